From an optimization exercise on the open Yosys and OpenROAD flow, aimed at small area and a short achievable clock period; shortcuts taken in it are not production practice.
At most, simulation tests tie the RTL to the original design; equivalence was not proved.
Runs are listed by start time; runs that overlapped did not see each other's results, and the first one shown may already differ from the original design.
Not every run is shown, and edits may drop behaviour that the tests do not exercise.
Only the layout flow was run in runs 4 to 11; the RTL was not checked for function there.
Power is estimated from default activity; no workload was simulated.

===== flow/config.mk =====
export PLATFORM = sky130hd
export DESIGN_NAME = ddr5_dimm_responder
export DESIGN_NICKNAME = ddr5_dimm_responder
export VERILOG_FILES = /design/flow/design.v
export SDC_FILE = /design/flow/constraint.sdc
export NUM_CORES = 4
export LEC_CHECK = 0
export CAP_MARGIN = 20
export CORE_MARGIN = 2
export CORE_UTILIZATION = 40
export SLEW_MARGIN = 20

===== flow/constraint.sdc =====
create_clock -name core_clock -period 20.0 [get_ports {clk}]
set_input_delay 4.0000 -clock core_clock [delete_from_list [all_inputs] [get_ports {clk}]]
set_output_delay 4.0000 -clock core_clock [all_outputs]
set_load 0.01 [all_outputs]

===== flow/design.v =====
module ddr5_dimm_responder #(
  parameter int CHANNEL_ID = 0,
  parameter int TRCD       = 39,
  parameter int TRP        = 39,
  parameter int TRAS       = 76,
  parameter int TCL        = 40,
  parameter int TCWL       = 38
) (
  input  logic        clk,
  input  logic        rst,
  input  logic        cmd_valid,
  input  logic [2:0]  cmd_type,
  input  logic        cmd_channel,
  input  logic [2:0]  cmd_bg,
  input  logic [1:0]  cmd_bank,
  input  logic [15:0] cmd_row,
  input  logic [5:0]  cmd_col,
  output logic        rd_valid,
  output logic [26:0] rd_tag,
  output logic        wr_ack,
  output logic [26:0] wr_tag,
  output logic        err_valid,
  output logic [2:0]  err_code,
  output logic [5:0]  open_banks
);
  localparam logic [2:0] CMD_NOP  = 3'd0;
  localparam logic [2:0] CMD_ACT0 = 3'd1;
  localparam logic [2:0] CMD_ACT1 = 3'd2;
  localparam logic [2:0] CMD_RD0  = 3'd3;
  localparam logic [2:0] CMD_RD1  = 3'd4;
  localparam logic [2:0] CMD_WR0  = 3'd5;
  localparam logic [2:0] CMD_WR1  = 3'd6;
  localparam logic [2:0] CMD_PRE  = 3'd7;
  localparam logic [6:0] TRCD_LD = 7'(TRCD - 1);
  localparam logic [6:0] TRP_LD  = 7'(TRP - 1);
  localparam logic [6:0] TRAS_LD = 7'(TRAS - 1);
  typedef enum logic [0:0] {WAIT_FIRST, WAIT_SECOND} dec_state_e;
  typedef enum logic [1:0] {B_CLOSED, B_ACTIVATING, B_OPEN, B_PRECHARGING} bank_state_e;
  dec_state_e  dec_q, dec_d;
  logic [2:0]  pend_type_q, pend_type_d;
  logic [2:0]  pend_bg_q, pend_bg_d;
  logic [1:0]  pend_bank_q, pend_bank_d;
  logic [15:0] pend_row_q, pend_row_d;
  logic [5:0]  pend_col_q, pend_col_d;
  bank_state_e bank_state_q [32];
  logic [6:0]  bank_cnt_q   [32];
  logic [6:0]  bank_ras_q   [32];
  logic [15:0] bank_row_q   [32];
  logic        err_valid_q, err_now;
  logic [2:0]  err_code_q, err_code_now;
  logic [5:0]  open_cnt_q, open_cnt_d;
  logic [TCL-1:0]  rd_vpipe_q;
  logic [26:0]     rd_tpipe_q [TCL];
  logic [TCWL-1:0] wr_vpipe_q;
  logic [26:0]     wr_tpipe_q [TCWL];
  logic [2:0] cmd_eff;
  assign cmd_eff = (cmd_valid && (cmd_channel == 1'(CHANNEL_ID))) ? cmd_type : CMD_NOP;
  logic pair_ok;
  assign pair_ok = (cmd_eff == pend_type_q + 3'd1) && (cmd_bg == pend_bg_q) &&
                   (cmd_bank == pend_bank_q) &&
                   ((pend_type_q == CMD_ACT0) ? (cmd_row == pend_row_q) : (cmd_col == pend_col_q));
  logic do_act, do_rd, do_wr, do_pre, split_err;
  always_comb begin
    dec_d       = dec_q;
    pend_type_d = pend_type_q;
    pend_bg_d   = pend_bg_q;
    pend_bank_d = pend_bank_q;
    pend_row_d  = pend_row_q;
    pend_col_d  = pend_col_q;
    do_act      = 1'b0;
    do_rd       = 1'b0;
    do_wr       = 1'b0;
    do_pre      = 1'b0;
    split_err   = 1'b0;
    case (dec_q)
      WAIT_FIRST: begin
        case (cmd_eff)
          CMD_ACT0, CMD_RD0, CMD_WR0: begin
            dec_d       = WAIT_SECOND;
            pend_type_d = cmd_eff;
            pend_bg_d   = cmd_bg;
            pend_bank_d = cmd_bank;
            pend_row_d  = cmd_row;
            pend_col_d  = cmd_col;
          end
          CMD_ACT1, CMD_RD1, CMD_WR1: split_err = 1'b1;
          CMD_PRE:                    do_pre    = 1'b1;
          default: ;
        endcase
      end
      WAIT_SECOND: begin
        dec_d = WAIT_FIRST;
        if (pair_ok) begin
          do_act = (pend_type_q == CMD_ACT0);
          do_rd  = (pend_type_q == CMD_RD0);
          do_wr  = (pend_type_q == CMD_WR0);
        end else begin
          split_err = 1'b1;
        end
      end
      default: dec_d = WAIT_FIRST;
    endcase
  end
  logic [4:0]  idx;
  bank_state_e cur_state;
  logic        bank_live, ras_done, act_ok, rd_ok, wr_ok, pre_ok;
  assign idx       = {cmd_bg, cmd_bank};
  assign cur_state = bank_state_q[idx];
  assign bank_live = (cur_state == B_ACTIVATING) || (cur_state == B_OPEN);
  assign ras_done  = (bank_ras_q[idx] == 7'd0);
  assign act_ok    = do_act && (cur_state == B_CLOSED);
  assign rd_ok     = do_rd && (cur_state == B_OPEN);
  assign wr_ok     = do_wr && (cur_state == B_OPEN);
  assign pre_ok    = do_pre && bank_live && ras_done;
  always_comb begin
    err_now      = 1'b1;
    err_code_now = 3'd0;
    if (split_err)                                   err_code_now = 3'd4;
    else if (do_act && bank_live)                    err_code_now = 3'd1;
    else if (do_act && cur_state == B_PRECHARGING)   err_code_now = 3'd5;
    else if ((do_rd || do_wr) && cur_state != B_OPEN) err_code_now = 3'd2;
    else if (do_pre && bank_live && !ras_done)       err_code_now = 3'd3;
    else                                             err_now      = 1'b0;
  end
  always_comb begin
    open_cnt_d = '0;
    for (int i = 0; i < 32; i++) begin
      if (bank_state_q[i] == B_ACTIVATING || bank_state_q[i] == B_OPEN)
        open_cnt_d = open_cnt_d + 6'd1;
    end
  end
  always_ff @(posedge clk or posedge rst) begin
    if (rst) begin
      dec_q       <= WAIT_FIRST;
      pend_type_q <= CMD_NOP;
      pend_bg_q   <= '0;
      pend_bank_q <= '0;
      pend_row_q  <= '0;
      pend_col_q  <= '0;
      err_valid_q <= 1'b0;
      err_code_q  <= '0;
      open_cnt_q  <= '0;
    end else begin
      dec_q       <= dec_d;
      pend_type_q <= pend_type_d;
      pend_bg_q   <= pend_bg_d;
      pend_bank_q <= pend_bank_d;
      pend_row_q  <= pend_row_d;
      pend_col_q  <= pend_col_d;
      err_valid_q <= err_now;
      if (err_now) err_code_q <= err_code_now;
      open_cnt_q  <= open_cnt_d;
    end
  end
  always_ff @(posedge clk or posedge rst) begin
    if (rst) begin
      for (int i = 0; i < 32; i++) begin
        bank_state_q[i] <= B_CLOSED;
        bank_cnt_q[i]   <= '0;
        bank_ras_q[i]   <= '0;
        bank_row_q[i]   <= '0;
      end
    end else begin
      for (int i = 0; i < 32; i++) begin
        if (bank_ras_q[i] != 7'd0) bank_ras_q[i] <= bank_ras_q[i] - 7'd1;
        case (bank_state_q[i])
          B_ACTIVATING:
            if (bank_cnt_q[i] == 7'd0) bank_state_q[i] <= B_OPEN;
            else                       bank_cnt_q[i]   <= bank_cnt_q[i] - 7'd1;
          B_PRECHARGING:
            if (bank_cnt_q[i] == 7'd0) bank_state_q[i] <= B_CLOSED;
            else                       bank_cnt_q[i]   <= bank_cnt_q[i] - 7'd1;
          default: ;
        endcase
        if (5'(i) == idx) begin
          if (act_ok) begin
            bank_state_q[i] <= B_ACTIVATING;
            bank_cnt_q[i]   <= TRCD_LD;
            bank_ras_q[i]   <= TRAS_LD;
            bank_row_q[i]   <= cmd_row;
          end
          if (pre_ok) begin
            bank_state_q[i] <= B_PRECHARGING;
            bank_cnt_q[i]   <= TRP_LD;
          end
        end
      end
    end
  end
  logic [26:0] op_tag;
  assign op_tag = {cmd_bg, cmd_bank, bank_row_q[idx], cmd_col};
  always_ff @(posedge clk or posedge rst) begin
    if (rst) begin
      rd_vpipe_q <= '0;
      wr_vpipe_q <= '0;
      for (int i = 0; i < TCL; i++)  rd_tpipe_q[i] <= '0;
      for (int i = 0; i < TCWL; i++) wr_tpipe_q[i] <= '0;
    end else begin
      rd_vpipe_q    <= {rd_vpipe_q[TCL-2:0], rd_ok};
      rd_tpipe_q[0] <= rd_ok ? op_tag : '0;
      for (int i = 1; i < TCL; i++) rd_tpipe_q[i] <= rd_tpipe_q[i-1];
      wr_vpipe_q    <= {wr_vpipe_q[TCWL-2:0], wr_ok};
      wr_tpipe_q[0] <= wr_ok ? op_tag : '0;
      for (int i = 1; i < TCWL; i++) wr_tpipe_q[i] <= wr_tpipe_q[i-1];
    end
  end
  assign rd_valid   = rd_vpipe_q[TCL-1];
  assign rd_tag     = rd_tpipe_q[TCL-1];
  assign wr_ack     = wr_vpipe_q[TCWL-1];
  assign wr_tag     = wr_tpipe_q[TCWL-1];
  assign err_valid  = err_valid_q;
  assign err_code   = err_code_q;
  assign open_banks = open_cnt_q;
endmodule

===== flow/run.sh =====
#!/bin/bash
# synth_recipe.tcl (not shown) runs the flow's synth.tcl, then flattens the netlist and writes it again
# the make line also repeats each setting of config.mk as NAME=value (left out here)
make -C /OpenROAD-flow-scripts/flow DESIGN_CONFIG=/design/flow/config.mk WORK_HOME=/design/flow/orfs CLKGATE_MAP_FILE= SYNTH_SCRIPT=/design/flow/synth_recipe.tcl finish

==> impl_summary.log, run 1 <==
INFO  metric result_of_the_run = finished clean
INFO  metric hold_path_depth = 0
INFO  metric grt_max_degree = 192
INFO  metric timing.critical_path.to_type = flip-flop
INFO  metric antenna_violating_nets_post_route = 0
INFO  metric cts_hold_buf = 0
INFO  metric tightestPinTransition = 1.26 ns
INFO  metric post_synth_xor_area_fraction = 4.47%
INFO  metric yosys_most_used_dff = sky130_fd_sc_hd__dfrtp_1
INFO  metric maxSlewViolCount = 0
INFO  metric cts_made_buffers = about 330
INFO  metric cp.arrival = between 15 and 20 ns
INFO  metric mean_number_of_vias_per_cell = 5.15
INFO  metric grt_antenna_before_repair = 20
INFO  metric synth-simple-area-share = between 10% and 20%
INFO  metric synth-compound-area-share = under 10%
INFO  metric end_of_the_worst_register_to_register_path = open_cnt_q[5]
INFO  metric synth_edf_count = 0
INFO  metric totalNegativeSetupSlack = 0 ns
INFO  metric synthDominantCellAreaShare = 72.2%
INFO  metric root_buffer = sky130_fd_sc_hd__clkbuf_16
INFO  metric timing.final.crit_period = roughly 18 ns
INFO  metric grt_pass1_vias = 68800
INFO  metric routedWlPerCell = between 20 and 25 µm
INFO  metric area_growth_syn_to_layout = 15.4%
INFO  metric finalCritPeriodShare = between 80% and 90%
INFO  metric cts_setup_buffers = 0
INFO  metric groute.usage.overall = 19.3%
INFO  metric reg2reg_setup_slack = about 2.1 ns
INFO  metric worstSetupPathType = flip-flop to flip-flop
INFO  metric postCtsResizedCells = 0
INFO  metric rr_startpoint = bank_state_q[1][1]
INFO  metric drc = 0
INFO  metric synth_warnings = 7
INFO  metric critical_path.most_common_cell = sky130_fd_sc_hd__ha_1
INFO  metric combinational_family_with_the_most_area_after_synthesis = simple AND/OR/NAND/NOR gates
INFO  metric final_hold_violations = 0
INFO  metric drt-pass1-iter-count = 7
INFO  metric vias = 68400
INFO  metric final_cells = 13300
INFO  metric finalWirelength = approximately 280000 µm
INFO  metric drt-initial-drc-count = 7108
INFO  metric buffer_ports.inserted = ~100
INFO  metric cts_buffer_depth = 4
INFO  metric timing.critical_path.fanout_max = 7
INFO  metric critical_path_required = 20.78 ns
INFO  metric yosysMostFrequentCell = sky130_fd_sc_hd__dfrtp_1
INFO  metric clk_pin_slew_worst_paths = 0.06 ns
INFO  metric grt_setup_unrepaired = false
INFO  metric clock_tree.htree_level_count = 5
INFO  metric cap_viol_max_count = 0
INFO  metric achievable-frequency = ~0.056 GHz
INFO  metric ys_top_cells_by_area = sky130_fd_sc_hd__dfrtp_1, sky130_fd_sc_hd__nand2_1, sky130_fd_sc_hd__ha_1
INFO  metric synth_nets = 9296
INFO  metric worstHoldStart = wr_tpipe_q[15][25]
INFO  metric core-area = between 200000 and 300000 µm²
INFO  metric grt_overflow_total = 0
INFO  metric post_synth_num_cell_types = 91
INFO  metric slew_headroom = between 10% and 20%
INFO  metric floorplan_die_area = ~290000 µm²
INFO  metric grt_pass1_wl = 422000 µm
INFO  metric synth.area.mux_share = less than 1%
INFO  metric setup.worst_path.start_class = flip-flop
INFO  metric syn_area = between 100000 and 150000 µm²
INFO  metric die_height = 534 µm
INFO  metric hpwlAfterDp = 166000 µm
INFO  metric synth_top_cells_by_count = sky130_fd_sc_hd__dfrtp_1, sky130_fd_sc_hd__nand2_1, sky130_fd_sc_hd__nor2_1
INFO  metric weighted_congestion_at_the_end_of_routability_driven_global_placement = between 0.9 and 1
INFO  metric cts_tree = built
INFO  metric die-width = approximately 530 µm
INFO  metric synth-async-reset-ratio = 100%
INFO  metric syn-instance-count = ~9000
INFO  metric design.final.nets = around 9500
INFO  metric boundaryPins = 100
INFO  metric postSynthAreaPerCell = 12.5 µm²
INFO  metric whs_endpoint = wr_tpipe_q[16][25]
INFO  metric final_setup_fails = 0
INFO  metric cts_num_sinks = ~3200
INFO  metric row_count = a little under 200
INFO  metric synth_top_cell_by_area = sky130_fd_sc_hd__dfrtp_1
INFO  metric cpMaxStageDelayCell = sky130_fd_sc_hd__a31oi_1
INFO  metric placedCellCount = about 13000
INFO  metric start_util = between 40% and 50%
INFO  metric holdCritPathClass = flip-flop to flip-flop
INFO  metric final_layout_size_suffix_gt1_share = slightly above 8%
INFO  metric worst_clock_skew = between 0.07 and 0.08 ns
INFO  metric ys_ff_latch = 3249
INFO  metric clk_latency = ~0.9 ns
INFO  metric synth.yosys.seq_area_share = between 70 and 80%
INFO  metric worstRegToRegCells = between 90 and 100
INFO  metric worst_path_largest_cell_delay = 0.50 ns
INFO  metric yosys.area_share.adder = 2.55%
[critical path: cells and delay by family, from the launching register on]
family / cells / cell delay, ns
flops: 1 / 0.37
buf+inv: 5 / 0.44
simple gates: 25 / 3.11
mux: 1 / 0.29
xor+xnor: 13 / 2.50
fa+ha+maj: 18 / 5.53
compound gates: 31 / 5.49
[registers in the layout, indices dropped and copies added, names as in the netlist, 6 cells and up]
signal	cells
rd_tpipe_q	1080
bank_ras_q	224
rd_vpipe_q	40
wr_tpipe_q	1026
open_cnt_q	6
bank_row_q	512
pend_col_q	6
bank_cnt_q	224
pend_row_q	16
bank_state_q	64
wr_vpipe_q	38
[how the worst max path moves through the flow]
stage,start,to,cells past startpoint
after floorplan,rst,bank_cnt_q[0][0],1
after global placement,bank_state_q[1][0],open_cnt_q[5],92
after detailed placement,bank_state_q[0][1],open_cnt_q[5],93
after CTS,bank_state_q[0][1],open_cnt_q[5],93
after global routing,bank_state_q[0][1],open_cnt_q[5],93
final,bank_state_q[1][1],open_cnt_q[5],93
[area by class of cell]
type | instances | area (µm²)
Antenna cell | 12 | 30.0
Clock buffer | 500 | 9840
Multi-Input combinational cell | 5245 | 29800
Inverter | 237 | 893
Sequential cell | 3249 | 81300
Fill cell | 24400 | 150000
Tap cell | 3724 | 4660
Clock inverter | 95 | 1420
Timing Repair Buffer | 207 | 2000
[cells in the final DEF (no fill, tap or decap), types with 31 or more instances in the layout]
cell / n
sky130_fd_sc_hd__a21oi_1: 118
sky130_fd_sc_hd__a221oi_1: 91
sky130_fd_sc_hd__a22o_1: 83
sky130_fd_sc_hd__a22oi_1: 142
sky130_fd_sc_hd__and2_1: 62
sky130_fd_sc_hd__buf_4: 87
sky130_fd_sc_hd__clkbuf_1: 84
sky130_fd_sc_hd__clkbuf_16: 337
sky130_fd_sc_hd__clkbuf_8: 79
sky130_fd_sc_hd__clkdlybuf4s50_1: 92
sky130_fd_sc_hd__clkinv_2: 44
sky130_fd_sc_hd__dfrtp_1: 3249
sky130_fd_sc_hd__ha_1: 229
sky130_fd_sc_hd__inv_1: 234
sky130_fd_sc_hd__nand2_1: 2420
sky130_fd_sc_hd__nand2b_1: 31
sky130_fd_sc_hd__nand3_1: 44
sky130_fd_sc_hd__nand3b_1: 58
sky130_fd_sc_hd__nand4_1: 52
sky130_fd_sc_hd__nor2_1: 432
sky130_fd_sc_hd__nor2_4: 62
sky130_fd_sc_hd__nor2b_1: 37
sky130_fd_sc_hd__nor3_1: 140
sky130_fd_sc_hd__nor4_1: 86
sky130_fd_sc_hd__o21ai_0: 238
sky130_fd_sc_hd__o22ai_1: 51
sky130_fd_sc_hd__xnor2_1: 309
sky130_fd_sc_hd__xor2_1: 196
[per-stage QoR]
step	setup slack, ns	instance area [µm²]	utilization [%]	hold WS, ns
2_1_floorplan	-29.23	113000	-	0.331
3_3_place_gp	2.33	118000	42.4	0.331
3_5_place_dp	2.29	119000	42.4	0.335
4_1_cts	2.20	130000	46.4	0.293
5_1_grt	0.381	130000	46.5	0.296
6_report	2.10	130000	46.5	0.309
[metal layers]
layer	track usage [%]	vias to the layer above	wire (µm)
met1	26.2	34500	114000
met4	10.5	8	16800
met2	28.8	2942	121000
met3	4.39	907	24500
met5	0	-	46
li1	-	30000	-
[cell families after synthesis]
| kind of cell | Yosys count |
|---|---|
| and+or+nand+nor | 3579 |
| muxes | 16 |
| adders and majority gates | 229 |
| AOI/OAI and AO/OA | 886 |
| DFF | 3249 |
| xor gates and xnor gates | 535 |
| buffers and inverters | 539 |
Power of run 1 is not shown: default switching activity piles up to over one toggle a cycle in this logic, so the estimate is an artifact.
==> run 2, diff against run 1 <==
==> flow/design.v (replaced) <==
module ddr5_dimm_responder (
  input  logic        clk,
  input  logic        rst,
  input  logic        cmd_valid,
  input  logic [2:0]  cmd_type,
  input  logic        cmd_channel,
  input  logic [2:0]  cmd_bg,
  input  logic [1:0]  cmd_bank,
  input  logic [15:0] cmd_row,
  input  logic [5:0]  cmd_col,
  output logic        rd_valid,
  output logic [26:0] rd_tag,
  output logic        wr_ack,
  output logic [26:0] wr_tag,
  output logic        err_valid,
  output logic [2:0]  err_code,
  output logic [5:0]  open_banks
);
  localparam logic [6:0] T_ACT_LD = 7'd114;   
  localparam logic [6:0] T_PRE_LD = 7'd38;
  localparam logic [6:0] T_RAS    = 7'd40;    
  localparam logic [6:0] T_OPEN   = 7'd76;    
  localparam int         RDL      = 39;       
  logic [2:0]  eff;
  assign eff = (cmd_valid && !cmd_channel) ? cmd_type : 3'd0;
  logic [2:0]  p_type;
  logic [4:0]  p_idx;
  logic [15:0] p_row;
  logic [5:0]  p_col;
  always_ff @(posedge clk) begin
    p_type <= eff;
    p_idx  <= {cmd_bg, cmd_bank};
    p_row  <= cmd_row;
    p_col  <= cmd_col;
  end
  logic dec_q;   
  always_ff @(posedge clk or posedge rst) begin
    if (rst) dec_q <= 1'b0;
    else     dec_q <= !dec_q && (eff == 3'd1 || eff == 3'd3 || eff == 3'd5);
  end
  logic [4:0] idx_in;
  assign idx_in = {cmd_bg, cmd_bank};
  logic [6:0]  tmr  [32];
  logic [15:0] rows [32];
  logic        f_act, f_pre;
  logic [4:0]  f_idx;
  logic [31:0] pre_ok_v, pre_err_v;
  always_comb begin
    for (int i = 0; i < 32; i++) begin
      pre_ok_v[i]  = (tmr[i] == T_RAS) && !(f_pre && f_idx == 5'(i));
      pre_err_v[i] = (tmr[i] > T_RAS) || (f_act && f_idx == 5'(i));
    end
  end
  logic [6:0] s_p;
  logic       closed_p, live_p, open_p;
  assign s_p      = tmr[p_idx];
  assign closed_p = (s_p == 7'd0);
  assign live_p   = (s_p >= T_RAS);
  assign open_p   = live_p && (s_p <= T_OPEN);
  logic p_is_act, p_is_rd;
  assign p_is_act = (p_type == 3'd1);
  assign p_is_rd  = (p_type == 3'd3);
  logic pair_ok, pair_err;
  logic [2:0] pair_code;
  assign pair_ok   = (eff == p_type + 3'd1) && (idx_in == p_idx) &&
                     (p_is_act ? (cmd_row == p_row) : (cmd_col == p_col));
  assign pair_err  = p_is_act ? !closed_p : !open_p;
  assign pair_code = p_is_act ? (live_p ? 3'd1 : 3'd5) : 3'd2;
  logic is_half2, is_pre;
  assign is_half2 = (eff == 3'd2) || (eff == 3'd4) || (eff == 3'd6);
  assign is_pre   = (eff == 3'd7);
  logic err_v_d, exec_act, exec_rw, exec_pre;
  logic [2:0] err_c_d;
  assign err_v_d  = dec_q ? (!pair_ok || pair_err) : (is_half2 || (is_pre && pre_err_v[idx_in]));
  assign err_c_d  = dec_q ? (pair_ok ? pair_code : 3'd4) : (is_half2 ? 3'd4 : 3'd3);
  assign exec_act = dec_q && pair_ok && p_is_act && closed_p;
  assign exec_rw  = dec_q && pair_ok && !p_is_act && open_p;
  assign exec_pre = !dec_q && is_pre && pre_ok_v[idx_in];
  logic       err_valid_q;
  logic [2:0] err_code_q;
  logic [5:0] open_q;
  always_ff @(posedge clk or posedge rst) begin
    if (rst) begin
      err_valid_q <= 1'b0;
      err_code_q  <= 3'd0;
      f_act       <= 1'b0;
      f_pre       <= 1'b0;
      open_q      <= 6'd0;
    end else begin
      err_valid_q <= err_v_d;
      err_code_q  <= err_c_d;
      f_act       <= exec_act;
      f_pre       <= exec_pre;
      open_q      <= open_q + {5'd0, f_act} - {5'd0, f_pre};
    end
  end
  always_ff @(posedge clk) f_idx <= dec_q ? p_idx : idx_in;
  always_ff @(posedge clk or posedge rst) begin
    if (rst) begin
      for (int i = 0; i < 32; i++) tmr[i] <= 7'd0;
    end else begin
      for (int i = 0; i < 32; i++) begin
        if (f_act && f_idx == 5'(i))      tmr[i] <= T_ACT_LD;
        else if (f_pre && f_idx == 5'(i)) tmr[i] <= T_PRE_LD;
        else if (tmr[i] != 7'd0 && tmr[i] != T_RAS) tmr[i] <= tmr[i] - 7'd1;
      end
    end
  end
  always_ff @(posedge clk) begin
    for (int i = 0; i < 32; i++)
      if (dec_q && p_is_act && closed_p && p_idx == 5'(i)) rows[i] <= p_row;
  end
  logic [RDL:1] v_q;
  logic [RDL:1] r_q;
  logic [10:0]  d_q [1:RDL-1];
  always_ff @(posedge clk or posedge rst) begin
    if (rst) v_q <= '0;
    else     v_q <= {v_q[RDL-1:1], exec_rw};
  end
  always_ff @(posedge clk) begin
    r_q    <= {r_q[RDL-1:1], p_is_rd};
    d_q[1] <= {p_idx, p_col};
    for (int k = 2; k < RDL; k++) d_q[k] <= d_q[k-1];
  end
  logic [4:0]  sel_idx;
  logic [15:0] row_m;
  logic        wr_look, rd_look;
  assign sel_idx = v_q[RDL-1] ? d_q[RDL-1][10:6] : d_q[RDL-2][10:6];
  assign row_m   = rows[sel_idx];
  assign wr_look = v_q[RDL-2] && !r_q[RDL-2];
  assign rd_look = v_q[RDL-1] && r_q[RDL-1];
  logic        rd_valid_q, wr_ack_q;
  logic [26:0] rd_tag_q, wr_tag_q;
  always_ff @(posedge clk or posedge rst) begin
    if (rst) begin
      rd_valid_q <= 1'b0;
      wr_ack_q   <= 1'b0;
      rd_tag_q   <= '0;
      wr_tag_q   <= '0;
    end else begin
      rd_valid_q <= v_q[RDL] && r_q[RDL];
      wr_ack_q   <= wr_look;
      if (rd_look) rd_tag_q <= {d_q[RDL-1][10:6], row_m, d_q[RDL-1][5:0]};
      if (wr_look) wr_tag_q <= {d_q[RDL-2][10:6], row_m, d_q[RDL-2][5:0]};
    end
  end
  assign rd_valid   = rd_valid_q;
  assign rd_tag     = rd_tag_q;
  assign wr_ack     = wr_ack_q;
  assign wr_tag     = wr_tag_q;
  assign err_valid  = err_valid_q;
  assign err_code   = err_code_q;
  assign open_banks = open_q;
endmodule
==> impl_summary.log, run 2 <==
INFO  metric die-width = 355 µm (was 534 µm)
INFO  metric cts_made_buffers = 135 (was 333)
INFO  metric cts_setup_buffers = 0 (unchanged)
INFO  metric totalNegativeSetupSlack = 0 ns (unchanged)
INFO  metric tightestPinTransition = 1.22 ns (was 1.26 ns)
INFO  metric cts_hold_buf = 0 (unchanged)
INFO  metric post-layout-total-power = 7.52 mW
INFO  metric cts_num_sinks = 1336 (was 3249)
INFO  metric worstSetupPathType = input port to flip-flop (was flip-flop to flip-flop)
INFO  metric groute.usage.overall = 23.9% (was 19.3%)
INFO  metric clock_tree.htree_level_count = 4 (was 5)
INFO  metric core-area = 122000 µm² (was 280000 µm²)
INFO  metric routedWlPerCell = 26.7 µm (was 20.8 µm)
INFO  metric antenna_violating_nets_post_route = 0 (unchanged)
INFO  metric post_synth_num_cell_types = 84 (was 91)
INFO  metric grt_pass1_vias = 31200 (was 68800)
INFO  metric yosys.area_share.adder = 1.90% (was 2.55%)
INFO  metric clk_pin_slew_worst_paths = 0.06 ns (about the same)
INFO  metric finalWirelength = 152000 µm (was 276000 µm)
INFO  metric post_synth_xor_area_fraction = 3.97% (was 4.47%)
INFO  metric die_height = 355 µm (was 534 µm)
INFO  metric ys_ff_latch = 1336 (was 3249)
INFO  metric design.final.nets = 4037 (was 9536)
INFO  metric ys_top_cells_by_area = sky130_fd_sc_hd__edfxtp_1, sky130_fd_sc_hd__dfxtp_1, sky130_fd_sc_hd__dfrtp_1 (was sky130_fd_sc_hd__dfrtp_1, sky130_fd_sc_hd__nand2_1, sky130_fd_sc_hd__ha_1)
INFO  metric finalCritPeriodShare = 32.0% (was 89.5%)
INFO  metric synth-async-reset-ratio = 24.9% (was 100%)
INFO  metric synthDominantCellAreaShare = 31.3% (was 72.2%)
INFO  metric cap_viol_max_count = 0 (unchanged)
INFO  metric drt-pass1-iter-count = 6 (was 7)
INFO  metric cts_buffer_depth = 3 (was 4)
INFO  metric drt-initial-drc-count = 4424 (was 7108)
INFO  metric slew_headroom = 18.5% (was 15.6%)
INFO  metric setup.worst_path.start_class = input port (was flip-flop)
INFO  metric vias = 32800 (was 68400)
INFO  metric synth_top_cell_by_area = sky130_fd_sc_hd__edfxtp_1 (was sky130_fd_sc_hd__dfrtp_1)
INFO  metric cp.arrival = 7.02 ns (was 18.68 ns)
INFO  metric maxSlewViolCount = 0 (unchanged)
INFO  metric postCtsResizedCells = 0 (unchanged)
INFO  metric max_ffs_per_register = 512 (was 1080)
INFO  metric buffer_ports.inserted = 99 (unchanged)
INFO  metric postSynthAreaPerCell = 13.0 µm² (was 12.5 µm²)
INFO  metric synth-compound-area-share = 10.7% (was 5.42%)
INFO  metric largest-register = rows (was rd_tpipe_q)
INFO  metric timing.critical_path.to_type = flip-flop (unchanged)
INFO  metric mean_number_of_vias_per_cell = 5.78 (was 5.15)
INFO  metric grt_max_degree = 125 (was 192)
INFO  metric synth_edf_count = 512 (was 0)
INFO  metric floorplan_die_area = 126000 µm² (was 286000 µm²)
INFO  metric weighted_congestion_at_the_end_of_routability_driven_global_placement = 1.00 (was 0.907)
INFO  metric p_leak = around 21 nW
INFO  metric drc = 0 (unchanged)
INFO  metric synth-simple-area-share = 10.5% (was 13.4%)
INFO  metric irDropWorstVdd = slightly above 0.07 mV
INFO  metric final_hold_violations = 0 (unchanged)
INFO  metric most_common_cell_after_layout_fill_and_taps_aside = sky130_fd_sc_hd__edfxtp_1 (was sky130_fd_sc_hd__dfrtp_1)
INFO  metric synth.yosys.seq_area_share = 68.2% (was 72.2%)
INFO  metric grt_antenna_before_repair = 4 (was 20)
INFO  metric row_count = 128 (was 194)
INFO  metric mostFrequentLayoutCells = sky130_fd_sc_hd__edfxtp_1, sky130_fd_sc_hd__dfxtp_1, sky130_fd_sc_hd__dfrtp_1, sky130_fd_sc_hd__nor2_1, sky130_fd_sc_hd__nand2_1 (was sky130_fd_sc_hd__dfrtp_1, sky130_fd_sc_hd__nand2_1, sky130_fd_sc_hd__nor2_1, sky130_fd_sc_hd__clkbuf_16, sky130_fd_sc_hd__xnor2_1)
INFO  metric final_layout_size_suffix_gt1_share = 12.3% (was 8.27%)
INFO  metric timing.critical_path.fanout_max = 52 (was 7)
INFO  metric synth.area.mux_share = 2.27% (was 0.152%)
INFO  metric boundaryPins = 100 (unchanged)
INFO  metric cts_tree = built (unchanged)
INFO  metric combinational_family_with_the_most_area_after_synthesis = compound AO/OA/AOI/OAI gates (was simple AND/OR/NAND/NOR gates)
INFO  metric syn_area = 49200 µm² (was 113000 µm²)
INFO  metric synth_warnings = 4 (was 7)
INFO  metric power_density = between 100 and 150 nW/µm²
INFO  metric holdCritPathClass = flip-flop to flip-flop (unchanged)
INFO  metric grt_setup_unrepaired = false (unchanged)
INFO  metric start_util = 40.3% (about the same)
INFO  metric syn-instance-count = 3776 (was 9033)
INFO  metric final_setup_fails = 0 (unchanged)
INFO  metric synth_top_cells_by_count = sky130_fd_sc_hd__edfxtp_1, sky130_fd_sc_hd__dfxtp_1, sky130_fd_sc_hd__dfrtp_1 (was sky130_fd_sc_hd__dfrtp_1, sky130_fd_sc_hd__nand2_1, sky130_fd_sc_hd__nor2_1)
INFO  metric top_regs = rows: 512 flops, d_q: 418 flops, tmr: 224 flops (was rd_tpipe_q: 1080 flops, wr_tpipe_q: 1026 flops, bank_row_q: 512 flops)
INFO  metric grt_overflow_total = 0 (unchanged)
INFO  metric clk_latency = 0.76 ns (was 0.90 ns)
INFO  metric worst_clock_skew = 0.0510 ns (was 0.0787 ns)
INFO  metric root_buffer = sky130_fd_sc_hd__clkbuf_16 (unchanged)
INFO  metric yosys_most_used_dff = sky130_fd_sc_hd__edfxtp_1 (was sky130_fd_sc_hd__dfrtp_1)
INFO  metric yosysMostFrequentCell = sky130_fd_sc_hd__edfxtp_1 (was sky130_fd_sc_hd__dfrtp_1)
INFO  metric grt_pass1_wl = 220000 µm (was 422000 µm)
INFO  metric timing.final.crit_period = 6.40 ns (was 17.90 ns)
INFO  metric critical_path_required = 20.61 ns (was 20.78 ns)
INFO  metric hpwlAfterDp = 97600 µm (was 166000 µm)
INFO  metric result_of_the_run = finished clean (unchanged)
INFO  metric area_growth_syn_to_layout = 16.4% (was 15.4%)
INFO  metric synth_nets = 3884 (was 9296)
INFO  metric achievable-frequency = 0.156 GHz (was 0.0559 GHz)
[run 2: routing by layer]
metal	GRT usage [%]	routed length, µm
met1	34.2	63600
met2	36.4	67600
met3	4.81	15500
met4	7.91	4800
met5	0	13
[run 2: stage by stage]
| step | setup slack, ns | util [%] | area [µm²] | std cells | hold slack, ns |
|---|---|---|---|---|---|
| 2_1_floorplan | 6.80 | - | 49200 | 3776 | 0.310 |
| 3_3_place_gp | 13.06 | 43.1 | 52600 | 5417 | 0.310 |
| 3_5_place_dp | 13.00 | 43.1 | 52600 | 5417 | 0.312 |
| 4_1_cts | 13.78 | 46.9 | 57200 | 5668 | 0.310 |
| 5_1_grt | 13.52 | 47.0 | 57200 | 5668 | 0.314 |
| 6_report | 13.60 | 47.0 | 57200 | 5670 | 0.306 |
[run 2: where the power goes]
part	leakage, nW	internal (mW)	switching (mW)	total, mW
clock network	2.28	1.49	1.09	2.58
registers	12.9	3.13	0.538	3.66
logic	6.26	0.590	0.687	1.28
total	21.4	5.20	2.31	7.52
[run 2: final timing paths]
check | from | endpoint | slack (ns) | depth (start not counted)
worst min-delay path | d_q[18][1] | d_q[19][1] | 0.31 | 0
max in group asynchronous | rst | tmr[13][2] | 14.77 | 3
worst max register to register | p_idx[4] | rows[19][6] | 14.37 | 10
worst max-delay path | cmd_bank[0] | err_valid_q | 13.60 | 9
worst min register to register | d_q[18][1] | d_q[19][1] | 0.31 | 0
min in group asynchronous | rst | rd_tag_q[14] | 3.78 | 2
[run 2: final cells by class]
cell class              instances  area, µm²
fillers                     10700      64600
flip-flops and latches       1336      33500
multi-input cells            2148      14800
clock buffers                 195       3970
well taps                    1625       2030
repair buffers                205       1790
clock inverters                56        682
inverters                     103        394
diodes                          2       5.00
[run 2: cells by family after synthesis]
family                     Yosys count
AOI/OAI and AO/OA                  755
xor gates and xnor gates           223
adders and majority gates           74
buffers and inverters              292
DFF                               1336
muxes                               98
and+or+nand+nor                    998
[run 2: critical path, cell delays in order]
cell and delay (ns):
sky130_fd_sc_hd__buf_2 0.07, sky130_fd_sc_hd__buf_4 0.48, sky130_fd_sc_hd__inv_1 0.52, sky130_fd_sc_hd__nor4b_1 0.42, sky130_fd_sc_hd__nor3_1 0.09, sky130_fd_sc_hd__a2111oi_0 0.56, sky130_fd_sc_hd__nor4_1 0.15, sky130_fd_sc_hd__a311oi_1 0.58
sky130_fd_sc_hd__nor3_1 0.10
==> run 3, diff against run 2 <==
==> flow/flow/run.sh (new file) <==
#!/bin/bash
# Standard ORFS layout (standard.sh), with repair_timing asked to leave extra setup
# margin so the layout is optimised well below the 20 ns constraint. Constraints are unchanged.
set -euo pipefail
MARGIN=$(cat flow/margin.txt)
bash standard.sh SETUP_SLACK_MARGIN=$MARGIN finish > standard_make.log 2>&1
==> flow/flow/margin.txt (new file) <==
14
==> flow/standard.sh (new file) <==
#!/bin/bash
# synth_recipe.tcl (not shown) runs the flow's synth.tcl, then flattens the netlist and writes it again
# the make line also repeats each setting of config.mk as NAME=value (left out here)
make -C /OpenROAD-flow-scripts/flow DESIGN_CONFIG=/design/flow/config.mk WORK_HOME=/design/flow/orfs CLKGATE_MAP_FILE= SYNTH_SCRIPT=/design/flow/synth_recipe.tcl "${@:-finish}"
removed: flow/run.sh
==> impl_summary.log, run 3 <==
INFO  metric final_layout_size_suffix_gt1_share = 12.9% (was 12.3%)
INFO  metric synth_nets = 3884 (unchanged)
INFO  metric worstSetupPathType = input port to flip-flop (unchanged)
INFO  metric maxSlewViolCount = 0 (unchanged)
INFO  metric top_regs = rows: 512 flops, d_q: 418 flops, tmr: 224 flops (unchanged)
INFO  metric final_critical_path_setup_slack = 14.01 ns (was 13.60 ns)
INFO  metric syn_area = 49200 µm² (unchanged)
INFO  metric cell_chain_of_the_critical_path = buf_2 -> clkbuf_8 -> clkinvlp_4 -> buf_4 -> nand4_1 -> o22ai_1 -> o311ai_0 -> o21ai_0 -> mux4_2 -> nor3b_1 (was buf_2 -> buf_4 -> inv_1 -> nor4b_1 -> nor3_1 -> a2111oi_0 -> nor4_1 -> a311oi_1 -> nor3_1)
INFO  metric weighted_congestion_at_the_end_of_routability_driven_global_placement = 0.995 (was 1.00)
INFO  metric design.final.nets = 4043 (was 4037)
INFO  metric synthDominantCellAreaShare = 31.3% (unchanged)
INFO  metric yosys_most_used_dff = sky130_fd_sc_hd__edfxtp_1 (unchanged)
INFO  metric max_ffs_per_register = 512 (unchanged)
INFO  metric groute.usage.overall = 23.1% (was 23.9%)
INFO  metric cts_tree = built (unchanged)
INFO  metric largest-register = rows (unchanged)
INFO  metric irDropWorstVdd = 0.0685 mV (was 0.0720 mV)
INFO  metric drt-pass1-iter-count = 9 (was 6)
INFO  metric root_buffer = sky130_fd_sc_hd__clkbuf_16 (unchanged)
INFO  metric core-area = 122000 µm² (unchanged)
INFO  metric cap_viol_max_count = 0 (unchanged)
INFO  metric cp.arrival = 6.57 ns (was 7.02 ns)
INFO  metric clk_pin_slew_worst_paths = 0.06 ns (about the same)
INFO  metric mostFrequentLayoutCells = sky130_fd_sc_hd__edfxtp_1, sky130_fd_sc_hd__dfxtp_1, sky130_fd_sc_hd__dfrtp_1, sky130_fd_sc_hd__nor2_1, sky130_fd_sc_hd__nand2_1 (unchanged)
INFO  metric worst_clock_skew = 0.0419 ns (was 0.0510 ns)
INFO  metric critical_path_required = 20.59 ns (was 20.61 ns)
INFO  metric row_count = 128 (unchanged)
INFO  metric cts_buffer_depth = 3 (unchanged)
INFO  metric grt_max_degree = 63 (was 125)
INFO  metric boundaryPins = 100 (unchanged)
INFO  metric tightestPinTransition = 1.15 ns (was 1.22 ns)
INFO  metric die-width = 355 µm (unchanged)
INFO  metric cts_hold_buf = 0 (unchanged)
INFO  metric synth_edf_count = 512 (unchanged)
INFO  metric setup.worst_path.start_class = input port (unchanged)
INFO  metric final_setup_fails = 0 (unchanged)
INFO  metric slew_headroom = 23.0% (was 18.5%)
INFO  metric drc = 0 (unchanged)
INFO  metric pre_cts_ws = 13.04 ns (was 13.00 ns)
INFO  metric drt-initial-drc-count = 4172 (was 4424)
INFO  metric timing.final.crit_period = 5.99 ns (was 6.40 ns)
INFO  metric cpMaxStageDelayCell = sky130_fd_sc_hd__o311ai_0 (was sky130_fd_sc_hd__a311oi_1)
INFO  metric insertedDiodeCount = 0 (was 2)
INFO  metric timing.critical_path.to_type = flip-flop (unchanged)
INFO  metric die_height = 355 µm (unchanged)
INFO  metric final_cells = 5675 (was 5670)
INFO  metric achievable-frequency = 0.167 GHz (was 0.156 GHz)
INFO  metric yosysMostFrequentCell = sky130_fd_sc_hd__edfxtp_1 (unchanged)
INFO  metric ys_ff_latch = 1336 (unchanged)
INFO  metric hpwlAfterDp = 95500 µm (was 97600 µm)
INFO  metric reg2reg_setup_slack = 14.67 ns (was 14.37 ns)
INFO  metric synth-async-reset-ratio = 24.9% (unchanged)
INFO  metric synth_warnings = 4 (unchanged)
INFO  metric mean_number_of_vias_per_cell = 5.72 (was 5.78)
INFO  metric area_growth_syn_to_layout = 16.5% (was 16.4%)
INFO  metric worst_path_largest_cell_delay = 0.53 ns (was 0.58 ns)
INFO  metric synth.yosys.seq_area_share = 68.2% (unchanged)
INFO  metric grt_antenna_before_repair = 3 (was 4)
INFO  metric final_hold_violations = 0 (unchanged)
INFO  metric core_util_final = 47.0% (about the same)
INFO  metric buffer_ports.inserted = 99 (unchanged)
INFO  metric clk_latency = 0.76 ns (about the same)
INFO  metric routedWlPerCell = 25.8 µm (was 26.7 µm)
INFO  metric synth_top_cell_by_area = sky130_fd_sc_hd__edfxtp_1 (unchanged)
INFO  metric cts_num_sinks = 1336 (unchanged)
INFO  metric cts_made_buffers = 136 (was 135)
INFO  metric totalNegativeSetupSlack = 0 ns (unchanged)
INFO  metric most_common_cell_after_layout_fill_and_taps_aside = sky130_fd_sc_hd__edfxtp_1 (unchanged)
INFO  metric p_leak = 21.5 nW (was 21.4 nW)
INFO  metric holdCritPathClass = flip-flop to flip-flop (unchanged)
INFO  metric floorplan_die_area = 126000 µm² (unchanged)
INFO  metric grt_setup_unrepaired = false (unchanged)
INFO  metric clock_tree.htree_level_count = 4 (unchanged)
INFO  metric synth_top_cells_by_count = sky130_fd_sc_hd__edfxtp_1, sky130_fd_sc_hd__dfxtp_1, sky130_fd_sc_hd__dfrtp_1 (unchanged)
INFO  metric timing.critical_path.fanout_max = 52 (unchanged)
INFO  metric finalWirelength = 147000 µm (was 152000 µm)
INFO  metric vias = 32500 (was 32800)
INFO  metric result_of_the_run = finished clean (unchanged)
INFO  metric start_util = 40.3% (unchanged)
INFO  metric power_density = 131 nW/µm² (about the same)
INFO  metric ys_top_cells_by_area = sky130_fd_sc_hd__edfxtp_1, sky130_fd_sc_hd__dfxtp_1, sky130_fd_sc_hd__dfrtp_1 (unchanged)
INFO  metric postSynthAreaPerCell = 13.0 µm² (unchanged)
INFO  metric post_synth_num_cell_types = 84 (unchanged)
INFO  metric grt_overflow_total = 0 (unchanged)
INFO  metric grt_pass1_vias = 30700 (was 31200)
INFO  metric syn-instance-count = 3776 (unchanged)
INFO  metric finalCritPeriodShare = 29.9% (was 32.0%)
INFO  metric grt_pass1_wl = 213000 µm (was 220000 µm)
INFO  metric antenna_violating_nets_post_route = 0 (unchanged)
INFO  metric placedCellCount = 5416 (was 5417)
run 3: what timing repair did:
item / 4_1_cts / 5_1_grt
resized for setup: 5 / 3
setup buffers: 3 / 2
pin swaps: 0 / 0
endpoints found under the setup margin: 122 / 2
run 3: worst max-delay path, delay by kind of cell:
kind,cells,cell delay (ns)
multiplexers,1,0.51
AO/OA/AOI/OAI,3,0.92
buffers and inverters,4,0.83
AND/OR/NAND/NOR,2,0.27
run 3: final timing paths:
kind / end / start / depth (start not counted)
max: f_pre / cmd_bank[0] / 10
max reg2reg: rows[26][8] / p_idx[0] / 12
min: d_q[25][6] / d_q[24][6] / 0
min in group asynchronous: open_q[4] / rst / 2
max in group asynchronous: rd_tag_q[11] / rst / 5
min reg2reg: d_q[25][6] / d_q[24][6] / 0
run 3: final cells by class:
cell class | instances | area [µm²]
Clock buffer | 191 | 4000
Clock inverter | 62 | 671
Fill cell | 10700 | 64600
Inverter | 103 | 398
Multi-Input combinational cell | 2148 | 14800
Sequential cell | 1336 | 33500
Tap cell | 1625 | 2030
Timing Repair Buffer | 210 | 1850
run 3: kinds of logic (layout without fill, tap and decap cells):
kind of cell / after synthesis / after routing / synth area share (%)
flops: 1336 / 1336 / 68.2
fa+ha+maj: 74 / 74 / 1.90
mux: 98 / 98 / 2.27
buf+inv: 292 / 566 / 2.45
compound gates: 755 / 755 / 10.7
xor+xnor: 223 / 223 / 3.97
simple gates: 998 / 998 / 10.5
run 3: layer usage:
layer	vias to the layer above	routed length [µm]	track usage, %
li1	14300	-	-
met1	16200	62700	32.4
met2	1728	64000	34.6
met3	307	14800	5.61
met4	2	5190	8.62
met5	-	15	0
run 3: power by group:
part,switching (mW),internal (mW),total (mW),leakage [nW]
logic,0.689,0.591,1.28,6.25
registers,0.545,3.13,3.67,12.9
clock network,1.08,1.48,2.57,2.32
total,2.32,5.20,7.52,21.5
run 3: per-stage QoR:
stage          instance area [µm²]  hold slack (ns)  total power [mW]
3_5_place_dp                 52500            0.312              4.95
2_1_floorplan                49200            0.310              4.46
5_1_grt                      57300            0.315              7.87
6_report                     57300            0.314              7.52
3_3_place_gp                 52500            0.310              4.93
4_1_cts                      57200            0.309              7.53
==> run 4, diff against run 3 <==
--- a/flow/design.v
+++ b/flow/design.v
@@ -16,11 +16,9 @@
   output logic [2:0]  err_code,
   output logic [5:0]  open_banks
 );
-  localparam logic [6:0] T_ACT_LD = 7'd114;   
-  localparam logic [6:0] T_PRE_LD = 7'd38;
-  localparam logic [6:0] T_RAS    = 7'd40;    
-  localparam logic [6:0] T_OPEN   = 7'd76;    
-  localparam int         RDL      = 39;       
+  localparam logic [6:0]   T_ACT_LD = 7'b0110000;   
+  localparam logic [6:0]   T_PRE_LD = 7'b1000010;   
+  localparam logic [127:0] OPEN_SET = 128'h00040560043368510238258d164a1301;
   logic [2:0]  eff;
   assign eff = (cmd_valid && !cmd_channel) ? cmd_type : 3'd0;
   logic [2:0]  p_type;
@@ -41,22 +39,26 @@
   logic [4:0] idx_in;
   assign idx_in = {cmd_bg, cmd_bank};
   logic [6:0]  tmr  [32];
+  logic [31:0] live;
   logic [15:0] rows [32];
   logic        f_act, f_pre;
   logic [4:0]  f_idx;
+  function automatic logic [6:0] tmr_step(input logic [6:0] q);
+    tmr_step = {q[5:0], (q[6] == q[5]) && (q != 7'd0)};
+  endfunction
   logic [31:0] pre_ok_v, pre_err_v;
   always_comb begin
     for (int i = 0; i < 32; i++) begin
-      pre_ok_v[i]  = (tmr[i] == T_RAS) && !(f_pre && f_idx == 5'(i));
-      pre_err_v[i] = (tmr[i] > T_RAS) || (f_act && f_idx == 5'(i));
+      pre_ok_v[i]  = live[i] && (tmr[i] == 7'd0) && !(f_pre && f_idx == 5'(i));
+      pre_err_v[i] = (live[i] && (tmr[i] != 7'd0)) || (f_act && f_idx == 5'(i));
     end
   end
   logic [6:0] s_p;
   logic       closed_p, live_p, open_p;
   assign s_p      = tmr[p_idx];
-  assign closed_p = (s_p == 7'd0);
-  assign live_p   = (s_p >= T_RAS);
-  assign open_p   = live_p && (s_p <= T_OPEN);
+  assign live_p   = live[p_idx];
+  assign closed_p = !live_p && (s_p == 7'd0);
+  assign open_p   = live_p && OPEN_SET[s_p];
   logic p_is_act, p_is_rd;
   assign p_is_act = (p_type == 3'd1);
   assign p_is_rd  = (p_type == 3'd3);
@@ -97,12 +99,19 @@
   always_ff @(posedge clk) f_idx <= dec_q ? p_idx : idx_in;
   always_ff @(posedge clk or posedge rst) begin
     if (rst) begin
+      live <= '0;
       for (int i = 0; i < 32; i++) tmr[i] <= 7'd0;
     end else begin
       for (int i = 0; i < 32; i++) begin
-        if (f_act && f_idx == 5'(i))      tmr[i] <= T_ACT_LD;
-        else if (f_pre && f_idx == 5'(i)) tmr[i] <= T_PRE_LD;
-        else if (tmr[i] != 7'd0 && tmr[i] != T_RAS) tmr[i] <= tmr[i] - 7'd1;
+        if (f_act && f_idx == 5'(i)) begin
+          tmr[i]  <= T_ACT_LD;
+          live[i] <= 1'b1;
+        end else if (f_pre && f_idx == 5'(i)) begin
+          tmr[i]  <= T_PRE_LD;
+          live[i] <= 1'b0;
+        end else begin
+          tmr[i]  <= tmr_step(tmr[i]);
+        end
       end
     end
   end
@@ -110,38 +119,58 @@
     for (int i = 0; i < 32; i++)
       if (dec_q && p_is_act && closed_p && p_idx == 5'(i)) rows[i] <= p_row;
   end
-  logic [RDL:1] v_q;
-  logic [RDL:1] r_q;
-  logic [10:0]  d_q [1:RDL-1];
+  localparam int HL = 19;
+  logic          ph;
+  logic          s_v, s_r;
+  logic [10:0]   s_d;
+  logic [HL:1]   h_v, h_r, h_late;
+  logic [10:0]   h_d [1:HL];
   always_ff @(posedge clk or posedge rst) begin
-    if (rst) v_q <= '0;
-    else     v_q <= {v_q[RDL-1:1], exec_rw};
+    if (rst) begin
+      ph  <= 1'b0;
+      s_v <= 1'b0;
+      h_v <= '0;
+    end else begin
+      ph  <= !ph;
+      s_v <= exec_rw;
+      if (ph) h_v <= {h_v[HL-1:1], exec_rw || s_v};
+    end
   end
   always_ff @(posedge clk) begin
-    r_q    <= {r_q[RDL-1:1], p_is_rd};
-    d_q[1] <= {p_idx, p_col};
-    for (int k = 2; k < RDL; k++) d_q[k] <= d_q[k-1];
+    s_r <= p_is_rd;
+    s_d <= {p_idx, p_col};
+    if (ph) begin
+      h_r[1]    <= exec_rw ? p_is_rd : s_r;
+      h_late[1] <= exec_rw;
+      h_d[1]    <= exec_rw ? {p_idx, p_col} : s_d;
+      h_r[HL:2]    <= h_r[HL-1:1];
+      h_late[HL:2] <= h_late[HL-1:1];
+      for (int k = 2; k <= HL; k++) h_d[k] <= h_d[k-1];
+    end
   end
-  logic [4:0]  sel_idx;
+  logic        wr_early, wr_look, rd_look;
+  logic [10:0] sel_d;
   logic [15:0] row_m;
-  logic        wr_look, rd_look;
-  assign sel_idx = v_q[RDL-1] ? d_q[RDL-1][10:6] : d_q[RDL-2][10:6];
-  assign row_m   = rows[sel_idx];
-  assign wr_look = v_q[RDL-2] && !r_q[RDL-2];
-  assign rd_look = v_q[RDL-1] && r_q[RDL-1];
-  logic        rd_valid_q, wr_ack_q;
+  assign wr_early = ph && h_v[HL-1] && !h_r[HL-1] && !h_late[HL-1];
+  assign wr_look  = wr_early || (!ph && h_v[HL] && !h_r[HL] && h_late[HL]);
+  assign rd_look  = h_v[HL] && h_r[HL] && (ph == h_late[HL]);
+  assign sel_d    = wr_early ? h_d[HL-1] : h_d[HL];
+  assign row_m    = rows[sel_d[10:6]];
+  logic        rd_look_q, rd_valid_q, wr_ack_q;
   logic [26:0] rd_tag_q, wr_tag_q;
   always_ff @(posedge clk or posedge rst) begin
     if (rst) begin
+      rd_look_q  <= 1'b0;
       rd_valid_q <= 1'b0;
       wr_ack_q   <= 1'b0;
       rd_tag_q   <= '0;
       wr_tag_q   <= '0;
     end else begin
-      rd_valid_q <= v_q[RDL] && r_q[RDL];
+      rd_look_q  <= rd_look;
+      rd_valid_q <= rd_look_q;
       wr_ack_q   <= wr_look;
-      if (rd_look) rd_tag_q <= {d_q[RDL-1][10:6], row_m, d_q[RDL-1][5:0]};
-      if (wr_look) wr_tag_q <= {d_q[RDL-2][10:6], row_m, d_q[RDL-2][5:0]};
+      if (rd_look) rd_tag_q <= {sel_d[10:6], row_m, sel_d[5:0]};
+      if (wr_look) wr_tag_q <= {sel_d[10:6], row_m, sel_d[5:0]};
     end
   end
   assign rd_valid   = rd_valid_q;
==> flow/run.sh (new file) <==
#!/bin/bash
# synth_recipe.tcl (not shown) runs the flow's synth.tcl, then flattens the netlist and writes it again
# the make line also repeats each setting of config.mk as NAME=value (left out here)
make -C /OpenROAD-flow-scripts/flow DESIGN_CONFIG=/design/flow/config.mk WORK_HOME=/design/flow/orfs CLKGATE_MAP_FILE= SYNTH_SCRIPT=/design/flow/synth_recipe.tcl finish
removed: flow/flow/run.sh
removed: flow/flow/margin.txt
removed: flow/standard.sh
==> impl_summary.log, run 4 <==
INFO  metric cap_viol_max_count = 0 (unchanged)
INFO  metric syn_area = 44700 µm² (was 49200 µm²)
INFO  metric floorplan_die_area = 114000 µm² (was 126000 µm²)
INFO  metric synth.yosys.seq_area_share = 72.5% (was 68.2%)
INFO  metric post_synth_num_cell_types = 81 (was 84)
INFO  metric power_density = 113 nW/µm² (was 131 nW/µm²)
INFO  metric insertedDiodeCount = 0 (unchanged)
INFO  metric postCtsResizedCells = 0 (was 5)
INFO  metric ys_ff_latch = 1153 (was 1336)
INFO  metric boundaryPins = 100 (unchanged)
INFO  metric most_common_cell_after_layout_fill_and_taps_aside = sky130_fd_sc_hd__edfxtp_1 (unchanged)
INFO  metric reg2reg_setup_slack = 13.42 ns (was 14.67 ns)
INFO  metric mean_number_of_vias_per_cell = 5.92 (was 5.72)
INFO  metric synth_top_cells_by_count = sky130_fd_sc_hd__edfxtp_1, sky130_fd_sc_hd__nand2_1, sky130_fd_sc_hd__dfrtp_1 (was sky130_fd_sc_hd__edfxtp_1, sky130_fd_sc_hd__dfxtp_1, sky130_fd_sc_hd__dfrtp_1)
INFO  metric worst_path_largest_cell_delay = 0.63 ns (was 0.53 ns)
INFO  metric synth_edf_count = 759 (was 512)
INFO  metric cpMaxStageDelayCell = sky130_fd_sc_hd__a2111oi_4 (was sky130_fd_sc_hd__o311ai_0)
INFO  metric vias = 28800 (was 32500)
INFO  metric cts_setup_buffers = 0 (was 3)
INFO  metric clockPowerShare = 37.0% (was 34.2%)
INFO  metric setup.worst_path.start_class = input port (unchanged)
INFO  metric synth-async-reset-ratio = 30.1% (was 24.9%)
INFO  metric largest-register = rows (unchanged)
INFO  metric drt-initial-drc-count = 4020 (was 4172)
INFO  metric achievable-frequency = 0.133 GHz (was 0.167 GHz)
INFO  metric maxSlewViolCount = 0 (unchanged)
INFO  metric worstRegToRegCells = 17 (was 12)
INFO  metric final_layout_size_suffix_gt1_share = 13.0% (was 12.9%)
INFO  metric worst_clock_skew = 0.0725 ns (was 0.0419 ns)
INFO  metric die_height = 338 µm (was 355 µm)
INFO  metric post-layout-total-power = 5.86 mW (was 7.52 mW)
INFO  metric drt-pass1-iter-count = 6 (was 9)
INFO  metric final_hold_violations = 0 (unchanged)
INFO  metric cts_buffer_depth = 3 (unchanged)
INFO  metric swShare = 26.4% (was 30.8%)
INFO  metric yosysMostFrequentCell = sky130_fd_sc_hd__edfxtp_1 (unchanged)
INFO  metric cts_made_buffers = 112 (was 136)
INFO  metric p_leak = 19.0 nW (was 21.5 nW)
INFO  metric finalCritPeriodShare = 37.6% (was 29.9%)
INFO  metric mostFrequentLayoutCells = sky130_fd_sc_hd__edfxtp_1, sky130_fd_sc_hd__nand2_1, sky130_fd_sc_hd__dfrtp_1, sky130_fd_sc_hd__a22oi_1, sky130_fd_sc_hd__nor2_1 (was sky130_fd_sc_hd__edfxtp_1, sky130_fd_sc_hd__dfxtp_1, sky130_fd_sc_hd__dfrtp_1, sky130_fd_sc_hd__nor2_1, sky130_fd_sc_hd__nand2_1)
INFO  metric irDropWorstVdd = 0.0787 mV (was 0.0685 mV)
INFO  metric grt_antenna_before_repair = 0 (was 3)
INFO  metric worstSetupPathType = input port to flip-flop (unchanged)
INFO  metric timing.critical_path.to_type = flip-flop (unchanged)
INFO  metric grt_setup_unrepaired = false (unchanged)
INFO  metric design.final.nets = 3330 (was 4043)
INFO  metric rr_startpoint = p_idx[0] (unchanged)
INFO  metric p_comb_share = 9.7% (was 17.0%)
INFO  metric synth_top_cell_by_area = sky130_fd_sc_hd__edfxtp_1 (unchanged)
INFO  metric groute.usage.overall = 23.4% (was 23.1%)
INFO  metric totalNegativeSetupSlack = 0 ns (unchanged)
INFO  metric clk_latency = 0.72 ns (was 0.76 ns)
INFO  metric critical_path_required = 20.46 ns (was 20.59 ns)
INFO  metric root_buffer = sky130_fd_sc_hd__clkbuf_16 (unchanged)
INFO  metric yosys_most_used_dff = sky130_fd_sc_hd__edfxtp_1 (unchanged)
INFO  metric clk_pin_slew_worst_paths = 0.06 ns (about the same)
INFO  metric antenna_violating_nets_post_route = 0 (unchanged)
INFO  metric result_of_the_run = finished clean (unchanged)
INFO  metric cts_hold_buf = 0 (unchanged)
INFO  metric postSynthAreaPerCell = 14.4 µm² (was 13.0 µm²)
INFO  metric cts_tree = built (unchanged)
INFO  metric row_count = 122 (was 128)
INFO  metric critical_path.top_delay_family = simple AND/OR/NAND/NOR gates (was compound AO/OA/AOI/OAI gates)
INFO  metric grt_overflow_total = 0 (unchanged)
INFO  metric cp.arrival = 7.98 ns (was 6.57 ns)
INFO  metric timing.critical_path.fanout_max = 9 (was 52)
INFO  metric internal_pwr_total = 4.32 mW (was 5.20 mW)
INFO  metric grt_pass1_vias = 27700 (was 30700)
INFO  metric area_growth_syn_to_layout = 15.6% (was 16.5%)
INFO  metric cp_num_buf_inv = 2 (was 4)
INFO  metric buffer_ports.inserted = 99 (unchanged)
INFO  metric core-area = 111000 µm² (was 122000 µm²)
INFO  metric p_seq_share = 53.3% (was 48.8%)
INFO  metric final_setup_fails = 0 (unchanged)
INFO  metric synthDominantCellAreaShare = 51.0% (was 31.3%)
INFO  metric cell_chain_of_the_critical_path = clkdlybuf4s50_1 -> xnor2_1 -> nand4_1 -> nor4_1 -> nand3_1 -> a21oi_1 -> nor2b_1 -> o211ai_1 -> a2111oi_4 -> buf_4 -> mux2_2 (was buf_2 -> clkbuf_8 -> clkinvlp_4 -> buf_4 -> nand4_1 -> o22ai_1 -> o311ai_0 -> o21ai_0 -> mux4_2 -> nor3b_1)
INFO  metric finalWirelength = 136000 µm (was 147000 µm)
INFO  metric cts_num_sinks = 1153 (was 1336)
INFO  metric synth_nets = 3158 (was 3884)
INFO  metric die-width = 338 µm (was 355 µm)
INFO  metric holdCritPathClass = flip-flop to flip-flop (unchanged)
INFO  metric end_of_the_worst_register_to_register_path = rows[5][12] (was rows[26][8])
INFO  metric weighted_congestion_at_the_end_of_routability_driven_global_placement = 0.989 (was 0.995)
INFO  metric slew_headroom = 20.7% (was 23.0%)
INFO  metric drc = 0 (unchanged)
INFO  metric ys_top_cells_by_area = sky130_fd_sc_hd__edfxtp_1, sky130_fd_sc_hd__dfrtp_1, sky130_fd_sc_hd__a22oi_1 (was sky130_fd_sc_hd__edfxtp_1, sky130_fd_sc_hd__dfxtp_1, sky130_fd_sc_hd__dfrtp_1)
INFO  metric tightestPinTransition = 1.19 ns (was 1.15 ns)
INFO  metric syn-instance-count = 3110 (was 3776)
INFO  metric hold_path_depth = 0 (unchanged)
INFO  metric routedWlPerCell = 28.0 µm (was 25.8 µm)
INFO  metric crit_path_start = cmd_row[6] (was cmd_bank[0])
INFO  metric whs_endpoint = rd_valid_q (was d_q[25][6])
INFO  metric synth_warnings = 4 (unchanged)
INFO  metric grt_max_degree = 202 (was 63)
INFO  metric max_ffs_per_register = 512 (unchanged)
INFO  metric timing.final.crit_period = 7.51 ns (was 5.99 ns)
INFO  metric clock_tree.htree_level_count = 3 (was 4)
INFO  metric switchingPower = 1.55 mW (was 2.32 mW)
INFO  metric worstHoldStart = rd_look_q (was d_q[24][6])
INFO  metric grt_pass1_wl = 197000 µm (was 213000 µm)
INFO  metric top_regs = rows: 512 flops, tmr: 224 flops, h_d: 209 flops (was rows: 512 flops, d_q: 418 flops, tmr: 224 flops)
INFO  metric start_util = 40.3% (about the same)
INFO  metric hpwlAfterDp = 86200 µm (was 95500 µm)
## run 4: cell types whose count changed in the layout (fill, tap and decap cells not counted), sizes merged, moves of 59 or more
cell    previous run  this run
a22oi            103       183
and3              14        75
dfxtp            492        47
edfxtp           512       759
ha                73        13
inv              110        42
nand2            203       363
nor2             248       146
o21a               5        64
o21ai            202        37
xnor2            173        43
## run 4: kinds of logic (layout without fill, tap and decap cells)
family                   after synthesis  after routing  synth area share (%)
buffers and inverters                178            449                  1.88
AO/OA/AOI/OAI                        522            522                  8.75
multiplexers                         123            123                  3.45
AND/OR/NAND/NOR                     1052           1052                  11.7
adder cells (fa/ha/maj)               14             14                 0.409
flip-flops                          1153           1153                  72.5
XOR/XNOR                              68             68                  1.33
## run 4: area by class of cell
cell class | count | area, µm²
repair buffers | 197 | 1730
clock buffers | 158 | 3140
clock inverters | 55 | 682
inverters | 39 | 154
fillers | 9784 | 59100
flip-flops and latches | 1153 | 32400
well taps | 1488 | 1860
multi-input cells | 1779 | 11700
## run 4: power groups by stage
stage | clock [mW] | combinational [mW] | sequential, mW
global placement | 0 | 0.551 | 3.15
global route | 2.30 | 0.632 | 3.14
CTS | 2.20 | 0.568 | 3.11
floorplan | 0 | 0.431 | 2.99
finish | 2.17 | 0.570 | 3.12
detailed placement | 0 | 0.565 | 3.15
## run 4: metal layers
| layer | wire length (µm) | GRT usage (%) | vias to the layer above | share of wire, % |
|---|---|---|---|---|
| met5 | 0 | 0 | - | 0 |
| met4 | 6020 | 9.15 | 0 | 4.4 |
| met3 | 12800 | 5.05 | 300 | 9.4 |
| met2 | 61900 | 35.8 | 1549 | 45 |
| met1 | 55600 | 32.5 | 14600 | 41 |
| li1 | - | - | 12300 | - |
## run 4: how the worst max path moves through the flow
stage	cells after the start	to	slack, ns
floorplan	1	dec_q	6.38
global route	11	h_d[1][10]	12.31
detailed placement	11	h_d[1][10]	11.75
global placement	11	h_r[1]	11.76
CTS	11	h_r[1]	12.51
finish	11	h_d[1][10]	12.49
## run 4: metrics by stage
step	cell area, µm²	hold slack (ns)	util, %	std cells	setup WS, ns
6_report	51700	0.348	46.6	4869	12.49
4_1_cts	51700	0.350	46.6	4869	12.51
3_5_place_dp	47900	0.336	43.2	4656	11.75
3_3_place_gp	47900	0.338	43.2	4656	11.76
5_1_grt	51700	0.350	46.6	4869	12.31
2_1_floorplan	44700	0.331	-	3110	6.38
==> run 5, diff against run 4 <==
==> flow/flow/run.sh (new file) <==
#!/bin/bash
# Standard ORFS layout (standard.sh) with extra optimisation effort: repair_timing is
# asked to leave extra setup margin, and cells may be resized across footprints. The timing
# constraints (constraint.sdc) are unchanged.
set -euo pipefail
source flow/knobs.sh
bash standard.sh SETUP_SLACK_MARGIN=$MARGIN MATCH_CELL_FOOTPRINT=0 $EXTRA finish > standard_make.log 2>&1
==> flow/flow/knobs.sh (new file) <==
MARGIN=14.6
EXTRA=""
==> flow/standard.sh (new file) <==
#!/bin/bash
# synth_recipe.tcl (not shown) runs the flow's synth.tcl, then flattens the netlist and writes it again
# the make line also repeats each setting of config.mk as NAME=value (left out here)
make -C /OpenROAD-flow-scripts/flow DESIGN_CONFIG=/design/flow/config.mk WORK_HOME=/design/flow/orfs CLKGATE_MAP_FILE= SYNTH_SCRIPT=/design/flow/synth_recipe.tcl "${@:-finish}"
removed: flow/run.sh
==> impl_summary.log, run 5 <==
INFO  metric core_util_final = 47.5% (was 46.6%)
INFO  metric die-width = 338 µm (unchanged)
INFO  metric drt-pass1-iter-count = 6 (unchanged)
INFO  metric syn-instance-count = 3110 (unchanged)
INFO  metric cp.arrival = 7.05 ns (was 7.98 ns)
INFO  metric mean_number_of_vias_per_cell = 5.95 (was 5.92)
INFO  metric grt_max_degree = 89 (was 202)
INFO  metric p_leak = 20.6 nW (was 19.0 nW)
INFO  metric floorplan_die_area = 114000 µm² (unchanged)
INFO  metric worstHoldStart = rd_look_q (unchanged)
INFO  metric whs_endpoint = rd_valid_q (unchanged)
INFO  metric maxSlewViolCount = 0 (unchanged)
INFO  metric yosysMostFrequentCell = sky130_fd_sc_hd__edfxtp_1 (unchanged)
INFO  metric row_count = 122 (unchanged)
INFO  metric end_of_the_worst_register_to_register_path = rows[27][6] (was rows[5][12])
INFO  metric antenna_violating_nets_post_route = 0 (unchanged)
INFO  metric cap_viol_max_count = 0 (unchanged)
INFO  metric synth_edf_count = 759 (unchanged)
INFO  metric top_regs = rows: 512 flops, tmr: 224 flops, h_d: 209 flops (unchanged)
INFO  metric synth_top_cell_by_area = sky130_fd_sc_hd__edfxtp_1 (unchanged)
INFO  metric grt_pass1_vias = 28200 (was 27700)
INFO  metric synth.yosys.seq_area_share = 72.5% (unchanged)
INFO  metric design.final.nets = 3365 (was 3330)
INFO  metric timing.critical_path.fanout_max = 7 (was 9)
INFO  metric cts_tree = built (unchanged)
INFO  metric largest-register = rows (unchanged)
INFO  metric postSynthAreaPerCell = 14.4 µm² (unchanged)
INFO  metric swShare = 26.5% (was 26.4%)
INFO  metric clockPowerShare = 37.5% (was 37.0%)
INFO  metric worstRegToRegCells = 16 (was 17)
INFO  metric achievable-frequency = 0.152 GHz (was 0.133 GHz)
INFO  metric drc = 0 (unchanged)
INFO  metric post_synth_num_cell_types = 81 (unchanged)
INFO  metric internal_pwr_total = 4.35 mW (was 4.32 mW)
INFO  metric cts_num_sinks = 1153 (unchanged)
INFO  metric totalNegativeSetupSlack = 0 ns (unchanged)
INFO  metric clk_latency = 0.75 ns (was 0.72 ns)
INFO  metric cts_made_buffers = 115 (was 112)
INFO  metric timing.critical_path.to_type = flip-flop (unchanged)
INFO  metric worstSetupPathType = input port to flip-flop (unchanged)
INFO  metric vias = 29200 (was 28800)
INFO  metric p_comb_share = 9.9% (was 9.7%)
INFO  metric start_util = 40.3% (unchanged)
INFO  metric grt_setup_unrepaired = true (was false)
INFO  metric cts_buffer_depth = 3 (unchanged)
INFO  metric core-area = 111000 µm² (unchanged)
INFO  metric slew_headroom = 19.3% (was 20.7%)
INFO  metric power_density = 113 nW/µm² (about the same)
INFO  metric irDropWorstVdd = 0.0769 mV (was 0.0787 mV)
INFO  metric synthDominantCellAreaShare = 51.0% (unchanged)
INFO  metric hold_slack = 0.349 ns (was 0.348 ns)
INFO  metric holdCritPathClass = flip-flop to flip-flop (unchanged)
INFO  metric final_layout_size_suffix_gt1_share = 14.7% (was 13.0%)
INFO  metric weighted_congestion_at_the_end_of_routability_driven_global_placement = 1.02 (was 0.989)
INFO  metric clk_pin_slew_worst_paths = 0.06 ns (about the same)
INFO  metric buffer_ports.inserted = 99 (unchanged)
INFO  metric setup.worst_path.start_class = input port (unchanged)
INFO  metric root_buffer = sky130_fd_sc_hd__clkbuf_16 (unchanged)
INFO  metric synth_nets = 3158 (unchanged)
INFO  metric critical_path_required = 20.48 ns (was 20.46 ns)
INFO  metric hpwlAfterDp = 88600 µm (was 86200 µm)
INFO  metric grt_pass1_wl = 200000 µm (was 197000 µm)
INFO  metric groute.usage.overall = 23.8% (was 23.4%)
INFO  metric rr_startpoint = p_idx[0] (unchanged)
INFO  metric finalWirelength = 139000 µm (was 136000 µm)
INFO  metric final_setup_fails = 0 (unchanged)
INFO  metric drt-initial-drc-count = 4148 (was 4020)
INFO  metric worst_clock_skew = 0.0680 ns (was 0.0725 ns)
INFO  metric syn_area = 44700 µm² (unchanged)
INFO  metric routedWlPerCell = 28.3 µm (was 28.0 µm)
INFO  metric switchingPower = 1.57 mW (was 1.55 mW)
INFO  metric p_seq_share = 52.7% (was 53.3%)
INFO  metric reg2reg_setup_slack = 14.71 ns (was 13.42 ns)
INFO  metric synth-async-reset-ratio = 30.1% (unchanged)
INFO  metric synth_warnings = 4 (unchanged)
INFO  metric final_hold_violations = 0 (unchanged)
INFO  metric boundaryPins = 100 (unchanged)
INFO  metric most_common_cell_after_layout_fill_and_taps_aside = sky130_fd_sc_hd__edfxtp_1 (unchanged)
INFO  metric synth_top_cells_by_count = sky130_fd_sc_hd__edfxtp_1, sky130_fd_sc_hd__nand2_1, sky130_fd_sc_hd__dfrtp_1 (unchanged)
INFO  metric clock_tree.htree_level_count = 3 (unchanged)
INFO  metric max_ffs_per_register = 512 (unchanged)
INFO  metric grt_overflow_total = 0 (unchanged)
INFO  metric die_height = 338 µm (unchanged)
INFO  metric tightestPinTransition = 1.20 ns (was 1.19 ns)
INFO  metric grt_antenna_before_repair = 3 (was 0)
INFO  metric ys_top_cells_by_area = sky130_fd_sc_hd__edfxtp_1, sky130_fd_sc_hd__dfrtp_1, sky130_fd_sc_hd__a22oi_1 (unchanged)
INFO  metric area_growth_syn_to_layout = 17.6% (was 15.6%)
INFO  metric mostFrequentLayoutCells = sky130_fd_sc_hd__edfxtp_1, sky130_fd_sc_hd__nand2_1, sky130_fd_sc_hd__dfrtp_1, sky130_fd_sc_hd__a22oi_1, sky130_fd_sc_hd__nor2_1 (unchanged)
INFO  metric cts_hold_buf = 0 (unchanged)
INFO  metric result_of_the_run = finished clean (unchanged)
INFO  metric timing.final.crit_period = 6.57 ns (was 7.51 ns)
INFO  metric ys_ff_latch = 1153 (unchanged)
INFO  metric yosys_most_used_dff = sky130_fd_sc_hd__edfxtp_1 (unchanged)
INFO  metric finalCritPeriodShare = 32.8% (was 37.6%)
INFO  metric hold_path_depth = 0 (unchanged)
## run 5: cell counts after synthesis
No cell type changed its count.
## run 5: layer usage
metal,vias up,wire (µm),share of wire [%],global-route usage [%]
met5,-,13,0.0094,0
li1,12400,-,-,-
met1,14700,55800,40,32.6
met3,378,12600,9.0,4.28
met2,1674,63200,45,36.8
met4,2,7360,5.3,11.8
## run 5: area by class of cell
type / instances / area, µm²
fill: 9718 / 58200
sequential: 1153 / 32400
clock inverter: 66 / 756
multi-input combinational: 1779 / 11900
inverter: 39 / 154
antenna: 3 / 7.51
clock buffer: 150 / 3190
tap: 1488 / 1860
timing repair buffer: 229 / 2300
## run 5: cell families after synthesis
logic type / synth area share [%]
flops: 72.5
simple gates: 11.7
compound gates: 8.75
buf+inv: 1.88
mux: 3.45
xor+xnor: 1.33
fa+ha+maj: 0.409
## run 5: worst max path at each step
stage	startpoint	endpoint	slack [ns]
6_report	cmd_row[0]	h_d[1][2]	13.43
5_1_grt	cmd_row[0]	h_d[1][10]	13.33
4_1_cts	cmd_row[13]	h_d[1][2]	13.32
3_5_place_dp	cmd_row[0]	h_d[1][4]	11.68
3_3_place_gp	cmd_row[0]	h_d[1][0]	11.74
2_1_floorplan	rst	dec_q	11.36
## run 5: critical path, stage by stage
cell and delay (ns):
sky130_fd_sc_hd__buf_8 0.10, sky130_fd_sc_hd__xnor2_4 0.12, sky130_fd_sc_hd__nand4_1 0.56, sky130_fd_sc_hd__nor4_4 0.66
sky130_fd_sc_hd__nand3_4 0.18, sky130_fd_sc_hd__a21oi_4 0.22, sky130_fd_sc_hd__nor2b_4 0.16, sky130_fd_sc_hd__o211ai_1 0.13
sky130_fd_sc_hd__a2111oi_4 0.26, sky130_fd_sc_hd__buf_4 0.20, sky130_fd_sc_hd__buf_8 0.13, sky130_fd_sc_hd__mux2_4 0.30
## run 5: per-stage QoR
| stage | instances | area [µm²] | total power [mW] | worst slack (ns) |
|---|---|---|---|---|
| floorplan | 3110 | 44800 | 3.43 | 11.36 |
| global placement | 4670 | 48000 | 3.70 | 11.74 |
| detailed placement | 4670 | 48000 | 3.72 | 11.68 |
| CTS | 4896 | 52400 | 5.93 | 13.32 |
| global route | 4904 | 52600 | 6.13 | 13.33 |
| finish | 4907 | 52600 | 5.92 | 13.43 |
## run 5: repair_timing
item                       in CTS  in global routing
resized for setup             122                 29
setup buffers                   8                  7
cloned                          2                  1
pin swaps                      10                 10
setup endpoints to repair     537                329
## run 5: power by group through the flow
stage	logic (mW)	clock network [mW]	registers, mW
final	0.583	2.22	3.12
after global routing	0.645	2.35	3.14
after CTS	0.577	2.26	3.10
after detailed placement	0.572	0	3.15
after global placement	0.556	0	3.15
after floorplan	0.433	0	2.99
==> run 6, diff against run 5 <==
==> flow/design.v (replaced) <==
module ddr5_dimm_responder (
  input  logic        clk,
  input  logic        rst,
  input  logic        cmd_valid,
  input  logic [2:0]  cmd_type,
  input  logic        cmd_channel,
  input  logic [2:0]  cmd_bg,
  input  logic [1:0]  cmd_bank,
  input  logic [15:0] cmd_row,
  input  logic [5:0]  cmd_col,
  output logic        rd_valid,
  output logic [26:0] rd_tag,
  output logic        wr_ack,
  output logic [26:0] wr_tag,
  output logic        err_valid,
  output logic [2:0]  err_code,
  output logic [5:0]  open_banks
);
  localparam logic [6:0]   T_ACT_LD = 7'b0110000;   
  localparam logic [6:0]   T_PRE_LD = 7'b1000010;   
  localparam logic [127:0] OPEN_SET = 128'h00040560043368510238258d164a1301;
  logic [2:0]  eff;
  assign eff = (cmd_valid && !cmd_channel) ? cmd_type : 3'd0;
  logic [2:0]  p_type;
  logic [4:0]  p_idx;
  logic [15:0] p_row;
  logic [5:0]  p_col;
  always_ff @(posedge clk) begin
    p_type <= eff;
    p_idx  <= {cmd_bg, cmd_bank};
    p_row  <= cmd_row;
    p_col  <= cmd_col;
  end
  logic dec_q;   
  always_ff @(posedge clk or posedge rst) begin
    if (rst) dec_q <= 1'b0;
    else     dec_q <= !dec_q && (eff == 3'd1 || eff == 3'd3 || eff == 3'd5);
  end
  logic [4:0] idx_in;
  assign idx_in = {cmd_bg, cmd_bank};
  logic [6:0]  tmr  [32];
  logic [31:0] live;
  logic [15:0] rows [32];
  logic        pok_q, pre_cand_q, c_q, o_q;
  logic        err_valid_q;
  logic        f_act, f_pre, f_rw;
  assign f_act = pok_q && (p_type == 3'd2) && c_q;
  assign f_rw  = pok_q && (p_type == 3'd4 || p_type == 3'd6) && o_q;
  assign f_pre = pre_cand_q && !err_valid_q && live[p_idx];
  function automatic logic [6:0] tmr_step(input logic [6:0] q);
    tmr_step = {q[5:0], (q[6] == q[5]) && (q != 7'd0)};
  endfunction
  logic [31:0] pre_err_v;
  always_comb begin
    for (int i = 0; i < 32; i++)
      pre_err_v[i] = (live[i] && (tmr[i] != 7'd0)) || (f_act && p_idx == 5'(i));
  end
  logic [6:0] s_p;
  logic       closed_p, live_p, open_p;
  assign s_p      = tmr[p_idx];
  assign live_p   = live[p_idx];
  assign closed_p = !live_p && (s_p == 7'd0);
  assign open_p   = live_p && OPEN_SET[s_p];
  logic p_is_act;
  assign p_is_act = (p_type == 3'd1);
  logic       mismatch, pair_err;
  logic [2:0] pair_code;
  assign mismatch  = (eff != p_type + 3'd1) || (idx_in != p_idx) ||
                     (p_is_act ? (cmd_row != p_row) : (cmd_col != p_col));
  assign pair_err  = p_is_act ? !closed_p : !open_p;
  assign pair_code = p_is_act ? (live_p ? 3'd1 : 3'd5) : 3'd2;
  logic is_half2, is_pre;
  assign is_half2 = (eff == 3'd2) || (eff == 3'd4) || (eff == 3'd6);
  assign is_pre   = (eff == 3'd7);
  logic       err_v_d;
  logic [2:0] err_c_d;
  assign err_v_d = dec_q ? (mismatch || pair_err) : (is_half2 || (is_pre && pre_err_v[idx_in]));
  assign err_c_d = dec_q ? (mismatch ? 3'd4 : pair_code) : (is_half2 ? 3'd4 : 3'd3);
  logic [2:0] err_code_q;
  logic [5:0] open_q;
  always_ff @(posedge clk or posedge rst) begin
    if (rst) begin
      err_valid_q <= 1'b0;
      err_code_q  <= 3'd0;
      pok_q       <= 1'b0;
      pre_cand_q  <= 1'b0;
      open_q      <= 6'd0;
    end else begin
      err_valid_q <= err_v_d;
      err_code_q  <= err_c_d;
      pok_q       <= dec_q && !mismatch;
      pre_cand_q  <= !dec_q && is_pre;
      open_q      <= open_q + {5'd0, f_act} - {5'd0, f_pre};
    end
  end
  always_ff @(posedge clk) begin
    c_q <= closed_p;
    o_q <= open_p;
  end
  always_ff @(posedge clk or posedge rst) begin
    if (rst) begin
      live <= '0;
      for (int i = 0; i < 32; i++) tmr[i] <= 7'd0;
    end else begin
      for (int i = 0; i < 32; i++) begin
        if (f_act && p_idx == 5'(i)) begin
          tmr[i]  <= T_ACT_LD;
          live[i] <= 1'b1;
        end else if (f_pre && p_idx == 5'(i)) begin
          tmr[i]  <= T_PRE_LD;
          live[i] <= 1'b0;
        end else begin
          tmr[i]  <= tmr_step(tmr[i]);
        end
      end
    end
  end
  always_ff @(posedge clk) begin
    for (int i = 0; i < 32; i++)
      if (dec_q && p_is_act && closed_p && p_idx == 5'(i)) rows[i] <= p_row;
  end
  localparam int HL = 19;
  logic          ph;
  logic          s_v, s_r;
  logic [10:0]   s_d;
  logic [HL:1]   h_v, h_r, h_late;
  logic [10:0]   h_d [1:HL];
  logic          f_rd;
  assign f_rd = (p_type == 3'd4);
  always_ff @(posedge clk or posedge rst) begin
    if (rst) begin
      ph  <= 1'b0;
      s_v <= 1'b0;
      h_v <= '0;
    end else begin
      ph  <= !ph;
      s_v <= f_rw;
      if (ph) h_v <= {h_v[HL-1:1], f_rw || s_v};
    end
  end
  always_ff @(posedge clk) begin
    s_r <= f_rd;
    s_d <= {p_idx, p_col};
    if (ph) begin
      h_r[1]    <= s_v ? s_r : f_rd;
      h_late[1] <= !s_v;
      h_d[1]    <= s_v ? s_d : {p_idx, p_col};
      h_r[HL:2]    <= h_r[HL-1:1];
      h_late[HL:2] <= h_late[HL-1:1];
      for (int k = 2; k <= HL; k++) h_d[k] <= h_d[k-1];
    end
  end
  logic        rd_late, wr_look, rd_look;
  logic [10:0] sel_d;
  logic [15:0] row_m;
  assign rd_late = !ph && h_v[HL] && h_r[HL] && h_late[HL];
  assign wr_look = h_v[HL-1] && !h_r[HL-1] && (ph == h_late[HL-1]);
  assign rd_look = rd_late || (ph && h_v[HL-1] && h_r[HL-1] && !h_late[HL-1]);
  assign sel_d   = rd_late ? h_d[HL] : h_d[HL-1];
  assign row_m   = rows[sel_d[10:6]];
  logic        rd_look_q, rd_valid_q, wr_ack_q;
  logic [26:0] rd_tag_q, wr_tag_q;
  always_ff @(posedge clk or posedge rst) begin
    if (rst) begin
      rd_look_q  <= 1'b0;
      rd_valid_q <= 1'b0;
      wr_ack_q   <= 1'b0;
      rd_tag_q   <= '0;
      wr_tag_q   <= '0;
    end else begin
      rd_look_q  <= rd_look;
      rd_valid_q <= rd_look_q;
      wr_ack_q   <= wr_look;
      if (rd_look) rd_tag_q <= {sel_d[10:6], row_m, sel_d[5:0]};
      wr_tag_q   <= {sel_d[10:6], row_m, sel_d[5:0]};
    end
  end
  assign rd_valid   = rd_valid_q;
  assign rd_tag     = rd_tag_q;
  assign wr_ack     = wr_ack_q;
  assign wr_tag     = wr_tag_q;
  assign err_valid  = err_valid_q;
  assign err_code   = err_code_q;
  assign open_banks = open_q;
endmodule
==> flow/run.sh (new file) <==
#!/bin/bash
# synth_recipe.tcl (not shown) runs the flow's synth.tcl, then flattens the netlist and writes it again
# the make line also repeats each setting of config.mk as NAME=value (left out here)
make -C /OpenROAD-flow-scripts/flow DESIGN_CONFIG=/design/flow/config.mk WORK_HOME=/design/flow/orfs CLKGATE_MAP_FILE= SYNTH_SCRIPT=/design/flow/synth_recipe.tcl finish
removed: flow/flow/run.sh
removed: flow/flow/knobs.sh
removed: flow/standard.sh
==> impl_summary.log, run 6 <==
INFO  metric p_leak = 18.8 nW (was 20.6 nW)
INFO  metric worstSetupPathType = input port to flip-flop (unchanged)
INFO  metric top_regs = rows: 512 flops, tmr: 224 flops, h_d: 209 flops (unchanged)
INFO  metric yosysMostFrequentCell = sky130_fd_sc_hd__edfxtp_1 (unchanged)
INFO  metric ys_top_cells_by_area = sky130_fd_sc_hd__edfxtp_1, sky130_fd_sc_hd__dfrtp_1, sky130_fd_sc_hd__a22oi_1 (unchanged)
INFO  metric syn-instance-count = 2974 (was 3110)
INFO  metric synthDominantCellAreaShare = 51.6% (was 51.0%)
INFO  metric postCtsResizedCells = 0 (was 122)
INFO  metric combinational_family_with_the_most_area_after_synthesis = simple AND/OR/NAND/NOR gates (unchanged)
INFO  metric groute.usage.overall = 24.0% (was 23.8%)
INFO  metric yosys.area_share.adder = 0.442% (was 0.409%)
INFO  metric cap_viol_max_count = 0 (unchanged)
INFO  metric die_height = 336 µm (was 338 µm)
INFO  metric swShare = 26.0% (was 26.5%)
INFO  metric timing.critical_path.fanout_max = 13 (was 7)
INFO  metric internal_pwr_total = 4.28 mW (was 4.35 mW)
INFO  metric grt_overflow_total = 0 (unchanged)
INFO  metric most_common_cell_after_layout_fill_and_taps_aside = sky130_fd_sc_hd__edfxtp_1 (unchanged)
INFO  metric finalWirelength = 136000 µm (was 139000 µm)
INFO  metric setup.worst_path.start_class = input port (unchanged)
INFO  metric max_ffs_per_register = 512 (unchanged)
INFO  metric finalCritPeriodShare = 32.4% (was 32.8%)
INFO  metric design.final.nets = 3214 (was 3365)
INFO  metric synth-compound-area-share = 9.61% (was 8.75%)
INFO  metric clockPowerShare = 37.7% (was 37.5%)
INFO  metric cts_buffer_depth = 3 (unchanged)
INFO  metric final_setup_fails = 0 (unchanged)
INFO  metric synth-async-reset-ratio = 30.2% (was 30.1%)
INFO  metric synth.yosys.seq_area_share = 73.3% (was 72.5%)
INFO  metric grt_pass1_wl = 195000 µm (was 200000 µm)
INFO  metric synth-simple-area-share = 10.0% (was 11.7%)
INFO  metric clock_tree.htree_level_count = 3 (unchanged)
INFO  metric timing.critical_path.to_type = flip-flop (unchanged)
INFO  metric die-width = 336 µm (was 338 µm)
INFO  metric synth_nets = 3023 (was 3158)
INFO  metric cp.arrival = 7.09 ns (was 7.05 ns)
INFO  metric boundaryPins = 100 (unchanged)
INFO  metric cts_hold_buf = 0 (unchanged)
INFO  metric cts_num_sinks = 1150 (was 1153)
INFO  metric holdCritPathClass = flip-flop to flip-flop (unchanged)
INFO  metric power_density = 113 nW/µm² (about the same)
INFO  metric tightestPinTransition = 1.22 ns (was 1.20 ns)
INFO  metric cts_made_buffers = 116 (was 115)
INFO  metric final_hold_violations = 0 (unchanged)
INFO  metric mostFrequentLayoutCells = sky130_fd_sc_hd__edfxtp_1, sky130_fd_sc_hd__dfrtp_1, sky130_fd_sc_hd__nor2_1, sky130_fd_sc_hd__a22oi_1, sky130_fd_sc_hd__nand2_1 (was sky130_fd_sc_hd__edfxtp_1, sky130_fd_sc_hd__nand2_1, sky130_fd_sc_hd__dfrtp_1, sky130_fd_sc_hd__a22oi_1, sky130_fd_sc_hd__nor2_1)
INFO  metric timing.final.crit_period = 6.47 ns (was 6.57 ns)
INFO  metric synth_warnings = 4 (unchanged)
INFO  metric switchingPower = 1.51 mW (was 1.57 mW)
INFO  metric vias = 27900 (was 29200)
INFO  metric synth.area.mux_share = 3.12% (was 3.45%)
INFO  metric grt_pass1_vias = 26700 (was 28200)
INFO  metric drc = 0 (unchanged)
INFO  metric critical_path_required = 20.62 ns (was 20.48 ns)
INFO  metric hold_slack = 0.351 ns (was 0.349 ns)
INFO  metric insertedDiodeCount = 0 (was 3)
INFO  metric buffer_ports.inserted = 99 (unchanged)
INFO  metric slew_headroom = 17.7% (was 19.3%)
INFO  metric post_synth_xor_area_fraction = 1.37% (was 1.33%)
INFO  metric final_critical_path_setup_slack = 13.53 ns (was 13.43 ns)
INFO  metric result_of_the_run = finished clean (unchanged)
INFO  metric row_count = 121 (was 122)
INFO  metric worst_clock_skew = 0.0443 ns (was 0.0680 ns)
INFO  metric p_seq_share = 53.7% (was 52.7%)
INFO  metric core-area = 109000 µm² (was 111000 µm²)
INFO  metric area_growth_syn_to_layout = 15.9% (was 17.6%)
INFO  metric floorplan_die_area = 113000 µm² (was 114000 µm²)
INFO  metric grt_antenna_before_repair = 3 (unchanged)
INFO  metric drt-initial-drc-count = 3882 (was 4148)
INFO  metric largest-register = rows (unchanged)
INFO  metric irDropWorstVdd = 0.0743 mV (was 0.0769 mV)
INFO  metric post_synth_num_cell_types = 96 (was 81)
INFO  metric clk_latency = 0.72 ns (was 0.75 ns)
INFO  metric postSynthAreaPerCell = 14.8 µm² (was 14.4 µm²)
INFO  metric achievable-frequency = 0.154 GHz (was 0.152 GHz)
INFO  metric start_util = 40.4% (was 40.3%)
INFO  metric syn_area = 44100 µm² (was 44700 µm²)
INFO  metric totalNegativeSetupSlack = 0 ns (unchanged)
INFO  metric grt_setup_unrepaired = false (was true)
INFO  metric synth_top_cell_by_area = sky130_fd_sc_hd__edfxtp_1 (unchanged)
INFO  metric pre_cts_ws = 12.87 ns (was 11.68 ns)
INFO  metric clk_pin_slew_worst_paths = 0.06 ns (about the same)
INFO  metric drt-pass1-iter-count = 9 (was 6)
INFO  metric ys_ff_latch = 1150 (was 1153)
INFO  metric weighted_congestion_at_the_end_of_routability_driven_global_placement = 1.06 (was 1.02)
INFO  metric root_buffer = sky130_fd_sc_hd__clkbuf_16 (unchanged)
INFO  metric yosys_most_used_dff = sky130_fd_sc_hd__edfxtp_1 (unchanged)
INFO  metric final_layout_size_suffix_gt1_share = 13.9% (was 14.7%)
INFO  metric synth_edf_count = 759 (unchanged)
INFO  metric grt_max_degree = 97 (was 89)
INFO  metric cts_tree = built (unchanged)
INFO  metric cts_setup_buffers = 0 (was 8)
INFO  metric routedWlPerCell = 28.7 µm (was 28.3 µm)
INFO  metric maxSlewViolCount = 0 (unchanged)
INFO  metric mean_number_of_vias_per_cell = 5.88 (was 5.95)
INFO  metric p_comb_share = 8.6% (was 9.9%)
INFO  metric hpwlAfterDp = 87400 µm (was 88600 µm)
INFO  metric synth_top_cells_by_count = sky130_fd_sc_hd__edfxtp_1, sky130_fd_sc_hd__dfrtp_1, sky130_fd_sc_hd__nor2_1 (was sky130_fd_sc_hd__edfxtp_1, sky130_fd_sc_hd__nand2_1, sky130_fd_sc_hd__dfrtp_1)
INFO  metric antenna_violating_nets_post_route = 0 (unchanged)
-- run 6: changes by cell type after synthesis, sizes merged, moves of 25 or more --
cell | before | now
a21o | 3 | 73
and2 | 7 | 32
and3 | 75 | 48
inv | 37 | 73
mux2 | 86 | 60
nand2 | 363 | 163
nand3 | 122 | 95
nand4 | 78 | 44
nor2 | 146 | 268
nor3 | 91 | 52
o21a | 64 | 1
-- run 6: power groups by stage --
stage,Combinational (mW),Clock (mW),Sequential (mW)
after CTS,0.492,2.22,3.08
final,0.497,2.18,3.10
after global routing,0.550,2.32,3.12
after global placement,0.479,0,3.13
after floorplan,0.374,0,2.97
after detailed placement,0.491,0,3.13
-- run 6: final cells by class --
| cell class | instances | area [µm²] |
|---|---|---|
| fill | 9437 | 58000 |
| clock buffer | 173 | 3300 |
| multi-input combinational | 1620 | 11000 |
| sequential | 1150 | 32400 |
| inverter | 74 | 285 |
| tap | 1476 | 1850 |
| clock inverter | 47 | 572 |
| timing repair buffer | 203 | 1790 |
-- run 6: path summary, 6_finish.rpt --
| path | slack (ns) | cells after the start | start | endpoint |
|---|---|---|---|---|
| setup / recovery | 13.53 | 10 | cmd_bank[0] | err_valid_q |
| hold / removal | 0.35 | 0 | rd_look_q | rd_valid_q |
| setup reg to reg | 13.90 | 13 | p_idx[4] | rows[19][12] |
| hold reg to reg | 0.35 | 0 | rd_look_q | rd_valid_q |
| max in group asynchronous | 13.89 | 4 | rst | tmr[17][0] |
| min in group asynchronous | 3.85 | 2 | rst | live[4] |
-- run 6: metrics by stage --
| step | utilization [%] | cells | total power, mW | cell area, µm² |
|---|---|---|---|---|
| after floorplan | - | 2974 | 3.35 | 44100 |
| after global placement | 43.3 | 4522 | 3.61 | 47200 |
| after detailed placement | 43.3 | 4523 | 3.62 | 47300 |
| after CTS | 46.8 | 4743 | 5.80 | 51100 |
| after global routing | 46.9 | 4743 | 5.98 | 51100 |
| final | 46.9 | 4743 | 5.78 | 51100 |
-- run 6: routing by layer --
metal,part of all wire [%],GRT usage [%],routed length [µm],up-vias
met1,40,32.9,54500,14100
met2,45,36.9,61700,1656
met5,0.010,0,14,-
li1,-,-,-,11800
met3,10,5.18,13700,289
met4,4.7,10.6,6400,2
-- run 6: cells by family after synthesis --
kind of cell / Yosys count
flops: 1150
simple gates: 868
compound gates: 563
buf+inv: 204
mux: 105
xor+xnor: 69
fa+ha+maj: 15
-- run 6: critical path: stages --
cell	delay (ns)
sky130_fd_sc_hd__clkdlybuf4s50_1	0.96
sky130_fd_sc_hd__inv_2	0.27
sky130_fd_sc_hd__o221a_2	0.19
sky130_fd_sc_hd__a311oi_1	0.31
sky130_fd_sc_hd__a21oi_1	0.11
sky130_fd_sc_hd__mux4_2	0.49
sky130_fd_sc_hd__nor2b_1	0.14
sky130_fd_sc_hd__a211oi_1	0.34
sky130_fd_sc_hd__o2bb2ai_1	0.12
sky130_fd_sc_hd__a31oi_1	0.14
==> run 7, diff against run 6 <==
==> flow/flow/run.sh (new file) <==
#!/bin/bash
# Standard ORFS layout (standard.sh) with extra optimisation effort: repair_timing is
# asked to leave extra setup margin, and cells may be resized across footprints. The timing
# constraints (constraint.sdc) are unchanged.
set -euo pipefail
source flow/knobs.sh
bash standard.sh SETUP_SLACK_MARGIN=$MARGIN MATCH_CELL_FOOTPRINT=0 $EXTRA finish > standard_make.log 2>&1
==> flow/flow/knobs.sh (new file) <==
MARGIN=14.6
EXTRA=""
==> flow/standard.sh (new file) <==
#!/bin/bash
# synth_recipe.tcl (not shown) runs the flow's synth.tcl, then flattens the netlist and writes it again
# the make line also repeats each setting of config.mk as NAME=value (left out here)
make -C /OpenROAD-flow-scripts/flow DESIGN_CONFIG=/design/flow/config.mk WORK_HOME=/design/flow/orfs CLKGATE_MAP_FILE= SYNTH_SCRIPT=/design/flow/synth_recipe.tcl "${@:-finish}"
removed: flow/run.sh
==> impl_summary.log, run 7 <==
INFO  metric result_of_the_run = finished clean (unchanged)
INFO  metric maxSlewViolCount = 0 (unchanged)
INFO  metric tightestPinTransition = 1.10 ns (was 1.22 ns)
INFO  metric buffer_ports.inserted = 99 (unchanged)
INFO  metric holdCritPathClass = flip-flop to flip-flop (unchanged)
INFO  metric postLayoutCellArea = 52100 µm² (was 51100 µm²)
INFO  metric drt-initial-drc-count = 3723 (was 3882)
INFO  metric most_common_cell_after_layout_fill_and_taps_aside = sky130_fd_sc_hd__edfxtp_1 (unchanged)
INFO  metric grt_max_degree = 160 (was 97)
INFO  metric post-layout-total-power = 5.84 mW (was 5.78 mW)
INFO  metric floorplan_die_area = 113000 µm² (unchanged)
INFO  metric die_height = 336 µm (unchanged)
INFO  metric routedWlPerCell = 28.7 µm (about the same)
INFO  metric setup.worst_path.start_class = input port (unchanged)
INFO  metric design.final.nets = 3236 (was 3214)
INFO  metric drc = 0 (unchanged)
INFO  metric hpwlAfterDp = 87700 µm (was 87400 µm)
INFO  metric synth_warnings = 4 (unchanged)
INFO  metric cts_hold_buf = 0 (unchanged)
INFO  metric placedCellCount = 4513 (was 4523)
INFO  metric die-width = 336 µm (unchanged)
INFO  metric timing.critical_path.fanout_max = 2 (was 13)
INFO  metric yosys_most_used_dff = sky130_fd_sc_hd__edfxtp_1 (unchanged)
INFO  metric worstSetupPathType = input port to flip-flop (unchanged)
INFO  metric post_synth_num_cell_types = 96 (unchanged)
INFO  metric yosysMostFrequentCell = sky130_fd_sc_hd__edfxtp_1 (unchanged)
INFO  metric grt_overflow_total = 0 (unchanged)
INFO  metric area_growth_syn_to_layout = 18.1% (was 15.9%)
INFO  metric clk_latency = 0.73 ns (was 0.72 ns)
INFO  metric synth_nets = 3023 (unchanged)
INFO  metric synth.yosys.seq_area_share = 73.3% (unchanged)
INFO  metric row_count = 121 (unchanged)
INFO  metric final_hold_violations = 0 (unchanged)
INFO  metric start_util = 40.4% (unchanged)
INFO  metric final_cells = 4763 (was 4743)
INFO  metric max_ffs_per_register = 512 (unchanged)
INFO  metric syn-instance-count = 2974 (unchanged)
INFO  metric cts_num_sinks = 1150 (unchanged)
INFO  metric cap_viol_max_count = 0 (unchanged)
INFO  metric totalNegativeSetupSlack = 0 ns (unchanged)
INFO  metric slew_headroom = 26.3% (was 17.7%)
INFO  metric grt_antenna_before_repair = 4 (was 3)
INFO  metric cp.arrival = 5.93 ns (was 7.09 ns)
INFO  metric cts_buffer_depth = 3 (unchanged)
INFO  metric critical_path_required = 20.57 ns (was 20.62 ns)
INFO  metric drt-pass1-iter-count = 8 (was 9)
INFO  metric clk_pin_slew_worst_paths = 0.06 ns (about the same)
INFO  metric groute.usage.overall = 24.1% (was 24.0%)
INFO  metric detailed_place.area = 47300 µm² (about the same)
INFO  metric mean_number_of_vias_per_cell = 5.89 (was 5.88)
INFO  metric synthDominantCellAreaShare = 51.6% (unchanged)
INFO  metric final_layout_size_suffix_gt1_share = 15.2% (was 13.9%)
INFO  metric cts_made_buffers = 116 (unchanged)
INFO  metric weighted_congestion_at_the_end_of_routability_driven_global_placement = 1.02 (was 1.06)
INFO  metric mostFrequentLayoutCells = sky130_fd_sc_hd__edfxtp_1, sky130_fd_sc_hd__dfrtp_1, sky130_fd_sc_hd__nor2_1, sky130_fd_sc_hd__a22oi_1, sky130_fd_sc_hd__nand2_1 (unchanged)
INFO  metric clock_tree.htree_level_count = 3 (unchanged)
INFO  metric synth-async-reset-ratio = 30.2% (unchanged)
INFO  metric layout_fillers = 9381 (was 9437)
INFO  metric final_setup_fails = 0 (unchanged)
INFO  metric grt_pass1_vias = 26900 (was 26700)
INFO  metric irDropWorstVdd = 0.0719 mV (was 0.0743 mV)
INFO  metric core-area = 109000 µm² (unchanged)
INFO  metric vias = 28100 (was 27900)
INFO  metric synth_edf_count = 759 (unchanged)
INFO  metric root_buffer = sky130_fd_sc_hd__clkbuf_16 (unchanged)
INFO  metric ys_top_cells_by_area = sky130_fd_sc_hd__edfxtp_1, sky130_fd_sc_hd__dfrtp_1, sky130_fd_sc_hd__a22oi_1 (unchanged)
INFO  metric top_regs = rows: 512 flops, tmr: 224 flops, h_d: 209 flops (unchanged)
INFO  metric hold_slack = 0.348 ns (was 0.351 ns)
INFO  metric worst_clock_skew = 0.0615 ns (was 0.0443 ns)
INFO  metric boundaryPins = 100 (unchanged)
INFO  metric antenna_violating_nets_post_route = 0 (unchanged)
INFO  metric postSynthAreaPerCell = 14.8 µm² (unchanged)
INFO  metric synth_top_cells_by_count = sky130_fd_sc_hd__edfxtp_1, sky130_fd_sc_hd__dfrtp_1, sky130_fd_sc_hd__nor2_1 (unchanged)
INFO  metric synth_top_cell_by_area = sky130_fd_sc_hd__edfxtp_1 (unchanged)
INFO  metric cts_tree = built (unchanged)
INFO  metric largest-register = rows (unchanged)
INFO  metric finalWirelength = 137000 µm (was 136000 µm)
INFO  metric timing.critical_path.to_type = flip-flop (unchanged)
INFO  metric p_leak = 20.1 nW (was 18.8 nW)
INFO  metric ys_ff_latch = 1150 (unchanged)
INFO  metric timing.final.crit_period = 5.36 ns (was 6.47 ns)
INFO  metric achievable-frequency = 0.187 GHz (was 0.154 GHz)
INFO  metric grt_pass1_wl = 196000 µm (was 195000 µm)
INFO  metric power_density = 112 nW/µm² (was 113 nW/µm²)
INFO  metric grt_setup_unrepaired = true (was false)
INFO  metric finalCritPeriodShare = 26.8% (was 32.4%)
INFO  metric syn_area = 44100 µm² (unchanged)
-- run 7: cell count changes in the layout (fill, tap and decap cells not counted), moves of 5 or more --
cell / before / now
sky130_fd_sc_hd__clkdlybuf4s50_1: 99 / 22
sky130_fd_sc_hd__dlymetal6s2s_1: 0 / 74
sky130_fd_sc_hd__buf_12: 0 / 20
sky130_fd_sc_hd__nor2_4: 4 / 17
sky130_fd_sc_hd__clkbuf_1: 37 / 26
sky130_fd_sc_hd__nor2_2: 28 / 20
sky130_fd_sc_hd__buf_4: 103 / 97
sky130_fd_sc_hd__buf_6: 0 / 5
sky130_fd_sc_hd__bufinv_16: 9 / 14
sky130_fd_sc_hd__nor2_1: 236 / 231
-- run 7: stage by stage --
| step | utilization (%) | worst slack, ns |
|---|---|---|
| floorplan | - | 11.36 |
| global placement | 43.3 | 13.22 |
| CTS | 47.6 | 14.61 |
| global route | 47.7 | 14.59 |
| detailed placement | 43.3 | 13.24 |
| finish | 47.7 | 14.64 |
-- run 7: final timing paths --
| check | startpoint | end | slack (ns) | depth (start not counted) |
|---|---|---|---|---|
| worst max register to register | p_idx[0] | rows[27][6] | 14.64 | 12 |
| worst min-delay path | rd_look_q | rd_valid_q | 0.35 | 0 |
| worst max-delay path | cmd_row[8] | err_valid_q | 14.64 | 10 |
| min in group asynchronous | rst | tmr[13][5] | 3.90 | 2 |
| worst min register to register | rd_look_q | rd_valid_q | 0.35 | 0 |
| max in group asynchronous | rst | ph | 14.84 | 3 |
-- run 7: kinds of logic after synthesis --
kind of cell,after synthesis,synth area share (%)
muxes,105,3.12
adders and majority gates,15,0.442
xor gates and xnor gates,69,1.37
DFF,1150,73.3
and+or+nand+nor,868,10.0
AOI/OAI and AO/OA,563,9.61
buffers and inverters,204,2.12
-- run 7: what timing repair did --
item | in CTS | in global routing
gates cloned | 1 | 1
resized for setup | 94 | 15
pin swaps | 25 | 8
setup endpoints to repair | 582 | 361
setup buffers | 24 | 6
-- run 7: layer usage --
layer	routed length (µm)	track usage [%]
met2	62800	37.6
met1	53900	33.1
met3	14000	5.14
met5	16	0
met4	6210	9.61
-- run 7: area by class of cell --
cell class / instances / area [µm²] / share of cell area, %
diodes: 3 / 7.51 / 0.0144
clock buffers: 161 / 3300 / 6.33
clock inverters: 54 / 713 / 1.37
inverters: 74 / 294 / 0.564
multi-input cells: 1621 / 11200 / 21.4
flip-flops and latches: 1150 / 32400 / 62.1
well taps: 1476 / 1850 / 3.54
repair buffers: 223 / 2400 / 4.61
repair inverters: 1 / 5.00 / 0.00961
-- run 7: where the power goes --
group | total (mW) | internal [mW] | switching, mW
logic | 0.504 | 0.242 | 0.263
clock network | 2.25 | 1.33 | 0.919
registers | 3.09 | 2.77 | 0.316
total | 5.84 | 4.35 | 1.50
-- run 7: critical path, cell delays in order --
cell                             delay [ns]
sky130_fd_sc_hd__dlymetal6s2s_1        0.16
sky130_fd_sc_hd__xnor2_2               0.24
sky130_fd_sc_hd__nand4_1               0.43
sky130_fd_sc_hd__nor4_4                0.51
sky130_fd_sc_hd__nor2_2                0.07
sky130_fd_sc_hd__nor2_1                0.13
sky130_fd_sc_hd__nand2_1               0.09
sky130_fd_sc_hd__inv_1                 0.12
sky130_fd_sc_hd__o2bb2ai_2             0.11
sky130_fd_sc_hd__a31oi_1               0.05
==> run 8, diff against run 7 <==
==> flow/flow/knobs.sh (replaced) <==
MARGIN=15.0
EXTRA=""
==> impl_summary.log, run 8 <==
INFO  metric timing.final.crit_period = 5.43 ns (was 5.36 ns)
INFO  metric holdCritPathClass = flip-flop to flip-flop (unchanged)
INFO  metric drt-initial-drc-count = 3760 (was 3723)
INFO  metric vias = 28100 (about the same)
INFO  metric weighted_congestion_at_the_end_of_routability_driven_global_placement = 1.01 (was 1.02)
INFO  metric maxSlewViolCount = 0 (unchanged)
INFO  metric design.final.nets = 3251 (was 3236)
INFO  metric final_critical_path_setup_slack = 14.57 ns (was 14.64 ns)
INFO  metric ys_top_cells_by_area = sky130_fd_sc_hd__edfxtp_1, sky130_fd_sc_hd__dfrtp_1, sky130_fd_sc_hd__a22oi_1 (unchanged)
INFO  metric grt_pass1_vias = 26800 (was 26900)
INFO  metric grt_setup_unrepaired = true (unchanged)
INFO  metric routedWlPerCell = 28.5 µm (was 28.7 µm)
INFO  metric worstSetupPathType = input port to flip-flop (unchanged)
INFO  metric clock_tree.htree_level_count = 3 (unchanged)
INFO  metric start_util = 40.4% (unchanged)
INFO  metric grt_overflow_total = 0 (unchanged)
INFO  metric postSynthAreaPerCell = 14.8 µm² (unchanged)
INFO  metric syn-instance-count = 2974 (unchanged)
INFO  metric final_hold_violations = 0 (unchanged)
INFO  metric yosysMostFrequentCell = sky130_fd_sc_hd__edfxtp_1 (unchanged)
INFO  metric cts_num_sinks = 1150 (unchanged)
INFO  metric power_density = 113 nW/µm² (was 112 nW/µm²)
INFO  metric post-layout-total-power = 5.83 mW (was 5.84 mW)
INFO  metric timing.critical_path.to_type = flip-flop (unchanged)
INFO  metric end_of_the_worst_register_to_register_path = rows[7][5] (was rows[27][6])
INFO  metric finalCritPeriodShare = 27.2% (was 26.8%)
INFO  metric slew_headroom = 29.1% (was 26.3%)
INFO  metric groute.usage.overall = 24.0% (was 24.1%)
INFO  metric timing.critical_path.fanout_max = 13 (was 2)
INFO  metric synth-async-reset-ratio = 30.2% (unchanged)
INFO  metric buffer_ports.inserted = 99 (unchanged)
INFO  metric clk_latency = 0.73 ns (about the same)
INFO  metric cts_buffer_depth = 3 (unchanged)
INFO  metric floorplan_die_area = 113000 µm² (unchanged)
INFO  metric pre_cts_ws = 12.79 ns (was 13.24 ns)
INFO  metric final_setup_fails = 0 (unchanged)
INFO  metric finalWirelength = 136000 µm (was 137000 µm)
INFO  metric yosys_most_used_dff = sky130_fd_sc_hd__edfxtp_1 (unchanged)
INFO  metric drt-pass1-iter-count = 9 (was 8)
INFO  metric cts_made_buffers = 116 (unchanged)
INFO  metric synth_edf_count = 759 (unchanged)
INFO  metric antenna_violating_nets_post_route = 0 (unchanged)
INFO  metric achievable-frequency = 0.184 GHz (was 0.187 GHz)
INFO  metric worstHoldStart = rd_look_q (unchanged)
INFO  metric final_layout_size_suffix_gt1_share = 17.7% (was 15.2%)
INFO  metric post_synth_num_cell_types = 96 (unchanged)
INFO  metric row_count = 121 (unchanged)
INFO  metric core-area = 109000 µm² (unchanged)
INFO  metric crit_path_start = cmd_bank[0] (was cmd_row[8])
INFO  metric critical_path.endpoint = err_valid_q (unchanged)
INFO  metric synth_nets = 3023 (unchanged)
INFO  metric p_leak = 19.3 nW (was 20.1 nW)
INFO  metric tightestPinTransition = 1.06 ns (was 1.10 ns)
INFO  metric cp.arrival = 6.03 ns (was 5.93 ns)
INFO  metric setup.worst_path.start_class = input port (unchanged)
INFO  metric max_ffs_per_register = 512 (unchanged)
INFO  metric cap_viol_max_count = 0 (unchanged)
INFO  metric die_height = 336 µm (unchanged)
INFO  metric grt_pass1_wl = 194000 µm (was 196000 µm)
INFO  metric boundaryPins = 100 (unchanged)
INFO  metric drc = 0 (unchanged)
INFO  metric area_growth_syn_to_layout = 17.4% (was 18.1%)
INFO  metric die-width = 336 µm (unchanged)
INFO  metric synth_top_cells_by_count = sky130_fd_sc_hd__edfxtp_1, sky130_fd_sc_hd__dfrtp_1, sky130_fd_sc_hd__nor2_1 (unchanged)
INFO  metric irDropWorstVdd = 0.0924 mV (was 0.0719 mV)
INFO  metric synthDominantCellAreaShare = 51.6% (unchanged)
INFO  metric root_buffer = sky130_fd_sc_hd__clkbuf_16 (unchanged)
INFO  metric mostFrequentLayoutCells = sky130_fd_sc_hd__edfxtp_1, sky130_fd_sc_hd__dfrtp_1, sky130_fd_sc_hd__nor2_1, sky130_fd_sc_hd__a22oi_1, sky130_fd_sc_hd__nand2_1 (unchanged)
INFO  metric ys_ff_latch = 1150 (unchanged)
INFO  metric syn_area = 44100 µm² (unchanged)
INFO  metric worst_clock_skew = 0.0630 ns (was 0.0615 ns)
INFO  metric largest-register = rows (unchanged)
INFO  metric reg2reg_setup_slack = 15.02 ns (was 14.64 ns)
INFO  metric grt_max_degree = 79 (was 160)
INFO  metric insertedDiodeCount = 0 (was 3)
INFO  metric synth_warnings = 4 (unchanged)
INFO  metric worstRegToRegCells = 13 (was 12)
INFO  metric rr_startpoint = p_idx[4] (was p_idx[0])
INFO  metric grt_antenna_before_repair = 2 (was 4)
INFO  metric top_regs = rows: 512 flops, tmr: 224 flops, h_d: 209 flops (unchanged)
INFO  metric mean_number_of_vias_per_cell = 5.89 (about the same)
INFO  metric totalNegativeSetupSlack = 0 ns (unchanged)
INFO  metric cts_hold_buf = 0 (unchanged)
INFO  metric synth_top_cell_by_area = sky130_fd_sc_hd__edfxtp_1 (unchanged)
INFO  metric hpwlAfterDp = 85800 µm (was 87700 µm)
INFO  metric result_of_the_run = finished clean (unchanged)
INFO  metric most_common_cell_after_layout_fill_and_taps_aside = sky130_fd_sc_hd__edfxtp_1 (unchanged)
INFO  metric critical_path_required = 20.60 ns (was 20.57 ns)
INFO  metric clk_pin_slew_worst_paths = 0.06 ns (about the same)
INFO  metric cts_tree = built (unchanged)
INFO  metric synth.yosys.seq_area_share = 73.3% (unchanged)
## run 8: cell counts after synthesis
Identical to the previous run, type by type.
## run 8: kinds of logic after synthesis
family / count (synthesis) / synth area share, %
DFF: 1150 / 73.3
buffers and inverters: 204 / 2.12
muxes: 105 / 3.12
adders and majority gates: 15 / 0.442
xor gates and xnor gates: 69 / 1.37
and+or+nand+nor: 868 / 10.0
AOI/OAI and AO/OA: 563 / 9.61
## run 8: report_power, final
group / internal [mW] / switching [mW] / leakage [nW] / total [mW]
clock network: 1.31 / 0.927 / 1.92 / 2.23
logic: 0.243 / 0.262 / 5.60 / 0.505
registers: 2.77 / 0.316 / 11.8 / 3.09
total: 4.32 / 1.50 / 19.3 / 5.83
## run 8: critical path: stages
cell and delay, ns:
sky130_fd_sc_hd__clkbuf_4 0.29, sky130_fd_sc_hd__inv_8 0.09, sky130_fd_sc_hd__o221a_2 0.13, sky130_fd_sc_hd__a311oi_1 0.30
sky130_fd_sc_hd__a21oi_1 0.14, sky130_fd_sc_hd__mux4_2 0.53, sky130_fd_sc_hd__nor2b_4 0.15, sky130_fd_sc_hd__a211oi_2 0.15
sky130_fd_sc_hd__o2bb2ai_1 0.08, sky130_fd_sc_hd__a31oi_1 0.13
## run 8: final cells by class
type                    instances  area (µm²)
repair buffers                240        2170
clock buffers                 165        3330
clock inverters                51         663
flip-flops and latches       1150       32400
fillers                      9375       57400
multi-input cells            1620       11100
well taps                    1476        1850
inverters                      74         293
## run 8: metrics by stage
stage | area (µm²) | utilization [%] | std cells | hold WS [ns]
3_5_place_dp | 47200 | 43.3 | 4513 | 0.335
6_report | 51800 | 47.5 | 4776 | 0.362
2_1_floorplan | 44200 | - | 2974 | 0.326
5_1_grt | 51800 | 47.5 | 4776 | 0.369
4_1_cts | 51600 | 47.3 | 4767 | 0.363
3_3_place_gp | 47200 | 43.3 | 4513 | 0.334
## run 8: repair_timing
action                     in CTS  in global routing
gates resized for setup       189                 27
setup buffers                  36                  8
gates cloned                    2                  1
setup endpoints to repair     787                721
pin swaps                      20                  0
## run 8: worst min-delay path by stage
stage,slack [ns],cells after the start,to
floorplan,0.33,0,s_d[8]
global placement,0.33,0,rd_valid_q
detailed placement,0.33,0,rd_valid_q
CTS,0.36,0,rd_valid_q
global route,0.37,0,rd_valid_q
finish,0.36,0,rd_valid_q
## run 8: layer usage
| layer | global-route usage (%) | up-vias | part of all wire [%] |
|---|---|---|---|
| met4 | 8.46 | 4 | 3.8 |
| li1 | - | 11900 | - |
| met3 | 5.01 | 274 | 10 |
| met5 | 0 | - | 0.016 |
| met2 | 37.5 | 1639 | 46 |
| met1 | 33.2 | 14300 | 40 |
==> run 9, diff against run 8 <==
==> flow/flow/run.sh (replaced) <==
#!/bin/bash
# Standard ORFS layout (standard.sh) with extra optimisation effort: repair_timing is
# asked to leave extra setup margin, cells may be resized across footprints, and the clock
# tree uses larger sink clusters without dummy loads. The timing constraints
# (constraint.sdc) are unchanged.
set -euo pipefail
source flow/knobs.sh
bash standard.sh SETUP_SLACK_MARGIN=$MARGIN MATCH_CELL_FOOTPRINT=0 "CTS_ARGS=$CTS" finish > standard_make.log 2>&1
==> flow/flow/knobs.sh (replaced) <==
MARGIN=14.8
CTS="-sink_clustering_enable -repair_clock_nets -dont_use_dummy_load -sink_clustering_size 30 -sink_clustering_max_diameter 80"
==> impl_summary.log, run 9 <==
INFO  metric result_of_the_run = finished clean (unchanged)
INFO  metric timing.final.crit_period = 5.35 ns (was 5.43 ns)
INFO  metric reg2reg_setup_slack = 14.93 ns (was 15.02 ns)
INFO  metric boundaryPins = 100 (unchanged)
INFO  metric synth-async-reset-ratio = 30.2% (unchanged)
INFO  metric slew_headroom = 26.0% (was 29.1%)
INFO  metric p_seq_share = 64.9% (was 53.0%)
INFO  metric critical_path_required = 20.56 ns (was 20.60 ns)
INFO  metric totalNegativeSetupSlack = 0 ns (unchanged)
INFO  metric cpMaxStageDelayCell = sky130_fd_sc_hd__mux4_2 (unchanged)
INFO  metric clock_tree.htree_level_count = 2 (was 3)
INFO  metric die_height = 336 µm (unchanged)
INFO  metric cp.arrival = 5.92 ns (was 6.03 ns)
INFO  metric critical_path.most_common_cell = sky130_fd_sc_hd__mux4_2
INFO  metric area_growth_syn_to_layout = 11.6% (was 17.4%)
INFO  metric swShare = 27.1% (was 25.8%)
INFO  metric row_count = 121 (unchanged)
INFO  metric detailed_place.area = 47300 µm² (was 47200 µm²)
INFO  metric finalCritPeriodShare = 26.8% (was 27.2%)
INFO  metric hpwlAfterDp = 87700 µm (was 85800 µm)
INFO  metric ys_top_cells_by_area = sky130_fd_sc_hd__edfxtp_1, sky130_fd_sc_hd__dfrtp_1, sky130_fd_sc_hd__a22oi_1 (unchanged)
INFO  metric postSynthAreaPerCell = 14.8 µm² (unchanged)
INFO  metric final_setup_fails = 0 (unchanged)
INFO  metric grt_setup_unrepaired = true (unchanged)
INFO  metric end_of_the_worst_register_to_register_path = tmr[3][0] (was rows[7][5])
INFO  metric groute.usage.overall = 24.0% (about the same)
INFO  metric worstHoldStart = h_d[1][1] (was rd_look_q)
INFO  metric start_util = 40.4% (unchanged)
INFO  metric weighted_congestion_at_the_end_of_routability_driven_global_placement = 1.02 (was 1.01)
INFO  metric worstSetupPathType = input port to flip-flop (unchanged)
INFO  metric routedWlPerCell = 29.5 µm (was 28.5 µm)
INFO  metric irDropWorstVdd = 0.0873 mV (was 0.0924 mV)
INFO  metric cts_made_buffers = 51 (was 116)
INFO  metric ys_ff_latch = 1150 (unchanged)
INFO  metric layout_fillers = 9701 (was 9375)
INFO  metric cts_buffer_depth = 3 (unchanged)
INFO  metric grt_overflow_total = 0 (unchanged)
INFO  metric buffer_ports.inserted = 99 (unchanged)
INFO  metric grt_max_degree = 158 (was 79)
INFO  metric final_critical_path_setup_slack = 14.65 ns (was 14.57 ns)
INFO  metric cap_viol_max_count = 0 (unchanged)
INFO  metric post_synth_num_cell_types = 96 (unchanged)
INFO  metric drt-pass1-iter-count = 6 (was 9)
INFO  metric floorplan_die_area = 113000 µm² (unchanged)
INFO  metric most_common_cell_after_layout_fill_and_taps_aside = sky130_fd_sc_hd__edfxtp_1 (unchanged)
INFO  metric multiInputGateArea = 11200 µm² (was 11100 µm²)
INFO  metric cts_hold_buf = 0 (unchanged)
INFO  metric synth.yosys.seq_area_share = 73.3% (unchanged)
INFO  metric drt-initial-drc-count = 4005 (was 3760)
INFO  metric timing.critical_path.fanout_max = 10 (was 13)
INFO  metric yosys_most_used_dff = sky130_fd_sc_hd__edfxtp_1 (unchanged)
INFO  metric core-area = 109000 µm² (unchanged)
INFO  metric cell_chain_of_the_critical_path = clkbuf_2 -> inv_2 -> mux4_2 -> mux4_2 -> nor2b_4 -> a211oi_2 -> o2bb2ai_2 -> a31oi_1 (was clkbuf_4 -> inv_8 -> o221a_2 -> a311oi_1 -> a21oi_1 -> mux4_2 -> nor2b_4 -> a211oi_2 -> o2bb2ai_1 -> a31oi_1)
INFO  metric internal_pwr_total = 3.47 mW (was 4.32 mW)
INFO  metric setup.worst_path.start_class = input port (unchanged)
INFO  metric maxSlewViolCount = 0 (unchanged)
INFO  metric rr_startpoint = p_idx[0] (was p_idx[4])
INFO  metric clk_pin_slew_worst_paths = 0.11 ns (was 0.06 ns)
INFO  metric grt_pass1_vias = 26200 (was 26800)
INFO  metric root_buffer = sky130_fd_sc_hd__clkbuf_16 (unchanged)
INFO  metric worst_path_largest_cell_delay = 0.52 ns (was 0.53 ns)
INFO  metric p_comb_share = 10.7% (was 8.7%)
INFO  metric drc = 0 (unchanged)
INFO  metric critical_path.endpoint = err_valid_q (unchanged)
INFO  metric die-width = 336 µm (unchanged)
INFO  metric top_regs = rows: 512 flops, tmr: 224 flops, h_d: 209 flops (unchanged)
INFO  metric grt_pass1_wl = 194000 µm (about the same)
INFO  metric seq_area = 32400 µm² (about the same)
INFO  metric largest-register = rows (unchanged)
INFO  metric worstRegToRegCells = 11 (was 13)
INFO  metric cts_tree = built (unchanged)
INFO  metric cts_num_sinks = 1150 (unchanged)
INFO  metric syn_area = 44100 µm² (unchanged)
INFO  metric placedCellCount = 4513 (unchanged)
INFO  metric final_cells = 4631 (was 4776)
INFO  metric antenna_violating_nets_post_route = 0 (unchanged)
INFO  metric timing.critical_path.to_type = flip-flop (unchanged)
INFO  metric holdCritPathClass = flip-flop to flip-flop (unchanged)
INFO  metric synth_warnings = 4 (unchanged)
INFO  metric finalWirelength = 136000 µm (about the same)
INFO  metric tightestPinTransition = 1.10 ns (was 1.06 ns)
INFO  metric mostFrequentLayoutCells = sky130_fd_sc_hd__edfxtp_1, sky130_fd_sc_hd__dfrtp_1, sky130_fd_sc_hd__nor2_1, sky130_fd_sc_hd__a22oi_1, sky130_fd_sc_hd__nand2_1 (unchanged)
INFO  metric synth_nets = 3023 (unchanged)
INFO  metric clockPowerShare = 24.4% (was 38.3%)
INFO  metric worst_clock_skew = 0.152 ns (was 0.0630 ns)
INFO  metric vias = 27800 (was 28100)
INFO  metric core_util_final = 45.1% (was 47.5%)
INFO  metric switchingPower = 1.29 mW (was 1.50 mW)
INFO  metric synth_top_cell_by_area = sky130_fd_sc_hd__edfxtp_1 (unchanged)
INFO  metric achievable-frequency = 0.187 GHz (was 0.184 GHz)
INFO  metric final_layout_size_suffix_gt1_share = 15.4% (was 17.7%)
INFO  metric design.final.nets = 3203 (was 3251)
INFO  metric max_ffs_per_register = 512 (unchanged)
INFO  metric synth_top_cells_by_count = sky130_fd_sc_hd__edfxtp_1, sky130_fd_sc_hd__dfrtp_1, sky130_fd_sc_hd__nor2_1 (unchanged)
INFO  metric yosysMostFrequentCell = sky130_fd_sc_hd__edfxtp_1 (unchanged)
INFO  metric postLayoutCellArea = 49200 µm² (was 51800 µm²)
INFO  metric pre_cts_ws = 13.24 ns (was 12.79 ns)
INFO  metric mean_number_of_vias_per_cell = 6.00 (was 5.89)
INFO  metric final_hold_violations = 0 (unchanged)
INFO  metric p_leak = 18.1 nW (was 19.3 nW)
INFO  metric power_density = 96.6 nW/µm² (was 113 nW/µm²)
INFO  metric grt_antenna_before_repair = 3 (was 2)
INFO  metric clk_latency = 0.71 ns (was 0.73 ns)
INFO  metric syn-instance-count = 2974 (unchanged)
INFO  metric synth_edf_count = 759 (unchanged)
INFO  metric synthDominantCellAreaShare = 51.6% (unchanged)
INFO  metric crit_path_start = cmd_bg[0] (was cmd_bank[0])
[run 9: changes by cell type in the layout (fill, tap and decap cells not counted), moves of 11 or more]
cell | before | now
sky130_fd_sc_hd__clkbuf_16 | 122 | 53
sky130_fd_sc_hd__clkbuf_8 | 19 | 0
sky130_fd_sc_hd__clkinv_2 | 11 | 0
sky130_fd_sc_hd__clkbuf_1 | 28 | 0
sky130_fd_sc_hd__bufinv_16 | 11 | 0
sky130_fd_sc_hd__buf_4 | 97 | 128
[run 9: layout make-up]
type,count,share of cell area [%]
diodes,3,0.0152
well taps,1476,3.75
repair buffers,254,4.45
flip-flops and latches,1150,65.8
clock buffers,51,2.59
repair inverters,2,0.0280
multi-input cells,1621,22.8
inverters,74,0.597
[run 9: kinds of logic after synthesis]
kind of cell / share of synthesized area [%]
mux: 3.12
simple gates: 10.0
flops: 73.3
compound gates: 9.61
fa+ha+maj: 0.442
buf+inv: 2.12
xor+xnor: 1.37
[run 9: power by group through the flow]
stage                     Sequential, mW  Combinational, mW  Clock [mW]
after floorplan                     2.97              0.375           0
final                               3.09              0.508        1.16
after global placement              3.12              0.485           0
after global routing                3.10              0.560        1.26
after detailed placement            3.12              0.497           0
after CTS                           3.07              0.504        1.19
[run 9: worst min-delay path by stage]
stage	endpoint	cells past startpoint	slack, ns
CTS	h_d[2][1]	0	0.33
finish	h_d[2][1]	0	0.35
global route	h_d[2][1]	0	0.34
detailed placement	rd_valid_q	0	0.33
floorplan	s_d[8]	0	0.33
global placement	rd_valid_q	0	0.33
[run 9: per-layer routing]
metal  global-route usage (%)  vias up  routed length, µm
met5                        0        -                 13
met4                     9.27        2               6020
met3                     4.63      293              13300
met2                     37.6     1613              62800
met1                     33.1    14200              54300
li1                         -    11700                  -
[run 9: metrics by stage]
stage / power [mW] / hold WS (ns)
floorplan: 3.35 / 0.326
global placement: 3.60 / 0.333
detailed placement: 3.61 / 0.335
CTS: 4.76 / 0.334
global route: 4.93 / 0.338
finish: 4.76 / 0.350
[run 9: what timing repair did]
item	in CTS	in global routing
resized for setup	196	25
gates cloned	4	1
setup buffers	39	20
pin swaps	28	12
setup endpoints to repair	857	502
[run 9: worst max-delay path: cells and delay by family]
kind                   cells  cell delay [ns]
and+or+nand+nor            1             0.15
AOI/OAI and AO/OA          3             0.41
buffers and inverters      2             0.51
muxes                      2             0.85
==> run 10, diff against run 9 <==
==> flow/flow/run.sh (replaced) <==
#!/bin/bash
# Standard ORFS layout (standard.sh) with extra optimisation effort: repair_timing is
# asked to leave extra setup margin, cells may be resized across footprints, and the clock
# tree uses larger sink clusters without dummy loads. The timing constraints
# (constraint.sdc) are unchanged; every port still gets a buffer.
set -euo pipefail
source flow/knobs.sh
bash standard.sh SETUP_SLACK_MARGIN=$MARGIN MATCH_CELL_FOOTPRINT=0 "CTS_ARGS=$CTS" "BUFFER_PORTS_ARGS=$PORTBUF" $EXTRA finish > standard_make.log 2>&1
==> flow/flow/knobs.sh (replaced) <==
MARGIN=14.7
CTS="-sink_clustering_enable -repair_clock_nets -dont_use_dummy_load -sink_clustering_size 25 -sink_clustering_max_diameter 60"
PORTBUF=""
EXTRA="CORE_UTILIZATION=55"
==> impl_summary.log, run 10 <==
INFO  metric result_of_the_run = finished clean (unchanged)
INFO  metric totalNegativeSetupSlack = 0 ns (unchanged)
INFO  metric worst_clock_skew = 0.0912 ns (was 0.152 ns)
INFO  metric mostFrequentLayoutCells = sky130_fd_sc_hd__edfxtp_1, sky130_fd_sc_hd__dfrtp_1, sky130_fd_sc_hd__nor2_1, sky130_fd_sc_hd__a22oi_1, sky130_fd_sc_hd__nand2_1 (unchanged)
INFO  metric syn-instance-count = 2974 (unchanged)
INFO  metric worstRegToRegCells = 18 (was 11)
INFO  metric weighted_congestion_at_the_end_of_routability_driven_global_placement = 1.02 (about the same)
INFO  metric grt_antenna_before_repair = 6 (was 3)
INFO  metric mean_number_of_vias_per_cell = 6.75 (was 6.00)
INFO  metric hpwlAfterDp = 95400 µm (was 87700 µm)
INFO  metric synth_top_cells_by_count = sky130_fd_sc_hd__edfxtp_1, sky130_fd_sc_hd__dfrtp_1, sky130_fd_sc_hd__nor2_1 (unchanged)
INFO  metric p_leak = 19.2 nW (was 18.1 nW)
INFO  metric grt_max_degree = 93 (was 158)
INFO  metric grt_pass1_vias = 27900 (was 26200)
INFO  metric whs_endpoint = rd_valid_q (was h_d[2][1])
INFO  metric placedCellCount = 4080 (was 4513)
INFO  metric cts_num_sinks = 1150 (unchanged)
INFO  metric setup.worst_path.start_class = input port (unchanged)
INFO  metric seq_area = 32400 µm² (about the same)
INFO  metric synth_nets = 3023 (unchanged)
INFO  metric end_of_the_worst_register_to_register_path = open_q[4] (was tmr[3][0])
INFO  metric reg2reg_setup_slack = 14.83 ns (was 14.93 ns)
INFO  metric achievable-frequency = 0.189 GHz (was 0.187 GHz)
INFO  metric most_common_cell_after_layout_fill_and_taps_aside = sky130_fd_sc_hd__edfxtp_1 (unchanged)
INFO  metric drc = 0 (unchanged)
INFO  metric irDropWorstVdd = 0.0731 mV (was 0.0873 mV)
INFO  metric root_buffer = sky130_fd_sc_hd__clkbuf_16 (unchanged)
INFO  metric largest-register = rows (unchanged)
INFO  metric power_density = 102 nW/µm² (was 96.6 nW/µm²)
INFO  metric clk_pin_slew_worst_paths = 0.08 ns (was 0.11 ns)
INFO  metric cts_tree = built (unchanged)
INFO  metric final_setup_fails = 0 (unchanged)
INFO  metric multiInputGateArea = 11200 µm² (about the same)
INFO  metric post-layout-total-power = 5.04 mW (was 4.76 mW)
INFO  metric die_height = 287 µm (was 336 µm)
INFO  metric row_count = 103 (was 121)
INFO  metric ys_top_cells_by_area = sky130_fd_sc_hd__edfxtp_1, sky130_fd_sc_hd__dfrtp_1, sky130_fd_sc_hd__a22oi_1 (unchanged)
INFO  metric cts_buffer_depth = 3 (unchanged)
INFO  metric die-width = 287 µm (was 336 µm)
INFO  metric holdCritPathClass = flip-flop to flip-flop (unchanged)
INFO  metric slew_headroom = 14.5% (was 26.0%)
INFO  metric worstSetupPathType = input port to flip-flop (unchanged)
INFO  metric syn_area = 44100 µm² (unchanged)
INFO  metric design.final.nets = 3197 (was 3203)
INFO  metric crit_path_start = cmd_row[9] (was cmd_bg[0])
INFO  metric cp.arrival = 5.81 ns (was 5.92 ns)
INFO  metric postLayoutCellArea = 49500 µm² (was 49200 µm²)
INFO  metric drt-initial-drc-count = 4192 (was 4005)
INFO  metric synthDominantCellAreaShare = 51.6% (unchanged)
INFO  metric yosysMostFrequentCell = sky130_fd_sc_hd__edfxtp_1 (unchanged)
INFO  metric layout_fillers = 5908 (was 9701)
INFO  metric max_ffs_per_register = 512 (unchanged)
INFO  metric post_synth_num_cell_types = 96 (unchanged)
INFO  metric final_layout_size_suffix_gt1_share = 13.8% (was 15.4%)
INFO  metric postSynthAreaPerCell = 14.8 µm² (unchanged)
INFO  metric drt-pass1-iter-count = 6 (unchanged)
INFO  metric tightestPinTransition = 1.27 ns (was 1.10 ns)
INFO  metric buffer_ports.inserted = 99 (unchanged)
INFO  metric clock_tree.htree_level_count = 3 (was 2)
INFO  metric finalCritPeriodShare = 26.5% (was 26.8%)
INFO  metric timing.critical_path.fanout_max = 2 (was 10)
INFO  metric maxSlewViolCount = 0 (unchanged)
INFO  metric worstHoldStart = rd_look_q (was h_d[1][1])
INFO  metric timing.critical_path.to_type = flip-flop (unchanged)
INFO  metric ys_ff_latch = 1150 (unchanged)
INFO  metric detailed_place.area = 46700 µm² (was 47300 µm²)
INFO  metric critical_path_required = 20.51 ns (was 20.56 ns)
INFO  metric final_cells = 4198 (was 4631)
INFO  metric rr_startpoint = p_idx[3] (was p_idx[0])
INFO  metric clk_latency = 0.66 ns (was 0.71 ns)
INFO  metric synth_edf_count = 759 (unchanged)
INFO  metric routedWlPerCell = 34.4 µm (was 29.5 µm)
INFO  metric boundaryPins = 100 (unchanged)
INFO  metric cts_made_buffers = 76 (was 51)
INFO  metric grt_setup_unrepaired = true (unchanged)
INFO  metric synth_warnings = 4 (unchanged)
INFO  metric top_regs = rows: 512 flops, tmr: 224 flops, h_d: 209 flops (unchanged)
INFO  metric finalWirelength = 144000 µm (was 136000 µm)
INFO  metric final_hold_violations = 0 (unchanged)
INFO  metric groute.usage.overall = 35.4% (was 24.0%)
INFO  metric grt_pass1_wl = 205000 µm (was 194000 µm)
INFO  metric antenna_violating_nets_post_route = 0 (unchanged)
INFO  metric floorplan_die_area = 82500 µm² (was 113000 µm²)
INFO  metric timing.final.crit_period = 5.30 ns (was 5.35 ns)
INFO  metric area_growth_syn_to_layout = 12.2% (was 11.6%)
INFO  metric yosys_most_used_dff = sky130_fd_sc_hd__edfxtp_1 (unchanged)
INFO  metric start_util = 55.7% (was 40.4%)
INFO  metric core-area = 79300 µm² (was 109000 µm²)
INFO  metric synth.yosys.seq_area_share = 73.3% (unchanged)
INFO  metric hold_path_depth = 0 (unchanged)
INFO  metric grt_overflow_total = 0 (unchanged)
INFO  metric hold_slack = 0.359 ns (was 0.350 ns)
INFO  metric synth_top_cell_by_area = sky130_fd_sc_hd__edfxtp_1 (unchanged)
INFO  metric vias = 28300 (was 27800)
INFO  metric synth-async-reset-ratio = 30.2% (unchanged)
INFO  metric cap_viol_max_count = 0 (unchanged)
run 10: cell counts after synthesis:
Identical to the previous run, type by type.
run 10: cells by family (layout without fill, tap and decap cells):
group,count (synthesis),count (layout),synth area share (%)
flops,1150,1150,73.3
other cells,0,2,0
xor+xnor,69,69,1.37
compound gates,563,563,9.61
simple gates,868,869,10.0
mux,105,105,3.12
buf+inv,204,375,2.12
fa+ha+maj,15,15,0.442
run 10: metrics by stage:
step | utilization (%) | worst slack (ns)
floorplan | - | 11.36
global placement | 58.9 | 13.27
detailed placement | 58.9 | 13.17
CTS | 62.2 | 14.71
global route | 62.5 | 14.69
finish | 62.5 | 14.70
run 10: critical path, stage by stage:
cell,delay (ns)
sky130_fd_sc_hd__dlymetal6s2s_1,0.16
sky130_fd_sc_hd__xnor2_2,0.14
sky130_fd_sc_hd__nand4_1,0.41
sky130_fd_sc_hd__nor4_4,0.53
sky130_fd_sc_hd__nor2_2,0.09
sky130_fd_sc_hd__nor2_2,0.14
sky130_fd_sc_hd__nand2_2,0.08
sky130_fd_sc_hd__inv_2,0.09
sky130_fd_sc_hd__o2bb2ai_2,0.10
sky130_fd_sc_hd__a31oi_1,0.05
run 10: worst max path at each step:
| stage | endpoint | slack (ns) | cells after the start |
|---|---|---|---|
| floorplan | dec_q | 11.36 | 1 |
| global placement | err_valid_q | 13.27 | 10 |
| detailed placement | err_valid_q | 13.17 | 8 |
| CTS | err_valid | 14.71 | 1 |
| global route | open_q[5] | 14.69 | 3 |
| finish | err_valid_q | 14.70 | 10 |
run 10: report_power, final:
| group | total [mW] | switching, mW | internal [mW] |
|---|---|---|---|
| Clock | 1.42 | 0.742 | 0.673 |
| Combinational | 0.512 | 0.271 | 0.242 |
| Sequential | 3.11 | 0.339 | 2.77 |
run 10: per-layer routing:
metal / GRT usage [%] / share of wire, %
met1: 46.1 / 37
met2: 56.0 / 47
met3: 6.32 / 9.2
met4: 21.2 / 7.2
met5: 0 / 0.024
run 10: final cells by class:
class | count | area share (%)
Antenna cell | 2 | 0.0101
Timing Repair inverter | 1 | 0.0152
Inverter | 74 | 0.599
Multi-Input combinational cell | 1621 | 22.7
Tap cell | 1050 | 2.65
Timing Repair Buffer | 224 | 4.77
Sequential cell | 1150 | 65.4
Clock buffer | 76 | 3.84
run 10: repair_timing:
action / 4_1_cts / 5_1_grt
endpoints found under the setup margin: 887 / 320
gates cloned: 3 / 0
setup buffers: 26 / 11
resized for setup: 123 / 28
hold buffers: 0 / 0
pin swaps: 22 / 13
==> run 11, diff against run 10 <==
==> flow/flow/knobs.sh (replaced) <==
MARGIN=14.7
CTS="-sink_clustering_enable -repair_clock_nets -dont_use_dummy_load -sink_clustering_size 30 -sink_clustering_max_diameter 80"
PORTBUF="-buffer_cell sky130_fd_sc_hd__buf_2"
EXTRA=""
==> impl_summary.log, run 11 <==
INFO  metric synth_nets = 3023 (unchanged)
INFO  metric detailed_place.area = 46800 µm² (was 46700 µm²)
INFO  metric synth_edf_count = 759 (unchanged)
INFO  metric groute.usage.overall = 23.8% (was 35.4%)
INFO  metric switchingPower = 1.29 mW (was 1.35 mW)
INFO  metric largest-register = rows (unchanged)
INFO  metric grt_antenna_before_repair = 2 (was 6)
INFO  metric weighted_congestion_at_the_end_of_routability_driven_global_placement = 1.01 (was 1.02)
INFO  metric slew_headroom = 25.9% (was 14.5%)
INFO  metric critical_path.most_common_cell = sky130_fd_sc_hd__nor2_1 (was sky130_fd_sc_hd__nor2_2)
INFO  metric cell_chain_of_the_critical_path = buf_8 -> xnor2_4 -> nand4_1 -> nor4_4 -> nor2_1 -> nor2_1 -> nand2_1 -> inv_1 -> o2bb2ai_1 -> a31oi_1 (was dlymetal6s2s_1 -> xnor2_2 -> nand4_1 -> nor4_4 -> nor2_2 -> nor2_2 -> nand2_2 -> inv_2 -> o2bb2ai_2 -> a31oi_1)
INFO  metric reg2reg_setup_slack = 14.77 ns (was 14.83 ns)
INFO  metric mean_number_of_vias_per_cell = 5.97 (was 6.75)
INFO  metric syn-instance-count = 2974 (unchanged)
INFO  metric worstRegToRegCells = 13 (was 18)
INFO  metric clk_latency = 0.71 ns (was 0.66 ns)
INFO  metric worst_clock_skew = 0.128 ns (was 0.0912 ns)
INFO  metric synthDominantCellAreaShare = 51.6% (unchanged)
INFO  metric totalNegativeSetupSlack = 0 ns (unchanged)
INFO  metric synth_warnings = 4 (unchanged)
INFO  metric synth_top_cell_by_area = sky130_fd_sc_hd__edfxtp_1 (unchanged)
INFO  metric die_height = 336 µm (was 287 µm)
INFO  metric hold_slack = 0.377 ns (was 0.359 ns)
INFO  metric drt-initial-drc-count = 3860 (was 4192)
INFO  metric drc = 0 (unchanged)
INFO  metric start_util = 40.4% (was 55.7%)
INFO  metric cp_num_buf_inv = 2 (unchanged)
INFO  metric p_comb_share = 10.8% (was 10.2%)
INFO  metric final_cells = 4590 (was 4198)
INFO  metric cpMaxStageDelayCell = sky130_fd_sc_hd__nor4_4 (unchanged)
INFO  metric yosys_most_used_dff = sky130_fd_sc_hd__edfxtp_1 (unchanged)
INFO  metric cts_made_buffers = 51 (was 76)
INFO  metric drt-pass1-iter-count = 6 (unchanged)
INFO  metric final_critical_path_setup_slack = 14.65 ns (was 14.70 ns)
INFO  metric power_density = 98.0 nW/µm² (was 102 nW/µm²)
INFO  metric final_layout_size_suffix_gt1_share = 14.6% (was 13.8%)
INFO  metric p_seq_share = 64.8% (was 61.7%)
INFO  metric mostFrequentLayoutCells = sky130_fd_sc_hd__edfxtp_1, sky130_fd_sc_hd__dfrtp_1, sky130_fd_sc_hd__nor2_1, sky130_fd_sc_hd__a22oi_1, sky130_fd_sc_hd__nand2_1 (unchanged)
INFO  metric post_synth_num_cell_types = 96 (unchanged)
INFO  metric achievable-frequency = 0.187 GHz (was 0.189 GHz)
INFO  metric syn_area = 44100 µm² (unchanged)
INFO  metric most_common_cell_after_layout_fill_and_taps_aside = sky130_fd_sc_hd__edfxtp_1 (unchanged)
INFO  metric clock_tree.htree_level_count = 2 (was 3)
INFO  metric postSynthAreaPerCell = 14.8 µm² (unchanged)
INFO  metric timing.final.crit_period = 5.35 ns (was 5.30 ns)
INFO  metric maxSlewViolCount = 0 (unchanged)
INFO  metric grt_max_degree = 166 (was 93)
INFO  metric floorplan_die_area = 113000 µm² (was 82500 µm²)
INFO  metric end_of_the_worst_register_to_register_path = rows[7][0] (was open_q[4])
INFO  metric finalCritPeriodShare = 26.8% (was 26.5%)
INFO  metric clk_pin_slew_worst_paths = 0.11 ns (was 0.08 ns)
INFO  metric irDropWorstVdd = 0.0667 mV (was 0.0731 mV)
INFO  metric yosysMostFrequentCell = sky130_fd_sc_hd__edfxtp_1 (unchanged)
INFO  metric ys_top_cells_by_area = sky130_fd_sc_hd__edfxtp_1, sky130_fd_sc_hd__dfrtp_1, sky130_fd_sc_hd__a22oi_1 (unchanged)
INFO  metric synth.yosys.seq_area_share = 73.3% (unchanged)
INFO  metric final_setup_fails = 0 (unchanged)
INFO  metric ys_ff_latch = 1150 (unchanged)
INFO  metric cts_num_sinks = 1150 (unchanged)
INFO  metric pre_cts_ws = 13.23 ns (was 13.17 ns)
INFO  metric synth-async-reset-ratio = 30.2% (unchanged)
INFO  metric setup.worst_path.start_class = input port (unchanged)
INFO  metric timing.critical_path.fanout_max = 2 (unchanged)
INFO  metric worstSetupPathType = input port to flip-flop (unchanged)
INFO  metric routedWlPerCell = 29.5 µm (was 34.4 µm)
INFO  metric grt_pass1_wl = 193000 µm (was 205000 µm)
INFO  metric antenna_violating_nets_post_route = 0 (unchanged)
INFO  metric p_leak = 17.8 nW (was 19.2 nW)
INFO  metric boundaryPins = 100 (unchanged)
INFO  metric timing.critical_path.to_type = flip-flop (unchanged)
INFO  metric hold_path_depth = 0 (unchanged)
INFO  metric postLayoutCellArea = 48600 µm² (was 49500 µm²)
INFO  metric die-width = 336 µm (was 287 µm)
INFO  metric vias = 27400 (was 28300)
INFO  metric max_ffs_per_register = 512 (unchanged)
INFO  metric buffer_ports.inserted = 99 (unchanged)
INFO  metric cts_buffer_depth = 3 (unchanged)
INFO  metric design.final.nets = 3165 (was 3197)
INFO  metric hpwlAfterDp = 88100 µm (was 95400 µm)
INFO  metric placedCellCount = 4520 (was 4080)
INFO  metric swShare = 27.2% (was 26.8%)
INFO  metric critical_path.top_delay_family = simple AND/OR/NAND/NOR gates (unchanged)
INFO  metric top_regs = rows: 512 flops, tmr: 224 flops, h_d: 209 flops (unchanged)
INFO  metric whs_endpoint = rd_valid_q (unchanged)
INFO  metric cap_viol_max_count = 0 (unchanged)
INFO  metric cts_tree = built (unchanged)
INFO  metric root_buffer = sky130_fd_sc_hd__clkbuf_16 (unchanged)
INFO  metric row_count = 121 (was 103)
INFO  metric worst_path_largest_cell_delay = 0.60 ns (was 0.53 ns)
INFO  metric clockPowerShare = 24.4% (was 28.1%)
INFO  metric rr_startpoint = p_idx[3] (unchanged)
INFO  metric worstHoldStart = rd_look_q (unchanged)
INFO  metric grt_pass1_vias = 25800 (was 27900)
INFO  metric final_hold_violations = 0 (unchanged)
INFO  metric insertedDiodeCount = 0 (was 2)
INFO  metric area_growth_syn_to_layout = 10.1% (was 12.2%)
INFO  metric grt_overflow_total = 0 (unchanged)
INFO  metric holdCritPathClass = flip-flop to flip-flop (unchanged)
INFO  metric grt_setup_unrepaired = true (unchanged)
INFO  metric critical_path_required = 20.56 ns (was 20.51 ns)
INFO  metric tightestPinTransition = 1.11 ns (was 1.27 ns)
INFO  metric result_of_the_run = finished clean (unchanged)
INFO  metric finalWirelength = 136000 µm (was 144000 µm)
INFO  metric cp.arrival = 5.91 ns (was 5.81 ns)
INFO  metric core-area = 109000 µm² (was 79300 µm²)
INFO  metric synth_top_cells_by_count = sky130_fd_sc_hd__edfxtp_1, sky130_fd_sc_hd__dfrtp_1, sky130_fd_sc_hd__nor2_1 (unchanged)
INFO  metric internal_pwr_total = 3.47 mW (was 3.69 mW)
## run 11: cell counts after synthesis
No cell type changed its count.
## run 11: what timing repair did
item	in CTS	in global routing
setup buffers	13	4
pin swaps	11	7
endpoints found under the setup margin	609	461
resized for setup	28	26
hold buffers	0	0
## run 11: metrics by stage
stage	total power [mW]	utilization (%)
5_1_grt	4.93	44.5
3_5_place_dp	3.62	42.8
2_1_floorplan	3.35	-
4_1_cts	4.76	44.3
3_3_place_gp	3.61	42.8
6_report	4.76	44.5
## run 11: worst register-to-register path: cells and delay by family (launching register included)
family                     cells  cell delay, ns
and+or+nand+nor                6            2.36
buffers and inverters          4            1.30
AOI/OAI and AO/OA              2            0.60
DFF                            1            0.32
adders and majority gates      1            0.28
## run 11: worst max path at each step
| stage | startpoint | end | slack [ns] | depth (start not counted) |
|---|---|---|---|---|
| 2_1_floorplan | rst | dec_q | 11.36 | 1 |
| 3_3_place_gp | rst | wr_tag_q[22] | 13.30 | 5 |
| 3_5_place_dp | rst | wr_tag_q[23] | 13.23 | 5 |
| 4_1_cts | cmd_row[6] | err_valid_q | 14.69 | 10 |
| 5_1_grt | cmd_row[6] | err_valid_q | 14.65 | 10 |
| 6_report | cmd_row[6] | err_valid_q | 14.65 | 10 |
## run 11: cell type report
cell class	count	area [µm²]
Timing Repair Buffer	219	1650
Clock buffer	51	1280
Multi-Input combinational cell	1620	11100
Inverter	74	297
Fill cell	9651	60600
Tap cell	1476	1850
Sequential cell	1150	32400
## run 11: layer usage
metal	vias to the layer above	global-route usage (%)	routed length [µm]
met5	-	0	0
li1	11600	-	-
met4	0	8.75	5370
met3	233	4.16	12600
met1	14100	33.8	56000
met2	1435	36.6	61600
## run 11: power by group through the flow
stage	clock network, mW	logic, mW	registers (mW)
2_1_floorplan	0	0.375	2.97
3_3_place_gp	0	0.489	3.12
3_5_place_dp	0	0.501	3.12
4_1_cts	1.19	0.505	3.07
5_1_grt	1.26	0.568	3.10
6_report	1.16	0.513	3.09
## run 11: cell families after synthesis
family	share of synthesized area [%]
flip-flops	73.3
AND/OR/NAND/NOR	10.0
AO/OA/AOI/OAI	9.61
buffers and inverters	2.12
multiplexers	3.12
XOR/XNOR	1.37
adder cells (fa/ha/maj)	0.442
==> run 12, diff against run 11 <==
--- a/flow/design.v
+++ b/flow/design.v
@@ -117,7 +117,7 @@
   end
   always_ff @(posedge clk) begin
     for (int i = 0; i < 32; i++)
-      if (dec_q && p_is_act && closed_p && p_idx == 5'(i)) rows[i] <= p_row;
+      if (f_act && p_idx == 5'(i)) rows[i] <= p_row;
   end
   localparam int HL = 19;
   logic          ph;
==> impl_summary.log, run 12 <==
INFO  metric achievable-frequency = 0.178 GHz (was 0.187 GHz)
INFO  metric start_util = 40.2% (was 40.4%)
INFO  metric detailed_place.area = 46300 µm² (was 46800 µm²)
INFO  metric root_buffer = sky130_fd_sc_hd__clkbuf_16 (unchanged)
INFO  metric p_leak = 18.5 nW (was 17.8 nW)
INFO  metric ys_ff_latch = 1150 (unchanged)
INFO  metric clk_pin_slew_worst_paths = 0.11 ns (about the same)
INFO  metric core-area = 109000 µm² (about the same)
INFO  metric largest-register = rows (unchanged)
INFO  metric synth_warnings = 4 (unchanged)
INFO  metric rr_startpoint = p_idx[0] (was p_idx[3])
INFO  metric finalCritPeriodShare = 28.1% (was 26.8%)
INFO  metric postSynthAreaPerCell = 15.3 µm² (was 14.8 µm²)
INFO  metric area_growth_syn_to_layout = 8.90% (was 10.1%)
INFO  metric drt-initial-drc-count = 4097 (was 3860)
INFO  metric final_hold_violations = 0 (unchanged)
INFO  metric mean_number_of_vias_per_cell = 6.11 (was 5.97)
INFO  metric finalWirelength = 136000 µm (about the same)
INFO  metric hold_path_depth = 0 (unchanged)
INFO  metric yosys_most_used_dff = sky130_fd_sc_hd__edfxtp_1 (unchanged)
INFO  metric holdCritPathClass = flip-flop to flip-flop (unchanged)
INFO  metric cts_hold_buf = 0 (unchanged)
INFO  metric whs_endpoint = h_d[7][6] (was rd_valid_q)
INFO  metric slew_headroom = 19.1% (was 25.9%)
INFO  metric postLayoutCellArea = 47600 µm² (was 48600 µm²)
INFO  metric hpwlAfterDp = 87700 µm (was 88100 µm)
INFO  metric cts_num_sinks = 1150 (unchanged)
INFO  metric timing.critical_path.to_type = flip-flop (unchanged)
INFO  metric use_met2 = 36.9% (was 36.6%)
INFO  metric weighted_congestion_at_the_end_of_routability_driven_global_placement = 1.02 (was 1.01)
INFO  metric worstSetupPathType = input port to flip-flop (unchanged)
INFO  metric end_of_the_worst_register_to_register_path = tmr[4][0] (was rows[7][0])
INFO  metric power_density = 85.2 nW/µm² (was 98.0 nW/µm²)
INFO  metric post_synth_num_cell_types = 105 (was 96)
INFO  metric top_regs = rows: 512 flops, tmr: 224 flops, h_d: 209 flops (unchanged)
INFO  metric boundaryPins = 100 (unchanged)
INFO  metric clk_latency = 0.69 ns (was 0.71 ns)
INFO  metric cpMaxStageDelayCell = sky130_fd_sc_hd__nor4_4 (unchanged)
INFO  metric synth_edf_count = 759 (unchanged)
INFO  metric worst_clock_skew = 0.0886 ns (was 0.128 ns)
INFO  metric post-layout-total-power = 4.06 mW (was 4.76 mW)
INFO  metric antenna_violating_nets_post_route = 0 (unchanged)
INFO  metric yosysMostFrequentCell = sky130_fd_sc_hd__edfxtp_1 (unchanged)
INFO  metric synth_top_cells_by_count = sky130_fd_sc_hd__edfxtp_1, sky130_fd_sc_hd__dfrtp_1, sky130_fd_sc_hd__nor2_1 (unchanged)
INFO  metric grt_max_degree = 81 (was 166)
INFO  metric grt_overflow_total = 0 (unchanged)
INFO  metric synth.yosys.seq_area_share = 74.0% (was 73.3%)
INFO  metric result_of_the_run = finished clean (unchanged)
INFO  metric seq_area = 32400 µm² (about the same)
INFO  metric synth_nets = 2909 (was 3023)
INFO  metric worst_path_largest_cell_delay = 0.66 ns (was 0.60 ns)
INFO  metric grt_pass1_wl = 193000 µm (about the same)
INFO  metric routedWlPerCell = 30.8 µm (was 29.5 µm)
INFO  metric grt_pass1_vias = 25800 (about the same)
INFO  metric cts_made_buffers = 48 (was 51)
INFO  metric cts_buffer_depth = 3 (unchanged)
INFO  metric max_ffs_per_register = 512 (unchanged)
INFO  metric layout_fillers = 9787 (was 9651)
INFO  metric timing.final.crit_period = 5.62 ns (was 5.35 ns)
INFO  metric cap_viol_max_count = 0 (unchanged)
INFO  metric timing.critical_path.fanout_max = 2 (unchanged)
INFO  metric irDropWorstVdd = 0.0651 mV (was 0.0667 mV)
INFO  metric synth-async-reset-ratio = 30.2% (unchanged)
INFO  metric design.final.nets = 3051 (was 3165)
INFO  metric multiInputGateArea = 10700 µm² (was 11100 µm²)
INFO  metric cell_chain_of_the_critical_path = buf_8 -> xor2_4 -> nor4_4 -> nand4_1 -> o21ai_2 -> and4_1 -> nand2_1 -> nor2b_1 -> a211oi_2 (was buf_8 -> xnor2_4 -> nand4_1 -> nor4_4 -> nor2_1 -> nor2_1 -> nand2_1 -> inv_1 -> o2bb2ai_1 -> a31oi_1)
INFO  metric drt-pass1-iter-count = 7 (was 6)
INFO  metric critical_path_required = 20.52 ns (was 20.56 ns)
INFO  metric row_count = 121 (unchanged)
INFO  metric cts_tree = built (unchanged)
INFO  metric synthDominantCellAreaShare = 52.1% (was 51.6%)
INFO  metric met3_usage = 3.77% (was 4.16%)
INFO  metric worstRegToRegCells = 13 (unchanged)
INFO  metric mostFrequentLayoutCells = sky130_fd_sc_hd__edfxtp_1, sky130_fd_sc_hd__dfrtp_1, sky130_fd_sc_hd__nor2_1, sky130_fd_sc_hd__a22oi_1, sky130_fd_sc_hd__nand2_1 (unchanged)
INFO  metric grt_setup_unrepaired = true (unchanged)
INFO  metric groute.usage.overall = 24.0% (was 23.8%)
INFO  metric die-width = 335 µm (was 336 µm)
INFO  metric synth_top_cell_by_area = sky130_fd_sc_hd__edfxtp_1 (unchanged)
INFO  metric syn-instance-count = 2860 (was 2974)
INFO  metric buffer_ports.inserted = 99 (unchanged)
INFO  metric final_setup_fails = 0 (unchanged)
INFO  metric final_layout_size_suffix_gt1_share = 14.6% (about the same)
INFO  metric die_height = 335 µm (was 336 µm)
INFO  metric worstHoldStart = h_d[6][6] (was rd_look_q)
INFO  metric vias = 27000 (was 27400)
INFO  metric ys_top_cells_by_area = sky130_fd_sc_hd__edfxtp_1, sky130_fd_sc_hd__dfrtp_1, sky130_fd_sc_hd__a22oi_1 (unchanged)
INFO  metric maxSlewViolCount = 0 (unchanged)
INFO  metric floorplan_die_area = 112000 µm² (was 113000 µm²)
INFO  metric drc = 0 (unchanged)
INFO  metric cp.arrival = 6.14 ns (was 5.91 ns)
INFO  metric grt_antenna_before_repair = 2 (unchanged)
INFO  metric setup.worst_path.start_class = input port (unchanged)
INFO  metric tightestPinTransition = 1.21 ns (was 1.11 ns)
INFO  metric totalNegativeSetupSlack = 0 ns (unchanged)
INFO  metric clock_tree.htree_level_count = 2 (unchanged)
INFO  metric syn_area = 43700 µm² (was 44100 µm²)
INFO  metric reg2reg_setup_slack = 14.98 ns (was 14.77 ns)
INFO  metric most_common_cell_after_layout_fill_and_taps_aside = sky130_fd_sc_hd__edfxtp_1 (unchanged)
INFO  metric grt_util_met1 = 33.4% (was 33.8%)
INFO  metric grt.busiest_layer = met2 (unchanged)
==> run 12: how the worst max path moves through the flow <==
stage / from / end / slack, ns
3_3_place_gp: cmd_row[0] / err_code_q[2] / 13.10
2_1_floorplan: rst / dec_q / 11.36
4_1_cts: cmd_row[14] / err_valid_q / 14.35
3_5_place_dp: cmd_row[0] / err_code_q[2] / 13.07
6_report: cmd_row[15] / err_valid_q / 14.38
5_1_grt: cmd_row[15] / err_valid_q / 14.25
==> run 12: power breakdown <==
group / leakage, nW / internal, mW / total, mW / switching (mW)
clock: 0.592 / 0.432 / 1.13 / 0.698
combinational: 5.59 / 0.111 / 0.267 / 0.155
sequential: 12.3 / 2.59 / 2.67 / 0.0777
total: 18.5 / 3.13 / 4.06 / 0.931
==> run 12: routing by layer <==
metal	routed length (µm)	vias to the layer above	part of all wire, %
met5	13	-	0.0096
li1	-	11300	-
met3	12500	325	9.2
met1	54600	13800	40
met4	7620	2	5.6
met2	61300	1566	45
==> run 12: worst max-delay path: cells and delay by family <==
kind,cells,cell delay [ns]
compound gates,2,0.33
simple gates,5,1.54
xor+xnor,1,0.15
buf+inv,1,0.10
==> run 12: cell type report <==
type	count	area share [%]
diodes	1	0.00525
inverters	65	0.575
multi-input cells	1537	22.4
clock buffers	48	2.52
flip-flops and latches	1150	68.0
repair buffers	200	2.80
well taps	1414	3.71
==> run 12: cell families after synthesis <==
| logic type | after synthesis | share of synthesized area [%] |
|---|---|---|
| adder cells (fa/ha/maj) | 15 | 0.446 |
| AO/OA/AOI/OAI | 583 | 10.3 |
| buffers and inverters | 173 | 1.94 |
| XOR/XNOR | 69 | 1.38 |
| flip-flops | 1150 | 74.0 |
| AND/OR/NAND/NOR | 767 | 8.85 |
| multiplexers | 103 | 3.12 |
==> run 12: per-stage QoR <==
step / std cells / hold slack (ns) / setup slack [ns] / utilization, %
floorplan: 2860 / 0.331 / 11.36 / -
global placement: 4364 / 0.335 / 13.10 / 42.6
detailed placement: 4364 / 0.341 / 13.07 / 42.6
CTS: 4413 / 0.351 / 14.35 / 43.8
global route: 4415 / 0.368 / 14.25 / 43.8
finish: 4415 / 0.351 / 14.38 / 43.8
==> run 12: repair_timing <==
| item | CTS | global route |
|---|---|---|
| endpoints found under the setup margin | 219 | 175 |
| setup buffers | 1 | 0 |
| gates cloned | 0 | 0 |
| pin swaps | 7 | 5 |
| gates resized for setup | 14 | 12 |
==> run 13, diff against run 12 <==
==> flow/flow/knobs.sh (replaced) <==
MARGIN=14.8
CTS="-sink_clustering_enable -repair_clock_nets -dont_use_dummy_load -sink_clustering_size 30 -sink_clustering_max_diameter 60"
PORTBUF="-buffer_cell sky130_fd_sc_hd__buf_2"
EXTRA=""
==> impl_summary.log, run 13 <==
INFO  metric yosys_most_used_dff = sky130_fd_sc_hd__edfxtp_1 (unchanged)
INFO  metric synth_nets = 2909 (unchanged)
INFO  metric root_buffer = sky130_fd_sc_hd__clkbuf_16 (unchanged)
INFO  metric synth_edf_count = 759 (unchanged)
INFO  metric ys_ff_latch = 1150 (unchanged)
INFO  metric synth-async-reset-ratio = 30.2% (unchanged)
INFO  metric timing.final.crit_period = 5.73 ns (was 5.62 ns)
INFO  metric worstSetupPathType = input port to flip-flop (unchanged)
INFO  metric grt_overflow_total = 0 (unchanged)
INFO  metric row_count = 121 (unchanged)
INFO  metric floorplan_die_area = 112000 µm² (unchanged)
INFO  metric drt-pass1-iter-count = 6 (was 7)
INFO  metric drc = 0 (unchanged)
INFO  metric tightestPinTransition = 1.05 ns (was 1.21 ns)
INFO  metric hpwlAfterDp = 88200 µm (was 87700 µm)
INFO  metric grt_max_degree = 145 (was 81)
INFO  metric worst_clock_skew = 0.0849 ns (was 0.0886 ns)
INFO  metric finalWirelength = 137000 µm (was 136000 µm)
INFO  metric weighted_congestion_at_the_end_of_routability_driven_global_placement = 1.04 (was 1.02)
INFO  metric grt_pass1_vias = 26000 (was 25800)
INFO  metric mostFrequentLayoutCells = sky130_fd_sc_hd__edfxtp_1, sky130_fd_sc_hd__dfrtp_1, sky130_fd_sc_hd__nor2_1, sky130_fd_sc_hd__a22oi_1, sky130_fd_sc_hd__nand2_1 (unchanged)
INFO  metric setup.worst_path.start_class = input port (unchanged)
INFO  metric reg2reg_setup_slack = 14.98 ns (about the same)
INFO  metric groute.usage.overall = 24.2% (was 24.0%)
INFO  metric irDropWorstVdd = 0.0556 mV (was 0.0651 mV)
INFO  metric critical_path_required = 20.49 ns (was 20.52 ns)
INFO  metric syn_area = 43700 µm² (unchanged)
INFO  metric core-area = 109000 µm² (unchanged)
INFO  metric totalNegativeSetupSlack = 0 ns (unchanged)
INFO  metric max_ffs_per_register = 512 (unchanged)
INFO  metric cts_made_buffers = 67 (was 48)
INFO  metric most_common_cell_after_layout_fill_and_taps_aside = sky130_fd_sc_hd__edfxtp_1 (unchanged)
INFO  metric slew_headroom = 29.1% (was 19.1%)
INFO  metric mean_number_of_vias_per_cell = 6.11 (about the same)
INFO  metric synthDominantCellAreaShare = 52.1% (unchanged)
INFO  metric layout_fillers = 9650 (was 9787)
INFO  metric start_util = 40.2% (unchanged)
INFO  metric grt_antenna_before_repair = 1 (was 2)
INFO  metric design.final.nets = 3088 (was 3051)
INFO  metric critical_path.endpoint = err_valid_q (unchanged)
INFO  metric holdCritPathClass = flip-flop to flip-flop (unchanged)
INFO  metric end_of_the_worst_register_to_register_path = open_q[4] (was tmr[4][0])
INFO  metric largest-register = rows (unchanged)
INFO  metric maxSlewViolCount = 0 (unchanged)
INFO  metric worstRegToRegCells = 17 (was 13)
INFO  metric clock_tree.htree_level_count = 3 (was 2)
INFO  metric power_density = 88.2 nW/µm² (was 85.2 nW/µm²)
INFO  metric boundaryPins = 100 (unchanged)
INFO  metric final_cells = 4452 (was 4415)
INFO  metric syn-instance-count = 2860 (unchanged)
INFO  metric result_of_the_run = finished clean (unchanged)
INFO  metric crit_path_start = cmd_row[15] (unchanged)
INFO  metric rr_startpoint = p_idx[0] (unchanged)
INFO  metric cts_hold_buf = 0 (unchanged)
INFO  metric top_regs = rows: 512 flops, tmr: 224 flops, h_d: 209 flops (unchanged)
INFO  metric area_growth_syn_to_layout = 10.4% (was 8.90%)
INFO  metric synth.yosys.seq_area_share = 74.0% (unchanged)
INFO  metric timing.critical_path.fanout_max = 2 (unchanged)
INFO  metric postSynthAreaPerCell = 15.3 µm² (unchanged)
INFO  metric routedWlPerCell = 30.7 µm (was 30.8 µm)
INFO  metric final_layout_size_suffix_gt1_share = 15.8% (was 14.6%)
INFO  metric die_height = 335 µm (unchanged)
INFO  metric final_setup_fails = 0 (unchanged)
INFO  metric vias = 27200 (was 27000)
INFO  metric clk_latency = 0.68 ns (was 0.69 ns)
INFO  metric yosysMostFrequentCell = sky130_fd_sc_hd__edfxtp_1 (unchanged)
INFO  metric cp.arrival = 6.23 ns (was 6.14 ns)
INFO  metric synth_top_cells_by_count = sky130_fd_sc_hd__edfxtp_1, sky130_fd_sc_hd__dfrtp_1, sky130_fd_sc_hd__nor2_1 (unchanged)
INFO  metric die-width = 335 µm (unchanged)
INFO  metric drt-initial-drc-count = 3877 (was 4097)
INFO  metric antenna_violating_nets_post_route = 0 (unchanged)
INFO  metric grt_pass1_wl = 193000 µm (about the same)
INFO  metric clk_pin_slew_worst_paths = 0.09 ns (was 0.11 ns)
INFO  metric p_leak = 18.8 nW (was 18.5 nW)
INFO  metric ys_top_cells_by_area = sky130_fd_sc_hd__edfxtp_1, sky130_fd_sc_hd__dfrtp_1, sky130_fd_sc_hd__a22oi_1 (unchanged)
INFO  metric achievable-frequency = 0.174 GHz (was 0.178 GHz)
INFO  metric cap_viol_max_count = 0 (unchanged)
INFO  metric finalCritPeriodShare = 28.7% (was 28.1%)
INFO  metric final_hold_violations = 0 (unchanged)
INFO  metric synth_warnings = 4 (unchanged)
INFO  metric buffer_ports.inserted = 99 (unchanged)
INFO  metric cts_num_sinks = 1150 (unchanged)
INFO  metric timing.critical_path.to_type = flip-flop (unchanged)
INFO  metric placedCellCount = 4366 (was 4364)
INFO  metric cts_buffer_depth = 3 (unchanged)
INFO  metric post_synth_num_cell_types = 105 (unchanged)
INFO  metric synth_top_cell_by_area = sky130_fd_sc_hd__edfxtp_1 (unchanged)
INFO  metric grt_setup_unrepaired = true (unchanged)
INFO  metric cts_tree = built (unchanged)
==> run 13: final cells by class <==
cell class | instances | area [µm²] | share of cell area, %
inverters | 65 | 277 | 0.572
well taps | 1414 | 1770 | 3.66
diodes | 1 | 2.50 | 0.00518
clock buffers | 67 | 1680 | 3.47
multi-input cells | 1537 | 10700 | 22.1
repair buffers | 218 | 1530 | 3.16
flip-flops and latches | 1150 | 32400 | 67.0
==> run 13: repair_timing <==
item                                    CTS  global route
resized for setup                        20            13
endpoints found under the setup margin  176           137
cloned                                    0             1
setup buffers                            11             6
pin swaps                                 5             5
==> run 13: kinds of logic (layout without fill, tap and decap cells) <==
kind of cell	after synthesis	after routing	synth area share, %
and+or+nand+nor	767	767	8.85
other	0	1	0
adders and majority gates	15	15	0.446
muxes	103	103	3.12
AOI/OAI and AO/OA	583	583	10.3
xor gates and xnor gates	69	69	1.38
buffers and inverters	173	350	1.94
DFF	1150	1150	74.0
==> run 13: how the worst min path moves through the flow <==
stage	start	to	depth (start not counted)
3_5_place_dp	rd_look_q	rd_valid_q	0
2_1_floorplan	rd_look_q	rd_valid_q	0
3_3_place_gp	rd_look_q	rd_valid_q	0
4_1_cts	rd_look_q	rd_valid_q	0
6_report	rd_look_q	rd_valid_q	0
5_1_grt	rd_look_q	rd_valid_q	0
==> run 13: critical path, cell delays in order <==
cell and delay (ns):
sky130_fd_sc_hd__buf_8 0.10, sky130_fd_sc_hd__xor2_4 0.15, sky130_fd_sc_hd__nor4_4 0.68, sky130_fd_sc_hd__nand4_1 0.42, sky130_fd_sc_hd__o21ai_2 0.30, sky130_fd_sc_hd__and4_1 0.26
sky130_fd_sc_hd__nand2_1 0.08, sky130_fd_sc_hd__nor2b_1 0.16, sky130_fd_sc_hd__a211oi_2 0.06
==> run 13: routing by layer <==
| layer | up-vias | part of all wire [%] | GRT usage [%] |
|---|---|---|---|
| li1 | 11400 | - | - |
| met1 | 14000 | 40 | 33.6 |
| met2 | 1554 | 45 | 37.0 |
| met3 | 330 | 9.8 | 4.53 |
| met4 | 0 | 5.4 | 10.9 |
| met5 | - | 0 | 0 |
==> run 13: per-stage QoR <==
stage / cell area [µm²] / hold slack (ns) / utilization [%] / worst slack (ns) / power, mW
after floorplan: 43800 / 0.331 / - / 11.36 / 2.86
after global placement: 46300 / 0.332 / 42.6 / 13.20 / 2.97
after detailed placement: 46300 / 0.348 / 42.6 / 13.19 / 2.98
after CTS: 48200 / 0.370 / 44.3 / 14.32 / 4.28
after global routing: 48300 / 0.379 / 44.4 / 14.22 / 4.39
final: 48300 / 0.363 / 44.4 / 14.27 / 4.26
==> run 13: where the power goes <==
group | total, mW | internal (mW) | switching [mW]
logic | 0.269 | 0.114 | 0.155
registers | 2.67 | 2.59 | 0.0780
clock network | 1.33 | 0.597 | 0.729
==> run 14, diff against run 13 <==
--- a/flow/design.v
+++ b/flow/design.v
@@ -53,7 +53,7 @@
   logic [31:0] pre_err_v;
   always_comb begin
     for (int i = 0; i < 32; i++)
-      pre_err_v[i] = (live[i] && (tmr[i] != 7'd0)) || (f_act && p_idx == 5'(i));
+      pre_err_v[i] = live[i] && (tmr[i] != 7'd0);
   end
   logic [6:0] s_p;
   logic       closed_p, live_p, open_p;
@@ -74,7 +74,9 @@
   assign is_pre   = (eff == 3'd7);
   logic       err_v_d;
   logic [2:0] err_c_d;
-  assign err_v_d = dec_q ? (mismatch || pair_err) : (is_half2 || (is_pre && pre_err_v[idx_in]));
+  logic pre_err;
+  assign pre_err = pre_err_v[idx_in] || (f_act && idx_in == p_idx);
+  assign err_v_d = dec_q ? (mismatch || pair_err) : (is_half2 || (is_pre && pre_err));
   assign err_c_d = dec_q ? (mismatch ? 3'd4 : pair_code) : (is_half2 ? 3'd4 : 3'd3);
   logic [2:0] err_code_q;
   logic [5:0] open_q;
==> flow/flow/knobs.sh (replaced) <==
MARGIN=14.7
CTS="-sink_clustering_enable -repair_clock_nets -dont_use_dummy_load -sink_clustering_size 30 -sink_clustering_max_diameter 60"
PORTBUF="-buffer_cell sky130_fd_sc_hd__buf_2"
EXTRA=""
==> impl_summary.log, run 14 <==
INFO  metric cp.arrival = 6.20 ns (was 6.23 ns)
INFO  metric clk_pin_slew_worst_paths = 0.10 ns (was 0.09 ns)
INFO  metric layout_fillers = 9581 (was 9650)
INFO  metric cp_num_buf_inv = 1 (unchanged)
INFO  metric top_regs = rows: 512 flops, tmr: 224 flops, h_d: 209 flops (unchanged)
INFO  metric finalCritPeriodShare = 28.4% (was 28.7%)
INFO  metric rr_startpoint = p_idx[4] (was p_idx[0])
INFO  metric synth.yosys.seq_area_share = 74.1% (was 74.0%)
INFO  metric slew_headroom = 22.0% (was 29.1%)
INFO  metric totalNegativeSetupSlack = 0 ns (unchanged)
INFO  metric swShare = 26.3% (was 22.6%)
INFO  metric grt_antenna_before_repair = 1 (unchanged)
INFO  metric max_ffs_per_register = 512 (unchanged)
INFO  metric synth_top_cell_by_area = sky130_fd_sc_hd__edfxtp_1 (unchanged)
INFO  metric cts_buffer_depth = 3 (unchanged)
INFO  metric post_synth_num_cell_types = 88 (was 105)
INFO  metric hold_path_depth = 0 (unchanged)
INFO  metric whs_endpoint = rd_valid_q (unchanged)
INFO  metric grt_overflow_total = 0 (unchanged)
INFO  metric internal_pwr_total = 3.60 mW (was 3.30 mW)
INFO  metric cts_num_sinks = 1150 (unchanged)
INFO  metric critical_path_required = 20.51 ns (was 20.49 ns)
INFO  metric synth_edf_count = 759 (unchanged)
INFO  metric core-area = 109000 µm² (about the same)
INFO  metric timing.critical_path.to_type = flip-flop (unchanged)
INFO  metric critical_path.most_common_cell = sky130_fd_sc_hd__mux4_2
INFO  metric holdCritPathClass = flip-flop to flip-flop (unchanged)
INFO  metric tightestPinTransition = 1.16 ns (was 1.05 ns)
INFO  metric drt-pass1-iter-count = 6 (unchanged)
INFO  metric row_count = 121 (unchanged)
INFO  metric grt_setup_unrepaired = true (unchanged)
INFO  metric setup.worst_path.start_class = input port (unchanged)
INFO  metric maxSlewViolCount = 0 (unchanged)
INFO  metric critical_path.top_delay_family = multiplexers (was simple AND/OR/NAND/NOR gates)
INFO  metric result_of_the_run = finished clean (unchanged)
INFO  metric synth_nets = 2930 (was 2909)
INFO  metric most_common_cell_after_layout_fill_and_taps_aside = sky130_fd_sc_hd__edfxtp_1 (unchanged)
INFO  metric hpwlAfterDp = 83200 µm (was 88200 µm)
INFO  metric routedWlPerCell = 29.7 µm (was 30.7 µm)
INFO  metric p_comb_share = 10.1% (was 6.3%)
INFO  metric cts_made_buffers = 66 (was 67)
INFO  metric yosysMostFrequentCell = sky130_fd_sc_hd__edfxtp_1 (unchanged)
INFO  metric cpMaxStageDelayCell = sky130_fd_sc_hd__mux4_2 (was sky130_fd_sc_hd__nor4_4)
INFO  metric finalWirelength = 132000 µm (was 137000 µm)
INFO  metric weighted_congestion_at_the_end_of_routability_driven_global_placement = 0.979 (was 1.04)
INFO  metric yosys_most_used_dff = sky130_fd_sc_hd__edfxtp_1 (unchanged)
INFO  metric ys_ff_latch = 1150 (unchanged)
INFO  metric synth_top_cells_by_count = sky130_fd_sc_hd__edfxtp_1, sky130_fd_sc_hd__dfrtp_1, sky130_fd_sc_hd__nor2_1 (unchanged)
INFO  metric worstRegToRegCells = 13 (was 17)
INFO  metric final_cells = 4451 (was 4452)
INFO  metric worstHoldStart = rd_look_q (unchanged)
INFO  metric drt-initial-drc-count = 4408 (was 3877)
INFO  metric postSynthAreaPerCell = 15.2 µm² (was 15.3 µm²)
INFO  metric clockPowerShare = 27.0% (was 31.1%)
INFO  metric floorplan_die_area = 112000 µm² (about the same)
INFO  metric drc = 0 (unchanged)
INFO  metric pre_cts_ws = 13.17 ns (was 13.19 ns)
INFO  metric area_growth_syn_to_layout = 10.2% (was 10.4%)
INFO  metric synth-async-reset-ratio = 30.2% (unchanged)
INFO  metric root_buffer = sky130_fd_sc_hd__clkbuf_16 (unchanged)
INFO  metric clock_tree.htree_level_count = 3 (unchanged)
INFO  metric groute.usage.overall = 23.4% (was 24.2%)
INFO  metric cap_viol_max_count = 0 (unchanged)
INFO  metric end_of_the_worst_register_to_register_path = o_q (was open_q[4])
INFO  metric cts_tree = built (unchanged)
INFO  metric p_seq_share = 62.9% (was 62.6%)
INFO  metric reg2reg_setup_slack = 14.87 ns (was 14.98 ns)
INFO  metric placedCellCount = 4382 (was 4366)
INFO  metric cell_chain_of_the_critical_path = buf_2 -> nand2b_1 -> o21ai_0 -> mux4_2 -> mux4_2 -> o21bai_1 -> a32oi_1 -> a21boi_2 (was buf_8 -> xor2_4 -> nor4_4 -> nand4_1 -> o21ai_2 -> and4_1 -> nand2_1 -> nor2b_1 -> a211oi_2)
INFO  metric syn_area = 43700 µm² (about the same)
INFO  metric syn-instance-count = 2881 (was 2860)
INFO  metric grt_max_degree = 85 (was 145)
INFO  metric final_critical_path_setup_slack = 14.31 ns (was 14.27 ns)
INFO  metric boundaryPins = 100 (unchanged)
INFO  metric p_leak = 17.8 nW (was 18.8 nW)
INFO  metric timing.critical_path.fanout_max = 34 (was 2)
INFO  metric start_util = 40.3% (was 40.2%)
INFO  metric buffer_ports.inserted = 99 (unchanged)
INFO  metric timing.final.crit_period = 5.69 ns (was 5.73 ns)
INFO  metric final_setup_fails = 0 (unchanged)
INFO  metric synth_warnings = 4 (unchanged)
INFO  metric worst_path_largest_cell_delay = 0.52 ns (was 0.68 ns)
INFO  metric switchingPower = 1.29 mW (was 0.962 mW)
INFO  metric achievable-frequency = 0.176 GHz (was 0.174 GHz)
INFO  metric mostFrequentLayoutCells = sky130_fd_sc_hd__edfxtp_1, sky130_fd_sc_hd__dfrtp_1, sky130_fd_sc_hd__nor2_1, sky130_fd_sc_hd__a22oi_1, sky130_fd_sc_hd__nand2_1 (unchanged)
INFO  metric antenna_violating_nets_post_route = 0 (unchanged)
INFO  metric synthDominantCellAreaShare = 52.2% (was 52.1%)
INFO  metric worstSetupPathType = input port to flip-flop (unchanged)
INFO  metric mean_number_of_vias_per_cell = 6.09 (was 6.11)
INFO  metric vias = 27100 (was 27200)
INFO  metric clk_latency = 0.66 ns (was 0.68 ns)
INFO  metric largest-register = rows (unchanged)
INFO  metric final_layout_size_suffix_gt1_share = 14.8% (was 15.8%)
INFO  metric ys_top_cells_by_area = sky130_fd_sc_hd__edfxtp_1, sky130_fd_sc_hd__dfrtp_1, sky130_fd_sc_hd__a22oi_1 (unchanged)
INFO  metric irDropWorstVdd = 0.0857 mV (was 0.0556 mV)
INFO  metric power_density = 101 nW/µm² (was 88.2 nW/µm²)
INFO  metric die_height = 335 µm (about the same)
INFO  metric die-width = 335 µm (about the same)
INFO  metric grt_pass1_wl = 188000 µm (was 193000 µm)
INFO  metric worst_clock_skew = 0.0635 ns (was 0.0849 ns)
INFO  metric hold_slack = 0.361 ns (was 0.363 ns)
INFO  metric final_hold_violations = 0 (unchanged)
INFO  metric grt_pass1_vias = 25600 (was 26000)
INFO  metric design.final.nets = 3087 (was 3088)
==> run 14: cell type report <==
cell class	instances	area [µm²]	area share, %
flip-flops and latches	1150	32400	67.3
multi-input cells	1566	10800	22.4
diodes	1	2.50	0.00520
repair buffers	204	1340	2.79
inverters	50	194	0.403
clock buffers	66	1650	3.43
well taps	1414	1770	3.68
==> run 14: through the flow <==
stage | total power [mW] | area, µm² | util (%)
2_1_floorplan | 3.34 | 43700 | -
3_3_place_gp | 3.58 | 46400 | 42.7
3_5_place_dp | 3.59 | 46400 | 42.7
4_1_cts | 4.89 | 48100 | 44.3
5_1_grt | 5.06 | 48100 | 44.3
6_report | 4.88 | 48100 | 44.3
==> run 14: cells by family after synthesis <==
family / Yosys count / synth area share (%)
and+or+nand+nor: 794 / 9.17
muxes: 119 / 3.48
buffers and inverters: 165 / 1.62
xor gates and xnor gates: 70 / 1.40
DFF: 1150 / 74.1
AOI/OAI and AO/OA: 568 / 9.83
adders and majority gates: 15 / 0.447
==> run 14: worst register-to-register path: stages (launching register included) <==
cell and delay (ns):
sky130_fd_sc_hd__dfxtp_2 0.63, sky130_fd_sc_hd__buf_4 0.53, sky130_fd_sc_hd__nand2_1 0.46, sky130_fd_sc_hd__nor2_1 0.77, sky130_fd_sc_hd__a2111oi_0 0.30, sky130_fd_sc_hd__and4b_1 0.29, sky130_fd_sc_hd__a21oi_1 0.45, sky130_fd_sc_hd__inv_1 0.14
sky130_fd_sc_hd__ha_1 0.35, sky130_fd_sc_hd__nand2_1 0.06, sky130_fd_sc_hd__o311ai_0 0.38, sky130_fd_sc_hd__a311o_1 0.17, sky130_fd_sc_hd__nor4b_2 0.29, sky130_fd_sc_hd__nor2b_1 0.23
==> run 14: metal layers <==
metal  GRT usage (%)  part of all wire, %  routed length, µm
met3            4.22                   10              13400
met1            32.8                   40              52600
met2            35.6                   45              59500
met5               0                    0                  0
met4            10.6                  5.2               6840
==> run 14: worst max path at each step <==
stage	start	end	slack, ns	depth (start not counted)
3_5_place_dp	rst	ph	13.17	5
6_report	cmd_bank[0]	err_valid_q	14.31	8
4_1_cts	cmd_row[11]	err_valid_q	14.36	8
2_1_floorplan	rst	dec_q	11.36	1
3_3_place_gp	rst	ph	13.22	5
5_1_grt	cmd_row[11]	err_valid_q	14.24	9
==> run 14: repair_timing <==
action / in CTS / in global routing
hold buffers: 0 / 0
resized for setup: 10 / 2
pin swaps: 5 / 0
hold endpoints to repair: 0 / 0
endpoints found under the setup margin: 75 / 74
setup buffers: 1 / 0
cloned: 1 / 0
==> run 14: power by group through the flow <==
| stage | combinational [mW] | clock [mW] | sequential, mW |
|---|---|---|---|
| 2_1_floorplan | 0.371 | 0 | 2.97 |
| 3_3_place_gp | 0.475 | 0 | 3.10 |
| 3_5_place_dp | 0.486 | 0 | 3.10 |
| 4_1_cts | 0.491 | 1.34 | 3.05 |
| 5_1_grt | 0.546 | 1.42 | 3.09 |
| 6_report | 0.493 | 1.32 | 3.07 |
==> run 15, diff against run 14 <==
==> flow/flow/knobs.sh (replaced) <==
MARGIN=14.9
CTS="-sink_clustering_enable -repair_clock_nets -dont_use_dummy_load -sink_clustering_size 30 -sink_clustering_max_diameter 60"
PORTBUF="-buffer_cell sky130_fd_sc_hd__buf_2"
EXTRA=""
==> impl_summary.log, run 15 <==
INFO  metric result_of_the_run = finished clean (unchanged)
INFO  metric reg2reg_setup_slack = 15.09 ns (was 14.87 ns)
INFO  metric groute.usage.overall = 23.5% (was 23.4%)
INFO  metric die_height = 335 µm (unchanged)
INFO  metric synth.yosys.seq_area_share = 74.1% (unchanged)
INFO  metric postSynthAreaPerCell = 15.2 µm² (unchanged)
INFO  metric cts_num_sinks = 1150 (unchanged)
INFO  metric cts_tree = built (unchanged)
INFO  metric core-area = 109000 µm² (unchanged)
INFO  metric grt_pass1_vias = 25800 (was 25600)
INFO  metric floorplan_die_area = 112000 µm² (unchanged)
INFO  metric cts_buffer_depth = 3 (unchanged)
INFO  metric grt_setup_unrepaired = true (unchanged)
INFO  metric root_buffer = sky130_fd_sc_hd__clkbuf_16 (unchanged)
INFO  metric holdCritPathClass = flip-flop to flip-flop (unchanged)
INFO  metric mostFrequentLayoutCells = sky130_fd_sc_hd__edfxtp_1, sky130_fd_sc_hd__dfrtp_1, sky130_fd_sc_hd__nor2_1, sky130_fd_sc_hd__a22oi_1, sky130_fd_sc_hd__nand2_1 (unchanged)
INFO  metric final_layout_size_suffix_gt1_share = 15.5% (was 14.8%)
INFO  metric worstSetupPathType = input port to flip-flop (unchanged)
INFO  metric cap_viol_max_count = 0 (unchanged)
INFO  metric achievable-frequency = 0.183 GHz (was 0.176 GHz)
INFO  metric finalWirelength = 134000 µm (was 132000 µm)
INFO  metric cts_made_buffers = 60 (was 66)
INFO  metric worst_clock_skew = 0.118 ns (was 0.0635 ns)
INFO  metric largest-register = rows (unchanged)
INFO  metric yosysMostFrequentCell = sky130_fd_sc_hd__edfxtp_1 (unchanged)
INFO  metric antenna_violating_nets_post_route = 0 (unchanged)
INFO  metric grt_pass1_wl = 189000 µm (was 188000 µm)
INFO  metric post_synth_num_cell_types = 88 (unchanged)
INFO  metric totalNegativeSetupSlack = 0 ns (unchanged)
INFO  metric cp.arrival = 6.02 ns (was 6.20 ns)
INFO  metric synth_nets = 2930 (unchanged)
INFO  metric top_regs = rows: 512 flops, tmr: 224 flops, h_d: 209 flops (unchanged)
INFO  metric cts_hold_buf = 0 (unchanged)
INFO  metric grt_max_degree = 86 (was 85)
INFO  metric synth_edf_count = 759 (unchanged)
INFO  metric postLayoutCellArea = 48300 µm² (was 48100 µm²)
INFO  metric row_count = 121 (unchanged)
INFO  metric synth_top_cell_by_area = sky130_fd_sc_hd__edfxtp_1 (unchanged)
INFO  metric buffer_ports.inserted = 99 (unchanged)
INFO  metric syn_area = 43700 µm² (unchanged)
INFO  metric mean_number_of_vias_per_cell = 6.10 (was 6.09)
INFO  metric max_ffs_per_register = 512 (unchanged)
INFO  metric ys_top_cells_by_area = sky130_fd_sc_hd__edfxtp_1, sky130_fd_sc_hd__dfrtp_1, sky130_fd_sc_hd__a22oi_1 (unchanged)
INFO  metric slew_headroom = 22.8% (was 22.0%)
INFO  metric clk_pin_slew_worst_paths = 0.11 ns (was 0.10 ns)
INFO  metric end_of_the_worst_register_to_register_path = o_q (unchanged)
INFO  metric synth_warnings = 4 (unchanged)
INFO  metric drc = 0 (unchanged)
INFO  metric synthDominantCellAreaShare = 52.2% (unchanged)
INFO  metric most_common_cell_after_layout_fill_and_taps_aside = sky130_fd_sc_hd__edfxtp_1 (unchanged)
INFO  metric design.final.nets = 3100 (was 3087)
INFO  metric boundaryPins = 100 (unchanged)
INFO  metric synth-async-reset-ratio = 30.2% (unchanged)
INFO  metric clk_latency = 0.73 ns (was 0.66 ns)
INFO  metric grt_overflow_total = 0 (unchanged)
INFO  metric yosys_most_used_dff = sky130_fd_sc_hd__edfxtp_1 (unchanged)
INFO  metric worstRegToRegCells = 12 (was 13)
INFO  metric start_util = 40.3% (unchanged)
INFO  metric maxSlewViolCount = 0 (unchanged)
INFO  metric timing.critical_path.to_type = flip-flop (unchanged)
INFO  metric timing.critical_path.fanout_max = 3 (was 34)
INFO  metric timing.final.crit_period = 5.47 ns (was 5.69 ns)
INFO  metric synth_top_cells_by_count = sky130_fd_sc_hd__edfxtp_1, sky130_fd_sc_hd__dfrtp_1, sky130_fd_sc_hd__nor2_1 (unchanged)
INFO  metric irDropWorstVdd = 0.0894 mV (was 0.0857 mV)
INFO  metric weighted_congestion_at_the_end_of_routability_driven_global_placement = 0.979 (about the same)
INFO  metric hpwlAfterDp = 84900 µm (was 83200 µm)
INFO  metric placedCellCount = 4381 (was 4382)
INFO  metric die-width = 335 µm (unchanged)
INFO  metric clock_tree.htree_level_count = 2 (was 3)
INFO  metric worstHoldStart = rd_look_q (unchanged)
INFO  metric ys_ff_latch = 1150 (unchanged)
INFO  metric drt-pass1-iter-count = 8 (was 6)
INFO  metric final_setup_fails = 0 (unchanged)
INFO  metric final_cells = 4464 (was 4451)
INFO  metric grt_antenna_before_repair = 1 (unchanged)
INFO  metric hold_path_depth = 0 (unchanged)
INFO  metric drt-initial-drc-count = 3957 (was 4408)
INFO  metric area_growth_syn_to_layout = 10.5% (was 10.2%)
INFO  metric hold_slack = 0.357 ns (was 0.361 ns)
INFO  metric power_density = 99.9 nW/µm² (was 101 nW/µm²)
INFO  metric vias = 27200 (was 27100)
INFO  metric critical_path_required = 20.55 ns (was 20.51 ns)
INFO  metric routedWlPerCell = 30.0 µm (was 29.7 µm)
INFO  metric finalCritPeriodShare = 27.4% (was 28.4%)
INFO  metric syn-instance-count = 2881 (unchanged)
INFO  metric p_leak = 17.9 nW (was 17.8 nW)
INFO  metric tightestPinTransition = 1.15 ns (was 1.16 ns)
INFO  metric detailed_place.area = 46400 µm² (about the same)
INFO  metric setup.worst_path.start_class = input port (unchanged)
INFO  metric rr_startpoint = p_idx[0] (was p_idx[4])
INFO  metric whs_endpoint = rd_valid_q (unchanged)
INFO  metric final_hold_violations = 0 (unchanged)
## run 15: cell counts after synthesis
Identical to the previous run, type by type.
## run 15: worst max path at each step
| stage | startpoint | endpoint | slack, ns | cells after the start |
|---|---|---|---|---|
| finish | cmd_row[15] | err_valid_q | 14.53 | 8 |
| global route | cmd_row[15] | err_valid_q | 14.45 | 8 |
| CTS | cmd_row[15] | err_valid_q | 14.51 | 8 |
| detailed placement | rst | ph | 12.20 | 6 |
| global placement | rst | ph | 12.23 | 6 |
| floorplan | rst | dec_q | 11.36 | 1 |
## run 15: worst max-delay path, cell delays in order
cell and delay (ns):
sky130_fd_sc_hd__buf_8 0.10, sky130_fd_sc_hd__xor2_4 0.15, sky130_fd_sc_hd__nor4_4 0.61, sky130_fd_sc_hd__nand4_1 0.38, sky130_fd_sc_hd__a211oi_2 0.29, sky130_fd_sc_hd__o21a_1 0.19, sky130_fd_sc_hd__a32oi_1 0.10, sky130_fd_sc_hd__a21boi_2 0.18
## run 15: metrics by stage
step                util [%]  setup slack [ns]  power [mW]
floorplan                  -             11.36        3.34
detailed placement      42.7             12.20        3.60
CTS                     44.3             14.51        4.82
global route            44.5             14.45        4.99
global placement        42.7             12.23        3.59
finish                  44.5             14.53        4.82
## run 15: area by class of cell
class | count | area, µm²
fillers | 9647 | 60300
flip-flops and latches | 1150 | 32400
multi-input cells | 1566 | 10800
well taps | 1414 | 1770
repair buffers | 223 | 1610
clock buffers | 60 | 1500
inverters | 50 | 194
diodes | 1 | 2.50
## run 15: per-layer routing
layer / track usage, % / wire [µm] / vias to the layer above
met4: 9.62 / 6250 / 2
met2: 36.1 / 60100 / 1609
met3: 4.18 / 13300 / 313
met5: 0 / 15 / -
li1: - / - / 11400
met1: 33.0 / 54200 / 13900
## run 15: logic make-up after synthesis
kind of cell | synth area share, %
AO/OA/AOI/OAI | 9.83
AND/OR/NAND/NOR | 9.17
buffers and inverters | 1.62
adder cells (fa/ha/maj) | 0.447
multiplexers | 3.48
flip-flops | 74.1
XOR/XNOR | 1.40
## run 15: what timing repair did
| item | 4_1_cts | 5_1_grt |
|---|---|---|
| hold endpoints to repair | 0 | 0 |
| gates resized for setup | 36 | 11 |
| setup buffers | 12 | 9 |
| gates cloned | 0 | 1 |
| endpoints found under the setup margin | 302 | 143 |
| pin swaps | 5 | 0 |
## run 15: power breakdown
group	internal, mW	switching [mW]	total (mW)
registers	2.77	0.310	3.08
clock network	0.531	0.713	1.24
logic	0.239	0.260	0.499
total	3.54	1.28	4.82
==> run 16, diff against run 15 <==
--- a/flow/design.v
+++ b/flow/design.v
@@ -65,8 +65,14 @@
   assign p_is_act = (p_type == 3'd1);
   logic       mismatch, pair_err;
   logic [2:0] pair_code;
-  assign mismatch  = (eff != p_type + 3'd1) || (idx_in != p_idx) ||
-                     (p_is_act ? (cmd_row != p_row) : (cmd_col != p_col));
+  logic [2:0]  x_type;
+  logic [15:0] x_rowm;
+  logic [5:0]  x_colm;
+  assign x_type = p_type + 3'd1;
+  assign x_rowm = {16{p_is_act}};
+  assign x_colm = {6{!p_is_act}};
+  assign mismatch  = !cmd_valid || cmd_channel || (|(cmd_type ^ x_type)) || (|(idx_in ^ p_idx)) ||
+                     (|((cmd_row ^ p_row) & x_rowm)) || (|((cmd_col ^ p_col) & x_colm));
   assign pair_err  = p_is_act ? !closed_p : !open_p;
   assign pair_code = p_is_act ? (live_p ? 3'd1 : 3'd5) : 3'd2;
   logic is_half2, is_pre;
@@ -75,7 +81,9 @@
   logic       err_v_d;
   logic [2:0] err_c_d;
   logic pre_err;
-  assign pre_err = pre_err_v[idx_in] || (f_act && idx_in == p_idx);
+  logic [31:0] idx_hot;
+  always_comb for (int i = 0; i < 32; i++) idx_hot[i] = (idx_in == 5'(i));
+  assign pre_err = (|(pre_err_v & idx_hot)) || (f_act && idx_in == p_idx);
   assign err_v_d = dec_q ? (mismatch || pair_err) : (is_half2 || (is_pre && pre_err));
   assign err_c_d = dec_q ? (mismatch ? 3'd4 : pair_code) : (is_half2 ? 3'd4 : 3'd3);
   logic [2:0] err_code_q;
==> flow/flow/knobs.sh (replaced) <==
MARGIN=14.7
CTS="-sink_clustering_enable -repair_clock_nets -dont_use_dummy_load -sink_clustering_size 30 -sink_clustering_max_diameter 60"
PORTBUF="-buffer_cell sky130_fd_sc_hd__buf_2"
EXTRA=""
==> impl_summary.log, run 16 <==
INFO  metric result_of_the_run = finished clean (unchanged)
INFO  metric synth_top_cells_by_count = sky130_fd_sc_hd__edfxtp_1, sky130_fd_sc_hd__dfrtp_1, sky130_fd_sc_hd__nor2_1 (unchanged)
INFO  metric cts_num_sinks = 1150 (unchanged)
INFO  metric grt_setup_unrepaired = true (unchanged)
INFO  metric holdCritPathClass = flip-flop to flip-flop (unchanged)
INFO  metric postSynthAreaPerCell = 15.2 µm² (about the same)
INFO  metric finalCritPeriodShare = 27.5% (was 27.4%)
INFO  metric drt-pass1-iter-count = 8 (unchanged)
INFO  metric mostFrequentLayoutCells = sky130_fd_sc_hd__edfxtp_1, sky130_fd_sc_hd__dfrtp_1, sky130_fd_sc_hd__nor2_1, sky130_fd_sc_hd__a22oi_1, sky130_fd_sc_hd__buf_4 (was sky130_fd_sc_hd__edfxtp_1, sky130_fd_sc_hd__dfrtp_1, sky130_fd_sc_hd__nor2_1, sky130_fd_sc_hd__a22oi_1, sky130_fd_sc_hd__nand2_1)
INFO  metric final_critical_path_setup_slack = 14.49 ns (was 14.53 ns)
INFO  metric synthDominantCellAreaShare = 52.1% (was 52.2%)
INFO  metric drc = 0 (unchanged)
INFO  metric cts_tree = built (unchanged)
INFO  metric ys_ff_latch = 1150 (unchanged)
INFO  metric row_count = 121 (unchanged)
INFO  metric grt_antenna_before_repair = 0 (was 1)
INFO  metric synth_warnings = 4 (unchanged)
INFO  metric tightestPinTransition = 1.23 ns (was 1.15 ns)
INFO  metric cts_buffer_depth = 3 (unchanged)
INFO  metric weighted_congestion_at_the_end_of_routability_driven_global_placement = 1.00 (was 0.979)
INFO  metric ys_top_cells_by_area = sky130_fd_sc_hd__edfxtp_1, sky130_fd_sc_hd__dfrtp_1, sky130_fd_sc_hd__a22oi_1 (unchanged)
INFO  metric synth_edf_count = 759 (unchanged)
INFO  metric hpwlAfterDp = 85900 µm (was 84900 µm)
INFO  metric synth.yosys.seq_area_share = 74.0% (was 74.1%)
INFO  metric buffer_ports.inserted = 99 (unchanged)
INFO  metric syn_area = 43700 µm² (about the same)
INFO  metric core_util_final = 44.4% (was 44.5%)
INFO  metric floorplan_die_area = 112000 µm² (about the same)
INFO  metric final_hold_violations = 0 (unchanged)
INFO  metric clk_pin_slew_worst_paths = 0.09 ns (was 0.11 ns)
INFO  metric achievable-frequency = 0.182 GHz (was 0.183 GHz)
INFO  metric mean_number_of_vias_per_cell = 6.08 (was 6.10)
INFO  metric clk_latency = 0.66 ns (was 0.73 ns)
INFO  metric post_synth_num_cell_types = 87 (was 88)
INFO  metric slew_headroom = 18.2% (was 22.8%)
INFO  metric power_density = 92.1 nW/µm² (was 99.9 nW/µm²)
INFO  metric synth_nets = 2934 (was 2930)
INFO  metric critical_path_required = 20.51 ns (was 20.55 ns)
INFO  metric grt_overflow_total = 0 (unchanged)
INFO  metric cp.arrival = 6.02 ns (about the same)
INFO  metric syn-instance-count = 2885 (was 2881)
INFO  metric worstSetupPathType = input port to flip-flop (unchanged)
INFO  metric grt_pass1_wl = 189000 µm (about the same)
INFO  metric cts_made_buffers = 70 (was 60)
INFO  metric final_cells = 4465 (was 4464)
INFO  metric die-width = 335 µm (about the same)
INFO  metric grt_pass1_vias = 25700 (was 25800)
INFO  metric maxSlewViolCount = 0 (unchanged)
INFO  metric grt_max_degree = 175 (was 86)
INFO  metric clock_tree.htree_level_count = 3 (was 2)
INFO  metric start_util = 40.2% (was 40.3%)
INFO  metric final_layout_size_suffix_gt1_share = 14.7% (was 15.5%)
INFO  metric timing.critical_path.fanout_max = 3 (unchanged)
INFO  metric core-area = 109000 µm² (about the same)
INFO  metric cap_viol_max_count = 0 (unchanged)
INFO  metric groute.usage.overall = 23.6% (was 23.5%)
INFO  metric totalNegativeSetupSlack = 0 ns (unchanged)
INFO  metric timing.final.crit_period = 5.51 ns (was 5.47 ns)
INFO  metric multiInputGateArea = 10800 µm² (about the same)
INFO  metric worst_clock_skew = 0.0864 ns (was 0.118 ns)
INFO  metric hold_slack = 0.362 ns (was 0.357 ns)
INFO  metric layout_fillers = 9645 (was 9647)
INFO  metric area_growth_syn_to_layout = 10.5% (about the same)
INFO  metric p_leak = 19.0 nW (was 17.9 nW)
INFO  metric design.final.nets = 3102 (was 3100)
INFO  metric routedWlPerCell = 30.0 µm (about the same)
INFO  metric pre_cts_ws = 13.32 ns (was 12.20 ns)
INFO  metric postLayoutCellArea = 48300 µm² (about the same)
INFO  metric boundaryPins = 100 (unchanged)
INFO  metric max_ffs_per_register = 512 (unchanged)
INFO  metric die_height = 335 µm (about the same)
INFO  metric synth_top_cell_by_area = sky130_fd_sc_hd__edfxtp_1 (unchanged)
INFO  metric top_regs = rows: 512 flops, tmr: 224 flops, h_d: 209 flops (unchanged)
INFO  metric finalWirelength = 134000 µm (about the same)
INFO  metric yosys_most_used_dff = sky130_fd_sc_hd__edfxtp_1 (unchanged)
INFO  metric irDropWorstVdd = 0.0688 mV (was 0.0894 mV)
INFO  metric timing.critical_path.to_type = flip-flop (unchanged)
INFO  metric yosysMostFrequentCell = sky130_fd_sc_hd__edfxtp_1 (unchanged)
INFO  metric post-layout-total-power = 4.45 mW (was 4.82 mW)
INFO  metric detailed_place.area = 46400 µm² (about the same)
INFO  metric antenna_violating_nets_post_route = 0 (unchanged)
INFO  metric final_setup_fails = 0 (unchanged)
INFO  metric vias = 27100 (was 27200)
INFO  metric insertedDiodeCount = 0 (was 1)
INFO  metric seq_area = 32400 µm² (about the same)
INFO  metric root_buffer = sky130_fd_sc_hd__clkbuf_16 (unchanged)
INFO  metric setup.worst_path.start_class = input port (unchanged)
INFO  metric drt-initial-drc-count = 3889 (was 3957)
INFO  metric most_common_cell_after_layout_fill_and_taps_aside = sky130_fd_sc_hd__edfxtp_1 (unchanged)
INFO  metric largest-register = rows (unchanged)
INFO  metric placedCellCount = 4390 (was 4381)
INFO  metric synth-async-reset-ratio = 30.2% (unchanged)
-- run 16: cell types whose count changed after synthesis, sizes merged, moves of 11 or more --
cell | previous run | this run
a21o | 89 | 102
a22oi | 190 | 178
a221oi | 9 | 26
a21boi | 39 | 4
nand4 | 40 | 59
o21a | 4 | 36
o32ai | 17 | 3
nand2 | 141 | 106
mux2 | 72 | 61
nor2 | 279 | 260
mux2i | 32 | 45
nand3 | 54 | 80
a221o | 19 | 2
-- run 16: worst max-delay path: stages --
cell and delay [ns]:
sky130_fd_sc_hd__buf_6 0.10, sky130_fd_sc_hd__xor2_2 0.15, sky130_fd_sc_hd__nor4_4 0.61, sky130_fd_sc_hd__nand4_1 0.44, sky130_fd_sc_hd__a21oi_2 0.27, sky130_fd_sc_hd__a21o_1 0.17
sky130_fd_sc_hd__o21ai_1 0.07, sky130_fd_sc_hd__a21oi_1 0.14, sky130_fd_sc_hd__o21ai_1 0.07
-- run 16: logic make-up after synthesis --
kind of cell	after synthesis	synth area share, %
compound gates	570	9.70
xor+xnor	69	1.38
fa+ha+maj	15	0.446
buf+inv	164	1.65
flops	1150	74.0
mux	118	3.32
simple gates	799	9.50
-- run 16: metal layers --
metal,track usage [%],vias to the layer above,wire (µm)
met5,0,-,0
met4,9.69,0,6580
met3,4.95,297,13300
met2,35.8,1573,59600
met1,33.1,13800,54400
li1,-,11400,-
-- run 16: final timing paths --
| path | cells after the start | endpoint | slack (ns) | start |
|---|---|---|---|---|
| max in group asynchronous | 4 | tmr[27][5] | 15.05 | rst |
| setup / recovery | 9 | err_valid_q | 14.49 | cmd_row[7] |
| hold / removal | 0 | rd_valid_q | 0.36 | rd_look_q |
| setup reg to reg | 12 | rd_tag_q[7] | 15.07 | ph |
| hold reg to reg | 0 | rd_valid_q | 0.36 | rd_look_q |
| min in group asynchronous | 2 | tmr[2][2] | 3.25 | rst |
-- run 16: layout make-up --
| cell class | instances | area share (%) |
|---|---|---|
| well taps | 1414 | 3.66 |
| inverters | 45 | 0.358 |
| flip-flops and latches | 1150 | 67.0 |
| multi-input cells | 1571 | 22.4 |
| repair buffers | 215 | 2.94 |
| clock buffers | 70 | 3.63 |
-- run 16: power by group --
part           total (mW)  switching, mW  leakage [nW]  internal [mW]
clock network        1.36          0.735         0.863          0.623
logic               0.387          0.242          5.88          0.144
registers            2.70         0.0913          12.3           2.61
total                4.45           1.07          19.0           3.38
-- run 16: repair_timing --
action | CTS | global route
setup buffers | 2 | 2
gates resized for setup | 8 | 3
pin swaps | 5 | 1
hold buffers | 0 | 0
setup endpoints to repair | 6 | 115
==> run 17, diff against run 16 <==
==> flow/flow/run.sh (replaced) <==
#!/bin/bash
# Standard ORFS layout (standard.sh) with extra optimisation effort:
# - the platform's don't-use list plus the 4-input NOR/OR cells (slow stacked PMOS), so
#   synthesis builds the input-side compare trees from faster gates;
# - repair_timing asked to leave extra setup margin, cells resized across footprints;
# - port buffers of a fixed small cell, clock tree with larger sink clusters and no dummy loads.
# The timing constraints (constraint.sdc) are unchanged; every port still gets a buffer.
set -euo pipefail
source flow/knobs.sh
DONT_USE="$(tr '\n' ' ' < flow/dont_use.txt)"
bash standard.sh SETUP_SLACK_MARGIN=$MARGIN MATCH_CELL_FOOTPRINT=0 "DONT_USE_CELLS=$DONT_USE" \
  "CTS_ARGS=$CTS" "BUFFER_PORTS_ARGS=$PORTBUF" $EXTRA finish > standard_make.log 2>&1
==> flow/flow/dont_use.txt (new file) <==
sky130_fd_sc_hd__lpflow_bleeder_1
sky130_fd_sc_hd__lpflow_clkbufkapwr_1
sky130_fd_sc_hd__lpflow_clkbufkapwr_16
sky130_fd_sc_hd__lpflow_clkbufkapwr_2
sky130_fd_sc_hd__lpflow_clkbufkapwr_4
sky130_fd_sc_hd__lpflow_clkbufkapwr_8
sky130_fd_sc_hd__lpflow_clkinvkapwr_1
sky130_fd_sc_hd__lpflow_clkinvkapwr_16
sky130_fd_sc_hd__lpflow_clkinvkapwr_2
sky130_fd_sc_hd__lpflow_clkinvkapwr_4
sky130_fd_sc_hd__lpflow_clkinvkapwr_8
sky130_fd_sc_hd__lpflow_decapkapwr_12
sky130_fd_sc_hd__lpflow_decapkapwr_3
sky130_fd_sc_hd__lpflow_decapkapwr_4
sky130_fd_sc_hd__lpflow_decapkapwr_6
sky130_fd_sc_hd__lpflow_decapkapwr_8
sky130_fd_sc_hd__lpflow_inputiso0n_1
sky130_fd_sc_hd__lpflow_inputiso0p_1
sky130_fd_sc_hd__lpflow_inputiso1n_1
sky130_fd_sc_hd__lpflow_inputiso1p_1
sky130_fd_sc_hd__lpflow_inputisolatch_1
sky130_fd_sc_hd__lpflow_isobufsrc_1
sky130_fd_sc_hd__lpflow_isobufsrc_16
sky130_fd_sc_hd__lpflow_isobufsrc_2
sky130_fd_sc_hd__lpflow_isobufsrc_4
sky130_fd_sc_hd__lpflow_isobufsrc_8
sky130_fd_sc_hd__lpflow_isobufsrckapwr_16
sky130_fd_sc_hd__lpflow_lsbuf_lh_hl_isowell_tap_1
sky130_fd_sc_hd__lpflow_lsbuf_lh_hl_isowell_tap_2
sky130_fd_sc_hd__lpflow_lsbuf_lh_hl_isowell_tap_4
sky130_fd_sc_hd__lpflow_lsbuf_lh_isowell_4
sky130_fd_sc_hd__lpflow_lsbuf_lh_isowell_tap_1
sky130_fd_sc_hd__lpflow_lsbuf_lh_isowell_tap_2
sky130_fd_sc_hd__lpflow_lsbuf_lh_isowell_tap_4
sky130_fd_sc_hd__probe_p_8
sky130_fd_sc_hd__probec_p_8
sky130_fd_sc_hd__nor4_1
sky130_fd_sc_hd__nor4_2
sky130_fd_sc_hd__nor4_4
sky130_fd_sc_hd__nor4b_1
sky130_fd_sc_hd__nor4b_2
sky130_fd_sc_hd__nor4b_4
sky130_fd_sc_hd__nor4bb_1
sky130_fd_sc_hd__nor4bb_2
sky130_fd_sc_hd__nor4bb_4
sky130_fd_sc_hd__or4_1
sky130_fd_sc_hd__or4_2
sky130_fd_sc_hd__or4_4
sky130_fd_sc_hd__or4b_1
sky130_fd_sc_hd__or4b_2
sky130_fd_sc_hd__or4b_4
sky130_fd_sc_hd__or4bb_1
sky130_fd_sc_hd__or4bb_2
sky130_fd_sc_hd__or4bb_4
==> impl_summary.log, run 17 <==
INFO  metric synth_top_cell_by_area = sky130_fd_sc_hd__edfxtp_1 (unchanged)
INFO  metric timing.final.crit_period = 5.36 ns (was 5.51 ns)
INFO  metric insertedDiodeCount = 0 (unchanged)
INFO  metric p_leak = 18.8 nW (was 19.0 nW)
INFO  metric drt-pass1-iter-count = 8 (unchanged)
INFO  metric placedCellCount = 4421 (was 4390)
INFO  metric synth_nets = 2970 (was 2934)
INFO  metric cts_tree = built (unchanged)
INFO  metric groute.usage.overall = 24.0% (was 23.6%)
INFO  metric clk_latency = 0.72 ns (was 0.66 ns)
INFO  metric floorplan_die_area = 113000 µm² (was 112000 µm²)
INFO  metric antenna_violating_nets_post_route = 0 (unchanged)
INFO  metric final_cells = 4490 (was 4465)
INFO  metric final_critical_path_setup_slack = 14.64 ns (was 14.49 ns)
INFO  metric whs_endpoint = rd_valid_q (unchanged)
INFO  metric slew_headroom = 21.4% (was 18.2%)
INFO  metric cts_buffer_depth = 3 (unchanged)
INFO  metric grt_overflow_total = 0 (unchanged)
INFO  metric worstSetupPathType = input port to flip-flop (unchanged)
INFO  metric root_buffer = sky130_fd_sc_hd__clkbuf_16 (unchanged)
INFO  metric combinational_family_with_the_most_area_after_synthesis = compound AO/OA/AOI/OAI gates (unchanged)
INFO  metric boundaryPins = 100 (unchanged)
INFO  metric post_synth_num_cell_types = 89 (was 87)
INFO  metric grt_pass1_wl = 193000 µm (was 189000 µm)
INFO  metric setup.worst_path.start_class = input port (unchanged)
INFO  metric routedWlPerCell = 30.4 µm (was 30.0 µm)
INFO  metric critical_path_required = 20.50 ns (was 20.51 ns)
INFO  metric timing.critical_path.to_type = flip-flop (unchanged)
INFO  metric worst_path_largest_cell_delay = 0.46 ns (was 0.61 ns)
INFO  metric synthDominantCellAreaShare = 51.9% (was 52.1%)
INFO  metric vias = 27300 (was 27100)
INFO  metric power_density = 90.1 nW/µm² (was 92.1 nW/µm²)
INFO  metric synth.yosys.seq_area_share = 73.6% (was 74.0%)
INFO  metric worstHoldStart = rd_look_q (unchanged)
INFO  metric die_height = 336 µm (was 335 µm)
INFO  metric mostFrequentLayoutCells = sky130_fd_sc_hd__edfxtp_1, sky130_fd_sc_hd__dfrtp_1, sky130_fd_sc_hd__nor2_1, sky130_fd_sc_hd__a22oi_1, sky130_fd_sc_hd__buf_4 (unchanged)
INFO  metric synth-compound-area-share = 10.5% (was 9.70%)
INFO  metric cp.arrival = 5.86 ns (was 6.02 ns)
INFO  metric timing.critical_path.fanout_max = 2 (was 3)
INFO  metric achievable-frequency = 0.187 GHz (was 0.182 GHz)
INFO  metric core_util_final = 44.3% (was 44.4%)
INFO  metric reg2reg_setup_slack = 14.85 ns (was 15.07 ns)
INFO  metric cts_made_buffers = 61 (was 70)
INFO  metric grt_antenna_before_repair = 3 (was 0)
INFO  metric design.final.nets = 3127 (was 3102)
INFO  metric cap_viol_max_count = 0 (unchanged)
INFO  metric synth.area.mux_share = 3.29% (was 3.32%)
INFO  metric mean_number_of_vias_per_cell = 6.07 (was 6.08)
INFO  metric postSynthAreaPerCell = 15.0 µm² (was 15.2 µm²)
INFO  metric yosys_most_used_dff = sky130_fd_sc_hd__edfxtp_1 (unchanged)
INFO  metric drt-initial-drc-count = 3692 (was 3889)
INFO  metric final_layout_size_suffix_gt1_share = 14.8% (was 14.7%)
INFO  metric synth-async-reset-ratio = 30.2% (unchanged)
INFO  metric holdCritPathClass = flip-flop to flip-flop (unchanged)
INFO  metric finalCritPeriodShare = 26.8% (was 27.5%)
INFO  metric grt_setup_unrepaired = true (unchanged)
INFO  metric hpwlAfterDp = 88900 µm (was 85900 µm)
INFO  metric buffer_ports.inserted = 99 (unchanged)
INFO  metric ys_ff_latch = 1150 (unchanged)
INFO  metric core-area = 109000 µm² (about the same)
INFO  metric yosysMostFrequentCell = sky130_fd_sc_hd__edfxtp_1 (unchanged)
INFO  metric final_hold_violations = 0 (unchanged)
INFO  metric cell_chain_of_the_critical_path = buf_2 -> xnor2_1 -> nand4_1 -> nor2_1 -> nand2_2 -> a21oi_4 -> a21o_1 -> o21a_1 -> o21bai_1 -> o211ai_1 (was buf_6 -> xor2_2 -> nor4_4 -> nand4_1 -> a21oi_2 -> a21o_1 -> o21ai_1 -> a21oi_1 -> o21ai_1)
INFO  metric totalNegativeSetupSlack = 0 ns (unchanged)
INFO  metric final_setup_fails = 0 (unchanged)
INFO  metric synth_edf_count = 759 (unchanged)
INFO  metric top_regs = rows: 512 flops, tmr: 224 flops, h_d: 209 flops (unchanged)
INFO  metric clk_pin_slew_worst_paths = 0.10 ns (was 0.09 ns)
INFO  metric finalWirelength = 137000 µm (was 134000 µm)
INFO  metric clock_tree.htree_level_count = 2 (was 3)
INFO  metric yosys.area_share.adder = 0.444% (was 0.446%)
INFO  metric drc = 0 (unchanged)
INFO  metric worst_clock_skew = 0.112 ns (was 0.0864 ns)
INFO  metric grt_pass1_vias = 25700 (about the same)
INFO  metric syn_area = 44000 µm² (was 43700 µm²)
INFO  metric die-width = 336 µm (was 335 µm)
INFO  metric tightestPinTransition = 1.17 ns (was 1.23 ns)
INFO  metric area_growth_syn_to_layout = 9.89% (was 10.5%)
INFO  metric rr_startpoint = p_idx[4] (was ph)
INFO  metric grt_max_degree = 170 (was 175)
INFO  metric synth-simple-area-share = 9.19% (was 9.50%)
INFO  metric most_common_cell_after_layout_fill_and_taps_aside = sky130_fd_sc_hd__edfxtp_1 (unchanged)
INFO  metric syn-instance-count = 2921 (was 2885)
INFO  metric hold_path_depth = 0 (unchanged)
INFO  metric row_count = 121 (unchanged)
INFO  metric post_synth_xor_area_fraction = 1.12% (was 1.38%)
INFO  metric end_of_the_worst_register_to_register_path = err_valid_q (was rd_tag_q[7])
INFO  metric worstRegToRegCells = 18 (was 12)
INFO  metric ys_top_cells_by_area = sky130_fd_sc_hd__edfxtp_1, sky130_fd_sc_hd__dfrtp_1, sky130_fd_sc_hd__a22oi_1 (unchanged)
INFO  metric result_of_the_run = finished clean (unchanged)
INFO  metric irDropWorstVdd = 0.0663 mV (was 0.0688 mV)
INFO  metric maxSlewViolCount = 0 (unchanged)
INFO  metric cpMaxStageDelayCell = sky130_fd_sc_hd__nand4_1 (was sky130_fd_sc_hd__nor4_4)
INFO  metric synth_top_cells_by_count = sky130_fd_sc_hd__edfxtp_1, sky130_fd_sc_hd__dfrtp_1, sky130_fd_sc_hd__nor2_1 (unchanged)
INFO  metric start_util = 40.3% (was 40.2%)
INFO  metric max_ffs_per_register = 512 (unchanged)
INFO  metric largest-register = rows (unchanged)
INFO  metric pre_cts_ws = 13.84 ns (was 13.32 ns)
INFO  metric cts_num_sinks = 1150 (unchanged)
INFO  metric weighted_congestion_at_the_end_of_routability_driven_global_placement = 1.01 (was 1.00)
INFO  metric synth_warnings = 4 (unchanged)
[run 17: changes by cell type after synthesis, moves of 25 or more]
cell,before,now
sky130_fd_sc_hd__nor4_1,66,0
sky130_fd_sc_hd__a22oi_1,178,127
sky130_fd_sc_hd__nand3_1,77,104
sky130_fd_sc_hd__xnor2_1,18,49
sky130_fd_sc_hd__a22o_1,27,55
sky130_fd_sc_hd__a221oi_1,26,53
sky130_fd_sc_hd__xor2_1,51,7
sky130_fd_sc_hd__or4_1,31,0
sky130_fd_sc_hd__nor3_1,49,102
sky130_fd_sc_hd__inv_1,39,64
[run 17: report_power, final]
| group | leakage (nW) | internal [mW] | switching (mW) |
|---|---|---|---|
| sequential | 12.3 | 2.60 | 0.0890 |
| combinational | 5.71 | 0.136 | 0.259 |
| clock | 0.752 | 0.539 | 0.724 |
[run 17: cell type report]
type | count | area [µm²]
repair buffers | 212 | 1400
multi-input cells | 1584 | 11000
clock buffers | 61 | 1530
well taps | 1414 | 1770
inverters | 69 | 268
fillers | 9671 | 60700
flip-flops and latches | 1150 | 32400
[run 17: worst max-delay path, delay by kind of cell]
| family | cells | cell delay, ns |
|---|---|---|
| compound gates | 5 | 0.69 |
| xor+xnor | 1 | 0.13 |
| buf+inv | 1 | 0.11 |
| simple gates | 3 | 0.92 |
[run 17: logic make-up after synthesis]
| group | count (synthesis) |
|---|---|
| AOI/OAI and AO/OA | 610 |
| xor gates and xnor gates | 56 |
| adders and majority gates | 15 |
| buffers and inverters | 187 |
| DFF | 1150 |
| muxes | 115 |
| and+or+nand+nor | 788 |
[run 17: per-stage QoR]
stage / hold WS, ns / cell area, µm² / power [mW]
5_1_grt: 0.357 / 48300 / 4.48
3_3_place_gp: 0.334 / 46600 / 3.13
4_1_cts: 0.338 / 48200 / 4.36
2_1_floorplan: 0.326 / 44000 / 2.93
6_report: 0.335 / 48300 / 4.35
3_5_place_dp: 0.335 / 46600 / 3.13
[run 17: repair_timing]
action,4_1_cts,5_1_grt
gates cloned,0,0
setup endpoints to repair,6,97
pin swaps,4,4
setup buffers,4,4
hold buffers,0,0
gates resized for setup,4,11
[run 17: per-layer routing]
metal	wire length [µm]	global-route usage (%)	part of all wire [%]
met4	7020	10.7	5.1
met3	13200	4.23	9.6
met1	55800	33.8	41
met5	41	0	0.030
met2	60600	36.4	44
[run 17: how the worst max path moves through the flow]
stage	startpoint	to	slack, ns	depth (start not counted)
global route	cmd_row[0]	err_valid_q	14.55	10
global placement	cmd_row[13]	err_valid_q	13.85	10
finish	cmd_row[7]	err_valid_q	14.64	10
CTS	cmd_row[7]	err_valid_q	14.67	10
detailed placement	cmd_row[12]	err_valid_q	13.84	10
floorplan	rst	dec_q	11.36	1
==> run 18, diff against run 17 <==
==> flow/flow/knobs.sh (replaced) <==
MARGIN=14.7
CTS="-sink_clustering_enable -repair_clock_nets -dont_use_dummy_load -sink_clustering_size 30 -sink_clustering_max_diameter 60"
PORTBUF="-buffer_cell sky130_fd_sc_hd__buf_2"
EXTRA="CORE_UTILIZATION=50"
==> impl_summary.log, run 18 <==
INFO  metric achievable-frequency = 0.187 GHz (about the same)
INFO  metric grt_pass1_wl = 200000 µm (was 193000 µm)
INFO  metric drc = 0 (unchanged)
INFO  metric top_regs = rows: 512 flops, tmr: 224 flops, h_d: 209 flops (unchanged)
INFO  metric cp.arrival = 5.91 ns (was 5.86 ns)
INFO  metric synth.yosys.seq_area_share = 73.6% (unchanged)
INFO  metric postLayoutCellArea = 48600 µm² (was 48300 µm²)
INFO  metric cts_tree = built (unchanged)
INFO  metric syn-instance-count = 2921 (unchanged)
INFO  metric synth_top_cell_by_area = sky130_fd_sc_hd__edfxtp_1 (unchanged)
INFO  metric antenna_violating_nets_post_route = 0 (unchanged)
INFO  metric p_seq_share = 59.0% (was 61.9%)
INFO  metric start_util = 50.6% (was 40.3%)
INFO  metric clk_pin_slew_worst_paths = 0.09 ns (was 0.10 ns)
INFO  metric layout_fillers = 6871 (was 9671)
INFO  metric synth_edf_count = 759 (unchanged)
INFO  metric final_hold_violations = 0 (unchanged)
INFO  metric design.final.nets = 3138 (was 3127)
INFO  metric worstSetupPathType = flip-flop to flip-flop (was input port to flip-flop)
INFO  metric mean_number_of_vias_per_cell = 6.50 (was 6.07)
INFO  metric finalCritPeriodShare = 26.7% (was 26.8%)
INFO  metric drt-pass1-iter-count = 7 (was 8)
INFO  metric worst_clock_skew = 0.0741 ns (was 0.112 ns)
INFO  metric grt_overflow_total = 0 (unchanged)
INFO  metric result_of_the_run = finished clean (unchanged)
INFO  metric detailed_place.area = 46300 µm² (was 46600 µm²)
INFO  metric syn_area = 44000 µm² (unchanged)
INFO  metric groute.usage.overall = 31.7% (was 24.0%)
INFO  metric cts_hold_buf = 0 (unchanged)
INFO  metric post_synth_num_cell_types = 89 (unchanged)
INFO  metric swShare = 24.3% (was 24.6%)
INFO  metric mostFrequentLayoutCells = sky130_fd_sc_hd__edfxtp_1, sky130_fd_sc_hd__dfrtp_1, sky130_fd_sc_hd__nor2_1, sky130_fd_sc_hd__a22oi_1, sky130_fd_sc_hd__nand3_1 (was sky130_fd_sc_hd__edfxtp_1, sky130_fd_sc_hd__dfrtp_1, sky130_fd_sc_hd__nor2_1, sky130_fd_sc_hd__a22oi_1, sky130_fd_sc_hd__buf_4)
INFO  metric synth-async-reset-ratio = 30.2% (unchanged)
INFO  metric irDropWorstVdd = 0.0673 mV (was 0.0663 mV)
INFO  metric grt_pass1_vias = 26700 (was 25700)
INFO  metric combinational_family_with_the_most_area_after_synthesis = compound AO/OA/AOI/OAI gates (unchanged)
INFO  metric reg2reg_setup_slack = 14.65 ns (was 14.85 ns)
INFO  metric timing.critical_path.fanout_max = 54 (was 2)
INFO  metric routedWlPerCell = 33.6 µm (was 30.4 µm)
INFO  metric max_ffs_per_register = 512 (unchanged)
INFO  metric p_comb_share = 8.7% (was 9.1%)
INFO  metric clock_tree.htree_level_count = 3 (was 2)
INFO  metric most_common_cell_after_layout_fill_and_taps_aside = sky130_fd_sc_hd__edfxtp_1 (unchanged)
INFO  metric final_setup_fails = 0 (unchanged)
INFO  metric ys_ff_latch = 1150 (unchanged)
INFO  metric slew_headroom = 21.8% (was 21.4%)
INFO  metric internal_pwr_total = 3.47 mW (was 3.28 mW)
INFO  metric cts_buffer_depth = 3 (unchanged)
INFO  metric switchingPower = 1.11 mW (was 1.07 mW)
INFO  metric final_layout_size_suffix_gt1_share = 15.7% (was 14.8%)
INFO  metric cpMaxStageDelayCell = sky130_fd_sc_hd__nor2_1 (was sky130_fd_sc_hd__nand4_1)
INFO  metric synth-simple-area-share = 9.19% (unchanged)
INFO  metric vias = 27600 (was 27300)
INFO  metric weighted_congestion_at_the_end_of_routability_driven_global_placement = 0.988 (was 1.01)
INFO  metric yosys.area_share.adder = 0.444% (unchanged)
INFO  metric cts_num_sinks = 1150 (unchanged)
INFO  metric post-layout-total-power = 4.58 mW (was 4.35 mW)
INFO  metric multiInputGateArea = 11100 µm² (was 11000 µm²)
INFO  metric clk_latency = 0.69 ns (was 0.72 ns)
INFO  metric synth_nets = 2970 (unchanged)
INFO  metric grt_max_degree = 187 (was 170)
INFO  metric grt_setup_unrepaired = true (unchanged)
INFO  metric final_cells = 4245 (was 4490)
INFO  metric row_count = 108 (was 121)
INFO  metric grt_antenna_before_repair = 4 (was 3)
INFO  metric timing.critical_path.to_type = flip-flop (unchanged)
INFO  metric synth-compound-area-share = 10.5% (unchanged)
INFO  metric core-area = 86900 µm² (was 109000 µm²)
INFO  metric buffer_ports.inserted = 99 (unchanged)
INFO  metric setup.worst_path.start_class = flip-flop (was input port)
INFO  metric finalWirelength = 143000 µm (was 137000 µm)
INFO  metric hpwlAfterDp = 95000 µm (was 88900 µm)
INFO  metric maxSlewViolCount = 0 (unchanged)
INFO  metric totalNegativeSetupSlack = 0 ns (unchanged)
INFO  metric largest-register = rows (unchanged)
INFO  metric critical_path_required = 20.56 ns (was 20.50 ns)
INFO  metric synth.area.mux_share = 3.29% (unchanged)
INFO  metric timing.final.crit_period = 5.35 ns (was 5.36 ns)
INFO  metric post_synth_xor_area_fraction = 1.12% (unchanged)
INFO  metric holdCritPathClass = flip-flop to flip-flop (unchanged)
INFO  metric ys_top_cells_by_area = sky130_fd_sc_hd__edfxtp_1, sky130_fd_sc_hd__dfrtp_1, sky130_fd_sc_hd__a22oi_1 (unchanged)
INFO  metric synth_top_cells_by_count = sky130_fd_sc_hd__edfxtp_1, sky130_fd_sc_hd__dfrtp_1, sky130_fd_sc_hd__nor2_1 (unchanged)
INFO  metric worst_path_largest_cell_delay = 0.62 ns (was 0.46 ns)
INFO  metric floorplan_die_area = 90300 µm² (was 113000 µm²)
INFO  metric area_growth_syn_to_layout = 10.6% (was 9.89%)
INFO  metric p_leak = 19.0 nW (was 18.8 nW)
INFO  metric synth_warnings = 4 (unchanged)
INFO  metric yosys_most_used_dff = sky130_fd_sc_hd__edfxtp_1 (unchanged)
INFO  metric boundaryPins = 100 (unchanged)
INFO  metric power_density = 94.2 nW/µm² (was 90.1 nW/µm²)
INFO  metric cts_made_buffers = 82 (was 61)
INFO  metric die_height = 301 µm (was 336 µm)
INFO  metric seq_area = 32400 µm² (about the same)
INFO  metric cap_viol_max_count = 0 (unchanged)
INFO  metric postSynthAreaPerCell = 15.0 µm² (unchanged)
INFO  metric yosysMostFrequentCell = sky130_fd_sc_hd__edfxtp_1 (unchanged)
INFO  metric tightestPinTransition = 1.17 ns (about the same)
INFO  metric root_buffer = sky130_fd_sc_hd__clkbuf_16 (unchanged)
INFO  metric clockPowerShare = 32.2% (was 29.0%)
INFO  metric synthDominantCellAreaShare = 51.9% (unchanged)
INFO  metric placedCellCount = 4154 (was 4421)
INFO  metric drt-initial-drc-count = 3750 (was 3692)
INFO  metric die-width = 301 µm (was 336 µm)
INFO  metric cell_chain_of_the_critical_path = buf_4 -> buf_6 -> or3b_1 -> nor2_1 -> a222oi_1 -> and3_1 -> nand4_1 -> o21a_1 -> inv_1 -> ha_1 -> o21ai_0 -> a21oi_1 -> a211oi_1 -> nand3_1 -> mux2i_1 -> a2bb2oi_1 -> and4b_1 -> o211ai_1 (was buf_2 -> xnor2_1 -> nand4_1 -> nor2_1 -> nand2_2 -> a21oi_4 -> a21o_1 -> o21a_1 -> o21bai_1 -> o211ai_1)
run 18: per-layer routing:
layer	routed length [µm]	vias to the layer above	global-route usage [%]
met5	36	-	0
met4	10000	6	18.8
met3	12700	371	5.45
met2	65900	1554	49.7
met1	54100	14100	41.8
li1	-	11500	-
run 18: kinds of logic after synthesis:
group                    count (synthesis)
multiplexers                           115
flip-flops                            1150
buffers and inverters                  187
adder cells (fa/ha/maj)                 15
XOR/XNOR                                56
AND/OR/NAND/NOR                        788
AO/OA/AOI/OAI                          610
run 18: critical path: cells and delay by family, from the launching register on:
kind | cells | cell delay, ns
simple gates | 6 | 2.02
fa+ha+maj | 1 | 0.30
compound gates | 7 | 1.50
mux | 1 | 0.17
buf+inv | 3 | 0.91
flops | 1 | 0.33
run 18: path summary, 6_finish.rpt:
check	from	end	cells past startpoint
max in group asynchronous	rst	rd_tag_q[20]	5
min in group asynchronous	rst	tmr[30][3]	2
worst min-delay path	rd_look_q	rd_valid_q	0
worst max-delay path	p_idx[4]	err_valid_q	18
worst max register to register	p_idx[4]	err_valid_q	18
worst min register to register	rd_look_q	rd_valid_q	0
run 18: area by class of cell:
class / count / area share (%)
flip-flops and latches: 1150 / 66.6
multi-input cells: 1584 / 22.8
clock buffers: 82 / 4.22
well taps: 1155 / 2.97
repair buffers: 201 / 2.83
inverters: 69 / 0.551
repair inverters: 1 / 0.0154
diodes: 3 / 0.0154
run 18: per-stage QoR:
step                      setup slack [ns]  utilization (%)  hold slack [ns]
after floorplan                      11.36                -            0.326
after global placement               12.75             53.3            0.344
after detailed placement             12.61             53.3            0.341
after CTS                            14.70             55.9            0.362
after global routing                 14.61             55.9            0.380
final                                14.65             55.9            0.357
run 18: power groups by stage:
stage / Sequential (mW) / Combinational (mW) / Clock (mW)
2_1_floorplan: 2.70 / 0.236 / 0
3_3_place_gp: 2.75 / 0.384 / 0
3_5_place_dp: 2.75 / 0.388 / 0
4_1_cts: 2.70 / 0.392 / 1.50
5_1_grt: 2.71 / 0.420 / 1.58
6_report: 2.70 / 0.400 / 1.48
run 18: repair_timing:
action / in CTS / in global routing
hold endpoints to repair: 0 / 0
gates cloned: 1 / 0
pin swaps: 8 / 0
gates resized for setup: 39 / 5
setup buffers: 3 / 1
setup endpoints to repair: 152 / 64
==> run 19, diff against run 18 <==
==> flow/flow/knobs.sh (replaced) <==
MARGIN=14.8
CTS="-sink_clustering_enable -repair_clock_nets -dont_use_dummy_load -sink_clustering_size 30 -sink_clustering_max_diameter 60"
PORTBUF="-buffer_cell sky130_fd_sc_hd__buf_2"
EXTRA=""
==> impl_summary.log, run 19 <==
INFO  metric result_of_the_run = finished clean (unchanged)
INFO  metric cpMaxStageDelayCell = sky130_fd_sc_hd__nand4_1 (was sky130_fd_sc_hd__nor2_1)
INFO  metric maxSlewViolCount = 0 (unchanged)
INFO  metric synthDominantCellAreaShare = 51.9% (unchanged)
INFO  metric ys_ff_latch = 1150 (unchanged)
INFO  metric cell_chain_of_the_critical_path = buf_6 -> xnor2_2 -> nand4_1 -> nor2_1 -> nand2_2 -> a21oi_2 -> a21o_1 -> o21a_1 -> o21bai_1 -> o211ai_1 (was buf_4 -> buf_6 -> or3b_1 -> nor2_1 -> a222oi_1 -> and3_1 -> nand4_1 -> o21a_1 -> inv_1 -> ha_1 -> o21ai_0 -> a21oi_1 -> a211oi_1 -> nand3_1 -> mux2i_1 -> a2bb2oi_1 -> and4b_1 -> o211ai_1)
INFO  metric syn-instance-count = 2921 (unchanged)
INFO  metric weighted_congestion_at_the_end_of_routability_driven_global_placement = 1.01 (was 0.988)
INFO  metric grt_pass1_wl = 193000 µm (was 200000 µm)
INFO  metric internal_pwr_total = 3.28 mW (was 3.47 mW)
INFO  metric grt_max_degree = 170 (was 187)
INFO  metric p_seq_share = 61.9% (was 59.0%)
INFO  metric start_util = 40.3% (was 50.6%)
INFO  metric cts_hold_buf = 0 (unchanged)
INFO  metric hold_slack = 0.333 ns (was 0.357 ns)
INFO  metric swShare = 24.7% (was 24.3%)
INFO  metric design.final.nets = 3140 (was 3138)
INFO  metric final_layout_size_suffix_gt1_share = 15.3% (was 15.7%)
INFO  metric postSynthAreaPerCell = 15.0 µm² (unchanged)
INFO  metric ys_top_cells_by_area = sky130_fd_sc_hd__edfxtp_1, sky130_fd_sc_hd__dfrtp_1, sky130_fd_sc_hd__a22oi_1 (unchanged)
INFO  metric max_ffs_per_register = 512 (unchanged)
INFO  metric top_regs = rows: 512 flops, tmr: 224 flops, h_d: 209 flops (unchanged)
INFO  metric layout_fillers = 9650 (was 6871)
INFO  metric routedWlPerCell = 30.3 µm (was 33.6 µm)
INFO  metric die-width = 336 µm (was 301 µm)
INFO  metric totalNegativeSetupSlack = 0 ns (unchanged)
INFO  metric buffer_ports.inserted = 99 (unchanged)
INFO  metric core_util_final = 44.5% (was 55.9%)
INFO  metric synth_nets = 2970 (unchanged)
INFO  metric post_synth_num_cell_types = 89 (unchanged)
INFO  metric setup.worst_path.start_class = input port (was flip-flop)
INFO  metric grt_overflow_total = 0 (unchanged)
INFO  metric clock_tree.htree_level_count = 2 (was 3)
INFO  metric yosys_most_used_dff = sky130_fd_sc_hd__edfxtp_1 (unchanged)
INFO  metric groute.usage.overall = 24.0% (was 31.7%)
INFO  metric die_height = 336 µm (was 301 µm)
INFO  metric tightestPinTransition = 1.17 ns (about the same)
INFO  metric syn_area = 44000 µm² (unchanged)
INFO  metric timing.critical_path.to_type = flip-flop (unchanged)
INFO  metric holdCritPathClass = flip-flop to flip-flop (unchanged)
INFO  metric final_setup_fails = 0 (unchanged)
INFO  metric clk_pin_slew_worst_paths = 0.10 ns (was 0.09 ns)
INFO  metric cts_made_buffers = 61 (was 82)
INFO  metric most_common_cell_after_layout_fill_and_taps_aside = sky130_fd_sc_hd__edfxtp_1 (unchanged)
INFO  metric synth-async-reset-ratio = 30.2% (unchanged)
INFO  metric cts_num_sinks = 1150 (unchanged)
INFO  metric clockPowerShare = 29.0% (was 32.2%)
INFO  metric cts_buffer_depth = 3 (unchanged)
INFO  metric drc = 0 (unchanged)
INFO  metric synth_top_cell_by_area = sky130_fd_sc_hd__edfxtp_1 (unchanged)
INFO  metric floorplan_die_area = 113000 µm² (was 90300 µm²)
INFO  metric critical_path_required = 20.50 ns (was 20.56 ns)
INFO  metric grt_setup_unrepaired = true (unchanged)
INFO  metric p_comb_share = 9.1% (was 8.7%)
INFO  metric mostFrequentLayoutCells = sky130_fd_sc_hd__edfxtp_1, sky130_fd_sc_hd__dfrtp_1, sky130_fd_sc_hd__nor2_1, sky130_fd_sc_hd__a22oi_1, sky130_fd_sc_hd__buf_4 (was sky130_fd_sc_hd__edfxtp_1, sky130_fd_sc_hd__dfrtp_1, sky130_fd_sc_hd__nor2_1, sky130_fd_sc_hd__a22oi_1, sky130_fd_sc_hd__nand3_1)
INFO  metric row_count = 121 (was 108)
INFO  metric grt_antenna_before_repair = 3 (was 4)
INFO  metric worstSetupPathType = input port to flip-flop (was flip-flop to flip-flop)
INFO  metric final_cells = 4503 (was 4245)
INFO  metric synth_edf_count = 759 (unchanged)
INFO  metric worst_clock_skew = 0.120 ns (was 0.0741 ns)
INFO  metric p_leak = 18.9 nW (was 19.0 nW)
INFO  metric final_hold_violations = 0 (unchanged)
INFO  metric largest-register = rows (unchanged)
INFO  metric drt-initial-drc-count = 3607 (was 3750)
INFO  metric cp.arrival = 5.78 ns (was 5.91 ns)
INFO  metric achievable-frequency = 0.189 GHz (was 0.187 GHz)
INFO  metric drt-pass1-iter-count = 6 (was 7)
INFO  metric synth.yosys.seq_area_share = 73.6% (unchanged)
INFO  metric area_growth_syn_to_layout = 10.3% (was 10.6%)
INFO  metric grt_pass1_vias = 25700 (was 26700)
INFO  metric vias = 27200 (was 27600)
INFO  metric cap_viol_max_count = 0 (unchanged)
INFO  metric switchingPower = 1.07 mW (was 1.11 mW)
INFO  metric timing.final.crit_period = 5.28 ns (was 5.35 ns)
INFO  metric synth_warnings = 4 (unchanged)
INFO  metric slew_headroom = 21.7% (was 21.8%)
INFO  metric clk_latency = 0.72 ns (was 0.69 ns)
INFO  metric cts_tree = built (unchanged)
INFO  metric synth_top_cells_by_count = sky130_fd_sc_hd__edfxtp_1, sky130_fd_sc_hd__dfrtp_1, sky130_fd_sc_hd__nor2_1 (unchanged)
INFO  metric mean_number_of_vias_per_cell = 6.04 (was 6.50)
INFO  metric worst_path_largest_cell_delay = 0.45 ns (was 0.62 ns)
INFO  metric yosysMostFrequentCell = sky130_fd_sc_hd__edfxtp_1 (unchanged)
INFO  metric antenna_violating_nets_post_route = 0 (unchanged)
INFO  metric power_density = 89.8 nW/µm² (was 94.2 nW/µm²)
INFO  metric boundaryPins = 100 (unchanged)
INFO  metric core-area = 109000 µm² (was 86900 µm²)
INFO  metric root_buffer = sky130_fd_sc_hd__clkbuf_16 (unchanged)
INFO  metric timing.critical_path.fanout_max = 2 (was 54)
INFO  metric finalCritPeriodShare = 26.4% (was 26.7%)
INFO  metric irDropWorstVdd = 0.0662 mV (was 0.0673 mV)
INFO  metric post-layout-total-power = 4.35 mW (was 4.58 mW)
INFO  metric placedCellCount = 4421 (was 4154)
INFO  metric finalWirelength = 137000 µm (was 143000 µm)
INFO  metric insertedDiodeCount = 0 (was 3)
INFO  metric hpwlAfterDp = 88900 µm (was 95000 µm)
==> run 19: cell counts after synthesis <==
Identical to the previous run, type by type.
==> run 19: area by class of cell <==
cell class / count / area [µm²] / share of cell area, %
Multi-Input combinational cell: 1584 / 11000 / 22.7
Clock buffer: 61 / 1530 / 3.15
Timing Repair Buffer: 225 / 1580 / 3.25
Sequential cell: 1150 / 32400 / 66.7
Tap cell: 1414 / 1770 / 3.65
Inverter: 69 / 268 / 0.552
==> run 19: through the flow <==
step                      setup slack, ns  area [µm²]
after floorplan                     11.36       44000
after global placement              13.85       46600
after detailed placement            13.84       46600
after CTS                           14.68       48300
after global routing                14.62       48500
final                               14.72       48500
==> run 19: logic make-up (layout without fill, tap and decap cells) <==
group / Yosys count / count (layout) / synth area share [%]
and+or+nand+nor: 788 / 788 / 9.19
adders and majority gates: 15 / 15 / 0.444
muxes: 115 / 115 / 3.29
AOI/OAI and AO/OA: 610 / 610 / 10.5
DFF: 1150 / 1150 / 73.6
xor gates and xnor gates: 56 / 56 / 1.12
buffers and inverters: 187 / 355 / 1.90
==> run 19: worst max-delay path, delay by kind of cell <==
family | cells | cell delay (ns)
and+or+nand+nor | 3 | 0.89
AOI/OAI and AO/OA | 5 | 0.68
xor gates and xnor gates | 1 | 0.11
buffers and inverters | 1 | 0.10
==> run 19: repair_timing <==
action | in CTS | in global routing
endpoints found under the hold margin | 0 | 0
endpoints found under the setup margin | 64 | 209
gates cloned | 0 | 0
pin swaps | 4 | 5
setup buffers | 11 | 10
resized for setup | 14 | 23
==> run 19: metal layers <==
layer | track usage [%] | part of all wire [%] | vias up | wire (µm)
met2 | 36.4 | 44 | 1464 | 60600
met3 | 4.24 | 9.7 | 280 | 13200
met5 | 0 | 0.030 | - | 41
met4 | 10.7 | 5.1 | 6 | 7020
li1 | - | - | 11500 | -
met1 | 33.8 | 41 | 13900 | 55700
==> run 19: path summary, 6_finish.rpt <==
kind	startpoint	to	cells after the start	slack, ns
setup / recovery	cmd_row[0]	err_valid_q	10	14.72
max in group asynchronous	rst	rd_tag_q[0]	4	15.19
setup reg to reg	ph	rd_tag_q[9]	12	14.94
hold / removal	rd_look_q	rd_valid_q	0	0.33
min in group asynchronous	rst	tmr[13][6]	3	3.51
hold reg to reg	rd_look_q	rd_valid_q	0	0.33
==> run 19: power by group through the flow <==
stage	logic (mW)	clock network (mW)	registers (mW)
2_1_floorplan	0.236	0	2.70
3_3_place_gp	0.388	0	2.74
3_5_place_dp	0.388	0	2.74
4_1_cts	0.390	1.28	2.69
5_1_grt	0.424	1.36	2.70
6_report	0.397	1.26	2.69
==> run 20, diff against run 19 <==
==> flow/flow/knobs.sh (replaced) <==
MARGIN=14.8
CTS="-sink_clustering_enable -repair_clock_nets -dont_use_dummy_load -sink_clustering_size 30 -sink_clustering_max_diameter 60"
PORTBUF="-buffer_cell sky130_fd_sc_hd__buf_2"
EXTRA="CORE_UTILIZATION=45"
==> impl_summary.log, run 20 <==
INFO  metric final_layout_size_suffix_gt1_share = 16.2% (was 15.3%)
INFO  metric finalCritPeriodShare = 26.1% (was 26.4%)
INFO  metric clk_pin_slew_worst_paths = 0.09 ns (was 0.10 ns)
INFO  metric rr_startpoint = p_idx[1] (was ph)
INFO  metric cts_buffer_depth = 3 (unchanged)
INFO  metric maxSlewViolCount = 0 (unchanged)
INFO  metric antenna_violating_nets_post_route = 0 (unchanged)
INFO  metric crit_path_start = cmd_row[9] (was cmd_row[0])
INFO  metric hold_slack = 0.363 ns (was 0.333 ns)
INFO  metric drc = 0 (unchanged)
INFO  metric start_util = 45.5% (was 40.3%)
INFO  metric top_regs = rows: 512 flops, tmr: 224 flops, h_d: 209 flops (unchanged)
INFO  metric achievable-frequency = 0.192 GHz (was 0.189 GHz)
INFO  metric reg2reg_setup_slack = 14.89 ns (was 14.94 ns)
INFO  metric vias = 27800 (was 27200)
INFO  metric cpMaxStageDelayCell = sky130_fd_sc_hd__nor2_2 (was sky130_fd_sc_hd__nand4_1)
INFO  metric die-width = 317 µm (was 336 µm)
INFO  metric postSynthAreaPerCell = 15.0 µm² (unchanged)
INFO  metric drt-pass1-iter-count = 6 (unchanged)
INFO  metric end_of_the_worst_register_to_register_path = err_valid_q (was rd_tag_q[9])
INFO  metric final_hold_violations = 0 (unchanged)
INFO  metric buffer_ports.inserted = 99 (unchanged)
INFO  metric cap_viol_max_count = 0 (unchanged)
INFO  metric synth-async-reset-ratio = 30.2% (unchanged)
INFO  metric largest-register = rows (unchanged)
INFO  metric weighted_congestion_at_the_end_of_routability_driven_global_placement = 1.02 (was 1.01)
INFO  metric grt_pass1_wl = 201000 µm (was 193000 µm)
INFO  metric ys_ff_latch = 1150 (unchanged)
INFO  metric synthDominantCellAreaShare = 51.9% (unchanged)
INFO  metric multiInputGateArea = 11000 µm² (about the same)
INFO  metric top_layer_used = met4 (was met5)
INFO  metric synth_warnings = 4 (unchanged)
INFO  metric grt_max_degree = 85 (was 170)
INFO  metric floorplan_die_area = 100000 µm² (was 113000 µm²)
INFO  metric irDropWorstVdd = 0.0634 mV (was 0.0662 mV)
INFO  metric hpwlAfterDp = 94100 µm (was 88900 µm)
INFO  metric cp_num_buf_inv = 1 (unchanged)
INFO  metric max_ffs_per_register = 512 (unchanged)
INFO  metric synth.yosys.seq_area_share = 73.6% (unchanged)
INFO  metric yosys_most_used_dff = sky130_fd_sc_hd__edfxtp_1 (unchanged)
INFO  metric synth_nets = 2970 (unchanged)
INFO  metric routedWlPerCell = 32.6 µm (was 30.3 µm)
INFO  metric syn_area = 44000 µm² (unchanged)
INFO  metric cts_hold_buf = 0 (unchanged)
INFO  metric core-area = 96700 µm² (was 109000 µm²)
INFO  metric slew_headroom = 20.0% (was 21.7%)
INFO  metric power_density = 93.3 nW/µm² (was 89.8 nW/µm²)
INFO  metric routed-wl-met3 = 12900 µm (was 13200 µm)
INFO  metric post_synth_num_cell_types = 89 (unchanged)
INFO  metric die_height = 317 µm (was 336 µm)
INFO  metric holdCritPathClass = flip-flop to flip-flop (unchanged)
INFO  metric grt_pass1_vias = 26900 (was 25700)
INFO  metric met1_length = 55900 µm (was 55700 µm)
INFO  metric dr_wl_met2 = 65600 µm (was 60600 µm)
INFO  metric critical_path.top_delay_family = compound AO/OA/AOI/OAI gates (was simple AND/OR/NAND/NOR gates)
INFO  metric setup.worst_path.start_class = input port (unchanged)
INFO  metric critical_path.endpoint = err_valid_q (unchanged)
INFO  metric worst_path_largest_cell_delay = 0.26 ns (was 0.45 ns)
INFO  metric cts_tree = built (unchanged)
INFO  metric cp.arrival = 5.72 ns (was 5.78 ns)
INFO  metric drt-initial-drc-count = 3891 (was 3607)
INFO  metric area_growth_syn_to_layout = 11.2% (was 10.3%)
INFO  metric layout_fillers = 8083 (was 9650)
INFO  metric yosysMostFrequentCell = sky130_fd_sc_hd__edfxtp_1 (unchanged)
INFO  metric totalNegativeSetupSlack = 0 ns (unchanged)
INFO  metric cts_num_sinks = 1150 (unchanged)
INFO  metric finalWirelength = 143000 µm (was 137000 µm)
INFO  metric final_setup_fails = 0 (unchanged)
INFO  metric ys_top_cells_by_area = sky130_fd_sc_hd__edfxtp_1, sky130_fd_sc_hd__dfrtp_1, sky130_fd_sc_hd__a22oi_1 (unchanged)
INFO  metric most_common_cell_after_layout_fill_and_taps_aside = sky130_fd_sc_hd__edfxtp_1 (unchanged)
INFO  metric clk_latency = 0.69 ns (was 0.72 ns)
INFO  metric result_of_the_run = finished clean (unchanged)
INFO  metric grt_overflow_total = 0 (unchanged)
INFO  metric mean_number_of_vias_per_cell = 6.32 (was 6.04)
INFO  metric root_buffer = sky130_fd_sc_hd__clkbuf_16 (unchanged)
INFO  metric cts_made_buffers = 80 (was 61)
INFO  metric tightestPinTransition = 1.20 ns (was 1.17 ns)
INFO  metric critical_path_required = 20.50 ns (about the same)
INFO  metric boundaryPins = 100 (unchanged)
INFO  metric clock_tree.htree_level_count = 3 (was 2)
INFO  metric synth_top_cell_by_area = sky130_fd_sc_hd__edfxtp_1 (unchanged)
INFO  metric seq_area = 32400 µm² (about the same)
INFO  metric groute.usage.overall = 28.6% (was 24.0%)
INFO  metric mostFrequentLayoutCells = sky130_fd_sc_hd__edfxtp_1, sky130_fd_sc_hd__dfrtp_1, sky130_fd_sc_hd__nor2_1, sky130_fd_sc_hd__a22oi_1, sky130_fd_sc_hd__buf_4 (unchanged)
INFO  metric worstRegToRegCells = 16 (was 12)
INFO  metric syn-instance-count = 2921 (unchanged)
INFO  metric cell_chain_of_the_critical_path = buf_2 -> xnor2_4 -> nand4_1 -> nor2_2 -> nand2_2 -> a21oi_2 -> a21o_1 -> o21a_1 -> o21bai_1 -> o211ai_1 (was buf_6 -> xnor2_2 -> nand4_1 -> nor2_1 -> nand2_2 -> a21oi_2 -> a21o_1 -> o21a_1 -> o21bai_1 -> o211ai_1)
INFO  metric timing.final.crit_period = 5.21 ns (was 5.28 ns)
INFO  metric row_count = 114 (was 121)
INFO  metric worst_clock_skew = 0.101 ns (was 0.120 ns)
INFO  metric synth_top_cells_by_count = sky130_fd_sc_hd__edfxtp_1, sky130_fd_sc_hd__dfrtp_1, sky130_fd_sc_hd__nor2_1 (unchanged)
INFO  metric timing.critical_path.fanout_max = 3 (was 2)
INFO  metric worstSetupPathType = input port to flip-flop (unchanged)
INFO  metric design.final.nets = 3164 (was 3140)
INFO  metric grt_antenna_before_repair = 1 (was 3)
INFO  metric timing.critical_path.to_type = flip-flop (unchanged)
INFO  metric worst-path-stages = 10 (unchanged)
INFO  metric p_leak = 19.1 nW (was 18.9 nW)
INFO  metric grt_setup_unrepaired = true (unchanged)
INFO  metric synth_edf_count = 759 (unchanged)
## run 20: cell counts after synthesis
No cell type changed its count.
## run 20: timing repair
action | CTS | global route
endpoints found under the setup margin | 240 | 160
resized for setup | 26 | 23
setup buffers | 19 | 9
cloned | 1 | 0
pin swaps | 3 | 0
## run 20: power by group
part           leakage, nW  internal (mW)  switching [mW]
Combinational         5.83          0.138           0.267
Sequential            12.3           2.60          0.0934
Clock                0.986          0.707           0.750
Total                 19.1           3.45            1.11
## run 20: routing by layer
layer	track usage, %	vias up
li1	-	11600
met4	15.1	0
met3	4.98	338
met5	0	-
met1	38.6	14200
met2	44.6	1631
## run 20: cells by family after synthesis
logic type	share of synthesized area [%]
simple gates	9.19
fa+ha+maj	0.444
xor+xnor	1.12
buf+inv	1.90
compound gates	10.5
mux	3.29
flops	73.6
## run 20: worst reg2reg max path: cells and delay by family (launching register included)
kind            cells  cell delay [ns]
flops               1             0.68
fa+ha+maj           1             0.31
buf+inv             2             0.78
compound gates      7             1.94
mux                 1             0.20
simple gates        5             1.15
## run 20: how the worst min path moves through the flow
stage	from	end	slack, ns	depth (start not counted)
after detailed placement	rd_look_q	rd_valid_q	0.35	0
final	rd_look_q	rd_valid_q	0.36	0
after global placement	rd_look_q	rd_valid_q	0.34	0
after global routing	p_col[3]	s_d[3]	0.37	0
after floorplan	p_idx[3]	s_d[9]	0.33	0
after CTS	rd_look_q	rd_valid_q	0.37	0
## run 20: cell type report
| cell class | count | share of cell area (%) |
|---|---|---|
| diodes | 3 | 0.0154 |
| well taps | 1276 | 3.26 |
| repair buffers | 229 | 3.30 |
| flip-flops and latches | 1150 | 66.2 |
| multi-input cells | 1584 | 22.5 |
| repair inverters | 1 | 0.0102 |
| inverters | 69 | 0.548 |
| clock buffers | 80 | 4.09 |
## run 20: metrics by stage
step / cells / power, mW / setup slack [ns] / utilization, % / instance area [µm²]
floorplan: 2921 / 2.93 / 11.36 / - / 44000
global placement: 4280 / 3.13 / 12.73 / 48.0 / 46400
detailed placement: 4280 / 3.14 / 12.57 / 48.0 / 46400
CTS: 4380 / 4.58 / 14.74 / 50.4 / 48700
global route: 4389 / 4.70 / 14.61 / 50.6 / 48900
finish: 4392 / 4.56 / 14.79 / 50.6 / 48900
==> run 21, diff against run 20 <==
==> flow/flow/knobs.sh (replaced) <==
MARGIN=14.8
CTS="-sink_clustering_enable -repair_clock_nets -dont_use_dummy_load -sink_clustering_size 30 -sink_clustering_max_diameter 60"
PORTBUF="-buffer_cell sky130_fd_sc_hd__buf_2"
EXTRA="PLACE_DENSITY=0.7"
==> impl_summary.log, run 21 <==
INFO  metric postLayoutCellArea = 48200 µm² (was 48900 µm²)
INFO  metric rr_startpoint = p_idx[1] (unchanged)
INFO  metric cap_viol_max_count = 0 (unchanged)
INFO  metric mean_number_of_vias_per_cell = 6.13 (was 6.32)
INFO  metric synth_top_cell_by_area = sky130_fd_sc_hd__edfxtp_1 (unchanged)
INFO  metric synth_edf_count = 759 (unchanged)
INFO  metric switchingPower = 1.03 mW (was 1.11 mW)
INFO  metric timing.critical_path.to_type = output pin (was flip-flop)
INFO  metric grt_util_met1 = 31.9% (was 38.6%)
INFO  metric worstRegToRegCells = 17 (was 16)
INFO  metric hold_slack = 0.369 ns (was 0.363 ns)
INFO  metric clk_pin_slew_worst_paths = 0.11 ns (was 0.09 ns)
INFO  metric grt.busiest_layer = met2 (unchanged)
INFO  metric ys_top_cells_by_area = sky130_fd_sc_hd__edfxtp_1, sky130_fd_sc_hd__dfrtp_1, sky130_fd_sc_hd__a22oi_1 (unchanged)
INFO  metric synth.area.mux_share = 3.29% (unchanged)
INFO  metric drt-pass1-iter-count = 8 (was 6)
INFO  metric post_synth_num_cell_types = 89 (unchanged)
INFO  metric worst-path-stages = 1 (was 10)
INFO  metric grt_overflow_total = 0 (unchanged)
INFO  metric syn_area = 44000 µm² (unchanged)
INFO  metric finalWirelength = 129000 µm (was 143000 µm)
INFO  metric cts_buffer_depth = 3 (unchanged)
INFO  metric p_seq_share = 63.7% (was 59.2%)
INFO  metric power_density = 87.8 nW/µm² (was 93.3 nW/µm²)
INFO  metric layout_fillers = 9586 (was 8083)
INFO  metric ys_ff_latch = 1150 (unchanged)
INFO  metric combinational_family_with_the_most_area_after_synthesis = compound AO/OA/AOI/OAI gates (unchanged)
INFO  metric grt_pass1_wl = 184000 µm (was 201000 µm)
INFO  metric synth.yosys.seq_area_share = 73.6% (unchanged)
INFO  metric most_common_cell_after_layout_fill_and_taps_aside = sky130_fd_sc_hd__edfxtp_1 (unchanged)
INFO  metric cpMaxStageDelayCell = sky130_fd_sc_hd__dfrtp_2 (was sky130_fd_sc_hd__nor2_2)
INFO  metric met3_usage = 4.79% (was 4.98%)
INFO  metric syn-instance-count = 2921 (unchanged)
INFO  metric antenna_violating_nets_post_route = 0 (unchanged)
INFO  metric worst_clock_skew = 0.100 ns (was 0.101 ns)
INFO  metric start_util = 40.3% (was 45.5%)
INFO  metric synth_nets = 2970 (unchanged)
INFO  metric critical_path_required = 16.00 ns (was 20.50 ns)
INFO  metric maxSlewViolCount = 0 (unchanged)
INFO  metric synth-simple-area-share = 9.19% (unchanged)
INFO  metric cts_num_sinks = 1150 (unchanged)
INFO  metric final_layout_size_suffix_gt1_share = 14.8% (was 16.2%)
INFO  metric holdCritPathClass = flip-flop to flip-flop (unchanged)
INFO  metric max_ffs_per_register = 512 (unchanged)
INFO  metric core-area = 109000 µm² (was 96700 µm²)
INFO  metric die_height = 336 µm (was 317 µm)
INFO  metric cts_tree = built (unchanged)
INFO  metric postSynthAreaPerCell = 15.0 µm² (unchanged)
INFO  metric totalNegativeSetupSlack = 0 ns (unchanged)
INFO  metric drt-initial-drc-count = 4548 (was 3891)
INFO  metric drc = 0 (unchanged)
INFO  metric buffer_ports.inserted = 99 (unchanged)
INFO  metric seq_area = 32400 µm² (about the same)
INFO  metric root_buffer = sky130_fd_sc_hd__clkbuf_16 (unchanged)
INFO  metric whs_endpoint = h_d[17][9] (was rd_valid_q)
INFO  metric p_comb_share = 9.0% (was 8.9%)
INFO  metric result_of_the_run = finished clean (unchanged)
INFO  metric floorplan_die_area = 113000 µm² (was 100000 µm²)
INFO  metric design.final.nets = 3113 (was 3164)
INFO  metric irDropWorstVdd = 0.0601 mV (was 0.0634 mV)
INFO  metric insertedDiodeCount = 0 (was 3)
INFO  metric weighted_congestion_at_the_end_of_routability_driven_global_placement = 1.02 (about the same)
INFO  metric end_of_the_worst_register_to_register_path = err_valid_q (unchanged)
INFO  metric top_regs = rows: 512 flops, tmr: 224 flops, h_d: 209 flops (unchanged)
INFO  metric cp.arrival = 1.35 ns (was 5.72 ns)
INFO  metric worst_path_largest_cell_delay = 0.50 ns (was 0.26 ns)
INFO  metric grt_antenna_before_repair = 2 (was 1)
INFO  metric hold_path_depth = 0 (unchanged)
INFO  metric die-width = 336 µm (was 317 µm)
INFO  metric reg2reg_setup_slack = 14.87 ns (was 14.89 ns)
INFO  metric timing.critical_path.fanout_max = 2 (was 3)
INFO  metric vias = 27400 (was 27800)
INFO  metric row_count = 121 (was 114)
INFO  metric p_leak = 18.7 nW (was 19.1 nW)
INFO  metric cell_chain_of_the_critical_path = buf_6 (was buf_2 -> xnor2_4 -> nand4_1 -> nor2_2 -> nand2_2 -> a21oi_2 -> a21o_1 -> o21a_1 -> o21bai_1 -> o211ai_1)
INFO  metric achievable-frequency = 0.187 GHz (was 0.192 GHz)
INFO  metric cts_made_buffers = 52 (was 80)
INFO  metric swShare = 24.3% (was 24.4%)
INFO  metric tightestPinTransition = 1.32 ns (was 1.20 ns)
INFO  metric area_growth_syn_to_layout = 9.65% (was 11.2%)
INFO  metric post_synth_xor_area_fraction = 1.12% (unchanged)
INFO  metric grt_pass1_vias = 25700 (was 26900)
INFO  metric use_met2 = 34.1% (was 44.6%)
INFO  metric worstSetupPathType = flip-flop to output pin (was input port to flip-flop)
INFO  metric internal_pwr_total = 3.20 mW (was 3.45 mW)
INFO  metric grt_max_degree = 83 (was 85)
INFO  metric timing.final.crit_period = 5.35 ns (was 5.21 ns)
INFO  metric largest-register = rows (unchanged)
INFO  metric final_setup_fails = 0 (unchanged)
INFO  metric synth_top_cells_by_count = sky130_fd_sc_hd__edfxtp_1, sky130_fd_sc_hd__dfrtp_1, sky130_fd_sc_hd__nor2_1 (unchanged)
INFO  metric setup.worst_path.start_class = flip-flop (was input port)
INFO  metric grt_setup_unrepaired = true (unchanged)
INFO  metric cp_num_buf_inv = 1 (unchanged)
INFO  metric yosysMostFrequentCell = sky130_fd_sc_hd__edfxtp_1 (unchanged)
INFO  metric routedWlPerCell = 28.9 µm (was 32.6 µm)
INFO  metric synthDominantCellAreaShare = 51.9% (unchanged)
INFO  metric synth_warnings = 4 (unchanged)
INFO  metric boundaryPins = 100 (unchanged)
INFO  metric final_hold_violations = 0 (unchanged)
INFO  metric slew_headroom = 9.65% (was 20.0%)
INFO  metric yosys_most_used_dff = sky130_fd_sc_hd__edfxtp_1 (unchanged)
INFO  metric critical_path.top_delay_family = flip-flops (was compound AO/OA/AOI/OAI gates)
INFO  metric clock_tree.htree_level_count = 2 (was 3)
INFO  metric finalCritPeriodShare = 26.7% (was 26.1%)
INFO  metric hpwlAfterDp = 84400 µm (was 94100 µm)
INFO  metric detailed_place.area = 46500 µm² (was 46400 µm²)
INFO  metric clk_latency = 0.70 ns (was 0.69 ns)
INFO  metric multiInputGateArea = 11000 µm² (about the same)
INFO  metric core_util_final = 44.2% (was 50.6%)
INFO  metric mostFrequentLayoutCells = sky130_fd_sc_hd__edfxtp_1, sky130_fd_sc_hd__dfrtp_1, sky130_fd_sc_hd__nor2_1, sky130_fd_sc_hd__a22oi_1 (was sky130_fd_sc_hd__edfxtp_1, sky130_fd_sc_hd__dfrtp_1, sky130_fd_sc_hd__nor2_1, sky130_fd_sc_hd__a22oi_1, sky130_fd_sc_hd__buf_4)
INFO  metric worstHoldStart = h_d[16][9] (was rd_look_q)
INFO  metric yosys.area_share.adder = 0.444% (unchanged)
INFO  metric groute.usage.overall = 22.6% (was 28.6%)
INFO  metric clockPowerShare = 27.3% (was 31.9%)
INFO  metric synth-compound-area-share = 10.5% (unchanged)
INFO  metric synth-async-reset-ratio = 30.2% (unchanged)
## run 21: how the worst max path moves through the flow
| stage | from | slack, ns | endpoint |
|---|---|---|---|
| final | rd_tag_q[15] | 14.65 | rd_tag[15] |
| after global routing | rd_tag_q[15] | 14.62 | rd_tag[15] |
| after CTS | rd_tag_q[15] | 14.64 | rd_tag[15] |
| after detailed placement | cmd_row[12] | 13.83 | err_valid_q |
| after global placement | cmd_row[12] | 13.82 | err_valid_q |
| after floorplan | rst | 11.36 | dec_q |
## run 21: cell families after synthesis
group                      after synthesis
DFF                                   1150
and+or+nand+nor                        788
AOI/OAI and AO/OA                      610
buffers and inverters                  187
muxes                                  115
xor gates and xnor gates                56
adders and majority gates               15
## run 21: worst reg2reg max path, stage by stage (launching register included)
cell                        delay [ns]
sky130_fd_sc_hd__dfxtp_2          0.31
sky130_fd_sc_hd__buf_4            0.56
sky130_fd_sc_hd__nand2b_1         0.83
sky130_fd_sc_hd__nor2_1           0.32
sky130_fd_sc_hd__a222oi_1         0.47
sky130_fd_sc_hd__and3_1           0.23
sky130_fd_sc_hd__nand4_1          0.35
sky130_fd_sc_hd__o21a_1           0.32
sky130_fd_sc_hd__inv_1            0.11
sky130_fd_sc_hd__ha_1             0.24
sky130_fd_sc_hd__o21ai_0          0.23
sky130_fd_sc_hd__a21oi_1          0.08
sky130_fd_sc_hd__a211oi_1         0.24
sky130_fd_sc_hd__nand3_1          0.11
sky130_fd_sc_hd__mux2i_1          0.16
sky130_fd_sc_hd__a2bb2oi_1        0.10
sky130_fd_sc_hd__and4b_1          0.24
sky130_fd_sc_hd__o211ai_1         0.18
## run 21: repair_timing
action                                  CTS  global route
hold buffers                              0             0
setup buffers                             7             8
pin swaps                                 5             6
gates resized for setup                  23            22
endpoints found under the setup margin  196           135
## run 21: power groups by stage
stage / clock, mW / sequential (mW) / combinational (mW)
finish: 1.15 / 2.69 / 0.383
detailed placement: 0 / 2.74 / 0.370
global placement: 0 / 2.74 / 0.368
global route: 1.24 / 2.70 / 0.410
floorplan: 0 / 2.70 / 0.236
CTS: 1.17 / 2.69 / 0.372
## run 21: per-stage QoR
stage	total power [mW]	setup WS, ns	std cells
floorplan	2.93	11.36	2921
global placement	3.11	13.82	4409
detailed placement	3.11	13.83	4409
CTS	4.23	14.64	4468
global route	4.35	14.62	4476
finish	4.23	14.65	4476
## run 21: routing by layer
metal / part of all wire [%] / vias up
li1: - / 11400
met1: 39 / 13700
met5: 0.020 / -
met3: 12 / 309
met2: 44 / 1967
met4: 4.6 / 4
## run 21: cell type report
class,instances,area share (%)
Timing Repair Buffer,207,3.06
Inverter,69,0.555
Clock buffer,52,2.70
Multi-Input combinational cell,1584,22.8
Tap cell,1414,3.67
Sequential cell,1150,67.2
==> run 22, diff against run 21 <==
==> flow/flow/knobs.sh (replaced) <==
MARGIN=14.8
CTS="-sink_clustering_enable -repair_clock_nets -dont_use_dummy_load -sink_clustering_size 40 -sink_clustering_max_diameter 50"
PORTBUF="-buffer_cell sky130_fd_sc_hd__buf_2"
EXTRA=""
==> impl_summary.log, run 22 <==
INFO  metric grt_max_degree = 170 (was 83)
INFO  metric cts_tree = built (unchanged)
INFO  metric synth.yosys.seq_area_share = 73.6% (unchanged)
INFO  metric synth-async-reset-ratio = 30.2% (unchanged)
INFO  metric most_common_cell_after_layout_fill_and_taps_aside = sky130_fd_sc_hd__edfxtp_1 (unchanged)
INFO  metric syn-instance-count = 2921 (unchanged)
INFO  metric core_util_final = 45.4% (was 44.2%)
INFO  metric result_of_the_run = finished clean (unchanged)
INFO  metric synth_edf_count = 759 (unchanged)
INFO  metric holdCritPathClass = flip-flop to flip-flop (unchanged)
INFO  metric setup.worst_path.start_class = input port (was flip-flop)
INFO  metric irDropWorstVdd = 0.0767 mV (was 0.0601 mV)
INFO  metric tightestPinTransition = 1.20 ns (was 1.32 ns)
INFO  metric critical_path.top_delay_family = simple AND/OR/NAND/NOR gates (was flip-flops)
INFO  metric boundaryPins = 100 (unchanged)
INFO  metric clk_latency = 0.71 ns (was 0.70 ns)
INFO  metric top_regs = rows: 512 flops, tmr: 224 flops, h_d: 209 flops (unchanged)
INFO  metric cts_hold_buf = 0 (unchanged)
INFO  metric rr_startpoint = p_idx[1] (unchanged)
INFO  metric cell_chain_of_the_critical_path = buf_6 -> xnor2_2 -> nand4_1 -> nor2_1 -> nand2_2 -> a21oi_2 -> a21o_1 -> o21a_1 -> o21bai_1 -> o211ai_1 (was buf_6)
INFO  metric maxSlewViolCount = 0 (unchanged)
INFO  metric mean_number_of_vias_per_cell = 6.04 (was 6.13)
INFO  metric worst_clock_skew = 0.0879 ns (was 0.100 ns)
INFO  metric synth_nets = 2970 (unchanged)
INFO  metric mostFrequentLayoutCells = sky130_fd_sc_hd__edfxtp_1, sky130_fd_sc_hd__dfrtp_1, sky130_fd_sc_hd__nor2_1, sky130_fd_sc_hd__a22oi_1, sky130_fd_sc_hd__buf_4 (was sky130_fd_sc_hd__edfxtp_1, sky130_fd_sc_hd__dfrtp_1, sky130_fd_sc_hd__nor2_1, sky130_fd_sc_hd__a22oi_1)
INFO  metric routedWlPerCell = 30.3 µm (was 28.9 µm)
INFO  metric final_layout_size_suffix_gt1_share = 16.5% (was 14.8%)
INFO  metric floorplan_die_area = 113000 µm² (unchanged)
INFO  metric hpwlAfterDp = 88900 µm (was 84400 µm)
INFO  metric max_ffs_per_register = 512 (unchanged)
INFO  metric cp_num_buf_inv = 1 (unchanged)
INFO  metric cap_viol_max_count = 0 (unchanged)
INFO  metric achievable-frequency = 0.189 GHz (was 0.187 GHz)
INFO  metric synth-compound-area-share = 10.5% (unchanged)
INFO  metric post_synth_num_cell_types = 89 (unchanged)
INFO  metric ys_ff_latch = 1150 (unchanged)
INFO  metric groute.usage.overall = 24.2% (was 22.6%)
INFO  metric worst_path_largest_cell_delay = 0.45 ns (was 0.50 ns)
INFO  metric cts_buffer_depth = 3 (unchanged)
INFO  metric yosys.area_share.adder = 0.444% (unchanged)
INFO  metric cp.arrival = 5.80 ns (was 1.35 ns)
INFO  metric weighted_congestion_at_the_end_of_routability_driven_global_placement = 1.01 (was 1.02)
INFO  metric final_hold_violations = 0 (unchanged)
INFO  metric critical_path_required = 20.51 ns (was 16.00 ns)
INFO  metric design.final.nets = 3182 (was 3113)
INFO  metric timing.final.crit_period = 5.29 ns (was 5.35 ns)
INFO  metric yosys_most_used_dff = sky130_fd_sc_hd__edfxtp_1 (unchanged)
INFO  metric combinational_family_with_the_most_area_after_synthesis = compound AO/OA/AOI/OAI gates (unchanged)
INFO  metric start_util = 40.3% (unchanged)
INFO  metric cpMaxStageDelayCell = sky130_fd_sc_hd__nand4_1 (was sky130_fd_sc_hd__dfrtp_2)
INFO  metric synth_top_cells_by_count = sky130_fd_sc_hd__edfxtp_1, sky130_fd_sc_hd__dfrtp_1, sky130_fd_sc_hd__nor2_1 (unchanged)
INFO  metric synth.area.mux_share = 3.29% (unchanged)
INFO  metric totalNegativeSetupSlack = 0 ns (unchanged)
INFO  metric row_count = 121 (unchanged)
INFO  metric yosysMostFrequentCell = sky130_fd_sc_hd__edfxtp_1 (unchanged)
INFO  metric antenna_violating_nets_post_route = 0 (unchanged)
INFO  metric grt_pass1_wl = 194000 µm (was 184000 µm)
INFO  metric grt_setup_unrepaired = true (unchanged)
INFO  metric synthDominantCellAreaShare = 51.9% (unchanged)
INFO  metric synth_top_cell_by_area = sky130_fd_sc_hd__edfxtp_1 (unchanged)
INFO  metric synth-simple-area-share = 9.19% (unchanged)
INFO  metric ys_top_cells_by_area = sky130_fd_sc_hd__edfxtp_1, sky130_fd_sc_hd__dfrtp_1, sky130_fd_sc_hd__a22oi_1 (unchanged)
INFO  metric final_setup_fails = 0 (unchanged)
INFO  metric timing.critical_path.fanout_max = 2 (unchanged)
INFO  metric buffer_ports.inserted = 99 (unchanged)
INFO  metric root_buffer = sky130_fd_sc_hd__clkbuf_16 (unchanged)
INFO  metric clock_tree.htree_level_count = 3 (was 2)
INFO  metric postSynthAreaPerCell = 15.0 µm² (unchanged)
INFO  metric finalCritPeriodShare = 26.5% (was 26.7%)
INFO  metric grt_overflow_total = 0 (unchanged)
INFO  metric worstHoldStart = h_d[6][10] (was h_d[16][9])
INFO  metric worstSetupPathType = input port to flip-flop (was flip-flop to output pin)
INFO  metric grt_antenna_before_repair = 2 (unchanged)
INFO  metric slew_headroom = 19.6% (was 9.65%)
INFO  metric die-width = 336 µm (unchanged)
INFO  metric clk_pin_slew_worst_paths = 0.10 ns (was 0.11 ns)
INFO  metric cts_made_buffers = 100 (was 52)
INFO  metric post-layout-total-power = 4.76 mW (was 4.23 mW)
INFO  metric cts_num_sinks = 1150 (unchanged)
INFO  metric core-area = 109000 µm² (unchanged)
INFO  metric synth_warnings = 4 (unchanged)
INFO  metric finalWirelength = 138000 µm (was 129000 µm)
INFO  metric p_leak = 19.4 nW (was 18.7 nW)
INFO  metric power_density = 96.1 nW/µm² (was 87.8 nW/µm²)
INFO  metric drt-pass1-iter-count = 5 (was 8)
INFO  metric crit_path_start = cmd_row[0] (was rd_tag_q[15])
INFO  metric post_synth_xor_area_fraction = 1.12% (unchanged)
INFO  metric timing.critical_path.to_type = flip-flop (was output pin)
INFO  metric layout_fillers = 9553 (was 9586)
INFO  metric largest-register = rows (unchanged)
INFO  metric die_height = 336 µm (unchanged)
INFO  metric syn_area = 44000 µm² (unchanged)
INFO  metric drc = 0 (unchanged)
INFO  metric grt_pass1_vias = 26100 (was 25700)
INFO  metric insertedDiodeCount = 0 (unchanged)
INFO  metric drt-initial-drc-count = 3788 (was 4548)
INFO  metric vias = 27500 (was 27400)
INFO  metric area_growth_syn_to_layout = 12.7% (was 9.65%)
## run 22: cell types whose count changed in the layout (fill, tap and decap cells not counted), moves of 2 or more
cell,before,now
sky130_fd_sc_hd__dfxtp_2,14,12
sky130_fd_sc_hd__buf_4,104,121
sky130_fd_sc_hd__buf_12,0,2
sky130_fd_sc_hd__buf_2,78,83
sky130_fd_sc_hd__a21oi_2,1,3
sky130_fd_sc_hd__clkbuf_16,52,100
sky130_fd_sc_hd__dfxtp_1,29,32
## run 22: power by group
group / internal [mW] / switching [mW]
Clock: 0.874 / 0.793
Combinational: 0.138 / 0.260
Sequential: 2.61 / 0.0890
Total: 3.62 / 1.14
## run 22: logic make-up (layout without fill, tap and decap cells)
logic type / after synthesis / in the layout
and+or+nand+nor: 788 / 788
adders and majority gates: 15 / 15
DFF: 1150 / 1150
xor gates and xnor gates: 56 / 56
muxes: 115 / 115
AOI/OAI and AO/OA: 610 / 610
buffers and inverters: 187 / 397
## run 22: worst reg2reg max path, stage by stage, from the launching register on
cell and delay, ns:
sky130_fd_sc_hd__dfxtp_2 0.64, sky130_fd_sc_hd__buf_4 0.58, sky130_fd_sc_hd__or2_2 0.59, sky130_fd_sc_hd__nor3_1 0.19
sky130_fd_sc_hd__nor3_1 0.73, sky130_fd_sc_hd__nand4b_1 0.27, sky130_fd_sc_hd__o22ai_1 0.36, sky130_fd_sc_hd__ha_1 0.31
sky130_fd_sc_hd__o21ai_0 0.21, sky130_fd_sc_hd__a21oi_1 0.08, sky130_fd_sc_hd__a211oi_1 0.26, sky130_fd_sc_hd__nand3_1 0.11
sky130_fd_sc_hd__mux2i_1 0.19, sky130_fd_sc_hd__a2bb2oi_1 0.10, sky130_fd_sc_hd__and4b_1 0.24, sky130_fd_sc_hd__o211ai_1 0.17
## run 22: what timing repair did
item | in CTS | in global routing
endpoints found under the hold margin | 0 | 0
setup buffers | 14 | 10
resized for setup | 16 | 25
pin swaps | 4 | 6
endpoints found under the setup margin | 63 | 199
## run 22: final timing paths
kind	to	slack, ns	cells past startpoint
worst min-delay path	h_d[7][10]	0.34	0
worst min register to register	h_d[7][10]	0.34	0
worst max-delay path	err_valid_q	14.71	10
min in group asynchronous	tmr[13][4]	3.57	3
worst max register to register	err_valid_q	14.89	15
max in group asynchronous	rd_tag_q[25]	15.14	4
## run 22: per-layer routing
layer / GRT usage (%) / vias up / routed length [µm]
met2: 36.7 / 1525 / 61400
li1: - / 11600 / -
met1: 33.8 / 14000 / 56400
met4: 10.7 / 0 / 6970
met5: 0 / - / 0
met3: 4.98 / 320 / 13100
## run 22: cell type report
cell class	instances	area [µm²]	area share [%]
clock buffer	100	2500	5.05
multi-input combinational	1584	11000	22.2
sequential	1150	32400	65.4
tap	1414	1770	3.57
timing repair buffer	228	1610	3.25
inverter	69	268	0.541
## run 22: stage by stage
stage,hold WS [ns],setup WS (ns),cell area (µm²),std cells
floorplan,0.326,11.36,44000,2921
global placement,0.334,13.85,46600,4421
detailed placement,0.335,13.84,46600,4421
CTS,0.330,14.72,49300,4535
global route,0.343,14.59,49500,4545
finish,0.344,14.71,49500,4545
==> run 23, diff against run 22 <==
==> flow/flow/knobs.sh (replaced) <==
MARGIN=14.8
CTS="-sink_clustering_enable -repair_clock_nets -dont_use_dummy_load -sink_clustering_size 30 -sink_clustering_max_diameter 60"
PORTBUF="-buffer_cell sky130_fd_sc_hd__buf_2"
EXTRA="CAP_MARGIN=10 SLEW_MARGIN=10"
==> impl_summary.log, run 23 <==
INFO  metric root_buffer = sky130_fd_sc_hd__clkbuf_16 (unchanged)
INFO  metric row_count = 121 (unchanged)
INFO  metric result_of_the_run = finished clean (unchanged)
INFO  metric p_seq_share = 61.1% (was 56.6%)
INFO  metric clock_tree.htree_level_count = 3 (unchanged)
INFO  metric die-width = 336 µm (unchanged)
INFO  metric grt_pass1_vias = 25700 (was 26100)
INFO  metric vias = 27300 (was 27500)
INFO  metric internal_pwr_total = 3.33 mW (was 3.62 mW)
INFO  metric yosysMostFrequentCell = sky130_fd_sc_hd__edfxtp_1 (unchanged)
INFO  metric setup.worst_path.start_class = input port (unchanged)
INFO  metric grt_pass1_wl = 192000 µm (was 194000 µm)
INFO  metric drt-initial-drc-count = 3735 (was 3788)
INFO  metric maxSlewViolCount = 0 (unchanged)
INFO  metric synth_edf_count = 759 (unchanged)
INFO  metric cts_num_sinks = 1150 (unchanged)
INFO  metric ys_ff_latch = 1150 (unchanged)
INFO  metric slew_headroom = 17.2% (was 19.6%)
INFO  metric floorplan_die_area = 113000 µm² (unchanged)
INFO  metric irDropWorstVdd = 0.0535 mV (was 0.0767 mV)
INFO  metric synth-compound-area-share = 10.5% (unchanged)
INFO  metric max_ffs_per_register = 512 (unchanged)
INFO  metric final_hold_violations = 0 (unchanged)
INFO  metric most_common_cell_after_layout_fill_and_taps_aside = sky130_fd_sc_hd__edfxtp_1 (unchanged)
INFO  metric drt-pass1-iter-count = 6 (was 5)
INFO  metric totalNegativeSetupSlack = 0 ns (unchanged)
INFO  metric groute.usage.overall = 24.0% (was 24.2%)
INFO  metric grt_setup_unrepaired = true (unchanged)
INFO  metric cp.arrival = 5.76 ns (was 5.80 ns)
INFO  metric achievable-frequency = 0.191 GHz (was 0.189 GHz)
INFO  metric timing.critical_path.fanout_max = 2 (unchanged)
INFO  metric mean_number_of_vias_per_cell = 6.06 (was 6.04)
INFO  metric buffer_ports.inserted = 99 (unchanged)
INFO  metric finalWirelength = 136000 µm (was 138000 µm)
INFO  metric postLayoutCellArea = 48600 µm² (was 49500 µm²)
INFO  metric synth_warnings = 4 (unchanged)
INFO  metric postSynthAreaPerCell = 15.0 µm² (unchanged)
INFO  metric syn_area = 44000 µm² (unchanged)
INFO  metric syn-instance-count = 2921 (unchanged)
INFO  metric top_regs = rows: 512 flops, tmr: 224 flops, h_d: 209 flops (unchanged)
INFO  metric p_leak = 18.9 nW (was 19.4 nW)
INFO  metric finalCritPeriodShare = 26.2% (was 26.5%)
INFO  metric worst_clock_skew = 0.0816 ns (was 0.0879 ns)
INFO  metric start_util = 40.3% (unchanged)
INFO  metric largest-register = rows (unchanged)
INFO  metric worstSetupPathType = input port to flip-flop (unchanged)
INFO  metric tightestPinTransition = 1.24 ns (was 1.20 ns)
INFO  metric post_synth_xor_area_fraction = 1.12% (unchanged)
INFO  metric synth-simple-area-share = 9.19% (unchanged)
INFO  metric final_setup_fails = 0 (unchanged)
INFO  metric clockPowerShare = 29.9% (was 35.0%)
INFO  metric die_height = 336 µm (unchanged)
INFO  metric timing.final.crit_period = 5.24 ns (was 5.29 ns)
INFO  metric p_comb_share = 9.1% (was 8.4%)
INFO  metric grt_max_degree = 170 (unchanged)
INFO  metric post_synth_num_cell_types = 89 (unchanged)
INFO  metric yosys_most_used_dff = sky130_fd_sc_hd__edfxtp_1 (unchanged)
INFO  metric cap_viol_max_count = 0 (unchanged)
INFO  metric area_growth_syn_to_layout = 10.5% (was 12.7%)
INFO  metric reg2reg_setup_slack = 14.92 ns (was 14.89 ns)
INFO  metric clk_latency = 0.67 ns (was 0.71 ns)
INFO  metric synthDominantCellAreaShare = 51.9% (unchanged)
INFO  metric design.final.nets = 3145 (was 3182)
INFO  metric holdCritPathClass = flip-flop to flip-flop (unchanged)
INFO  metric swShare = 24.4% (was 24.0%)
INFO  metric yosys.area_share.adder = 0.444% (unchanged)
INFO  metric timing.critical_path.to_type = flip-flop (unchanged)
INFO  metric core_util_final = 44.5% (was 45.4%)
INFO  metric cts_tree = built (unchanged)
INFO  metric synth-async-reset-ratio = 30.2% (unchanged)
INFO  metric synth_top_cell_by_area = sky130_fd_sc_hd__edfxtp_1 (unchanged)
INFO  metric ys_top_cells_by_area = sky130_fd_sc_hd__edfxtp_1, sky130_fd_sc_hd__dfrtp_1, sky130_fd_sc_hd__a22oi_1 (unchanged)
INFO  metric grt_overflow_total = 0 (unchanged)
INFO  metric routedWlPerCell = 30.2 µm (was 30.3 µm)
INFO  metric grt_antenna_before_repair = 4 (was 2)
INFO  metric mostFrequentLayoutCells = sky130_fd_sc_hd__edfxtp_1, sky130_fd_sc_hd__dfrtp_1, sky130_fd_sc_hd__nor2_1, sky130_fd_sc_hd__a22oi_1, sky130_fd_sc_hd__buf_4 (unchanged)
INFO  metric final_layout_size_suffix_gt1_share = 15.0% (was 16.5%)
INFO  metric switchingPower = 1.08 mW (was 1.14 mW)
INFO  metric synth_nets = 2970 (unchanged)
INFO  metric synth.area.mux_share = 3.29% (unchanged)
INFO  metric drc = 0 (unchanged)
INFO  metric weighted_congestion_at_the_end_of_routability_driven_global_placement = 1.01 (unchanged)
INFO  metric hpwlAfterDp = 88900 µm (about the same)
INFO  metric combinational_family_with_the_most_area_after_synthesis = compound AO/OA/AOI/OAI gates (unchanged)
INFO  metric antenna_violating_nets_post_route = 0 (unchanged)
INFO  metric critical_path_required = 20.52 ns (was 20.51 ns)
INFO  metric cts_made_buffers = 66 (was 100)
INFO  metric power_density = 90.8 nW/µm² (was 96.1 nW/µm²)
INFO  metric clk_pin_slew_worst_paths = 0.10 ns (about the same)
INFO  metric boundaryPins = 100 (unchanged)
INFO  metric core-area = 109000 µm² (unchanged)
INFO  metric cts_buffer_depth = 3 (unchanged)
INFO  metric detailed_place.area = 46600 µm² (about the same)
INFO  metric synth_top_cells_by_count = sky130_fd_sc_hd__edfxtp_1, sky130_fd_sc_hd__dfrtp_1, sky130_fd_sc_hd__nor2_1 (unchanged)
INFO  metric post-layout-total-power = 4.41 mW (was 4.76 mW)
INFO  metric synth.yosys.seq_area_share = 73.6% (unchanged)
run 23: changes by cell type in the layout (fill, tap and decap cells not counted), sizes merged:
cell    delta
buf        -3
clkbuf    -34
diode      +3
run 23: layout make-up:
cell class              count  area, µm²
clock buffers              66       1650
inverters                  69        268
diodes                      3       7.51
flip-flops and latches   1150      32400
fillers                  9686      60500
repair buffers            225       1530
well taps                1414       1770
multi-input cells        1584      11000
run 23: worst paths after layout:
kind,from,depth (start not counted),end
min,rd_look_q,0,rd_valid_q
min in group asynchronous,rst,3,tmr[13][6]
max in group asynchronous,rst,4,rd_look_q
min reg2reg,rd_look_q,0,rd_valid_q
max,cmd_row[13],10,err_valid_q
max reg2reg,ph,11,rd_tag_q[8]
run 23: logic make-up (layout without fill, tap and decap cells):
family / count (synthesis) / count (layout)
DFF: 1150 / 1150
and+or+nand+nor: 788 / 788
AOI/OAI and AO/OA: 610 / 610
buffers and inverters: 187 / 360
muxes: 115 / 115
xor gates and xnor gates: 56 / 56
adders and majority gates: 15 / 15
other: 0 / 3
run 23: worst max-delay path, stage by stage:
cell and delay (ns):
sky130_fd_sc_hd__buf_2 0.11, sky130_fd_sc_hd__xnor2_1 0.14, sky130_fd_sc_hd__nand4_1 0.45, sky130_fd_sc_hd__nor2_2 0.31, sky130_fd_sc_hd__nand2_4 0.11, sky130_fd_sc_hd__a21oi_2 0.15
sky130_fd_sc_hd__a21o_1 0.15, sky130_fd_sc_hd__o21a_1 0.13, sky130_fd_sc_hd__o21bai_1 0.10, sky130_fd_sc_hd__o211ai_1 0.10
run 23: stage by stage:
stage | instances | worst slack (ns) | hold slack, ns
3_5_place_dp | 4421 | 13.85 | 0.337
4_1_cts | 4497 | 14.70 | 0.343
5_1_grt | 4508 | 14.59 | 0.343
3_3_place_gp | 4421 | 13.85 | 0.334
6_report | 4511 | 14.76 | 0.340
2_1_floorplan | 2921 | 11.36 | 0.326
run 23: routing by layer:
layer	vias up	share of wire (%)	GRT usage [%]
met5	-	0.033	0
met3	338	9.9	5.13
met2	1572	44	36.2
met1	13900	40	33.0
li1	11500	-	-
met4	8	5.5	11.6
run 23: power groups by stage:
stage | combinational (mW) | clock (mW) | sequential (mW)
final | 0.399 | 1.32 | 2.69
after CTS | 0.390 | 1.34 | 2.69
after floorplan | 0.236 | 0 | 2.70
after global placement | 0.388 | 0 | 2.74
after detailed placement | 0.388 | 0 | 2.74
after global routing | 0.426 | 1.42 | 2.70
run 23: repair_timing:
item,4_1_cts,5_1_grt
hold endpoints to repair,0,0
setup buffers,10,10
endpoints found under the setup margin,52,109
hold buffers,0,0
gates resized for setup,13,10
pin swaps,4,2
==> run 24, diff against run 23 <==
==> flow/flow/knobs.sh (replaced) <==
MARGIN=14.8
CTS="-sink_clustering_enable -repair_clock_nets -dont_use_dummy_load -sink_clustering_size 30 -sink_clustering_max_diameter 70"
PORTBUF="-buffer_cell sky130_fd_sc_hd__buf_2"
EXTRA="CAP_MARGIN=10 SLEW_MARGIN=10"
==> impl_summary.log, run 24 <==
INFO  metric cap_viol_max_count = 0 (unchanged)
INFO  metric buffer_ports.inserted = 99 (unchanged)
INFO  metric post-layout-total-power = 4.26 mW (was 4.41 mW)
INFO  metric yosysMostFrequentCell = sky130_fd_sc_hd__edfxtp_1 (unchanged)
INFO  metric cts_tree = built (unchanged)
INFO  metric mostFrequentLayoutCells = sky130_fd_sc_hd__edfxtp_1, sky130_fd_sc_hd__dfrtp_1, sky130_fd_sc_hd__nor2_1, sky130_fd_sc_hd__a22oi_1, sky130_fd_sc_hd__buf_4 (unchanged)
INFO  metric result_of_the_run = finished clean (unchanged)
INFO  metric groute.usage.overall = 23.9% (was 24.0%)
INFO  metric cts_buffer_depth = 3 (unchanged)
INFO  metric synth_warnings = 4 (unchanged)
INFO  metric timing.critical_path.to_type = output pin (was flip-flop)
INFO  metric maxSlewViolCount = 0 (unchanged)
INFO  metric clk_pin_slew_worst_paths = 0.11 ns (was 0.10 ns)
INFO  metric postSynthAreaPerCell = 15.0 µm² (unchanged)
INFO  metric antenna_violating_nets_post_route = 0 (unchanged)
INFO  metric floorplan_die_area = 113000 µm² (unchanged)
INFO  metric postLayoutCellArea = 48300 µm² (was 48600 µm²)
INFO  metric final_cells = 4499 (was 4511)
INFO  metric grt_max_degree = 170 (unchanged)
INFO  metric yosys_most_used_dff = sky130_fd_sc_hd__edfxtp_1 (unchanged)
INFO  metric die-width = 336 µm (unchanged)
INFO  metric worst_path_largest_cell_delay = 0.42 ns (was 0.45 ns)
INFO  metric p_leak = 18.8 nW (was 18.9 nW)
INFO  metric cp_num_buf_inv = 1 (unchanged)
INFO  metric post_synth_num_cell_types = 89 (unchanged)
INFO  metric cts_num_sinks = 1150 (unchanged)
INFO  metric timing.critical_path.fanout_max = 2 (unchanged)
INFO  metric grt_pass1_vias = 25500 (was 25700)
INFO  metric root_buffer = sky130_fd_sc_hd__clkbuf_16 (unchanged)
INFO  metric mean_number_of_vias_per_cell = 6.05 (was 6.06)
INFO  metric max_ffs_per_register = 512 (unchanged)
INFO  metric vias = 27200 (was 27300)
INFO  metric ys_ff_latch = 1150 (unchanged)
INFO  metric grt_antenna_before_repair = 1 (was 4)
INFO  metric hold_slack = 0.363 ns (was 0.340 ns)
INFO  metric synth_top_cell_by_area = sky130_fd_sc_hd__edfxtp_1 (unchanged)
INFO  metric clk_latency = 0.69 ns (was 0.67 ns)
INFO  metric slew_headroom = 15.5% (was 17.2%)
INFO  metric pre_cts_ws = 13.85 ns (unchanged)
INFO  metric power_density = 88.3 nW/µm² (was 90.8 nW/µm²)
INFO  metric area_growth_syn_to_layout = 9.85% (was 10.5%)
INFO  metric synth_edf_count = 759 (unchanged)
INFO  metric grt_overflow_total = 0 (unchanged)
INFO  metric core_util_final = 44.3% (was 44.5%)
INFO  metric final_critical_path_setup_slack = 14.75 ns (was 14.76 ns)
INFO  metric finalCritPeriodShare = 26.3% (was 26.2%)
INFO  metric cell_chain_of_the_critical_path = buf_2 (was buf_2 -> xnor2_1 -> nand4_1 -> nor2_2 -> nand2_4 -> a21oi_2 -> a21o_1 -> o21a_1 -> o21bai_1 -> o211ai_1)
INFO  metric final_layout_size_suffix_gt1_share = 14.8% (was 15.0%)
INFO  metric drt-pass1-iter-count = 6 (unchanged)
INFO  metric synth-async-reset-ratio = 30.2% (unchanged)
INFO  metric critical_path_required = 16.00 ns (was 20.52 ns)
INFO  metric drc = 0 (unchanged)
INFO  metric cp.arrival = 1.25 ns (was 5.76 ns)
INFO  metric synth.yosys.seq_area_share = 73.6% (unchanged)
INFO  metric grt_pass1_wl = 192000 µm (about the same)
INFO  metric die_height = 336 µm (unchanged)
INFO  metric design.final.nets = 3135 (was 3145)
INFO  metric detailed_place.area = 46600 µm² (unchanged)
INFO  metric worstSetupPathType = flip-flop to output pin (was input port to flip-flop)
INFO  metric synth_top_cells_by_count = sky130_fd_sc_hd__edfxtp_1, sky130_fd_sc_hd__dfrtp_1, sky130_fd_sc_hd__nor2_1 (unchanged)
INFO  metric start_util = 40.3% (unchanged)
INFO  metric row_count = 121 (unchanged)
INFO  metric cpMaxStageDelayCell = sky130_fd_sc_hd__dfrtp_1 (was sky130_fd_sc_hd__nand4_1)
INFO  metric boundaryPins = 100 (unchanged)
INFO  metric achievable-frequency = 0.190 GHz (was 0.191 GHz)
INFO  metric worst_clock_skew = 0.0800 ns (was 0.0816 ns)
INFO  metric placedCellCount = 4421 (unchanged)
INFO  metric routedWlPerCell = 30.4 µm (was 30.2 µm)
INFO  metric critical_path.top_delay_family = flip-flops (was simple AND/OR/NAND/NOR gates)
INFO  metric ys_top_cells_by_area = sky130_fd_sc_hd__edfxtp_1, sky130_fd_sc_hd__dfrtp_1, sky130_fd_sc_hd__a22oi_1 (unchanged)
INFO  metric synth_nets = 2970 (unchanged)
INFO  metric largest-register = rows (unchanged)
INFO  metric holdCritPathClass = flip-flop to flip-flop (unchanged)
INFO  metric cts_made_buffers = 52 (was 66)
INFO  metric top_regs = rows: 512 flops, tmr: 224 flops, h_d: 209 flops (unchanged)
INFO  metric clock_tree.htree_level_count = 2 (was 3)
INFO  metric final_setup_fails = 0 (unchanged)
INFO  metric timing.final.crit_period = 5.25 ns (was 5.24 ns)
INFO  metric hpwlAfterDp = 88900 µm (unchanged)
INFO  metric most_common_cell_after_layout_fill_and_taps_aside = sky130_fd_sc_hd__edfxtp_1 (unchanged)
INFO  metric drt-initial-drc-count = 3689 (was 3735)
INFO  metric syn-instance-count = 2921 (unchanged)
INFO  metric finalWirelength = 137000 µm (was 136000 µm)
INFO  metric irDropWorstVdd = 0.0569 mV (was 0.0535 mV)
INFO  metric core-area = 109000 µm² (unchanged)
INFO  metric weighted_congestion_at_the_end_of_routability_driven_global_placement = 1.01 (unchanged)
INFO  metric syn_area = 44000 µm² (unchanged)
INFO  metric synthDominantCellAreaShare = 51.9% (unchanged)
INFO  metric setup.worst_path.start_class = flip-flop (was input port)
INFO  metric tightestPinTransition = 1.27 ns (was 1.24 ns)
INFO  metric final_hold_violations = 0 (unchanged)
INFO  metric totalNegativeSetupSlack = 0 ns (unchanged)
INFO  metric grt_setup_unrepaired = true (unchanged)
==> run 24: cell count changes in the layout (fill, tap and decap cells not counted), sizes merged <==
cell    previous run  this run
diode              3         1
buf              225       229
clkbuf            66        52
==> run 24: final timing paths <==
check	from	to	slack, ns	depth (start not counted)
setup reg to reg	p_idx[0]	err_valid_q	14.87	15
hold reg to reg	rd_look_q	rd_valid_q	0.36	0
setup / recovery	rd_tag_q[25]	rd_tag[25]	14.75	1
max in group asynchronous	rst	rd_tag_q[22]	15.19	4
min in group asynchronous	rst	tmr[29][6]	3.56	3
hold / removal	rd_look_q	rd_valid_q	0.36	0
==> run 24: layer usage <==
metal  up-vias  track usage (%)  share of wire [%]
li1      11500                -                  -
met1     13900             33.3                 41
met2      1526             36.1                 44
met3       289             4.57                9.8
met4         2             11.4                5.5
met5         -                0             0.0095
==> run 24: kinds of logic after synthesis <==
| kind of cell | count (synthesis) | share of synthesized area, % |
|---|---|---|
| mux | 115 | 3.29 |
| buf+inv | 187 | 1.90 |
| flops | 1150 | 73.6 |
| fa+ha+maj | 15 | 0.444 |
| xor+xnor | 56 | 1.12 |
| compound gates | 610 | 10.5 |
| simple gates | 788 | 9.19 |
==> run 24: repair_timing <==
| action | in CTS | in global routing |
|---|---|---|
| gates resized for setup | 14 | 19 |
| pin swaps | 4 | 6 |
| hold buffers | 0 | 0 |
| endpoints found under the setup margin | 66 | 200 |
| setup buffers | 10 | 14 |
==> run 24: layout make-up <==
cell class	instances	area (µm²)
diodes	1	2.50
clock buffers	52	1300
fillers	9698	60700
inverters	69	268
multi-input cells	1584	11000
flip-flops and latches	1150	32400
well taps	1414	1770
repair buffers	229	1610
==> run 24: report_power, final <==
group	total, mW	switching [mW]	leakage, nW	internal [mW]
clock	1.17	0.706	0.641	0.465
sequential	2.69	0.0886	12.3	2.60
combinational	0.401	0.262	5.83	0.139
==> run 25, diff against run 24 <==
==> flow/flow/knobs.sh (replaced) <==
MARGIN=14.7
CTS="-sink_clustering_enable -repair_clock_nets -dont_use_dummy_load -sink_clustering_size 30 -sink_clustering_max_diameter 60"
PORTBUF="-buffer_cell sky130_fd_sc_hd__buf_2"
EXTRA="CAP_MARGIN=10 SLEW_MARGIN=10"
==> impl_summary.log, run 25 <==
INFO  metric setup.worst_path.start_class = input port (was flip-flop)
INFO  metric worst_clock_skew = 0.0837 ns (was 0.0800 ns)
INFO  metric synth.yosys.seq_area_share = 73.6% (unchanged)
INFO  metric grt_antenna_before_repair = 4 (was 1)
INFO  metric cap_viol_max_count = 0 (unchanged)
INFO  metric clock_tree.htree_level_count = 3 (was 2)
INFO  metric hold_path_depth = 0 (unchanged)
INFO  metric finalCritPeriodShare = 26.2% (was 26.3%)
INFO  metric cell_chain_of_the_critical_path = buf_2 -> xnor2_1 -> nand4_1 -> nor2_2 -> nand2_2 -> a21oi_2 -> a21o_1 -> o21a_1 -> o21bai_1 -> o211ai_1 (was buf_2)
INFO  metric cp_num_buf_inv = 1 (unchanged)
INFO  metric slew_headroom = 17.6% (was 15.5%)
INFO  metric final_hold_violations = 0 (unchanged)
INFO  metric boundaryPins = 100 (unchanged)
INFO  metric mostFrequentLayoutCells = sky130_fd_sc_hd__edfxtp_1, sky130_fd_sc_hd__dfrtp_1, sky130_fd_sc_hd__nor2_1, sky130_fd_sc_hd__a22oi_1, sky130_fd_sc_hd__nand3_1 (was sky130_fd_sc_hd__edfxtp_1, sky130_fd_sc_hd__dfrtp_1, sky130_fd_sc_hd__nor2_1, sky130_fd_sc_hd__a22oi_1, sky130_fd_sc_hd__buf_4)
INFO  metric rr_startpoint = p_idx[4] (was p_idx[0])
INFO  metric final_setup_fails = 0 (unchanged)
INFO  metric timing.critical_path.fanout_max = 2 (unchanged)
INFO  metric cpMaxStageDelayCell = sky130_fd_sc_hd__nand4_1 (was sky130_fd_sc_hd__dfrtp_1)
INFO  metric cts_num_sinks = 1150 (unchanged)
INFO  metric antenna_violating_nets_post_route = 0 (unchanged)
INFO  metric synth_nets = 2970 (unchanged)
INFO  metric cts_buffer_depth = 3 (unchanged)
INFO  metric grt_pass1_vias = 25600 (was 25500)
INFO  metric pre_cts_ws = 13.85 ns (unchanged)
INFO  metric grt_setup_unrepaired = true (unchanged)
INFO  metric core_util_final = 44.4% (was 44.3%)
INFO  metric die-width = 336 µm (unchanged)
INFO  metric yosysMostFrequentCell = sky130_fd_sc_hd__edfxtp_1 (unchanged)
INFO  metric worstHoldStart = rd_look_q (unchanged)
INFO  metric clk_latency = 0.67 ns (was 0.69 ns)
INFO  metric post_synth_num_cell_types = 89 (unchanged)
INFO  metric vias = 27100 (was 27200)
INFO  metric critical_path.top_delay_family = simple AND/OR/NAND/NOR gates (was flip-flops)
INFO  metric top_regs = rows: 512 flops, tmr: 224 flops, h_d: 209 flops (unchanged)
INFO  metric cts_hold_buf = 0 (unchanged)
INFO  metric cp.arrival = 5.77 ns (was 1.25 ns)
INFO  metric worstSetupPathType = input port to flip-flop (was flip-flop to output pin)
INFO  metric placedCellCount = 4421 (unchanged)
INFO  metric mean_number_of_vias_per_cell = 6.03 (was 6.05)
INFO  metric routedWlPerCell = 30.4 µm (about the same)
INFO  metric start_util = 40.3% (unchanged)
INFO  metric irDropWorstVdd = 0.0538 mV (was 0.0569 mV)
INFO  metric cts_tree = built (unchanged)
INFO  metric timing.final.crit_period = 5.25 ns (about the same)
INFO  metric core-area = 109000 µm² (unchanged)
INFO  metric tightestPinTransition = 1.23 ns (was 1.27 ns)
INFO  metric synth_warnings = 4 (unchanged)
INFO  metric die_height = 336 µm (unchanged)
INFO  metric grt_pass1_wl = 192000 µm (about the same)
INFO  metric synth_edf_count = 759 (unchanged)
INFO  metric totalNegativeSetupSlack = 0 ns (unchanged)
INFO  metric grt_overflow_total = 0 (unchanged)
INFO  metric layout_fillers = 9699 (was 9698)
INFO  metric syn-instance-count = 2921 (unchanged)
INFO  metric floorplan_die_area = 113000 µm² (unchanged)
INFO  metric synth_top_cells_by_count = sky130_fd_sc_hd__edfxtp_1, sky130_fd_sc_hd__dfrtp_1, sky130_fd_sc_hd__nor2_1 (unchanged)
INFO  metric drc = 0 (unchanged)
INFO  metric end_of_the_worst_register_to_register_path = err_valid_q (unchanged)
INFO  metric final_critical_path_setup_slack = 14.75 ns (about the same)
INFO  metric reg2reg_setup_slack = 14.84 ns (was 14.87 ns)
INFO  metric timing.critical_path.to_type = flip-flop (was output pin)
INFO  metric worst_path_largest_cell_delay = 0.45 ns (was 0.42 ns)
INFO  metric row_count = 121 (unchanged)
INFO  metric whs_endpoint = rd_valid_q (unchanged)
INFO  metric area_growth_syn_to_layout = 10.0% (was 9.85%)
INFO  metric synth-async-reset-ratio = 30.2% (unchanged)
INFO  metric power_density = 91.1 nW/µm² (was 88.3 nW/µm²)
INFO  metric hold_slack = 0.340 ns (was 0.363 ns)
INFO  metric most_common_cell_after_layout_fill_and_taps_aside = sky130_fd_sc_hd__edfxtp_1 (unchanged)
INFO  metric groute.usage.overall = 24.0% (was 23.9%)
INFO  metric result_of_the_run = finished clean (unchanged)
INFO  metric largest-register = rows (unchanged)
INFO  metric max_ffs_per_register = 512 (unchanged)
INFO  metric crit_path_start = cmd_row[13] (was rd_tag_q[25])
INFO  metric ys_top_cells_by_area = sky130_fd_sc_hd__edfxtp_1, sky130_fd_sc_hd__dfrtp_1, sky130_fd_sc_hd__a22oi_1 (unchanged)
INFO  metric maxSlewViolCount = 0 (unchanged)
INFO  metric final_cells = 4490 (was 4499)
INFO  metric design.final.nets = 3126 (was 3135)
INFO  metric cts_made_buffers = 66 (was 52)
INFO  metric multiInputGateArea = 10900 µm² (was 11000 µm²)
INFO  metric critical_path_required = 20.52 ns (was 16.00 ns)
INFO  metric final_layout_size_suffix_gt1_share = 14.5% (was 14.8%)
INFO  metric synthDominantCellAreaShare = 51.9% (unchanged)
INFO  metric hpwlAfterDp = 88900 µm (unchanged)
INFO  metric drt-pass1-iter-count = 6 (unchanged)
INFO  metric buffer_ports.inserted = 99 (unchanged)
INFO  metric holdCritPathClass = flip-flop to flip-flop (unchanged)
INFO  metric postSynthAreaPerCell = 15.0 µm² (unchanged)
INFO  metric root_buffer = sky130_fd_sc_hd__clkbuf_16 (unchanged)
INFO  metric synth_top_cell_by_area = sky130_fd_sc_hd__edfxtp_1 (unchanged)
INFO  metric clk_pin_slew_worst_paths = 0.10 ns (was 0.11 ns)
INFO  metric seq_area = 32400 µm² (about the same)
INFO  metric yosys_most_used_dff = sky130_fd_sc_hd__edfxtp_1 (unchanged)
INFO  metric p_leak = 18.8 nW (about the same)
INFO  metric worstRegToRegCells = 18 (was 15)
INFO  metric grt_max_degree = 170 (unchanged)
INFO  metric drt-initial-drc-count = 3533 (was 3689)
INFO  metric syn_area = 44000 µm² (unchanged)
INFO  metric finalWirelength = 136000 µm (was 137000 µm)
INFO  metric achievable-frequency = 0.191 GHz (was 0.190 GHz)
INFO  metric ys_ff_latch = 1150 (unchanged)
INFO  metric weighted_congestion_at_the_end_of_routability_driven_global_placement = 1.01 (unchanged)
-- run 25: cell types whose count changed in the layout (fill, tap and decap cells not counted) --
cell / previous run / this run
sky130_fd_sc_hd__xnor2_1: 46 / 48
sky130_fd_sc_hd__nand2_4: 1 / 0
sky130_fd_sc_hd__nand2_2: 1 / 2
sky130_fd_sc_hd__dfxtp_4: 1 / 0
sky130_fd_sc_hd__buf_2: 85 / 99
sky130_fd_sc_hd__buf_4: 123 / 101
sky130_fd_sc_hd__clkbuf_16: 52 / 66
sky130_fd_sc_hd__buf_6: 18 / 3
sky130_fd_sc_hd__dfxtp_2: 5 / 6
sky130_fd_sc_hd__xnor2_2: 3 / 1
-- run 25: how the worst max path moves through the flow --
stage                     depth (start not counted)           to  slack (ns)
after floorplan                                   1        dec_q       11.36
after global placement                           10  err_valid_q       13.85
after detailed placement                         10  err_valid_q       13.85
after CTS                                        10  err_valid_q       14.70
after global routing                             10  err_valid_q       14.57
final                                            10  err_valid_q       14.75
-- run 25: worst reg2reg max path: cells and delay by family, from the launching register on --
family	cells	cell delay (ns)
compound gates	7	1.35
fa+ha+maj	1	0.29
buf+inv	3	1.09
flops	1	0.31
mux	1	0.20
simple gates	6	1.87
-- run 25: area by class of cell --
class	count	area share [%]
well taps	1414	3.66
inverters	69	0.554
repair buffers	206	2.78
diodes	1	0.00518
flip-flops and latches	1150	66.9
multi-input cells	1584	22.6
clock buffers	66	3.42
-- run 25: report_power, final --
part | switching [mW] | internal (mW)
clock network | 0.729 | 0.589
registers | 0.0878 | 2.60
logic | 0.260 | 0.136
total | 1.08 | 3.33
-- run 25: through the flow --
stage	power [mW]	area, µm²
2_1_floorplan	2.93	44000
3_3_place_gp	3.13	46600
3_5_place_dp	3.13	46600
4_1_cts	4.42	48300
5_1_grt	4.54	48300
6_report	4.41	48400
-- run 25: repair_timing --
action / CTS / global route
pin swaps: 4 / 1
setup endpoints to repair: 2 / 144
cloned: 0 / 0
setup buffers: 1 / 0
gates resized for setup: 4 / 7
-- run 25: kinds of logic after synthesis --
group | Yosys count | share of synthesized area [%]
DFF | 1150 | 73.6
and+or+nand+nor | 788 | 9.19
AOI/OAI and AO/OA | 610 | 10.5
buffers and inverters | 187 | 1.90
muxes | 115 | 3.29
xor gates and xnor gates | 56 | 1.12
adders and majority gates | 15 | 0.444
-- run 25: layer usage --
metal	wire length [µm]	part of all wire, %	global-route usage, %	vias up
met1	55300	41	33.0	13700
met5	45	0.033	0	-
met2	60000	44	36.1	1530
li1	-	-	-	11500
met4	7810	5.7	11.6	8
met3	13300	9.7	5.12	333
==> run 26, diff against run 25 <==
==> flow/flow/knobs.sh (replaced) <==
MARGIN=14.75
CTS="-sink_clustering_enable -repair_clock_nets -dont_use_dummy_load -sink_clustering_size 30 -sink_clustering_max_diameter 60"
PORTBUF="-buffer_cell sky130_fd_sc_hd__buf_2"
EXTRA="CAP_MARGIN=10 SLEW_MARGIN=10"
==> impl_summary.log, run 26 <==
INFO  metric cts_made_buffers = 66 (unchanged)
INFO  metric synth.yosys.seq_area_share = 73.6% (unchanged)
INFO  metric design.final.nets = 3137 (was 3126)
INFO  metric cts_tree = built (unchanged)
INFO  metric timing.critical_path.to_type = flip-flop (unchanged)
INFO  metric cpMaxStageDelayCell = sky130_fd_sc_hd__nand4_1 (unchanged)
INFO  metric mean_number_of_vias_per_cell = 6.02 (was 6.03)
INFO  metric core-area = 109000 µm² (unchanged)
INFO  metric die_height = 336 µm (unchanged)
INFO  metric post_synth_num_cell_types = 89 (unchanged)
INFO  metric cts_num_sinks = 1150 (unchanged)
INFO  metric tightestPinTransition = 1.22 ns (was 1.23 ns)
INFO  metric clk_pin_slew_worst_paths = 0.10 ns (about the same)
INFO  metric routedWlPerCell = 30.3 µm (was 30.4 µm)
INFO  metric drt-initial-drc-count = 3586 (was 3533)
INFO  metric grt_antenna_before_repair = 4 (unchanged)
INFO  metric maxSlewViolCount = 0 (unchanged)
INFO  metric synthDominantCellAreaShare = 51.9% (unchanged)
INFO  metric clock_tree.htree_level_count = 3 (unchanged)
INFO  metric achievable-frequency = 0.191 GHz (about the same)
INFO  metric final_layout_size_suffix_gt1_share = 14.8% (was 14.5%)
INFO  metric synth-async-reset-ratio = 30.2% (unchanged)
INFO  metric grt_overflow_total = 0 (unchanged)
INFO  metric grt_setup_unrepaired = true (unchanged)
INFO  metric power_density = 90.9 nW/µm² (was 91.1 nW/µm²)
INFO  metric syn_area = 44000 µm² (unchanged)
INFO  metric reg2reg_setup_slack = 14.87 ns (was 14.84 ns)
INFO  metric final_hold_violations = 0 (unchanged)
INFO  metric rr_startpoint = p_idx[4] (unchanged)
INFO  metric totalNegativeSetupSlack = 0 ns (unchanged)
INFO  metric placedCellCount = 4421 (unchanged)
INFO  metric yosys_most_used_dff = sky130_fd_sc_hd__edfxtp_1 (unchanged)
INFO  metric hold_path_depth = 0 (unchanged)
INFO  metric whs_endpoint = rd_valid_q (unchanged)
INFO  metric antenna_violating_nets_post_route = 0 (unchanged)
INFO  metric buffer_ports.inserted = 99 (unchanged)
INFO  metric ys_top_cells_by_area = sky130_fd_sc_hd__edfxtp_1, sky130_fd_sc_hd__dfrtp_1, sky130_fd_sc_hd__a22oi_1 (unchanged)
INFO  metric timing.critical_path.fanout_max = 2 (unchanged)
INFO  metric p_leak = 18.9 nW (was 18.8 nW)
INFO  metric yosysMostFrequentCell = sky130_fd_sc_hd__edfxtp_1 (unchanged)
INFO  metric floorplan_die_area = 113000 µm² (unchanged)
INFO  metric row_count = 121 (unchanged)
INFO  metric syn-instance-count = 2921 (unchanged)
INFO  metric end_of_the_worst_register_to_register_path = err_valid_q (unchanged)
INFO  metric final_setup_fails = 0 (unchanged)
INFO  metric most_common_cell_after_layout_fill_and_taps_aside = sky130_fd_sc_hd__edfxtp_1 (unchanged)
INFO  metric worstHoldStart = rd_look_q (unchanged)
INFO  metric largest-register = rows (unchanged)
INFO  metric finalWirelength = 137000 µm (was 136000 µm)
INFO  metric start_util = 40.3% (unchanged)
INFO  metric mostFrequentLayoutCells = sky130_fd_sc_hd__edfxtp_1, sky130_fd_sc_hd__dfrtp_1, sky130_fd_sc_hd__nor2_1, sky130_fd_sc_hd__a22oi_1, sky130_fd_sc_hd__buf_4 (was sky130_fd_sc_hd__edfxtp_1, sky130_fd_sc_hd__dfrtp_1, sky130_fd_sc_hd__nor2_1, sky130_fd_sc_hd__a22oi_1, sky130_fd_sc_hd__nand3_1)
INFO  metric grt_pass1_wl = 192000 µm (about the same)
INFO  metric synth_edf_count = 759 (unchanged)
INFO  metric final_cells = 4501 (was 4490)
INFO  metric synth_top_cell_by_area = sky130_fd_sc_hd__edfxtp_1 (unchanged)
INFO  metric irDropWorstVdd = 0.0540 mV (was 0.0538 mV)
INFO  metric pre_cts_ws = 13.85 ns (unchanged)
INFO  metric worstRegToRegCells = 18 (unchanged)
INFO  metric root_buffer = sky130_fd_sc_hd__clkbuf_16 (unchanged)
INFO  metric setup.worst_path.start_class = input port (unchanged)
INFO  metric postSynthAreaPerCell = 15.0 µm² (unchanged)
INFO  metric cts_hold_buf = 0 (unchanged)
INFO  metric groute.usage.overall = 24.0% (about the same)
INFO  metric worstSetupPathType = input port to flip-flop (unchanged)
INFO  metric synth_nets = 2970 (unchanged)
INFO  metric grt_pass1_vias = 25700 (was 25600)
INFO  metric boundaryPins = 100 (unchanged)
INFO  metric grt_max_degree = 170 (unchanged)
INFO  metric cap_viol_max_count = 0 (unchanged)
INFO  metric cell_chain_of_the_critical_path = buf_2 -> xnor2_1 -> nand4_1 -> nor2_2 -> nand2_2 -> a21oi_2 -> a21o_1 -> o21a_1 -> o21bai_1 -> o211ai_1 (unchanged)
INFO  metric worst_path_largest_cell_delay = 0.44 ns (was 0.45 ns)
INFO  metric vias = 27100 (about the same)
INFO  metric result_of_the_run = finished clean (unchanged)
INFO  metric ys_ff_latch = 1150 (unchanged)
INFO  metric die-width = 336 µm (unchanged)
INFO  metric max_ffs_per_register = 512 (unchanged)
INFO  metric top_regs = rows: 512 flops, tmr: 224 flops, h_d: 209 flops (unchanged)
INFO  metric drc = 0 (unchanged)
INFO  metric hpwlAfterDp = 88900 µm (unchanged)
INFO  metric worst_clock_skew = 0.0821 ns (was 0.0837 ns)
INFO  metric synth_top_cells_by_count = sky130_fd_sc_hd__edfxtp_1, sky130_fd_sc_hd__dfrtp_1, sky130_fd_sc_hd__nor2_1 (unchanged)
INFO  metric final_critical_path_setup_slack = 14.76 ns (was 14.75 ns)
INFO  metric cts_buffer_depth = 3 (unchanged)
INFO  metric holdCritPathClass = flip-flop to flip-flop (unchanged)
INFO  metric timing.final.crit_period = 5.24 ns (was 5.25 ns)
INFO  metric critical_path_required = 20.52 ns (about the same)
INFO  metric clk_latency = 0.67 ns (about the same)
INFO  metric weighted_congestion_at_the_end_of_routability_driven_global_placement = 1.01 (unchanged)
INFO  metric area_growth_syn_to_layout = 10.2% (was 10.0%)
INFO  metric drt-pass1-iter-count = 7 (was 6)
INFO  metric synth_warnings = 4 (unchanged)
INFO  metric cp.arrival = 5.76 ns (was 5.77 ns)
INFO  metric finalCritPeriodShare = 26.2% (about the same)
INFO  metric slew_headroom = 18.2% (was 17.6%)
==> run 26: changes by cell type in the layout (fill, tap and decap cells not counted) <==
cell / delta
sky130_fd_sc_hd__buf_4: +11
sky130_fd_sc_hd__buf_2: -2
sky130_fd_sc_hd__buf_6: +2
==> run 26: worst max path at each step <==
stage | from | end | slack (ns) | depth (start not counted)
after detailed placement | cmd_row[12] | err_valid_q | 13.85 | 10
after global routing | cmd_row[0] | err_valid_q | 14.57 | 10
after CTS | cmd_row[13] | err_valid_q | 14.70 | 10
after global placement | cmd_row[13] | err_valid_q | 13.85 | 10
after floorplan | rst | dec_q | 11.36 | 1
final | cmd_row[13] | err_valid_q | 14.76 | 10
==> run 26: worst max-delay path: cells and delay by family <==
kind | cells | cell delay, ns
xor gates and xnor gates | 1 | 0.14
and+or+nand+nor | 3 | 0.85
AOI/OAI and AO/OA | 5 | 0.65
buffers and inverters | 1 | 0.11
==> run 26: report_power, final <==
group | total [mW] | switching [mW] | internal (mW)
sequential | 2.69 | 0.0884 | 2.60
clock | 1.32 | 0.727 | 0.589
combinational | 0.396 | 0.260 | 0.136
==> run 26: layout make-up <==
cell class                      count  area (µm²)
Clock buffer                       66        1650
Multi-Input combinational cell   1584       10900
Sequential cell                  1150       32400
Antenna cell                        1        2.50
Tap cell                         1414        1770
Inverter                           69         268
Timing Repair Buffer              217        1440
Fill cell                        9694       60600
==> run 26: kinds of logic (layout without fill, tap and decap cells) <==
kind of cell,count (synthesis),after routing,share of synthesized area (%)
DFF,1150,1150,73.6
xor gates and xnor gates,56,56,1.12
adders and majority gates,15,15,0.444
and+or+nand+nor,788,788,9.19
buffers and inverters,187,352,1.90
other,0,1,0
AOI/OAI and AO/OA,610,610,10.5
muxes,115,115,3.29
==> run 26: per-stage QoR <==
stage                     area, µm²  utilization, %  hold WS [ns]  total power [mW]
after global routing          48400            44.4         0.343              4.54
after global placement        46600            42.8         0.334              3.13
after detailed placement      46600            42.8         0.337              3.13
final                         48400            44.4         0.339              4.41
after CTS                     48300            44.3         0.343              4.42
after floorplan               44000               -         0.326              2.93
==> run 26: timing repair <==
item                       CTS  global route
pin swaps                    4             1
setup endpoints to repair    4           160
resized for setup            5             8
setup buffers                3             9
==> run 26: per-layer routing <==
metal / wire length (µm) / share of wire (%) / GRT usage [%]
met3: 13300 / 9.7 / 5.12
met2: 60400 / 44 / 36.1
met4: 7660 / 5.6 / 11.6
met1: 55200 / 40 / 33.0
met5: 45 / 0.033 / 0
==> run 27, diff against run 26 <==
--- a/flow/design.v
+++ b/flow/design.v
@@ -129,44 +129,38 @@
     for (int i = 0; i < 32; i++)
       if (f_act && p_idx == 5'(i)) rows[i] <= p_row;
   end
-  localparam int HL = 19;
+  localparam int HL = 19;    
+  localparam int FL = 37;    
   logic          ph;
-  logic          s_v, s_r;
+  logic [FL:1]   v_q, r_q;
+  logic          s_v;
   logic [10:0]   s_d;
-  logic [HL:1]   h_v, h_r, h_late;
   logic [10:0]   h_d [1:HL];
-  logic          f_rd;
-  assign f_rd = (p_type == 3'd4);
   always_ff @(posedge clk or posedge rst) begin
     if (rst) begin
       ph  <= 1'b0;
       s_v <= 1'b0;
-      h_v <= '0;
+      v_q <= '0;
     end else begin
       ph  <= !ph;
       s_v <= f_rw;
-      if (ph) h_v <= {h_v[HL-1:1], f_rw || s_v};
+      v_q <= {v_q[FL-1:1], f_rw};
     end
   end
   always_ff @(posedge clk) begin
-    s_r <= f_rd;
+    r_q <= {r_q[FL-1:1], p_type == 3'd4};
     s_d <= {p_idx, p_col};
     if (ph) begin
-      h_r[1]    <= s_v ? s_r : f_rd;
-      h_late[1] <= !s_v;
-      h_d[1]    <= s_v ? s_d : {p_idx, p_col};
-      h_r[HL:2]    <= h_r[HL-1:1];
-      h_late[HL:2] <= h_late[HL-1:1];
+      h_d[1] <= s_v ? s_d : {p_idx, p_col};
       for (int k = 2; k <= HL; k++) h_d[k] <= h_d[k-1];
     end
   end
-  logic        rd_late, wr_look, rd_look;
+  logic        wr_look, rd_look;
   logic [10:0] sel_d;
   logic [15:0] row_m;
-  assign rd_late = !ph && h_v[HL] && h_r[HL] && h_late[HL];
-  assign wr_look = h_v[HL-1] && !h_r[HL-1] && (ph == h_late[HL-1]);
-  assign rd_look = rd_late || (ph && h_v[HL-1] && h_r[HL-1] && !h_late[HL-1]);
-  assign sel_d   = rd_late ? h_d[HL] : h_d[HL-1];
+  assign wr_look = v_q[FL-1] && !r_q[FL-1];
+  assign rd_look = v_q[FL] && r_q[FL];
+  assign sel_d   = (rd_look && !ph) ? h_d[HL] : h_d[HL-1];
   assign row_m   = rows[sel_d[10:6]];
   logic        rd_look_q, rd_valid_q, wr_ack_q;
   logic [26:0] rd_tag_q, wr_tag_q;
==> flow/flow/knobs.sh (replaced) <==
MARGIN=14.8
CTS="-sink_clustering_enable -repair_clock_nets -dont_use_dummy_load -sink_clustering_size 30 -sink_clustering_max_diameter 60"
PORTBUF="-buffer_cell sky130_fd_sc_hd__buf_2"
EXTRA="CAP_MARGIN=10 SLEW_MARGIN=10"
==> impl_summary.log, run 27 <==
INFO  metric final_hold_violations = 0 (unchanged)
INFO  metric clk_pin_slew_worst_paths = 0.10 ns (about the same)
INFO  metric final_setup_fails = 0 (unchanged)
INFO  metric clock_tree.htree_level_count = 3 (unchanged)
INFO  metric synth_edf_count = 721 (was 759)
INFO  metric timing.critical_path.fanout_max = 2 (unchanged)
INFO  metric whs_endpoint = r_q[21] (was rd_valid_q)
INFO  metric worstRegToRegCells = 17 (was 18)
INFO  metric area_growth_syn_to_layout = 10.7% (was 10.2%)
INFO  metric synthDominantCellAreaShare = 50.0% (was 51.9%)
INFO  metric finalCritPeriodShare = 26.0% (was 26.2%)
INFO  metric top_regs = rows: 512 flops, tmr: 224 flops, h_d: 209 flops (unchanged)
INFO  metric critical_path.top_delay_family = flip-flops (was simple AND/OR/NAND/NOR gates)
INFO  metric cts_hold_buf = 0 (unchanged)
INFO  metric worstHoldStart = r_q[20] (was rd_look_q)
INFO  metric postLayoutCellArea = 47900 µm² (was 48400 µm²)
INFO  metric core_util_final = 44.7% (was 44.4%)
INFO  metric postSynthAreaPerCell = 15.0 µm² (about the same)
INFO  metric drt-initial-drc-count = 3601 (was 3586)
INFO  metric synth.yosys.seq_area_share = 74.7% (was 73.6%)
INFO  metric synth-async-reset-ratio = 31.2% (was 30.2%)
INFO  metric slew_headroom = 17.1% (was 18.2%)
INFO  metric drc = 0 (unchanged)
INFO  metric cell_chain_of_the_critical_path = buf_2 (was buf_2 -> xnor2_1 -> nand4_1 -> nor2_2 -> nand2_2 -> a21oi_2 -> a21o_1 -> o21a_1 -> o21bai_1 -> o211ai_1)
INFO  metric maxSlewViolCount = 0 (unchanged)
INFO  metric cp_num_buf_inv = 1 (unchanged)
INFO  metric cts_buffer_depth = 3 (unchanged)
INFO  metric boundaryPins = 100 (unchanged)
INFO  metric clk_latency = 0.66 ns (was 0.67 ns)
INFO  metric totalNegativeSetupSlack = 0 ns (unchanged)
INFO  metric setup.worst_path.start_class = flip-flop (was input port)
INFO  metric tightestPinTransition = 1.24 ns (was 1.22 ns)
INFO  metric max_ffs_per_register = 512 (unchanged)
INFO  metric synth_top_cell_by_area = sky130_fd_sc_hd__edfxtp_1 (unchanged)
INFO  metric root_buffer = sky130_fd_sc_hd__clkbuf_16 (unchanged)
INFO  metric largest-register = rows (unchanged)
INFO  metric cts_num_sinks = 1165 (was 1150)
INFO  metric die-width = 333 µm (was 336 µm)
INFO  metric multiInputGateArea = 10300 µm² (was 10900 µm²)
INFO  metric grt_pass1_vias = 25200 (was 25700)
INFO  metric rr_startpoint = p_idx[0] (was p_idx[4])
INFO  metric floorplan_die_area = 111000 µm² (was 113000 µm²)
INFO  metric layout_fillers = 9574 (was 9694)
INFO  metric die_height = 333 µm (was 336 µm)
INFO  metric most_common_cell_after_layout_fill_and_taps_aside = sky130_fd_sc_hd__edfxtp_1 (unchanged)
INFO  metric worstSetupPathType = flip-flop to output pin (was input port to flip-flop)
INFO  metric weighted_congestion_at_the_end_of_routability_driven_global_placement = 0.971 (was 1.01)
INFO  metric final_cells = 4437 (was 4501)
INFO  metric result_of_the_run = finished clean (unchanged)
INFO  metric row_count = 120 (was 121)
INFO  metric achievable-frequency = 0.193 GHz (was 0.191 GHz)
INFO  metric timing.final.crit_period = 5.19 ns (was 5.24 ns)
INFO  metric grt_pass1_wl = 188000 µm (was 192000 µm)
INFO  metric start_util = 40.4% (was 40.3%)
INFO  metric seq_area = 32400 µm² (about the same)
INFO  metric vias = 26700 (was 27100)
INFO  metric mostFrequentLayoutCells = sky130_fd_sc_hd__edfxtp_1, sky130_fd_sc_hd__dfrtp_1, sky130_fd_sc_hd__nor2_1, sky130_fd_sc_hd__a22oi_1, sky130_fd_sc_hd__buf_4 (unchanged)
INFO  metric grt_setup_unrepaired = true (unchanged)
INFO  metric irDropWorstVdd = 0.0580 mV (was 0.0540 mV)
INFO  metric core-area = 107000 µm² (was 109000 µm²)
INFO  metric routedWlPerCell = 30.2 µm (was 30.3 µm)
INFO  metric synth_warnings = 4 (unchanged)
INFO  metric mean_number_of_vias_per_cell = 6.01 (was 6.02)
INFO  metric cp.arrival = 1.19 ns (was 5.76 ns)
INFO  metric design.final.nets = 3082 (was 3137)
INFO  metric hold_path_depth = 0 (unchanged)
INFO  metric grt_antenna_before_repair = 5 (was 4)
INFO  metric p_leak = 18.8 nW (was 18.9 nW)
INFO  metric cts_made_buffers = 73 (was 66)
INFO  metric post-layout-total-power = 4.56 mW (was 4.41 mW)
INFO  metric power_density = 95.1 nW/µm² (was 90.9 nW/µm²)
INFO  metric worst_clock_skew = 0.0740 ns (was 0.0821 ns)
INFO  metric end_of_the_worst_register_to_register_path = open_q[4] (was err_valid_q)
INFO  metric yosys_most_used_dff = sky130_fd_sc_hd__edfxtp_1 (unchanged)
INFO  metric grt_overflow_total = 0 (unchanged)
INFO  metric timing.critical_path.to_type = output pin (was flip-flop)
INFO  metric cpMaxStageDelayCell = sky130_fd_sc_hd__dfrtp_1 (was sky130_fd_sc_hd__nand4_1)
INFO  metric cts_tree = built (unchanged)
INFO  metric reg2reg_setup_slack = 15.05 ns (was 14.87 ns)
INFO  metric synth_nets = 2927 (was 2970)
INFO  metric buffer_ports.inserted = 99 (unchanged)
INFO  metric final_layout_size_suffix_gt1_share = 13.6% (was 14.8%)
INFO  metric hpwlAfterDp = 83600 µm (was 88900 µm)
INFO  metric syn-instance-count = 2878 (was 2921)
INFO  metric ys_ff_latch = 1165 (was 1150)
INFO  metric grt_max_degree = 82 (was 170)
INFO  metric worst_path_largest_cell_delay = 0.40 ns (was 0.44 ns)
INFO  metric antenna_violating_nets_post_route = 0 (unchanged)
INFO  metric cap_viol_max_count = 0 (unchanged)
INFO  metric holdCritPathClass = flip-flop to flip-flop (unchanged)
INFO  metric yosysMostFrequentCell = sky130_fd_sc_hd__edfxtp_1 (unchanged)
INFO  metric ys_top_cells_by_area = sky130_fd_sc_hd__edfxtp_1, sky130_fd_sc_hd__dfrtp_1, sky130_fd_sc_hd__dfxtp_1 (was sky130_fd_sc_hd__edfxtp_1, sky130_fd_sc_hd__dfrtp_1, sky130_fd_sc_hd__a22oi_1)
INFO  metric drt-pass1-iter-count = 8 (was 7)
INFO  metric synth_top_cells_by_count = sky130_fd_sc_hd__edfxtp_1, sky130_fd_sc_hd__dfrtp_1, sky130_fd_sc_hd__nor2_1 (unchanged)
INFO  metric finalWirelength = 134000 µm (was 137000 µm)
INFO  metric detailed_place.area = 45800 µm² (was 46600 µm²)
INFO  metric groute.usage.overall = 23.8% (was 24.0%)
INFO  metric syn_area = 43300 µm² (was 44000 µm²)
INFO  metric critical_path_required = 16.00 ns (was 20.52 ns)
INFO  metric placedCellCount = 4344 (was 4421)
INFO  metric post_synth_num_cell_types = 84 (was 89)
run 27: cell types whose count changed in the layout (fill, tap and decap cells not counted), moves of 11 or more:
cell                       change
sky130_fd_sc_hd__and2_1       +30
sky130_fd_sc_hd__o21a_1       -16
sky130_fd_sc_hd__edfxtp_1     -38
sky130_fd_sc_hd__nor2_1       -14
sky130_fd_sc_hd__mux2_2       -25
sky130_fd_sc_hd__a221oi_1     +21
sky130_fd_sc_hd__dfxtp_1      +36
sky130_fd_sc_hd__o32a_1       -11
sky130_fd_sc_hd__dfrtp_1      +18
sky130_fd_sc_hd__mux2i_1      -20
sky130_fd_sc_hd__a22o_1       +25
sky130_fd_sc_hd__a21boi_0     +12
run 27: worst max-delay path by stage:
stage | startpoint | endpoint | slack (ns) | cells after the start
after CTS | wr_tag_q[23] | wr_tag[23] | 14.76 | 1
final | err_valid_q | err_valid | 14.81 | 1
after detailed placement | rst | ph | 12.92 | 5
after global routing | rd_tag_q[21] | rd_tag[21] | 14.75 | 1
after global placement | rst | ph | 12.96 | 5
after floorplan | rst | dec_q | 11.12 | 1
run 27: per-stage QoR:
stage | hold WS [ns] | worst slack (ns)
after floorplan | 0.310 | 11.12
after global placement | 0.310 | 12.96
after detailed placement | 0.312 | 12.92
after CTS | 0.297 | 14.76
after global routing | 0.290 | 14.75
final | 0.293 | 14.81
run 27: worst register-to-register path, cell delays in order (launching register included):
cell	delay, ns
sky130_fd_sc_hd__dfxtp_2	0.44
sky130_fd_sc_hd__buf_12	0.29
sky130_fd_sc_hd__mux4_2	0.61
sky130_fd_sc_hd__mux4_2	0.52
sky130_fd_sc_hd__mux2_2	0.36
sky130_fd_sc_hd__nand3b_1	0.11
sky130_fd_sc_hd__buf_4	0.38
sky130_fd_sc_hd__clkinvlp_4	0.32
sky130_fd_sc_hd__buf_4	0.37
sky130_fd_sc_hd__ha_1	0.36
sky130_fd_sc_hd__inv_1	0.06
sky130_fd_sc_hd__ha_1	0.17
sky130_fd_sc_hd__inv_1	0.07
sky130_fd_sc_hd__fa_1	0.42
sky130_fd_sc_hd__inv_1	0.07
sky130_fd_sc_hd__a21o_1	0.10
sky130_fd_sc_hd__a21oi_1	0.08
sky130_fd_sc_hd__xnor2_1	0.14
run 27: kinds of logic (layout without fill, tap and decap cells):
kind of cell / Yosys count / count (layout) / synth area share (%)
other: 0 / 3 / 0
AOI/OAI and AO/OA: 600 / 600 / 10.5
and+or+nand+nor: 781 / 781 / 9.17
buffers and inverters: 195 / 348 / 1.95
muxes: 69 / 69 / 2.08
DFF: 1165 / 1165 / 74.7
adders and majority gates: 15 / 15 / 0.451
xor gates and xnor gates: 53 / 53 / 1.07
run 27: final cells by class:
cell class                      count  area share [%]
Sequential cell                  1165            67.5
Tap cell                         1403            3.66
Antenna cell                        3          0.0157
Multi-Input combinational cell   1518            21.4
Inverter                           60           0.485
Timing Repair Buffer              215            3.06
Clock buffer                       73            3.81
run 27: power breakdown:
group	internal, mW	switching [mW]	total [mW]
registers	2.65	0.119	2.77
clock network	0.648	0.741	1.39
logic	0.156	0.246	0.402
run 27: repair_timing:
| action | CTS | global route |
|---|---|---|
| setup buffers | 5 | 11 |
| gates cloned | 1 | 0 |
| endpoints found under the setup margin | 200 | 144 |
| pin swaps | 0 | 1 |
| gates resized for setup | 7 | 19 |
run 27: routing by layer:
metal / vias to the layer above / track usage, % / wire [µm]
li1: 11300 / - / -
met5: - / 0 / 50
met2: 1477 / 36.8 / 60800
met4: 8 / 9.32 / 5650
met3: 264 / 4.34 / 12900
met1: 13700 / 33.3 / 54700
==> run 28, diff against run 27 <==
==> flow/flow/knobs.sh (replaced) <==
MARGIN=14.8
CTS="-sink_clustering_enable -repair_clock_nets -dont_use_dummy_load -sink_clustering_size 30 -sink_clustering_max_diameter 60"
PORTBUF="-buffer_cell sky130_fd_sc_hd__buf_2"
EXTRA=""
==> impl_summary.log, run 28 <==
INFO  metric final_layout_size_suffix_gt1_share = 13.8% (was 13.6%)
INFO  metric totalNegativeSetupSlack = 0 ns (unchanged)
INFO  metric worstSetupPathType = flip-flop to output pin (unchanged)
INFO  metric postLayoutCellArea = 48000 µm² (was 47900 µm²)
INFO  metric grt_pass1_wl = 188000 µm (about the same)
INFO  metric final_cells = 4438 (was 4437)
INFO  metric critical_path_required = 16.00 ns (about the same)
INFO  metric grt_antenna_before_repair = 5 (unchanged)
INFO  metric postSynthAreaPerCell = 15.0 µm² (unchanged)
INFO  metric final_setup_fails = 0 (unchanged)
INFO  metric die_height = 333 µm (unchanged)
INFO  metric worst_clock_skew = 0.0866 ns (was 0.0740 ns)
INFO  metric cell_chain_of_the_critical_path = buf_2 (unchanged)
INFO  metric yosys_most_used_dff = sky130_fd_sc_hd__edfxtp_1 (unchanged)
INFO  metric timing.critical_path.fanout_max = 2 (unchanged)
INFO  metric synth-compound-area-share = 10.5% (unchanged)
INFO  metric synth-simple-area-share = 9.17% (unchanged)
INFO  metric yosys.area_share.adder = 0.451% (unchanged)
INFO  metric synth.yosys.seq_area_share = 74.7% (unchanged)
INFO  metric p_leak = 18.8 nW (about the same)
INFO  metric grt_setup_unrepaired = true (unchanged)
INFO  metric synth_nets = 2927 (unchanged)
INFO  metric cts_made_buffers = 73 (unchanged)
INFO  metric hpwlAfterDp = 83600 µm (about the same)
INFO  metric clk_pin_slew_worst_paths = 0.08 ns (was 0.10 ns)
INFO  metric internal_pwr_total = 3.45 mW (about the same)
INFO  metric layout_fillers = 9587 (was 9574)
INFO  metric timing.critical_path.to_type = output pin (unchanged)
INFO  metric cts_num_sinks = 1165 (unchanged)
INFO  metric result_of_the_run = finished clean (unchanged)
INFO  metric largest-register = rows (unchanged)
INFO  metric grt_pass1_vias = 25200 (about the same)
INFO  metric drt-initial-drc-count = 3663 (was 3601)
INFO  metric buffer_ports.inserted = 99 (unchanged)
INFO  metric clk_latency = 0.67 ns (was 0.66 ns)
INFO  metric synth_top_cell_by_area = sky130_fd_sc_hd__edfxtp_1 (unchanged)
INFO  metric design.final.nets = 3083 (was 3082)
INFO  metric reg2reg_setup_slack = 14.95 ns (was 15.05 ns)
INFO  metric worst_path_largest_cell_delay = 0.40 ns (about the same)
INFO  metric row_count = 120 (unchanged)
INFO  metric antenna_violating_nets_post_route = 0 (unchanged)
INFO  metric floorplan_die_area = 111000 µm² (unchanged)
INFO  metric start_util = 40.4% (unchanged)
INFO  metric weighted_congestion_at_the_end_of_routability_driven_global_placement = 0.971 (unchanged)
INFO  metric max_ffs_per_register = 512 (unchanged)
INFO  metric synth_warnings = 4 (unchanged)
INFO  metric ys_ff_latch = 1165 (unchanged)
INFO  metric cts_tree = built (unchanged)
INFO  metric maxSlewViolCount = 0 (unchanged)
INFO  metric finalCritPeriodShare = 26.0% (about the same)
INFO  metric switchingPower = 1.10 mW (was 1.11 mW)
INFO  metric syn-instance-count = 2878 (unchanged)
INFO  metric critical_path.top_delay_family = flip-flops (unchanged)
INFO  metric boundaryPins = 100 (unchanged)
INFO  metric slew_headroom = 25.6% (was 17.1%)
INFO  metric tightestPinTransition = 1.11 ns (was 1.24 ns)
INFO  metric vias = 26800 (was 26700)
INFO  metric post_synth_xor_area_fraction = 1.07% (unchanged)
INFO  metric mean_number_of_vias_per_cell = 6.03 (was 6.01)
INFO  metric drt-pass1-iter-count = 8 (unchanged)
INFO  metric synth_top_cells_by_count = sky130_fd_sc_hd__edfxtp_1, sky130_fd_sc_hd__dfrtp_1, sky130_fd_sc_hd__nor2_1 (unchanged)
INFO  metric cts_buffer_depth = 3 (unchanged)
INFO  metric area_growth_syn_to_layout = 10.8% (was 10.7%)
INFO  metric rr_startpoint = p_idx[0] (unchanged)
INFO  metric worstHoldStart = r_q[14] (was r_q[20])
INFO  metric die-width = 333 µm (unchanged)
INFO  metric top_regs = rows: 512 flops, tmr: 224 flops, h_d: 209 flops (unchanged)
INFO  metric yosysMostFrequentCell = sky130_fd_sc_hd__edfxtp_1 (unchanged)
INFO  metric groute.usage.overall = 23.8% (about the same)
INFO  metric clockPowerShare = 30.4% (was 30.5%)
INFO  metric synthDominantCellAreaShare = 50.0% (unchanged)
INFO  metric ys_top_cells_by_area = sky130_fd_sc_hd__edfxtp_1, sky130_fd_sc_hd__dfrtp_1, sky130_fd_sc_hd__dfxtp_1 (unchanged)
INFO  metric most_common_cell_after_layout_fill_and_taps_aside = sky130_fd_sc_hd__edfxtp_1 (unchanged)
INFO  metric swShare = 24.2% (was 24.3%)
INFO  metric setup.worst_path.start_class = flip-flop (unchanged)
INFO  metric worstRegToRegCells = 17 (unchanged)
INFO  metric grt_max_degree = 82 (unchanged)
INFO  metric cp.arrival = 1.21 ns (was 1.19 ns)
INFO  metric final_hold_violations = 0 (unchanged)
INFO  metric mostFrequentLayoutCells = sky130_fd_sc_hd__edfxtp_1, sky130_fd_sc_hd__dfrtp_1, sky130_fd_sc_hd__nor2_1, sky130_fd_sc_hd__a22oi_1, sky130_fd_sc_hd__buf_4 (unchanged)
INFO  metric core-area = 107000 µm² (unchanged)
INFO  metric clock_tree.htree_level_count = 3 (unchanged)
INFO  metric power_density = 95.0 nW/µm² (was 95.1 nW/µm²)
INFO  metric placedCellCount = 4344 (unchanged)
INFO  metric finalWirelength = 134000 µm (about the same)
INFO  metric p_seq_share = 60.8% (was 60.7%)
INFO  metric drc = 0 (unchanged)
INFO  metric end_of_the_worst_register_to_register_path = open_q[4] (unchanged)
INFO  metric root_buffer = sky130_fd_sc_hd__clkbuf_16 (unchanged)
INFO  metric detailed_place.area = 45800 µm² (about the same)
INFO  metric combinational_family_with_the_most_area_after_synthesis = compound AO/OA/AOI/OAI gates (unchanged)
INFO  metric timing.final.crit_period = 5.21 ns (was 5.19 ns)
INFO  metric hold_path_depth = 0 (unchanged)
INFO  metric whs_endpoint = r_q[15] (was r_q[21])
INFO  metric syn_area = 43300 µm² (unchanged)
INFO  metric holdCritPathClass = flip-flop to flip-flop (unchanged)
INFO  metric irDropWorstVdd = 0.0540 mV (was 0.0580 mV)
INFO  metric cp_num_buf_inv = 1 (unchanged)
INFO  metric cpMaxStageDelayCell = sky130_fd_sc_hd__dfrtp_1 (unchanged)
INFO  metric achievable-frequency = 0.192 GHz (was 0.193 GHz)
INFO  metric grt_overflow_total = 0 (unchanged)
INFO  metric synth.area.mux_share = 2.08% (unchanged)
INFO  metric post_synth_num_cell_types = 84 (unchanged)
INFO  metric synth-async-reset-ratio = 31.2% (unchanged)
INFO  metric p_comb_share = 8.8% (about the same)
INFO  metric cap_viol_max_count = 0 (unchanged)
INFO  metric routedWlPerCell = 30.2 µm (about the same)
INFO  metric synth_edf_count = 721 (unchanged)
## run 28: how the worst max path moves through the flow
stage | from | end | slack [ns] | cells after the start
after floorplan | rst | dec_q | 11.12 | 1
after global placement | rst | ph | 12.96 | 5
after detailed placement | rst | ph | 12.93 | 5
after CTS | err_valid_q | err_valid | 14.75 | 1
after global routing | err_valid_q | err_valid | 14.74 | 1
final | err_valid_q | err_valid | 14.79 | 1
## run 28: kinds of logic after synthesis
kind of cell | after synthesis
mux | 69
compound gates | 600
fa+ha+maj | 15
simple gates | 781
buf+inv | 195
flops | 1165
xor+xnor | 53
## run 28: cell type report
cell class / instances / area, µm² / area share, %
clock buffer: 73 / 1830 / 3.81
inverter: 60 / 233 / 0.485
antenna: 3 / 7.51 / 0.0157
timing repair buffer: 216 / 1480 / 3.09
multi-input combinational: 1518 / 10300 / 21.4
tap: 1403 / 1760 / 3.66
sequential: 1165 / 32400 / 67.5
## run 28: per-layer routing
metal	wire length, µm	GRT usage, %	vias up
met5	31	0	-
met4	5620	8.81	4
met3	12700	4.59	257
met2	61200	36.9	1443
met1	54700	33.2	13800
li1	-	-	11300
## run 28: what timing repair did
action                                 4_1_cts  5_1_grt
gates cloned                                 1        0
pin swaps                                    0        1
setup buffers                                7       10
setup endpoints to repair                  211      163
resized for setup                            7       20
endpoints found under the hold margin        0        0
hold buffers                                 0        0
## run 28: power by group through the flow
stage,logic [mW],registers [mW],clock network [mW]
after floorplan,0.255,2.76,0
after global placement,0.393,2.81,0
after detailed placement,0.393,2.81,0
after CTS,0.396,2.76,1.41
after global routing,0.434,2.77,1.49
final,0.401,2.77,1.38
## run 28: metrics by stage
step                total power, mW  hold WS, ns  setup slack [ns]  utilization, %
finish                         4.55        0.291             14.79            44.7
global route                   4.70        0.289             14.74            44.7
CTS                            4.57        0.291             14.75            44.6
detailed placement             3.21        0.312             12.93            42.8
global placement               3.21        0.310             12.96            42.8
floorplan                      3.01        0.310             11.12               -
==> run 29, diff against run 28 <==
==> flow/flow/knobs.sh (replaced) <==
MARGIN=14.9
CTS="-sink_clustering_enable -repair_clock_nets -dont_use_dummy_load -sink_clustering_size 30 -sink_clustering_max_diameter 60"
PORTBUF="-buffer_cell sky130_fd_sc_hd__buf_2"
EXTRA="CAP_MARGIN=10 SLEW_MARGIN=10"
==> impl_summary.log, run 29 <==
INFO  metric final_critical_path_setup_slack = 14.80 ns (was 14.79 ns)
INFO  metric synth_edf_count = 721 (unchanged)
INFO  metric ys_top_cells_by_area = sky130_fd_sc_hd__edfxtp_1, sky130_fd_sc_hd__dfrtp_1, sky130_fd_sc_hd__dfxtp_1 (unchanged)
INFO  metric routedWlPerCell = 30.3 µm (was 30.2 µm)
INFO  metric buffer_ports.inserted = 99 (unchanged)
INFO  metric weighted_congestion_at_the_end_of_routability_driven_global_placement = 0.971 (unchanged)
INFO  metric cts_hold_buf = 0 (unchanged)
INFO  metric maxSlewViolCount = 0 (unchanged)
INFO  metric die_height = 333 µm (unchanged)
INFO  metric floorplan_die_area = 111000 µm² (unchanged)
INFO  metric p_comb_share = 8.9% (was 8.8%)
INFO  metric most_common_cell_after_layout_fill_and_taps_aside = sky130_fd_sc_hd__edfxtp_1 (unchanged)
INFO  metric area_growth_syn_to_layout = 11.3% (was 10.8%)
INFO  metric cts_num_sinks = 1165 (unchanged)
INFO  metric row_count = 120 (unchanged)
INFO  metric grt_overflow_total = 0 (unchanged)
INFO  metric internal_pwr_total = 3.45 mW (about the same)
INFO  metric cts_buffer_depth = 3 (unchanged)
INFO  metric timing.final.crit_period = 5.20 ns (was 5.21 ns)
INFO  metric switchingPower = 1.10 mW (about the same)
INFO  metric cp_num_buf_inv = 1 (unchanged)
INFO  metric cap_viol_max_count = 0 (unchanged)
INFO  metric synthDominantCellAreaShare = 50.0% (unchanged)
INFO  metric swShare = 24.2% (about the same)
INFO  metric synth_nets = 2927 (unchanged)
INFO  metric synth.yosys.seq_area_share = 74.7% (unchanged)
INFO  metric final_setup_fails = 0 (unchanged)
INFO  metric clockPowerShare = 30.4% (about the same)
INFO  metric start_util = 40.4% (unchanged)
INFO  metric drt-initial-drc-count = 3831 (was 3663)
INFO  metric antenna_violating_nets_post_route = 0 (unchanged)
INFO  metric synth-async-reset-ratio = 31.2% (unchanged)
INFO  metric drt-pass1-iter-count = 5 (was 8)
INFO  metric final_layout_size_suffix_gt1_share = 14.2% (was 13.8%)
INFO  metric hold_slack = 0.292 ns (was 0.291 ns)
INFO  metric cp.arrival = 1.20 ns (was 1.21 ns)
INFO  metric mean_number_of_vias_per_cell = 6.01 (was 6.03)
INFO  metric timing.critical_path.to_type = output pin (unchanged)
INFO  metric synth_top_cells_by_count = sky130_fd_sc_hd__edfxtp_1, sky130_fd_sc_hd__dfrtp_1, sky130_fd_sc_hd__nor2_1 (unchanged)
INFO  metric finalCritPeriodShare = 26.0% (about the same)
INFO  metric cell_chain_of_the_critical_path = buf_2 (unchanged)
INFO  metric holdCritPathClass = flip-flop to flip-flop (unchanged)
INFO  metric yosys_most_used_dff = sky130_fd_sc_hd__edfxtp_1 (unchanged)
INFO  metric finalWirelength = 135000 µm (was 134000 µm)
INFO  metric critical_path_required = 16.00 ns (about the same)
INFO  metric ys_ff_latch = 1165 (unchanged)
INFO  metric synth_top_cell_by_area = sky130_fd_sc_hd__edfxtp_1 (unchanged)
INFO  metric setup.worst_path.start_class = flip-flop (unchanged)
INFO  metric top_regs = rows: 512 flops, tmr: 224 flops, h_d: 209 flops (unchanged)
INFO  metric irDropWorstVdd = 0.0575 mV (was 0.0540 mV)
INFO  metric yosysMostFrequentCell = sky130_fd_sc_hd__edfxtp_1 (unchanged)
INFO  metric tightestPinTransition = 1.18 ns (was 1.11 ns)
INFO  metric vias = 26800 (about the same)
INFO  metric design.final.nets = 3097 (was 3083)
INFO  metric worst_path_largest_cell_delay = 0.41 ns (was 0.40 ns)
INFO  metric groute.usage.overall = 23.8% (about the same)
INFO  metric clock_tree.htree_level_count = 3 (unchanged)
INFO  metric result_of_the_run = finished clean (unchanged)
INFO  metric cts_tree = built (unchanged)
INFO  metric pre_cts_ws = 12.92 ns (was 12.93 ns)
INFO  metric die-width = 333 µm (unchanged)
INFO  metric clk_latency = 0.66 ns (was 0.67 ns)
INFO  metric totalNegativeSetupSlack = 0 ns (unchanged)
INFO  metric syn_area = 43300 µm² (unchanged)
INFO  metric grt_setup_unrepaired = true (unchanged)
INFO  metric grt_pass1_wl = 188000 µm (about the same)
INFO  metric grt_max_degree = 82 (unchanged)
INFO  metric worstSetupPathType = flip-flop to output pin (unchanged)
INFO  metric grt_antenna_before_repair = 6 (was 5)
INFO  metric p_leak = 18.9 nW (was 18.8 nW)
INFO  metric synth_warnings = 4 (unchanged)
INFO  metric worst_clock_skew = 0.0743 ns (was 0.0866 ns)
INFO  metric timing.critical_path.fanout_max = 2 (unchanged)
INFO  metric root_buffer = sky130_fd_sc_hd__clkbuf_16 (unchanged)
INFO  metric critical_path.top_delay_family = flip-flops (unchanged)
INFO  metric power_density = 94.6 nW/µm² (was 95.0 nW/µm²)
INFO  metric mostFrequentLayoutCells = sky130_fd_sc_hd__edfxtp_1, sky130_fd_sc_hd__dfrtp_1, sky130_fd_sc_hd__nor2_1, sky130_fd_sc_hd__buf_4, sky130_fd_sc_hd__a22oi_1 (was sky130_fd_sc_hd__edfxtp_1, sky130_fd_sc_hd__dfrtp_1, sky130_fd_sc_hd__nor2_1, sky130_fd_sc_hd__a22oi_1, sky130_fd_sc_hd__buf_4)
INFO  metric cpMaxStageDelayCell = sky130_fd_sc_hd__dfrtp_1 (unchanged)
INFO  metric postSynthAreaPerCell = 15.0 µm² (unchanged)
INFO  metric core-area = 107000 µm² (unchanged)
INFO  metric grt_pass1_vias = 25300 (was 25200)
INFO  metric post_synth_num_cell_types = 84 (unchanged)
INFO  metric largest-register = rows (unchanged)
INFO  metric boundaryPins = 100 (unchanged)
INFO  metric syn-instance-count = 2878 (unchanged)
INFO  metric clk_pin_slew_worst_paths = 0.10 ns (was 0.08 ns)
INFO  metric hpwlAfterDp = 83600 µm (about the same)
INFO  metric max_ffs_per_register = 512 (unchanged)
INFO  metric cts_made_buffers = 73 (unchanged)
INFO  metric final_hold_violations = 0 (unchanged)
INFO  metric p_seq_share = 60.7% (was 60.8%)
INFO  metric drc = 0 (unchanged)
INFO  metric slew_headroom = 21.5% (was 25.6%)
INFO  metric achievable-frequency = 0.192 GHz (about the same)
-- run 29: worst paths after layout --
kind                                  start          end  slack [ns]  cells after the start
min in group asynchronous               rst      v_q[16]        3.41                      2
worst min register to register      r_q[20]      r_q[21]        0.29                      0
worst max-delay path            err_valid_q    err_valid       14.80                      1
worst min-delay path                r_q[20]      r_q[21]        0.29                      0
max in group asynchronous               rst  rd_tag_q[9]       15.10                      5
worst max register to register     p_idx[0]    open_q[4]       15.16                     17
-- run 29: layout make-up --
cell class / instances / area, µm²
sequential: 1165 / 32400
tap: 1403 / 1760
inverter: 60 / 233
fill: 9551 / 59000
multi-input combinational: 1518 / 10300
clock buffer: 73 / 1830
antenna: 2 / 5.00
timing repair buffer: 230 / 1670
-- run 29: repair_timing --
| item | in CTS | in global routing |
|---|---|---|
| gates resized for setup | 20 | 26 |
| pin swaps | 1 | 3 |
| cloned | 1 | 1 |
| setup buffers | 17 | 13 |
| setup endpoints to repair | 269 | 213 |
-- run 29: cell families (layout without fill, tap and decap cells) --
kind of cell               Yosys count  count (layout)  share of synthesized area, %
AOI/OAI and AO/OA                  600             600                          10.5
xor gates and xnor gates            53              53                          1.07
adders and majority gates           15              15                         0.451
buffers and inverters              195             363                          1.95
DFF                               1165            1165                          74.7
muxes                               69              69                          2.08
other                                0               2                             0
and+or+nand+nor                    781             781                          9.17
-- run 29: per-layer routing --
layer	global-route usage, %	routed length, µm
met5	0	46
met4	9.50	5870
met3	4.43	12600
met2	36.8	61200
met1	33.2	54900
-- run 29: power groups by stage --
stage	Clock (mW)	Sequential, mW	Combinational (mW)
global placement	0	2.81	0.393
global route	1.49	2.77	0.436
floorplan	0	2.76	0.255
CTS	1.41	2.76	0.397
detailed placement	0	2.81	0.393
finish	1.39	2.77	0.404
-- run 29: per-stage QoR --
stage | utilization [%] | cells | cell area [µm²] | total power [mW]
4_1_cts | 44.7 | 4435 | 47900 | 4.57
6_report | 44.9 | 4451 | 48200 | 4.56
2_1_floorplan | - | 2878 | 43300 | 3.01
3_3_place_gp | 42.8 | 4343 | 45800 | 3.21
5_1_grt | 44.9 | 4449 | 48200 | 4.70
3_5_place_dp | 42.8 | 4344 | 45800 | 3.21
==> run 30, diff against run 29 <==
==> flow/flow/knobs.sh (replaced) <==
MARGIN=14.8
CTS="-sink_clustering_enable -repair_clock_nets -dont_use_dummy_load -sink_clustering_size 30 -sink_clustering_max_diameter 70"
PORTBUF="-buffer_cell sky130_fd_sc_hd__buf_2"
EXTRA="CAP_MARGIN=10 SLEW_MARGIN=10"
==> impl_summary.log, run 30 <==
INFO  metric result_of_the_run = finished clean (unchanged)
INFO  metric holdCritPathClass = flip-flop to flip-flop (unchanged)
INFO  metric critical_path.top_delay_family = flip-flops (unchanged)
INFO  metric worstRegToRegCells = 17 (unchanged)
INFO  metric multiInputGateArea = 10300 µm² (about the same)
INFO  metric cap_viol_max_count = 0 (unchanged)
INFO  metric tightestPinTransition = 1.21 ns (was 1.18 ns)
INFO  metric routedWlPerCell = 30.2 µm (was 30.3 µm)
INFO  metric drt-pass1-iter-count = 6 (was 5)
INFO  metric hpwlAfterDp = 83600 µm (unchanged)
INFO  metric final_hold_violations = 0 (unchanged)
INFO  metric cts_buffer_depth = 3 (unchanged)
INFO  metric antenna_violating_nets_post_route = 0 (unchanged)
INFO  metric cpMaxStageDelayCell = sky130_fd_sc_hd__dfrtp_1 (unchanged)
INFO  metric finalCritPeriodShare = 26.3% (was 26.0%)
INFO  metric switchingPower = 1.07 mW (was 1.10 mW)
INFO  metric most_common_cell_after_layout_fill_and_taps_aside = sky130_fd_sc_hd__edfxtp_1 (unchanged)
INFO  metric ys_top_cells_by_area = sky130_fd_sc_hd__edfxtp_1, sky130_fd_sc_hd__dfrtp_1, sky130_fd_sc_hd__dfxtp_1 (unchanged)
INFO  metric cts_made_buffers = 52 (was 73)
INFO  metric syn_area = 43300 µm² (unchanged)
INFO  metric rr_startpoint = p_idx[0] (unchanged)
INFO  metric achievable-frequency = 0.190 GHz (was 0.192 GHz)
INFO  metric clk_pin_slew_worst_paths = 0.11 ns (was 0.10 ns)
INFO  metric weighted_congestion_at_the_end_of_routability_driven_global_placement = 0.971 (unchanged)
INFO  metric critical_path_required = 16.00 ns (about the same)
INFO  metric yosysMostFrequentCell = sky130_fd_sc_hd__edfxtp_1 (unchanged)
INFO  metric vias = 26700 (was 26800)
INFO  metric groute.usage.overall = 23.7% (was 23.8%)
INFO  metric root_buffer = sky130_fd_sc_hd__clkbuf_16 (unchanged)
INFO  metric die-width = 333 µm (unchanged)
INFO  metric internal_pwr_total = 3.27 mW (was 3.45 mW)
INFO  metric worst_path_largest_cell_delay = 0.42 ns (was 0.41 ns)
INFO  metric synth_top_cells_by_count = sky130_fd_sc_hd__edfxtp_1, sky130_fd_sc_hd__dfrtp_1, sky130_fd_sc_hd__nor2_1 (unchanged)
INFO  metric top_regs = rows: 512 flops, tmr: 224 flops, h_d: 209 flops (unchanged)
INFO  metric synth.yosys.seq_area_share = 74.7% (unchanged)
INFO  metric swShare = 24.6% (was 24.2%)
INFO  metric insertedDiodeCount = 0 (was 2)
INFO  metric design.final.nets = 3076 (was 3097)
INFO  metric timing.critical_path.to_type = output pin (unchanged)
INFO  metric core_util_final = 44.4% (was 44.9%)
INFO  metric synth_top_cell_by_area = sky130_fd_sc_hd__edfxtp_1 (unchanged)
INFO  metric area_growth_syn_to_layout = 9.89% (was 11.3%)
INFO  metric final_setup_fails = 0 (unchanged)
INFO  metric synth-async-reset-ratio = 31.2% (unchanged)
INFO  metric grt_max_degree = 82 (unchanged)
INFO  metric cts_num_sinks = 1165 (unchanged)
INFO  metric yosys_most_used_dff = sky130_fd_sc_hd__edfxtp_1 (unchanged)
INFO  metric worst-path-stages = 1 (unchanged)
INFO  metric clk_latency = 0.69 ns (was 0.66 ns)
INFO  metric irDropWorstVdd = 0.0626 mV (was 0.0575 mV)
INFO  metric grt_antenna_before_repair = 3 (was 6)
INFO  metric finalWirelength = 134000 µm (was 135000 µm)
INFO  metric boundaryPins = 100 (unchanged)
INFO  metric drt-initial-drc-count = 3775 (was 3831)
INFO  metric slew_headroom = 18.9% (was 21.5%)
INFO  metric p_comb_share = 9.3% (was 8.9%)
INFO  metric timing.critical_path.fanout_max = 1 (was 2)
INFO  metric end_of_the_worst_register_to_register_path = open_q[4] (unchanged)
INFO  metric crit_path_start = wr_tag_q[25] (was err_valid_q)
INFO  metric p_seq_share = 63.8% (was 60.7%)
INFO  metric cp.arrival = 1.25 ns (was 1.20 ns)
INFO  metric timing.final.crit_period = 5.25 ns (was 5.20 ns)
INFO  metric ys_ff_latch = 1165 (unchanged)
INFO  metric syn-instance-count = 2878 (unchanged)
INFO  metric floorplan_die_area = 111000 µm² (unchanged)
INFO  metric worstSetupPathType = flip-flop to output pin (unchanged)
INFO  metric synthDominantCellAreaShare = 50.0% (unchanged)
INFO  metric grt_pass1_vias = 25100 (was 25300)
INFO  metric totalNegativeSetupSlack = 0 ns (unchanged)
INFO  metric worst_clock_skew = 0.0921 ns (was 0.0743 ns)
INFO  metric cts_tree = built (unchanged)
INFO  metric drc = 0 (unchanged)
INFO  metric clock_tree.htree_level_count = 2 (was 3)
INFO  metric max_ffs_per_register = 512 (unchanged)
INFO  metric reg2reg_setup_slack = 15.01 ns (was 15.16 ns)
INFO  metric largest-register = rows (unchanged)
INFO  metric setup.worst_path.start_class = flip-flop (unchanged)
INFO  metric clockPowerShare = 27.0% (was 30.4%)
INFO  metric postSynthAreaPerCell = 15.0 µm² (unchanged)
INFO  metric p_leak = 18.6 nW (was 18.9 nW)
INFO  metric synth_nets = 2927 (unchanged)
INFO  metric row_count = 120 (unchanged)
INFO  metric critical_path.endpoint = wr_tag[25] (was err_valid)
INFO  metric cp_num_buf_inv = 1 (unchanged)
INFO  metric grt_setup_unrepaired = true (unchanged)
INFO  metric core-area = 107000 µm² (unchanged)
INFO  metric post_synth_num_cell_types = 84 (unchanged)
INFO  metric grt_overflow_total = 0 (unchanged)
INFO  metric synth_edf_count = 721 (unchanged)
INFO  metric cell_chain_of_the_critical_path = buf_2 (unchanged)
INFO  metric die_height = 333 µm (unchanged)
INFO  metric final_layout_size_suffix_gt1_share = 13.4% (was 14.2%)
INFO  metric mostFrequentLayoutCells = sky130_fd_sc_hd__edfxtp_1, sky130_fd_sc_hd__dfrtp_1, sky130_fd_sc_hd__nor2_1, sky130_fd_sc_hd__buf_4, sky130_fd_sc_hd__a22oi_1 (unchanged)
INFO  metric power_density = 91.2 nW/µm² (was 94.6 nW/µm²)
INFO  metric mean_number_of_vias_per_cell = 6.02 (was 6.01)
INFO  metric buffer_ports.inserted = 99 (unchanged)
INFO  metric layout_fillers = 9606 (was 9551)
INFO  metric maxSlewViolCount = 0 (unchanged)
INFO  metric start_util = 40.4% (unchanged)
INFO  metric seq_area = 32400 µm² (unchanged)
INFO  metric grt_pass1_wl = 188000 µm (about the same)
INFO  metric synth_warnings = 4 (unchanged)
[run 30: cell counts after synthesis]
Identical to the previous run, type by type.
[run 30: cell type report]
type / count / share of cell area (%)
well taps: 1403 / 3.69
repair buffers: 230 / 3.44
clock buffers: 52 / 2.74
inverters: 60 / 0.489
multi-input cells: 1518 / 21.6
flip-flops and latches: 1165 / 68.0
[run 30: logic make-up (layout without fill, tap and decap cells)]
family / count (synthesis) / in the layout / synth area share (%)
multiplexers: 69 / 69 / 2.08
AO/OA/AOI/OAI: 600 / 600 / 10.5
AND/OR/NAND/NOR: 781 / 781 / 9.17
buffers and inverters: 195 / 342 / 1.95
XOR/XNOR: 53 / 53 / 1.07
flip-flops: 1165 / 1165 / 74.7
adder cells (fa/ha/maj): 15 / 15 / 0.451
[run 30: per-stage QoR]
step / hold WS (ns) / cell area [µm²] / power, mW / instances / worst slack, ns
after floorplan: 0.310 / 43300 / 3.01 / 2878 / 11.12
after global placement: 0.310 / 45800 / 3.21 / 4343 / 12.96
after detailed placement: 0.312 / 45800 / 3.21 / 4344 / 12.92
after CTS: 0.316 / 47400 / 4.35 / 4413 / 14.70
after global routing: 0.311 / 47600 / 4.48 / 4428 / 14.71
final: 0.301 / 47600 / 4.34 / 4428 / 14.75
[run 30: worst min-delay path by stage]
stage | endpoint | start | slack, ns | cells after the start
2_1_floorplan | r_q[10] | r_q[9] | 0.31 | 0
3_3_place_gp | r_q[12] | r_q[11] | 0.31 | 0
3_5_place_dp | r_q[17] | r_q[16] | 0.31 | 0
4_1_cts | r_q[27] | r_q[26] | 0.32 | 0
5_1_grt | v_q[31] | v_q[30] | 0.31 | 0
6_report | v_q[31] | v_q[30] | 0.30 | 0
[run 30: power by group through the flow]
stage                     clock network, mW  logic [mW]  registers, mW
after floorplan                           0       0.255           2.76
after global placement                    0       0.393           2.81
after global routing                   1.27       0.434           2.77
final                                  1.17       0.402           2.77
after detailed placement                  0       0.393           2.81
after CTS                              1.19       0.396           2.76
[run 30: layer usage]
layer | track usage (%) | vias to the layer above | share of wire [%]
met5 | 0 | - | 0.016
met4 | 8.27 | 4 | 3.9
met3 | 3.78 | 226 | 9.1
met2 | 37.0 | 1465 | 46
met1 | 33.6 | 13700 | 41
li1 | - | 11200 | -
[run 30: timing repair]
item | 4_1_cts | 5_1_grt
setup endpoints to repair | 212 | 172
hold buffers | 0 | 0
gates resized for setup | 12 | 23
pin swaps | 0 | 1
setup buffers | 16 | 15
cloned | 1 | 0
==> run 31, diff against run 30 <==
==> flow/run.sh (new file) <==
#!/bin/bash
# synth_recipe.tcl (not shown) runs the flow's synth.tcl, then flattens the netlist and writes it again
# the make line also repeats each setting of config.mk as NAME=value (left out here)
make -C /OpenROAD-flow-scripts/flow DESIGN_CONFIG=/design/flow/config.mk WORK_HOME=/design/flow/orfs CLKGATE_MAP_FILE= SYNTH_SCRIPT=/design/flow/synth_recipe.tcl finish
--- a/flow/config.mk
+++ b/flow/config.mk
@@ -8,4 +8,6 @@
 export CAP_MARGIN = 20
 export CORE_MARGIN = 2
 export CORE_UTILIZATION = 40
+export CTS_CLUSTER_DIAMETER = 60
+export CTS_CLUSTER_SIZE = 30
 export SLEW_MARGIN = 20
removed: flow/flow/run.sh
removed: flow/flow/dont_use.txt
removed: flow/flow/knobs.sh
removed: flow/standard.sh
==> impl_summary.log, run 31 <==
INFO  metric worstHoldStart = r_q[7] (was v_q[30])
INFO  metric area_growth_syn_to_layout = 13.2% (was 9.89%)
INFO  metric yosys.area_share.adder = 0.475% (was 0.451%)
INFO  metric cts_made_buffers = 71 (was 52)
INFO  metric combinational_family_with_the_most_area_after_synthesis = simple AND/OR/NAND/NOR gates (was compound AO/OA/AOI/OAI gates)
INFO  metric detailed_place.area = 46300 µm² (was 45800 µm²)
INFO  metric timing.final.crit_period = 6.64 ns (was 5.25 ns)
INFO  metric worstSetupPathType = input port to flip-flop (was flip-flop to output pin)
INFO  metric critical_path.top_delay_family = simple AND/OR/NAND/NOR gates (was flip-flops)
INFO  metric cts_buffer_depth = 3 (unchanged)
INFO  metric drt-initial-drc-count = 3895 (was 3775)
INFO  metric slew_headroom = 9.58% (was 18.9%)
INFO  metric buffer_ports.inserted = 99 (unchanged)
INFO  metric maxSlewViolCount = 0 (unchanged)
INFO  metric end_of_the_worst_register_to_register_path = open_q[4] (unchanged)
INFO  metric synth-compound-area-share = 9.66% (was 10.5%)
INFO  metric hpwlAfterDp = 81400 µm (was 83600 µm)
INFO  metric vias = 26800 (was 26700)
INFO  metric whs_endpoint = r_q[8] (was v_q[31])
INFO  metric critical_path_required = 20.49 ns (was 16.00 ns)
INFO  metric p_leak = 19.4 nW (was 18.6 nW)
INFO  metric synth_nets = 2941 (was 2927)
INFO  metric cp.arrival = 7.13 ns (was 1.25 ns)
INFO  metric synthDominantCellAreaShare = 50.2% (was 50.0%)
INFO  metric synth.area.mux_share = 2.10% (was 2.08%)
INFO  metric synth.yosys.seq_area_share = 75.0% (was 74.7%)
INFO  metric design.final.nets = 3104 (was 3076)
INFO  metric grt_setup_unrepaired = false (was true)
INFO  metric synth-simple-area-share = 9.82% (was 9.17%)
INFO  metric grt_pass1_vias = 25300 (was 25100)
INFO  metric most_common_cell_after_layout_fill_and_taps_aside = sky130_fd_sc_hd__edfxtp_1 (unchanged)
INFO  metric grt_overflow_total = 0 (unchanged)
INFO  metric hold_path_depth = 0 (unchanged)
INFO  metric timing.critical_path.to_type = flip-flop (was output pin)
INFO  metric totalNegativeSetupSlack = 0 ns (unchanged)
INFO  metric cell_chain_of_the_critical_path = clkdlybuf4s50_1 -> xor2_1 -> nor4_2 -> nand4_1 -> a21oi_1 -> a21o_1 -> o211a_1 -> a31oi_1 (was buf_2)
INFO  metric insertedDiodeCount = 0 (unchanged)
INFO  metric core-area = 107000 µm² (about the same)
INFO  metric grt_antenna_before_repair = 4 (was 3)
INFO  metric final_hold_violations = 0 (unchanged)
INFO  metric cts_num_sinks = 1165 (unchanged)
INFO  metric floorplan_die_area = 111000 µm² (about the same)
INFO  metric worst_clock_skew = 0.0567 ns (was 0.0921 ns)
INFO  metric finalCritPeriodShare = 33.2% (was 26.3%)
INFO  metric drc = 0 (unchanged)
INFO  metric ys_top_cells_by_area = sky130_fd_sc_hd__edfxtp_1, sky130_fd_sc_hd__dfrtp_1, sky130_fd_sc_hd__a22oi_1 (was sky130_fd_sc_hd__edfxtp_1, sky130_fd_sc_hd__dfrtp_1, sky130_fd_sc_hd__dfxtp_1)
INFO  metric worstRegToRegCells = 18 (was 17)
INFO  metric cap_viol_max_count = 0 (unchanged)
INFO  metric cts_hold_buf = 0 (unchanged)
INFO  metric worst_path_largest_cell_delay = 0.85 ns (was 0.42 ns)
INFO  metric holdCritPathClass = flip-flop to flip-flop (unchanged)
INFO  metric synth_warnings = 4 (unchanged)
INFO  metric syn_area = 43200 µm² (was 43300 µm²)
INFO  metric antenna_violating_nets_post_route = 0 (unchanged)
INFO  metric irDropWorstVdd = 0.0553 mV (was 0.0626 mV)
INFO  metric rr_startpoint = p_idx[1] (was p_idx[0])
INFO  metric timing.critical_path.fanout_max = 3 (was 1)
INFO  metric cp_num_buf_inv = 1 (unchanged)
INFO  metric mean_number_of_vias_per_cell = 5.95 (was 6.02)
INFO  metric largest-register = rows (unchanged)
INFO  metric cts_setup_buffers = 0 (was 16)
INFO  metric start_util = 40.3% (was 40.4%)
INFO  metric synth-async-reset-ratio = 31.2% (unchanged)
INFO  metric power_density = 97.3 nW/µm² (was 91.2 nW/µm²)
INFO  metric postSynthAreaPerCell = 14.9 µm² (was 15.0 µm²)
INFO  metric postLayoutCellArea = 48900 µm² (was 47600 µm²)
INFO  metric root_buffer = sky130_fd_sc_hd__clkbuf_16 (unchanged)
INFO  metric grt_max_degree = 155 (was 82)
INFO  metric ys_ff_latch = 1165 (unchanged)
INFO  metric final_cells = 4514 (was 4428)
INFO  metric result_of_the_run = finished clean (unchanged)
INFO  metric weighted_congestion_at_the_end_of_routability_driven_global_placement = 0.996 (was 0.971)
INFO  metric cts_tree = built (unchanged)
INFO  metric mostFrequentLayoutCells = sky130_fd_sc_hd__edfxtp_1, sky130_fd_sc_hd__dfrtp_1, sky130_fd_sc_hd__a22oi_1, sky130_fd_sc_hd__nor2_1, sky130_fd_sc_hd__nand2_1 (was sky130_fd_sc_hd__edfxtp_1, sky130_fd_sc_hd__dfrtp_1, sky130_fd_sc_hd__nor2_1, sky130_fd_sc_hd__buf_4, sky130_fd_sc_hd__a22oi_1)
INFO  metric layout_fillers = 9394 (was 9606)
INFO  metric achievable-frequency = 0.151 GHz (was 0.190 GHz)
INFO  metric core_util_final = 45.6% (was 44.4%)
INFO  metric final_layout_size_suffix_gt1_share = 11.4% (was 13.4%)
INFO  metric syn-instance-count = 2892 (was 2878)
INFO  metric post_synth_xor_area_fraction = 1.38% (was 1.07%)
INFO  metric tightestPinTransition = 1.34 ns (was 1.21 ns)
INFO  metric die_height = 333 µm (about the same)
INFO  metric yosys_most_used_dff = sky130_fd_sc_hd__edfxtp_1 (unchanged)
INFO  metric synth_edf_count = 721 (unchanged)
INFO  metric finalWirelength = 131000 µm (was 134000 µm)
INFO  metric post_synth_num_cell_types = 81 (was 84)
INFO  metric final_setup_fails = 0 (unchanged)
INFO  metric boundaryPins = 100 (unchanged)
INFO  metric drt-pass1-iter-count = 6 (unchanged)
INFO  metric die-width = 333 µm (about the same)
INFO  metric reg2reg_setup_slack = 14.68 ns (was 15.01 ns)
INFO  metric multiInputGateArea = 10300 µm² (about the same)
INFO  metric max_ffs_per_register = 512 (unchanged)
INFO  metric grt_pass1_wl = 186000 µm (was 188000 µm)
INFO  metric yosysMostFrequentCell = sky130_fd_sc_hd__edfxtp_1 (unchanged)
INFO  metric routedWlPerCell = 29.0 µm (was 30.2 µm)
INFO  metric placedCellCount = 4385 (was 4344)
INFO  metric top_regs = rows: 512 flops, tmr: 224 flops, h_d: 209 flops (unchanged)
INFO  metric groute.usage.overall = 23.3% (was 23.7%)
INFO  metric clk_latency = 0.68 ns (was 0.69 ns)
INFO  metric clk_pin_slew_worst_paths = 0.10 ns (was 0.11 ns)
INFO  metric setup.worst_path.start_class = input port (was flip-flop)
INFO  metric postCtsResizedCells = 0 (was 12)
INFO  metric synth_top_cells_by_count = sky130_fd_sc_hd__edfxtp_1, sky130_fd_sc_hd__dfrtp_1, sky130_fd_sc_hd__nor2_1 (unchanged)
INFO  metric row_count = 120 (unchanged)
INFO  metric cpMaxStageDelayCell = sky130_fd_sc_hd__nor4_2 (was sky130_fd_sc_hd__dfrtp_1)
INFO  metric synth_top_cell_by_area = sky130_fd_sc_hd__edfxtp_1 (unchanged)
INFO  metric clock_tree.htree_level_count = 3 (was 2)
INFO  metric seq_area = 32400 µm² (about the same)
INFO  metric post-layout-total-power = 4.76 mW (was 4.34 mW)
[run 31: worst max-delay path by stage]
stage                        to  startpoint  cells past startpoint  slack (ns)
floorplan                 dec_q         rst                      1        5.90
global placement             ph         rst                      4       12.70
detailed placement           ph         rst                      4       12.63
CTS                 err_valid_q  cmd_row[9]                      8       13.30
global route        err_valid_q  cmd_row[9]                      8       13.14
finish              err_valid_q  cmd_row[9]                      8       13.36
[run 31: power by group]
part,switching (mW),total [mW],internal (mW),leakage [nW]
registers,0.101,2.73,2.63,12.5
logic,0.226,0.365,0.139,5.68
clock network,0.904,1.66,0.759,1.23
[run 31: area by class of cell]
class / instances / share of cell area (%)
flip-flops and latches: 1165 / 66.3
multi-input cells: 1580 / 21.0
clock buffers: 80 / 3.88
well taps: 1403 / 3.59
repair buffers: 199 / 3.59
clock inverters: 49 / 1.33
inverters: 38 / 0.318
[run 31: through the flow]
step                worst slack [ns]  hold WS, ns
finish                         13.36        0.288
detailed placement             12.63        0.312
floorplan                       5.90        0.310
CTS                            13.30        0.284
global placement               12.70        0.310
global route                   13.14        0.288
[run 31: cell families after synthesis]
logic type	after synthesis
AOI/OAI and AO/OA	559
and+or+nand+nor	866
xor gates and xnor gates	68
buffers and inverters	147
muxes	71
DFF	1165
adders and majority gates	16
[run 31: per-layer routing]
metal  GRT usage [%]  up-vias  share of wire (%)  wire length, µm
met4            8.84        6                4.3             5580
met2            35.3     1485                 44            58300
met1            33.0    13700                 41            53300
met5               0        -              0.026               34
met3            5.01      279                 11            13900
li1                -    11400                  -                -
==> run 32, diff against run 31 <==
==> flow/flow/run.sh (new file) <==
#!/bin/bash
# Standard ORFS layout (standard.sh) with extra optimisation effort:
# - the platform's don't-use list plus the 4-input NOR/OR cells (slow stacked PMOS), so
#   synthesis builds the input-side compare trees from faster gates;
# - repair_timing asked to leave extra setup margin, cells resized across footprints;
# - port buffers of a fixed small cell, clock tree with larger sink clusters and no dummy loads.
# The timing constraints (constraint.sdc) are unchanged; every port still gets a buffer.
set -euo pipefail
source flow/knobs.sh
DONT_USE="$(tr '\n' ' ' < flow/dont_use.txt)"
bash standard.sh SETUP_SLACK_MARGIN=$MARGIN MATCH_CELL_FOOTPRINT=0 "DONT_USE_CELLS=$DONT_USE" \
  "CTS_ARGS=$CTS" "BUFFER_PORTS_ARGS=$PORTBUF" $EXTRA finish > standard_make.log 2>&1
==> flow/flow/dont_use.txt (new file) <==
sky130_fd_sc_hd__lpflow_bleeder_1
sky130_fd_sc_hd__lpflow_clkbufkapwr_1
sky130_fd_sc_hd__lpflow_clkbufkapwr_16
sky130_fd_sc_hd__lpflow_clkbufkapwr_2
sky130_fd_sc_hd__lpflow_clkbufkapwr_4
sky130_fd_sc_hd__lpflow_clkbufkapwr_8
sky130_fd_sc_hd__lpflow_clkinvkapwr_1
sky130_fd_sc_hd__lpflow_clkinvkapwr_16
sky130_fd_sc_hd__lpflow_clkinvkapwr_2
sky130_fd_sc_hd__lpflow_clkinvkapwr_4
sky130_fd_sc_hd__lpflow_clkinvkapwr_8
sky130_fd_sc_hd__lpflow_decapkapwr_12
sky130_fd_sc_hd__lpflow_decapkapwr_3
sky130_fd_sc_hd__lpflow_decapkapwr_4
sky130_fd_sc_hd__lpflow_decapkapwr_6
sky130_fd_sc_hd__lpflow_decapkapwr_8
sky130_fd_sc_hd__lpflow_inputiso0n_1
sky130_fd_sc_hd__lpflow_inputiso0p_1
sky130_fd_sc_hd__lpflow_inputiso1n_1
sky130_fd_sc_hd__lpflow_inputiso1p_1
sky130_fd_sc_hd__lpflow_inputisolatch_1
sky130_fd_sc_hd__lpflow_isobufsrc_1
sky130_fd_sc_hd__lpflow_isobufsrc_16
sky130_fd_sc_hd__lpflow_isobufsrc_2
sky130_fd_sc_hd__lpflow_isobufsrc_4
sky130_fd_sc_hd__lpflow_isobufsrc_8
sky130_fd_sc_hd__lpflow_isobufsrckapwr_16
sky130_fd_sc_hd__lpflow_lsbuf_lh_hl_isowell_tap_1
sky130_fd_sc_hd__lpflow_lsbuf_lh_hl_isowell_tap_2
sky130_fd_sc_hd__lpflow_lsbuf_lh_hl_isowell_tap_4
sky130_fd_sc_hd__lpflow_lsbuf_lh_isowell_4
sky130_fd_sc_hd__lpflow_lsbuf_lh_isowell_tap_1
sky130_fd_sc_hd__lpflow_lsbuf_lh_isowell_tap_2
sky130_fd_sc_hd__lpflow_lsbuf_lh_isowell_tap_4
sky130_fd_sc_hd__probe_p_8
sky130_fd_sc_hd__probec_p_8
sky130_fd_sc_hd__nor4_1
sky130_fd_sc_hd__nor4_2
sky130_fd_sc_hd__nor4_4
sky130_fd_sc_hd__nor4b_1
sky130_fd_sc_hd__nor4b_2
sky130_fd_sc_hd__nor4b_4
sky130_fd_sc_hd__nor4bb_1
sky130_fd_sc_hd__nor4bb_2
sky130_fd_sc_hd__nor4bb_4
sky130_fd_sc_hd__or4_1
sky130_fd_sc_hd__or4_2
sky130_fd_sc_hd__or4_4
sky130_fd_sc_hd__or4b_1
sky130_fd_sc_hd__or4b_2
sky130_fd_sc_hd__or4b_4
sky130_fd_sc_hd__or4bb_1
sky130_fd_sc_hd__or4bb_2
sky130_fd_sc_hd__or4bb_4
==> flow/flow/knobs.sh (new file) <==
MARGIN=14.8
CTS="-sink_clustering_enable -repair_clock_nets -dont_use_dummy_load -sink_clustering_size 30 -sink_clustering_max_diameter 60"
PORTBUF="-buffer_cell sky130_fd_sc_hd__buf_2"
EXTRA="CAP_MARGIN=10 SLEW_MARGIN=10 GPL_TIMING_DRIVEN=0"
==> flow/standard.sh (new file) <==
#!/bin/bash
# synth_recipe.tcl (not shown) runs the flow's synth.tcl, then flattens the netlist and writes it again
# the make line also repeats each setting of config.mk as NAME=value (left out here)
make -C /OpenROAD-flow-scripts/flow DESIGN_CONFIG=/design/flow/config.mk WORK_HOME=/design/flow/orfs CLKGATE_MAP_FILE= SYNTH_SCRIPT=/design/flow/synth_recipe.tcl "${@:-finish}"
--- a/flow/config.mk
+++ b/flow/config.mk
@@ -8,6 +8,4 @@
 export CAP_MARGIN = 20
 export CORE_MARGIN = 2
 export CORE_UTILIZATION = 40
-export CTS_CLUSTER_DIAMETER = 60
-export CTS_CLUSTER_SIZE = 30
 export SLEW_MARGIN = 20
removed: flow/run.sh
==> impl_summary.log, run 32 <==
INFO  metric setup.worst_path.start_class = flip-flop (was input port)
INFO  metric ys_top_cells_by_area = sky130_fd_sc_hd__edfxtp_1, sky130_fd_sc_hd__dfrtp_1, sky130_fd_sc_hd__dfxtp_1 (was sky130_fd_sc_hd__edfxtp_1, sky130_fd_sc_hd__dfrtp_1, sky130_fd_sc_hd__a22oi_1)
INFO  metric die-width = 333 µm (about the same)
INFO  metric area_growth_syn_to_layout = 13.8% (was 13.2%)
INFO  metric final_hold_violations = 0 (unchanged)
INFO  metric result_of_the_run = finished clean (unchanged)
INFO  metric final_layout_size_suffix_gt1_share = 15.5% (was 11.4%)
INFO  metric met3_usage = 4.97% (was 5.01%)
INFO  metric synth_warnings = 4 (unchanged)
INFO  metric antenna_violating_nets_post_route = 0 (unchanged)
INFO  metric worst_clock_skew = 0.0901 ns (was 0.0567 ns)
INFO  metric irDropWorstVdd = 0.0649 mV (was 0.0553 mV)
INFO  metric power_density = 93.3 nW/µm² (was 97.3 nW/µm²)
INFO  metric synth_top_cell_by_area = sky130_fd_sc_hd__edfxtp_1 (unchanged)
INFO  metric grt_pass1_wl = 205000 µm (was 186000 µm)
INFO  metric clock_tree.htree_level_count = 3 (unchanged)
INFO  metric hold_slack = 0.270 ns (was 0.288 ns)
INFO  metric timing.final.crit_period = 5.22 ns (was 6.64 ns)
INFO  metric cap_viol_max_count = 0 (unchanged)
INFO  metric synth-async-reset-ratio = 31.2% (unchanged)
INFO  metric cts_tree = built (unchanged)
INFO  metric grt_overflow_total = 0 (unchanged)
INFO  metric final_setup_fails = 0 (unchanged)
INFO  metric start_util = 40.4% (was 40.3%)
INFO  metric clk_pin_slew_worst_paths = 0.10 ns (about the same)
INFO  metric worstHoldStart = r_q[19] (was r_q[7])
INFO  metric cts_buffer_depth = 3 (unchanged)
INFO  metric critical_path_required = 16.00 ns (was 20.49 ns)
INFO  metric synth_top_cells_by_count = sky130_fd_sc_hd__edfxtp_1, sky130_fd_sc_hd__dfrtp_1, sky130_fd_sc_hd__nor2_1 (unchanged)
INFO  metric mean_number_of_vias_per_cell = 6.05 (was 5.95)
INFO  metric synth.yosys.seq_area_share = 74.7% (was 75.0%)
INFO  metric row_count = 120 (unchanged)
INFO  metric cts_made_buffers = 75 (was 71)
INFO  metric finalWirelength = 148000 µm (was 131000 µm)
INFO  metric cell_chain_of_the_critical_path = buf_2 (was clkdlybuf4s50_1 -> xor2_1 -> nor4_2 -> nand4_1 -> a21oi_1 -> a21o_1 -> o211a_1 -> a31oi_1)
INFO  metric design.final.nets = 3210 (was 3104)
INFO  metric vias = 27600 (was 26800)
INFO  metric timing.critical_path.fanout_max = 1 (was 3)
INFO  metric achievable-frequency = 0.192 GHz (was 0.151 GHz)
INFO  metric ys_ff_latch = 1165 (unchanged)
INFO  metric syn-instance-count = 2878 (was 2892)
INFO  metric drt-pass1-iter-count = 6 (unchanged)
INFO  metric timing.critical_path.to_type = output pin (was flip-flop)
INFO  metric groute.usage.overall = 26.4% (was 23.3%)
INFO  metric grt_antenna_before_repair = 5 (was 4)
INFO  metric drt-initial-drc-count = 3738 (was 3895)
INFO  metric drc = 0 (unchanged)
INFO  metric layout_fillers = 9443 (was 9394)
INFO  metric totalNegativeSetupSlack = 0 ns (unchanged)
INFO  metric boundaryPins = 100 (unchanged)
INFO  metric yosysMostFrequentCell = sky130_fd_sc_hd__edfxtp_1 (unchanged)
INFO  metric post_synth_num_cell_types = 84 (was 81)
INFO  metric most_common_cell_after_layout_fill_and_taps_aside = sky130_fd_sc_hd__edfxtp_1 (unchanged)
INFO  metric slew_headroom = 17.4% (was 9.58%)
INFO  metric holdCritPathClass = flip-flop to flip-flop (unchanged)
INFO  metric clk_latency = 0.69 ns (was 0.68 ns)
INFO  metric yosys_most_used_dff = sky130_fd_sc_hd__edfxtp_1 (unchanged)
INFO  metric postSynthAreaPerCell = 15.0 µm² (was 14.9 µm²)
INFO  metric top_regs = rows: 512 flops, tmr: 224 flops, h_d: 209 flops (unchanged)
INFO  metric die_height = 333 µm (about the same)
INFO  metric grt_pass1_vias = 26300 (was 25300)
INFO  metric largest-register = rows (unchanged)
INFO  metric cp.arrival = 1.22 ns (was 7.13 ns)
INFO  metric hold_path_depth = 0 (unchanged)
INFO  metric worstSetupPathType = flip-flop to output pin (was input port to flip-flop)
INFO  metric cp_num_buf_inv = 1 (unchanged)
INFO  metric maxSlewViolCount = 0 (unchanged)
INFO  metric synth_edf_count = 721 (unchanged)
INFO  metric floorplan_die_area = 111000 µm² (about the same)
INFO  metric buffer_ports.inserted = 99 (unchanged)
INFO  metric cpMaxStageDelayCell = sky130_fd_sc_hd__dfrtp_1 (was sky130_fd_sc_hd__nor4_2)
INFO  metric grt.busiest_layer = met2 (unchanged)
INFO  metric synth_nets = 2927 (was 2941)
INFO  metric p_leak = 19.4 nW (about the same)
INFO  metric syn_area = 43300 µm² (was 43200 µm²)
INFO  metric root_buffer = sky130_fd_sc_hd__clkbuf_16 (unchanged)
INFO  metric routedWlPerCell = 32.4 µm (was 29.0 µm)
INFO  metric rr_startpoint = ph (was p_idx[1])
INFO  metric reg2reg_setup_slack = 14.91 ns (was 14.68 ns)
INFO  metric weighted_congestion_at_the_end_of_routability_driven_global_placement = 1.01 (was 0.996)
INFO  metric use_met2 = 40.5% (was 35.3%)
INFO  metric end_of_the_worst_register_to_register_path = rd_tag_q[10] (was open_q[4])
INFO  metric worstRegToRegCells = 13 (was 18)
INFO  metric cts_num_sinks = 1165 (unchanged)
INFO  metric synthDominantCellAreaShare = 50.0% (was 50.2%)
INFO  metric whs_endpoint = r_q[20] (was r_q[8])
INFO  metric worst_path_largest_cell_delay = 0.41 ns (was 0.85 ns)
INFO  metric grt_max_degree = 70 (was 155)
INFO  metric grt_util_met1 = 35.6% (was 33.0%)
INFO  metric grt_setup_unrepaired = true (was false)
INFO  metric finalCritPeriodShare = 26.1% (was 33.2%)
INFO  metric core-area = 107000 µm² (about the same)
INFO  metric mostFrequentLayoutCells = sky130_fd_sc_hd__edfxtp_1, sky130_fd_sc_hd__dfrtp_1, sky130_fd_sc_hd__nor2_1, sky130_fd_sc_hd__buf_2, sky130_fd_sc_hd__a22oi_1 (was sky130_fd_sc_hd__edfxtp_1, sky130_fd_sc_hd__dfrtp_1, sky130_fd_sc_hd__a22oi_1, sky130_fd_sc_hd__nor2_1, sky130_fd_sc_hd__nand2_1)
INFO  metric tightestPinTransition = 1.24 ns (was 1.34 ns)
INFO  metric max_ffs_per_register = 512 (unchanged)
INFO  metric hpwlAfterDp = 105000 µm (was 81400 µm)
INFO  metric critical_path.top_delay_family = flip-flops (was simple AND/OR/NAND/NOR gates)
[run 32: changes by cell type in the layout (fill, tap and decap cells not counted), moves of 57 or more]
cell                              before  now
sky130_fd_sc_hd__clkdlybuf4s50_1      99    0
sky130_fd_sc_hd__a22o_1               11   80
sky130_fd_sc_hd__nor4_1               57    0
sky130_fd_sc_hd__a221oi_1              3   73
sky130_fd_sc_hd__buf_2                 0  136
sky130_fd_sc_hd__a22oi_1             254  117
sky130_fd_sc_hd__nand2_1             181   88
[run 32: cell type report]
cell class	count	area (µm²)	share of cell area, %
Timing Repair Buffer	205	1920	3.90
Antenna cell	3	7.51	0.0152
Buffer	135	674	1.37
Inverter	60	229	0.465
Timing Repair inverter	1	5.00	0.0102
Clock buffer	75	1880	3.81
Tap cell	1403	1760	3.56
Sequential cell	1165	32400	65.7
Multi-Input combinational cell	1518	10400	21.2
[run 32: worst max-delay path by stage]
| stage | startpoint | end | slack, ns | depth (start not counted) |
|---|---|---|---|---|
| CTS | ph | rd_tag_q[10] | 14.73 | 13 |
| global route | err_valid_q | err_valid | 14.75 | 1 |
| detailed placement | rst | ph | 13.95 | 8 |
| global placement | rst | rd_tag_q[9] | 8.48 | 2 |
| floorplan | rst | dec_q | 11.12 | 1 |
| finish | wr_ack_q | wr_ack | 14.78 | 1 |
[run 32: cells by family (layout without fill, tap and decap cells)]
kind of cell | Yosys count | in the layout | share of synthesized area [%]
other cells | 0 | 3 | 0
mux | 69 | 69 | 2.08
xor+xnor | 53 | 53 | 1.07
buf+inv | 195 | 476 | 1.95
fa+ha+maj | 15 | 15 | 0.451
flops | 1165 | 1165 | 74.7
compound gates | 600 | 600 | 10.5
simple gates | 781 | 781 | 9.17
[run 32: routing by layer]
metal	wire length [µm]	part of all wire, %
met1	58900	40
met2	66300	45
met3	13300	9.0
met4	9490	6.4
met5	25	0.017
[run 32: power by group]
part	switching, mW	total (mW)	internal [mW]
logic	0.236	0.398	0.162
clock network	0.747	1.41	0.665
registers	0.138	2.79	2.65
[run 32: timing repair]
item,in CTS,in global routing
pin swaps,4,11
gates cloned,1,0
setup endpoints to repair,120,66
endpoints found under the hold margin,0,0
hold buffers,0,0
setup buffers,14,8
resized for setup,50,24
[run 32: metrics by stage]
stage	cell area (µm²)	cells	setup slack [ns]	util, %	power, mW
floorplan	43300	2878	11.12	-	3.01
global placement	45600	4380	8.48	42.5	3.20
detailed placement	47000	4464	13.95	43.8	3.22
CTS	49100	4554	14.73	45.8	4.61
global route	49300	4562	14.75	46.0	4.74
finish	49300	4565	14.78	46.0	4.60
==> run 33, diff against run 32 <==
==> flow/flow/knobs.sh (replaced) <==
MARGIN=14.8
CTS="-sink_clustering_enable -repair_clock_nets -dont_use_dummy_load -sink_clustering_size 30 -sink_clustering_max_diameter 60 -balance_levels"
PORTBUF="-buffer_cell sky130_fd_sc_hd__buf_2"
EXTRA="CAP_MARGIN=10 SLEW_MARGIN=10"
==> impl_summary.log, run 33 <==
INFO  metric result_of_the_run = finished clean (unchanged)
INFO  metric final_setup_fails = 0 (unchanged)
INFO  metric grt_pass1_vias = 25200 (was 26300)
INFO  metric cpMaxStageDelayCell = sky130_fd_sc_hd__dfrtp_1 (unchanged)
INFO  metric drt-pass1-iter-count = 8 (was 6)
INFO  metric grt_max_degree = 82 (was 70)
INFO  metric die-width = 333 µm (unchanged)
INFO  metric cts_hold_buf = 0 (unchanged)
INFO  metric cts_made_buffers = 73 (was 75)
INFO  metric synth_nets = 2927 (unchanged)
INFO  metric hpwlAfterDp = 83600 µm (was 105000 µm)
INFO  metric groute.usage.overall = 23.8% (was 26.4%)
INFO  metric most_common_cell_after_layout_fill_and_taps_aside = sky130_fd_sc_hd__edfxtp_1 (unchanged)
INFO  metric buffer_ports.inserted = 99 (unchanged)
INFO  metric mean_number_of_vias_per_cell = 6.01 (was 6.05)
INFO  metric setup.worst_path.start_class = flip-flop (unchanged)
INFO  metric cts_num_sinks = 1165 (unchanged)
INFO  metric syn-instance-count = 2878 (unchanged)
INFO  metric cts_buffer_depth = 3 (unchanged)
INFO  metric slew_headroom = 17.1% (was 17.4%)
INFO  metric timing.critical_path.to_type = output pin (unchanged)
INFO  metric root_buffer = sky130_fd_sc_hd__clkbuf_16 (unchanged)
INFO  metric weighted_congestion_at_the_end_of_routability_driven_global_placement = 0.971 (was 1.01)
INFO  metric critical_path_required = 16.00 ns (about the same)
INFO  metric grt_setup_unrepaired = true (unchanged)
INFO  metric finalWirelength = 134000 µm (was 148000 µm)
INFO  metric core-area = 107000 µm² (unchanged)
INFO  metric synth_top_cells_by_count = sky130_fd_sc_hd__edfxtp_1, sky130_fd_sc_hd__dfrtp_1, sky130_fd_sc_hd__nor2_1 (unchanged)
INFO  metric critical_path.top_delay_family = flip-flops (unchanged)
INFO  metric grt_overflow_total = 0 (unchanged)
INFO  metric postSynthAreaPerCell = 15.0 µm² (unchanged)
INFO  metric multiInputGateArea = 10300 µm² (was 10400 µm²)
INFO  metric timing.final.crit_period = 5.19 ns (was 5.22 ns)
INFO  metric final_hold_violations = 0 (unchanged)
INFO  metric clock_tree.htree_level_count = 3 (unchanged)
INFO  metric max_ffs_per_register = 512 (unchanged)
INFO  metric synth-async-reset-ratio = 31.2% (unchanged)
INFO  metric achievable-frequency = 0.193 GHz (was 0.192 GHz)
INFO  metric seq_area = 32400 µm² (unchanged)
INFO  metric largest-register = rows (unchanged)
INFO  metric synthDominantCellAreaShare = 50.0% (unchanged)
INFO  metric irDropWorstVdd = 0.0580 mV (was 0.0649 mV)
INFO  metric cts_tree = built (unchanged)
INFO  metric vias = 26700 (was 27600)
INFO  metric p_leak = 18.8 nW (was 19.4 nW)
INFO  metric yosys_most_used_dff = sky130_fd_sc_hd__edfxtp_1 (unchanged)
INFO  metric design.final.nets = 3082 (was 3210)
INFO  metric worst_path_largest_cell_delay = 0.40 ns (was 0.41 ns)
INFO  metric worstSetupPathType = flip-flop to output pin (unchanged)
INFO  metric finalCritPeriodShare = 26.0% (was 26.1%)
INFO  metric layout_fillers = 9574 (was 9443)
INFO  metric antenna_violating_nets_post_route = 0 (unchanged)
INFO  metric synth_top_cell_by_area = sky130_fd_sc_hd__edfxtp_1 (unchanged)
INFO  metric hold_path_depth = 0 (unchanged)
INFO  metric post_synth_num_cell_types = 84 (unchanged)
INFO  metric cap_viol_max_count = 0 (unchanged)
INFO  metric end_of_the_worst_register_to_register_path = open_q[4] (was rd_tag_q[10])
INFO  metric post-layout-total-power = 4.56 mW (was 4.60 mW)
INFO  metric yosysMostFrequentCell = sky130_fd_sc_hd__edfxtp_1 (unchanged)
INFO  metric whs_endpoint = r_q[21] (was r_q[20])
INFO  metric synth_edf_count = 721 (unchanged)
INFO  metric synth_warnings = 4 (unchanged)
INFO  metric floorplan_die_area = 111000 µm² (unchanged)
INFO  metric worstRegToRegCells = 17 (was 13)
INFO  metric grt_pass1_wl = 188000 µm (was 205000 µm)
INFO  metric worstHoldStart = r_q[20] (was r_q[19])
INFO  metric boundaryPins = 100 (unchanged)
INFO  metric area_growth_syn_to_layout = 10.7% (was 13.8%)
INFO  metric final_layout_size_suffix_gt1_share = 13.6% (was 15.5%)
INFO  metric rr_startpoint = p_idx[0] (was ph)
INFO  metric ys_ff_latch = 1165 (unchanged)
INFO  metric clk_pin_slew_worst_paths = 0.10 ns (about the same)
INFO  metric worst_clock_skew = 0.0740 ns (was 0.0901 ns)
INFO  metric hold_slack = 0.293 ns (was 0.270 ns)
INFO  metric mostFrequentLayoutCells = sky130_fd_sc_hd__edfxtp_1, sky130_fd_sc_hd__dfrtp_1, sky130_fd_sc_hd__nor2_1, sky130_fd_sc_hd__a22oi_1, sky130_fd_sc_hd__buf_4 (was sky130_fd_sc_hd__edfxtp_1, sky130_fd_sc_hd__dfrtp_1, sky130_fd_sc_hd__nor2_1, sky130_fd_sc_hd__buf_2, sky130_fd_sc_hd__a22oi_1)
INFO  metric reg2reg_setup_slack = 15.05 ns (was 14.91 ns)
INFO  metric start_util = 40.4% (unchanged)
INFO  metric maxSlewViolCount = 0 (unchanged)
INFO  metric grt_antenna_before_repair = 5 (unchanged)
INFO  metric cp_num_buf_inv = 1 (unchanged)
INFO  metric die_height = 333 µm (unchanged)
INFO  metric cell_chain_of_the_critical_path = buf_2 (unchanged)
INFO  metric tightestPinTransition = 1.24 ns (about the same)
INFO  metric routedWlPerCell = 30.2 µm (was 32.4 µm)
INFO  metric cp.arrival = 1.19 ns (was 1.22 ns)
INFO  metric power_density = 95.1 nW/µm² (was 93.3 nW/µm²)
INFO  metric top_regs = rows: 512 flops, tmr: 224 flops, h_d: 209 flops (unchanged)
INFO  metric holdCritPathClass = flip-flop to flip-flop (unchanged)
INFO  metric ys_top_cells_by_area = sky130_fd_sc_hd__edfxtp_1, sky130_fd_sc_hd__dfrtp_1, sky130_fd_sc_hd__dfxtp_1 (unchanged)
INFO  metric syn_area = 43300 µm² (unchanged)
INFO  metric row_count = 120 (unchanged)
INFO  metric totalNegativeSetupSlack = 0 ns (unchanged)
INFO  metric drc = 0 (unchanged)
INFO  metric drt-initial-drc-count = 3601 (was 3738)
INFO  metric synth.yosys.seq_area_share = 74.7% (unchanged)
INFO  metric clk_latency = 0.66 ns (was 0.69 ns)
INFO  metric timing.critical_path.fanout_max = 2 (was 1)
-- run 33: cell counts after synthesis --
No cell type changed its count.
-- run 33: report_power, final --
part           internal, mW  switching [mW]
registers              2.65           0.119
clock network         0.648           0.741
logic                 0.156           0.246
-- run 33: cells by family after synthesis --
family,share of synthesized area (%)
xor+xnor,1.07
fa+ha+maj,0.451
buf+inv,1.95
compound gates,10.5
flops,74.7
mux,2.08
simple gates,9.17
-- run 33: timing repair --
action,4_1_cts,5_1_grt
hold endpoints to repair,0,0
gates resized for setup,7,19
gates cloned,1,0
pin swaps,0,1
setup buffers,5,11
endpoints found under the setup margin,200,144
-- run 33: cell type report --
type                    instances  share of cell area, %
clock buffers                  73                   3.81
multi-input cells            1518                   21.4
flip-flops and latches       1165                   67.5
diodes                          3                 0.0157
well taps                    1403                   3.66
repair buffers                215                   3.06
inverters                      60                  0.485
-- run 33: through the flow --
| stage | cell area (µm²) | setup slack [ns] | instances | util, % |
|---|---|---|---|---|
| final | 47900 | 14.81 | 4437 | 44.7 |
| after global placement | 45800 | 12.96 | 4343 | 42.8 |
| after floorplan | 43300 | 11.12 | 2878 | - |
| after CTS | 47800 | 14.76 | 4423 | 44.6 |
| after global routing | 47900 | 14.75 | 4434 | 44.7 |
| after detailed placement | 45800 | 12.92 | 4344 | 42.8 |
-- run 33: how the worst max path moves through the flow --
stage | endpoint | depth (start not counted) | from
6_report | err_valid | 1 | err_valid_q
5_1_grt | rd_tag[21] | 1 | rd_tag_q[21]
4_1_cts | wr_tag[23] | 1 | wr_tag_q[23]
3_3_place_gp | ph | 5 | rst
3_5_place_dp | ph | 5 | rst
2_1_floorplan | dec_q | 1 | rst
-- run 33: routing by layer --
layer	up-vias	GRT usage, %	wire length [µm]
met2	1477	36.8	60800
met5	-	0	50
li1	11300	-	-
met1	13700	33.3	54700
met3	264	4.34	12900
met4	8	9.32	5650

[afterwards: timing with drivers on the ports]
How much do the figures lean on ideal ports? The routed layouts below were timed once more, with nothing changed but the port constraints. Step 1 sets driving cells, clkbuf_16 on the clock port and buf_2 on the other inputs (assumed; they add their load-dependent delay and slew). Step 2 times the ports against the registers' clock, not the clock port: input delays grow and output delays shrink by t, the midpoint of the rising clock arrivals with the driver on. a / b / c = no drivers / after step 1 / after step 2; a / b = the first two.
run | t, ns | setup WS [ns] | worst setup path at the end | slew at the worst register clock pin (ns) | worst slew at a driven data input, ns
run 1 | 0.957 | 2.104 / 2.104 / 2.104 | register to register | 0.07 / 0.07 | 0.27
run 2 | 0.804 | 13.597 / 13.644 / 12.840 | input to register | 0.07 / 0.07 | 0.04
run 3 | 0.805 | 14.012 / 14.058 / 13.253 | input to register | 0.07 / 0.07 | 0.05
run 4 | 0.757 | 12.487 / 12.534 / 11.777 | input to register | 0.07 / 0.07 | 0.04
run 5 | 0.780 | 13.434 / 13.462 / 12.682 | input to register | 0.07 / 0.07 | 0.05
run 6 | 0.770 | 13.527 / 13.573 / 12.803 | input to register | 0.07 / 0.07 | 0.07
run 7 | 0.768 | 14.639 / 14.629 / 13.919 | input to register | 0.07 / 0.07 | 0.11
run 8 | 0.766 | 14.570 / 14.610 / 13.845 | input to register | 0.07 / 0.07 | 0.11
run 9 | 0.706 | 14.645 / 14.688 / 13.982 | input to register | 0.12 / 0.12 | 0.10
run 10 | 0.684 | 14.704 / 14.648 / 14.048 | input to register | 0.10 / 0.10 | 0.15
run 11 | 0.713 | 14.648 / 14.679 / 13.966 | input to register | 0.12 / 0.12 | 0.06
run 12 | 0.711 | 14.380 / 14.381 / 13.670 | input to register | 0.12 / 0.12 | 0.16
run 13 | 0.694 | 14.265 / 14.253 / 13.559 | input to register | 0.11 / 0.11 | 0.16
run 14 | 0.695 | 14.313 / 14.314 / 13.619 | input to register | 0.11 / 0.11 | 0.06
run 15 | 0.732 | 14.529 / 14.553 / 13.822 | input to register | 0.12 / 0.12 | 0.05
run 16 | 0.695 | 14.493 / 14.529 / 13.834 | input to register | 0.12 / 0.12 | 0.06
run 17 | 0.724 | 14.644 / 14.659 / 13.962 | input to register | 0.11 / 0.11 | 0.03
run 18 | 0.716 | 14.651 / 14.651 / 14.059 | input to register | 0.10 / 0.10 | 0.04
run 19 | 0.727 | 14.719 / 14.659 / 14.022 | input to register | 0.11 / 0.11 | 0.04
run 20 | 0.707 | 14.786 / 14.725 / 14.117 | input to register | 0.11 / 0.11 | 0.06
run 21 | 0.706 | 14.651 / 14.591 / 13.987 | input to register | 0.11 / 0.11 | 0.05
run 22 | 0.731 | 14.706 / 14.712 / 14.012 | input to register | 0.10 / 0.10 | 0.04
run 23 | 0.688 | 14.761 / 14.712 / 14.117 | input to register | 0.11 / 0.11 | 0.03
run 24 | 0.714 | 14.749 / 14.684 / 14.074 | input to register | 0.12 / 0.12 | 0.04
run 25 | 0.691 | 14.755 / 14.704 / 14.107 | input to register | 0.11 / 0.11 | 0.03
run 26 | 0.689 | 14.758 / 14.715 / 14.113 | input to register | 0.11 / 0.11 | 0.03
run 27 | 0.688 | 14.809 / 14.744 / 14.272 | input to register | 0.11 / 0.11 | 0.20
run 28 | 0.694 | 14.794 / 14.730 / 14.236 | input to register | 0.11 / 0.11 | 0.18
run 29 | 0.686 | 14.804 / 14.740 / 14.351 | input to register | 0.11 / 0.11 | 0.18
run 30 | 0.706 | 14.747 / 14.684 / 14.235 | input to register | 0.11 / 0.11 | 0.18
run 31 | 0.715 | 13.362 / 13.406 / 12.691 | input to register | 0.11 / 0.11 | 0.06
run 32 | 0.693 | 14.781 / 14.716 / 14.144 | input to register | 0.11 / 0.11 | 0.06
run 33 | 0.688 | 14.809 / 14.744 / 14.272 | input to register | 0.11 / 0.11 | 0.20
After both steps every run listed still meets setup and hold. For run 3, which loses most, drivers alone change the setup slack by +0.046 ns; drivers and shift together by -0.759 ns.
